Source: an optimization exercise on an open RTL-to-GDS flow (aim: small area, a short achievable clock period and few clock cycles per item). Production flows keep margins and buffers that such runs may drop. At most, simulation tests tie the RTL to the original design; equivalence was not proved. Order is by start time. A run may have started before the one above it ended, and the first run may already hold edits. Some runs may be left out. An edit can pass the tests and still lose a function that they never use. No functional check of the RTL was part of runs 3, 4, 21, 23, 25, 29 to 32 and 39.

### flow/config.mk
export PLATFORM = sky130hd
export DESIGN_NAME = aes_key_expand
export DESIGN_NICKNAME = aes_key_expand
export VERILOG_FILES = /design/flow/design.v
export SDC_FILE = /design/flow/constraint.sdc
export NUM_CORES = 4
export LEC_CHECK = 0
export CAP_MARGIN = 20
export CORE_MARGIN = 2
export CORE_UTILIZATION = 40
export SLEW_MARGIN = 20
### flow/constraint.sdc
create_clock -name core_clock -period 22.0 [get_ports {clk}]
set_input_delay 4.4000 -clock core_clock [delete_from_list [all_inputs] [get_ports {clk}]]
set_output_delay 4.4000 -clock core_clock [all_outputs]
set_load 0.01 [all_outputs]
### flow/design.v
module aes_key_expand #(
  parameter int KEY_BITS = 256
) (
  input  logic                clk,
  input  logic                rst,
  input  logic                start,
  input  logic [KEY_BITS-1:0] key_in,
  output logic                busy,
  output logic [127:0]        rk_out,
  output logic [3:0]          rk_idx,
  output logic                rk_valid,
  input  logic                rk_ready,
  output logic                done
);
  function automatic logic [7:0] sbox(input logic [7:0] x);
    logic u0, u1, u2, u3, u4, u5, u6, u7;
    logic t1, t2, t3, t4, t5, t6, t7, t8, t9, t10, t11, t12, t13, t14, t15, t16, t17, t18, t19;
    logic t20, t21, t22, t23, t24, t25, t26, t27;
    logic m1, m2, m3, m4, m5, m6, m7, m8, m9, m10, m11, m12, m13, m14, m15, m16, m17, m18, m19;
    logic m20, m21, m22, m23, m24, m25, m26, m27, m28, m29, m30, m31, m32, m33, m34, m35, m36;
    logic m37, m38, m39, m40, m41, m42, m43, m44, m45, m46, m47, m48, m49, m50, m51, m52, m53;
    logic m54, m55, m56, m57, m58, m59, m60, m61, m62, m63;
    logic l0, l1, l2, l3, l4, l5, l6, l7, l8, l9, l10, l11, l12, l13, l14, l15, l16, l17, l18;
    logic l19, l20, l21, l22, l23, l24, l25, l26, l27, l28, l29;
    u0 = x[7]; u1 = x[6]; u2 = x[5]; u3 = x[4]; u4 = x[3]; u5 = x[2]; u6 = x[1]; u7 = x[0];
    t1 = u0 ^ u3;   t2 = u0 ^ u5;   t3 = u0 ^ u6;   t4 = u3 ^ u5;   t5 = u4 ^ u6;
    t6 = t1 ^ t5;   t7 = u1 ^ u2;   t8 = u7 ^ t6;   t9 = u7 ^ t7;   t10 = t6 ^ t7;
    t11 = u1 ^ u5;  t12 = u2 ^ u5;  t13 = t3 ^ t4;  t14 = t6 ^ t11; t15 = t5 ^ t11;
    t16 = t5 ^ t12; t17 = t9 ^ t16; t18 = u3 ^ u7;  t19 = t7 ^ t18; t20 = t1 ^ t19;
    t21 = u6 ^ u7;  t22 = t7 ^ t21; t23 = t2 ^ t22; t24 = t2 ^ t10; t25 = t20 ^ t17;
    t26 = t3 ^ t16; t27 = t1 ^ t12;
    m1 = t13 & t6;  m2 = t23 & t8;  m3 = t14 ^ m1;  m4 = t19 & u7;  m5 = m4 ^ m1;
    m6 = t3 & t16;  m7 = t22 & t9;  m8 = t26 ^ m6;  m9 = t20 & t17; m10 = m9 ^ m6;
    m11 = t1 & t15; m12 = t4 & t27; m13 = m12 ^ m11; m14 = t2 & t10; m15 = m14 ^ m11;
    m16 = m3 ^ m2;  m17 = m5 ^ t24; m18 = m8 ^ m7;  m19 = m10 ^ m15; m20 = m16 ^ m13;
    m21 = m17 ^ m15; m22 = m18 ^ m13; m23 = m19 ^ t25; m24 = m22 ^ m23; m25 = m22 & m20;
    m26 = m21 ^ m25; m27 = m20 ^ m21; m28 = m23 ^ m25; m29 = m28 & m27; m30 = m26 & m24;
    m31 = m20 & m23; m32 = m27 & m31; m33 = m27 ^ m25; m34 = m21 & m22; m35 = m24 & m34;
    m36 = m24 ^ m25; m37 = m21 ^ m29; m38 = m32 ^ m33; m39 = m23 ^ m30; m40 = m35 ^ m36;
    m41 = m38 ^ m40; m42 = m37 ^ m39; m43 = m37 ^ m38; m44 = m39 ^ m40; m45 = m42 ^ m41;
    m46 = m44 & t6;  m47 = m40 & t8;  m48 = m39 & u7;  m49 = m43 & t16; m50 = m38 & t9;
    m51 = m37 & t17; m52 = m42 & t15; m53 = m45 & t27; m54 = m41 & t10; m55 = m44 & t13;
    m56 = m40 & t23; m57 = m39 & t19; m58 = m43 & t3;  m59 = m38 & t22; m60 = m37 & t20;
    m61 = m42 & t1;  m62 = m45 & t4;  m63 = m41 & t2;
    l0 = m61 ^ m62;  l1 = m50 ^ m56;  l2 = m46 ^ m48;  l3 = m47 ^ m55;  l4 = m54 ^ m58;
    l5 = m49 ^ m61;  l6 = m62 ^ l5;   l7 = m46 ^ l3;   l8 = m51 ^ m59;  l9 = m52 ^ m53;
    l10 = m53 ^ l4;  l11 = m60 ^ l2;  l12 = m48 ^ m51; l13 = m50 ^ l0;  l14 = m52 ^ m61;
    l15 = m55 ^ l1;  l16 = m56 ^ l0;  l17 = m57 ^ l1;  l18 = m58 ^ l8;  l19 = m63 ^ l4;
    l20 = l0 ^ l1;   l21 = l1 ^ l7;   l22 = l3 ^ l12;  l23 = l18 ^ l2;  l24 = l15 ^ l9;
    l25 = l6 ^ l10;  l26 = l7 ^ l9;   l27 = l8 ^ l10;  l28 = l11 ^ l14; l29 = l11 ^ l17;
    sbox[7] = l6 ^ l24;
    sbox[6] = ~(l16 ^ l26);
    sbox[5] = ~(l19 ^ l28);
    sbox[4] = l6 ^ l21;
    sbox[3] = l20 ^ l22;
    sbox[2] = l25 ^ l29;
    sbox[1] = ~(l13 ^ l27);
    sbox[0] = ~(l6 ^ l23);
  endfunction
  function automatic logic [31:0] sub_word(input logic [31:0] v);
    sub_word = {sbox(v[31:24]), sbox(v[23:16]), sbox(v[15:8]), sbox(v[7:0])};
  endfunction
  logic [255:0] st;      
  logic [3:0]   idx;     
  logic         act;     
  logic [31:0]  sw, t, p0, p1, p2, p3;
  logic [127:0] nw;
  logic [7:0]   rcon;
  logic         adv;
  assign busy     = act;
  assign rk_valid = act;
  assign rk_out   = st[127:0];
  assign rk_idx   = idx;
  always_comb begin
    rcon = 8'h01 << idx[3:1];
    sw = sub_word(st[255:224]);
    t = idx[0] ? sw : {sw[7:0], sw[31:8]} ^ {24'h0, rcon};
    p0 = st[31:0];
    p1 = p0 ^ st[63:32];
    p2 = p1 ^ st[95:64];
    p3 = p2 ^ st[127:96];
    nw = {p3 ^ t, p2 ^ t, p1 ^ t, p0 ^ t};
    adv = rk_ready;
  end
  always_ff @(posedge clk) begin
    if (!act) st <= key_in;
    else if (adv) st <= {nw, st[255:128]};
  end
  always_ff @(posedge clk or posedge rst) begin
    if (rst) begin
      act <= 1'b0;
      idx <= 4'd0;
      done <= 1'b0;
    end else begin
      done <= 1'b0;
      if (!act) begin
        idx <= 4'd0;
        if (start) act <= 1'b1;
      end else if (adv) begin
        idx <= idx + 4'd1;
        if (idx == 4'd14) begin
          act <= 1'b0;
          done <= 1'b1;
        end
      end
    end
  end
endmodule
### flow/run.sh
#!/bin/bash
# synth_recipe.tcl (not shown) runs the flow's synth.tcl, then flattens the netlist and writes it again
# the make line also repeats each setting of config.mk as NAME=value (left out here)
make -C /OpenROAD-flow-scripts/flow DESIGN_CONFIG=/design/flow/config.mk WORK_HOME=/design/flow/orfs CLKGATE_MAP_FILE= SYNTH_SCRIPT=/design/flow/synth_recipe.tcl finish
==> out/results.ini, run 1 <==
[outcome]
status = timing/DRC/antenna clean

[yosys]
yosysSeqAreaShare = 0.361
syn_area_um2 = 21700
synth_nets = 2298
synth_cells = 2028
synth-edff-count = 256
synth-main-ff-cell = edfxtp_1
synth_cell_types = 91
postSynth.asyncResetShare = 0.0229
syn_avg_cell_area_um2 = 10.7
ys_seq_elements = 262
yosys_warnings = 1

[global_route]
grt_pass1_vias = 16000
grt_pass1_wl_mm = 95.5
global_route.usage.met2 = 0.358
track_usage = 0.216
top_usage_layer = met2
grt_max_degree = 80
antenna_found_initial = 3
gr-usage-met1 = 0.286
overflow = 0
grt_use_met3 = 0.0501

[clock_network]
cts.path.max_buffers = 3
cts_resized = 0
cts_tree = built
post-cts-setup-buffer-count = 0
cts.sinks = 262
htreeDepth = 1
clock_latency_ns = 0.58
cts_buffers = 30
cts_root_buf = clkbuf_16
clk_pin_slew_ns = 0.06
ctsHoldBuffers = 0

[critical_path]
crit_path_frequent_cell = xnor2_1
required_ns = 22.32
setup.worst_path.end = st[242]$_DFFE_PP_
worstPathCellList = xnor2_1 > xnor2_1 > xnor2_1 > ha_1 > xnor3_2 > xnor2_4 > nand2_1 > nor4b_2 > a2111oi_4 > xor2_1 > xnor2_1 > xor3_1 > mux2i_1 > xnor2_1 > xor3_1 > mux2_2
crit_cells = 16
critPathTopFamily = XOR/XNOR gates
cp.buffers_inverters = 0
r2r_start = st[242]$_DFFE_PP_
slowest_delay_ns = 0.83
r2r_setup_slack_ns = 14.45
critPathLaunchType = flip-flop
rr_worst_depth = 16
cp-end-kind = flip-flop
r2r-end = st[242]$_DFFE_PP_
cp-startpoint = st[242]$_DFFE_PP_
cpMaxStageDelayCell = xnor2_1
cp_max_fo = 28
cp_data_arrival_time_ns = 7.88
path_class = reg2reg

[timing]
setup_violations = 0
hold_viol = 0
period_needed_ns = 7.55
post-route-period-util = 0.343
relSlewSlack = 0.276
setup_tns_ns = 0
rsz0062_at_grt = no
timing.fmax_mhz = 132
skew_ns = 0.00914
fin_ws_ns = 14.45
finalMaxSlewViolations = 0
worst_slew_pin_slew_ns = 1.08

[layout]
synthToLayoutAreaGrowth_pct = 20.3
utilization = 0.486
fin_nets = 2496
drive_gt1_frac = 0.137

[drt]
routed_wl_mm = 62.9
drt-initial-drc-count = 1142
num_vias = 16000
drt_first_pass_iters = 5
post_drt_wl_per_cell_um = 21.4
postRouteAntennaNets = 0
route.detailed.drc = 0
vias_per_cell = 5.44

[min_path]
min_path_type = reg2reg

[floorplanning]
dieHeight_um = 237
ioPinCount = 395
start_util = 0.404
die_w_um = 237
dieArea_um2 = 56100
core_area_um2 = 53700
fp-row-count = 85

[placement]
portBuffers = 394
detailed_place_hpwl_mm = 47.3
dp_slack_ns = 14.10
place.gp.congestion = 0.914

[run]
cap_violations = 0

-- cell type report --
class / count / area [µm²]
clock inverters: 16 / 95.1
multi-input cells: 1498 / 12300
inverters: 18 / 67.6
clock buffers: 39 / 806
well taps: 696 / 871
repair buffers: 416 / 4110
flip-flops and latches: 262 / 7840
fillers: 4890 / 27600
diodes: 1 / 2.50
-- how the worst min path moves through the flow --
stage          cells past startpoint               from                to
6_report                           1  st[198]$_DFFE_PP_  st[70]$_DFFE_PP_
5_1_grt                            1  st[164]$_DFFE_PP_  st[36]$_DFFE_PP_
4_1_cts                            1  st[198]$_DFFE_PP_  st[70]$_DFFE_PP_
3_5_place_dp                       1  st[216]$_DFFE_PP_  st[88]$_DFFE_PP_
3_3_place_gp                       1  st[144]$_DFFE_PP_  st[16]$_DFFE_PP_
2_1_floorplan                      1  st[128]$_DFFE_PP_   st[0]$_DFFE_PP_
-- synth_stat cells (all sizes together), types with 8 or more instances --
cell type	n	area [µm²]
xor2	118	1060
xnor2	258	2380
and2	10	65.1
a221oi	11	103
xnor3	52	1170
and3	10	62.6
a21oi	143	716
nor4	10	68.8
mux2	199	2240
a211oi	13	103
nand2	115	432
nor2b	15	93.8
nor3	23	120
nand2b	9	56.3
a21o	8	60.1
nor2	159	609
edfxtp	256	7690
buf	173	1200
nand3	34	170
clkbuf	77	290
o211ai	15	113
a31oi	17	106
xor3	20	477
a2111oi	13	170
mux2i	39	390
o221ai	11	96.3
o22ai	23	144
o21ai	65	325
ha	10	125
inv	18	67.6
-- registers in the layout, summed over array words and instances (netlist names) --
signal and count:
idx 4, done 1, st 256, act 1
-- stage by stage --
stage,cells,instance area (µm²),hold slack (ns)
3_3_place_gp,2889,25200,0.525
3_5_place_dp,2889,25200,0.533
4_1_cts,2944,26100,0.547
5_1_grt,2945,26100,0.555
6_report,2946,26100,0.544
2_1_floorplan,2028,21700,0.523
-- layer usage --
metal | wire, µm | up-vias
met3 | 4640 | 91
met4 | 1510 | 6
li1 | - | 7627
met2 | 29300 | 529
met5 | 28 | -
met1 | 27400 | 7762
-- logic make-up after synthesis --
group           after synthesis  synth area share
xor+xnor                    448             0.234
fa+ha+maj                    11           0.00623
simple gates                419            0.0894
buf+inv                     268            0.0720
compound gates              381             0.115
flops                       262             0.361
mux                         239             0.122
-- layout by cell type, fill, tap and decap left out, types with 7 or more instances in the layout --
cell type	synthesis	layout
nor4_1	9	9
clkinv_1	0	10
nand2_1	115	115
inv_1	18	18
edfxtp_1	256	256
xnor2_1	248	246
clkdlybuf4s50_1	0	394
and2_1	9	9
a221oi_1	10	10
a21oi_1	143	143
and3_1	10	10
xnor2_2	6	8
xnor3_1	51	51
xor3_1	19	19
a2111oi_0	8	7
nor2_1	156	156
o22ai_1	23	23
clkbuf_1	76	8
a21o_1	8	8
buf_4	139	22
xor2_1	116	116
o221ai_1	11	11
o211ai_1	15	15
a31oi_1	17	17
nand2b_1	9	8
a211oi_1	12	12
nor3_1	22	22
clkbuf_16	0	31
nor2b_1	15	15
mux2i_1	39	39
o21ai_0	64	64
or2_2	7	7
ha_1	10	10
nand3_1	34	34
mux2_2	199	199
Testbench counts, summed over its fixed seeds: cycles 3,072, round keys 2,880.
Power of run 1 is not shown: default switching activity piles up to over one toggle a cycle in this logic, so the estimate is an artifact.
==> run 2, diff against run 1 <==
--- a/flow/config.mk
+++ b/flow/config.mk
@@ -7,2 +7,3 @@
 export LEC_CHECK = 0
+export ABC_CLOCK_PERIOD_IN_PS = 3000
 export CAP_MARGIN = 20
==> out/results.ini, run 2 <==
[timing]
relSlewSlack = 0.276  ; unchanged
post-route-period-util = 0.343  ; unchanged
rsz0062_at_grt = no
setup_tns_ns = 0  ; unchanged
hold_viol = 0  ; unchanged
setup_violations = 0  ; unchanged
skew_ns = 0.00914  ; unchanged
period_needed_ns = 7.55  ; unchanged
finalMaxSlewViolations = 0  ; unchanged
timing.fmax_mhz = 132  ; unchanged
worst_slew_pin_slew_ns = 1.08  ; unchanged

[clock_network]
cts_tree = built
clock_latency_ns = 0.58  ; about the same
ctsHoldBuffers = 0  ; unchanged
cts_buffers = 30  ; unchanged
cts_resized = 0  ; unchanged
cts.path.max_buffers = 3  ; unchanged
cts.sinks = 262  ; unchanged
htreeDepth = 1  ; unchanged
clk_pin_slew_ns = 0.06  ; about the same
post-cts-setup-buffer-count = 0  ; unchanged
cts_root_buf = clkbuf_16

[placement]
detailed_place_hpwl_mm = 47.3  ; unchanged
place.gp.congestion = 0.914  ; unchanged
portBuffers = 394  ; unchanged

[floorplanning]
die_w_um = 237  ; unchanged
dieArea_um2 = 56100  ; unchanged
start_util = 0.404  ; unchanged
ioPinCount = 395  ; unchanged
fp-row-count = 85  ; unchanged
core_area_um2 = 53700  ; unchanged
dieHeight_um = 237  ; unchanged

[layout]
fin_nets = 2496  ; unchanged
fill_cells = 4890  ; unchanged
reg.largest.list = st (256), idx (4)
final_common_cell = clkdlybuf4s50_1
synthToLayoutAreaGrowth_pct = 20.3  ; unchanged
drive_gt1_frac = 0.137  ; unchanged
largest_reg_flops = 256  ; unchanged
regMostFlops = st
final_cell_mix = clkdlybuf4s50_1 (394), edfxtp_1 (256), xnor2_1 (246)

[yosys]
synth_nets = 2298  ; unchanged
synth.top_cell.area_share = 0.354  ; unchanged
synth_top_cells_by_area = edfxtp_1 (35%), mux2_2 (10%), xnor2_1 (10%)
synth_cell_types = 91  ; unchanged
syn_avg_cell_area_um2 = 10.7  ; unchanged
synth_cells = 2028  ; unchanged
synth_area_leader_cell = edfxtp_1
yosysSeqAreaShare = 0.361  ; unchanged
syn_area_um2 = 21700  ; unchanged
postSynth.asyncResetShare = 0.0229  ; unchanged
synth-main-ff-cell = edfxtp_1
synth-edff-count = 256  ; unchanged
ys_top_cells_by_count = edfxtp_1 (256), xnor2_1 (248), mux2_2 (199)
ys_seq_elements = 262  ; unchanged
yosys_warnings = 1  ; unchanged
synth_most_common_cell = edfxtp_1

[critical_path]
cp_data_arrival_time_ns = 7.88  ; about the same
rr_worst_depth = 16  ; unchanged
required_ns = 22.32  ; about the same
critPathLaunchType = flip-flop
cp_max_fo = 28  ; unchanged
cp-end-kind = flip-flop
path_class = reg2reg

[global_route]
grt_pass1_wl_mm = 95.5  ; unchanged
grt_max_degree = 80  ; unchanged
overflow = 0  ; unchanged
track_usage = 0.216  ; unchanged
antenna_found_initial = 3  ; unchanged
grt_pass1_vias = 16000  ; unchanged

[min_path]
hold_depth = 1  ; unchanged
min_path_type = reg2reg

[drt]
num_vias = 16000  ; unchanged
drt-initial-drc-count = 1142  ; unchanged
drt_first_pass_iters = 5  ; unchanged
post_drt_wl_per_cell_um = 21.4  ; unchanged
route.detailed.drc = 0  ; unchanged
vias_per_cell = 5.44  ; unchanged
postRouteAntennaNets = 0  ; unchanged
routed_wl_mm = 62.9  ; unchanged

[run]
cap_violations = 0  ; unchanged

[outcome]
status = timing/DRC/antenna clean

[run 2: cell families after synthesis]
| kind of cell | Yosys count | share of synthesized area |
|---|---|---|
| AO/OA/AOI/OAI | 381 | 0.115 |
| XOR/XNOR | 448 | 0.234 |
| adder cells (fa/ha/maj) | 11 | 0.00623 |
| buffers and inverters | 268 | 0.0720 |
| flip-flops | 262 | 0.361 |
| multiplexers | 239 | 0.122 |
| AND/OR/NAND/NOR | 419 | 0.0894 |
[run 2: layout make-up]
| cell class | instances | area, µm² | share of cell area |
|---|---|---|---|
| diodes | 1 | 2.50 | 0.0000958 |
| clock buffers | 39 | 806 | 0.0308 |
| repair buffers | 416 | 4110 | 0.157 |
| multi-input cells | 1498 | 12300 | 0.472 |
| inverters | 18 | 67.6 | 0.00259 |
| well taps | 696 | 871 | 0.0333 |
| clock inverters | 16 | 95.1 | 0.00364 |
| flip-flops and latches | 262 | 7840 | 0.300 |
[run 2: path summary, 6_finish.rpt]
path | from | endpoint | slack [ns]
setup / recovery | st[242]$_DFFE_PP_ | st[242]$_DFFE_PP_ | 14.45
hold / removal | st[198]$_DFFE_PP_ | st[70]$_DFFE_PP_ | 0.54
setup reg to reg | st[242]$_DFFE_PP_ | st[242]$_DFFE_PP_ | 14.45
hold reg to reg | st[198]$_DFFE_PP_ | st[70]$_DFFE_PP_ | 0.54
max in group asynchronous | rst | act$_DFF_PP0_ | 17.70
min in group asynchronous | rst | idx[1]$_DFFE_PP0P_ | 4.06
[run 2: through the flow]
stage	worst slack (ns)	instances	cell area, µm²	hold slack (ns)	utilization
after floorplan	10.54	2028	21700	0.523	-
after global placement	14.21	2889	25200	0.525	0.469
after detailed placement	14.10	2889	25200	0.533	0.469
after CTS	14.49	2944	26100	0.547	0.486
after global routing	13.95	2945	26100	0.555	0.486
final	14.45	2946	26100	0.544	0.486
[run 2: metal layers]
metal,track usage,wire length (µm),vias up
li1,-,-,7627
met1,0.286,27400,7762
met2,0.358,29300,529
met3,0.0501,4640,91
met4,0.0531,1510,6
met5,0,28,-
[run 2: critical path, stage by stage (launching register included)]
cell and delay (ns):
edfxtp_1 0.62, xnor2_1 0.83, xnor2_1 0.40, xnor2_1 0.53
ha_1 0.32, xnor3_2 0.56, xnor2_4 0.63, nand2_1 0.24
nor4b_2 0.25, a2111oi_4 0.61, xor2_1 0.17, xnor2_1 0.36
xor3_1 0.55, mux2i_1 0.33, xnor2_1 0.34, xor3_1 0.30
mux2_2 0.26
Power of run 2 is left out for the same reason.
==> run 3, diff against run 2 <==
--- a/flow/design.v
+++ b/flow/design.v
@@ -13,2 +13,54 @@
   output logic                done
+);
+  logic [255:0] st;      
+  logic [3:0]   idx;     
+  logic         act;     
+  logic [31:0]  sw, p0, p1, p2, p3, rc;
+  logic [127:0] nw;
+  logic [7:0]   rcon;
+  logic         adv;
+  for (genvar b = 0; b < 4; b++) begin : g_sbox
+    aes_ks_sbox u_sbox (.x(st[224+8*b +: 8]), .y(sw[8*b +: 8]));
+  end
+  aes_ks_mix u_mix (.sw(sw), .rot(!idx[0]), .p({p3, p2, p1, p0}), .nw(nw));
+  assign busy     = act;
+  assign rk_valid = act;
+  assign rk_out   = st[127:0];
+  assign rk_idx   = idx;
+  always_comb begin
+    rcon = 8'h01 << idx[3:1];
+    rc = idx[0] ? 32'h0 : {24'h0, rcon};
+    p0 = st[31:0] ^ rc;
+    p1 = p0 ^ st[63:32];
+    p2 = p1 ^ st[95:64];
+    p3 = p2 ^ st[127:96];
+    adv = rk_ready;
+  end
+  always_ff @(posedge clk) begin
+    if (!act) st <= key_in;
+    else if (adv) st <= {nw, st[255:128]};
+  end
+  always_ff @(posedge clk or posedge rst) begin
+    if (rst) begin
+      act <= 1'b0;
+      idx <= 4'd0;
+      done <= 1'b0;
+    end else begin
+      done <= 1'b0;
+      if (!act) begin
+        idx <= 4'd0;
+        if (start) act <= 1'b1;
+      end else if (adv) begin
+        idx <= idx + 4'd1;
+        if (idx == 4'd14) begin
+          act <= 1'b0;
+          done <= 1'b1;
+        end
+      end
+    end
+  end
+endmodule
+module aes_ks_sbox (
+  input  logic [7:0] x,
+  output logic [7:0] y
 );
@@ -59,50 +111,13 @@
   endfunction
-  function automatic logic [31:0] sub_word(input logic [31:0] v);
-    sub_word = {sbox(v[31:24]), sbox(v[23:16]), sbox(v[15:8]), sbox(v[7:0])};
-  endfunction
-  logic [255:0] st;      
-  logic [3:0]   idx;     
-  logic         act;     
-  logic [31:0]  sw, t, p0, p1, p2, p3;
-  logic [127:0] nw;
-  logic [7:0]   rcon;
-  logic         adv;
-  assign busy     = act;
-  assign rk_valid = act;
-  assign rk_out   = st[127:0];
-  assign rk_idx   = idx;
-  always_comb begin
-    rcon = 8'h01 << idx[3:1];
-    sw = sub_word(st[255:224]);
-    t = idx[0] ? sw : {sw[7:0], sw[31:8]} ^ {24'h0, rcon};
-    p0 = st[31:0];
-    p1 = p0 ^ st[63:32];
-    p2 = p1 ^ st[95:64];
-    p3 = p2 ^ st[127:96];
-    nw = {p3 ^ t, p2 ^ t, p1 ^ t, p0 ^ t};
-    adv = rk_ready;
-  end
-  always_ff @(posedge clk) begin
-    if (!act) st <= key_in;
-    else if (adv) st <= {nw, st[255:128]};
-  end
-  always_ff @(posedge clk or posedge rst) begin
-    if (rst) begin
-      act <= 1'b0;
-      idx <= 4'd0;
-      done <= 1'b0;
-    end else begin
-      done <= 1'b0;
-      if (!act) begin
-        idx <= 4'd0;
-        if (start) act <= 1'b1;
-      end else if (adv) begin
-        idx <= idx + 4'd1;
-        if (idx == 4'd14) begin
-          act <= 1'b0;
-          done <= 1'b1;
-        end
-      end
-    end
-  end
+  assign y = sbox(x);
 endmodule
+module aes_ks_mix (
+  input  logic [31:0]  sw,
+  input  logic         rot,
+  input  logic [127:0] p,
+  output logic [127:0] nw
+);
+  logic [31:0] t;
+  assign t = rot ? {sw[7:0], sw[31:8]} : sw;
+  assign nw = p ^ {4{t}};
+endmodule
==> flow/flow/run.sh (new file) <==
#!/bin/bash
# Standard ORFS layout, with two changes:
#  - ports are buffered with the small sky130_fd_sc_hd__buf_1 instead of the default pick;
#  - timing repair aims for a slack margin that leaves TARGET_NS of the clock period (flow/target.txt),
#    so the layout is sized for a shorter period than the constraint asks.
set -euo pipefail
here=$(pwd)
target=$(cat flow/target.txt)
extra=()
if [[ "$target" != "none" ]]; then
  margin=$(python3 -c "print(round($FLOW_PERIOD_NS - $target, 3))")
  extra+=("SETUP_SLACK_MARGIN=$margin")
fi
bash standard.sh synth > "$here/synth.log" 2>&1
bash standard.sh "BUFFER_PORTS_ARGS=-buffer_cell sky130_fd_sc_hd__buf_1" "${extra[@]}" finish > "$here/layout.log" 2>&1
==> flow/flow/target.txt (new file) <==
5.5
==> flow/standard.sh (new file) <==
#!/bin/bash
# synth_recipe.tcl (not shown) runs the flow's synth.tcl, then flattens the netlist and writes it again
# the make line also repeats each setting of config.mk as NAME=value (left out here)
make -C /OpenROAD-flow-scripts/flow DESIGN_CONFIG=/design/flow/config.mk WORK_HOME=/design/flow/orfs CLKGATE_MAP_FILE= SYNTH_SCRIPT=/design/flow/synth_recipe.tcl "${@:-finish}"
--- a/flow/config.mk
+++ b/flow/config.mk
@@ -7,3 +7,2 @@
 export LEC_CHECK = 0
-export ABC_CLOCK_PERIOD_IN_PS = 3000
 export CAP_MARGIN = 20
@@ -12 +11,3 @@
 export SLEW_MARGIN = 20
+export SYNTH_HIERARCHICAL = 1
+export SYNTH_MINIMUM_KEEP_SIZE = 0
removed: flow/run.sh
==> out/results.ini, run 3 <==
[outcome]
status = timing/DRC/antenna clean

[drt]
vias_per_cell = 5.23  ; -3.8%
routed_wl_mm = 64.8  ; +3.0%
drt_first_pass_iters = 5  ; unchanged
drt-initial-drc-count = 1052  ; -7.9%
route.detailed.drc = 0  ; unchanged
num_vias = 16500  ; +2.8%
post_drt_wl_per_cell_um = 20.6  ; -3.5%
postRouteAntennaNets = 0  ; unchanged

[floorplanning]
die_w_um = 239  ; +0.87%
fp-row-count = 86  ; +1.2%
dieArea_um2 = 57100  ; +1.7%
dieHeight_um = 239  ; +0.87%
start_util = 0.403  ; -0.00162
core_area_um2 = 54900  ; +2.2%
ioPinCount = 395  ; unchanged

[timing]
fin_ws_ns = 16.24  ; +1.79 ns
timing.fmax_mhz = 173  ; +31%
setup_tns_ns = 0  ; unchanged
relSlewSlack = 0.277  ; +0.00143
skew_ns = 0.0141  ; +0.00492 ns
period_needed_ns = 5.76  ; -1.79 ns
worst_slew_pin_slew_ns = 1.08  ; +0.00561 ns
post-route-period-util = 0.262  ; -0.0813
finalMaxSlewViolations = 0  ; unchanged
rsz0062_at_grt = yes
setup_violations = 0  ; unchanged
hold_viol = 0  ; unchanged

[critical_path]
path_class = reg2out
r2r_start = st[232]$_DFFE_PP_
critPathTopFamily = flip-flops
r2r-end = st[199]$_DFFE_PP_
worstPathCellList = buf_6 > buf_6
r2r_setup_slack_ns = 16.67  ; +2.22 ns
cp.buffers_inverters = 2  ; +2
crit_cells = 2  ; -14
cp_max_fo = 3  ; -89%
critPathLaunchType = flip-flop
setup.worst_path.end = rk_valid
cp_data_arrival_time_ns = 1.36  ; -6.52 ns
cpMaxStageDelayCell = dfrtp_4
rr_worst_depth = 17  ; +1
cp-startpoint = act$_DFF_PP0_
slowest_delay_ns = 0.52  ; -0.31 ns
crit_path_frequent_cell = buf_6
required_ns = 17.60  ; -4.72 ns
cp-end-kind = primary output

[layout]
reg.largest.list = st (256), idx (4)
drive_gt1_frac = 0.352  ; +0.215
final_common_cell = xnor2_1
fin_nets = 2686  ; +7.6%
largest_reg_flops = 256  ; unchanged
final_cell_mix = xnor2_1 (278), buf_1 (269), mux2_2 (260)
fill_cells = 4923  ; +0.67%
synthToLayoutAreaGrowth_pct = 23.2
regMostFlops = st

[clock_network]
cts_buffers = 30  ; unchanged
cts.path.max_buffers = 3  ; unchanged
cts.sinks = 262  ; unchanged
cts_root_buf = clkbuf_16
clock_latency_ns = 0.58  ; about the same
clk_pin_slew_ns = 0.07  ; about the same
ctsHoldBuffers = 0  ; unchanged
htreeDepth = 1  ; unchanged
cts_tree = built

[global_route]
grt_pass1_vias = 16000  ; -0.29%
overflow = 0  ; unchanged
grt_max_degree = 85  ; +6.3%
grt_pass1_wl_mm = 94.2  ; -1.3%
antenna_found_initial = 11  ; +8
track_usage = 0.213  ; -0.00348

[yosys]
synth_cell_types = 69  ; -24%
synth_nets = 2216  ; -3.6%
synth_area_leader_cell = edfxtp_1
synth-main-ff-cell = edfxtp_1
synth-edff-count = 256  ; unchanged
yosys_warnings = 8  ; +7
synth.top_cell.area_share = 0.348  ; -0.00616
synth_top_cells_by_area = edfxtp_1 (35%), mux2_2 (13%), xnor2_1 (12%)
syn_avg_cell_area_um2 = 11.4  ; +6.1%
ys_seq_elements = 262  ; unchanged
postSynth.asyncResetShare = 0.0229  ; unchanged
synth_most_common_cell = xnor2_1
syn_area_um2 = 22100  ; +1.8%
synth_cells = 1946  ; -4.0%
ys_top_cells_by_count = xnor2_1 (313), mux2_2 (260), edfxtp_1 (256)
yosysSeqAreaShare = 0.355  ; -0.00628

[placement]
place.gp.congestion = 0.905  ; -1.0%
portBuffers = 394  ; unchanged
dp_slack_ns = 13.62  ; -0.471 ns
detailed_place_hpwl_mm = 45.8  ; -3.2%

[min_path]
min_path_type = reg2reg

[run]
cap_violations = 0  ; unchanged

==> run 3: cell count changes after synthesis, moves of 32 or more <==
cell      change
a21oi_1      -75
clkbuf_1     -42
mux2_2       +61
mux2i_4      +32
nand2_1      -32
xnor2_1      +65
xnor3_1      -32
xor2_1       +36
==> run 3: through the flow <==
stage / instance area, µm² / hold slack (ns) / utilization / instances
6_report: 27200 / 0.543 / 0.496 / 3146
3_3_place_gp: 23200 / 0.525 / 0.422 / 2843
2_1_floorplan: 22100 / 0.523 / - / 1946
5_1_grt: 27200 / 0.553 / 0.496 / 3144
4_1_cts: 25900 / 0.539 / 0.472 / 3048
3_5_place_dp: 23200 / 0.534 / 0.422 / 2843
==> run 3: timing repair <==
action                     4_1_cts  5_1_grt
resized for setup              144      133
pin swaps                        1       15
setup buffers                  142       95
setup endpoints to repair      463      263
gates cloned                     8        0
==> run 3: worst min path at each step <==
stage	end	start	cells past startpoint
final	st[60]$_DFFE_PP_	st[188]$_DFFE_PP_	1
after global placement	st[93]$_DFFE_PP_	st[221]$_DFFE_PP_	1
after global routing	st[60]$_DFFE_PP_	st[188]$_DFFE_PP_	1
after detailed placement	st[24]$_DFFE_PP_	st[152]$_DFFE_PP_	1
after CTS	st[60]$_DFFE_PP_	st[188]$_DFFE_PP_	1
after floorplan	st[85]$_DFFE_PP_	st[213]$_DFFE_PP_	1
==> run 3: logic make-up (layout without fill, tap and decap cells) <==
kind of cell    Yosys count  after routing  share of synthesized area
compound gates          257            257                     0.0831
simple gates            340            342                     0.0758
xor+xnor                516            516                      0.236
buf+inv                 253            744                     0.0725
mux                     304            304                      0.171
other cells               0              3                          0
flops                   262            262                      0.355
fa+ha+maj                14             14                    0.00748
==> run 3: per-layer routing <==
layer | vias up | wire, µm | track usage
met1 | 7948 | 26500 | 0.265
met2 | 611 | 30800 | 0.354
met3 | 136 | 5510 | 0.0666
met4 | 16 | 1900 | 0.0612
li1 | 7746 | - | -
met5 | - | 108 | 0
==> run 3: cell type report <==
class	count	area [µm²]	area share
multi-input cells	1433	13300	0.487
flip-flops and latches	262	7850	0.288
repair buffers	666	4180	0.154
well taps	704	881	0.0324
clock buffers	41	863	0.0317
inverters	23	88.8	0.00326
clock inverters	14	76.3	0.00281
diodes	3	7.51	0.000276
==> run 3: per-module statistics from Yosys (local to each module, per instance) <==
| module | cells inside | times used | cell area [µm²] | flip-flops and latches |
|---|---|---|---|---|
| aes_key_expand | 822 | 1 | 13200 | 262 |
| aes_ks_mix | 164 | 1 | 1910 | 0 |
| aes_ks_sbox | 240 | 4 | 1740 | 0 |
Power of run 3 is left out for the same reason.
==> run 4, diff against run 3 <==
==> flow/flow/target.txt (replaced) <==
none
==> out/results.ini, run 4 <==
[clock_network]
cts.path.max_buffers = 3  ; unchanged
post-cts-setup-buffer-count = 0  ; -100%
cts_resized = 0  ; -100%
ctsHoldBuffers = 0  ; unchanged
cts_root_buf = clkbuf_16
clock_latency_ns = 0.57  ; about the same
cts.sinks = 262  ; unchanged
htreeDepth = 1  ; unchanged
cts_tree = built
clk_pin_slew_ns = 0.06  ; about the same
cts_buffers = 29  ; -3.3%

[min_path]
whs_endpoint = st[44]$_DFFE_PP_
hold_depth = 1  ; unchanged
worstHoldStart = st[172]$_DFFE_PP_
min_path_type = reg2reg

[drt]
drt-initial-drc-count = 1033  ; -1.8%
drt_first_pass_iters = 5  ; unchanged
post_drt_wl_per_cell_um = 20.6  ; +0.11%
routed_wl_mm = 59.8  ; -7.8%
num_vias = 15200  ; -7.4%
route.detailed.drc = 0  ; unchanged
vias_per_cell = 5.26  ; +0.50%
postRouteAntennaNets = 0  ; unchanged

[critical_path]
r2r_setup_slack_ns = 15.85  ; -0.82 ns
critPathLaunchType = flip-flop
required_ns = 17.60  ; about the same
rr_worst_depth = 17  ; unchanged
slowest_delay_ns = 0.93  ; +0.41 ns
r2r-end = st[154]$_DFFE_PP_
worstPathCellList = buf_4 > buf_1
cp_data_arrival_time_ns = 2.57  ; +1.21 ns
cp_max_fo = 69  ; +66
path_class = reg2out
r2r_start = st[255]$_DFFE_PP_
cp-startpoint = act$_DFF_PP0_
cp-end-kind = primary output
cpMaxStageDelayCell = dfrtp_4

[floorplanning]
fp-row-count = 86  ; unchanged
dieHeight_um = 239  ; unchanged
start_util = 0.403  ; unchanged
die_w_um = 239  ; unchanged
core_area_um2 = 54900  ; unchanged
dieArea_um2 = 57100  ; unchanged
ioPinCount = 395  ; unchanged

[timing]
post-route-period-util = 0.317  ; +0.0549
setup_tns_ns = 0  ; unchanged
finalMaxSlewViolations = 0  ; unchanged
skew_ns = 0.00940  ; -0.00466 ns
hold_viol = 0  ; unchanged
worst_slew_pin_slew_ns = 1.01  ; -0.0771 ns
rsz0062_at_grt = no
period_needed_ns = 6.97  ; +1.21 ns
setup_violations = 0  ; unchanged
relSlewSlack = 0.324  ; +0.0466
timing.fmax_mhz = 143  ; -17%

[yosys]
syn_avg_cell_area_um2 = 11.4  ; unchanged
synth_top_cells_by_area = edfxtp_1 (35%), mux2_2 (13%), xnor2_1 (12%)
postSynth.asyncResetShare = 0.0229  ; unchanged
synth.top_cell.area_share = 0.348  ; unchanged
yosys_warnings = 8  ; unchanged
synth_cells = 1946  ; unchanged
synth_nets = 2216  ; unchanged
synth-edff-count = 256  ; unchanged
ys_seq_elements = 262  ; unchanged
synth-main-ff-cell = edfxtp_1
syn_area_um2 = 22100  ; unchanged
synth_area_leader_cell = edfxtp_1
yosysSeqAreaShare = 0.355  ; unchanged
synth_cell_types = 69  ; unchanged
ys_top_cells_by_count = xnor2_1 (313), mux2_2 (260), edfxtp_1 (256)
synth_most_common_cell = xnor2_1

[layout]
final_common_cell = buf_1
final_cell_mix = buf_1 (394), xnor2_1 (313), mux2_2 (260)
fin_nets = 2442  ; -9.1%
reg.largest.list = st (256), idx (4)
largest_reg_flops = 256  ; unchanged
synthToLayoutAreaGrowth_pct = 8.75
fill_cells = 5184  ; +5.3%
regMostFlops = st
drive_gt1_frac = 0.194  ; -0.158

[placement]
detailed_place_hpwl_mm = 45.9  ; +0.32%
place.gp.congestion = 0.910  ; +0.59%
portBuffers = 394  ; unchanged

[global_route]
overflow = 0  ; unchanged
grt_pass1_vias = 15100  ; -5.2%
antenna_found_initial = 7  ; -4
grt_max_degree = 91  ; +7.1%
grt_pass1_wl_mm = 89.6  ; -4.9%
track_usage = 0.201  ; -0.0119

[outcome]
status = timing/DRC/antenna clean

[run]
cap_violations = 0  ; unchanged

==> run 4: cell counts after synthesis <==
Identical to the previous run, type by type.
==> run 4: metal layers <==
metal,GRT usage,vias up,routed length [µm]
met1,0.257,7385,24400
met2,0.336,525,28700
li1,-,7239,-
met5,0,-,72
met3,0.0600,76,5430
met4,0.0426,10,1190
==> run 4: worst max-delay path: cells and delay by family (launching register included) <==
kind	cells	cell delay [ns]
buffers and inverters	2	1.05
DFF	1	0.93
==> run 4: per-stage QoR <==
stage               hold WS (ns)  cell area, µm²  std cells   util  setup slack, ns
floorplan                  0.523           22100       1946      -            10.81
global placement           0.525           23200       2844  0.422            14.60
detailed placement         0.531           23200       2845  0.422            14.48
CTS                        0.539           24000       2896  0.438            14.93
global route               0.557           24000       2897  0.438            14.87
finish                     0.538           24000       2898  0.438            15.03
==> run 4: cell families after synthesis <==
logic type	Yosys count	synth area share
buf+inv	253	0.0725
fa+ha+maj	14	0.00748
compound gates	257	0.0831
mux	304	0.171
flops	262	0.355
xor+xnor	516	0.236
simple gates	340	0.0758
==> run 4: area by class of cell <==
cell class | count | area, µm² | area share
multi-input cells | 1431 | 12700 | 0.527
inverters | 23 | 88.8 | 0.00370
flip-flops and latches | 262 | 7840 | 0.326
clock buffers | 40 | 767 | 0.0319
well taps | 704 | 881 | 0.0367
diodes | 2 | 5.00 | 0.000208
repair buffers | 425 | 1720 | 0.0714
clock inverters | 11 | 66.3 | 0.00276
==> run 4: per-module statistics from Yosys (local to each module, per instance) <==
module	cells inside	flops+latches	times used
aes_ks_sbox	240	0	4
aes_ks_mix	164	0	1
aes_key_expand	822	262	1
==> run 4: worst max-delay path by stage <==
stage,to,slack (ns),cells after the start
detailed placement,st[184]$_DFFE_PP_,14.48,4
global route,rk_valid,14.87,2
floorplan,st[0]$_DFFE_PP_,10.81,1
global placement,st[184]$_DFFE_PP_,14.60,4
CTS,rk_valid,14.93,2
finish,rk_valid,15.03,2
Power of run 4 is left out for the same reason.
==> run 5, diff against run 4 <==
--- a/flow/design.v
+++ b/flow/design.v
@@ -17,2 +17,3 @@
   logic         act;     
+  logic         vld;     
   logic [31:0]  sw, p0, p1, p2, p3, rc;
@@ -25,4 +26,4 @@
   aes_ks_mix u_mix (.sw(sw), .rot(!idx[0]), .p({p3, p2, p1, p0}), .nw(nw));
-  assign busy     = act;
-  assign rk_valid = act;
+  assign busy     = vld;
+  assign rk_valid = vld;
   assign rk_out   = st[127:0];
@@ -45,2 +46,3 @@
       act <= 1'b0;
+      vld <= 1'b0;
       idx <= 4'd0;
@@ -49,2 +51,4 @@
       done <= 1'b0;
+      if (!vld) vld <= start;
+      else if (adv && idx == 4'd14) vld <= 1'b0;
       if (!act) begin
==> flow/flow/run.sh (replaced) <==
#!/bin/bash
# Standard ORFS layout (standard.sh), with these changes:
#  - synthesis is the standard flow's own script, but ABC maps with flow/abc.script (area-oriented);
#  - ports are buffered with the small sky130_fd_sc_hd__buf_1 instead of the default pick;
#  - timing repair aims for a slack margin that leaves TARGET_NS (flow/target.txt) of the
#    clock period, so the layout is sized for a shorter period than the constraint asks.
# Each step's full log is in orfs/logs/; the make output is in synth.log and layout.log here.
set -euo pipefail
here=$(pwd)
export FLOW_WORK=$here
export MY_ABC_SCRIPT=$here/flow/abc.script
target=$(cat flow/target.txt)
extra=()
if [[ "$target" != "none" ]]; then
  margin=$(python3 -c "print(round($FLOW_PERIOD_NS - $target, 3))")
  extra+=("SETUP_SLACK_MARGIN=$margin")
fi
bash standard.sh "SYNTH_SCRIPT=$here/flow/my_synth.tcl" synth > "$here/synth.log" 2>&1
bash standard.sh "BUFFER_PORTS_ARGS=-buffer_cell sky130_fd_sc_hd__buf_1" "${extra[@]}" finish > "$here/layout.log" 2>&1
==> flow/flow/abc.script (new file) <==
strash
dch
map -a
topo
stime -c
buffer -c
upsize -c
dnsize -c
==> flow/flow/my_synth.tcl (new file) <==
# The standard synthesis script (synth_recipe.tcl, in the work folder), with one change:
# every ABC mapping call uses the script named by MY_ABC_SCRIPT instead of ORFS's.
proc abc {args} {
  set i [lsearch -exact $args -script]
  if {$i >= 0} { lset args [expr {$i + 1}] $::env(MY_ABC_SCRIPT) }
  yosys abc {*}$args
}
source $::env(FLOW_WORK)/synth_recipe.tcl
==> flow/flow/target.txt (replaced) <==
5.7
==> out/results.ini, run 5 <==
[outcome]
status = timing/DRC/antenna clean

[critical_path]
cp_max_fo = 2  ; -97%
required_ns = 17.60  ; about the same
slowest_delay_ns = 0.51  ; -0.42 ns
critPathLaunchType = flip-flop
cp_data_arrival_time_ns = 1.25  ; -1.32 ns
worstPathCellList = buf_1
path_class = reg2out
cp.buffers_inverters = 1  ; -1
critPathTopFamily = flip-flops
cp-end-kind = primary output
cpMaxStageDelayCell = edfxtp_1

[layout]
largest_reg_flops = 256  ; unchanged
final_common_cell = nand2_1
final_cell_mix = nand2_1 (921), buf_1 (390), xor2_1 (338)
regMostFlops = st
synthToLayoutAreaGrowth_pct = 10.6
reg.largest.list = st (256), idx (4)
layout.cells.non_filler = 3074  ; +6.1%
fin_nets = 2700  ; +11%
drive_gt1_frac = 0.105  ; -0.0886
utilization = 0.445  ; +0.00736

[drt]
num_vias = 14700  ; -3.3%
routed_wl_mm = 57.1  ; -4.6%
drt-initial-drc-count = 1061  ; +2.7%
drt_first_pass_iters = 7  ; +2
postRouteAntennaNets = 0  ; unchanged
vias_per_cell = 4.79  ; -8.9%
post_drt_wl_per_cell_um = 18.6  ; -10%
route.detailed.drc = 0  ; unchanged

[yosys]
yosys_warnings = 8  ; unchanged
syn_avg_cell_area_um2 = 8.96  ; -21%
yosysSeqAreaShare = 0.402  ; +0.0468
synth_top_cells_by_area = edfxtp_1 (39%), nand2_1 (18%), xor2_1 (15%)
synth_nets = 2456  ; +11%
synth-edff-count = 256  ; unchanged
synth_most_common_cell = nand2_1
synth_cells = 2186  ; +12%
ys_top_cells_by_count = nand2_1 (921), xor2_1 (340), edfxtp_1 (256)
postSynth.asyncResetShare = 0.0266  ; +0.00372
synth_area_leader_cell = edfxtp_1
synth_cell_types = 34  ; -51%
syn_area_um2 = 19600  ; -11%
ys_seq_elements = 263  ; +0.38%
synth.top_cell.area_share = 0.393  ; +0.0446
synth-main-ff-cell = edfxtp_1

[clock_network]
clk_pin_slew_ns = 0.06  ; about the same
htreeDepth = 1  ; unchanged
cts_tree = built
cts_root_buf = clkbuf_16
clock_latency_ns = 0.56  ; about the same
cts.sinks = 263  ; +0.38%
cts_buffers = 29  ; unchanged
cts.path.max_buffers = 3  ; unchanged

[timing]
finalMaxSlewViolations = 0  ; unchanged
fin_ws_ns = 16.35  ; +1.32 ns
period_needed_ns = 5.65  ; -1.32 ns
setup_violations = 0  ; unchanged
relSlewSlack = 0.314  ; -0.00989
hold_viol = 0  ; unchanged
setup_tns_ns = 0  ; unchanged
worst_slew_pin_slew_ns = 1.03  ; +0.0221 ns
skew_ns = 0.0137  ; +0.00434 ns
post-route-period-util = 0.257  ; -0.0600
rsz0062_at_grt = no
timing.fmax_mhz = 177  ; +23%

[floorplanning]
dieArea_um2 = 50700  ; -11%
die_w_um = 225  ; -5.8%
core_area_um2 = 48600  ; -11%
dieHeight_um = 225  ; -5.8%
ioPinCount = 395  ; unchanged
fp-row-count = 81  ; -5.8%
start_util = 0.402  ; about the same

[global_route]
grt_max_degree = 109  ; +20%
grt_pass1_wl_mm = 83.7  ; -6.6%
track_usage = 0.217  ; +0.0165
grt_pass1_vias = 14400  ; -4.8%
antenna_found_initial = 3  ; -4
overflow = 0  ; unchanged

[placement]
dp_slack_ns = 14.58  ; +0.0979 ns
portBuffers = 394  ; unchanged
numPlacedInstances = 3017  ; +6.0%
detailed_place_hpwl_mm = 44.4  ; -3.4%
place.gp.congestion = 0.889  ; -2.3%

[run]
cap_violations = 0  ; unchanged

[min_path]
min_path_type = reg2reg

-- run 5: changes by cell type in the layout (fill, tap and decap cells not counted), sizes merged, moves of 24 or more --
cell,before,now
xor2,168,374
a21oi,68,27
buf,425,401
nor3,28,0
nand2,83,942
o22ai,24,0
xnor2,317,130
nor2,135,80
inv,26,79
mux2i,44,0
mux2,260,0
-- run 5: repair_timing --
item | in CTS | in global routing
gates cloned | 1 | 2
resized for setup | 13 | 6
hold buffers | 0 | 0
setup endpoints to repair | 225 | 76
setup buffers | 0 | 1
-- run 5: worst paths after layout --
| path | from | cells after the start | slack, ns | end |
|---|---|---|---|---|
| worst max-delay path | st[3]$_DFFE_PP_ | 1 | 16.35 | rk_out[3] |
| worst min-delay path | st[195]$_DFFE_PP_ | 2 | 0.51 | st[67]$_DFFE_PP_ |
| worst max register to register | st[253]$_DFFE_PP_ | 21 | 16.71 | st[250]$_DFFE_PP_ |
| worst min register to register | st[195]$_DFFE_PP_ | 2 | 0.51 | st[67]$_DFFE_PP_ |
| max in group asynchronous | rst | 2 | 18.00 | act$_DFF_PP0_ |
| min in group asynchronous | rst | 2 | 3.74 | idx[2]$_DFFE_PP0P_ |
-- run 5: cell families (layout without fill, tap and decap cells) --
logic type	after synthesis	count (layout)	synth area share
AOI/OAI and AO/OA	68	68	0.0372
adders and majority gates	10	10	0.00639
and+or+nand+nor	1066	1068	0.216
buffers and inverters	275	538	0.0802
other	0	1	0
DFF	263	263	0.402
xor gates and xnor gates	504	504	0.258
-- run 5: final cells by class --
| type | instances | area [µm²] |
|---|---|---|
| Inverter | 82 | 318 |
| Clock buffer | 32 | 737 |
| Fill cell | 4953 | 27000 |
| Sequential cell | 263 | 7870 |
| Clock inverter | 20 | 145 |
| Tap cell | 622 | 778 |
| Timing Repair Buffer | 404 | 1620 |
| Multi-Input combinational cell | 1650 | 10200 |
| Antenna cell | 1 | 2.50 |
-- run 5: per-module statistics from Yosys, one instance, submodules excluded --
module          flip-flops and latches  cells inside  copies in the design  area (µm²)
aes_key_expand                     263          1363                     1       13300
aes_ks_mix                           0           215                     1        1910
aes_ks_sbox                          0           152                     4        1100
-- run 5: metrics by stage --
stage / cell area, µm² / hold WS [ns]
2_1_floorplan: 19600 / 0.494
3_3_place_gp: 20700 / 0.498
3_5_place_dp: 20700 / 0.504
4_1_cts: 21600 / 0.516
5_1_grt: 21700 / 0.536
6_report: 21700 / 0.506
-- run 5: per-layer routing --
metal	track usage	routed length [µm]	vias up
met3	0.0485	4360	90
met2	0.374	27400	515
met5	0	22	-
met4	0.0748	2110	4
li1	-	-	7161
met1	0.269	23200	6955
Testbench counts for the RTL of run 5, summed over its fixed seeds: cycles 3,072, round keys 2,880.
Power of run 5 is left out for the same reason.
==> run 6, diff against run 5 <==
==> flow/flow/abc.script (replaced) <==
strash
map -a
==> flow/flow/target.txt (replaced) <==
5.4
--- a/flow/config.mk
+++ b/flow/config.mk
@@ -9,3 +9,5 @@
 export CORE_MARGIN = 2
-export CORE_UTILIZATION = 40
+export CORE_UTILIZATION = 55
+export CTS_BUF_LIST = sky130_fd_sc_hd__clkbuf_8
+export CTS_CLUSTER_SIZE = 30
 export SLEW_MARGIN = 20
==> out/results.ini, run 6 <==
[outcome]
status = timing/DRC/antenna clean

[placement]
place.gp.congestion = 0.879  ; -1.1%
portBuffers = 394  ; unchanged
detailed_place_hpwl_mm = 31.8  ; -28%

[critical_path]
critPathTopFamily = flip-flops
cp_max_fo = 2  ; unchanged
rr_worst_depth = 22  ; +4.8%
cpMaxStageDelayCell = edfxtp_1
worstPathCellList = clkbuf_2
slowest_delay_ns = 0.46  ; -0.05 ns
cp_data_arrival_time_ns = 1.24  ; about the same
critPathLaunchType = flip-flop
required_ns = 17.60  ; about the same
path_class = reg2out
cp.buffers_inverters = 1  ; unchanged
r2r_setup_slack_ns = 16.80  ; +0.09 ns
r2r_start = st[253]$_DFFE_PP_
cp-end-kind = primary output
r2r-end = st[177]$_DFFE_PP_

[yosys]
ys_seq_elements = 263  ; unchanged
ys_top_cells_by_count = nand2_1 (884), xor2_1 (432), edfxtp_1 (256)
postSynth.asyncResetShare = 0.0266  ; unchanged
yosys_warnings = 8  ; unchanged
synth_most_common_cell = nand2_1
synth-main-ff-cell = edfxtp_1
synth_cells = 2057  ; -5.9%
synth_area_leader_cell = edfxtp_1
synth_cell_types = 15  ; -56%
synth_fa_ha_area_frac = 0.00681  ; +0.000416
synth_xor_area_frac = 0.273  ; +0.0141
synth-edff-count = 256  ; unchanged
syn_avg_cell_area_um2 = 8.94  ; -0.22%
synth_top_cells_by_area = edfxtp_1 (42%), xor2_1 (21%), nand2_1 (18%)
synth_comb_area_leader = XOR/XNOR gates
synth.top_cell.area_share = 0.418  ; +0.0255
syn_area_um2 = 18400  ; -6.1%
yosys.area_share.simple = 0.203  ; -0.0137
synth_nets = 2327  ; -5.3%
yosysSeqAreaShare = 0.428  ; +0.0261
synth.area.mux_share = 0.0196  ; +0.0196
synth_compound_area_frac = 0.00368  ; -0.0335

[drt]
route.detailed.drc = 0  ; unchanged
routed_wl_mm = 47.8  ; -16%
num_vias = 15000  ; +1.6%
drt_first_pass_iters = 8  ; +1
postRouteAntennaNets = 0  ; unchanged
drt-initial-drc-count = 737  ; -31%
vias_per_cell = 4.86  ; +1.4%
post_drt_wl_per_cell_um = 15.5  ; -16%

[timing]
worst_slew_pin_slew_ns = 0.973  ; -0.0563 ns
period_needed_ns = 5.64  ; -0.0135 ns
relSlewSlack = 0.351  ; +0.0366
skew_ns = 0.0257  ; +0.0119 ns
setup_violations = 0  ; unchanged
hold_viol = 0  ; unchanged
finalMaxSlewViolations = 0  ; unchanged
setup_tns_ns = 0  ; unchanged
rsz0062_at_grt = yes
post-route-period-util = 0.256  ; -0.000614
timing.fmax_mhz = 177  ; +0.24%

[layout]
multi_input_area_um2 = 10400  ; +1.8%
reg.largest.list = st (256), idx (4)
fin_nets = 2874  ; +6.4%
final_common_cell = nand2_1
largest_reg_flops = 256  ; unchanged
diodes = 0  ; -1
drive_gt1_frac = 0.225  ; +0.120
final_cell_mix = nand2_1 (877), xor2_1 (371), buf_1 (271)
synthToLayoutAreaGrowth_pct = 27.6
seq_area_um2 = 7870  ; about the same
regMostFlops = st
fill_cells = 2627  ; -47%

[clock_network]
cts.path.max_buffers = 3  ; unchanged
cts_tree = built
cts_buffers = 48  ; +66%
cts_root_buf = clkbuf_8
clk_pin_slew_ns = 0.06  ; about the same
htreeDepth = 2  ; +1
clock_latency_ns = 0.62  ; +0.06 ns
cts.sinks = 263  ; unchanged

[global_route]
antenna_found_initial = 0  ; -3
grt_pass1_vias = 14600  ; +1.3%
overflow = 0  ; unchanged
grt_max_degree = 92  ; -16%
grt_pass1_wl_mm = 72.6  ; -13%
track_usage = 0.258  ; +0.0401

[floorplanning]
fp-row-count = 66  ; -19%
ioPinCount = 395  ; unchanged
start_util = 0.562  ; +0.160
core_area_um2 = 32700  ; -33%
die_w_um = 187  ; -17%
dieHeight_um = 187  ; -17%
dieArea_um2 = 34900  ; -31%

[min_path]
whs_endpoint = st[90]$_DFFE_PP_
hold_depth = 2  ; unchanged
min_path_type = reg2reg
worstHoldStart = st[218]$_DFFE_PP_

[run]
cap_violations = 0  ; unchanged

-- run 6: cell count changes in the layout (fill, tap and decap cells not counted), moves of 20 or more --
cell / before / now
buf_1: 390 / 271
buf_4: 5 / 226
clkbuf_16: 30 / 0
clkbuf_2: 2 / 91
clkbuf_8: 0 / 55
clkinv_1: 13 / 76
inv_1: 58 / 15
mux2_2: 0 / 20
nand2_1: 921 / 877
nor2_1: 53 / 32
xor2_1: 338 / 371
-- run 6: cell type report --
type / count / share of cell area
inverter: 71 / 0.0117
tap: 442 / 0.0236
sequential: 263 / 0.336
clock buffer: 55 / 0.0323
clock inverter: 29 / 0.00624
timing repair buffer: 624 / 0.149
multi-input combinational: 1596 / 0.442
-- run 6: stage by stage --
stage	hold WS, ns	worst slack [ns]	utilization	instance area, µm²	cells
after floorplan	0.494	12.55	-	18400	2057
after global placement	0.482	14.62	0.597	19500	2771
after detailed placement	0.497	14.56	0.597	19500	2771
after CTS	0.519	16.35	0.663	21700	2983
after global routing	0.533	16.34	0.717	23500	3080
final	0.513	16.36	0.717	23500	3080
-- run 6: logic make-up after synthesis --
logic type | count (synthesis)
compound gates | 11
xor+xnor | 572
fa+ha+maj | 10
buf+inv | 200
flops | 263
mux | 32
simple gates | 969
-- run 6: layer usage --
metal / vias to the layer above / wire length, µm / global-route usage
li1: 7441 / - / -
met2: 446 / 23500 / 0.438
met1: 6985 / 20000 / 0.326
met5: - / 0 / 0
met3: 94 / 2770 / 0.0478
met4: 0 / 1550 / 0.100
-- run 6: repair_timing --
action	4_1_cts	5_1_grt
endpoints found under the setup margin	462	263
gates resized for setup	74	237
hold buffers	0	0
pin swaps	0	37
setup buffers	125	97
gates cloned	3	0
-- run 6: worst max-delay path by stage --
stage / to / cells past startpoint / start / slack [ns]
floorplan: st[0]$_DFFE_PP_ / 2 / act$_DFF_PP0_ / 12.55
global placement: st[151]$_DFFE_PP_ / 4 / rk_ready / 14.62
detailed placement: st[55]$_DFFE_PP_ / 4 / rk_ready / 14.56
CTS: rk_out[119] / 1 / st[119]$_DFFE_PP_ / 16.35
global route: rk_out[119] / 1 / st[119]$_DFFE_PP_ / 16.34
finish: rk_out[119] / 1 / st[119]$_DFFE_PP_ / 16.36
-- run 6: Yosys stat by module, one instance, submodules excluded --
module / times used / cells
aes_key_expand: 1 / 1309
aes_ks_mix: 1 / 160
aes_ks_sbox: 4 / 147
-- run 6: tightest hold or removal path, cell delays in order (launching register included) --
cell and delay (ns):
edfxtp_1 0.31, nand2_1 0.05, nand2_1 0.05
Power of run 6 is left out for the same reason.
==> run 7, diff against run 6 <==
--- a/flow/config.mk
+++ b/flow/config.mk
@@ -10,4 +10,2 @@
 export CORE_UTILIZATION = 55
-export CTS_BUF_LIST = sky130_fd_sc_hd__clkbuf_8
-export CTS_CLUSTER_SIZE = 30
 export SLEW_MARGIN = 20
==> out/results.ini, run 7 <==
[outcome]
status = timing/DRC/antenna clean

[yosys]
synth_nets = 2327  ; unchanged
synth_cell_types = 15  ; unchanged
syn_avg_cell_area_um2 = 8.94  ; unchanged
yosysSeqAreaShare = 0.428  ; unchanged
postSynth.asyncResetShare = 0.0266  ; unchanged
synth_top_cells_by_area = edfxtp_1 (42%), xor2_1 (21%), nand2_1 (18%)
synth.top_cell.area_share = 0.418  ; unchanged
synth-edff-count = 256  ; unchanged
synth_most_common_cell = nand2_1
yosys_warnings = 8  ; unchanged
ys_seq_elements = 263  ; unchanged
syn_area_um2 = 18400  ; unchanged
synth_area_leader_cell = edfxtp_1
synth-main-ff-cell = edfxtp_1
ys_top_cells_by_count = nand2_1 (884), xor2_1 (432), edfxtp_1 (256)
synth_cells = 2057  ; unchanged

[clock_network]
clock_latency_ns = 0.56  ; -0.06 ns
cts_buffers = 31  ; -35%
cts.path.max_buffers = 3  ; unchanged
cts.sinks = 263  ; unchanged
htreeDepth = 1  ; -1
cts_root_buf = clkbuf_16
cts_tree = built
clk_pin_slew_ns = 0.06  ; about the same

[critical_path]
critPathLaunchType = flip-flop
cp-startpoint = st[119]$_DFFE_PP_
worstPathCellList = clkbuf_2
required_ns = 17.60  ; about the same
cp-end-kind = primary output
slowest_delay_ns = 0.45  ; about the same
r2r_start = st[255]$_DFFE_PP_
cp_max_fo = 2  ; unchanged
cp.buffers_inverters = 1  ; unchanged
cp_data_arrival_time_ns = 1.16  ; -0.08 ns
critPathTopFamily = flip-flops
cpMaxStageDelayCell = edfxtp_1
path_class = reg2out

[drt]
wl_met1_mm = 19.8  ; -0.85%
route.detailed.drc = 0  ; unchanged
wl_met3_mm = 2.58  ; -6.9%
num_vias = 15000  ; -0.094%
drt_first_pass_iters = 5  ; -3
vias_per_cell = 4.89  ; +0.56%
routed_wl_mm = 47.9  ; +0.25%
met2_length_mm = 24.2  ; +3.3%
postRouteAntennaNets = 0  ; unchanged
post_drt_wl_per_cell_um = 15.7  ; +0.90%
drt-initial-drc-count = 856  ; +16%
highest_layer = met4

[placement]
place.gp.congestion = 0.879  ; unchanged
detailed_place_hpwl_mm = 31.8  ; unchanged
portBuffers = 394  ; unchanged

[timing]
period_needed_ns = 5.56  ; -0.0782 ns
rsz0062_at_grt = yes
hold_viol = 0  ; unchanged
worst_slew_pin_slew_ns = 1.01  ; +0.0357 ns
timing.fmax_mhz = 180  ; +1.4%
setup_violations = 0  ; unchanged
finalMaxSlewViolations = 0  ; unchanged
setup_tns_ns = 0  ; unchanged
relSlewSlack = 0.328  ; -0.0228
skew_ns = 0.0140  ; -0.0116 ns
post-route-period-util = 0.253  ; -0.00355

[layout]
fin_nets = 2866  ; -0.28%
final_cell_mix = nand2_1 (876), xor2_1 (372), buf_1 (269)
synthToLayoutAreaGrowth_pct = 28.7
reg.largest.list = st (256), idx (4)
fill_cells = 2601  ; -0.99%
multi_input_area_um2 = 10400  ; +0.16%
final_common_cell = nand2_1
largest_reg_flops = 256  ; unchanged
regMostFlops = st
drive_gt1_frac = 0.222  ; -0.00278
seq_area_um2 = 7870  ; unchanged

[global_route]
overflow = 0  ; unchanged
global_route.usage.met2 = 0.445  ; +0.00758
grt_use_met3 = 0.0368  ; -0.0111
top_usage_layer = met2
grt_max_degree = 92  ; unchanged
antenna_found_initial = 1  ; +1
gr-usage-met1 = 0.330  ; +0.00410
grt_pass1_vias = 14600  ; -0.36%
track_usage = 0.255  ; -0.00244
grt_pass1_wl_mm = 72.7  ; +0.23%

[floorplanning]
core_area_um2 = 32700  ; unchanged
die_w_um = 187  ; unchanged
start_util = 0.562  ; unchanged
ioPinCount = 395  ; unchanged
dieArea_um2 = 34900  ; unchanged
dieHeight_um = 187  ; unchanged
fp-row-count = 66  ; unchanged

[min_path]
min_path_type = reg2reg
worstHoldStart = st[135]$_DFFE_PP_

[run]
cap_violations = 0  ; unchanged

==> run 7: worst register-to-register path: stages (launching register included) <==
cell      delay [ns]
edfxtp_1        0.53
clkinv_1        0.09
nor2_1          0.06
nor2_4          0.23
clkinv_1        0.16
xor2_2          0.22
clkinv_1        0.09
ha_1            0.19
xnor2_1         0.31
xnor2_2         0.18
xor2_2          0.27
xor2_1          0.25
xor2_1          0.19
o31ai_1         0.11
nand2_2         0.13
xor2_1          0.19
nand2_1         0.14
xnor2_2         0.22
xor2_1          0.31
xor2_1          0.24
xor2_1          0.29
mux2_2          0.31
xor2_1          0.18
nand2_1         0.07
nand2_1         0.12
==> run 7: path summary, 6_finish.rpt <==
check | to | slack, ns | cells after the start
max | rk_out[119] | 16.44 | 1
min | st[7]$_DFFE_PP_ | 0.51 | 2
max reg2reg | st[253]$_DFFE_PP_ | 16.76 | 24
min reg2reg | st[7]$_DFFE_PP_ | 0.51 | 2
max in group asynchronous | act$_DFF_PP0_ | 18.09 | 2
min in group asynchronous | idx[2]$_DFFE_PP0P_ | 3.70 | 2
==> run 7: logic make-up (layout without fill, tap and decap cells) <==
family / after synthesis / after routing / share of synthesized area
compound gates: 11 / 11 / 0.00368
xor+xnor: 572 / 572 / 0.273
fa+ha+maj: 10 / 10 / 0.00681
buf+inv: 200 / 758 / 0.0672
flops: 263 / 263 / 0.428
mux: 32 / 32 / 0.0196
other cells: 0 / 1 / 0
simple gates: 969 / 971 / 0.203
==> run 7: per-stage QoR <==
stage | setup slack (ns) | utilization | area, µm² | std cells | hold slack [ns]
after floorplan | 12.55 | - | 18400 | 2057 | 0.494
after global placement | 14.62 | 0.597 | 19500 | 2771 | 0.482
after detailed placement | 14.56 | 0.597 | 19500 | 2771 | 0.497
after CTS | 16.43 | 0.666 | 21800 | 2953 | 0.516
after global routing | 16.41 | 0.723 | 23700 | 3060 | 0.532
final | 16.44 | 0.723 | 23700 | 3060 | 0.515
==> run 7: modules after synthesis, one instance, submodules excluded <==
module | cells | cell area [µm²] | copies in the design
aes_ks_sbox | 147 | 1010 | 4
aes_ks_mix | 160 | 1480 | 1
aes_key_expand | 1309 | 12900 | 1
==> run 7: timing repair <==
item | in CTS | in global routing
hold buffers | 0 | 0
setup buffers | 125 | 106
cloned | 3 | 0
pin swaps | 0 | 31
gates resized for setup | 78 | 242
setup endpoints to repair | 462 | 263
==> run 7: layout make-up <==
class                           instances  area share
Multi-Input combinational cell       1596       0.439
Sequential cell                       263       0.333
Timing Repair Buffer                  633       0.152
Clock buffer                           45      0.0367
Tap cell                              442      0.0234
Inverter                               71      0.0116
Clock inverter                          9     0.00497
Antenna cell                            1    0.000106
Power of run 7 is left out for the same reason.
==> run 8, diff against run 7 <==
==> flow/flow/abc.script (replaced) <==
strash
dc2
dch -f
map -a
==> flow/flow/target.txt (replaced) <==
5.8
--- a/flow/config.mk
+++ b/flow/config.mk
@@ -9,3 +9,3 @@
 export CORE_MARGIN = 2
-export CORE_UTILIZATION = 55
+export CORE_UTILIZATION = 40
 export SLEW_MARGIN = 20
==> out/results.ini, run 8 <==
[outcome]
status = timing/DRC/antenna clean

[drt]
postRouteAntennaNets = 0  ; unchanged
route.detailed.drc = 0  ; unchanged
num_vias = 14700  ; -1.7%
routed_wl_mm = 48.2  ; +0.57%
post_drt_wl_per_cell_um = 15.4  ; -2.0%
drt_first_pass_iters = 6  ; +1
vias_per_cell = 4.68  ; -4.2%
drt-initial-drc-count = 1059  ; +24%

[floorplanning]
die_w_um = 218  ; +16%
start_util = 0.404  ; -0.158
ioPinCount = 395  ; unchanged
core_area_um2 = 45200  ; +38%
fp-row-count = 78  ; +18%
dieArea_um2 = 47400  ; +36%
dieHeight_um = 218  ; +16%

[placement]
placed_area_um2 = 19600  ; +0.48%
place.gp.congestion = 0.879  ; about the same
detailed_place_hpwl_mm = 35.2  ; +11%
portBuffers = 394  ; unchanged

[global_route]
antenna_found_initial = 0  ; -1
grt_pass1_vias = 14300  ; -1.9%
grt_pass1_wl_mm = 74.3  ; +2.1%
overflow = 0  ; unchanged
grt_max_degree = 99  ; +7.6%
track_usage = 0.195  ; -0.0605

[timing]
period_needed_ns = 5.64  ; +0.0763 ns
skew_ns = 0.0232  ; +0.00920 ns
setup_violations = 0  ; unchanged
post-route-period-util = 0.256  ; +0.00347
hold_ws_ns = 0.516  ; +0.00160 ns
hold_viol = 0  ; unchanged
finalMaxSlewViolations = 0  ; unchanged
rsz0062_at_grt = yes
setup_tns_ns = 0  ; unchanged
relSlewSlack = 0.301  ; -0.0267
timing.fmax_mhz = 177  ; -1.4%
worst_slew_pin_slew_ns = 1.05  ; +0.0400 ns

[yosys]
syn_area_um2 = 18300  ; -0.69%
yosys_warnings = 8  ; unchanged
synth.top_cell.area_share = 0.421  ; +0.00289
postSynth.asyncResetShare = 0.0266  ; unchanged
synth_cell_types = 15  ; unchanged
synth_area_leader_cell = edfxtp_1
synth_cells = 2193  ; +6.6%
synth_most_common_cell = nand2_1
synth_nets = 2463  ; +5.8%
synth-main-ff-cell = edfxtp_1
ys_seq_elements = 263  ; unchanged
synth_top_cells_by_area = edfxtp_1 (42%), nand2_1 (21%), xor2_1 (19%)
synth-edff-count = 256  ; unchanged
syn_avg_cell_area_um2 = 8.33  ; -6.8%
yosysSeqAreaShare = 0.431  ; +0.00296
ys_top_cells_by_count = nand2_1 (1012), xor2_1 (388), edfxtp_1 (256)

[run]
cap_violations = 0  ; unchanged

[critical_path]
required_ns = 17.60  ; about the same
cp_max_fo = 8  ; +6
path_class = reg2out
cpMaxStageDelayCell = dfrtp_1
worstPathCellList = buf_1
slowest_delay_ns = 0.47  ; +0.02 ns
cp_data_arrival_time_ns = 1.24  ; +0.08 ns
cp-end-kind = primary output
cp.buffers_inverters = 1  ; unchanged
critPathLaunchType = flip-flop
critPathTopFamily = flip-flops

[clock_network]
htreeDepth = 1  ; unchanged
clk_pin_slew_ns = 0.06  ; about the same
cts.path.max_buffers = 3  ; unchanged
cts_tree = built
cts.sinks = 263  ; unchanged
cts_root_buf = clkbuf_16
cts_buffers = 31  ; unchanged
clock_latency_ns = 0.58  ; +0.02 ns

[layout]
fill_cells = 4469  ; +72%
drive_gt1_frac = 0.0662  ; -0.156
reg.largest.list = st (256), idx (4)
fin_nets = 2786  ; -2.8%
synthToLayoutAreaGrowth_pct = 17.3
utilization = 0.474  ; -0.249
diodes = 0  ; -1
final_common_cell = nand2_1
largest_reg_flops = 256  ; unchanged
fin_area_um2 = 21400  ; -9.5%
final_cell_mix = nand2_1 (1009), buf_1 (394), xor2_1 (357)
regMostFlops = st

[min_path]
min_path_type = reg2reg

[run 8: changes by cell type after synthesis, sizes merged, moves of 22 or more]
cell	change
a21oi	+25
mux2	-32
o21ai	+35
xnor2	-52
nand2	+128
xor2	-44
nand3	+22
clkinv	+45
[run 8: layout make-up]
type                       instances  area, µm²  share of cell area
clock buffer                      39        806              0.0376
clock inverter                    17        165             0.00771
inverter                         116        443              0.0207
multi-input combinational       1687       9650               0.451
sequential                       263       7870               0.367
tap                              600        751              0.0351
timing repair buffer             417       1730              0.0808
[run 8: cell families after synthesis]
kind of cell,synth area share
buffers and inverters,0.0769
XOR/XNOR,0.228
AO/OA/AOI/OAI,0.0214
adder cells (fa/ha/maj),0.00685
flip-flops,0.431
AND/OR/NAND/NOR,0.236
[run 8: final timing paths]
kind,from,to,slack [ns],depth (start not counted)
max in group asynchronous,rst,act$_DFF_PP0_,18.13,2
min in group asynchronous,rst,idx[1]$_DFFE_PP0P_,3.68,2
hold / removal,st[177]$_DFFE_PP_,st[49]$_DFFE_PP_,0.52,2
setup reg to reg,st[238]$_DFFE_PP_,st[239]$_DFFE_PP_,16.55,24
setup / recovery,idx[0]$_DFFE_PP0P_,rk_idx[0],16.36,1
hold reg to reg,st[177]$_DFFE_PP_,st[49]$_DFFE_PP_,0.52,2
[run 8: worst min-delay path, stage by stage, from the launching register on]
cell      delay [ns]
edfxtp_1        0.32
nand2_1         0.05
nand2_1         0.05
[run 8: metrics by stage]
step | setup WS, ns | cells
3_3_place_gp | 14.63 | 3068
6_report | 16.36 | 3139
3_5_place_dp | 14.57 | 3068
5_1_grt | 16.02 | 3139
4_1_cts | 15.93 | 3125
2_1_floorplan | 12.59 | 2193
[run 8: what timing repair did]
action | 4_1_cts | 5_1_grt
pin swaps | 0 | 16
hold buffers | 0 | 0
cloned | 1 | 2
resized for setup | 12 | 112
setup endpoints to repair | 323 | 209
setup buffers | 0 | 12
[run 8: modules after synthesis (local to each module, per instance)]
module,times used,cell area [µm²]
aes_key_expand,1,12800
aes_ks_mix,1,1460
aes_ks_sbox,4,990
[run 8: routing by layer]
layer	vias up	global-route usage	wire [µm]
li1	7409	-	-
met1	6827	0.264	22000
met2	388	0.319	22400
met3	68	0.0318	2630
met4	0	0.0580	1190
met5	-	0	0
Power of run 8 is left out for the same reason.
==> run 9, diff against run 8 <==
==> flow/flow/target.txt (replaced) <==
6.1
==> out/results.ini, run 9 <==
[outcome]
status = timing/DRC/antenna clean

[timing]
fin_ws_ns = 16.06  ; -0.305 ns
setup_violations = 0  ; unchanged
worst_slew_pin_slew_ns = 1.08  ; +0.0324 ns
post-route-period-util = 0.270  ; +0.0139
rsz0062_at_grt = yes
skew_ns = 0.0248  ; +0.00153 ns
period_needed_ns = 5.94  ; +0.305 ns
hold_viol = 0  ; unchanged
finalMaxSlewViolations = 0  ; unchanged
timing.fmax_mhz = 168  ; -5.1%
setup_tns_ns = 0  ; unchanged
relSlewSlack = 0.280  ; -0.0216

[critical_path]
cp-end-kind = flip-flop
slowest_delay_ns = 0.46  ; about the same
worstPathCellList = buf_1 > or2_4 > buf_8 > buf_12
cp_data_arrival_time_ns = 6.15  ; +4.91 ns
critPathTopFamily = buffers and inverters
path_class = in2reg
required_ns = 22.21  ; +4.61 ns
cp_max_fo = 81  ; +73
cpMaxStageDelayCell = buf_8
critPathLaunchType = input port
cp.buffers_inverters = 3  ; +2

[clock_network]
clk_pin_slew_ns = 0.06  ; about the same
post-cts-setup-buffer-count = 0  ; unchanged
ctsHoldBuffers = 0  ; unchanged
cts_buffers = 31  ; unchanged
htreeDepth = 1  ; unchanged
cts_tree = built
cts_root_buf = clkbuf_16
cts.path.max_buffers = 3  ; unchanged
clock_latency_ns = 0.58  ; about the same
cts.sinks = 263  ; unchanged

[yosys]
yosysSeqAreaShare = 0.431  ; unchanged
ys_seq_elements = 263  ; unchanged
syn_avg_cell_area_um2 = 8.33  ; unchanged
synth-main-ff-cell = edfxtp_1
yosys_warnings = 8  ; unchanged
synth_cells = 2193  ; unchanged
synth-edff-count = 256  ; unchanged
synth_nets = 2463  ; unchanged
synth_top_cells_by_area = edfxtp_1 (42%), nand2_1 (21%), xor2_1 (19%)
postSynth.asyncResetShare = 0.0266  ; unchanged
ys_top_cells_by_count = nand2_1 (1012), xor2_1 (388), edfxtp_1 (256)
synth_area_leader_cell = edfxtp_1
syn_area_um2 = 18300  ; unchanged
synth_cell_types = 15  ; unchanged
synth_most_common_cell = nand2_1
synth.top_cell.area_share = 0.421  ; unchanged

[layout]
drive_gt1_frac = 0.0440  ; -0.0222
diodes = 0  ; unchanged
largest_reg_flops = 256  ; unchanged
synthToLayoutAreaGrowth_pct = 13.8
final_common_cell = nand2_1
layout.cells.non_filler = 3125  ; -0.45%
regMostFlops = st
fin_nets = 2772  ; -0.50%
final_cell_mix = nand2_1 (1012), buf_1 (394), xor2_1 (380)
fill_cells = 4531  ; +1.4%
reg.largest.list = st (256), idx (4)
fin_area_um2 = 20800  ; -2.9%

[drt]
drt_first_pass_iters = 5  ; -1
vias_per_cell = 4.68  ; about the same
highest_layer = met4
route.detailed.drc = 0  ; unchanged
wl_met3_mm = 2.73  ; +3.8%
postRouteAntennaNets = 0  ; unchanged
post_drt_wl_per_cell_um = 15.2  ; -0.92%
routed_wl_mm = 47.5  ; -1.4%
drt-initial-drc-count = 1198  ; +13%
num_vias = 14600  ; -0.49%
wl_met1_mm = 21.6  ; -1.4%
met2_length_mm = 21.9  ; -2.5%

[global_route]
overflow = 0  ; unchanged
grt_pass1_vias = 14200  ; -0.32%
grt_pass1_wl_mm = 73.9  ; -0.49%
antenna_found_initial = 0  ; unchanged
track_usage = 0.194  ; -0.00109
grt_max_degree = 99  ; unchanged

[floorplanning]
dieHeight_um = 218  ; unchanged
ioPinCount = 395  ; unchanged
core_area_um2 = 45200  ; unchanged
dieArea_um2 = 47400  ; unchanged
fp-row-count = 78  ; unchanged
start_util = 0.404  ; unchanged
die_w_um = 218  ; unchanged

[placement]
place.gp.congestion = 0.879  ; unchanged
dp_slack_ns = 14.57  ; unchanged
placed_area_um2 = 19600  ; unchanged
portBuffers = 394  ; unchanged
numPlacedInstances = 3068  ; unchanged
detailed_place_hpwl_mm = 35.2  ; unchanged

[run]
cap_violations = 0  ; unchanged

[min_path]
min_path_type = reg2reg

[run 9: path summary, 6_finish.rpt]
kind	cells past startpoint	slack (ns)	startpoint	end
max reg2reg	25	16.27	st[249]$_DFFE_PP_	st[250]$_DFFE_PP_
min in group asynchronous	2	3.68	rst	idx[0]$_DFFE_PP0P_
min	1	0.51	vld$_DFF_PP0_	vld$_DFF_PP0_
max	4	16.06	rk_ready	st[27]$_DFFE_PP_
min reg2reg	1	0.51	vld$_DFF_PP0_	vld$_DFF_PP0_
max in group asynchronous	2	18.12	rst	act$_DFF_PP0_
[run 9: what timing repair did]
action                                  in CTS  in global routing
cloned                                       0                  1
endpoints found under the setup margin      88                222
pin swaps                                    0                  0
gates resized for setup                      8                 47
[run 9: final cells by class]
cell class,instances,area (µm²),share of cell area
inverter,116,443,0.0213
multi-input combinational,1686,9180,0.442
clock buffer,39,806,0.0388
timing repair buffer,404,1570,0.0757
clock inverter,17,165,0.00795
sequential,263,7870,0.378
tap,600,751,0.0361
[run 9: metal layers]
| metal | vias up | global-route usage |
|---|---|---|
| li1 | 7403 | - |
| met1 | 6750 | 0.265 |
| met2 | 397 | 0.315 |
| met3 | 70 | 0.0301 |
| met4 | 0 | 0.0578 |
| met5 | - | 0 |
[run 9: Yosys stat by module, one instance, submodules excluded]
| module | flip-flops and latches | cell area (µm²) | cells |
|---|---|---|---|
| aes_key_expand | 263 | 12800 | 1309 |
| aes_ks_mix | 0 | 1460 | 208 |
| aes_ks_sbox | 0 | 990 | 169 |
[run 9: cells by family after synthesis]
logic type | count (synthesis) | synth area share
simple gates | 1125 | 0.236
xor+xnor | 476 | 0.228
buf+inv | 245 | 0.0769
compound gates | 74 | 0.0214
flops | 263 | 0.431
fa+ha+maj | 10 | 0.00685
[run 9: worst register-to-register path, delay by kind of cell (launching register included)]
| kind | cells | cell delay (ns) |
|---|---|---|
| flops | 1 | 0.51 |
| simple gates | 9 | 1.44 |
| buf+inv | 3 | 0.44 |
| fa+ha+maj | 1 | 0.19 |
| xor+xnor | 11 | 2.52 |
| compound gates | 1 | 0.37 |
[run 9: through the flow]
stage,utilization,hold slack (ns)
global placement,0.434,0.498
finish,0.460,0.514
global route,0.460,0.531
floorplan,-,0.494
detailed placement,0.434,0.503
CTS,0.456,0.517
Power of run 9 is left out for the same reason.
==> run 10, diff against run 9 <==
==> flow/flow/abc.script (replaced) <==
strash
map -a
==> flow/flow/target.txt (replaced) <==
5.7
==> out/results.ini, run 10 <==
[outcome]
status = timing/DRC/antenna clean

[timing]
worst_slew_pin_slew_ns = 0.997  ; -0.0837 ns
finalMaxSlewViolations = 0  ; unchanged
skew_ns = 0.0211  ; -0.00372 ns
hold_ws_ns = 0.514  ; -0.000397 ns
timing.fmax_mhz = 178  ; +5.6%
setup_tns_ns = 0  ; unchanged
hold_viol = 0  ; unchanged
period_needed_ns = 5.63  ; -0.315 ns
rsz0062_at_grt = no
setup_violations = 0  ; unchanged
post-route-period-util = 0.256  ; -0.0143
relSlewSlack = 0.335  ; +0.0558

[critical_path]
cp.buffers_inverters = 1  ; -2
cp_max_fo = 8  ; -90%
path_class = reg2out
cpMaxStageDelayCell = dfrtp_1
cp-startpoint = idx[3]$_DFFE_PP0P_
cp_data_arrival_time_ns = 1.23  ; -4.92 ns
worstPathCellList = buf_1
r2r_start = st[253]$_DFFE_PP_
critPathTopFamily = flip-flops
critPathLaunchType = flip-flop
slowest_delay_ns = 0.50  ; +0.04 ns
required_ns = 17.60  ; -4.61 ns
cp-end-kind = primary output

[layout]
utilization = 0.470  ; +0.00990
final_cell_mix = nand2_1 (884), xor2_1 (400), buf_1 (394)
reg.largest.list = st (256), idx (4)
final_common_cell = nand2_1
fin_nets = 2643  ; -4.7%
fill_cells = 4554  ; +0.51%
layout.cells.non_filler = 2994  ; -4.2%
diodes = 0  ; unchanged
drive_gt1_frac = 0.0702  ; +0.0262
synthToLayoutAreaGrowth_pct = 16.0
regMostFlops = st
largest_reg_flops = 256  ; unchanged

[yosys]
yosysSeqAreaShare = 0.428  ; -0.00296
synth_area_leader_cell = edfxtp_1
ys_seq_elements = 263  ; unchanged
synth_most_common_cell = nand2_1
synth_nets = 2327  ; -5.5%
synth_cell_types = 15  ; unchanged
syn_avg_cell_area_um2 = 8.94  ; +7.3%
syn_area_um2 = 18400  ; +0.69%
synth-main-ff-cell = edfxtp_1
yosys_warnings = 8  ; unchanged
synth_top_cells_by_area = edfxtp_1 (42%), xor2_1 (21%), nand2_1 (18%)
synth.top_cell.area_share = 0.418  ; -0.00289
ys_top_cells_by_count = nand2_1 (884), xor2_1 (432), edfxtp_1 (256)
synth_cells = 2057  ; -6.2%
synth-edff-count = 256  ; unchanged
postSynth.asyncResetShare = 0.0266  ; unchanged

[placement]
detailed_place_hpwl_mm = 34.4  ; -2.3%
numPlacedInstances = 2929  ; -4.5%
place.gp.congestion = 0.846  ; -3.7%
portBuffers = 394  ; unchanged

[drt]
routed_wl_mm = 47.7  ; +0.36%
num_vias = 14000  ; -4.4%
vias_per_cell = 4.67  ; -0.18%
drt-initial-drc-count = 921  ; -23%
postRouteAntennaNets = 0  ; unchanged
drt_first_pass_iters = 7  ; +2
route.detailed.drc = 0  ; unchanged
post_drt_wl_per_cell_um = 15.9  ; +4.7%

[global_route]
overflow = 0  ; unchanged
track_usage = 0.195  ; +0.00124
grt_pass1_vias = 14100  ; -0.86%
grt_max_degree = 99  ; unchanged
antenna_found_initial = 3  ; +3
grt_pass1_wl_mm = 73.5  ; -0.56%

[floorplanning]
fp-row-count = 78  ; unchanged
start_util = 0.405  ; +0.00105
dieHeight_um = 218  ; +0.34%
dieArea_um2 = 47700  ; +0.68%
core_area_um2 = 45400  ; +0.43%
die_w_um = 218  ; +0.34%
ioPinCount = 395  ; unchanged

[clock_network]
clk_pin_slew_ns = 0.05  ; about the same
cts.sinks = 263  ; unchanged
clock_latency_ns = 0.54  ; -0.04 ns
cts_buffers = 34  ; +9.7%
cts_tree = built
cts.path.max_buffers = 3  ; unchanged
htreeDepth = 2  ; +1
ctsHoldBuffers = 0  ; unchanged
cts_root_buf = clkbuf_16

[min_path]
min_path_type = reg2reg
worstHoldStart = vld$_DFF_PP0_

[run]
cap_violations = 0  ; unchanged

==> run 10: cell types whose count changed after synthesis, sizes merged, moves of 18 or more <==
cell / previous run / this run
nand2: 1012 / 884
xnor2: 88 / 140
clkinv: 116 / 71
xor2: 388 / 432
o21ai: 41 / 6
mux2: 0 / 32
a21oi: 25 / 0
nand3: 31 / 9
nand4: 1 / 20
nor2: 64 / 46
==> run 10: kinds of logic after synthesis <==
kind of cell,after synthesis,synth area share
AO/OA/AOI/OAI,11,0.00368
XOR/XNOR,572,0.273
adder cells (fa/ha/maj),10,0.00681
flip-flops,263,0.428
multiplexers,32,0.0196
AND/OR/NAND/NOR,969,0.203
buffers and inverters,200,0.0672
==> run 10: modules after synthesis (local to each module, per instance) <==
module	times used	flops+latches
aes_key_expand	1	263
aes_ks_mix	1	0
aes_ks_sbox	4	0
==> run 10: per-stage QoR <==
stage | setup WS, ns | cell area [µm²]
2_1_floorplan | 12.55 | 18400
3_3_place_gp | 15.56 | 19700
3_5_place_dp | 15.46 | 19700
4_1_cts | 16.24 | 20800
5_1_grt | 16.26 | 21300
6_report | 16.37 | 21300
==> run 10: area by class of cell <==
| class | count | area, µm² | share of cell area |
|---|---|---|---|
| inverters | 71 | 274 | 0.0128 |
| multi-input cells | 1595 | 9830 | 0.461 |
| clock inverters | 12 | 73.8 | 0.00346 |
| flip-flops and latches | 263 | 7870 | 0.369 |
| repair buffers | 408 | 1640 | 0.0767 |
| well taps | 600 | 751 | 0.0352 |
| clock buffers | 45 | 892 | 0.0418 |
==> run 10: timing repair <==
action / in CTS / in global routing
endpoints found under the setup margin: 328 / 277
resized for setup: 11 / 71
pin swaps: 0 / 5
setup buffers: 0 / 6
gates cloned: 1 / 1
==> run 10: routing by layer <==
metal  part of all wire  track usage  wire [µm]  vias up
met4              0.027       0.0658       1310        6
met3              0.056       0.0344       2670       73
met5            0.00086            0         41        -
met1               0.43        0.251      20500     6524
met2               0.49        0.329      23200      393
li1                   -            -          -     6986
==> run 10: final timing paths <==
path | end | slack (ns) | depth (start not counted)
worst max-delay path | rk_idx[3] | 16.37 | 1
worst min-delay path | vld$_DFF_PP0_ | 0.51 | 1
worst max register to register | st[215]$_DFFE_PP_ | 16.60 | 22
worst min register to register | vld$_DFF_PP0_ | 0.51 | 1
max in group asynchronous | act$_DFF_PP0_ | 18.05 | 2
min in group asynchronous | idx[1]$_DFFE_PP0P_ | 3.73 | 2
Power of run 10 is left out for the same reason.
==> run 11, diff against run 10 <==
--- a/flow/config.mk
+++ b/flow/config.mk
@@ -9,3 +9,3 @@
 export CORE_MARGIN = 2
-export CORE_UTILIZATION = 40
+export CORE_UTILIZATION = 60
 export SLEW_MARGIN = 20
==> out/results.ini, run 11 <==
[yosys]
yosys_warnings = 8  ; unchanged
syn_avg_cell_area_um2 = 8.94  ; unchanged
postSynth.asyncResetShare = 0.0266  ; unchanged
synth_top_cells_by_area = edfxtp_1 (42%), xor2_1 (21%), nand2_1 (18%)
synth.top_cell.area_share = 0.418  ; unchanged
synth_nets = 2327  ; unchanged
synth_cells = 2057  ; unchanged
synth-main-ff-cell = edfxtp_1
ys_seq_elements = 263  ; unchanged
syn_area_um2 = 18400  ; unchanged
yosysSeqAreaShare = 0.428  ; unchanged
ys_top_cells_by_count = nand2_1 (884), xor2_1 (432), edfxtp_1 (256)
synth-edff-count = 256  ; unchanged
synth_cell_types = 15  ; unchanged
synth_most_common_cell = nand2_1
synth_area_leader_cell = edfxtp_1

[critical_path]
setup.worst_path.end = st[17]$_DFFE_PP_
path_class = in2reg
worstPathCellList = buf_1 > or2_4 > buf_12 > buf_16
critPathTopFamily = buffers and inverters
cp.buffers_inverters = 3  ; +2
critPathLaunchType = input port
cp_data_arrival_time_ns = 5.85  ; +4.62 ns
cp_max_fo = 75  ; +67
crit_cells = 4  ; +3
rr_worst_depth = 21  ; -4.5%
r2r-end = st[197]$_DFFE_PP_
cpMaxStageDelayCell = buf_16
r2r_setup_slack_ns = 16.56  ; -0.04 ns
slowest_delay_ns = 0.34  ; -0.16 ns
cp-end-kind = flip-flop
cp-startpoint = rk_ready
r2r_start = st[225]$_DFFE_PP_
required_ns = 22.21  ; +4.61 ns

[drt]
postRouteAntennaNets = 0  ; unchanged
route.detailed.drc = 0  ; unchanged
num_vias = 13900  ; -0.36%
vias_per_cell = 5.00  ; +7.1%
drt_first_pass_iters = 5  ; -2
routed_wl_mm = 42.9  ; -10%
drt-initial-drc-count = 870  ; -5.5%
post_drt_wl_per_cell_um = 15.4  ; -3.3%

[timing]
setup_tns_ns = 0  ; unchanged
hold_viol = 0  ; unchanged
rsz0062_at_grt = yes
period_needed_ns = 5.64  ; +0.0152 ns
worst_slew_pin_slew_ns = 0.952  ; -0.0449 ns
post-route-period-util = 0.256  ; +0.000691
timing.fmax_mhz = 177  ; -0.27%
finalMaxSlewViolations = 0  ; unchanged
skew_ns = 0.00858  ; -0.0125 ns
setup_violations = 0  ; unchanged
relSlewSlack = 0.365  ; +0.0299

[layout]
final_cell_mix = nand2_1 (884), xor2_1 (407), buf_1 (394)
fin_nets = 2639  ; -0.15%
regMostFlops = st
reg.largest.list = st (256), idx (4)
fin_area_um2 = 20900  ; -2.1%
synthToLayoutAreaGrowth_pct = 13.6
drive_gt1_frac = 0.0636  ; -0.00655
final_common_cell = nand2_1
largest_reg_flops = 256  ; unchanged
layout.cells.non_filler = 2786  ; -6.9%

[clock_network]
cts.sinks = 263  ; unchanged
clock_latency_ns = 0.56  ; +0.02 ns
cts_tree = built
clk_pin_slew_ns = 0.06  ; about the same
htreeDepth = 1  ; -1
cts_root_buf = clkbuf_16
cts.path.max_buffers = 3  ; unchanged
cts_buffers = 30  ; -12%

[run]
cap_violations = 0  ; unchanged

[global_route]
grt_pass1_wl_mm = 65.7  ; -11%
track_usage = 0.257  ; +0.0618
overflow = 0  ; unchanged
grt_pass1_vias = 13400  ; -5.4%
grt_max_degree = 170  ; +72%
antenna_found_initial = 1  ; -2

[placement]
portBuffers = 394  ; unchanged
detailed_place_hpwl_mm = 30.5  ; -11%
placed_area_um2 = 19400  ; -1.4%
numPlacedInstances = 2724  ; -7.0%
place.gp.congestion = 0.894  ; +5.7%

[floorplanning]
core_area_um2 = 30300  ; -33%
start_util = 0.606  ; +0.201
ioPinCount = 395  ; unchanged
fp-row-count = 64  ; -18%
dieHeight_um = 179  ; -18%
dieArea_um2 = 32100  ; -33%
die_w_um = 179  ; -18%

[outcome]
status = timing/DRC/antenna clean

[min_path]
min_path_type = reg2reg
worstHoldStart = vld$_DFF_PP0_

[run 11: cell counts after synthesis]
Identical to the previous run, type by type.
[run 11: cell families (layout without fill, tap and decap cells)]
family                     Yosys count  count (layout)  share of synthesized area
xor gates and xnor gates           572             572                      0.273
and+or+nand+nor                    969             971                      0.203
adders and majority gates           10              10                    0.00681
other                                0               1                          0
muxes                               32              32                     0.0196
AOI/OAI and AO/OA                   11              11                    0.00368
DFF                                263             263                      0.428
buffers and inverters              200             530                     0.0672
[run 11: layout make-up]
type / count / area (µm²)
multi-input cells: 1596 / 9710
fillers: 2560 / 9460
flip-flops and latches: 263 / 7870
repair buffers: 407 / 1610
clock buffers: 42 / 867
well taps: 396 / 495
inverters: 71 / 274
clock inverters: 10 / 51.3
diodes: 1 / 2.50
[run 11: worst min path at each step]
| stage | slack, ns | to | depth (start not counted) |
|---|---|---|---|
| floorplan | 0.49 | st[0]$_DFFE_PP_ | 2 |
| global route | 0.52 | st[94]$_DFFE_PP_ | 2 |
| finish | 0.50 | vld$_DFF_PP0_ | 1 |
| CTS | 0.51 | vld$_DFF_PP0_ | 1 |
| global placement | 0.48 | vld$_DFF_PP0_ | 1 |
| detailed placement | 0.50 | vld$_DFF_PP0_ | 1 |
[run 11: per-module statistics from Yosys (local to each module, per instance)]
module          cells  flops+latches  cell area (µm²)  times used
aes_key_expand   1309            263            12900           1
aes_ks_sbox       147              0             1010           4
aes_ks_mix        160              0             1480           1
[run 11: per-stage QoR]
stage          setup slack, ns  hold WS, ns   util
3_5_place_dp             14.74        0.500  0.641
6_report                 16.36        0.504  0.688
3_3_place_gp             14.75        0.483  0.641
5_1_grt                  16.28        0.519  0.688
2_1_floorplan            12.55        0.494      -
4_1_cts                  16.30        0.508  0.675
[run 11: timing repair]
| action | 4_1_cts | 5_1_grt |
|---|---|---|
| cloned | 2 | 0 |
| setup endpoints to repair | 312 | 180 |
| pin swaps | 0 | 2 |
| setup buffers | 0 | 7 |
| endpoints found under the hold margin | 0 | 0 |
| resized for setup | 16 | 53 |
| hold buffers | 0 | 0 |
[run 11: per-layer routing]
layer	up-vias	global-route usage	wire length [µm]	part of all wire
met5	-	0	0	0
met4	0	0.0847	1320	0.031
met3	63	0.0430	2620	0.061
met2	404	0.441	20900	0.49
met1	6472	0.329	18100	0.42
li1	6993	-	-	-
Power of run 11 is left out for the same reason.
==> run 12, diff against run 11 <==
--- a/flow/flow/run.sh
+++ b/flow/flow/run.sh
@@ -4,2 +4,3 @@
 #  - ports are buffered with the small sky130_fd_sc_hd__buf_1 instead of the default pick;
+#  - clock tree synthesis inserts no dummy loads;
 #  - timing repair aims for a slack margin that leaves TARGET_NS (flow/target.txt) of the
@@ -18,2 +19,2 @@
 bash standard.sh "SYNTH_SCRIPT=$here/flow/my_synth.tcl" synth > "$here/synth.log" 2>&1
-bash standard.sh "BUFFER_PORTS_ARGS=-buffer_cell sky130_fd_sc_hd__buf_1" "${extra[@]}" finish > "$here/layout.log" 2>&1
+bash standard.sh "CTS_ARGS=-sink_clustering_enable -repair_clock_nets -dont_use_dummy_load" "BUFFER_PORTS_ARGS=-buffer_cell sky130_fd_sc_hd__buf_1" "${extra[@]}" finish > "$here/layout.log" 2>&1
--- a/flow/config.mk
+++ b/flow/config.mk
@@ -9,3 +9,4 @@
 export CORE_MARGIN = 2
-export CORE_UTILIZATION = 60
+export CORE_UTILIZATION = 40
+export CTS_BUF_LIST = sky130_fd_sc_hd__clkbuf_4
 export SLEW_MARGIN = 20
==> out/results.ini, run 12 <==
[floorplanning]
core_area_um2 = 45400  ; +50%
fp-row-count = 78  ; +22%
dieArea_um2 = 47700  ; +49%
die_w_um = 218  ; +22%
dieHeight_um = 218  ; +22%
ioPinCount = 395  ; unchanged
start_util = 0.405  ; -0.201

[drt]
drt-initial-drc-count = 911  ; +4.7%
route.detailed.drc = 0  ; unchanged
num_vias = 14000  ; +0.48%
vias_per_cell = 4.70  ; -6.0%
post_drt_wl_per_cell_um = 16.0  ; +4.0%
postRouteAntennaNets = 0  ; unchanged
routed_wl_mm = 47.7  ; +11%
drt_first_pass_iters = 6  ; +1

[placement]
place.gp.congestion = 0.846  ; -5.4%
detailed_place_hpwl_mm = 34.4  ; +13%
portBuffers = 394  ; unchanged
placed_area_um2 = 19700  ; +1.4%

[yosys]
yosysSeqAreaShare = 0.428  ; unchanged
synth_area_leader_cell = edfxtp_1
synth.top_cell.area_share = 0.418  ; unchanged
synth-edff-count = 256  ; unchanged
postSynth.asyncResetShare = 0.0266  ; unchanged
syn_area_um2 = 18400  ; unchanged
synth_cell_types = 15  ; unchanged
synth-main-ff-cell = edfxtp_1
ys_top_cells_by_count = nand2_1 (884), xor2_1 (432), edfxtp_1 (256)
synth_nets = 2327  ; unchanged
ys_seq_elements = 263  ; unchanged
yosys_warnings = 8  ; unchanged
synth_top_cells_by_area = edfxtp_1 (42%), xor2_1 (21%), nand2_1 (18%)
synth_cells = 2057  ; unchanged
syn_avg_cell_area_um2 = 8.94  ; unchanged
synth_most_common_cell = nand2_1

[layout]
fill_cells = 4541  ; +77%
seq_area_um2 = 7870  ; about the same
fin_area_um2 = 21300  ; +2.0%
synthToLayoutAreaGrowth_pct = 15.8
drive_gt1_frac = 0.0690  ; +0.00534
largest_reg_flops = 256  ; unchanged
diodes = 0  ; -1
final_cell_mix = nand2_1 (884), xor2_1 (400), buf_1 (394)
multi_input_area_um2 = 9860  ; +1.5%
reg.largest.list = st (256), idx (4)
final_common_cell = nand2_1
fin_nets = 2650  ; +0.42%
regMostFlops = st

[timing]
hold_viol = 0  ; unchanged
worst_slew_pin_slew_ns = 0.993  ; +0.0411 ns
rsz0062_at_grt = yes
relSlewSlack = 0.338  ; -0.0274
skew_ns = 0.0514  ; +0.0428 ns
post-route-period-util = 0.255  ; -0.00107
setup_violations = 0  ; unchanged
setup_tns_ns = 0  ; unchanged
timing.fmax_mhz = 178  ; +0.42%
finalMaxSlewViolations = 0  ; unchanged
period_needed_ns = 5.62  ; -0.0236 ns

[clock_network]
clk_pin_slew_ns = 0.06  ; about the same
cts.path.max_buffers = 3  ; unchanged
cts_root_buf = clkbuf_16
cts.sinks = 263  ; unchanged
ctsHoldBuffers = 0  ; unchanged
clock_latency_ns = 0.55  ; about the same
cts_buffers = 34  ; +13%
cts_tree = built
htreeDepth = 2  ; +1

[critical_path]
path_class = reg2out
worstPathCellList = buf_1
cp-end-kind = primary output
required_ns = 17.60  ; -4.61 ns
critPathLaunchType = flip-flop
cpMaxStageDelayCell = dfrtp_1
cp_max_fo = 9  ; -88%
cp.buffers_inverters = 1  ; -2
cp_data_arrival_time_ns = 1.22  ; -4.63 ns
critPathTopFamily = flip-flops
slowest_delay_ns = 0.51  ; +0.17 ns

[global_route]
track_usage = 0.195  ; -0.0621
overflow = 0  ; unchanged
grt_pass1_vias = 14100  ; +5.3%
grt_pass1_wl_mm = 73.3  ; +12%
grt_max_degree = 99  ; -42%
antenna_found_initial = 3  ; +2

[outcome]
status = timing/DRC/antenna clean

[min_path]
min_path_type = reg2reg

[run]
cap_violations = 0  ; unchanged

-- run 12: changes by cell type in the layout (fill, tap and decap cells not counted), moves of 3 or more --
cell / change
buf_4: +8
clkbuf_8: -5
clkbuf_1: -6
clkinv_1: -4
xor2_1: -7
clkinv_2: -4
xnor2_1: -7
xor2_2: +5
clkbuf_16: +3
xnor2_2: +5
-- run 12: timing repair --
action                                  CTS  global route
setup buffers                             0            13
endpoints found under the setup margin  337           278
cloned                                    1             1
gates resized for setup                  12            71
pin swaps                                 0             7
-- run 12: worst paths after layout --
path	startpoint	endpoint	slack, ns	depth (start not counted)
hold reg to reg	st[212]$_DFFE_PP_	st[84]$_DFFE_PP_	0.51	2
setup / recovery	idx[1]$_DFFE_PP0P_	rk_idx[1]	16.38	1
setup reg to reg	st[233]$_DFFE_PP_	st[228]$_DFFE_PP_	16.59	21
max in group asynchronous	rst	act$_DFF_PP0_	18.03	2
hold / removal	st[212]$_DFFE_PP_	st[84]$_DFFE_PP_	0.51	2
min in group asynchronous	rst	idx[1]$_DFFE_PP0P_	3.75	2
-- run 12: layout make-up --
cell class,count,share of cell area
Tap cell,600,0.0353
Multi-Input combinational cell,1595,0.463
Sequential cell,263,0.369
Inverter,71,0.0129
Timing Repair Buffer,415,0.0793
Clock buffer,34,0.0400
-- run 12: metrics by stage --
step | instances | hold WS, ns | setup WS [ns] | util
after detailed placement | 2929 | 0.501 | 15.46 | 0.435
after CTS | 2964 | 0.514 | 16.21 | 0.456
after global routing | 2978 | 0.530 | 16.23 | 0.469
after floorplan | 2057 | 0.494 | 12.55 | -
after global placement | 2929 | 0.485 | 15.56 | 0.435
final | 2978 | 0.509 | 16.38 | 0.469
-- run 12: cells by family (layout without fill, tap and decap cells) --
| family | after synthesis | in the layout | share of synthesized area |
|---|---|---|---|
| xor+xnor | 572 | 572 | 0.273 |
| simple gates | 969 | 970 | 0.203 |
| mux | 32 | 32 | 0.0196 |
| compound gates | 11 | 11 | 0.00368 |
| fa+ha+maj | 10 | 10 | 0.00681 |
| buf+inv | 200 | 520 | 0.0672 |
| flops | 263 | 263 | 0.428 |
-- run 12: metal layers --
metal / GRT usage / share of wire / vias up
li1: - / - / 6976
met1: 0.252 / 0.43 / 6556
met2: 0.329 / 0.49 / 392
met3: 0.0338 / 0.056 / 69
met4: 0.0635 / 0.026 / 6
met5: 0 / 0.00086 / -
-- run 12: Yosys stat by module, one instance, submodules excluded --
module          cells  flops+latches  copies in the design  area [µm²]
aes_ks_sbox       147              0                     4        1010
aes_ks_mix        160              0                     1        1480
aes_key_expand   1309            263                     1       12900
Power of run 12 is left out for the same reason.
==> run 13, diff against run 12 <==
--- a/flow/flow/run.sh
+++ b/flow/flow/run.sh
@@ -4,3 +4,3 @@
 #  - ports are buffered with the small sky130_fd_sc_hd__buf_1 instead of the default pick;
-#  - clock tree synthesis inserts no dummy loads;
+#  - clock tree synthesis uses clkbuf_4 buffers and inserts no dummy loads;
 #  - timing repair aims for a slack margin that leaves TARGET_NS (flow/target.txt) of the
@@ -19,2 +19,2 @@
 bash standard.sh "SYNTH_SCRIPT=$here/flow/my_synth.tcl" synth > "$here/synth.log" 2>&1
-bash standard.sh "CTS_ARGS=-sink_clustering_enable -repair_clock_nets -dont_use_dummy_load" "BUFFER_PORTS_ARGS=-buffer_cell sky130_fd_sc_hd__buf_1" "${extra[@]}" finish > "$here/layout.log" 2>&1
+bash standard.sh "CTS_ARGS=-sink_clustering_enable -repair_clock_nets -dont_use_dummy_load -buf_list sky130_fd_sc_hd__clkbuf_4" "BUFFER_PORTS_ARGS=-buffer_cell sky130_fd_sc_hd__buf_1" "${extra[@]}" finish > "$here/layout.log" 2>&1
--- a/flow/config.mk
+++ b/flow/config.mk
@@ -10,3 +10,2 @@
 export CORE_UTILIZATION = 40
-export CTS_BUF_LIST = sky130_fd_sc_hd__clkbuf_4
 export SLEW_MARGIN = 20
==> out/results.ini, run 13 <==
[yosys]
postSynth.asyncResetShare = 0.0266  ; unchanged
synth_most_common_cell = nand2_1
synth_area_leader_cell = edfxtp_1
synth.top_cell.area_share = 0.418  ; unchanged
ys_top_cells_by_count = nand2_1 (884), xor2_1 (432), edfxtp_1 (256)
synth-edff-count = 256  ; unchanged
yosys_warnings = 8  ; unchanged
synth_cells = 2057  ; unchanged
ys_seq_elements = 263  ; unchanged
syn_area_um2 = 18400  ; unchanged
syn_avg_cell_area_um2 = 8.94  ; unchanged
synth-main-ff-cell = edfxtp_1
synth_nets = 2327  ; unchanged
synth_top_cells_by_area = edfxtp_1 (42%), xor2_1 (21%), nand2_1 (18%)
synth_cell_types = 15  ; unchanged
yosysSeqAreaShare = 0.428  ; unchanged

[clock_network]
cts_buffers = 79  ; +130%
cts.path.max_buffers = 3  ; unchanged
cts_tree = built
cts.sinks = 263  ; unchanged
htreeDepth = 3  ; +1
clock_latency_ns = 0.80  ; +0.25 ns
clk_pin_slew_ns = 0.06  ; about the same
cts_root_buf = clkbuf_4
ctsHoldBuffers = 0  ; unchanged

[timing]
worst_slew_pin_slew_ns = 1.06  ; +0.0637 ns
period_needed_ns = 5.81  ; +0.191 ns
setup_violations = 0  ; unchanged
rsz0062_at_grt = yes
relSlewSlack = 0.295  ; -0.0425
skew_ns = 0.0926  ; +0.0412 ns
setup_tns_ns = 0  ; unchanged
post-route-period-util = 0.264  ; +0.00868
hold_viol = 0  ; unchanged
finalMaxSlewViolations = 0  ; unchanged
timing.fmax_mhz = 172  ; -3.3%

[layout]
reg.largest.list = st (256), idx (4)
fin_nets = 2862  ; +8.0%
largest_reg_flops = 256  ; unchanged
drive_gt1_frac = 0.192  ; +0.123
synthToLayoutAreaGrowth_pct = 22.3
utilization = 0.495  ; +0.0262
final_cell_mix = nand2_1 (884), xor2_1 (400), buf_1 (274)
regMostFlops = st
final_common_cell = nand2_1

[run]
cap_violations = 0  ; unchanged

[global_route]
antenna_found_initial = 6  ; +3
overflow = 0  ; unchanged
grt_max_degree = 150  ; +52%
track_usage = 0.200  ; +0.00559
grt_pass1_wl_mm = 75.3  ; +2.7%
grt_pass1_vias = 15000  ; +6.9%

[critical_path]
required_ns = 17.60  ; about the same
slowest_delay_ns = 0.46  ; -0.05 ns
cp-end-kind = primary output
critPathLaunchType = flip-flop
critPathTopFamily = flip-flops
path_class = reg2out
cp_data_arrival_time_ns = 1.41  ; +0.19 ns
worstPathCellList = clkbuf_2
r2r_setup_slack_ns = 16.58  ; about the same
cp_max_fo = 3  ; -6
cp.buffers_inverters = 1  ; unchanged
cpMaxStageDelayCell = edfxtp_1

[floorplanning]
die_w_um = 218  ; unchanged
dieHeight_um = 218  ; unchanged
fp-row-count = 78  ; unchanged
dieArea_um2 = 47700  ; unchanged
start_util = 0.405  ; unchanged
core_area_um2 = 45400  ; unchanged
ioPinCount = 395  ; unchanged

[drt]
routed_wl_mm = 48.7  ; +2.1%
drt-initial-drc-count = 845  ; -7.2%
post_drt_wl_per_cell_um = 15.2  ; -4.8%
vias_per_cell = 4.65  ; -1.1%
postRouteAntennaNets = 0  ; unchanged
route.detailed.drc = 0  ; unchanged
drt_first_pass_iters = 5  ; -1
num_vias = 14900  ; +6.2%

[outcome]
status = timing/DRC/antenna clean

[min_path]
min_path_type = reg2reg

[placement]
detailed_place_hpwl_mm = 34.4  ; unchanged
portBuffers = 394  ; unchanged
place.gp.congestion = 0.846  ; unchanged

[run 13: cell count changes in the layout (fill, tap and decap cells not counted), sizes merged]
cell / change
clkbuf: +138
or2: -1
bufbuf: -1
buf: +76
diode: +6
[run 13: timing repair]
item	CTS	global route
setup buffers	118	64
pin swaps	0	8
resized for setup	41	179
endpoints found under the setup margin	251	339
hold endpoints to repair	0	0
cloned	0	0
[run 13: metal layers]
metal / track usage / part of all wire
met5: 0 / 0.00082
met2: 0.334 / 0.49
met4: 0.0787 / 0.027
met1: 0.249 / 0.42
met3: 0.0477 / 0.058
[run 13: final cells by class]
class | count | area, µm²
Clock buffer | 79 | 593
Antenna cell | 6 | 15.0
Multi-Input combinational cell | 1594 | 9840
Tap cell | 600 | 751
Fill cell | 4503 | 22900
Inverter | 71 | 274
Sequential cell | 263 | 7870
Timing Repair Buffer | 583 | 3140
[run 13: kinds of logic after synthesis]
family / count (synthesis) / synth area share
AO/OA/AOI/OAI: 11 / 0.00368
multiplexers: 32 / 0.0196
flip-flops: 263 / 0.428
XOR/XNOR: 572 / 0.273
AND/OR/NAND/NOR: 969 / 0.203
adder cells (fa/ha/maj): 10 / 0.00681
buffers and inverters: 200 / 0.0672
[run 13: worst paths after layout]
check,start,end,cells past startpoint
worst max-delay path,st[28]$_DFFE_PP_,rk_out[28],1
worst min-delay path,st[168]$_DFFE_PP_,st[40]$_DFFE_PP_,2
worst max register to register,st[225]$_DFFE_PP_,st[230]$_DFFE_PP_,21
worst min register to register,st[168]$_DFFE_PP_,st[40]$_DFFE_PP_,2
max in group asynchronous,rst,act$_DFF_PP0_,2
min in group asynchronous,rst,done$_DFF_PP0_,2
[run 13: per-stage QoR]
step | hold slack [ns] | std cells | setup WS, ns | cell area, µm²
floorplan | 0.494 | 2057 | 12.55 | 18400
global placement | 0.485 | 2929 | 15.56 | 19700
detailed placement | 0.501 | 2929 | 15.46 | 19700
CTS | 0.478 | 3126 | 16.03 | 21300
global route | 0.502 | 3196 | 16.03 | 22500
finish | 0.485 | 3196 | 16.19 | 22500
[run 13: modules after synthesis (local to each module, per instance)]
module / times used / flops+latches / cell area [µm²]
aes_ks_mix: 1 / 0 / 1480
aes_ks_sbox: 4 / 0 / 1010
aes_key_expand: 1 / 263 / 12900
Power of run 13 is left out for the same reason.
==> run 14, diff against run 13 <==
--- a/flow/flow/run.sh
+++ b/flow/flow/run.sh
@@ -4,3 +4,3 @@
 #  - ports are buffered with the small sky130_fd_sc_hd__buf_1 instead of the default pick;
-#  - clock tree synthesis uses clkbuf_4 buffers and inserts no dummy loads;
+#  - clock tree synthesis inserts no dummy loads;
 #  - timing repair aims for a slack margin that leaves TARGET_NS (flow/target.txt) of the
@@ -19,2 +19,2 @@
 bash standard.sh "SYNTH_SCRIPT=$here/flow/my_synth.tcl" synth > "$here/synth.log" 2>&1
-bash standard.sh "CTS_ARGS=-sink_clustering_enable -repair_clock_nets -dont_use_dummy_load -buf_list sky130_fd_sc_hd__clkbuf_4" "BUFFER_PORTS_ARGS=-buffer_cell sky130_fd_sc_hd__buf_1" "${extra[@]}" finish > "$here/layout.log" 2>&1
+bash standard.sh "CTS_ARGS=-sink_clustering_enable -repair_clock_nets -dont_use_dummy_load" "BUFFER_PORTS_ARGS=-buffer_cell sky130_fd_sc_hd__buf_1" "${extra[@]}" finish > "$here/layout.log" 2>&1
==> out/results.ini, run 14 <==
[layout]
fin_area_um2 = 21300  ; -5.3%
fill_cells = 4541  ; +0.84%
synthToLayoutAreaGrowth_pct = 15.8
utilization = 0.469  ; -0.0262
fin_nets = 2650  ; -7.4%
diodes = 0  ; -6
final_common_cell = nand2_1
regMostFlops = st
drive_gt1_frac = 0.0690  ; -0.123
layout.cells.non_filler = 2978  ; -6.8%
final_cell_mix = nand2_1 (884), xor2_1 (400), buf_1 (394)
reg.largest.list = st (256), idx (4)
largest_reg_flops = 256  ; unchanged

[yosys]
yosysSeqAreaShare = 0.428  ; unchanged
synth_most_common_cell = nand2_1
synth.top_cell.area_share = 0.418  ; unchanged
synth_xor_area_frac = 0.273  ; unchanged
synth_cells = 2057  ; unchanged
syn_area_um2 = 18400  ; unchanged
yosys_warnings = 8  ; unchanged
synth_area_leader_cell = edfxtp_1
synth_cell_types = 15  ; unchanged
yosys.area_share.simple = 0.203  ; unchanged
ys_seq_elements = 263  ; unchanged
synth.area.mux_share = 0.0196  ; unchanged
synth_comb_area_leader = XOR/XNOR gates
postSynth.asyncResetShare = 0.0266  ; unchanged
synth-edff-count = 256  ; unchanged
synth_nets = 2327  ; unchanged
syn_avg_cell_area_um2 = 8.94  ; unchanged
ys_top_cells_by_count = nand2_1 (884), xor2_1 (432), edfxtp_1 (256)
synth_compound_area_frac = 0.00368  ; unchanged
synth_top_cells_by_area = edfxtp_1 (42%), xor2_1 (21%), nand2_1 (18%)
synth-main-ff-cell = edfxtp_1
synth_fa_ha_area_frac = 0.00681  ; unchanged

[critical_path]
critPathLaunchType = flip-flop
cp_data_arrival_time_ns = 1.22  ; -0.19 ns
path_class = reg2out
worstPathCellList = buf_1
cpMaxStageDelayCell = dfrtp_1
critPathTopFamily = flip-flops
required_ns = 17.60  ; about the same
cp.buffers_inverters = 1  ; unchanged
slowest_delay_ns = 0.51  ; +0.05 ns
r2r_setup_slack_ns = 16.59  ; about the same
cp-end-kind = primary output
cp_max_fo = 9  ; +6

[timing]
rsz0062_at_grt = yes
worst_slew_pin_slew_ns = 0.993  ; -0.0637 ns
skew_ns = 0.0514  ; -0.0412 ns
setup_tns_ns = 0  ; unchanged
relSlewSlack = 0.338  ; +0.0425
timing.fmax_mhz = 178  ; +3.4%
period_needed_ns = 5.62  ; -0.191 ns
hold_viol = 0  ; unchanged
post-route-period-util = 0.255  ; -0.00868
finalMaxSlewViolations = 0  ; unchanged
setup_violations = 0  ; unchanged

[clock_network]
cts_buffers = 34  ; -57%
cts_root_buf = clkbuf_16
clk_pin_slew_ns = 0.06  ; about the same
ctsHoldBuffers = 0  ; unchanged
cts_tree = built
cts.path.max_buffers = 3  ; unchanged
htreeDepth = 2  ; -1
cts.sinks = 263  ; unchanged
clock_latency_ns = 0.55  ; -0.25 ns

[placement]
detailed_place_hpwl_mm = 34.4  ; unchanged
place.gp.congestion = 0.846  ; unchanged
placed_area_um2 = 19700  ; unchanged
numPlacedInstances = 2929  ; unchanged
portBuffers = 394  ; unchanged

[drt]
post_drt_wl_per_cell_um = 16.0  ; +5.1%
postRouteAntennaNets = 0  ; unchanged
route.detailed.drc = 0  ; unchanged
drt_first_pass_iters = 6  ; +1
num_vias = 14000  ; -5.8%
drt-initial-drc-count = 911  ; +7.8%
vias_per_cell = 4.70  ; +1.1%
routed_wl_mm = 47.7  ; -2.1%

[floorplanning]
core_area_um2 = 45400  ; unchanged
dieArea_um2 = 47700  ; unchanged
start_util = 0.405  ; unchanged
fp-row-count = 78  ; unchanged
die_w_um = 218  ; unchanged
dieHeight_um = 218  ; unchanged
ioPinCount = 395  ; unchanged

[global_route]
overflow = 0  ; unchanged
track_usage = 0.195  ; -0.00559
grt_max_degree = 99  ; -34%
grt_pass1_vias = 14100  ; -6.5%
grt_pass1_wl_mm = 73.3  ; -2.6%
antenna_found_initial = 3  ; -3

[run]
cap_violations = 0  ; unchanged

[min_path]
min_path_type = reg2reg

[outcome]
status = timing/DRC/antenna clean

run 14: cell count changes in the layout (fill, tap and decap cells not counted), sizes merged:
cell,change
or2,+1
bufbuf,+1
diode,-6
buf,-76
clkbuf,-138
run 14: layer usage:
layer,vias up,track usage,part of all wire
li1,6976,-,-
met1,6556,0.252,0.43
met2,392,0.329,0.49
met3,69,0.0338,0.056
met4,6,0.0635,0.026
met5,-,0,0.00086
run 14: cells by family after synthesis:
| kind of cell | count (synthesis) |
|---|---|
| buf+inv | 200 |
| compound gates | 11 |
| flops | 263 |
| xor+xnor | 572 |
| mux | 32 |
| simple gates | 969 |
| fa+ha+maj | 10 |
run 14: through the flow:
step | hold slack (ns) | setup slack (ns)
finish | 0.509 | 16.38
floorplan | 0.494 | 12.55
CTS | 0.514 | 16.21
global route | 0.530 | 16.23
global placement | 0.485 | 15.56
detailed placement | 0.501 | 15.46
run 14: area by class of cell:
class                   instances  area (µm²)  area share
multi-input cells            1595        9860       0.463
flip-flops and latches        263        7870       0.369
clock buffers                  34         851      0.0400
well taps                     600         751      0.0353
repair buffers                415        1690      0.0793
inverters                      71         274      0.0129
run 14: modules after synthesis, one instance, submodules excluded:
module / copies in the design / cells inside
aes_key_expand: 1 / 1309
aes_ks_mix: 1 / 160
aes_ks_sbox: 4 / 147
run 14: repair_timing:
action / 4_1_cts / 5_1_grt
gates resized for setup: 12 / 71
endpoints found under the setup margin: 337 / 278
gates cloned: 1 / 1
setup buffers: 0 / 13
endpoints found under the hold margin: 0 / 0
pin swaps: 0 / 7
run 14: final timing paths:
kind | from | depth (start not counted) | to
worst max-delay path | idx[1]$_DFFE_PP0P_ | 1 | rk_idx[1]
worst min-delay path | st[212]$_DFFE_PP_ | 2 | st[84]$_DFFE_PP_
worst max register to register | st[233]$_DFFE_PP_ | 21 | st[228]$_DFFE_PP_
worst min register to register | st[212]$_DFFE_PP_ | 2 | st[84]$_DFFE_PP_
max in group asynchronous | rst | 2 | act$_DFF_PP0_
min in group asynchronous | rst | 2 | idx[1]$_DFFE_PP0P_
Power of run 14 is left out for the same reason.
==> run 15, diff against run 14 <==
--- a/flow/config.mk
+++ b/flow/config.mk
@@ -9,3 +9,3 @@
 export CORE_MARGIN = 2
-export CORE_UTILIZATION = 40
+export CORE_UTILIZATION = 60
 export SLEW_MARGIN = 20
==> out/results.ini, run 15 <==
[yosys]
syn_area_um2 = 18400  ; unchanged
synth_compound_area_frac = 0.00368  ; unchanged
syn_avg_cell_area_um2 = 8.94  ; unchanged
synth_fa_ha_area_frac = 0.00681  ; unchanged
synth_cells = 2057  ; unchanged
ys_top_cells_by_count = nand2_1 (884), xor2_1 (432), edfxtp_1 (256)
synth_comb_area_leader = XOR/XNOR gates
synth_cell_types = 15  ; unchanged
yosys.area_share.simple = 0.203  ; unchanged
synth_xor_area_frac = 0.273  ; unchanged
ys_seq_elements = 263  ; unchanged
yosysSeqAreaShare = 0.428  ; unchanged
synth-edff-count = 256  ; unchanged
yosys_warnings = 8  ; unchanged
synth_most_common_cell = nand2_1
postSynth.asyncResetShare = 0.0266  ; unchanged
synth.top_cell.area_share = 0.418  ; unchanged
synth_area_leader_cell = edfxtp_1
synth_top_cells_by_area = edfxtp_1 (42%), xor2_1 (21%), nand2_1 (18%)
synth.area.mux_share = 0.0196  ; unchanged
synth_nets = 2327  ; unchanged
synth-main-ff-cell = edfxtp_1

[drt]
routed_wl_mm = 43.1  ; -9.6%
route.detailed.drc = 0  ; unchanged
num_vias = 13900  ; -0.69%
postRouteAntennaNets = 0  ; unchanged
drt_first_pass_iters = 5  ; -1
vias_per_cell = 5.03  ; +6.9%
drt-initial-drc-count = 931  ; +2.2%
post_drt_wl_per_cell_um = 15.6  ; -2.7%

[critical_path]
cp_max_fo = 9  ; unchanged
cp.buffers_inverters = 1  ; unchanged
critPathTopFamily = flip-flops
required_ns = 17.60  ; about the same
cp-end-kind = primary output
cpMaxStageDelayCell = dfrtp_1
path_class = reg2out
cp_data_arrival_time_ns = 1.23  ; about the same
critPathLaunchType = flip-flop
slowest_delay_ns = 0.51  ; about the same
worstPathCellList = buf_1

[clock_network]
clock_latency_ns = 0.56  ; about the same
cts_tree = built
cts_root_buf = clkbuf_16
clk_pin_slew_ns = 0.06  ; about the same
htreeDepth = 1  ; -1
cts_buffers = 30  ; -12%
cts.sinks = 263  ; unchanged
cts.path.max_buffers = 3  ; unchanged

[timing]
finalMaxSlewViolations = 0  ; unchanged
hold_ws_ns = 0.505  ; -0.00409 ns
post-route-period-util = 0.256  ; +0.000732
worst_slew_pin_slew_ns = 0.968  ; -0.0255 ns
timing.fmax_mhz = 177  ; -0.29%
period_needed_ns = 5.63  ; +0.0161 ns
relSlewSlack = 0.355  ; +0.0170
setup_violations = 0  ; unchanged
setup_tns_ns = 0  ; unchanged
rsz0062_at_grt = no
hold_viol = 0  ; unchanged
skew_ns = 0.0292  ; -0.0222 ns

[floorplanning]
die_w_um = 179  ; -18%
start_util = 0.606  ; +0.201
core_area_um2 = 30300  ; -33%
dieHeight_um = 179  ; -18%
fp-row-count = 64  ; -18%
dieArea_um2 = 32100  ; -33%
ioPinCount = 395  ; unchanged

[layout]
largest_reg_flops = 256  ; unchanged
utilization = 0.683  ; +0.214
drive_gt1_frac = 0.0591  ; -0.00987
regMostFlops = st
reg.largest.list = st (256), idx (4)
fin_nets = 2641  ; -0.34%
synthToLayoutAreaGrowth_pct = 12.8
final_common_cell = nand2_1
final_cell_mix = nand2_1 (884), xor2_1 (408), buf_1 (394)
fin_area_um2 = 20700  ; -2.6%

[global_route]
grt_max_degree = 170  ; +72%
antenna_found_initial = 1  ; -2
grt_pass1_vias = 13300  ; -5.1%
grt_pass1_wl_mm = 65.6  ; -10%
overflow = 0  ; unchanged
track_usage = 0.257  ; +0.0623

[placement]
portBuffers = 394  ; unchanged
placed_area_um2 = 19400  ; -1.4%
detailed_place_hpwl_mm = 30.5  ; -11%
place.gp.congestion = 0.894  ; +5.7%

[run]
cap_violations = 0  ; unchanged

[outcome]
status = timing/DRC/antenna clean

[min_path]
min_path_type = reg2reg

## run 15: cell counts after synthesis
Identical to the previous run, type by type.
## run 15: stage by stage
stage | std cells | setup WS, ns
floorplan | 2057 | 12.55
global placement | 2724 | 14.75
detailed placement | 2724 | 14.74
CTS | 2756 | 16.30
global route | 2766 | 16.26
finish | 2766 | 16.37
## run 15: worst paths after layout
kind,startpoint,end,slack (ns),depth (start not counted)
max,idx[1]$_DFFE_PP0P_,rk_idx[1],16.37,1
min,vld$_DFF_PP0_,vld$_DFF_PP0_,0.50,1
max reg2reg,st[225]$_DFFE_PP_,st[197]$_DFFE_PP_,16.55,21
min reg2reg,vld$_DFF_PP0_,vld$_DFF_PP0_,0.50,1
max in group asynchronous,rst,idx[2]$_DFFE_PP0P_,18.10,2
min in group asynchronous,rst,vld$_DFF_PP0_,3.72,2
## run 15: routing by layer
metal  vias up  part of all wire  GRT usage
met1      6455              0.42      0.330
met2       407              0.49      0.440
met4         0             0.031     0.0833
met5         -                 0          0
met3        67             0.063     0.0445
li1       6974                 -          -
## run 15: layout make-up
class	count	area [µm²]
Antenna cell	1	2.50
Clock buffer	30	751
Fill cell	2589	9610
Inverter	71	274
Multi-Input combinational cell	1596	9710
Sequential cell	263	7870
Tap cell	396	495
Timing Repair Buffer	409	1650
## run 15: cell families after synthesis
| group | after synthesis |
|---|---|
| buf+inv | 200 |
| flops | 263 |
| mux | 32 |
| compound gates | 11 |
| simple gates | 969 |
| fa+ha+maj | 10 |
| xor+xnor | 572 |
## run 15: Yosys stat by module, one instance, submodules excluded
module,cells inside,cell area [µm²],copies in the design,flops+latches
aes_key_expand,1309,12900,1,263
aes_ks_sbox,147,1010,4,0
aes_ks_mix,160,1480,1,0
## run 15: what timing repair did
action                                 CTS  global route
setup endpoints to repair              313           191
pin swaps                                0             3
resized for setup                       14            53
gates cloned                             2             1
setup buffers                            0             8
endpoints found under the hold margin    0             0
hold buffers                             0             0
Power of run 15 is left out for the same reason.
==> run 16, diff against run 15 <==
==> flow/flow/target.txt (replaced) <==
5.6
==> out/results.ini, run 16 <==
[outcome]
status = timing/DRC/antenna clean

[clock_network]
cts_buffers = 30  ; unchanged
ctsHoldBuffers = 0  ; unchanged
clk_pin_slew_ns = 0.06  ; about the same
clock_latency_ns = 0.56  ; about the same
cts.sinks = 263  ; unchanged
cts_tree = built
cts.path.max_buffers = 3  ; unchanged
cts_root_buf = clkbuf_16
htreeDepth = 1  ; unchanged

[drt]
routed_wl_mm = 43.6  ; +1.2%
num_vias = 14100  ; +1.1%
vias_per_cell = 5.05  ; +0.51%
drt_first_pass_iters = 5  ; unchanged
post_drt_wl_per_cell_um = 15.7  ; +0.61%
drt-initial-drc-count = 964  ; +3.5%
postRouteAntennaNets = 0  ; unchanged
route.detailed.drc = 0  ; unchanged

[yosys]
synth-edff-count = 256  ; unchanged
yosys_warnings = 8  ; unchanged
synth_area_leader_cell = edfxtp_1
syn_avg_cell_area_um2 = 8.94  ; unchanged
synth-main-ff-cell = edfxtp_1
synth_cells = 2057  ; unchanged
synth_compound_area_frac = 0.00368  ; unchanged
yosys.area_share.simple = 0.203  ; unchanged
synth_most_common_cell = nand2_1
synth_cell_types = 15  ; unchanged
synth_xor_area_frac = 0.273  ; unchanged
synth_fa_ha_area_frac = 0.00681  ; unchanged
synth.top_cell.area_share = 0.418  ; unchanged
synth.area.mux_share = 0.0196  ; unchanged
synth_nets = 2327  ; unchanged
postSynth.asyncResetShare = 0.0266  ; unchanged
syn_area_um2 = 18400  ; unchanged
ys_top_cells_by_count = nand2_1 (884), xor2_1 (432), edfxtp_1 (256)
synth_top_cells_by_area = edfxtp_1 (42%), xor2_1 (21%), nand2_1 (18%)
yosysSeqAreaShare = 0.428  ; unchanged
ys_seq_elements = 263  ; unchanged
synth_comb_area_leader = XOR/XNOR gates

[min_path]
min_path_type = reg2reg
whs_endpoint = vld$_DFF_PP0_
hold_depth = 1  ; unchanged
worstHoldStart = vld$_DFF_PP0_

[global_route]
grt_pass1_vias = 13400  ; +0.79%
grt_max_degree = 170  ; unchanged
overflow = 0  ; unchanged
track_usage = 0.259  ; +0.00208
antenna_found_initial = 1  ; unchanged
grt_pass1_wl_mm = 66.1  ; +0.72%

[critical_path]
cp-end-kind = flip-flop
r2r_start = st[229]$_DFFE_PP_
r2r-end = st[197]$_DFFE_PP_
rr_worst_depth = 22  ; +4.8%
cp_max_fo = 60  ; +51
path_class = in2reg
cp_data_arrival_time_ns = 5.86  ; +4.63 ns
required_ns = 22.24  ; +4.64 ns
critPathLaunchType = input port
cpMaxStageDelayCell = bufbuf_16
slowest_delay_ns = 0.44  ; -0.07 ns
worstPathCellList = buf_1 > or2_4 > buf_16 > bufbuf_16
r2r_setup_slack_ns = 16.60  ; +0.05 ns

[timing]
skew_ns = 0.0352  ; +0.00598 ns
timing.fmax_mhz = 178  ; +0.39%
hold_viol = 0  ; unchanged
post-route-period-util = 0.255  ; -0.00100
setup_tns_ns = 0  ; unchanged
relSlewSlack = 0.351  ; -0.00344
worst_slew_pin_slew_ns = 0.973  ; +0.00516 ns
rsz0062_at_grt = yes
fin_ws_ns = 16.39  ; +0.0220 ns
finalMaxSlewViolations = 0  ; unchanged
period_needed_ns = 5.61  ; -0.0220 ns
setup_violations = 0  ; unchanged

[floorplanning]
start_util = 0.606  ; unchanged
core_area_um2 = 30300  ; unchanged
fp-row-count = 64  ; unchanged
dieHeight_um = 179  ; unchanged
ioPinCount = 395  ; unchanged
die_w_um = 179  ; unchanged
dieArea_um2 = 32100  ; unchanged

[placement]
detailed_place_hpwl_mm = 30.5  ; unchanged
place.gp.congestion = 0.894  ; unchanged
placed_area_um2 = 19400  ; unchanged
numPlacedInstances = 2724  ; unchanged
portBuffers = 394  ; unchanged
dp_slack_ns = 14.74  ; unchanged

[layout]
synthToLayoutAreaGrowth_pct = 14.9
reg.largest.list = st (256), idx (4)
final_common_cell = nand2_1
fin_nets = 2658  ; +0.64%
drive_gt1_frac = 0.0788  ; +0.0197
regMostFlops = st
largest_reg_flops = 256  ; unchanged
fin_area_um2 = 21100  ; +1.8%
layout.cells.non_filler = 2783  ; +0.61%
final_cell_mix = nand2_1 (882), xor2_1 (394), buf_1 (392)

[run]
cap_violations = 0  ; unchanged

## run 16: worst max-delay path by stage
stage	cells after the start	startpoint	to	slack, ns
after floorplan	2	act$_DFF_PP0_	st[0]$_DFFE_PP_	12.55
after global placement	4	rk_ready	st[220]$_DFFE_PP_	14.75
after detailed placement	4	rk_ready	st[215]$_DFFE_PP_	14.74
after CTS	4	rk_ready	st[181]$_DFFE_PP_	16.40
after global routing	22	st[229]$_DFFE_PP_	st[225]$_DFFE_PP_	16.33
final	4	rk_ready	st[176]$_DFFE_PP_	16.39
## run 16: per-layer routing
metal / global-route usage / up-vias / share of wire
li1: - / 7011 / -
met1: 0.333 / 6566 / 0.42
met2: 0.445 / 418 / 0.49
met3: 0.0435 / 65 / 0.063
met4: 0.0833 / 0 / 0.030
met5: 0 / - / 0
## run 16: area by class of cell
cell class                      count  area (µm²)
Antenna cell                        1        2.50
Clock buffer                       30         751
Fill cell                        2514        9240
Inverter                           71         274
Multi-Input combinational cell   1596        9930
Sequential cell                   263        7870
Tap cell                          396         495
Timing Repair Buffer              426        1790
## run 16: cells by family (layout without fill, tap and decap cells)
kind of cell             after synthesis  count (layout)
AND/OR/NAND/NOR                      969             971
XOR/XNOR                             572             572
flip-flops                           263             263
buffers and inverters                200             527
multiplexers                          32              32
AO/OA/AOI/OAI                         11              11
adder cells (fa/ha/maj)               10              10
other                                  0               1
## run 16: per-module statistics from Yosys, one instance, submodules excluded
module	cell area, µm²	flip-flops and latches	cells inside
aes_ks_sbox	1010	0	147
aes_ks_mix	1480	0	160
aes_key_expand	12900	263	1309
## run 16: through the flow
step,hold slack [ns],util
2_1_floorplan,0.494,-
3_3_place_gp,0.483,0.641
3_5_place_dp,0.500,0.641
4_1_cts,0.508,0.673
5_1_grt,0.516,0.696
6_report,0.504,0.696
## run 16: critical path: cells and delay by family
| kind | cells | cell delay, ns |
|---|---|---|
| buffers and inverters | 3 | 1.09 |
| and+or+nand+nor | 1 | 0.34 |
## run 16: what timing repair did
item                       in CTS  in global routing
setup endpoints to repair     348                224
pin swaps                       0                 11
resized for setup              28                 76
setup buffers                   4                 21
gates cloned                    3                  0
Power of run 16 is left out for the same reason.
==> run 17, diff against run 16 <==
==> flow/flow/abc.script (replaced) <==
strash
dc2
dch -f
map -a
==> flow/flow/target.txt (replaced) <==
5.85
--- a/flow/config.mk
+++ b/flow/config.mk
@@ -11,3 +11 @@
 export SLEW_MARGIN = 20
-export SYNTH_HIERARCHICAL = 1
-export SYNTH_MINIMUM_KEEP_SIZE = 0
==> out/results.ini, run 17 <==
[outcome]
status = timing/DRC/antenna clean

[timing]
hold_viol = 0  ; unchanged
fin_ws_ns = 16.26  ; -0.128 ns
timing.fmax_mhz = 174  ; -2.2%
relSlewSlack = 0.403  ; +0.0513
worst_slew_pin_slew_ns = 0.896  ; -0.0769 ns
setup_violations = 0  ; unchanged
skew_ns = 0.0255  ; -0.00973 ns
rsz0062_at_grt = yes
post-route-period-util = 0.261  ; +0.00584
period_needed_ns = 5.74  ; +0.128 ns
finalMaxSlewViolations = 0  ; unchanged
setup_tns_ns = 0  ; unchanged

[critical_path]
critPathLaunchType = input port
r2r_setup_slack_ns = 16.27  ; -0.33 ns
required_ns = 22.17  ; -0.07 ns
cp.buffers_inverters = 3  ; unchanged
cp-end-kind = flip-flop
critPathTopFamily = buffers and inverters
cpMaxStageDelayCell = buf_12
path_class = in2reg
worstPathCellList = buf_1 > or2_4 > buf_12 > buf_12
cp_data_arrival_time_ns = 5.92  ; +0.06 ns
crit_path_frequent_cell = buf_12
r2r_start = st[236]$_DFFE_PP_
r2r-end = st[228]$_DFFE_PP_
slowest_delay_ns = 0.40  ; -0.04 ns
rr_worst_depth = 33  ; +50%
cp_max_fo = 83  ; +38%

[min_path]
min_path_type = reg2reg
worstHoldStart = st[150]$_DFFE_PP_
hold_depth = 2  ; +1
whs_endpoint = st[22]$_DFFE_PP_

[yosys]
ys_seq_elements = 263  ; unchanged
postSynth.asyncResetShare = 0.0266  ; unchanged
yosys_warnings = 2  ; -6
syn_avg_cell_area_um2 = 8.59  ; -3.9%
synth-edff-count = 256  ; unchanged
synth_cells = 2000  ; -2.8%
synth_area_leader_cell = edfxtp_1
synth_most_common_cell = nand2_1
synth-main-ff-cell = edfxtp_1
synth_cell_types = 24  ; +9
ys_top_cells_by_count = nand2_1 (749), edfxtp_1 (256), xor2_1 (216)
syn_area_um2 = 17200  ; -6.5%
yosysSeqAreaShare = 0.458  ; +0.0299
synth.top_cell.area_share = 0.447  ; +0.0292
synth_nets = 2270  ; -2.4%
synth_top_cells_by_area = edfxtp_1 (45%), nand2_1 (16%), xor2_1 (11%)

[global_route]
grt_pass1_vias = 13300  ; -1.3%
grt_max_degree = 122  ; -28%
grt_pass1_wl_mm = 65.3  ; -1.2%
antenna_found_initial = 0  ; -1
overflow = 0  ; unchanged
track_usage = 0.266  ; +0.00678

[clock_network]
cts_buffers = 28  ; -6.7%
clock_latency_ns = 0.55  ; about the same
cts.path.max_buffers = 3  ; unchanged
cts.sinks = 263  ; unchanged
clk_pin_slew_ns = 0.06  ; about the same
cts_tree = built
htreeDepth = 1  ; unchanged
cts_root_buf = clkbuf_16

[floorplanning]
fp-row-count = 61  ; -4.7%
dieArea_um2 = 30000  ; -6.4%
core_area_um2 = 28000  ; -7.7%
ioPinCount = 395  ; unchanged
die_w_um = 173  ; -3.2%
start_util = 0.613  ; +0.00769
dieHeight_um = 173  ; -3.2%

[drt]
drt-initial-drc-count = 1003  ; +4.0%
routed_wl_mm = 42.7  ; -2.1%
post_drt_wl_per_cell_um = 15.6  ; -0.75%
route.detailed.drc = 0  ; unchanged
drt_first_pass_iters = 5  ; unchanged
postRouteAntennaNets = 0  ; unchanged
num_vias = 14300  ; +1.6%
vias_per_cell = 5.21  ; +3.0%

[placement]
portBuffers = 394  ; unchanged
placed_area_um2 = 18200  ; -6.2%
dp_slack_ns = 14.72  ; -0.0270 ns
place.gp.congestion = 0.894  ; unchanged
detailed_place_hpwl_mm = 30.3  ; -0.87%

[layout]
fin_nets = 2639  ; -0.71%
final_common_cell = nand2_1
utilization = 0.729  ; +0.0333
fin_area_um2 = 20400  ; -3.3%
final_cell_mix = nand2_1 (720), buf_1 (394), edfxtp_1 (256)
largest_reg_flops = 256  ; unchanged
drive_gt1_frac = 0.134  ; +0.0547
diodes = 0  ; -1
reg.largest.list = st (256), idx (4)
regMostFlops = st
synthToLayoutAreaGrowth_pct = 18.8

[run]
cap_violations = 0  ; unchanged

==> run 17: changes by cell type after synthesis, sizes merged, moves of 22 or more <==
cell	before	now
a21oi	0	53
mux2	32	0
or2	10	39
nand2	884	749
nor2	46	99
nand3	9	31
clkinv	71	118
o21ai	6	126
xnor2	140	114
o211ai	0	31
xor2	432	216
==> run 17: cell type report <==
cell class / instances / area, µm²
inverter: 118 / 450
multi-input combinational: 1491 / 8870
sequential: 263 / 7870
tap: 378 / 473
clock buffer: 28 / 701
timing repair buffer: 467 / 2060
fill: 2234 / 7590
==> run 17: worst max-delay path by stage <==
| stage | slack, ns | end | cells past startpoint | start |
|---|---|---|---|---|
| floorplan | 12.65 | st[0]$_DFFE_PP_ | 2 | act$_DFF_PP0_ |
| finish | 16.26 | st[107]$_DFFE_PP_ | 4 | rk_ready |
| global placement | 14.76 | st[123]$_DFFE_PP_ | 4 | rk_ready |
| detailed placement | 14.72 | st[219]$_DFFE_PP_ | 4 | rk_ready |
| global route | 15.91 | st[228]$_DFFE_PP_ | 33 | st[236]$_DFFE_PP_ |
| CTS | 16.11 | st[246]$_DFFE_PP_ | 32 | st[245]$_DFFE_PP_ |
==> run 17: tightest hold or removal path, cell delays in order, from the launching register on <==
cell	delay (ns)
edfxtp_1	0.32
nand2_1	0.05
nand2_1	0.05
==> run 17: repair_timing <==
item / CTS / global route
pin swaps: 11 / 84
cloned: 0 / 1
resized for setup: 42 / 185
endpoints found under the setup margin: 230 / 176
hold buffers: 0 / 0
setup buffers: 12 / 52
==> run 17: cell families (layout without fill, tap and decap cells) <==
family | after synthesis | count (layout) | share of synthesized area
adder cells (fa/ha/maj) | 10 | 10 | 0.00728
multiplexers | 9 | 9 | 0.00524
AO/OA/AOI/OAI | 217 | 217 | 0.0687
XOR/XNOR | 330 | 330 | 0.168
flip-flops | 263 | 263 | 0.458
buffers and inverters | 247 | 613 | 0.0821
AND/OR/NAND/NOR | 924 | 925 | 0.211
==> run 17: stage by stage <==
step                instances  hold WS (ns)
finish                   2745         0.514
global route             2745         0.528
global placement         2652         0.497
detailed placement       2652         0.501
floorplan                2000         0.494
CTS                      2692         0.514
==> run 17: per-layer routing <==
| layer | up-vias | GRT usage | wire (µm) |
|---|---|---|---|
| met4 | 0 | 0.0826 | 1220 |
| li1 | 7078 | - | - |
| met5 | - | 0 | 0 |
| met3 | 71 | 0.0417 | 2790 |
| met1 | 6625 | 0.357 | 18200 |
| met2 | 515 | 0.445 | 20500 |
Power of run 17 is left out for the same reason.
==> run 18, diff against run 17 <==
==> flow/flow/abc.script (replaced) <==
strash
map -a
==> out/results.ini, run 18 <==
[outcome]
status = timing/DRC/antenna clean

[floorplanning]
dieHeight_um = 177  ; +2.4%
ioPinCount = 395  ; unchanged
fp-row-count = 63  ; +3.3%
dieArea_um2 = 31500  ; +4.8%
core_area_um2 = 29600  ; +5.8%
start_util = 0.608  ; -0.00494
die_w_um = 177  ; +2.4%

[yosys]
yosys_warnings = 2  ; unchanged
syn_area_um2 = 18000  ; +5.0%
synth_nets = 2244  ; -1.1%
ys_top_cells_by_count = nand2_1 (701), xor2_1 (395), edfxtp_1 (256)
postSynth.asyncResetShare = 0.0266  ; unchanged
ys_seq_elements = 263  ; unchanged
yosysSeqAreaShare = 0.436  ; -0.0216
synth-main-ff-cell = edfxtp_1
syn_avg_cell_area_um2 = 9.14  ; +6.3%
synth-edff-count = 256  ; unchanged
synth_area_leader_cell = edfxtp_1
synth_cells = 1974  ; -1.3%
synth_cell_types = 20  ; -17%
synth.top_cell.area_share = 0.426  ; -0.0211
synth_top_cells_by_area = edfxtp_1 (43%), xor2_1 (19%), nand2_1 (15%)
synth_most_common_cell = nand2_1

[layout]
regMostFlops = st
fin_nets = 2566  ; -2.8%
final_cell_mix = nand2_1 (697), buf_1 (394), xor2_1 (374)
fill_cells = 2454  ; +9.8%
multi_input_area_um2 = 9410  ; +6.0%
synthToLayoutAreaGrowth_pct = 13.8
final_common_cell = nand2_1
diodes = 0  ; unchanged
drive_gt1_frac = 0.0506  ; -0.0829
seq_area_um2 = 7870  ; unchanged
utilization = 0.693  ; -0.0365
largest_reg_flops = 256  ; unchanged
reg.largest.list = st (256), idx (4)

[clock_network]
clk_pin_slew_ns = 0.06  ; about the same
cts.sinks = 263  ; unchanged
cts_tree = built
ctsHoldBuffers = 0  ; unchanged
cts.path.max_buffers = 3  ; unchanged
clock_latency_ns = 0.57  ; +0.02 ns
cts_root_buf = clkbuf_16
htreeDepth = 1  ; unchanged
cts_buffers = 29  ; +3.6%

[placement]
dp_slack_ns = 13.68  ; -1.04 ns
portBuffers = 394  ; unchanged
detailed_place_hpwl_mm = 31.1  ; +2.8%
place.gp.congestion = 0.881  ; -1.5%

[timing]
post-route-period-util = 0.261  ; about the same
fin_ws_ns = 16.25  ; -0.00520 ns
worst_slew_pin_slew_ns = 0.927  ; +0.0314 ns
hold_viol = 0  ; unchanged
finalMaxSlewViolations = 0  ; unchanged
skew_ns = 0.0359  ; +0.0104 ns
setup_tns_ns = 0  ; unchanged
timing.fmax_mhz = 174  ; about the same
relSlewSlack = 0.382  ; -0.0209
period_needed_ns = 5.75  ; +0.00520 ns
setup_violations = 0  ; unchanged
rsz0062_at_grt = no

[drt]
postRouteAntennaNets = 0  ; unchanged
post_drt_wl_per_cell_um = 16.3  ; +5.0%
drt-initial-drc-count = 857  ; -15%
drt_first_pass_iters = 5  ; unchanged
routed_wl_mm = 43.9  ; +2.7%
vias_per_cell = 5.11  ; -1.9%
route.detailed.drc = 0  ; unchanged
num_vias = 13700  ; -4.1%

[min_path]
worstHoldStart = st[148]$_DFFE_PP_
min_path_type = reg2reg
hold_depth = 2  ; unchanged
whs_endpoint = st[20]$_DFFE_PP_

[critical_path]
r2r-end = st[170]$_DFFE_PP_
worstPathCellList = buf_1
cp.buffers_inverters = 1  ; -2
path_class = reg2out
critPathLaunchType = flip-flop
critPathTopFamily = flip-flops
r2r_setup_slack_ns = 16.57  ; +0.30 ns
required_ns = 17.60  ; -4.57 ns
cp_data_arrival_time_ns = 1.35  ; -4.57 ns
r2r_start = st[244]$_DFFE_PP_
cpMaxStageDelayCell = dfrtp_1
crit_cells = 1  ; -3
rr_worst_depth = 21  ; -36%
cp-end-kind = primary output
slowest_delay_ns = 0.56  ; +0.16 ns
cp_max_fo = 11  ; -87%

[global_route]
grt_pass1_vias = 13200  ; -0.33%
antenna_found_initial = 1  ; +1
grt_max_degree = 200  ; +64%
grt_pass1_wl_mm = 67.9  ; +3.9%
overflow = 0  ; unchanged
track_usage = 0.271  ; +0.00564

[run]
cap_violations = 0  ; unchanged

==> run 18: cell types whose count changed in the layout (fill, tap and decap cells not counted), moves of 18 or more <==
cell | previous run | this run
xnor2_2 | 27 | 9
clkinv_1 | 96 | 60
or2_2 | 39 | 11
nand2_1 | 720 | 697
o21ai_1 | 43 | 0
inv_2 | 21 | 0
buf_4 | 70 | 18
o211ai_1 | 31 | 0
nor2_1 | 87 | 41
xor2_1 | 169 | 374
xnor2_1 | 84 | 167
xor2_2 | 45 | 13
o21ai_0 | 63 | 138
a21oi_1 | 51 | 0
==> run 18: worst max-delay path by stage <==
stage,start,to,slack [ns]
2_1_floorplan,rk_ready,st[0]$_DFFE_PP_,13.96
3_3_place_gp,rk_ready,st[82]$_DFFE_PP_,13.73
3_5_place_dp,rk_ready,st[82]$_DFFE_PP_,13.68
4_1_cts,st[225]$_DFFE_PP_,st[250]$_DFFE_PP_,16.16
5_1_grt,st[225]$_DFFE_PP_,st[250]$_DFFE_PP_,16.04
6_report,idx[2]$_DFFE_PP0P_,rk_idx[2],16.25
==> run 18: kinds of logic (layout without fill, tap and decap cells) <==
family | count (synthesis) | after routing | synth area share
AND/OR/NAND/NOR | 789 | 791 | 0.170
XOR/XNOR | 575 | 575 | 0.279
flip-flops | 263 | 263 | 0.436
buffers and inverters | 190 | 508 | 0.0664
AO/OA/AOI/OAI | 147 | 147 | 0.0419
adder cells (fa/ha/maj) | 10 | 10 | 0.00694
==> run 18: repair_timing <==
item / in CTS / in global routing
gates resized for setup: 20 / 50
setup buffers: 0 / 13
cloned: 5 / 0
pin swaps: 0 / 9
endpoints found under the setup margin: 210 / 164
hold endpoints to repair: 0 / 0
==> run 18: stage by stage <==
stage / hold slack [ns] / area (µm²) / cells
2_1_floorplan: 0.494 / 18000 / 1974
3_3_place_gp: 0.497 / 19100 / 2637
3_5_place_dp: 0.501 / 19100 / 2637
4_1_cts: 0.501 / 20100 / 2671
5_1_grt: 0.527 / 20500 / 2684
6_report: 0.502 / 20500 / 2684
==> run 18: layer usage <==
metal | share of wire | GRT usage | up-vias | wire, µm
li1 | - | - | 6865 | -
met1 | 0.43 | 0.375 | 6313 | 18900
met2 | 0.47 | 0.452 | 480 | 20700
met3 | 0.081 | 0.0508 | 48 | 3560
met4 | 0.015 | 0.0502 | 2 | 657
met5 | 0.00030 | 0 | - | 13
==> run 18: area by class of cell <==
class | count | area share
multi-input combinational | 1523 | 0.458
inverter | 61 | 0.0118
timing repair buffer | 418 | 0.0874
clock buffer | 29 | 0.0354
sequential | 263 | 0.383
tap | 390 | 0.0238
Power of run 18 is left out for the same reason.
==> run 19, diff against run 18 <==
==> flow/flow/target.txt (replaced) <==
6.2
--- a/flow/config.mk
+++ b/flow/config.mk
@@ -11 +11,3 @@
 export SLEW_MARGIN = 20
+export SYNTH_HIERARCHICAL = 1
+export SYNTH_MINIMUM_KEEP_SIZE = 0
==> out/results.ini, run 19 <==
[critical_path]
critPathLaunchType = input port
cp_max_fo = 75  ; +64
cp_data_arrival_time_ns = 6.20  ; +4.85 ns
required_ns = 22.17  ; +4.57 ns
critPathTopFamily = buffers and inverters
path_class = in2reg
crit_cells = 4  ; +3
r2r_setup_slack_ns = 16.24  ; -0.33 ns
worstPathCellList = buf_1 > or2_4 > buf_6 > buf_8
cp-end-kind = flip-flop
slowest_delay_ns = 0.52  ; -0.04 ns
cpMaxStageDelayCell = buf_6
setup.worst_path.end = st[213]$_DFFE_PP_
rr_worst_depth = 23  ; +9.5%
r2r_start = st[236]$_DFFE_PP_
r2r-end = st[142]$_DFFE_PP_
cp-startpoint = rk_ready
cp.buffers_inverters = 3  ; +2

[timing]
fin_ws_ns = 15.97  ; -0.288 ns
worst_slew_pin_slew_ns = 0.970  ; +0.0428 ns
relSlewSlack = 0.353  ; -0.0286
post-route-period-util = 0.274  ; +0.0131
period_needed_ns = 6.03  ; +0.288 ns
setup_violations = 0  ; unchanged
rsz0062_at_grt = no
hold_viol = 0  ; unchanged
finalMaxSlewViolations = 0  ; unchanged
setup_tns_ns = 0  ; unchanged
timing.fmax_mhz = 166  ; -4.8%
skew_ns = 0.0347  ; -0.00122 ns

[placement]
portBuffers = 394  ; unchanged
detailed_place_hpwl_mm = 30.5  ; -1.9%
place.gp.congestion = 0.894  ; +1.6%
dp_slack_ns = 14.74  ; +1.07 ns

[drt]
postRouteAntennaNets = 0  ; unchanged
num_vias = 13800  ; +0.33%
route.detailed.drc = 0  ; unchanged
drt-initial-drc-count = 868  ; +1.3%
drt_first_pass_iters = 5  ; unchanged
post_drt_wl_per_cell_um = 15.4  ; -5.8%
vias_per_cell = 4.99  ; -2.4%
routed_wl_mm = 42.5  ; -3.2%

[yosys]
synth-edff-count = 256  ; unchanged
synth_cell_types = 15  ; -25%
syn_area_um2 = 18400  ; +1.9%
synth_compound_area_frac = 0.00368  ; -0.0382
synth_nets = 2327  ; +3.7%
synth_area_leader_cell = edfxtp_1
synth_cells = 2057  ; +4.2%
synth_fa_ha_area_frac = 0.00681  ; -0.000132
synth_xor_area_frac = 0.273  ; -0.00673
syn_avg_cell_area_um2 = 8.94  ; -2.2%
postSynth.asyncResetShare = 0.0266  ; unchanged
ys_top_cells_by_count = nand2_1 (884), xor2_1 (432), edfxtp_1 (256)
synth-main-ff-cell = edfxtp_1
synth_most_common_cell = nand2_1
ys_seq_elements = 263  ; unchanged
yosys_warnings = 8  ; +6
synth_comb_area_leader = XOR/XNOR gates
synth.top_cell.area_share = 0.418  ; -0.00809
yosys.area_share.simple = 0.203  ; +0.0330
synth_top_cells_by_area = edfxtp_1 (42%), xor2_1 (21%), nand2_1 (18%)
synth.area.mux_share = 0.0196  ; +0.0196
yosysSeqAreaShare = 0.428  ; -0.00828

[floorplanning]
ioPinCount = 395  ; unchanged
start_util = 0.606  ; -0.00275
dieHeight_um = 179  ; +0.94%
die_w_um = 179  ; +0.94%
core_area_um2 = 30300  ; +2.4%
dieArea_um2 = 32100  ; +1.9%
fp-row-count = 64  ; +1.6%

[layout]
drive_gt1_frac = 0.0381  ; -0.0124
reg.largest.list = st (256), idx (4)
largest_reg_flops = 256  ; unchanged
synthToLayoutAreaGrowth_pct = 10.4
final_common_cell = nand2_1
utilization = 0.669  ; -0.0237
regMostFlops = st
final_cell_mix = nand2_1 (884), xor2_1 (428), buf_1 (394)
fin_nets = 2632  ; +2.6%

[global_route]
top_usage_layer = met2
overflow = 0  ; unchanged
grt_use_met3 = 0.0437  ; -0.00709
grt_pass1_wl_mm = 65.3  ; -3.8%
track_usage = 0.255  ; -0.0162
grt_pass1_vias = 13300  ; +0.37%
grt_max_degree = 168  ; -16%
global_route.usage.met2 = 0.434  ; -0.0174
antenna_found_initial = 1  ; unchanged
gr-usage-met1 = 0.330  ; -0.0443

[clock_network]
htreeDepth = 1  ; unchanged
cts.sinks = 263  ; unchanged
cts_buffers = 30  ; +3.4%
clock_latency_ns = 0.56  ; about the same
ctsHoldBuffers = 0  ; unchanged
cts_root_buf = clkbuf_16
cts_tree = built
clk_pin_slew_ns = 0.06  ; about the same
cts.path.max_buffers = 3  ; unchanged

[run]
cap_violations = 0  ; unchanged

[outcome]
status = timing/DRC/antenna clean

[min_path]
min_path_type = reg2reg

run 19: per-layer routing:
layer / up-vias / share of wire
li1: 6975 / -
met1: 6310 / 0.43
met2: 402 / 0.48
met3: 66 / 0.060
met4: 0 / 0.031
met5: - / 0
run 19: how the worst min path moves through the flow:
stage | slack [ns] | end | cells past startpoint | from
global placement | 0.48 | vld$_DFF_PP0_ | 1 | vld$_DFF_PP0_
finish | 0.50 | vld$_DFF_PP0_ | 1 | vld$_DFF_PP0_
floorplan | 0.49 | st[0]$_DFFE_PP_ | 2 | st[128]$_DFFE_PP_
detailed placement | 0.50 | vld$_DFF_PP0_ | 1 | vld$_DFF_PP0_
global route | 0.52 | st[94]$_DFFE_PP_ | 2 | st[222]$_DFFE_PP_
CTS | 0.51 | vld$_DFF_PP0_ | 1 | vld$_DFF_PP0_
run 19: layout make-up:
cell class              count  area, µm²
fillers                  2639      10100
multi-input cells        1595       9340
flip-flops and latches    263       7870
repair buffers            401       1560
clock buffers              30        751
well taps                 396        495
inverters                  71        274
diodes                      2       5.00
run 19: Yosys stat by module, one instance, submodules excluded:
module          flops+latches  cell area [µm²]  cells inside  copies in the design
aes_key_expand            263            12900          1309                     1
aes_ks_mix                  0             1480           160                     1
aes_ks_sbox                 0             1010           147                     4
run 19: cells by family after synthesis:
logic type / after synthesis
compound gates: 11
xor+xnor: 572
fa+ha+maj: 10
buf+inv: 200
flops: 263
mux: 32
simple gates: 969
run 19: through the flow:
| step | cell area, µm² | instances | hold slack, ns |
|---|---|---|---|
| finish | 20300 | 2758 | 0.504 |
| global route | 20300 | 2757 | 0.516 |
| CTS | 20200 | 2754 | 0.508 |
| detailed placement | 19400 | 2724 | 0.500 |
| global placement | 19400 | 2724 | 0.483 |
| floorplan | 18400 | 2057 | 0.494 |
run 19: what timing repair did:
item / in CTS / in global routing
endpoints found under the setup margin: 75 / 179
cloned: 0 / 1
gates resized for setup: 3 / 7
setup buffers: 0 / 0
Power of run 19 is left out for the same reason.
==> run 20, diff against run 19 <==
==> flow/flow/target.txt (replaced) <==
6.0
==> out/results.ini, run 20 <==
[layout]
drive_gt1_frac = 0.0436  ; +0.00551
largest_reg_flops = 256  ; unchanged
final_common_cell = nand2_1
synthToLayoutAreaGrowth_pct = 10.9
final_cell_mix = nand2_1 (884), xor2_1 (420), buf_1 (394)
multi_input_area_um2 = 9430  ; +0.94%
reg.largest.list = st (256), idx (4)
fin_nets = 2632  ; unchanged
regMostFlops = st
fill_cells = 2626  ; -0.49%
seq_area_um2 = 7870  ; unchanged

[critical_path]
cp-startpoint = rk_ready
r2r_setup_slack_ns = 16.35  ; +0.11 ns
critPathLaunchType = input port
required_ns = 22.19  ; +0.02 ns
cp-end-kind = flip-flop
rr_worst_depth = 23  ; unchanged
path_class = in2reg
r2r_start = st[231]$_DFFE_PP_
cp_max_fo = 75  ; unchanged
r2r-end = st[197]$_DFFE_PP_
cp_data_arrival_time_ns = 6.03  ; -0.17 ns

[timing]
finalMaxSlewViolations = 0  ; unchanged
hold_viol = 0  ; unchanged
setup_tns_ns = 0  ; unchanged
skew_ns = 0.0345  ; -0.000210 ns
setup_violations = 0  ; unchanged
period_needed_ns = 5.84  ; -0.190 ns
relSlewSlack = 0.354  ; +0.000637
rsz0062_at_grt = no
timing.fmax_mhz = 171  ; +3.2%
post-route-period-util = 0.266  ; -0.00863
worst_slew_pin_slew_ns = 0.969  ; -0.000956 ns

[yosys]
synth-main-ff-cell = edfxtp_1
syn_avg_cell_area_um2 = 8.94  ; unchanged
syn_area_um2 = 18400  ; unchanged
synth_top_cells_by_area = edfxtp_1 (42%), xor2_1 (21%), nand2_1 (18%)
synth_nets = 2327  ; unchanged
synth_area_leader_cell = edfxtp_1
ys_top_cells_by_count = nand2_1 (884), xor2_1 (432), edfxtp_1 (256)
synth_cell_types = 15  ; unchanged
synth_cells = 2057  ; unchanged
postSynth.asyncResetShare = 0.0266  ; unchanged
yosys_warnings = 8  ; unchanged
synth_most_common_cell = nand2_1
synth.top_cell.area_share = 0.418  ; unchanged
ys_seq_elements = 263  ; unchanged
yosysSeqAreaShare = 0.428  ; unchanged
synth-edff-count = 256  ; unchanged

[drt]
drt_first_pass_iters = 7  ; +2
routed_wl_mm = 42.5  ; about the same
post_drt_wl_per_cell_um = 15.4  ; about the same
route.detailed.drc = 0  ; unchanged
num_vias = 13800  ; +0.20%
drt-initial-drc-count = 857  ; -1.3%
vias_per_cell = 5.00  ; +0.24%
postRouteAntennaNets = 0  ; unchanged

[floorplanning]
fp-row-count = 64  ; unchanged
start_util = 0.606  ; unchanged
ioPinCount = 395  ; unchanged
dieHeight_um = 179  ; unchanged
die_w_um = 179  ; unchanged
dieArea_um2 = 32100  ; unchanged
core_area_um2 = 30300  ; unchanged

[clock_network]
clock_latency_ns = 0.56  ; about the same
clk_pin_slew_ns = 0.06  ; about the same
htreeDepth = 1  ; unchanged
cts_root_buf = clkbuf_16
cts_buffers = 30  ; unchanged
cts.path.max_buffers = 3  ; unchanged
cts.sinks = 263  ; unchanged
cts_tree = built

[global_route]
track_usage = 0.257  ; +0.00138
antenna_found_initial = 1  ; unchanged
overflow = 0  ; unchanged
grt_max_degree = 169  ; +0.60%
grt_pass1_wl_mm = 65.5  ; +0.36%
grt_pass1_vias = 13300  ; +0.16%

[placement]
place.gp.congestion = 0.894  ; unchanged
detailed_place_hpwl_mm = 30.5  ; unchanged
portBuffers = 394  ; unchanged

[min_path]
worstHoldStart = vld$_DFF_PP0_
hold_depth = 1  ; unchanged
whs_endpoint = vld$_DFF_PP0_
min_path_type = reg2reg

[run]
cap_violations = 0  ; unchanged

[outcome]
status = timing/DRC/antenna clean

run 20: cell counts after synthesis:
Identical to the previous run, type by type.
run 20: timing repair:
item	CTS	global route
hold buffers	0	0
setup buffers	0	0
cloned	1	0
resized for setup	4	22
setup endpoints to repair	80	132
run 20: cell type report:
| type | instances | share of cell area |
|---|---|---|
| inverters | 71 | 0.0134 |
| clock buffers | 30 | 0.0368 |
| well taps | 396 | 0.0243 |
| repair buffers | 401 | 0.0771 |
| flip-flops and latches | 263 | 0.386 |
| diodes | 1 | 0.000123 |
| multi-input cells | 1595 | 0.462 |
run 20: worst max-delay path by stage:
| stage | endpoint | slack [ns] | cells past startpoint |
|---|---|---|---|
| after floorplan | st[0]$_DFFE_PP_ | 12.55 | 2 |
| after global placement | st[220]$_DFFE_PP_ | 14.75 | 4 |
| after detailed placement | st[215]$_DFFE_PP_ | 14.74 | 4 |
| after CTS | st[213]$_DFFE_PP_ | 16.09 | 4 |
| after global routing | st[218]$_DFFE_PP_ | 16.01 | 23 |
| final | st[213]$_DFFE_PP_ | 16.16 | 4 |
run 20: Yosys stat by module, one instance, submodules excluded:
module	cells	flops+latches	cell area, µm²	times used
aes_key_expand	1309	263	12900	1
aes_ks_mix	160	0	1480	1
aes_ks_sbox	147	0	1010	4
run 20: kinds of logic (layout without fill, tap and decap cells):
group                    Yosys count  count (layout)  synth area share
other                              0               1                 0
adder cells (fa/ha/maj)           10              10           0.00681
multiplexers                      32              32            0.0196
AO/OA/AOI/OAI                     11              11           0.00368
XOR/XNOR                         572             572             0.273
flip-flops                       263             263             0.428
AND/OR/NAND/NOR                  969             970             0.203
buffers and inverters            200             502            0.0672
run 20: stage by stage:
stage / setup slack [ns] / instances / cell area [µm²] / utilization / hold WS, ns
after detailed placement: 14.74 / 2724 / 19400 / 0.641 / 0.500
after floorplan: 12.55 / 2057 / 18400 / - / 0.494
after global placement: 14.75 / 2724 / 19400 / 0.641 / 0.483
final: 16.16 / 2757 / 20400 / 0.672 / 0.504
after global routing: 16.01 / 2757 / 20400 / 0.672 / 0.516
after CTS: 16.09 / 2755 / 20200 / 0.666 / 0.508
run 20: worst max-delay path: stages:
cell and delay (ns):
buf_1 0.27, or2_4 0.42, buf_8 0.44, buf_12 0.38
run 20: layer usage:
layer	part of all wire	routed length, µm	up-vias	global-route usage
met5	0	0	-	0
met4	0.033	1410	0	0.0874
met2	0.48	20400	408	0.437
met3	0.062	2620	68	0.0439
met1	0.42	18000	6337	0.330
li1	-	-	6968	-
Power of run 20 is left out for the same reason.
==> run 21, diff against run 20 <==
--- a/flow/design.v
+++ b/flow/design.v
@@ -17,3 +17,5 @@
   logic         act;     
+  logic [3:0]   act_g;   
   logic         vld;     
+  logic [3:0]   ridx;    
   logic [31:0]  sw, p0, p1, p2, p3, rc;
@@ -29,3 +31,3 @@
   assign rk_out   = st[127:0];
-  assign rk_idx   = idx;
+  assign rk_idx   = ridx;
   always_comb begin
@@ -39,5 +41,18 @@
   end
+  logic [255:0] st_next;
+  assign st_next = {nw, st[255:128]};
+  for (genvar g = 0; g < 4; g++) begin : g_st
+    always_ff @(posedge clk) begin
+      if (!act_g[g]) st[64*g +: 64] <= key_in[64*g +: 64];
+      else if (adv) st[64*g +: 64] <= st_next[64*g +: 64];
+    end
+    always_ff @(posedge clk or posedge rst) begin
+      if (rst) act_g[g] <= 1'b0;
+      else if (!act_g[g]) act_g[g] <= start;
+      else if (adv && idx == 4'd14) act_g[g] <= 1'b0;
+    end
+  end
   always_ff @(posedge clk) begin
-    if (!act) st <= key_in;
-    else if (adv) st <= {nw, st[255:128]};
+    if (!act) ridx <= 4'd0;
+    else if (adv) ridx <= idx + 4'd1;
   end
==> flow/flow/target.txt (replaced) <==
5.85
==> out/results.ini, run 21 <==
[timing]
setup_tns_ns = 0  ; unchanged
setup_violations = 0  ; unchanged
finalMaxSlewViolations = 0  ; unchanged
worst_slew_pin_slew_ns = 1.09  ; +0.121 ns
rsz0062_at_grt = yes
post-route-period-util = 0.265  ; about the same
hold_ws_ns = 0.472  ; -0.0322 ns
relSlewSlack = 0.273  ; -0.0805
timing.fmax_mhz = 171  ; about the same
skew_ns = 0.0555  ; +0.0210 ns
hold_viol = 0  ; unchanged
period_needed_ns = 5.84  ; -0.00490 ns

[drt]
postRouteAntennaNets = 0  ; unchanged
vias_per_cell = 5.31  ; +6.2%
drt-initial-drc-count = 557  ; -35%
route.detailed.drc = 0  ; unchanged
num_vias = 12100  ; -12%
drt_first_pass_iters = 5  ; -2
post_drt_wl_per_cell_um = 19.9  ; +29%
routed_wl_mm = 45.3  ; +6.7%

[critical_path]
cp-startpoint = rk_ready
setup.worst_path.end = st[127]$_DFFE_PP_
r2r_start = st[230]$_DFFE_PP_
critPathLaunchType = input port
r2r_setup_slack_ns = 16.39  ; +0.04 ns
rr_worst_depth = 20  ; -13%
required_ns = 22.14  ; -0.05 ns
path_class = in2reg
cp_data_arrival_time_ns = 5.98  ; -0.05 ns
cp_max_fo = 64  ; -15%
cp-end-kind = flip-flop
r2r-end = st[218]$_DFFE_PP_

[outcome]
status = timing/DRC/antenna clean

[global_route]
grt_pass1_vias = 12500  ; -6.2%
overflow = 0  ; unchanged
grt_max_degree = 68  ; -60%
grt_pass1_wl_mm = 68.8  ; +5.0%
track_usage = 0.270  ; +0.0132
antenna_found_initial = 8  ; +7

[layout]
largest_reg_flops = 256  ; unchanged
fin_nets = 2149  ; -18%
utilization = 0.685  ; +0.0129
synthToLayoutAreaGrowth_pct = 12.2
final_common_cell = xor2_1
final_cell_mix = xor2_1 (409), buf_1 (394), mux2_2 (286)
drive_gt1_frac = 0.205  ; +0.161
regMostFlops = st

[yosys]
synth_most_common_cell = xor2_1
syn_avg_cell_area_um2 = 11.8  ; +32%
synth_cells = 1577  ; -23%
ys_seq_elements = 271  ; +3.0%
synth_cell_types = 17  ; +2
yosysSeqAreaShare = 0.431  ; +0.00326
synth-edff-count = 256  ; unchanged
syn_area_um2 = 18700  ; +1.5%
yosys_warnings = 8  ; unchanged
synth_area_leader_cell = edfxtp_1
synth_top_cells_by_area = edfxtp_1 (41%), xor2_1 (20%), mux2_2 (17%)
synth.top_cell.area_share = 0.412  ; -0.00625
ys_top_cells_by_count = xor2_1 (433), mux2_2 (288), edfxtp_1 (256)
postSynth.asyncResetShare = 0.0406  ; +0.0140
synth-main-ff-cell = edfxtp_1
synth_nets = 1847  ; -21%

[clock_network]
cts_tree = built
cts_root_buf = clkbuf_16
ctsHoldBuffers = 0  ; unchanged
cts.sinks = 271  ; +3.0%
cts_buffers = 30  ; unchanged
clock_latency_ns = 0.58  ; +0.02 ns
clk_pin_slew_ns = 0.06  ; about the same
htreeDepth = 1  ; unchanged
cts.path.max_buffers = 3  ; unchanged

[floorplanning]
ioPinCount = 395  ; unchanged
core_area_um2 = 30600  ; +0.79%
dieHeight_um = 180  ; +0.74%
start_util = 0.610  ; +0.00436
die_w_um = 180  ; +0.74%
fp-row-count = 64  ; unchanged
dieArea_um2 = 32500  ; +1.5%

[placement]
place.gp.congestion = 0.914  ; +2.2%
portBuffers = 394  ; unchanged
detailed_place_hpwl_mm = 32.3  ; +5.7%

[min_path]
min_path_type = reg2reg

[run]
cap_violations = 0  ; unchanged

run 21: through the flow:
| stage | cell area (µm²) | instances | setup WS (ns) |
|---|---|---|---|
| CTS | 20600 | 2271 | 16.14 |
| global route | 20900 | 2280 | 16.04 |
| detailed placement | 19800 | 2241 | 15.57 |
| floorplan | 18700 | 1577 | 15.77 |
| finish | 20900 | 2281 | 16.16 |
| global placement | 19800 | 2241 | 15.62 |
run 21: cell families after synthesis:
| kind of cell | Yosys count | synth area share |
|---|---|---|
| AO/OA/AOI/OAI | 18 | 0.00536 |
| adder cells (fa/ha/maj) | 10 | 0.00670 |
| flip-flops | 271 | 0.431 |
| XOR/XNOR | 574 | 0.269 |
| AND/OR/NAND/NOR | 214 | 0.0473 |
| buffers and inverters | 202 | 0.0666 |
| multiplexers | 288 | 0.174 |
run 21: final cells by class:
| type | count | area [µm²] |
|---|---|---|
| Antenna cell | 8 | 20.0 |
| Clock buffer | 30 | 751 |
| Fill cell | 2448 | 9640 |
| Inverter | 73 | 300 |
| Multi-Input combinational cell | 1104 | 9790 |
| Sequential cell | 271 | 8060 |
| Tap cell | 396 | 495 |
| Timing Repair Buffer | 399 | 1540 |
run 21: layer usage:
metal  part of all wire  GRT usage  vias to the layer above
met5            0.00029          0                        -
met4              0.027     0.0839                        2
li1                   -          -                     5808
met2               0.51      0.480                      313
met3              0.043     0.0350                       66
met1               0.42      0.342                     5918
run 21: worst max-delay path, stage by stage:
cell       delay, ns
buf_1           0.58
clkinv_16       0.16
nand2_4         0.81
run 21: worst min-delay path by stage:
stage                                    start                    to  slack [ns]  cells past startpoint
after detailed placement  ridx[1]$_SDFFE_PN0P_  ridx[1]$_SDFFE_PN0P_        0.47                      2
after CTS                 ridx[1]$_SDFFE_PN0P_  ridx[1]$_SDFFE_PN0P_        0.47                      2
final                     ridx[1]$_SDFFE_PN0P_  ridx[1]$_SDFFE_PN0P_        0.47                      2
after floorplan           ridx[0]$_SDFFE_PN0P_  ridx[0]$_SDFFE_PN0P_        0.48                      2
after global placement    ridx[1]$_SDFFE_PN0P_  ridx[1]$_SDFFE_PN0P_        0.46                      2
after global routing         st[213]$_DFFE_PP_      st[85]$_DFFE_PP_        0.50                      1
run 21: timing repair:
item	4_1_cts	5_1_grt
resized for setup	9	47
endpoints found under the setup margin	83	256
pin swaps	0	3
setup buffers	0	1
run 21: modules after synthesis, one instance, submodules excluded:
module / cells inside / flops+latches / copies in the design / cell area, µm²
aes_ks_mix: 160 / 0 / 1 / 1480
aes_ks_sbox: 147 / 0 / 4 / 1010
aes_key_expand: 829 / 271 / 1 / 13100
Power of run 21 is left out for the same reason.
==> run 22, diff against run 21 <==
--- a/flow/design.v
+++ b/flow/design.v
@@ -17,5 +17,3 @@
   logic         act;     
-  logic [3:0]   act_g;   
   logic         vld;     
-  logic [3:0]   ridx;    
   logic [31:0]  sw, p0, p1, p2, p3, rc;
@@ -31,3 +29,3 @@
   assign rk_out   = st[127:0];
-  assign rk_idx   = ridx;
+  assign rk_idx   = idx;
   always_comb begin
@@ -41,18 +39,5 @@
   end
-  logic [255:0] st_next;
-  assign st_next = {nw, st[255:128]};
-  for (genvar g = 0; g < 4; g++) begin : g_st
-    always_ff @(posedge clk) begin
-      if (!act_g[g]) st[64*g +: 64] <= key_in[64*g +: 64];
-      else if (adv) st[64*g +: 64] <= st_next[64*g +: 64];
-    end
-    always_ff @(posedge clk or posedge rst) begin
-      if (rst) act_g[g] <= 1'b0;
-      else if (!act_g[g]) act_g[g] <= start;
-      else if (adv && idx == 4'd14) act_g[g] <= 1'b0;
-    end
-  end
   always_ff @(posedge clk) begin
-    if (!act) ridx <= 4'd0;
-    else if (adv) ridx <= idx + 4'd1;
+    if (!act) st <= key_in;
+    else if (adv) st <= {nw, st[255:128]};
   end
--- a/flow/flow/run.sh
+++ b/flow/flow/run.sh
@@ -3,3 +3,4 @@
 #  - synthesis is the standard flow's own script, but ABC maps with flow/abc.script (area-oriented);
-#  - ports are buffered with the small sky130_fd_sc_hd__buf_1 instead of the default pick;
+#  - ports are buffered with the small sky130_fd_sc_hd__buf_1 instead of the default pick,
+#    except rk_ready, whose buffer becomes a buf_8 after global placement (flow/port_drivers.tcl);
 #  - clock tree synthesis inserts no dummy loads;
@@ -19,2 +20,2 @@
 bash standard.sh "SYNTH_SCRIPT=$here/flow/my_synth.tcl" synth > "$here/synth.log" 2>&1
-bash standard.sh "CTS_ARGS=-sink_clustering_enable -repair_clock_nets -dont_use_dummy_load" "BUFFER_PORTS_ARGS=-buffer_cell sky130_fd_sc_hd__buf_1" "${extra[@]}" finish > "$here/layout.log" 2>&1
+bash standard.sh "CTS_ARGS=-sink_clustering_enable -repair_clock_nets -dont_use_dummy_load" "BUFFER_PORTS_ARGS=-buffer_cell sky130_fd_sc_hd__buf_1" "POST_GLOBAL_PLACE_TCL=$here/flow/port_drivers.tcl" "${extra[@]}" finish > "$here/layout.log" 2>&1
==> flow/flow/port_drivers.tcl (new file) <==
# After global placement: the input port rk_ready fans out to every state register's
# enable, so its port buffer gets a stronger cell than the buf_1 the other ports use.
foreach port {rk_ready} {
  foreach pin [get_pins -of_objects [get_nets -of_objects [get_ports $port]]] {
    set inst [get_cells -of_objects $pin]
    if {[get_property [get_lib_cells -of_objects $inst] name] eq "sky130_fd_sc_hd__buf_1"} {
      puts "port_drivers: [get_full_name $inst] on $port -> sky130_fd_sc_hd__buf_8"
      replace_cell $inst sky130_fd_sc_hd__buf_8
    }
  }
}
==> out/results.ini, run 22 <==
[yosys]
yosys_warnings = 8  ; unchanged
synth_top_cells_by_area = edfxtp_1 (42%), xor2_1 (21%), nand2_1 (18%)
synth-edff-count = 256  ; unchanged
syn_avg_cell_area_um2 = 8.94  ; -24%
synth_nets = 2327  ; +26%
synth_cell_types = 15  ; -2
ys_top_cells_by_count = nand2_1 (884), xor2_1 (432), edfxtp_1 (256)
synth-main-ff-cell = edfxtp_1
ys_seq_elements = 263  ; -3.0%
synth_area_leader_cell = edfxtp_1
synth.top_cell.area_share = 0.418  ; +0.00625
postSynth.asyncResetShare = 0.0266  ; -0.0140
synth_cells = 2057  ; +30%
yosysSeqAreaShare = 0.428  ; -0.00326
synth_most_common_cell = nand2_1
syn_area_um2 = 18400  ; -1.5%

[placement]
portBuffers = 394  ; unchanged

[floorplanning]
dieHeight_um = 179  ; -0.73%
ioPinCount = 395  ; unchanged
start_util = 0.606  ; -0.00436
die_w_um = 179  ; -0.73%
fp-row-count = 64  ; unchanged

[outcome]
stop_stage = 3_3_place_gp
first-error = [ERROR STA-0100] unsupported object type Port.
status = stopped before the end

-- run 22: changes by cell type after synthesis, moves of 2 or more --
cell | previous run | this run
nand2_1 | 131 | 884
mux2_2 | 288 | 32
a21oi_1 | 4 | 0
dfrtp_1 | 11 | 7
dfxtp_1 | 4 | 0
nand3_1 | 13 | 9
o21ai_0 | 10 | 6
nand4_1 | 17 | 20
clkinv_1 | 73 | 71
or2_2 | 8 | 10
-- run 22: per-module statistics from Yosys, one instance, submodules excluded --
module / area, µm² / flip-flops and latches / times used / cells
aes_key_expand: 12900 / 263 / 1 / 1309
aes_ks_mix: 1480 / 0 / 1 / 160
aes_ks_sbox: 1010 / 0 / 4 / 147
-- run 22: kinds of logic after synthesis --
| logic type | count (synthesis) | share of synthesized area |
|---|---|---|
| AND/OR/NAND/NOR | 969 | 0.203 |
| XOR/XNOR | 572 | 0.273 |
| flip-flops | 263 | 0.428 |
| buffers and inverters | 200 | 0.0672 |
| multiplexers | 32 | 0.0196 |
| AO/OA/AOI/OAI | 11 | 0.00368 |
| adder cells (fa/ha/maj) | 10 | 0.00681 |
Testbench counts for the RTL of run 22, summed over its fixed seeds: cycles 3,072, round keys 2,880.
==> run 23, diff against run 22 <==
--- a/flow/design.v
+++ b/flow/design.v
@@ -17,3 +17,5 @@
   logic         act;     
+  logic [3:0]   act_g;   
   logic         vld;     
+  logic [3:0]   ridx;    
   logic [31:0]  sw, p0, p1, p2, p3, rc;
@@ -29,3 +31,3 @@
   assign rk_out   = st[127:0];
-  assign rk_idx   = idx;
+  assign rk_idx   = ridx;
   always_comb begin
@@ -39,5 +41,18 @@
   end
+  logic [255:0] st_next;
+  assign st_next = {nw, st[255:128]};
+  for (genvar g = 0; g < 4; g++) begin : g_st
+    always_ff @(posedge clk) begin
+      if (!act_g[g]) st[64*g +: 64] <= key_in[64*g +: 64];
+      else if (adv) st[64*g +: 64] <= st_next[64*g +: 64];
+    end
+    always_ff @(posedge clk or posedge rst) begin
+      if (rst) act_g[g] <= 1'b0;
+      else if (!act_g[g]) act_g[g] <= start;
+      else if (adv && idx == 4'd14) act_g[g] <= 1'b0;
+    end
+  end
   always_ff @(posedge clk) begin
-    if (!act) st <= key_in;
-    else if (adv) st <= {nw, st[255:128]};
+    if (!act) ridx <= 4'd0;
+    else if (adv) ridx <= idx + 4'd1;
   end
==> out/results.ini, run 23 <==
[yosys]
synth-edff-count = 256  ; unchanged
synth_most_common_cell = xor2_1
synth_cell_types = 17  ; +2
synth.top_cell.area_share = 0.412  ; -0.00625
syn_area_um2 = 18700  ; +1.5%
synth_area_leader_cell = edfxtp_1
postSynth.asyncResetShare = 0.0406  ; +0.0140
yosysSeqAreaShare = 0.431  ; +0.00326
synth-main-ff-cell = edfxtp_1
synth_nets = 1847  ; -21%
synth_top_cells_by_area = edfxtp_1 (41%), xor2_1 (20%), mux2_2 (17%)
ys_top_cells_by_count = xor2_1 (433), mux2_2 (288), edfxtp_1 (256)
syn_avg_cell_area_um2 = 11.8  ; +32%
yosys_warnings = 8  ; unchanged
ys_seq_elements = 271  ; +3.0%
synth_cells = 1577  ; -23%

[floorplanning]
ioPinCount = 395  ; unchanged
dieHeight_um = 180  ; +0.74%
die_w_um = 180  ; +0.74%
start_util = 0.610  ; +0.00436
fp-row-count = 64  ; unchanged

[outcome]
first-error = [ERROR STA-0100] unsupported object type Port.
status = stopped before the end
stop_stage = 3_3_place_gp

[placement]
portBuffers = 394  ; unchanged

run 23: cells by family after synthesis:
logic type | Yosys count | synth area share
AND/OR/NAND/NOR | 214 | 0.0473
flip-flops | 271 | 0.431
buffers and inverters | 202 | 0.0666
adder cells (fa/ha/maj) | 10 | 0.00670
XOR/XNOR | 574 | 0.269
multiplexers | 288 | 0.174
AO/OA/AOI/OAI | 18 | 0.00536
run 23: per-module statistics from Yosys (local to each module, per instance):
module / cells inside / area [µm²] / copies in the design
aes_ks_mix: 160 / 1480 / 1
aes_key_expand: 829 / 13100 / 1
aes_ks_sbox: 147 / 1010 / 4
==> run 24, diff against run 23 <==
--- a/flow/design.v
+++ b/flow/design.v
@@ -17,5 +17,3 @@
   logic         act;     
-  logic [3:0]   act_g;   
   logic         vld;     
-  logic [3:0]   ridx;    
   logic [31:0]  sw, p0, p1, p2, p3, rc;
@@ -31,3 +29,3 @@
   assign rk_out   = st[127:0];
-  assign rk_idx   = ridx;
+  assign rk_idx   = idx;
   always_comb begin
@@ -41,18 +39,5 @@
   end
-  logic [255:0] st_next;
-  assign st_next = {nw, st[255:128]};
-  for (genvar g = 0; g < 4; g++) begin : g_st
-    always_ff @(posedge clk) begin
-      if (!act_g[g]) st[64*g +: 64] <= key_in[64*g +: 64];
-      else if (adv) st[64*g +: 64] <= st_next[64*g +: 64];
-    end
-    always_ff @(posedge clk or posedge rst) begin
-      if (rst) act_g[g] <= 1'b0;
-      else if (!act_g[g]) act_g[g] <= start;
-      else if (adv && idx == 4'd14) act_g[g] <= 1'b0;
-    end
-  end
   always_ff @(posedge clk) begin
-    if (!act) ridx <= 4'd0;
-    else if (adv) ridx <= idx + 4'd1;
+    if (!act) st <= key_in;
+    else if (adv) st <= {nw, st[255:128]};
   end
--- a/flow/flow/port_drivers.tcl
+++ b/flow/flow/port_drivers.tcl
@@ -3,3 +3,3 @@
 foreach port {rk_ready} {
-  foreach pin [get_pins -of_objects [get_nets -of_objects [get_ports $port]]] {
+  foreach pin [get_pins -of_objects [get_nets $port]] {
     set inst [get_cells -of_objects $pin]
==> out/results.ini, run 24 <==
[layout]
fin_nets = 2634
final_cell_mix = nand2_1 (884), xor2_1 (415), buf_1 (393)
fill_cells = 2662
drive_gt1_frac = 0.0487
largest_reg_flops = 256
synthToLayoutAreaGrowth_pct = 11.4
reg.largest.list = st (256), idx (4)
final_common_cell = nand2_1
regMostFlops = st

[critical_path]
cp-startpoint = idx[2]$_DFFE_PP0P_
setup.worst_path.end = rk_idx[2]
cp-end-kind = primary output
cp_max_fo = 10
slowest_delay_ns = 0.52
crit_cells = 1
cp.buffers_inverters = 1
cp_data_arrival_time_ns = 1.26
path_class = reg2out
worstPathCellList = buf_1
critPathTopFamily = flip-flops
critPathLaunchType = flip-flop
required_ns = 17.60
r2r-end = st[211]$_DFFE_PP_
cpMaxStageDelayCell = dfrtp_1
rr_worst_depth = 22
r2r_start = st[247]$_DFFE_PP_
r2r_setup_slack_ns = 16.44

[yosys]
yosysSeqAreaShare = 0.428  ; -0.00326
synth_top_cells_by_area = edfxtp_1 (42%), xor2_1 (21%), nand2_1 (18%)
synth_cells = 2057  ; +30%
postSynth.asyncResetShare = 0.0266  ; -0.0140
synth.top_cell.area_share = 0.418  ; +0.00625
syn_avg_cell_area_um2 = 8.94  ; -24%
ys_top_cells_by_count = nand2_1 (884), xor2_1 (432), edfxtp_1 (256)
synth_cell_types = 15  ; -2
synth_area_leader_cell = edfxtp_1
synth_nets = 2327  ; +26%
yosys_warnings = 8  ; unchanged
synth_most_common_cell = nand2_1
synth-edff-count = 256  ; unchanged
synth-main-ff-cell = edfxtp_1
ys_seq_elements = 263  ; -3.0%
syn_area_um2 = 18400  ; -1.5%

[drt]
num_vias = 13800
drt-initial-drc-count = 842
routed_wl_mm = 42.6
route.detailed.drc = 0
wl_met1_mm = 18.3
postRouteAntennaNets = 0
highest_layer = met4
vias_per_cell = 5.00
met2_length_mm = 20.5
wl_met3_mm = 2.61
drt_first_pass_iters = 5
post_drt_wl_per_cell_um = 15.5

[timing]
skew_ns = 0.0292
worst_slew_pin_slew_ns = 0.993
rsz0062_at_grt = yes
setup_violations = 0
period_needed_ns = 5.66
post-route-period-util = 0.257
finalMaxSlewViolations = 0
hold_viol = 0
relSlewSlack = 0.338
setup_tns_ns = 0
timing.fmax_mhz = 177
fin_ws_ns = 16.34

[placement]
detailed_place_hpwl_mm = 30.6
portBuffers = 394  ; unchanged
dp_slack_ns = 14.88

[floorplanning]
die_w_um = 179  ; -0.73%
core_area_um2 = 30300
dieArea_um2 = 32100
ioPinCount = 395  ; unchanged
start_util = 0.606  ; -0.00436
dieHeight_um = 179  ; -0.73%
fp-row-count = 64  ; unchanged

[global_route]
grt_pass1_vias = 13300
track_usage = 0.255
antenna_found_initial = 0
grt_max_degree = 168
overflow = 0
grt_pass1_wl_mm = 65.3

[min_path]
min_path_type = reg2reg

[run]
cap_violations = 0

[clock_network]
cts_buffers = 30
cts_tree = built
clk_pin_slew_ns = 0.06
htreeDepth = 1
cts.path.max_buffers = 3
cts_root_buf = clkbuf_16
cts.sinks = 263
ctsHoldBuffers = 0
clock_latency_ns = 0.56

[outcome]
status = timing/DRC/antenna clean

==> run 24: worst reg2reg max path, delay by kind of cell (launching register included) <==
| kind | cells | cell delay (ns) |
|---|---|---|
| buffers and inverters | 2 | 0.34 |
| xor gates and xnor gates | 11 | 2.96 |
| adders and majority gates | 1 | 0.28 |
| DFF | 1 | 0.49 |
| and+or+nand+nor | 7 | 0.98 |
| muxes | 1 | 0.37 |
==> run 24: per-module statistics from Yosys, one instance, submodules excluded <==
module	cells inside	times used	cell area, µm²	flops+latches
aes_key_expand	1309	1	12900	263
aes_ks_mix	160	1	1480	0
aes_ks_sbox	147	4	1010	0
==> run 24: area by class of cell <==
cell class	count	area [µm²]	area share
clock buffer	30	751	0.0366
tap	396	495	0.0242
antenna	1	2.50	0.000122
inverter	71	274	0.0134
sequential	263	7870	0.384
timing repair buffer	403	1600	0.0780
multi-input combinational	1595	9500	0.464
==> run 24: worst min-delay path by stage <==
stage	startpoint	endpoint	slack [ns]	cells past startpoint
floorplan	st[128]$_DFFE_PP_	st[0]$_DFFE_PP_	0.49	2
global placement	vld$_DFF_PP0_	vld$_DFF_PP0_	0.48	1
detailed placement	vld$_DFF_PP0_	vld$_DFF_PP0_	0.50	1
CTS	vld$_DFF_PP0_	vld$_DFF_PP0_	0.51	1
global route	st[222]$_DFFE_PP_	st[94]$_DFFE_PP_	0.52	2
finish	vld$_DFF_PP0_	vld$_DFF_PP0_	0.50	1
==> run 24: timing repair <==
item                                    CTS  global route
endpoints found under the setup margin   92           188
resized for setup                         8            27
setup buffers                             0             2
gates cloned                              0             1
==> run 24: metrics by stage <==
step	std cells	hold slack, ns	utilization	cell area [µm²]
6_report	2759	0.503	0.675	20500
5_1_grt	2758	0.522	0.675	20500
4_1_cts	2754	0.510	0.667	20300
3_5_place_dp	2724	0.503	0.641	19500
3_3_place_gp	2724	0.483	0.641	19400
2_1_floorplan	2057	0.494	-	18400
==> run 24: cells by family (layout without fill, tap and decap cells) <==
group,after synthesis,after routing,synth area share
and+or+nand+nor,969,970,0.203
xor gates and xnor gates,572,572,0.273
DFF,263,263,0.428
buffers and inverters,200,504,0.0672
muxes,32,32,0.0196
AOI/OAI and AO/OA,11,11,0.00368
adders and majority gates,10,10,0.00681
other,0,1,0
==> run 24: metal layers <==
layer | up-vias | GRT usage
met5 | - | 0
met4 | 0 | 0.0833
met3 | 76 | 0.0452
met2 | 388 | 0.435
met1 | 6343 | 0.329
li1 | 6976 | -
Testbench counts for the RTL of run 24, summed over its fixed seeds: cycles 3,072, round keys 2,880.
Power of run 24 is left out for the same reason.
==> run 25, diff against run 24 <==
--- a/flow/design.v
+++ b/flow/design.v
@@ -17,3 +17,5 @@
   logic         act;     
+  logic [3:0]   act_g;   
   logic         vld;     
+  logic [3:0]   ridx;    
   logic [31:0]  sw, p0, p1, p2, p3, rc;
@@ -29,3 +31,3 @@
   assign rk_out   = st[127:0];
-  assign rk_idx   = idx;
+  assign rk_idx   = ridx;
   always_comb begin
@@ -39,5 +41,18 @@
   end
+  logic [255:0] st_next;
+  assign st_next = {nw, st[255:128]};
+  for (genvar g = 0; g < 4; g++) begin : g_st
+    always_ff @(posedge clk) begin
+      if (!act_g[g]) st[64*g +: 64] <= key_in[64*g +: 64];
+      else if (adv) st[64*g +: 64] <= st_next[64*g +: 64];
+    end
+    always_ff @(posedge clk or posedge rst) begin
+      if (rst) act_g[g] <= 1'b0;
+      else if (!act_g[g]) act_g[g] <= start;
+      else if (adv && idx == 4'd14) act_g[g] <= 1'b0;
+    end
+  end
   always_ff @(posedge clk) begin
-    if (!act) st <= key_in;
-    else if (adv) st <= {nw, st[255:128]};
+    if (!act) ridx <= 4'd0;
+    else if (adv) ridx <= idx + 4'd1;
   end
==> out/results.ini, run 25 <==
[outcome]
status = timing/DRC/antenna clean

[critical_path]
cp-end-kind = primary output
required_ns = 17.60  ; about the same
worstPathCellList = buf_1
cp_data_arrival_time_ns = 1.21  ; -0.05 ns
path_class = reg2out
slowest_delay_ns = 0.47  ; -0.05 ns
critPathLaunchType = flip-flop
cpMaxStageDelayCell = edfxtp_1
cp_max_fo = 2  ; -8
cp.buffers_inverters = 1  ; unchanged
critPathTopFamily = flip-flops

[clock_network]
cts.sinks = 271  ; +3.0%
ctsHoldBuffers = 0  ; unchanged
cts_root_buf = clkbuf_16
clk_pin_slew_ns = 0.06  ; about the same
htreeDepth = 1  ; unchanged
clock_latency_ns = 0.57  ; about the same
cts_buffers = 30  ; unchanged
cts_tree = built
cts.path.max_buffers = 3  ; unchanged

[timing]
worst_slew_pin_slew_ns = 1.10  ; +0.105 ns
post-route-period-util = 0.255  ; -0.00266
setup_violations = 0  ; unchanged
timing.fmax_mhz = 178  ; +1.0%
skew_ns = 0.0585  ; +0.0293 ns
finalMaxSlewViolations = 0  ; unchanged
setup_tns_ns = 0  ; unchanged
period_needed_ns = 5.61  ; -0.0585 ns
relSlewSlack = 0.268  ; -0.0703
rsz0062_at_grt = no
hold_viol = 0  ; unchanged

[drt]
routed_wl_mm = 45.7  ; +7.1%
post_drt_wl_per_cell_um = 20.0  ; +29%
drt_first_pass_iters = 4  ; -1
postRouteAntennaNets = 0  ; unchanged
drt-initial-drc-count = 568  ; -33%
route.detailed.drc = 0  ; unchanged
vias_per_cell = 5.30  ; +6.1%
num_vias = 12100  ; -12%

[yosys]
yosys_warnings = 8  ; unchanged
synth_compound_area_frac = 0.00536  ; +0.00169
ys_seq_elements = 271  ; +3.0%
synth_most_common_cell = xor2_1
synth.area.mux_share = 0.174  ; +0.154
synth_area_leader_cell = edfxtp_1
synth_cells = 1577  ; -23%
yosysSeqAreaShare = 0.431  ; +0.00326
synth_xor_area_frac = 0.269  ; -0.00314
syn_area_um2 = 18700  ; +1.5%
synth-edff-count = 256  ; unchanged
synth-main-ff-cell = edfxtp_1
synth_fa_ha_area_frac = 0.00670  ; -0.000102
synth_comb_area_leader = XOR/XNOR gates
synth_nets = 1847  ; -21%
postSynth.asyncResetShare = 0.0406  ; +0.0140
yosys.area_share.simple = 0.0473  ; -0.155
syn_avg_cell_area_um2 = 11.8  ; +32%
ys_top_cells_by_count = xor2_1 (433), mux2_2 (288), edfxtp_1 (256)
synth.top_cell.area_share = 0.412  ; -0.00625
synth_cell_types = 17  ; +2
synth_top_cells_by_area = edfxtp_1 (41%), xor2_1 (20%), mux2_2 (17%)

[layout]
fin_area_um2 = 21000  ; +2.7%
largest_reg_flops = 256  ; unchanged
synthToLayoutAreaGrowth_pct = 12.8
utilization = 0.688  ; +0.0131
final_common_cell = xor2_1
drive_gt1_frac = 0.210  ; +0.161
fin_nets = 2152  ; -18%
layout.cells.non_filler = 2287  ; -17%
final_cell_mix = xor2_1 (404), buf_1 (393), mux2_2 (286)
regMostFlops = st

[global_route]
grt_max_degree = 68  ; -60%
grt_pass1_vias = 12500  ; -5.9%
antenna_found_initial = 9  ; +9
overflow = 0  ; unchanged
grt_pass1_wl_mm = 69.0  ; +5.6%
track_usage = 0.271  ; +0.0160

[floorplanning]
fp-row-count = 64  ; unchanged
dieArea_um2 = 32500  ; +1.5%
dieHeight_um = 180  ; +0.74%
core_area_um2 = 30600  ; +0.79%
die_w_um = 180  ; +0.74%
start_util = 0.610  ; +0.00436
ioPinCount = 395  ; unchanged

[placement]
placed_area_um2 = 19800  ; +1.6%
numPlacedInstances = 2241  ; -18%
portBuffers = 394  ; unchanged
detailed_place_hpwl_mm = 32.3  ; +5.5%

[run]
cap_violations = 0  ; unchanged

[min_path]
min_path_type = reg2reg

==> run 25: path summary, 6_finish.rpt <==
path	startpoint	end	slack (ns)	depth (start not counted)
max reg2reg	st[229]$_DFFE_PP_	st[186]$_DFFE_PP_	16.44	22
min reg2reg	ridx[1]$_SDFFE_PN0P_	ridx[1]$_SDFFE_PN0P_	0.47	2
max in group asynchronous	rst	act_g[0]$_DFF_PP0_	17.99	2
min in group asynchronous	rst	idx[2]$_DFFE_PP0P_	3.74	2
max	st[97]$_DFFE_PP_	rk_out[97]	16.39	1
min	ridx[1]$_SDFFE_PN0P_	ridx[1]$_SDFFE_PN0P_	0.47	2
==> run 25: Yosys stat by module (local to each module, per instance) <==
module / flip-flops and latches / cells / copies in the design / cell area [µm²]
aes_ks_mix: 0 / 160 / 1 / 1480
aes_ks_sbox: 0 / 147 / 4 / 1010
aes_key_expand: 271 / 829 / 1 / 13100
==> run 25: cell type report <==
cell class / instances / area [µm²]
multi-input combinational: 1104 / 9850
fill: 2478 / 9540
sequential: 271 / 8060
timing repair buffer: 402 / 1570
clock buffer: 30 / 751
tap: 396 / 495
inverter: 73 / 300
antenna: 11 / 27.5
==> run 25: stage by stage <==
stage | hold WS (ns) | setup WS, ns
2_1_floorplan | 0.482 | 15.77
3_5_place_dp | 0.463 | 16.00
6_report | 0.469 | 16.39
5_1_grt | 0.500 | 16.12
4_1_cts | 0.471 | 16.14
3_3_place_gp | 0.457 | 15.62
==> run 25: cell families (layout without fill, tap and decap cells) <==
kind of cell,after synthesis,count (layout)
xor gates and xnor gates,574,574
muxes,288,288
DFF,271,271
and+or+nand+nor,214,214
buffers and inverters,202,505
AOI/OAI and AO/OA,18,18
adders and majority gates,10,10
other,0,11
==> run 25: routing by layer <==
metal | track usage | wire [µm] | vias to the layer above | share of wire
met1 | 0.336 | 18700 | 5916 | 0.41
li1 | - | - | 5784 | -
met4 | 0.105 | 1490 | 2 | 0.033
met5 | 0 | 12 | - | 0.00026
met2 | 0.477 | 23300 | 341 | 0.51
met3 | 0.0414 | 2130 | 83 | 0.047
==> run 25: repair_timing <==
item / in CTS / in global routing
setup endpoints to repair: 37 / 128
gates cloned: 0 / 0
pin swaps: 0 / 3
endpoints found under the hold margin: 0 / 0
resized for setup: 7 / 55
setup buffers: 0 / 4
Power of run 25 is left out for the same reason.
==> run 26, diff against run 25 <==
--- a/flow/design.v
+++ b/flow/design.v
@@ -17,5 +17,3 @@
   logic         act;     
-  logic [3:0]   act_g;   
   logic         vld;     
-  logic [3:0]   ridx;    
   logic [31:0]  sw, p0, p1, p2, p3, rc;
@@ -31,3 +29,3 @@
   assign rk_out   = st[127:0];
-  assign rk_idx   = ridx;
+  assign rk_idx   = idx;
   always_comb begin
@@ -41,18 +39,5 @@
   end
-  logic [255:0] st_next;
-  assign st_next = {nw, st[255:128]};
-  for (genvar g = 0; g < 4; g++) begin : g_st
-    always_ff @(posedge clk) begin
-      if (!act_g[g]) st[64*g +: 64] <= key_in[64*g +: 64];
-      else if (adv) st[64*g +: 64] <= st_next[64*g +: 64];
-    end
-    always_ff @(posedge clk or posedge rst) begin
-      if (rst) act_g[g] <= 1'b0;
-      else if (!act_g[g]) act_g[g] <= start;
-      else if (adv && idx == 4'd14) act_g[g] <= 1'b0;
-    end
-  end
   always_ff @(posedge clk) begin
-    if (!act) ridx <= 4'd0;
-    else if (adv) ridx <= idx + 4'd1;
+    if (!act) st <= key_in;
+    else if (adv) st <= {nw, st[255:128]};
   end
--- a/flow/flow/run.sh
+++ b/flow/flow/run.sh
@@ -3,4 +3,3 @@
 #  - synthesis is the standard flow's own script, but ABC maps with flow/abc.script (area-oriented);
-#  - ports are buffered with the small sky130_fd_sc_hd__buf_1 instead of the default pick,
-#    except rk_ready, whose buffer becomes a buf_8 after global placement (flow/port_drivers.tcl);
+#  - ports are buffered with the small sky130_fd_sc_hd__buf_1 instead of the default pick;
 #  - clock tree synthesis inserts no dummy loads;
@@ -20,2 +19,2 @@
 bash standard.sh "SYNTH_SCRIPT=$here/flow/my_synth.tcl" synth > "$here/synth.log" 2>&1
-bash standard.sh "CTS_ARGS=-sink_clustering_enable -repair_clock_nets -dont_use_dummy_load" "BUFFER_PORTS_ARGS=-buffer_cell sky130_fd_sc_hd__buf_1" "POST_GLOBAL_PLACE_TCL=$here/flow/port_drivers.tcl" "${extra[@]}" finish > "$here/layout.log" 2>&1
+bash standard.sh "CTS_ARGS=-sink_clustering_enable -repair_clock_nets -dont_use_dummy_load" "BUFFER_PORTS_ARGS=-buffer_cell sky130_fd_sc_hd__buf_1" "${extra[@]}" finish > "$here/layout.log" 2>&1
removed: flow/flow/port_drivers.tcl
==> out/results.ini, run 26 <==
[floorplanning]
dieArea_um2 = 32100  ; -1.5%
dieHeight_um = 179  ; -0.73%
start_util = 0.606  ; -0.00436
die_w_um = 179  ; -0.73%
fp-row-count = 64  ; unchanged
ioPinCount = 395  ; unchanged
core_area_um2 = 30300  ; -0.79%

[global_route]
overflow = 0  ; unchanged
grt_pass1_wl_mm = 65.5  ; -5.0%
track_usage = 0.257  ; -0.0144
grt_pass1_vias = 13300  ; +6.5%
grt_max_degree = 169  ; +150%
antenna_found_initial = 1  ; -8

[timing]
skew_ns = 0.0350  ; -0.0235 ns
setup_tns_ns = 0  ; unchanged
finalMaxSlewViolations = 0  ; unchanged
relSlewSlack = 0.338  ; +0.0702
setup_violations = 0  ; unchanged
post-route-period-util = 0.257  ; +0.00200
period_needed_ns = 5.65  ; +0.0439 ns
hold_viol = 0  ; unchanged
rsz0062_at_grt = no
timing.fmax_mhz = 177  ; -0.78%
worst_slew_pin_slew_ns = 0.993  ; -0.105 ns

[yosys]
syn_avg_cell_area_um2 = 8.94  ; -24%
synth_compound_area_frac = 0.00368  ; -0.00169
yosysSeqAreaShare = 0.428  ; -0.00326
synth.top_cell.area_share = 0.418  ; +0.00625
synth_cell_types = 15  ; -2
synth_cells = 2057  ; +30%
yosys.area_share.simple = 0.203  ; +0.155
synth_top_cells_by_area = edfxtp_1 (42%), xor2_1 (21%), nand2_1 (18%)
ys_seq_elements = 263  ; -3.0%
synth_xor_area_frac = 0.273  ; +0.00314
yosys_warnings = 8  ; unchanged
synth_nets = 2327  ; +26%
ys_top_cells_by_count = nand2_1 (884), xor2_1 (432), edfxtp_1 (256)
synth.area.mux_share = 0.0196  ; -0.154
synth_area_leader_cell = edfxtp_1
syn_area_um2 = 18400  ; -1.5%
synth_most_common_cell = nand2_1
synth-main-ff-cell = edfxtp_1
postSynth.asyncResetShare = 0.0266  ; -0.0140
synth_fa_ha_area_frac = 0.00681  ; +0.000102
synth_comb_area_leader = XOR/XNOR gates
synth-edff-count = 256  ; unchanged

[clock_network]
cts.sinks = 263  ; -3.0%
cts_buffers = 30  ; unchanged
cts_root_buf = clkbuf_16
ctsHoldBuffers = 0  ; unchanged
clk_pin_slew_ns = 0.06  ; about the same
cts_tree = built
cts.path.max_buffers = 3  ; unchanged
post-cts-setup-buffer-count = 0  ; unchanged
clock_latency_ns = 0.56  ; about the same
htreeDepth = 1  ; unchanged

[drt]
vias_per_cell = 5.01  ; -5.5%
drt-initial-drc-count = 954  ; +68%
num_vias = 13800  ; +14%
post_drt_wl_per_cell_um = 15.4  ; -23%
drt_first_pass_iters = 7  ; +3
postRouteAntennaNets = 0  ; unchanged
route.detailed.drc = 0  ; unchanged
routed_wl_mm = 42.5  ; -6.9%

[critical_path]
cp_data_arrival_time_ns = 1.25  ; +0.04 ns
slowest_delay_ns = 0.53  ; +0.06 ns
cpMaxStageDelayCell = dfrtp_1
critPathTopFamily = flip-flops
path_class = reg2out
critPathLaunchType = flip-flop
required_ns = 17.60  ; about the same
cp-end-kind = primary output
worstPathCellList = buf_1
cp_max_fo = 10  ; +8
cp.buffers_inverters = 1  ; unchanged

[outcome]
status = timing/DRC/antenna clean

[run]
cap_violations = 0  ; unchanged

[layout]
fill_cells = 2607  ; +5.2%
final_cell_mix = nand2_1 (884), xor2_1 (413), buf_1 (394)
reg.largest.list = st (256), idx (4)
drive_gt1_frac = 0.0492  ; -0.161
regMostFlops = st
synthToLayoutAreaGrowth_pct = 11.5
fin_nets = 2632  ; +22%
final_common_cell = nand2_1
largest_reg_flops = 256  ; unchanged

[min_path]
min_path_type = reg2reg

[placement]
detailed_place_hpwl_mm = 30.5  ; -5.3%
portBuffers = 394  ; unchanged
place.gp.congestion = 0.894

run 26: cell types whose count changed after synthesis, sizes merged, moves of 2 or more:
| cell | change |
|---|---|
| nand2 | +753 |
| mux2 | -256 |
| a21oi | -4 |
| dfrtp | -4 |
| dfxtp | -4 |
| nand3 | -4 |
| o21ai | -4 |
| nand4 | +3 |
| clkinv | -2 |
| or2 | +2 |
run 26: what timing repair did:
action	CTS	global route
resized for setup	9	36
setup endpoints to repair	172	203
gates cloned	1	1
run 26: Yosys stat by module (local to each module, per instance):
module,cells inside,times used,flip-flops and latches
aes_key_expand,1309,1,263
aes_ks_mix,160,1,0
aes_ks_sbox,147,4,0
run 26: kinds of logic (layout without fill, tap and decap cells):
logic type	count (synthesis)	in the layout
fa+ha+maj	10	10
other cells	0	2
compound gates	11	11
buf+inv	200	501
simple gates	969	971
mux	32	32
xor+xnor	572	572
flops	263	263
run 26: path summary, 6_finish.rpt:
check                           slack (ns)           endpoint                from  depth (start not counted)
worst max-delay path                 16.35          rk_idx[2]  idx[2]$_DFFE_PP0P_                          1
worst min-delay path                  0.50      vld$_DFF_PP0_       vld$_DFF_PP0_                          1
max in group asynchronous            18.10      act$_DFF_PP0_                 rst                          2
worst min register to register        0.50      vld$_DFF_PP0_       vld$_DFF_PP0_                          1
worst max register to register       16.50  st[197]$_DFFE_PP_   st[225]$_DFFE_PP_                         21
min in group asynchronous             3.72      vld$_DFF_PP0_                 rst                          2
run 26: routing by layer:
layer	up-vias	GRT usage	share of wire
met5	-	0	0
li1	6966	-	-
met4	0	0.0874	0.032
met2	395	0.437	0.48
met1	6386	0.331	0.42
met3	65	0.0439	0.063
run 26: stage by stage:
stage	area [µm²]	hold slack, ns	setup WS, ns	utilization	instances
after floorplan	18400	0.494	12.55	-	2057
after global placement	19400	0.483	14.75	0.641	2724
after detailed placement	19400	0.500	14.74	0.641	2724
after CTS	20300	0.508	16.17	0.667	2755
after global routing	20500	0.516	16.13	0.676	2757
final	20500	0.504	16.35	0.676	2758
run 26: area by class of cell:
type	count	area, µm²	share of cell area
Multi-Input combinational cell	1596	9560	0.466
Inverter	71	274	0.0134
Timing Repair Buffer	400	1550	0.0757
Clock buffer	30	751	0.0366
Tap cell	396	495	0.0242
Antenna cell	2	5.00	0.000244
Sequential cell	263	7870	0.384
run 26: worst register-to-register path: cells and delay by family (launching register included):
| kind | cells | cell delay [ns] |
|---|---|---|
| xor+xnor | 14 | 3.78 |
| simple gates | 4 | 0.51 |
| flops | 1 | 0.50 |
| mux | 1 | 0.31 |
| fa+ha+maj | 1 | 0.20 |
| compound gates | 1 | 0.09 |
Testbench counts for the RTL of run 26, summed over its fixed seeds: cycles 3,072, round keys 2,880.
Power of run 26 is left out for the same reason.
==> run 27, diff against run 26 <==
--- a/flow/design.v
+++ b/flow/design.v
@@ -39,5 +39,14 @@
   end
+  logic sel_ld, sel_sh, sel_hd;
+  assign sel_ld = !act;
+  assign sel_sh = act && adv;
+  assign sel_hd = act && !adv;
+  logic [255:0] st_d, st_n;
+  assign st_n = {nw, st[255:128]};
+  for (genvar j = 0; j < 256; j++) begin : g_sel
+    aes_ks_sel u_sel (.ld(sel_ld), .sh(sel_sh), .hd(sel_hd), .k(key_in[j]),
+                      .n(st_n[j]), .q(st[j]), .d(st_d[j]));
+  end
   always_ff @(posedge clk) begin
-    if (!act) st <= key_in;
-    else if (adv) st <= {nw, st[255:128]};
+    st <= st_d;
   end
@@ -127 +136,7 @@
 endmodule
+module aes_ks_sel (
+  input  logic ld, sh, hd, k, n, q,
+  output logic d
+);
+  assign d = (ld & k) | (sh & n) | (hd & q);
+endmodule
==> out/results.ini, run 27 <==
[outcome]
status = timing/DRC/antenna clean

[yosys]
ys_top_cells_by_count = nand2_1 (628), xor2_1 (432), a22oi_1 (256), dfxtp_1 (256), xnor2_1 (140)
synth_most_common_cell = nand2_1
synth.top_cell.area_share = 0.305  ; -0.113
syn_area_um2 = 16800  ; -8.7%
yosys_warnings = 8  ; unchanged
synth_cell_types = 16  ; +1
yosysSeqAreaShare = 0.316  ; -0.112
synth_nets = 2329  ; +0.086%
synth-main-ff-cell = dfxtp_1
syn_avg_cell_area_um2 = 8.15  ; -8.8%
synth-edff-count = 0  ; -100%
synth_area_leader_cell = dfxtp_1
synth_top_cells_by_area = dfxtp_1 (31%), xor2_1 (23%), nand2_1 (14%)
synth_cells = 2059  ; +0.097%
postSynth.asyncResetShare = 0.0266  ; unchanged
ys_seq_elements = 263  ; unchanged

[global_route]
antenna_found_initial = 1  ; unchanged
grt_pass1_vias = 13300  ; +0.35%
overflow = 0  ; unchanged
grt_max_degree = 115  ; -32%
grt_pass1_wl_mm = 65.2  ; -0.57%
track_usage = 0.270  ; +0.0131

[clock_network]
htreeDepth = 1  ; unchanged
cts.sinks = 263  ; unchanged
clk_pin_slew_ns = 0.06  ; about the same
cts_buffers = 30  ; unchanged
ctsHoldBuffers = 0  ; unchanged
cts_root_buf = clkbuf_16
clock_latency_ns = 0.55  ; about the same
cts.path.max_buffers = 3  ; unchanged
cts_tree = built

[critical_path]
cp_max_fo = 76  ; +66
required_ns = 22.49  ; +4.89 ns
critPathLaunchType = input port
cp-end-kind = flip-flop
path_class = in2reg
cp_data_arrival_time_ns = 6.17  ; +4.92 ns

[layout]
synthToLayoutAreaGrowth_pct = 12.3
fin_nets = 2637  ; +0.19%
reg.largest.list = st (256), idx (4)
final_cell_mix = nand2_1 (628), xor2_1 (417), buf_1 (393)
fill_cells = 2513  ; -3.6%
layout.cells.non_filler = 2745  ; -0.47%
final_common_cell = nand2_1
largest_reg_flops = 256  ; unchanged
regMostFlops = st
drive_gt1_frac = 0.0490  ; -0.000104
fin_area_um2 = 18900  ; -8.0%

[timing]
skew_ns = 0.0285  ; -0.00655 ns
timing.fmax_mhz = 176  ; -0.47%
worst_slew_pin_slew_ns = 1.06  ; +0.0640 ns
period_needed_ns = 5.68  ; +0.0265 ns
post-route-period-util = 0.258  ; +0.00120
hold_viol = 0  ; unchanged
rsz0062_at_grt = no
relSlewSlack = 0.294  ; -0.0434
setup_tns_ns = 0  ; unchanged
finalMaxSlewViolations = 0  ; unchanged
setup_violations = 0  ; unchanged
hold_ws_ns = 0.436  ; -0.0672 ns

[drt]
drt-initial-drc-count = 787  ; -18%
vias_per_cell = 5.24  ; +4.6%
route.detailed.drc = 0  ; unchanged
post_drt_wl_per_cell_um = 15.3  ; -0.86%
num_vias = 14400  ; +4.1%
postRouteAntennaNets = 0  ; unchanged
drt_first_pass_iters = 7  ; unchanged
routed_wl_mm = 41.9  ; -1.3%

[floorplanning]
start_util = 0.606  ; about the same
die_w_um = 171  ; -4.3%
ioPinCount = 395  ; unchanged
dieArea_um2 = 29300  ; -8.5%
fp-row-count = 61  ; -4.7%
core_area_um2 = 27700  ; -8.7%
dieHeight_um = 171  ; -4.3%

[placement]
detailed_place_hpwl_mm = 30.6  ; +0.30%
place.gp.congestion = 0.918  ; +2.6%
placed_area_um2 = 17900  ; -8.1%
numPlacedInstances = 2710  ; -0.51%
portBuffers = 394  ; unchanged

[run]
cap_violations = 0  ; unchanged

[min_path]
min_path_type = reg2reg

==> run 27: metrics by stage <==
stage | setup WS [ns] | util
floorplan | 8.40 | -
global route | 16.13 | 0.680
detailed placement | 14.70 | 0.645
global placement | 14.74 | 0.645
CTS | 16.20 | 0.674
finish | 16.32 | 0.681
==> run 27: path summary, 6_finish.rpt <==
| check | start | end | slack [ns] | depth (start not counted) |
|---|---|---|---|---|
| max in group asynchronous | rst | idx[3]$_DFFE_PP0N_ | 18.12 | 2 |
| worst min-delay path | st[128]$_DFF_P_ | st[128]$_DFF_P_ | 0.44 | 2 |
| worst max register to register | st[231]$_DFF_P_ | st[229]$_DFF_P_ | 16.57 | 22 |
| min in group asynchronous | rst | done$_DFF_PP0_ | 3.72 | 2 |
| worst min register to register | st[128]$_DFF_P_ | st[128]$_DFF_P_ | 0.44 | 2 |
| worst max-delay path | rk_ready | st[108]$_DFF_P_ | 16.32 | 6 |
==> run 27: cell type report <==
class / count / area, µm² / area share
Antenna cell: 2 / 5.00 / 0.000265
Clock buffer: 30 / 751 / 0.0398
Inverter: 73 / 294 / 0.0156
Multi-Input combinational cell: 1597 / 10500 / 0.555
Sequential cell: 263 / 5300 / 0.281
Tap cell: 378 / 473 / 0.0251
Timing Repair Buffer: 402 / 1580 / 0.0835
==> run 27: worst max-delay path: stages <==
cell     delay, ns
buf_2         0.22
nor2_4        0.40
buf_8         0.43
buf_8         0.41
nand2_1       0.11
nand2_1       0.09
==> run 27: routing by layer <==
metal / part of all wire / up-vias / track usage / routed length (µm)
met4: 0.028 / 2 / 0.0807 / 1160
li1: - / 7261 / - / -
met1: 0.43 / 6654 / 0.336 / 18200
met3: 0.060 / 70 / 0.0518 / 2500
met2: 0.48 / 386 / 0.472 / 20100
met5: 0.00031 / - / 0 / 13
==> run 27: timing repair <==
action | CTS | global route
gates resized for setup | 10 | 29
gates cloned | 2 | 1
pin swaps | 1 | 1
setup buffers | 0 | 0
setup endpoints to repair | 250 | 204
==> run 27: cells by family (layout without fill, tap and decap cells) <==
| logic type | count (synthesis) | in the layout | share of synthesized area |
|---|---|---|---|
| AND/OR/NAND/NOR | 713 | 716 | 0.164 |
| XOR/XNOR | 572 | 572 | 0.298 |
| AO/OA/AOI/OAI | 267 | 267 | 0.119 |
| flip-flops | 263 | 263 | 0.316 |
| buffers and inverters | 202 | 505 | 0.0740 |
| multiplexers | 32 | 32 | 0.0215 |
| adder cells (fa/ha/maj) | 10 | 10 | 0.00745 |
| other | 0 | 2 | 0 |
==> run 27: Yosys stat by module, one instance, submodules excluded <==
module / flip-flops and latches / copies in the design / area (µm²)
aes_key_expand: 263 / 1 / 7420
aes_ks_mix: 0 / 1 / 1480
aes_ks_sbox: 0 / 4 / 1010
aes_ks_sel: 0 / 256 / 15.0
Testbench counts for the RTL of run 27, summed over its fixed seeds: cycles 3,072, round keys 2,880.
Power of run 27 is left out for the same reason.
==> run 28, diff against run 27 <==
==> flow/flow/target.txt (replaced) <==
5.7
==> out/results.ini, run 28 <==
[timing]
hold_viol = 0  ; unchanged
rsz0062_at_grt = yes
skew_ns = 0.0285  ; +0.0000272 ns
relSlewSlack = 0.315  ; +0.0204
period_needed_ns = 5.64  ; -0.0378 ns
setup_violations = 0  ; unchanged
post-route-period-util = 0.256  ; -0.00172
worst_slew_pin_slew_ns = 1.03  ; -0.0306 ns
setup_tns_ns = 0  ; unchanged
finalMaxSlewViolations = 0  ; unchanged
timing.fmax_mhz = 177  ; +0.67%

[floorplanning]
dieHeight_um = 171  ; unchanged
fp-row-count = 61  ; unchanged
ioPinCount = 395  ; unchanged
core_area_um2 = 27700  ; unchanged
die_w_um = 171  ; unchanged
dieArea_um2 = 29300  ; unchanged
start_util = 0.606  ; unchanged

[clock_network]
ctsHoldBuffers = 0  ; unchanged
cts_tree = built
cts.path.max_buffers = 3  ; unchanged
clk_pin_slew_ns = 0.05  ; about the same
cts.sinks = 263  ; unchanged
clock_latency_ns = 0.55  ; about the same
cts_root_buf = clkbuf_16
cts_buffers = 30  ; unchanged
htreeDepth = 1  ; unchanged

[drt]
vias_per_cell = 5.26  ; +0.51%
route.detailed.drc = 0  ; unchanged
routed_wl_mm = 42.3  ; +0.94%
post_drt_wl_per_cell_um = 15.4  ; +0.83%
drt_first_pass_iters = 5  ; -2
postRouteAntennaNets = 0  ; unchanged
drt-initial-drc-count = 772  ; -1.9%
num_vias = 14500  ; +0.62%

[critical_path]
cp-end-kind = primary output
critPathLaunchType = flip-flop
slowest_delay_ns = 0.51  ; +0.08 ns
cp_max_fo = 10  ; -87%
cp.buffers_inverters = 1  ; -2
path_class = reg2out
worstPathCellList = buf_1
cpMaxStageDelayCell = dfrtp_1
critPathTopFamily = flip-flops
required_ns = 17.60  ; -4.89 ns
crit_cells = 1  ; -5
rr_worst_depth = 22  ; unchanged
cp_data_arrival_time_ns = 1.24  ; -4.93 ns

[yosys]
synth_top_cells_by_area = dfxtp_1 (31%), xor2_1 (23%), nand2_1 (14%)
ys_seq_elements = 263  ; unchanged
synth_most_common_cell = nand2_1
postSynth.asyncResetShare = 0.0266  ; unchanged
synth-main-ff-cell = dfxtp_1
yosysSeqAreaShare = 0.316  ; unchanged
synth_nets = 2329  ; unchanged
synth_area_leader_cell = dfxtp_1
yosys_warnings = 8  ; unchanged
synth.top_cell.area_share = 0.305  ; unchanged
syn_area_um2 = 16800  ; unchanged
syn_avg_cell_area_um2 = 8.15  ; unchanged
synth_cell_types = 16  ; unchanged
ys_top_cells_by_count = nand2_1 (628), xor2_1 (432), a22oi_1 (256), dfxtp_1 (256), xnor2_1 (140)
synth_cells = 2059  ; unchanged
synth-edff-count = 0  ; unchanged

[layout]
largest_reg_flops = 256  ; unchanged
drive_gt1_frac = 0.0553  ; +0.00627
final_cell_mix = nand2_1 (628), xor2_1 (414), buf_1 (393)
final_common_cell = nand2_1
regMostFlops = st
fill_cells = 2486  ; -1.1%
utilization = 0.687  ; +0.00592
fin_nets = 2640  ; +0.11%
synthToLayoutAreaGrowth_pct = 13.3
reg.largest.list = st (256), idx (4)

[global_route]
grt_pass1_vias = 13400  ; +0.22%
antenna_found_initial = 1  ; unchanged
grt_pass1_wl_mm = 65.4  ; +0.30%
grt_max_degree = 116  ; +0.87%
track_usage = 0.271  ; +0.00100
overflow = 0  ; unchanged

[outcome]
status = timing/DRC/antenna clean

[placement]
portBuffers = 394  ; unchanged
detailed_place_hpwl_mm = 30.6  ; unchanged
place.gp.congestion = 0.918  ; unchanged

[run]
cap_violations = 0  ; unchanged

[min_path]
min_path_type = reg2reg
hold_depth = 2  ; unchanged

## run 28: changes by cell type in the layout (fill, tap and decap cells not counted), moves of 3 or more
cell,delta
nor2_4,+3
xor2_1,-3
nor2_1,-3
xor2_4,+3
xnor2_2,+3
xnor2_1,-3
## run 28: path summary, 6_finish.rpt
path                               startpoint                 end  slack [ns]
max in group asynchronous                 rst  idx[1]$_DFFE_PP0N_       18.11
max                        idx[2]$_DFFE_PP0N_           rk_idx[2]       16.36
min                           st[128]$_DFF_P_     st[128]$_DFF_P_        0.44
min reg2reg                   st[128]$_DFF_P_     st[128]$_DFF_P_        0.44
max reg2reg                   st[231]$_DFF_P_     st[226]$_DFF_P_       16.64
min in group asynchronous                 rst      done$_DFF_PP0_        3.72
## run 28: cell type report
class / count / area [µm²] / area share
multi-input cells: 1597 / 10600 / 0.555
flip-flops and latches: 263 / 5310 / 0.279
repair buffers: 405 / 1630 / 0.0857
clock buffers: 30 / 751 / 0.0395
well taps: 378 / 473 / 0.0249
inverters: 73 / 294 / 0.0155
diodes: 2 / 5.00 / 0.000263
## run 28: worst min-delay path, cell delays in order, from the launching register on
cell and delay [ns]:
dfxtp_1 0.30, nand2_1 0.05, nand2_1 0.04
## run 28: cells by family after synthesis
logic type,count (synthesis),synth area share
adders and majority gates,10,0.00745
buffers and inverters,202,0.0740
AOI/OAI and AO/OA,267,0.119
DFF,263,0.316
xor gates and xnor gates,572,0.298
muxes,32,0.0215
and+or+nand+nor,713,0.164
## run 28: what timing repair did
item / in CTS / in global routing
setup buffers: 0 / 2
pin swaps: 2 / 2
cloned: 3 / 1
setup endpoints to repair: 250 / 172
resized for setup: 15 / 46
## run 28: per-layer routing
layer,share of wire,GRT usage,vias up
met4,0.028,0.0814,2
met1,0.43,0.338,6691
met3,0.062,0.0522,76
li1,-,-,7259
met2,0.48,0.473,434
met5,0.00031,0,-
## run 28: modules after synthesis, one instance, submodules excluded
module	area (µm²)	times used
aes_ks_sel	15.0	256
aes_key_expand	7420	1
aes_ks_sbox	1010	4
aes_ks_mix	1480	1
## run 28: per-stage QoR
| step | setup slack (ns) | hold WS, ns | instances | area [µm²] |
|---|---|---|---|---|
| floorplan | 8.40 | 0.422 | 2059 | 16800 |
| global placement | 14.74 | 0.429 | 2710 | 17900 |
| detailed placement | 14.70 | 0.432 | 2710 | 17900 |
| CTS | 16.31 | 0.439 | 2743 | 18700 |
| global route | 16.25 | 0.454 | 2746 | 19000 |
| finish | 16.36 | 0.438 | 2748 | 19000 |
Power of run 28 is left out for the same reason.
==> run 29, diff against run 28 <==
--- a/flow/design.v
+++ b/flow/design.v
@@ -18,2 +18,3 @@
   logic         vld;     
+  logic [3:0]   ridx;    
   logic [31:0]  sw, p0, p1, p2, p3, rc;
@@ -29,3 +30,3 @@
   assign rk_out   = st[127:0];
-  assign rk_idx   = idx;
+  assign rk_idx   = ridx;
   always_comb begin
@@ -51,2 +52,6 @@
     st <= st_d;
+  end
+  always_ff @(posedge clk) begin
+    if (!act) ridx <= 4'd0;
+    else if (adv) ridx <= idx + 4'd1;
   end
==> flow/flow/target.txt (replaced) <==
5.5
==> out/results.ini, run 29 <==
[critical_path]
cpMaxStageDelayCell = dfrtp_1
critPathLaunchType = flip-flop
required_ns = 17.60  ; about the same
r2r_start = st[243]$_DFF_P_
cp_max_fo = 3  ; -7
cp.buffers_inverters = 1  ; unchanged
cp-startpoint = vld$_DFF_PP0_
crit_cells = 1  ; unchanged
r2r_setup_slack_ns = 16.76  ; +0.12 ns
worstPathCellList = buf_2
cp_data_arrival_time_ns = 1.09  ; -0.15 ns
slowest_delay_ns = 0.40  ; -0.11 ns
setup.worst_path.end = rk_valid
critPathTopFamily = flip-flops
r2r-end = st[239]$_DFF_P_
rr_worst_depth = 20  ; -9.1%
path_class = reg2out
cp-end-kind = primary output

[clock_network]
cts_tree = built
cts_root_buf = clkbuf_16
htreeDepth = 1  ; unchanged
cts.sinks = 267  ; +1.5%
clock_latency_ns = 0.55  ; about the same
clk_pin_slew_ns = 0.06  ; about the same
cts_buffers = 30  ; unchanged
cts.path.max_buffers = 3  ; unchanged

[layout]
fin_nets = 2662  ; +0.83%
final_common_cell = nand2_1
final_cell_mix = nand2_1 (633), xor2_1 (396), buf_1 (265)
drive_gt1_frac = 0.169  ; +0.114
reg.largest.list = st (256), idx (4), ridx (4)
fin_area_um2 = 19900  ; +4.5%
fill_cells = 2373  ; -4.5%
regMostFlops = st
synthToLayoutAreaGrowth_pct = 17.5
utilization = 0.715  ; +0.0289
largest_reg_flops = 256  ; unchanged

[drt]
post_drt_wl_per_cell_um = 15.9  ; +3.3%
routed_wl_mm = 44.1  ; +4.1%
route.detailed.drc = 0  ; unchanged
drt-initial-drc-count = 990  ; +28%
num_vias = 14700  ; +1.6%
postRouteAntennaNets = 0  ; unchanged
drt_first_pass_iters = 5  ; unchanged
vias_per_cell = 5.31  ; +0.87%

[run]
cap_violations = 0  ; unchanged

[outcome]
status = timing/DRC/antenna clean

[timing]
worst_slew_pin_slew_ns = 1.12  ; +0.0982 ns
relSlewSlack = 0.250  ; -0.0648
post-route-period-util = 0.249  ; -0.00697
timing.fmax_mhz = 182  ; +2.8%
finalMaxSlewViolations = 0  ; unchanged
rsz0062_at_grt = yes
setup_tns_ns = 0  ; unchanged
setup_violations = 0  ; unchanged
hold_ws_ns = 0.439  ; +0.00117 ns
hold_viol = 0  ; unchanged
period_needed_ns = 5.49  ; -0.153 ns
skew_ns = 0.0181  ; -0.0104 ns

[yosys]
synth_nets = 2345  ; +0.69%
synth_area_leader_cell = dfxtp_1
syn_area_um2 = 16900  ; +0.77%
synth_top_cells_by_area = dfxtp_1 (31%), xor2_1 (22%), nand2_1 (14%)
synth-edff-count = 0  ; unchanged
synth_cells = 2075  ; +0.78%
syn_avg_cell_area_um2 = 8.15  ; about the same
synth_cell_types = 17  ; +1
synth-main-ff-cell = dfxtp_1
postSynth.asyncResetShare = 0.0262  ; -0.000399
yosysSeqAreaShare = 0.318  ; +0.00233
ys_seq_elements = 267  ; +1.5%
synth.top_cell.area_share = 0.308  ; +0.00241
ys_top_cells_by_count = nand2_1 (634), xor2_1 (433), dfxtp_1 (260)
synth_most_common_cell = nand2_1
yosys_warnings = 8  ; unchanged

[min_path]
min_path_type = reg2reg

[floorplanning]
start_util = 0.609  ; +0.00297
fp-row-count = 61  ; unchanged
dieHeight_um = 172  ; +0.37%
dieArea_um2 = 29600  ; +0.75%
die_w_um = 172  ; +0.37%
ioPinCount = 395  ; unchanged
core_area_um2 = 27800  ; +0.28%

[global_route]
track_usage = 0.271  ; +0.000677
overflow = 0  ; unchanged
antenna_found_initial = 0  ; -1
grt_max_degree = 162  ; +40%
grt_pass1_vias = 13500  ; +1.0%
grt_pass1_wl_mm = 65.9  ; +0.89%

[placement]
placed_area_um2 = 18000  ; +0.62%
detailed_place_hpwl_mm = 30.8  ; +0.60%
portBuffers = 394  ; unchanged
place.gp.congestion = 0.904  ; -1.5%

-- run 29: worst min path at each step --
stage               cells past startpoint             from               to
CTS                                     2  st[217]$_DFF_P_  st[217]$_DFF_P_
global placement                        2  st[182]$_DFF_P_  st[182]$_DFF_P_
floorplan                               2  st[128]$_DFF_P_  st[128]$_DFF_P_
detailed placement                      2  st[217]$_DFF_P_  st[217]$_DFF_P_
finish                                  2  st[165]$_DFF_P_  st[165]$_DFF_P_
global route                            2  st[162]$_DFF_P_  st[162]$_DFF_P_
-- run 29: cells by family after synthesis --
kind of cell / count (synthesis) / synth area share
muxes: 32 / 0.0213
xor gates and xnor gates: 574 / 0.297
AOI/OAI and AO/OA: 270 / 0.118
and+or+nand+nor: 719 / 0.164
DFF: 267 / 0.318
buffers and inverters: 203 / 0.0737
adders and majority gates: 10 / 0.00740
-- run 29: area by class of cell --
type                            count  area [µm²]  area share
Antenna cell                        1        2.50    0.000126
Sequential cell                   267        5520       0.277
Clock buffer                       30         751      0.0378
Inverter                           74         287      0.0144
Multi-Input combinational cell   1606       11000       0.551
Timing Repair Buffer              413        1890      0.0952
Tap cell                          378         473      0.0238
-- run 29: repair_timing --
item | CTS | global route
gates cloned | 1 | 1
hold buffers | 0 | 0
setup buffers | 3 | 8
pin swaps | 1 | 8
gates resized for setup | 167 | 181
endpoints found under the setup margin | 353 | 291
-- run 29: per-layer routing --
| layer | global-route usage | vias up | wire length [µm] |
|---|---|---|---|
| met5 | 0 | - | 0 |
| met4 | 0.0877 | 0 | 1470 |
| met3 | 0.0613 | 97 | 3110 |
| met2 | 0.466 | 446 | 21300 |
| met1 | 0.338 | 6852 | 18200 |
| li1 | - | 7305 | - |
-- run 29: metrics by stage --
step	setup WS [ns]	instances
3_5_place_dp	14.61	2725
2_1_floorplan	8.24	2075
4_1_cts	16.50	2759
6_report	16.51	2769
3_3_place_gp	14.71	2725
5_1_grt	16.41	2768
-- run 29: per-module statistics from Yosys (local to each module, per instance) --
module          copies in the design  cell area (µm²)  flops+latches
aes_key_expand                     1             7550            267
aes_ks_mix                         1             1480              0
aes_ks_sbox                        4             1010              0
aes_ks_sel                       256             15.0              0
Power of run 29 is left out for the same reason.
==> run 30, diff against run 29 <==
==> flow/flow/target.txt (replaced) <==
5.7
==> out/results.ini, run 30 <==
[floorplanning]
fp-row-count = 61  ; unchanged
dieHeight_um = 172  ; unchanged
core_area_um2 = 27800  ; unchanged
die_w_um = 172  ; unchanged
dieArea_um2 = 29600  ; unchanged
ioPinCount = 395  ; unchanged
start_util = 0.609  ; unchanged

[layout]
largest_reg_flops = 256  ; unchanged
drive_gt1_frac = 0.0571  ; -0.112
fin_nets = 2654  ; -0.30%
regMostFlops = st
synthToLayoutAreaGrowth_pct = 13.5
final_cell_mix = nand2_1 (634), xor2_1 (409), buf_1 (393)
reg.largest.list = st (256), idx (4), ridx (4)
final_common_cell = nand2_1

[timing]
relSlewSlack = 0.235  ; -0.0153
rsz0062_at_grt = yes
setup_violations = 0  ; unchanged
finalMaxSlewViolations = 0  ; unchanged
skew_ns = 0.0170  ; -0.00105 ns
hold_viol = 0  ; unchanged
hold_ws_ns = 0.439  ; -0.000808 ns
timing.fmax_mhz = 178  ; -2.6%
worst_slew_pin_slew_ns = 1.15  ; +0.0229 ns
period_needed_ns = 5.63  ; +0.147 ns
post-route-period-util = 0.256  ; +0.00666
setup_tns_ns = 0  ; unchanged

[yosys]
yosysSeqAreaShare = 0.318  ; unchanged
synth_nets = 2345  ; unchanged
postSynth.asyncResetShare = 0.0262  ; unchanged
synth_area_leader_cell = dfxtp_1
synth_top_cells_by_area = dfxtp_1 (31%), xor2_1 (22%), nand2_1 (14%)
synth.area.mux_share = 0.0213  ; unchanged
synth_cell_types = 17  ; unchanged
syn_area_um2 = 16900  ; unchanged
ys_seq_elements = 267  ; unchanged
synth_fa_ha_area_frac = 0.00740  ; unchanged
yosys.area_share.simple = 0.164  ; unchanged
ys_top_cells_by_count = nand2_1 (634), xor2_1 (433), dfxtp_1 (260)
synth_cells = 2075  ; unchanged
synth_xor_area_frac = 0.297  ; unchanged
yosys_warnings = 8  ; unchanged
synth.top_cell.area_share = 0.308  ; unchanged
synth-main-ff-cell = dfxtp_1
synth-edff-count = 0  ; unchanged
synth_comb_area_leader = XOR/XNOR gates
synth_compound_area_frac = 0.118  ; unchanged
synth_most_common_cell = nand2_1
syn_avg_cell_area_um2 = 8.15  ; unchanged

[critical_path]
cp_data_arrival_time_ns = 6.12  ; +5.03 ns
crit_path_frequent_cell = nand2_1
cp_max_fo = 92  ; +89
cp-end-kind = flip-flop
slowest_delay_ns = 0.59  ; +0.19 ns
path_class = in2reg
cpMaxStageDelayCell = buf_4
required_ns = 22.49  ; +4.89 ns
critPathLaunchType = input port
worstPathCellList = buf_2 > nor2_4 > buf_4 > buf_8 > nand2_1 > nand2_1

[global_route]
grt_max_degree = 162  ; unchanged
antenna_found_initial = 0  ; unchanged
track_usage = 0.270  ; -0.00119
overflow = 0  ; unchanged
grt_pass1_vias = 13400  ; -0.70%
grt_pass1_wl_mm = 65.7  ; -0.44%

[drt]
drt-initial-drc-count = 914  ; -7.7%
vias_per_cell = 5.26  ; -0.97%
drt_first_pass_iters = 7  ; +2
post_drt_wl_per_cell_um = 15.5  ; -2.5%
routed_wl_mm = 42.9  ; -2.8%
postRouteAntennaNets = 0  ; unchanged
num_vias = 14500  ; -1.3%
route.detailed.drc = 0  ; unchanged

[clock_network]
clock_latency_ns = 0.55  ; about the same
htreeDepth = 1  ; unchanged
cts_tree = built
cts.path.max_buffers = 3  ; unchanged
cts.sinks = 267  ; unchanged
cts_buffers = 30  ; unchanged
cts_root_buf = clkbuf_16
clk_pin_slew_ns = 0.06  ; about the same

[placement]
portBuffers = 394  ; unchanged
detailed_place_hpwl_mm = 30.8  ; unchanged
place.gp.congestion = 0.904  ; unchanged

[run]
cap_violations = 0  ; unchanged

[min_path]
min_path_type = reg2reg

[outcome]
status = timing/DRC/antenna clean

[run 30: cell count changes in the layout (fill, tap and decap cells not counted), moves of 11 or more]
cell,before,now
xnor2_1,115,130
xor2_1,396,409
xor2_2,29,18
dfxtp_1,156,258
buf_1,265,393
xnor2_2,24,9
dfxtp_2,102,2
buf_2,88,1
clkbuf_2,33,0
[run 30: worst paths after layout]
path                                  from                 end  slack, ns  cells past startpoint
setup / recovery                  rk_ready      st[25]$_DFF_P_      16.37                      6
hold / removal             st[161]$_DFF_P_     st[161]$_DFF_P_       0.44                      2
setup reg to reg           st[231]$_DFF_P_     st[161]$_DFF_P_      16.62                     23
hold reg to reg            st[161]$_DFF_P_     st[161]$_DFF_P_       0.44                      2
max in group asynchronous              rst  idx[3]$_DFFE_PP0N_      18.07                      2
min in group asynchronous              rst       vld$_DFF_PP0_       3.75                      2
[run 30: per-module statistics from Yosys, one instance, submodules excluded]
module / flip-flops and latches / copies in the design / cells inside
aes_key_expand: 267 / 1 / 559
aes_ks_mix: 0 / 1 / 160
aes_ks_sbox: 0 / 4 / 147
aes_ks_sel: 0 / 256 / 3
[run 30: logic make-up after synthesis]
kind of cell,Yosys count
buf+inv,203
fa+ha+maj,10
flops,267
simple gates,719
xor+xnor,574
compound gates,270
mux,32
[run 30: final cells by class]
cell class                      count  area [µm²]
Clock buffer                       30         751
Inverter                           74         287
Timing Repair Buffer              405        1600
Tap cell                          378         473
Fill cell                        2496        8580
Multi-Input combinational cell   1606       10700
Antenna cell                        1        2.50
Sequential cell                   267        5380
[run 30: routing by layer]
| metal | share of wire | vias up | GRT usage |
|---|---|---|---|
| met3 | 0.069 | 89 | 0.0618 |
| met2 | 0.48 | 421 | 0.463 |
| met4 | 0.033 | 0 | 0.0826 |
| met5 | 0 | - | 0 |
| li1 | - | 7297 | - |
| met1 | 0.42 | 6709 | 0.339 |
[run 30: worst max-delay path: cells and delay by family]
family                 cells  cell delay [ns]
and+or+nand+nor            3             0.31
buffers and inverters      3             1.27
[run 30: repair_timing]
item                                    in CTS  in global routing
hold buffers                                 0                  0
endpoints found under the setup margin     237                151
setup buffers                                2                  2
gates resized for setup                     15                 53
cloned                                       1                  0
pin swaps                                    1                  1
[run 30: per-stage QoR]
step / instances / utilization / cell area, µm² / worst slack (ns)
floorplan: 2075 / - / 16900 / 8.24
global placement: 2725 / 0.647 / 18000 / 14.71
detailed placement: 2725 / 0.647 / 18000 / 14.61
CTS: 2758 / 0.678 / 18800 / 16.32
global route: 2760 / 0.691 / 19200 / 16.23
finish: 2761 / 0.691 / 19200 / 16.37
Power of run 30 is left out for the same reason.
==> run 31, diff against run 30 <==
--- a/flow/design.v
+++ b/flow/design.v
@@ -40,6 +40,13 @@
   end
-  logic sel_ld, sel_sh, sel_hd;
-  assign sel_ld = !act;
-  assign sel_sh = act && adv;
-  assign sel_hd = act && !adv;
+  logic [3:0] act_g, sel_ld, sel_sh, sel_hd;
+  for (genvar g = 0; g < 4; g++) begin : g_act
+    assign sel_ld[g] = !act_g[g];
+    assign sel_sh[g] = act_g[g] && adv;
+    assign sel_hd[g] = act_g[g] && !adv;
+    always_ff @(posedge clk or posedge rst) begin
+      if (rst) act_g[g] <= 1'b0;
+      else if (!act_g[g]) act_g[g] <= start;
+      else if (adv && idx == 4'd14) act_g[g] <= 1'b0;
+    end
+  end
   logic [255:0] st_d, st_n;
@@ -47,3 +54,3 @@
   for (genvar j = 0; j < 256; j++) begin : g_sel
-    aes_ks_sel u_sel (.ld(sel_ld), .sh(sel_sh), .hd(sel_hd), .k(key_in[j]),
+    aes_ks_sel u_sel (.ld(sel_ld[j/64]), .sh(sel_sh[j/64]), .hd(sel_hd[j/64]), .k(key_in[j]),
                       .n(st_n[j]), .q(st[j]), .d(st_d[j]));
==> out/results.ini, run 31 <==
[drt]
post_drt_wl_per_cell_um = 18.2  ; +17%
route.detailed.drc = 0  ; unchanged
drt-initial-drc-count = 950  ; +3.9%
postRouteAntennaNets = 0  ; unchanged
routed_wl_mm = 50.7  ; +18%
vias_per_cell = 5.45  ; +3.6%
num_vias = 15200  ; +4.8%
drt_first_pass_iters = 5  ; -2

[clock_network]
htreeDepth = 1  ; unchanged
cts_tree = built
cts.path.max_buffers = 3  ; unchanged
cts.sinks = 271  ; +1.5%
ctsHoldBuffers = 0  ; unchanged
cts_root_buf = clkbuf_16
cts_buffers = 29  ; -3.3%
clock_latency_ns = 0.55  ; about the same
clk_pin_slew_ns = 0.06  ; about the same

[layout]
fin_area_um2 = 19400  ; +0.80%
final_common_cell = nand2_1
fill_cells = 2465  ; -1.2%
regMostFlops = st
synthToLayoutAreaGrowth_pct = 13.2
largest_reg_flops = 256  ; unchanged
drive_gt1_frac = 0.0626  ; +0.00546
utilization = 0.693  ; +0.00173
diodes = 0  ; -1
final_cell_mix = nand2_1 (639), xor2_1 (413), buf_1 (393)
seq_area_um2 = 5490  ; +1.9%
fin_nets = 2686  ; +1.2%
multi_input_area_um2 = 10700  ; +0.23%

[timing]
setup_violations = 0  ; unchanged
skew_ns = 0.0209  ; +0.00395 ns
worst_slew_pin_slew_ns = 0.983  ; -0.164 ns
hold_viol = 0  ; unchanged
period_needed_ns = 5.65  ; +0.0191 ns
timing.fmax_mhz = 177  ; -0.34%
hold_ws_ns = 0.439  ; +0.000539 ns
rsz0062_at_grt = no
setup_tns_ns = 0  ; unchanged
relSlewSlack = 0.345  ; +0.110
finalMaxSlewViolations = 0  ; unchanged
post-route-period-util = 0.257  ; +0.000868

[yosys]
ys_top_cells_by_count = nand2_1 (639), xor2_1 (433), dfxtp_1 (260)
yosys_warnings = 8  ; unchanged
synth_nets = 2367  ; +0.94%
synth_area_leader_cell = dfxtp_1
synth-edff-count = 0  ; unchanged
postSynth.asyncResetShare = 0.0406  ; +0.0144
synth_most_common_cell = nand2_1
synth.top_cell.area_share = 0.305  ; -0.00311
synth_cells = 2097  ; +1.1%
ys_seq_elements = 271  ; +1.5%
syn_area_um2 = 17100  ; +1.0%
synth_top_cells_by_area = dfxtp_1 (30%), xor2_1 (22%), nand2_1 (14%)
synth_cell_types = 17  ; unchanged
synth-main-ff-cell = dfxtp_1
yosysSeqAreaShare = 0.321  ; +0.00264
syn_avg_cell_area_um2 = 8.15  ; about the same

[floorplanning]
fp-row-count = 61  ; unchanged
dieHeight_um = 173  ; +0.50%
die_w_um = 173  ; +0.50%
core_area_um2 = 27900  ; +0.55%
ioPinCount = 395  ; unchanged
dieArea_um2 = 29900  ; +1.0%
start_util = 0.612  ; +0.00285

[outcome]
status = timing/DRC/antenna clean

[critical_path]
cp-end-kind = primary output
cp_data_arrival_time_ns = 1.25  ; -4.87 ns
path_class = reg2out
required_ns = 17.60  ; -4.89 ns
cp_max_fo = 3  ; -97%
slowest_delay_ns = 0.43  ; -0.16 ns
worstPathCellList = buf_1
cp.buffers_inverters = 1  ; -2
critPathTopFamily = flip-flops
cpMaxStageDelayCell = dfxtp_1
crit_cells = 1  ; -5
rr_worst_depth = 20  ; -13%
critPathLaunchType = flip-flop

[global_route]
grt_max_degree = 68  ; -58%
grt_pass1_wl_mm = 78.9  ; +20%
grt_pass1_vias = 14900  ; +11%
overflow = 0  ; unchanged
antenna_found_initial = 0  ; unchanged
track_usage = 0.323  ; +0.0529

[placement]
detailed_place_hpwl_mm = 35.7  ; +16%
place.gp.congestion = 0.929  ; +2.7%
placed_area_um2 = 18200  ; +1.4%
portBuffers = 394  ; unchanged

[min_path]
hold_depth = 2  ; unchanged
min_path_type = reg2reg

[run]
cap_violations = 0  ; unchanged

==> run 31: cell types whose count changed after synthesis, sizes merged <==
cell	previous run	this run
dfrtp	7	11
clkinv	74	77
o21ai	6	10
nand2	634	639
nor2	47	53
==> run 31: what timing repair did <==
item / 4_1_cts / 5_1_grt
cloned: 2 / 1
resized for setup: 9 / 47
endpoints found under the setup margin: 256 / 155
pin swaps: 2 / 5
setup buffers: 2 / 6
==> run 31: per-stage QoR <==
stage               setup WS (ns)  std cells
floorplan                   16.41       2097
global placement            15.03       2752
detailed placement          14.93       2752
CTS                         16.29       2785
global route                16.22       2792
finish                      16.35       2792
==> run 31: final timing paths <==
check / from / end / slack [ns]
setup / recovery: st[87]$_DFF_P_ / rk_out[87] / 16.35
hold reg to reg: st[167]$_DFF_P_ / st[167]$_DFF_P_ / 0.44
max in group asynchronous: rst / idx[3]$_DFFE_PP0P_ / 18.01
hold / removal: st[167]$_DFF_P_ / st[167]$_DFF_P_ / 0.44
setup reg to reg: st[249]$_DFF_P_ / st[154]$_DFF_P_ / 16.58
min in group asynchronous: rst / vld$_DFF_PP0_ / 3.77
==> run 31: worst min-delay path: stages, from the launching register on <==
cell	delay (ns)
dfxtp_1	0.30
nand2_1	0.05
nand2_1	0.04
==> run 31: kinds of logic (layout without fill, tap and decap cells) <==
| kind of cell | Yosys count | after routing | share of synthesized area |
|---|---|---|---|
| DFF | 271 | 271 | 0.321 |
| muxes | 32 | 32 | 0.0211 |
| AOI/OAI and AO/OA | 274 | 274 | 0.118 |
| adders and majority gates | 10 | 10 | 0.00732 |
| and+or+nand+nor | 730 | 733 | 0.165 |
| buffers and inverters | 206 | 520 | 0.0736 |
| xor gates and xnor gates | 574 | 574 | 0.294 |
==> run 31: metal layers <==
| metal | up-vias | share of wire | global-route usage |
|---|---|---|---|
| met5 | - | 0 | 0 |
| met4 | 0 | 0.025 | 0.0823 |
| met3 | 96 | 0.078 | 0.0682 |
| met2 | 534 | 0.48 | 0.561 |
| met1 | 7194 | 0.42 | 0.409 |
| li1 | 7383 | - | - |
==> run 31: per-module statistics from Yosys, one instance, submodules excluded <==
| module | cells | copies in the design | flops+latches |
|---|---|---|---|
| aes_key_expand | 581 | 1 | 271 |
| aes_ks_mix | 160 | 1 | 0 |
| aes_ks_sbox | 147 | 4 | 0 |
| aes_ks_sel | 3 | 256 | 0 |
==> run 31: final cells by class <==
class / instances / share of cell area
multi-input cells: 1623 / 0.555
flip-flops and latches: 271 / 0.283
well taps: 378 / 0.0244
inverters: 77 / 0.0151
repair buffers: 414 / 0.0850
clock buffers: 29 / 0.0375
Power of run 31 is left out for the same reason.
==> run 32, diff against run 31 <==
--- a/flow/design.v
+++ b/flow/design.v
@@ -40,13 +40,6 @@
   end
-  logic [3:0] act_g, sel_ld, sel_sh, sel_hd;
-  for (genvar g = 0; g < 4; g++) begin : g_act
-    assign sel_ld[g] = !act_g[g];
-    assign sel_sh[g] = act_g[g] && adv;
-    assign sel_hd[g] = act_g[g] && !adv;
-    always_ff @(posedge clk or posedge rst) begin
-      if (rst) act_g[g] <= 1'b0;
-      else if (!act_g[g]) act_g[g] <= start;
-      else if (adv && idx == 4'd14) act_g[g] <= 1'b0;
-    end
-  end
+  logic sel_ld, sel_sh, sel_hd;
+  assign sel_ld = !act;
+  assign sel_sh = act && adv;
+  assign sel_hd = act && !adv;
   logic [255:0] st_d, st_n;
@@ -54,3 +47,3 @@
   for (genvar j = 0; j < 256; j++) begin : g_sel
-    aes_ks_sel u_sel (.ld(sel_ld[j/64]), .sh(sel_sh[j/64]), .hd(sel_hd[j/64]), .k(key_in[j]),
+    aes_ks_sel u_sel (.ld(sel_ld), .sh(sel_sh), .hd(sel_hd), .k(key_in[j]),
                       .n(st_n[j]), .q(st[j]), .d(st_d[j]));
--- a/flow/flow/run.sh
+++ b/flow/flow/run.sh
@@ -4,3 +4,3 @@
 #  - ports are buffered with the small sky130_fd_sc_hd__buf_1 instead of the default pick;
-#  - clock tree synthesis inserts no dummy loads;
+#  - clock tree synthesis clusters up to 24 sinks per leaf buffer and inserts no dummy loads;
 #  - timing repair aims for a slack margin that leaves TARGET_NS (flow/target.txt) of the
@@ -19,2 +19,2 @@
 bash standard.sh "SYNTH_SCRIPT=$here/flow/my_synth.tcl" synth > "$here/synth.log" 2>&1
-bash standard.sh "CTS_ARGS=-sink_clustering_enable -repair_clock_nets -dont_use_dummy_load" "BUFFER_PORTS_ARGS=-buffer_cell sky130_fd_sc_hd__buf_1" "${extra[@]}" finish > "$here/layout.log" 2>&1
+bash standard.sh "CTS_ARGS=-sink_clustering_enable -repair_clock_nets -dont_use_dummy_load -sink_clustering_size 24 -sink_clustering_max_diameter 80" "BUFFER_PORTS_ARGS=-buffer_cell sky130_fd_sc_hd__buf_1" "${extra[@]}" finish > "$here/layout.log" 2>&1
==> out/results.ini, run 32 <==
[outcome]
status = timing/DRC/antenna clean

[clock_network]
cts.sinks = 267  ; -1.5%
cts_buffers = 15  ; -48%
cts_root_buf = clkbuf_16
clock_latency_ns = 0.52  ; -0.03 ns
clk_pin_slew_ns = 0.10  ; +0.04 ns
ctsHoldBuffers = 0  ; unchanged
cts_tree = built
cts.path.max_buffers = 3  ; unchanged
htreeDepth = 1  ; unchanged

[drt]
postRouteAntennaNets = 0  ; unchanged
post_drt_wl_per_cell_um = 15.5  ; -15%
route.detailed.drc = 0  ; unchanged
highest_layer = met4
met2_length_mm = 20.3  ; -17%
drt-initial-drc-count = 956  ; +0.63%
num_vias = 14400  ; -5.3%
wl_met1_mm = 18.0  ; -15%
routed_wl_mm = 42.5  ; -16%
vias_per_cell = 5.24  ; -3.7%
drt_first_pass_iters = 5  ; unchanged
wl_met3_mm = 2.90  ; -27%

[timing]
setup_tns_ns = 0  ; unchanged
finalMaxSlewViolations = 0  ; unchanged
worst_slew_pin_slew_ns = 1.13  ; +0.150 ns
post-route-period-util = 0.253  ; -0.00400
skew_ns = 0.0460  ; +0.0251 ns
period_needed_ns = 5.56  ; -0.0881 ns
relSlewSlack = 0.245  ; -0.0998
timing.fmax_mhz = 180  ; +1.6%
hold_viol = 0  ; unchanged
setup_violations = 0  ; unchanged
rsz0062_at_grt = yes

[yosys]
synth-edff-count = 0  ; unchanged
syn_avg_cell_area_um2 = 8.15  ; about the same
syn_area_um2 = 16900  ; -1.0%
postSynth.asyncResetShare = 0.0262  ; -0.0144
synth_top_cells_by_area = dfxtp_1 (31%), xor2_1 (22%), nand2_1 (14%)
ys_seq_elements = 267  ; -1.5%
synth_area_leader_cell = dfxtp_1
synth-main-ff-cell = dfxtp_1
yosys_warnings = 8  ; unchanged
synth.top_cell.area_share = 0.308  ; +0.00311
synth_most_common_cell = nand2_1
synth_cells = 2075  ; -1.0%
yosysSeqAreaShare = 0.318  ; -0.00264
synth_cell_types = 17  ; unchanged
ys_top_cells_by_count = nand2_1 (634), xor2_1 (433), dfxtp_1 (260)
synth_nets = 2345  ; -0.93%

[global_route]
grt_max_degree = 162  ; +140%
grt_use_met3 = 0.0561  ; -0.0121
grt_pass1_vias = 13300  ; -11%
top_usage_layer = met2
grt_pass1_wl_mm = 65.0  ; -18%
antenna_found_initial = 0  ; unchanged
gr-usage-met1 = 0.336  ; -0.0725
overflow = 0  ; unchanged
track_usage = 0.268  ; -0.0556
global_route.usage.met2 = 0.463  ; -0.0987

[floorplanning]
fp-row-count = 61  ; unchanged
start_util = 0.609  ; -0.00285
dieArea_um2 = 29600  ; -0.99%
dieHeight_um = 172  ; -0.49%
ioPinCount = 395  ; unchanged
die_w_um = 172  ; -0.49%
core_area_um2 = 27800  ; -0.55%

[critical_path]
critPathLaunchType = flip-flop
critPathTopFamily = flip-flops
slowest_delay_ns = 0.42  ; about the same
cp.buffers_inverters = 1  ; unchanged
required_ns = 17.60  ; about the same
cp-startpoint = st[28]$_DFF_P_
cp-end-kind = primary output
cp_max_fo = 4  ; +1
r2r_start = st[247]$_DFF_P_
path_class = reg2out
r2r_setup_slack_ns = 16.60  ; +0.02 ns
crit_cells = 1  ; unchanged
rr_worst_depth = 22  ; +10%
setup.worst_path.end = rk_out[28]
worstPathCellList = buf_1
cpMaxStageDelayCell = dfxtp_1
cp_data_arrival_time_ns = 1.16  ; -0.09 ns
r2r-end = st[239]$_DFF_P_

[layout]
drive_gt1_frac = 0.0503  ; -0.0123
synthToLayoutAreaGrowth_pct = 11.4
final_common_cell = nand2_1
final_cell_mix = nand2_1 (634), xor2_1 (409), buf_1 (393)
fill_cells = 2532  ; +2.7%
fin_nets = 2639  ; -1.7%
reg.largest.list = st (256), idx (4), ridx (4)
largest_reg_flops = 256  ; unchanged
regMostFlops = st

[min_path]
min_path_type = reg2reg

[placement]
portBuffers = 394  ; unchanged
place.gp.congestion = 0.904  ; -2.6%
detailed_place_hpwl_mm = 30.8  ; -14%

[run]
cap_violations = 0  ; unchanged

-- run 32: cell types whose count changed after synthesis --
cell      before  now
nor2_1        53   47
nand2_1      639  634
dfrtp_1       11    7
o21ai_0       10    6
clkinv_1      77   74
-- run 32: cell type report --
cell class | count | area [µm²] | area share
Timing Repair Buffer | 405 | 1610 | 0.0852
Multi-Input combinational cell | 1606 | 10700 | 0.569
Inverter | 74 | 287 | 0.0152
Tap cell | 378 | 473 | 0.0251
Sequential cell | 267 | 5380 | 0.286
Clock buffer | 15 | 375 | 0.0199
Antenna cell | 1 | 2.50 | 0.000133
-- run 32: worst min path at each step --
stage	startpoint	to	slack, ns	depth (start not counted)
floorplan	st[128]$_DFF_P_	st[128]$_DFF_P_	0.42	2
global placement	st[182]$_DFF_P_	st[182]$_DFF_P_	0.43	2
detailed placement	st[217]$_DFF_P_	st[217]$_DFF_P_	0.43	2
CTS	st[217]$_DFF_P_	st[217]$_DFF_P_	0.44	2
global route	st[162]$_DFF_P_	st[162]$_DFF_P_	0.46	2
finish	st[165]$_DFF_P_	st[165]$_DFF_P_	0.44	2
-- run 32: per-module statistics from Yosys (local to each module, per instance) --
module,area [µm²],flops+latches
aes_key_expand,7550,267
aes_ks_mix,1480,0
aes_ks_sbox,1010,0
aes_ks_sel,15.0,0
-- run 32: cell families after synthesis --
family | after synthesis | share of synthesized area
mux | 32 | 0.0213
fa+ha+maj | 10 | 0.00740
buf+inv | 203 | 0.0737
compound gates | 270 | 0.118
simple gates | 719 | 0.164
xor+xnor | 574 | 0.297
flops | 267 | 0.318
-- run 32: per-stage QoR --
stage	hold slack (ns)	worst slack (ns)	cell area [µm²]	utilization	instances
after floorplan	0.422	8.24	16900	-	2075
after global placement	0.429	14.71	18000	0.647	2725
after detailed placement	0.432	14.61	18000	0.647	2725
after CTS	0.443	16.34	18500	0.664	2743
after global routing	0.460	16.20	18800	0.678	2745
final	0.444	16.44	18800	0.678	2746
-- run 32: worst reg2reg max path, cell delays in order (launching register included) --
cell and delay [ns]:
dfxtp_1 0.50, nor2_1 0.10, nor2_2 0.30, xor2_2 0.31
xnor2_1 0.16, ha_1 0.25, xor2_2 0.20, xnor2_1 0.27
xor2_2 0.32, xor2_1 0.24, xor2_1 0.10, o31ai_1 0.09
nand2_1 0.17, xnor2_1 0.34, xor2_1 0.22, nand2_1 0.13
xor2_1 0.27, xor2_1 0.20, xor2_1 0.38, mux2_2 0.35
xor2_1 0.09, a22oi_1 0.19, nand2_1 0.08
-- run 32: timing repair --
| action | in CTS | in global routing |
|---|---|---|
| pin swaps | 1 | 1 |
| gates resized for setup | 16 | 53 |
| setup buffers | 2 | 2 |
| setup endpoints to repair | 239 | 168 |
| gates cloned | 1 | 0 |
Power of run 32 is left out for the same reason.
==> run 33, diff against run 32 <==
--- a/flow/design.v
+++ b/flow/design.v
@@ -18,3 +18,2 @@
   logic         vld;     
-  logic [3:0]   ridx;    
   logic [31:0]  sw, p0, p1, p2, p3, rc;
@@ -30,3 +29,3 @@
   assign rk_out   = st[127:0];
-  assign rk_idx   = ridx;
+  assign rk_idx   = idx;
   always_comb begin
@@ -52,6 +51,2 @@
     st <= st_d;
-  end
-  always_ff @(posedge clk) begin
-    if (!act) ridx <= 4'd0;
-    else if (adv) ridx <= idx + 4'd1;
   end
==> out/results.ini, run 33 <==
[global_route]
grt_max_degree = 116  ; -28%
track_usage = 0.267  ; -0.000800
grt_pass1_wl_mm = 64.5  ; -0.73%
grt_pass1_vias = 13100  ; -1.2%
overflow = 0  ; unchanged
antenna_found_initial = 1  ; +1

[timing]
setup_tns_ns = 0  ; unchanged
worst_slew_pin_slew_ns = 1.11  ; -0.0250 ns
rsz0062_at_grt = yes
hold_viol = 0  ; unchanged
timing.fmax_mhz = 178  ; -0.86%
post-route-period-util = 0.255  ; +0.00220
relSlewSlack = 0.261  ; +0.0159
finalMaxSlewViolations = 0  ; unchanged
skew_ns = 0.0312  ; -0.0148 ns
period_needed_ns = 5.61  ; +0.0483 ns
setup_violations = 0  ; unchanged

[critical_path]
cpMaxStageDelayCell = dfrtp_1
r2r_setup_slack_ns = 16.66  ; +0.06 ns
cp_max_fo = 10  ; +6
cp_data_arrival_time_ns = 1.21  ; +0.05 ns
path_class = reg2out
critPathTopFamily = flip-flops
cp.buffers_inverters = 1  ; unchanged
r2r_start = st[231]$_DFF_P_
slowest_delay_ns = 0.54  ; +0.12 ns
critPathLaunchType = flip-flop
required_ns = 17.60  ; about the same
cp-end-kind = primary output
rr_worst_depth = 22  ; unchanged
r2r-end = st[190]$_DFF_P_
worstPathCellList = buf_1

[min_path]
worstHoldStart = st[161]$_DFF_P_
min_path_type = reg2reg
whs_endpoint = st[161]$_DFF_P_
hold_depth = 2  ; unchanged

[clock_network]
post-cts-setup-buffer-count = 0  ; -2
ctsHoldBuffers = 0  ; unchanged
cts.sinks = 263  ; -1.5%
cts_root_buf = clkbuf_16
htreeDepth = 1  ; unchanged
clk_pin_slew_ns = 0.09  ; about the same
cts_tree = built
clock_latency_ns = 0.49  ; -0.03 ns
cts_buffers = 15  ; unchanged
cts.path.max_buffers = 3  ; unchanged

[yosys]
postSynth.asyncResetShare = 0.0266  ; +0.000399
synth.top_cell.area_share = 0.305  ; -0.00241
yosysSeqAreaShare = 0.316  ; -0.00233
syn_area_um2 = 16800  ; -0.76%
synth-edff-count = 0  ; unchanged
ys_seq_elements = 263  ; -1.5%
synth_nets = 2329  ; -0.68%
yosys_warnings = 8  ; unchanged
synth_area_leader_cell = dfxtp_1
synth_most_common_cell = nand2_1
syn_avg_cell_area_um2 = 8.15  ; about the same
ys_top_cells_by_count = nand2_1 (628), xor2_1 (432), a22oi_1 (256), dfxtp_1 (256), xnor2_1 (140)
synth-main-ff-cell = dfxtp_1
synth_cell_types = 16  ; -1
synth_top_cells_by_area = dfxtp_1 (31%), xor2_1 (23%), nand2_1 (14%)
synth_cells = 2059  ; -0.77%

[drt]
postRouteAntennaNets = 0  ; unchanged
routed_wl_mm = 41.8  ; -1.5%
route.detailed.drc = 0  ; unchanged
vias_per_cell = 5.22  ; -0.37%
drt_first_pass_iters = 5  ; unchanged
num_vias = 14300  ; -0.91%
post_drt_wl_per_cell_um = 15.3  ; -0.98%
drt-initial-drc-count = 783  ; -18%

[layout]
largest_reg_flops = 256  ; unchanged
fin_area_um2 = 18600  ; -1.1%
fill_cells = 2537  ; +0.20%
regMostFlops = st
layout.cells.non_filler = 2731  ; -0.55%
fin_nets = 2623  ; -0.61%
final_cell_mix = nand2_1 (628), xor2_1 (415), buf_1 (393)
synthToLayoutAreaGrowth_pct = 11.0
reg.largest.list = st (256), idx (4)
final_common_cell = nand2_1
drive_gt1_frac = 0.0485  ; -0.00178

[placement]
portBuffers = 394  ; unchanged
detailed_place_hpwl_mm = 30.6  ; -0.60%
place.gp.congestion = 0.918  ; +1.5%
numPlacedInstances = 2710  ; -0.55%
placed_area_um2 = 17900  ; -0.61%

[floorplanning]
dieArea_um2 = 29300  ; -0.74%
ioPinCount = 395  ; unchanged
die_w_um = 171  ; -0.37%
start_util = 0.606  ; -0.00297
core_area_um2 = 27700  ; -0.27%
fp-row-count = 61  ; unchanged
dieHeight_um = 171  ; -0.37%

[outcome]
status = timing/DRC/antenna clean

[run]
cap_violations = 0  ; unchanged

run 33: changes by cell type in the layout (fill, tap and decap cells not counted), sizes merged, moves of 2 or more:
cell,change
a21oi,-4
dfxtp,-4
nand2,-6
nand4,+3
nor2,+2
buf,-3
o31ai,+2
nand3,-4
run 33: what timing repair did:
item	4_1_cts	5_1_grt
gates resized for setup	16	48
pin swaps	2	0
setup endpoints to repair	250	221
gates cloned	3	1
run 33: worst max-delay path by stage:
stage	start	to	slack [ns]	cells past startpoint
2_1_floorplan	rk_ready	idx[0]$_DFFE_PP0N_	8.40	3
3_3_place_gp	rk_ready	st[115]$_DFF_P_	14.74	6
3_5_place_dp	rk_ready	st[108]$_DFF_P_	14.70	6
4_1_cts	rk_ready	st[131]$_DFF_P_	16.30	6
5_1_grt	st[234]$_DFF_P_	st[229]$_DFF_P_	16.19	20
6_report	idx[1]$_DFFE_PP0N_	rk_idx[1]	16.39	1
run 33: cell type report:
type	instances	area, µm²	share of cell area
Timing Repair Buffer	403	1630	0.0872
Clock buffer	15	375	0.0201
Antenna cell	2	5.00	0.000268
Multi-Input combinational cell	1597	10600	0.567
Sequential cell	263	5310	0.285
Inverter	73	294	0.0158
Tap cell	378	473	0.0254
run 33: cell families after synthesis:
family          synth area share
simple gates               0.164
xor+xnor                   0.298
compound gates             0.119
flops                      0.316
buf+inv                   0.0740
mux                       0.0215
fa+ha+maj                0.00745
run 33: routing by layer:
metal  track usage  vias to the layer above  share of wire
li1              -                     7220              -
met1         0.340                     6598           0.44
met2         0.465                      387           0.48
met3        0.0488                       58          0.062
met4        0.0682                        2          0.022
met5             0                        -        0.00031
run 33: stage by stage:
step | utilization | hold WS, ns | worst slack (ns)
after floorplan | - | 0.422 | 8.40
final | 0.673 | 0.443 | 16.39
after global placement | 0.645 | 0.429 | 14.74
after CTS | 0.662 | 0.444 | 16.30
after detailed placement | 0.645 | 0.432 | 14.70
after global routing | 0.673 | 0.457 | 16.19
run 33: per-module statistics from Yosys (local to each module, per instance):
| module | flops+latches | cells inside | cell area [µm²] |
|---|---|---|---|
| aes_key_expand | 263 | 543 | 7420 |
| aes_ks_mix | 0 | 160 | 1480 |
| aes_ks_sbox | 0 | 147 | 1010 |
| aes_ks_sel | 0 | 3 | 15.0 |
Testbench counts for the RTL of run 33, summed over its fixed seeds: cycles 3,072, round keys 2,880.
Power of run 33 is left out for the same reason.
==> run 34, diff against run 33 <==
==> flow/flow/abc.script (replaced) <==
strash
dc2
dch -f
amap
--- a/flow/config.mk
+++ b/flow/config.mk
@@ -9,3 +9,3 @@
 export CORE_MARGIN = 2
-export CORE_UTILIZATION = 60
+export CORE_UTILIZATION = 50
 export SLEW_MARGIN = 20
==> out/results.ini, run 34 <==
[yosys]
synth_area_leader_cell = dfxtp_1
postSynth.asyncResetShare = 0.0266  ; unchanged
ys_top_cells_by_count = nor2_1 (467), clkinv_1 (414), a21oi_1 (366)
synth-main-ff-cell = dfxtp_1
yosysSeqAreaShare = 0.331  ; +0.0158
syn_area_um2 = 16000  ; -4.8%
synth.top_cell.area_share = 0.321  ; +0.0153
ys_seq_elements = 263  ; unchanged
yosys_warnings = 8  ; unchanged
synth_cells = 2254  ; +9.5%
synth_cell_types = 21  ; +5
synth_top_cells_by_area = dfxtp_1 (32%), a222oi_1 (16%), a21oi_1 (11%)
synth_nets = 2524  ; +8.4%
syn_avg_cell_area_um2 = 7.09  ; -13%
synth-edff-count = 0  ; unchanged
synth_most_common_cell = nor2_1

[timing]
worst_slew_pin_slew_ns = 0.915  ; -0.192 ns
hold_viol = 0  ; unchanged
rsz0062_at_grt = yes
finalMaxSlewViolations = 0  ; unchanged
period_needed_ns = 5.63  ; +0.0191 ns
setup_violations = 0  ; unchanged
post-route-period-util = 0.256  ; +0.000868
setup_tns_ns = 0  ; unchanged
skew_ns = 0.0717  ; +0.0405 ns
hold_ws_ns = 0.442  ; -0.000864 ns
timing.fmax_mhz = 178  ; -0.34%
relSlewSlack = 0.390  ; +0.129

[placement]
portBuffers = 394  ; unchanged
place.gp.congestion = 0.957  ; +4.3%
detailed_place_hpwl_mm = 33.1  ; +8.1%

[critical_path]
critPathLaunchType = flip-flop
required_ns = 17.60  ; about the same
cp-end-kind = primary output
slowest_delay_ns = 0.53  ; about the same
critPathTopFamily = flip-flops
cp.buffers_inverters = 1  ; unchanged
cp_data_arrival_time_ns = 1.23  ; +0.02 ns
cpMaxStageDelayCell = dfxtp_1
path_class = reg2out
cp_max_fo = 6  ; -4
worstPathCellList = buf_1

[floorplanning]
ioPinCount = 395  ; unchanged
dieHeight_um = 183  ; +6.7%
core_area_um2 = 31600  ; +14%
dieArea_um2 = 33400  ; +14%
start_util = 0.507  ; -0.0993
fp-row-count = 65  ; +6.6%
die_w_um = 183  ; +6.7%

[global_route]
grt_max_degree = 193  ; +66%
grt_pass1_vias = 15200  ; +15%
track_usage = 0.267  ; about the same
antenna_found_initial = 1  ; unchanged
overflow = 0  ; unchanged
grt_pass1_wl_mm = 75.0  ; +16%

[layout]
regMostFlops = st
drive_gt1_frac = 0.190  ; +0.141
synthToLayoutAreaGrowth_pct = 27.8
largest_reg_flops = 256  ; unchanged
reg.largest.list = st (256), idx (4)
final_common_cell = nor2_1
fin_nets = 2914  ; +11%
final_cell_mix = nor2_1 (427), buf_1 (393), clkinv_1 (320)

[clock_network]
clock_latency_ns = 0.54  ; +0.05 ns
ctsHoldBuffers = 0  ; unchanged
cts.path.max_buffers = 3  ; unchanged
cts_root_buf = clkbuf_16
htreeDepth = 1  ; unchanged
cts_buffers = 17  ; +2
cts_tree = built
clk_pin_slew_ns = 0.10  ; about the same
cts.sinks = 263  ; unchanged

[drt]
num_vias = 17600  ; +24%
drt_first_pass_iters = 10  ; +5
route.detailed.drc = 0  ; unchanged
vias_per_cell = 5.79  ; +11%
routed_wl_mm = 50.3  ; +20%
met2_length_mm = 24.6  ; +23%
post_drt_wl_per_cell_um = 16.5  ; +7.9%
highest_layer = met4
postRouteAntennaNets = 0  ; unchanged
wl_met3_mm = 3.60  ; +39%
drt-initial-drc-count = 1770  ; +130%
wl_met1_mm = 20.9  ; +14%

[outcome]
status = timing/DRC/antenna clean

[run]
cap_violations = 0  ; unchanged

[min_path]
min_path_type = reg2reg

-- run 34: cell count changes in the layout (fill, tap and decap cells not counted), sizes merged, moves of 19 or more --
cell    change
inv        +65
xor2      -416
o21ai      +68
nand4      -19
xnor2     -140
o22ai     +132
a22oi     -256
mux2       -32
clkinv    +261
nand2     -532
buf        +96
a222oi    +256
nor2      +417
a21oi     +366
-- run 34: area by class of cell --
type	instances	area (µm²)
inverters	414	1660
flip-flops and latches	263	5380
well taps	402	503
diodes	2	5.00
fillers	2876	11100
multi-input cells	1448	10000
clock buffers	17	425
repair buffers	500	2450
-- run 34: cells by family (layout without fill, tap and decap cells) --
kind of cell | after synthesis | after routing | synth area share
other cells | 0 | 2 | 0
buf+inv | 543 | 931 | 0.158
compound gates | 839 | 839 | 0.355
flops | 263 | 263 | 0.331
fa+ha+maj | 10 | 10 | 0.00782
xor+xnor | 16 | 16 | 0.00876
simple gates | 583 | 583 | 0.139
-- run 34: Yosys stat by module, one instance, submodules excluded --
module,cells inside,cell area (µm²)
aes_key_expand,629,7370
aes_ks_mix,321,1450
aes_ks_sbox,198,913
aes_ks_sel,2,13.8
-- run 34: per-stage QoR --
stage | util | setup slack (ns) | std cells | instance area [µm²]
global placement | 0.542 | 14.98 | 2929 | 17100
global route | 0.648 | 16.12 | 3045 | 20400
detailed placement | 0.542 | 14.96 | 2929 | 17100
floorplan | - | 8.72 | 2254 | 16000
finish | 0.648 | 16.37 | 3046 | 20400
CTS | 0.598 | 16.30 | 2992 | 18900
-- run 34: path summary, 6_finish.rpt --
check	cells past startpoint	slack [ns]	startpoint	end
worst max-delay path	1	16.37	st[10]$_DFF_P_	rk_out[10]
worst min-delay path	2	0.44	st[187]$_DFF_P_	st[59]$_DFF_P_
worst max register to register	37	16.43	st[253]$_DFF_P_	st[209]$_DFF_P_
worst min register to register	2	0.44	st[187]$_DFF_P_	st[59]$_DFF_P_
max in group asynchronous	2	18.11	rst	idx[1]$_DFFE_PP0N_
min in group asynchronous	2	3.71	rst	idx[3]$_DFFE_PP0N_
-- run 34: what timing repair did --
item	CTS	global route
setup buffers	46	50
gates resized for setup	227	330
endpoints found under the setup margin	222	231
gates cloned	0	1
endpoints found under the hold margin	0	0
pin swaps	40	102
-- run 34: layer usage --
layer / vias to the layer above / track usage
li1: 8913 / -
met1: 8064 / 0.345
met2: 581 / 0.461
met3: 81 / 0.0457
met4: 0 / 0.0698
met5: - / 0
Power of run 34 is left out for the same reason.
==> run 35, diff against run 34 <==
==> flow/flow/abc.script (replaced) <==
strash
map -a
==> flow/flow/target.txt (replaced) <==
5.85
--- a/flow/config.mk
+++ b/flow/config.mk
@@ -9,3 +9,3 @@
 export CORE_MARGIN = 2
-export CORE_UTILIZATION = 50
+export CORE_UTILIZATION = 60
 export SLEW_MARGIN = 20
==> out/results.ini, run 35 <==
[yosys]
synth.top_cell.area_share = 0.305  ; -0.0153
synth_area_leader_cell = dfxtp_1
synth_top_cells_by_area = dfxtp_1 (31%), xor2_1 (23%), nand2_1 (14%)
ys_top_cells_by_count = nand2_1 (628), xor2_1 (432), a22oi_1 (256), dfxtp_1 (256), xnor2_1 (140)
syn_area_um2 = 16800  ; +5.0%
synth_cell_types = 16  ; -24%
yosysSeqAreaShare = 0.316  ; -0.0158
synth_nets = 2329  ; -7.7%
yosys_warnings = 8  ; unchanged
synth-main-ff-cell = dfxtp_1
ys_seq_elements = 263  ; unchanged
synth_most_common_cell = nand2_1
synth_cells = 2059  ; -8.7%
synth-edff-count = 0  ; unchanged
syn_avg_cell_area_um2 = 8.15  ; +15%
postSynth.asyncResetShare = 0.0266  ; unchanged

[drt]
route.detailed.drc = 0  ; unchanged
routed_wl_mm = 41.4  ; -18%
drt-initial-drc-count = 818  ; -54%
postRouteAntennaNets = 0  ; unchanged
num_vias = 14200  ; -20%
post_drt_wl_per_cell_um = 15.2  ; -8.3%
vias_per_cell = 5.20  ; -10%
drt_first_pass_iters = 7  ; -3

[floorplanning]
fp-row-count = 61  ; -6.2%
ioPinCount = 395  ; unchanged
die_w_um = 171  ; -6.3%
dieHeight_um = 171  ; -6.3%
dieArea_um2 = 29300  ; -12%
start_util = 0.606  ; +0.0993
core_area_um2 = 27700  ; -12%

[min_path]
hold_depth = 2  ; unchanged
min_path_type = reg2reg

[placement]
portBuffers = 394  ; unchanged
dp_slack_ns = 14.70  ; -0.262 ns
place.gp.congestion = 0.918  ; -4.1%
detailed_place_hpwl_mm = 30.6  ; -7.5%

[clock_network]
cts.path.max_buffers = 3  ; unchanged
ctsHoldBuffers = 0  ; unchanged
cts_root_buf = clkbuf_16
clock_latency_ns = 0.49  ; -0.05 ns
clk_pin_slew_ns = 0.07  ; -0.03 ns
cts.sinks = 263  ; unchanged
cts_tree = built
cts_buffers = 15  ; -2
htreeDepth = 1  ; unchanged

[critical_path]
slowest_delay_ns = 0.42  ; -0.11 ns
cp-end-kind = flip-flop
worstPathCellList = buf_2 > nor2_4 > buf_8 > buf_8 > nand2_1 > nand2_1
required_ns = 22.41  ; +4.81 ns
cp_max_fo = 76  ; +70
path_class = in2reg
cp_data_arrival_time_ns = 6.17  ; +4.94 ns
cpMaxStageDelayCell = buf_8
critPathLaunchType = input port
rr_worst_depth = 22  ; -41%

[layout]
synthToLayoutAreaGrowth_pct = 10.1
final_common_cell = nand2_1
regMostFlops = st
fin_nets = 2622  ; -10%
largest_reg_flops = 256  ; unchanged
reg.largest.list = st (256), idx (4)
final_cell_mix = nand2_1 (628), xor2_1 (417), buf_1 (393)
drive_gt1_frac = 0.0430  ; -0.147

[global_route]
track_usage = 0.266  ; -0.000778
grt_max_degree = 115  ; -40%
grt_pass1_wl_mm = 64.4  ; -14%
grt_pass1_vias = 13100  ; -13%
overflow = 0  ; unchanged
antenna_found_initial = 1  ; unchanged

[timing]
skew_ns = 0.0300  ; -0.0417 ns
setup_violations = 0  ; unchanged
relSlewSlack = 0.258  ; -0.132
worst_slew_pin_slew_ns = 1.11  ; +0.197 ns
fin_ws_ns = 16.23  ; -0.137 ns
hold_ws_ns = 0.441  ; -0.00107 ns
period_needed_ns = 5.77  ; +0.137 ns
rsz0062_at_grt = yes
finalMaxSlewViolations = 0  ; unchanged
setup_tns_ns = 0  ; unchanged
hold_viol = 0  ; unchanged
timing.fmax_mhz = 173  ; -2.4%
post-route-period-util = 0.262  ; +0.00625

[run]
cap_violations = 0  ; unchanged

[outcome]
status = timing/DRC/antenna clean

[run 35: layout make-up]
type | count | area (µm²)
tap | 378 | 473
antenna | 2 | 5.00
sequential | 263 | 5300
multi-input combinational | 1597 | 10500
timing repair buffer | 402 | 1580
inverter | 73 | 294
fill | 2561 | 9220
clock buffer | 15 | 375
[run 35: path summary, 6_finish.rpt]
kind	slack (ns)	end	start
min in group asynchronous	3.76	done$_DFF_PP0_	rst
max in group asynchronous	18.08	idx[3]$_DFFE_PP0N_	rst
hold / removal	0.44	st[128]$_DFF_P_	st[128]$_DFF_P_
setup / recovery	16.23	st[131]$_DFF_P_	rk_ready
hold reg to reg	0.44	st[128]$_DFF_P_	st[128]$_DFF_P_
setup reg to reg	16.54	st[229]$_DFF_P_	st[231]$_DFF_P_
[run 35: worst max-delay path, delay by kind of cell]
family        cells  cell delay (ns)
buf+inv           3             1.04
simple gates      3             0.60
[run 35: stage by stage]
| stage | utilization | cell area (µm²) | instances |
|---|---|---|---|
| CTS | 0.660 | 18300 | 2727 |
| detailed placement | 0.645 | 17900 | 2710 |
| finish | 0.667 | 18500 | 2730 |
| global route | 0.667 | 18500 | 2728 |
| floorplan | - | 16800 | 2059 |
| global placement | 0.645 | 17900 | 2710 |
[run 35: modules after synthesis, one instance, submodules excluded]
module,cells inside,times used,flops+latches,area [µm²]
aes_ks_sel,3,256,0,15.0
aes_key_expand,543,1,263,7420
aes_ks_sbox,147,4,0,1010
aes_ks_mix,160,1,0,1480
[run 35: logic make-up after synthesis]
kind of cell,synth area share
xor gates and xnor gates,0.298
AOI/OAI and AO/OA,0.119
buffers and inverters,0.0740
muxes,0.0215
and+or+nand+nor,0.164
DFF,0.316
adders and majority gates,0.00745
[run 35: repair_timing]
item,CTS,global route
gates cloned,2,1
setup buffers,0,0
setup endpoints to repair,250,228
gates resized for setup,9,31
pin swaps,1,1
[run 35: routing by layer]
metal	GRT usage	wire, µm	vias to the layer above	share of wire
li1	-	-	7224	-
met1	0.338	18100	6563	0.44
met2	0.465	19900	346	0.48
met3	0.0486	2500	54	0.060
met4	0.0678	903	2	0.022
met5	0	13	-	0.00031
Power of run 35 is left out for the same reason.
==> run 36, diff against run 35 <==
==> flow/flow/target.txt (replaced) <==
5.55
==> out/results.ini, run 36 <==
[outcome]
status = timing/DRC/antenna clean

[critical_path]
cp-end-kind = primary output
critPathLaunchType = flip-flop
required_ns = 17.60  ; -4.81 ns
critPathTopFamily = flip-flops
cpMaxStageDelayCell = dfxtp_1
slowest_delay_ns = 0.41  ; about the same
cp_data_arrival_time_ns = 1.10  ; -5.07 ns
worstPathCellList = buf_1
cp_max_fo = 4  ; -95%
path_class = reg2out
cp.buffers_inverters = 1  ; -2

[yosys]
yosys_warnings = 8  ; unchanged
synth-main-ff-cell = dfxtp_1
synth_cells = 2059  ; unchanged
synth_cell_types = 16  ; unchanged
synth.top_cell.area_share = 0.305  ; unchanged
synth.area.mux_share = 0.0215  ; unchanged
synth_nets = 2329  ; unchanged
synth_fa_ha_area_frac = 0.00745  ; unchanged
synth_most_common_cell = nand2_1
synth_xor_area_frac = 0.298  ; unchanged
ys_top_cells_by_count = nand2_1 (628), xor2_1 (432), a22oi_1 (256), dfxtp_1 (256), xnor2_1 (140)
synth_comb_area_leader = XOR/XNOR gates
ys_seq_elements = 263  ; unchanged
postSynth.asyncResetShare = 0.0266  ; unchanged
syn_avg_cell_area_um2 = 8.15  ; unchanged
synth_top_cells_by_area = dfxtp_1 (31%), xor2_1 (23%), nand2_1 (14%)
yosys.area_share.simple = 0.164  ; unchanged
syn_area_um2 = 16800  ; unchanged
yosysSeqAreaShare = 0.316  ; unchanged
synth_compound_area_frac = 0.119  ; unchanged
synth-edff-count = 0  ; unchanged
synth_area_leader_cell = dfxtp_1

[floorplanning]
dieHeight_um = 171  ; unchanged
fp-row-count = 61  ; unchanged
dieArea_um2 = 29300  ; unchanged
ioPinCount = 395  ; unchanged
die_w_um = 171  ; unchanged
start_util = 0.606  ; unchanged
core_area_um2 = 27700  ; unchanged

[layout]
fin_nets = 2639  ; +0.65%
regMostFlops = st
drive_gt1_frac = 0.0710  ; +0.0280
synthToLayoutAreaGrowth_pct = 13.2
reg.largest.list = st (256), idx (4)
largest_reg_flops = 256  ; unchanged
final_common_cell = nand2_1
final_cell_mix = nand2_1 (628), xor2_1 (404), buf_1 (391)
fill_cells = 2465  ; -3.7%

[placement]
detailed_place_hpwl_mm = 30.6  ; unchanged
portBuffers = 394  ; unchanged
place.gp.congestion = 0.918  ; unchanged

[global_route]
grt_pass1_vias = 13200  ; +0.78%
overflow = 0  ; unchanged
grt_pass1_wl_mm = 65.3  ; +1.4%
antenna_found_initial = 1  ; unchanged
grt_max_degree = 116  ; +0.87%
track_usage = 0.271  ; +0.00464

[clock_network]
cts_root_buf = clkbuf_16
htreeDepth = 1  ; unchanged
clk_pin_slew_ns = 0.10  ; +0.03 ns
cts_tree = built
cts.sinks = 263  ; unchanged
clock_latency_ns = 0.49  ; about the same
cts_buffers = 15  ; unchanged
cts.path.max_buffers = 3  ; unchanged

[drt]
routed_wl_mm = 42.4  ; +2.4%
drt-initial-drc-count = 789  ; -3.5%
drt_first_pass_iters = 7  ; unchanged
postRouteAntennaNets = 0  ; unchanged
num_vias = 14400  ; +1.2%
post_drt_wl_per_cell_um = 15.4  ; +1.8%
route.detailed.drc = 0  ; unchanged
vias_per_cell = 5.23  ; +0.56%

[timing]
setup_violations = 0  ; unchanged
skew_ns = 0.0298  ; -0.000220 ns
worst_slew_pin_slew_ns = 1.11  ; -0.00160 ns
relSlewSlack = 0.259  ; +0.00107
setup_tns_ns = 0  ; unchanged
hold_ws_ns = 0.441  ; +0.000133 ns
hold_viol = 0  ; unchanged
post-route-period-util = 0.250  ; -0.0123
finalMaxSlewViolations = 0  ; unchanged
timing.fmax_mhz = 182  ; +4.9%
period_needed_ns = 5.50  ; -0.271 ns
rsz0062_at_grt = yes

[run]
cap_violations = 0  ; unchanged

[min_path]
min_path_type = reg2reg

==> run 36: cell type report <==
class | count | area (µm²) | share of cell area
Antenna cell | 2 | 5.00 | 0.000263
Clock buffer | 15 | 375 | 0.0197
Inverter | 73 | 294 | 0.0155
Multi-Input combinational cell | 1597 | 10800 | 0.567
Sequential cell | 263 | 5330 | 0.280
Tap cell | 378 | 473 | 0.0249
Timing Repair Buffer | 419 | 1770 | 0.0929
==> run 36: cell families (layout without fill, tap and decap cells) <==
family / Yosys count / count (layout)
simple gates: 713 / 716
mux: 32 / 32
other cells: 0 / 2
buf+inv: 202 / 507
flops: 263 / 263
compound gates: 267 / 267
xor+xnor: 572 / 572
fa+ha+maj: 10 / 10
==> run 36: path summary, 6_finish.rpt <==
path / from / to / slack [ns] / cells after the start
max: st[14]$_DFF_P_ / rk_out[14] / 16.50 / 1
max reg2reg: st[249]$_DFF_P_ / st[244]$_DFF_P_ / 16.82 / 22
min reg2reg: st[128]$_DFF_P_ / st[128]$_DFF_P_ / 0.44 / 2
min: st[128]$_DFF_P_ / st[128]$_DFF_P_ / 0.44 / 2
min in group asynchronous: rst / done$_DFF_PP0_ / 3.76 / 2
max in group asynchronous: rst / idx[3]$_DFFE_PP0N_ / 18.06 / 2
==> run 36: timing repair <==
action,4_1_cts,5_1_grt
cloned,4,0
gates resized for setup,30,81
endpoints found under the setup margin,258,202
setup buffers,2,14
hold buffers,0,0
pin swaps,2,13
==> run 36: metrics by stage <==
step | util | std cells | cell area (µm²) | setup WS [ns]
after global routing | 0.686 | 2745 | 19000 | 16.36
after CTS | 0.666 | 2731 | 18500 | 16.45
after detailed placement | 0.645 | 2710 | 17900 | 14.70
final | 0.686 | 2747 | 19000 | 16.50
after floorplan | - | 2059 | 16800 | 8.40
after global placement | 0.645 | 2710 | 17900 | 14.74
==> run 36: modules after synthesis, one instance, submodules excluded <==
module	flops+latches	times used	cells
aes_ks_sbox	0	4	147
aes_key_expand	263	1	543
aes_ks_mix	0	1	160
aes_ks_sel	0	256	3
==> run 36: routing by layer <==
layer / up-vias / part of all wire / track usage
met1: 6684 / 0.43 / 0.345
li1: 7253 / - / -
met2: 361 / 0.49 / 0.472
met5: - / 0.00031 / 0
met4: 2 / 0.022 / 0.0689
met3: 58 / 0.060 / 0.0492
==> run 36: worst min-delay path: stages (launching register included) <==
cell and delay, ns:
dfxtp_1 0.31, nand2_1 0.05, nand2_1 0.04
Power of run 36 is left out for the same reason.
==> run 37, diff against run 36 <==
==> flow/flow/target.txt (replaced) <==
5.7
--- a/flow/config.mk
+++ b/flow/config.mk
@@ -9,3 +9,3 @@
 export CORE_MARGIN = 2
-export CORE_UTILIZATION = 60
+export CORE_UTILIZATION = 70
 export SLEW_MARGIN = 20
==> out/results.ini, run 37 <==
[critical_path]
cpMaxStageDelayCell = dfrtp_1
required_ns = 17.60  ; about the same
critPathTopFamily = flip-flops
slowest_delay_ns = 0.53  ; +0.12 ns
critPathLaunchType = flip-flop
worstPathCellList = buf_1
cp.buffers_inverters = 1  ; unchanged
cp-end-kind = primary output
cp_data_arrival_time_ns = 1.21  ; +0.11 ns
cp_max_fo = 10  ; +6
path_class = reg2out

[yosys]
yosys_warnings = 8  ; unchanged
syn_avg_cell_area_um2 = 8.15  ; unchanged
synth_cell_types = 16  ; unchanged
synth-main-ff-cell = dfxtp_1
ys_top_cells_by_count = nand2_1 (628), xor2_1 (432), a22oi_1 (256), dfxtp_1 (256), xnor2_1 (140)
synth_most_common_cell = nand2_1
synth_nets = 2329  ; unchanged
synth.top_cell.area_share = 0.305  ; unchanged
yosysSeqAreaShare = 0.316  ; unchanged
syn_area_um2 = 16800  ; unchanged
synth_cells = 2059  ; unchanged
synth-edff-count = 0  ; unchanged
synth_top_cells_by_area = dfxtp_1 (31%), xor2_1 (23%), nand2_1 (14%)
postSynth.asyncResetShare = 0.0266  ; unchanged
ys_seq_elements = 263  ; unchanged
synth_area_leader_cell = dfxtp_1

[global_route]
antenna_found_initial = 1  ; unchanged
track_usage = 0.314  ; +0.0429
overflow = 0  ; unchanged
grt_pass1_wl_mm = 67.2  ; +3.0%
grt_max_degree = 159  ; +37%
grt_pass1_vias = 14000  ; +5.6%

[layout]
synthToLayoutAreaGrowth_pct = 10.9
regMostFlops = st
largest_reg_flops = 256  ; unchanged
final_common_cell = nand2_1
final_cell_mix = nand2_1 (628), xor2_1 (415), buf_1 (393)
reg.largest.list = st (256), idx (4)
diodes = 0  ; -2
fin_nets = 2621  ; -0.68%
multi_input_area_um2 = 10600  ; -1.5%
seq_area_um2 = 5310  ; -0.35%
fill_cells = 1755  ; -29%
drive_gt1_frac = 0.0502  ; -0.0207

[timing]
setup_tns_ns = 0  ; unchanged
timing.fmax_mhz = 178  ; -2.0%
finalMaxSlewViolations = 0  ; unchanged
period_needed_ns = 5.61  ; +0.113 ns
worst_slew_pin_slew_ns = 1.05  ; -0.0591 ns
relSlewSlack = 0.299  ; +0.0402
rsz0062_at_grt = no
skew_ns = 0.0236  ; -0.00622 ns
hold_viol = 0  ; unchanged
setup_violations = 0  ; unchanged
post-route-period-util = 0.255  ; +0.00511

[clock_network]
htreeDepth = 1  ; unchanged
cts_tree = built
cts.sinks = 263  ; unchanged
clk_pin_slew_ns = 0.09  ; about the same
cts.path.max_buffers = 3  ; unchanged
clock_latency_ns = 0.49  ; about the same
ctsHoldBuffers = 0  ; unchanged
cts_buffers = 15  ; unchanged
cts_root_buf = clkbuf_16

[drt]
drt_first_pass_iters = 8  ; +1
routed_wl_mm = 42.3  ; -0.27%
route.detailed.drc = 0  ; unchanged
num_vias = 14700  ; +2.3%
vias_per_cell = 5.51  ; +5.4%
post_drt_wl_per_cell_um = 15.8  ; +2.7%
drt-initial-drc-count = 1200  ; +52%
postRouteAntennaNets = 0  ; unchanged

[floorplanning]
ioPinCount = 395  ; unchanged
start_util = 0.713  ; +0.107
fp-row-count = 56  ; -8.2%
dieArea_um2 = 25200  ; -14%
core_area_um2 = 23500  ; -15%
dieHeight_um = 159  ; -7.2%
die_w_um = 159  ; -7.2%

[outcome]
status = timing/DRC/antenna clean

[placement]
detailed_place_hpwl_mm = 30.7  ; +0.23%
place.gp.congestion = 0.910  ; -0.86%
portBuffers = 394  ; unchanged

[min_path]
min_path_type = reg2reg

[run]
cap_violations = 0  ; unchanged

==> run 37: layout make-up <==
type,count,area share
Multi-Input combinational cell,1594,0.570
Sequential cell,263,0.285
Timing Repair Buffer,404,0.0874
Tap cell,319,0.0214
Clock buffer,15,0.0202
Inverter,73,0.0158
==> run 37: repair_timing <==
item,CTS,global route
setup endpoints to repair,235,221
cloned,0,0
pin swaps,0,3
gates resized for setup,19,58
setup buffers,0,3
==> run 37: per-layer routing <==
metal  vias to the layer above  wire length [µm]  global-route usage
li1                       7217                 -                   -
met1                      6890             17200               0.384
met2                       494             21000               0.557
met3                        90              2790              0.0569
met4                         2              1290               0.102
met5                         -                11                   0
==> run 37: modules after synthesis, one instance, submodules excluded <==
| module | flip-flops and latches | area (µm²) | cells | times used |
|---|---|---|---|---|
| aes_key_expand | 263 | 7420 | 543 | 1 |
| aes_ks_mix | 0 | 1480 | 160 | 1 |
| aes_ks_sbox | 0 | 1010 | 147 | 4 |
| aes_ks_sel | 0 | 15.0 | 3 | 256 |
==> run 37: cells by family after synthesis <==
group,count (synthesis),synth area share
and+or+nand+nor,713,0.164
xor gates and xnor gates,572,0.298
AOI/OAI and AO/OA,267,0.119
DFF,263,0.316
buffers and inverters,202,0.0740
muxes,32,0.0215
adders and majority gates,10,0.00745
==> run 37: through the flow <==
step / std cells / setup WS, ns / cell area, µm² / utilization / hold slack [ns]
after global routing: 2668 / 16.16 / 18600 / 0.791 / 0.464
after global placement: 2650 / 15.07 / 17800 / 0.756 / 0.429
final: 2668 / 16.39 / 18600 / 0.791 / 0.443
after detailed placement: 2650 / 14.99 / 17800 / 0.756 / 0.432
after floorplan: 2059 / 8.40 / 16800 / - / 0.422
after CTS: 2665 / 16.27 / 18300 / 0.776 / 0.446
==> run 37: worst paths after layout <==
check | end | depth (start not counted) | from | slack [ns]
max | rk_idx[1] | 1 | idx[1]$_DFFE_PP0N_ | 16.39
max in group asynchronous | idx[2]$_DFFE_PP0N_ | 2 | rst | 18.09
min | st[222]$_DFF_P_ | 2 | st[222]$_DFF_P_ | 0.44
max reg2reg | st[134]$_DFF_P_ | 22 | st[232]$_DFF_P_ | 16.53
min in group asynchronous | vld$_DFF_PP0_ | 2 | rst | 3.75
min reg2reg | st[222]$_DFF_P_ | 2 | st[222]$_DFF_P_ | 0.44
Power of run 37 is left out for the same reason.
==> run 38, diff against run 37 <==
==> flow/flow/abc.script (replaced) <==
strash
dc2
dch -f
map -a
--- a/flow/config.mk
+++ b/flow/config.mk
@@ -9,3 +9,3 @@
 export CORE_MARGIN = 2
-export CORE_UTILIZATION = 70
+export CORE_UTILIZATION = 60
 export SLEW_MARGIN = 20
==> out/results.ini, run 38 <==
[outcome]
status = timing/DRC/antenna clean

[timing]
skew_ns = 0.0337  ; +0.0101 ns
hold_ws_ns = 0.423  ; -0.0199 ns
finalMaxSlewViolations = 0  ; unchanged
hold_viol = 0  ; unchanged
timing.fmax_mhz = 179  ; +0.38%
rsz0062_at_grt = yes
setup_violations = 0  ; unchanged
post-route-period-util = 0.254  ; -0.000973
period_needed_ns = 5.59  ; -0.0214 ns
setup_tns_ns = 0  ; unchanged
worst_slew_pin_slew_ns = 1.38  ; +0.330 ns
relSlewSlack = 0.0791  ; -0.220

[layout]
synthToLayoutAreaGrowth_pct = 13.1
reg.largest.list = st (256), idx (4)
drive_gt1_frac = 0.0535  ; +0.00324
final_cell_mix = nand2_1 (754), buf_1 (393), xor2_1 (368)
fill_cells = 2466  ; +41%
final_common_cell = nand2_1
largest_reg_flops = 256  ; unchanged
regMostFlops = st
diodes = 0  ; unchanged
fin_area_um2 = 18800  ; +1.2%
fin_nets = 2778  ; +6.0%

[drt]
post_drt_wl_per_cell_um = 15.1  ; -4.9%
vias_per_cell = 5.25  ; -4.7%
routed_wl_mm = 43.5  ; +2.8%
drt-initial-drc-count = 1097  ; -8.6%
num_vias = 15100  ; +3.0%
drt_first_pass_iters = 6  ; -2
route.detailed.drc = 0  ; unchanged
postRouteAntennaNets = 0  ; unchanged

[clock_network]
cts_root_buf = clkbuf_16
clock_latency_ns = 0.51  ; +0.02 ns
cts.path.max_buffers = 3  ; unchanged
cts_tree = built
htreeDepth = 1  ; unchanged
cts_buffers = 15  ; unchanged
ctsHoldBuffers = 0  ; unchanged
clk_pin_slew_ns = 0.10  ; about the same
cts.sinks = 263  ; unchanged

[critical_path]
cp_data_arrival_time_ns = 6.04  ; +4.83 ns
slowest_delay_ns = 0.36  ; -0.17 ns
cp.buffers_inverters = 4  ; +3
critPathTopFamily = buffers and inverters
critPathLaunchType = input port
cp_max_fo = 85  ; +75
cp-end-kind = flip-flop
cpMaxStageDelayCell = clkbuf_8
worstPathCellList = buf_2 > clkinv_1 > nor2_4 > clkbuf_8 > buf_16 > nand2_1 > nand2_1
required_ns = 22.45  ; +4.85 ns
path_class = in2reg
crit_path_frequent_cell = nand2_1

[yosys]
yosysSeqAreaShare = 0.318  ; +0.00242
ys_seq_elements = 263  ; unchanged
synth.top_cell.area_share = 0.308  ; +0.00234
synth_nets = 2465  ; +5.8%
synth_cell_types = 17  ; +1
postSynth.asyncResetShare = 0.0266  ; unchanged
synth_top_cells_by_area = dfxtp_1 (31%), xor2_1 (20%), nand2_1 (17%)
synth_area_leader_cell = dfxtp_1
synth_most_common_cell = nand2_1
ys_top_cells_by_count = nand2_1 (757), xor2_1 (388), a22oi_1 (256), dfxtp_1 (256), buf_4 (129)
syn_area_um2 = 16700  ; -0.76%
syn_avg_cell_area_um2 = 7.59  ; -6.9%
yosys_warnings = 8  ; unchanged
synth-main-ff-cell = dfxtp_1
synth_cells = 2195  ; +6.6%
synth-edff-count = 0  ; unchanged

[floorplanning]
start_util = 0.605  ; -0.108
ioPinCount = 395  ; unchanged
core_area_um2 = 27600  ; +17%
dieHeight_um = 171  ; +7.4%
dieArea_um2 = 29100  ; +15%
fp-row-count = 61  ; +8.9%
die_w_um = 171  ; +7.4%

[placement]
portBuffers = 394  ; unchanged
detailed_place_hpwl_mm = 31.6  ; +3.1%
placed_area_um2 = 17700  ; -0.33%
place.gp.congestion = 0.935  ; +2.7%

[global_route]
grt_max_degree = 102  ; -36%
antenna_found_initial = 0  ; -1
grt_pass1_vias = 13800  ; -1.5%
overflow = 0  ; unchanged
grt_pass1_wl_mm = 67.3  ; +0.15%
track_usage = 0.281  ; -0.0329

[min_path]
min_path_type = reg2reg

[run]
cap_violations = 0  ; unchanged

run 38: cells by family (layout without fill, tap and decap cells):
logic type,count (synthesis),after routing,share of synthesized area
AOI/OAI and AO/OA,329,329,0.139
and+or+nand+nor,871,873,0.201
DFF,263,263,0.318
xor gates and xnor gates,476,476,0.250
buffers and inverters,246,555,0.0845
adders and majority gates,10,10,0.00751
run 38: metal layers:
layer / GRT usage / vias up / wire length [µm]
met3: 0.0442 / 51 / 2620
met2: 0.469 / 404 / 20500
met4: 0.0702 / 0 / 907
met1: 0.379 / 7028 / 19500
met5: 0 / - / 0
li1: - / 7646 / -
run 38: stage by stage:
stage / worst slack, ns / std cells / utilization
global route: 16.22 / 2884 / 0.684
floorplan: 9.28 / 2195 / -
finish: 16.41 / 2884 / 0.684
detailed placement: 14.99 / 2846 / 0.643
global placement: 15.04 / 2846 / 0.643
CTS: 16.19 / 2866 / 0.661
run 38: worst reg2reg max path, cell delays in order (launching register included):
cell,delay (ns)
dfxtp_2,0.39
clkinv_1,0.13
or2_2,0.30
nand2_1,0.20
xor2_4,0.24
xor2_1,0.27
ha_1,0.20
clkinv_1,0.10
xor2_2,0.22
xor2_1,0.21
or2_2,0.29
nand2_1,0.11
clkinv_1,0.17
nor2_1,0.19
xnor2_1,0.23
xnor2_1,0.19
nand2_1,0.09
xor2_1,0.24
xor2_1,0.29
xor2_1,0.22
xor2_1,0.18
clkinv_1,0.16
o21ai_2,0.15
buf_4,0.20
xor2_1,0.18
nand2_1,0.08
nand2_1,0.09
run 38: worst paths after layout:
path | from | end | slack (ns) | cells past startpoint
worst max-delay path | rk_ready | st[120]$_DFF_P_ | 16.41 | 7
worst min-delay path | st[156]$_DFF_P_ | st[28]$_DFF_P_ | 0.42 | 2
worst max register to register | st[241]$_DFF_P_ | st[146]$_DFF_P_ | 16.66 | 26
worst min register to register | st[156]$_DFF_P_ | st[28]$_DFF_P_ | 0.42 | 2
max in group asynchronous | rst | idx[0]$_DFFE_PP0N_ | 18.07 | 2
min in group asynchronous | rst | idx[2]$_DFFE_PP0N_ | 3.75 | 2
run 38: cell type report:
type | instances | area [µm²] | area share
Inverter | 117 | 447 | 0.0237
Multi-Input combinational cell | 1688 | 10500 | 0.556
Clock buffer | 15 | 375 | 0.0199
Tap cell | 378 | 473 | 0.0251
Sequential cell | 263 | 5310 | 0.282
Timing Repair Buffer | 423 | 1760 | 0.0935
run 38: repair_timing:
action	in CTS	in global routing
endpoints found under the setup margin	215	165
hold endpoints to repair	0	0
gates cloned	2	0
setup buffers	3	18
gates resized for setup	32	82
pin swaps	2	17
Power of run 38 is left out for the same reason.
==> run 39, diff against run 38 <==
--- a/flow/design.v
+++ b/flow/design.v
@@ -18,2 +18,3 @@
   logic         vld;     
+  logic [3:0]   ridx;    
   logic [31:0]  sw, p0, p1, p2, p3, rc;
@@ -29,3 +30,3 @@
   assign rk_out   = st[127:0];
-  assign rk_idx   = idx;
+  assign rk_idx   = ridx;
   always_comb begin
@@ -39,6 +40,13 @@
   end
-  logic sel_ld, sel_sh, sel_hd;
-  assign sel_ld = !act;
-  assign sel_sh = act && adv;
-  assign sel_hd = act && !adv;
+  logic [3:0] act_g, sel_ld, sel_sh, sel_hd;
+  for (genvar g = 0; g < 4; g++) begin : g_act
+    assign sel_ld[g] = !act_g[g];
+    assign sel_sh[g] = act_g[g] && adv;
+    assign sel_hd[g] = act_g[g] && !adv;
+    always_ff @(posedge clk or posedge rst) begin
+      if (rst) act_g[g] <= 1'b0;
+      else if (!act_g[g]) act_g[g] <= start;
+      else if (adv && idx == 4'd14) act_g[g] <= 1'b0;
+    end
+  end
   logic [255:0] st_d, st_n;
@@ -46,3 +54,3 @@
   for (genvar j = 0; j < 256; j++) begin : g_sel
-    aes_ks_sel u_sel (.ld(sel_ld), .sh(sel_sh), .hd(sel_hd), .k(key_in[j]),
+    aes_ks_sel u_sel (.ld(sel_ld[j/64]), .sh(sel_sh[j/64]), .hd(sel_hd[j/64]), .k(key_in[j]),
                       .n(st_n[j]), .q(st[j]), .d(st_d[j]));
@@ -51,2 +59,6 @@
     st <= st_d;
+  end
+  always_ff @(posedge clk) begin
+    if (!act) ridx <= 4'd0;
+    else if (adv) ridx <= idx + 4'd1;
   end
==> flow/flow/abc.script (replaced) <==
strash
map -a
==> flow/flow/target.txt (replaced) <==
5.5
==> out/results.ini, run 39 <==
[yosys]
ys_seq_elements = 271  ; +3.0%
yosys_warnings = 8  ; unchanged
synth-main-ff-cell = dfxtp_1
synth_most_common_cell = nand2_1
synth-edff-count = 0  ; unchanged
yosysSeqAreaShare = 0.321  ; +0.00255
ys_top_cells_by_count = nand2_1 (639), xor2_1 (433), dfxtp_1 (260)
synth.top_cell.area_share = 0.305  ; -0.00304
synth_cell_types = 17  ; unchanged
synth_cells = 2097  ; -4.5%
synth_top_cells_by_area = dfxtp_1 (30%), xor2_1 (22%), nand2_1 (14%)
synth_nets = 2367  ; -4.0%
syn_avg_cell_area_um2 = 8.15  ; +7.4%
synth_area_leader_cell = dfxtp_1
postSynth.asyncResetShare = 0.0406  ; +0.0140
syn_area_um2 = 17100  ; +2.6%

[timing]
hold_viol = 0  ; unchanged
post-route-period-util = 0.249  ; -0.00472
rsz0062_at_grt = yes
setup_tns_ns = 0  ; unchanged
skew_ns = 0.0378  ; +0.00415 ns
fin_ws_ns = 16.52  ; +0.104 ns
relSlewSlack = 0.311  ; +0.232
finalMaxSlewViolations = 0  ; unchanged
setup_violations = 0  ; unchanged
timing.fmax_mhz = 182  ; +1.9%
period_needed_ns = 5.48  ; -0.104 ns
worst_slew_pin_slew_ns = 1.03  ; -0.349 ns

[clock_network]
cts_root_buf = clkbuf_16
cts.sinks = 271  ; +3.0%
cts.path.max_buffers = 3  ; unchanged
cts_tree = built
htreeDepth = 1  ; unchanged
cts_buffers = 15  ; unchanged
clock_latency_ns = 0.52  ; about the same
clk_pin_slew_ns = 0.09  ; about the same

[global_route]
grt_max_degree = 68  ; -33%
antenna_found_initial = 0  ; unchanged
overflow = 0  ; unchanged
track_usage = 0.306  ; +0.0255
grt_pass1_vias = 14600  ; +6.0%
grt_pass1_wl_mm = 75.7  ; +12%

[critical_path]
cp_max_fo = 3  ; -96%
cp.buffers_inverters = 1  ; -3
cp-end-kind = primary output
cpMaxStageDelayCell = dfxtp_2
r2r_setup_slack_ns = 16.74  ; +0.08 ns
critPathTopFamily = flip-flops
path_class = reg2out
worstPathCellList = buf_2
cp-startpoint = st[76]$_DFF_P_
slowest_delay_ns = 0.39  ; +0.03 ns
critPathLaunchType = flip-flop
setup.worst_path.end = rk_out[76]
rr_worst_depth = 22  ; -15%
r2r_start = st[253]$_DFF_P_
cp_data_arrival_time_ns = 1.08  ; -4.96 ns
required_ns = 17.60  ; -4.85 ns
crit_cells = 1  ; -6
r2r-end = st[153]$_DFF_P_

[layout]
final_cell_mix = nand2_1 (639), xor2_1 (402), buf_1 (347)
regMostFlops = st
diodes = 0  ; unchanged
fin_nets = 2672  ; -3.8%
final_common_cell = nand2_1
drive_gt1_frac = 0.109  ; +0.0553
fill_cells = 2430  ; -1.5%
synthToLayoutAreaGrowth_pct = 13.4
largest_reg_flops = 256  ; unchanged

[run]
cap_violations = 0  ; unchanged

[outcome]
status = timing/DRC/antenna clean

[placement]
dp_slack_ns = 15.51  ; +0.519 ns
place.gp.congestion = 0.915  ; -2.1%
portBuffers = 394  ; unchanged
detailed_place_hpwl_mm = 33.2  ; +4.8%

[drt]
routed_wl_mm = 47.9  ; +10%
vias_per_cell = 5.30  ; +1.1%
postRouteAntennaNets = 0  ; unchanged
route.detailed.drc = 0  ; unchanged
num_vias = 14700  ; -2.7%
post_drt_wl_per_cell_um = 17.3  ; +14%
drt_first_pass_iters = 5  ; -1
drt-initial-drc-count = 961  ; -12%

[min_path]
worstHoldStart = st[137]$_DFF_P_
min_path_type = reg2reg

[floorplanning]
dieArea_um2 = 29900  ; +2.5%
fp-row-count = 61  ; unchanged
start_util = 0.612  ; +0.00710
dieHeight_um = 173  ; +1.2%
die_w_um = 173  ; +1.2%
core_area_um2 = 27900  ; +1.4%
ioPinCount = 395  ; unchanged

-- run 39: area by class of cell --
class | count | area (µm²) | area share
Clock buffer | 15 | 375 | 0.0194
Tap cell | 378 | 473 | 0.0244
Inverter | 77 | 294 | 0.0152
Multi-Input combinational cell | 1622 | 10900 | 0.565
Timing Repair Buffer | 415 | 1740 | 0.0896
Sequential cell | 271 | 5560 | 0.287
-- run 39: worst min path at each step --
stage	to	slack [ns]	cells after the start
5_1_grt	st[174]$_DFF_P_	0.46	2
6_report	st[137]$_DFF_P_	0.45	2
2_1_floorplan	st[128]$_DFF_P_	0.42	2
4_1_cts	st[213]$_DFF_P_	0.45	2
3_3_place_gp	st[133]$_DFF_P_	0.43	2
3_5_place_dp	st[137]$_DFF_P_	0.43	2
-- run 39: modules after synthesis, one instance, submodules excluded --
module	cells	area [µm²]	flops+latches
aes_key_expand	581	7720	271
aes_ks_mix	160	1480	0
aes_ks_sbox	147	1010	0
aes_ks_sel	3	15.0	0
-- run 39: stage by stage --
step | hold slack, ns | util | area (µm²) | cells
5_1_grt | 0.463 | 0.694 | 19400 | 2778
2_1_floorplan | 0.422 | - | 17200 | 2097
6_report | 0.445 | 0.694 | 19400 | 2778
3_3_place_gp | 0.430 | 0.653 | 18200 | 2753
4_1_cts | 0.447 | 0.674 | 18800 | 2772
3_5_place_dp | 0.433 | 0.653 | 18200 | 2753
-- run 39: logic make-up after synthesis --
kind of cell / Yosys count / synth area share
AOI/OAI and AO/OA: 274 / 0.118
DFF: 271 / 0.321
and+or+nand+nor: 730 / 0.165
muxes: 32 / 0.0211
adders and majority gates: 10 / 0.00732
xor gates and xnor gates: 574 / 0.294
buffers and inverters: 206 / 0.0736
-- run 39: timing repair --
| item | 4_1_cts | 5_1_grt |
|---|---|---|
| gates resized for setup | 64 | 138 |
| pin swaps | 2 | 6 |
| cloned | 2 | 0 |
| hold buffers | 0 | 0 |
| endpoints found under the setup margin | 289 | 231 |
| hold endpoints to repair | 0 | 0 |
| setup buffers | 2 | 6 |
-- run 39: layer usage --
| layer | vias up | track usage | part of all wire |
|---|---|---|---|
| met5 | - | 0 | 0 |
| met4 | 0 | 0.0830 | 0.026 |
| met3 | 69 | 0.0602 | 0.074 |
| met2 | 496 | 0.535 | 0.48 |
| met1 | 6816 | 0.385 | 0.42 |
| li1 | 7347 | - | - |
Power of run 39 is left out for the same reason.
==> run 40, diff against run 39 <==
--- a/flow/design.v
+++ b/flow/design.v
@@ -18,3 +18,2 @@
   logic         vld;     
-  logic [3:0]   ridx;    
   logic [31:0]  sw, p0, p1, p2, p3, rc;
@@ -30,3 +29,3 @@
   assign rk_out   = st[127:0];
-  assign rk_idx   = ridx;
+  assign rk_idx   = idx;
   always_comb begin
@@ -40,13 +39,6 @@
   end
-  logic [3:0] act_g, sel_ld, sel_sh, sel_hd;
-  for (genvar g = 0; g < 4; g++) begin : g_act
-    assign sel_ld[g] = !act_g[g];
-    assign sel_sh[g] = act_g[g] && adv;
-    assign sel_hd[g] = act_g[g] && !adv;
-    always_ff @(posedge clk or posedge rst) begin
-      if (rst) act_g[g] <= 1'b0;
-      else if (!act_g[g]) act_g[g] <= start;
-      else if (adv && idx == 4'd14) act_g[g] <= 1'b0;
-    end
-  end
+  logic sel_ld, sel_sh, sel_hd;
+  assign sel_ld = !act;
+  assign sel_sh = act && adv;
+  assign sel_hd = act && !adv;
   logic [255:0] st_d, st_n;
@@ -54,3 +46,3 @@
   for (genvar j = 0; j < 256; j++) begin : g_sel
-    aes_ks_sel u_sel (.ld(sel_ld[j/64]), .sh(sel_sh[j/64]), .hd(sel_hd[j/64]), .k(key_in[j]),
+    aes_ks_sel u_sel (.ld(sel_ld), .sh(sel_sh), .hd(sel_hd), .k(key_in[j]),
                       .n(st_n[j]), .q(st[j]), .d(st_d[j]));
@@ -59,6 +51,2 @@
     st <= st_d;
-  end
-  always_ff @(posedge clk) begin
-    if (!act) ridx <= 4'd0;
-    else if (adv) ridx <= idx + 4'd1;
   end
==> flow/flow/target.txt (replaced) <==
5.7
--- a/flow/config.mk
+++ b/flow/config.mk
@@ -10,2 +10,3 @@
 export CORE_UTILIZATION = 60
+export GPL_TIMING_DRIVEN = 0
 export SLEW_MARGIN = 20
==> out/results.ini, run 40 <==
[yosys]
synth.area.mux_share = 0.0215  ; +0.000379
yosysSeqAreaShare = 0.316  ; -0.00497
synth_most_common_cell = nand2_1
synth_nets = 2329  ; -1.6%
syn_area_um2 = 16800  ; -1.8%
synth_fa_ha_area_frac = 0.00745  ; +0.000131
synth_compound_area_frac = 0.119  ; +0.000336
synth_xor_area_frac = 0.298  ; +0.00424
postSynth.asyncResetShare = 0.0266  ; -0.0140
ys_seq_elements = 263  ; -3.0%
synth.top_cell.area_share = 0.305  ; +0.000700
synth-main-ff-cell = dfxtp_1
synth_comb_area_leader = XOR/XNOR gates
synth-edff-count = 0  ; unchanged
synth_area_leader_cell = dfxtp_1
synth_cells = 2059  ; -1.8%
synth_top_cells_by_area = dfxtp_1 (31%), xor2_1 (23%), nand2_1 (14%)
ys_top_cells_by_count = nand2_1 (628), xor2_1 (432), a22oi_1 (256), dfxtp_1 (256), xnor2_1 (140)
yosys_warnings = 8  ; unchanged
synth_cell_types = 16  ; -1
yosys.area_share.simple = 0.164  ; -0.000540
syn_avg_cell_area_um2 = 8.15  ; about the same

[critical_path]
slowest_delay_ns = 0.42  ; +0.03 ns
critPathTopFamily = flip-flops
worstPathCellList = buf_4 > buf_1
path_class = reg2out
cp.buffers_inverters = 2  ; +1
cp_data_arrival_time_ns = 1.24  ; +0.16 ns
cp-end-kind = primary output
cp_max_fo = 4  ; +1
required_ns = 17.60  ; about the same
cpMaxStageDelayCell = dfxtp_1
critPathLaunchType = flip-flop

[placement]
place.gp.congestion = 0.918  ; +0.39%
portBuffers = 394  ; unchanged
numPlacedInstances = 2848  ; +3.5%
detailed_place_hpwl_mm = 32.2  ; -2.9%

[timing]
worst_slew_pin_slew_ns = 0.702  ; -0.330 ns
post-route-period-util = 0.257  ; +0.00725
skew_ns = 0.0379  ; +0.0000187 ns
relSlewSlack = 0.532  ; +0.221
rsz0062_at_grt = yes
hold_viol = 0  ; unchanged
timing.fmax_mhz = 177  ; -2.8%
period_needed_ns = 5.64  ; +0.160 ns
finalMaxSlewViolations = 0  ; unchanged
setup_violations = 0  ; unchanged
setup_tns_ns = 0  ; unchanged

[global_route]
overflow = 0  ; unchanged
track_usage = 0.273  ; -0.0332
antenna_found_initial = 0  ; unchanged
grt_pass1_vias = 13600  ; -7.1%
grt_pass1_wl_mm = 66.0  ; -13%
grt_max_degree = 135  ; +99%

[layout]
final_cell_mix = nand2_1 (628), xor2_1 (416), buf_1 (393)
reg.largest.list = st (256), idx (4)
regMostFlops = st
drive_gt1_frac = 0.103  ; -0.00579
synthToLayoutAreaGrowth_pct = 18.5
fill_cells = 2395  ; -1.4%
final_common_cell = nand2_1
diodes = 0  ; unchanged
layout.cells.non_filler = 2874  ; +3.5%
fin_nets = 2768  ; +3.6%
utilization = 0.718  ; +0.0238
largest_reg_flops = 256  ; unchanged

[drt]
vias_per_cell = 5.13  ; -3.2%
met2_length_mm = 21.2  ; -8.4%
routed_wl_mm = 42.6  ; -11%
drt_first_pass_iters = 6  ; +1
drt-initial-drc-count = 903  ; -6.0%
postRouteAntennaNets = 0  ; unchanged
wl_met1_mm = 18.2  ; -8.9%
wl_met3_mm = 2.46  ; -30%
post_drt_wl_per_cell_um = 14.8  ; -14%
num_vias = 14800  ; +0.18%
highest_layer = met4
route.detailed.drc = 0  ; unchanged

[clock_network]
cts.sinks = 263  ; -3.0%
clock_latency_ns = 0.51  ; about the same
clk_pin_slew_ns = 0.10  ; about the same
ctsHoldBuffers = 0  ; unchanged
cts_buffers = 16  ; +1
cts_tree = built
cts_root_buf = clkbuf_16
htreeDepth = 1  ; unchanged
cts.path.max_buffers = 3  ; unchanged

[floorplanning]
core_area_um2 = 27700  ; -0.82%
die_w_um = 171  ; -0.87%
start_util = 0.606  ; -0.00583
ioPinCount = 395  ; unchanged
fp-row-count = 61  ; unchanged
dieArea_um2 = 29300  ; -1.7%
dieHeight_um = 171  ; -0.87%

[min_path]
min_path_type = reg2reg

[outcome]
status = timing/DRC/antenna clean

[run]
cap_violations = 0  ; unchanged

==> run 40: path summary, 6_finish.rpt <==
check | startpoint | end | slack [ns] | cells after the start
worst max-delay path | st[25]$_DFF_P_ | rk_out[25] | 16.36 | 2
worst min-delay path | st[201]$_DFF_P_ | st[73]$_DFF_P_ | 0.44 | 2
worst max register to register | st[231]$_DFF_P_ | st[254]$_DFF_P_ | 16.63 | 22
worst min register to register | st[201]$_DFF_P_ | st[73]$_DFF_P_ | 0.44 | 2
max in group asynchronous | rst | idx[1]$_DFFE_PP0N_ | 18.08 | 2
min in group asynchronous | rst | idx[3]$_DFFE_PP0N_ | 3.75 | 2
==> run 40: modules after synthesis, one instance, submodules excluded <==
module          cell area [µm²]  cells inside
aes_ks_mix                 1480           160
aes_ks_sbox                1010           147
aes_key_expand             7420           543
aes_ks_sel                 15.0             3
==> run 40: layer usage <==
layer | track usage | vias to the layer above
met5 | 0 | -
met4 | 0.0586 | 0
met3 | 0.0462 | 49
met2 | 0.491 | 369
met1 | 0.342 | 6824
li1 | - | 7512
==> run 40: worst reg2reg max path, delay by kind of cell, from the launching register on <==
family / cells / cell delay [ns]
flip-flops: 1 / 0.49
AND/OR/NAND/NOR: 5 / 0.81
adder cells (fa/ha/maj): 1 / 0.21
AO/OA/AOI/OAI: 2 / 0.28
XOR/XNOR: 13 / 3.06
multiplexers: 1 / 0.38
==> run 40: cell families after synthesis <==
kind of cell / after synthesis
AO/OA/AOI/OAI: 267
XOR/XNOR: 572
adder cells (fa/ha/maj): 10
buffers and inverters: 202
flip-flops: 263
multiplexers: 32
AND/OR/NAND/NOR: 713
==> run 40: repair_timing <==
item | in CTS | in global routing
setup buffers | 1 | 7
endpoints found under the setup margin | 116 | 129
pin swaps | 2 | 4
resized for setup | 4 | 37
cloned | 2 | 0
==> run 40: layout make-up <==
class,count,area [µm²],share of cell area
Tap cell,378,473,0.0238
Multi-Input combinational cell,1596,10500,0.529
Inverter,73,300,0.0151
Clock buffer,16,400,0.0201
Timing Repair Buffer,419,1930,0.0968
Buffer,129,968,0.0487
Sequential cell,263,5300,0.267
==> run 40: metrics by stage <==
step | hold WS, ns | cell area [µm²] | setup WS, ns
6_report | 0.437 | 19900 | 16.36
5_1_grt | 0.457 | 19900 | 16.22
4_1_cts | 0.438 | 19600 | 16.31
3_5_place_dp | 0.432 | 19200 | 15.36
3_3_place_gp | 0.429 | 18800 | 2.57
2_1_floorplan | 0.422 | 16800 | 8.40
Testbench counts for the RTL of run 40, summed over its fixed seeds: cycles 3,072, round keys 2,880.
Power of run 40 is left out for the same reason.
==> run 41, diff against run 40 <==
--- a/flow/config.mk
+++ b/flow/config.mk
@@ -7,7 +7,6 @@
 export LEC_CHECK = 0
-export CAP_MARGIN = 20
+export CAP_MARGIN = 0
 export CORE_MARGIN = 2
 export CORE_UTILIZATION = 60
-export GPL_TIMING_DRIVEN = 0
-export SLEW_MARGIN = 20
+export SLEW_MARGIN = 0
 export SYNTH_HIERARCHICAL = 1
==> out/results.ini, run 41 <==
[clock_network]
cts_tree = built
cts.path.max_buffers = 3  ; unchanged
cts_root_buf = clkbuf_16
htreeDepth = 1  ; unchanged
cts.sinks = 263  ; unchanged
clk_pin_slew_ns = 0.09  ; about the same
ctsHoldBuffers = 0  ; unchanged
post-cts-setup-buffer-count = 0  ; -1
cts_buffers = 15  ; -1
clock_latency_ns = 0.49  ; -0.02 ns

[global_route]
antenna_found_initial = 1  ; +1
overflow = 0  ; unchanged
grt_pass1_vias = 13100  ; -3.1%
grt_max_degree = 116  ; -14%
grt_pass1_wl_mm = 64.5  ; -2.3%
track_usage = 0.267  ; -0.00620

[critical_path]
cp-end-kind = primary output
worstPathCellList = buf_1
cp.buffers_inverters = 1  ; -1
cp-startpoint = idx[1]$_DFFE_PP0N_
r2r-end = st[190]$_DFF_P_
cp_max_fo = 10  ; +6
cpMaxStageDelayCell = dfrtp_1
r2r_start = st[231]$_DFF_P_
cp_data_arrival_time_ns = 1.21  ; -0.03 ns
path_class = reg2out
critPathLaunchType = flip-flop
rr_worst_depth = 22  ; unchanged
required_ns = 17.60  ; about the same
slowest_delay_ns = 0.54  ; +0.12 ns
r2r_setup_slack_ns = 16.66  ; +0.03 ns
crit_cells = 1  ; -1
critPathTopFamily = flip-flops

[drt]
postRouteAntennaNets = 0  ; unchanged
drt_first_pass_iters = 5  ; -1
num_vias = 14300  ; -3.3%
post_drt_wl_per_cell_um = 15.3  ; +3.3%
route.detailed.drc = 0  ; unchanged
vias_per_cell = 5.22  ; +1.7%
drt-initial-drc-count = 783  ; -13%
routed_wl_mm = 41.8  ; -1.8%

[timing]
worst_slew_pin_slew_ns = 1.11  ; +0.406 ns
relSlewSlack = 0.261  ; -0.271
skew_ns = 0.0312  ; -0.00664 ns
hold_viol = 0  ; unchanged
post-route-period-util = 0.255  ; -0.00145
period_needed_ns = 5.61  ; -0.0320 ns
finalMaxSlewViolations = 0  ; unchanged
setup_violations = 0  ; unchanged
timing.fmax_mhz = 178  ; +0.57%
rsz0062_at_grt = yes
setup_tns_ns = 0  ; unchanged

[layout]
regMostFlops = st
final_common_cell = nand2_1
final_cell_mix = nand2_1 (628), xor2_1 (415), buf_1 (393)
fill_cells = 2537  ; +5.9%
fin_nets = 2623  ; -5.2%
reg.largest.list = st (256), idx (4)
synthToLayoutAreaGrowth_pct = 11.0
largest_reg_flops = 256  ; unchanged
drive_gt1_frac = 0.0485  ; -0.0545

[yosys]
synth.top_cell.area_share = 0.305  ; unchanged
yosys_warnings = 8  ; unchanged
ys_seq_elements = 263  ; unchanged
postSynth.asyncResetShare = 0.0266  ; unchanged
synth_nets = 2329  ; unchanged
syn_area_um2 = 16800  ; unchanged
syn_avg_cell_area_um2 = 8.15  ; unchanged
yosysSeqAreaShare = 0.316  ; unchanged
synth-main-ff-cell = dfxtp_1
synth_cell_types = 16  ; unchanged
ys_top_cells_by_count = nand2_1 (628), xor2_1 (432), a22oi_1 (256), dfxtp_1 (256), xnor2_1 (140)
synth_cells = 2059  ; unchanged
synth_most_common_cell = nand2_1
synth_top_cells_by_area = dfxtp_1 (31%), xor2_1 (23%), nand2_1 (14%)
synth-edff-count = 0  ; unchanged
synth_area_leader_cell = dfxtp_1

[min_path]
hold_depth = 2  ; unchanged
min_path_type = reg2reg
whs_endpoint = st[161]$_DFF_P_
worstHoldStart = st[161]$_DFF_P_

[floorplanning]
fp-row-count = 61  ; unchanged
start_util = 0.606  ; unchanged
ioPinCount = 395  ; unchanged
dieHeight_um = 171  ; unchanged
dieArea_um2 = 29300  ; unchanged
die_w_um = 171  ; unchanged
core_area_um2 = 27700  ; unchanged

[outcome]
status = timing/DRC/antenna clean

[placement]
place.gp.congestion = 0.918  ; about the same
portBuffers = 394  ; unchanged
detailed_place_hpwl_mm = 30.6  ; -4.8%

[run]
cap_violations = 0  ; unchanged

[run 41: repair_timing]
action,4_1_cts,5_1_grt
cloned,3,1
gates resized for setup,16,48
pin swaps,2,0
setup endpoints to repair,250,221
[run 41: cell families (layout without fill, tap and decap cells)]
kind of cell / Yosys count / count (layout) / share of synthesized area
multiplexers: 32 / 32 / 0.0215
other: 0 / 2 / 0
AND/OR/NAND/NOR: 713 / 716 / 0.164
buffers and inverters: 202 / 491 / 0.0740
XOR/XNOR: 572 / 572 / 0.298
AO/OA/AOI/OAI: 267 / 267 / 0.119
adder cells (fa/ha/maj): 10 / 10 / 0.00745
flip-flops: 263 / 263 / 0.316
[run 41: per-layer routing]
layer | wire [µm] | GRT usage | part of all wire
met1 | 18400 | 0.340 | 0.44
met2 | 19900 | 0.465 | 0.48
met3 | 2590 | 0.0488 | 0.062
met4 | 934 | 0.0682 | 0.022
met5 | 13 | 0 | 0.00031
[run 41: area by class of cell]
cell class                      instances  area [µm²]  share of cell area
Timing Repair Buffer                  403        1630              0.0872
Clock buffer                           15         375              0.0201
Inverter                               73         294              0.0158
Sequential cell                       263        5310               0.285
Tap cell                              378         473              0.0254
Multi-Input combinational cell       1597       10600               0.567
Antenna cell                            2        5.00            0.000268
[run 41: worst max-delay path by stage]
stage | slack [ns] | endpoint
3_3_place_gp | 14.74 | st[115]$_DFF_P_
5_1_grt | 16.19 | st[229]$_DFF_P_
2_1_floorplan | 8.40 | idx[0]$_DFFE_PP0N_
3_5_place_dp | 14.70 | st[108]$_DFF_P_
4_1_cts | 16.30 | st[131]$_DFF_P_
6_report | 16.39 | rk_idx[1]
[run 41: through the flow]
stage,instance area [µm²],setup slack (ns),std cells,hold WS (ns),util
after floorplan,16800,8.40,2059,0.422,-
after global placement,17900,14.74,2710,0.429,0.645
after detailed placement,17900,14.70,2710,0.432,0.645
after CTS,18300,16.30,2728,0.444,0.662
after global routing,18600,16.19,2729,0.457,0.673
final,18600,16.39,2731,0.443,0.673
[run 41: modules after synthesis, one instance, submodules excluded]
| module | area (µm²) | times used | cells inside |
|---|---|---|---|
| aes_ks_mix | 1480 | 1 | 160 |
| aes_key_expand | 7420 | 1 | 543 |
| aes_ks_sbox | 1010 | 4 | 147 |
| aes_ks_sel | 15.0 | 256 | 3 |
Power of run 41 is left out for the same reason.
==> run 42, diff against run 41 <==
--- a/flow/flow/run.sh
+++ b/flow/flow/run.sh
@@ -2,3 +2,4 @@
 # Standard ORFS layout (standard.sh), with these changes:
-#  - synthesis is the standard flow's own script, but ABC maps with flow/abc.script (area-oriented);
+#  - synthesis is the standard flow's own script, but ABC maps with flow/abc.script (area-oriented),
+#    and the per-bit select module with flow/abc_sel.script (amap, which finds a222oi);
 #  - ports are buffered with the small sky130_fd_sc_hd__buf_1 instead of the default pick;
@@ -12,2 +13,3 @@
 export MY_ABC_SCRIPT=$here/flow/abc.script
+export MY_ABC_SCRIPT_SEL=$here/flow/abc_sel.script
 target=$(cat flow/target.txt)
==> flow/flow/abc_sel.script (new file) <==
strash
amap
==> flow/flow/my_synth.tcl (replaced) <==
# The standard synthesis script (synth_recipe.tcl, in the work folder), with one change:
# ABC maps the per-bit select module aes_ks_sel with MY_ABC_SCRIPT_SEL and every other module
# with MY_ABC_SCRIPT, instead of ORFS's script.
proc abc {args} {
  set i [lsearch -exact $args -script]
  if {$i < 0} { yosys abc {*}$args; return }
  set a1 $args; lset a1 [expr {$i + 1}] $::env(MY_ABC_SCRIPT)
  set a2 $args; lset a2 [expr {$i + 1}] $::env(MY_ABC_SCRIPT_SEL)
  yosys abc {*}$a2 aes_ks_sel
  yosys abc {*}$a1 * aes_ks_sel %d
}
source $::env(FLOW_WORK)/synth_recipe.tcl
--- a/flow/config.mk
+++ b/flow/config.mk
@@ -7,6 +7,6 @@
 export LEC_CHECK = 0
-export CAP_MARGIN = 0
+export CAP_MARGIN = 20
 export CORE_MARGIN = 2
 export CORE_UTILIZATION = 60
-export SLEW_MARGIN = 0
+export SLEW_MARGIN = 20
 export SYNTH_HIERARCHICAL = 1
==> out/results.ini, run 42 <==
[outcome]
status = timing/DRC/antenna clean

[drt]
postRouteAntennaNets = 0  ; unchanged
highest_layer = met4
wl_met1_mm = 18.5  ; +0.88%
drt_first_pass_iters = 12  ; +7
drt-initial-drc-count = 1891  ; +140%
num_vias = 13900  ; -2.3%
route.detailed.drc = 0  ; unchanged
vias_per_cell = 5.70  ; +9.1%
met2_length_mm = 21.0  ; +5.3%
post_drt_wl_per_cell_um = 17.7  ; +16%
routed_wl_mm = 43.4  ; +3.8%
wl_met3_mm = 2.92  ; +13%

[critical_path]
critPathTopFamily = flip-flops
cp_data_arrival_time_ns = 1.22  ; about the same
cp_max_fo = 10  ; unchanged
critPathLaunchType = flip-flop
cp-end-kind = primary output
cp.buffers_inverters = 1  ; unchanged
cpMaxStageDelayCell = dfrtp_1
worstPathCellList = buf_1
required_ns = 17.60  ; about the same
slowest_delay_ns = 0.53  ; about the same
path_class = reg2out

[min_path]
min_path_type = reg2reg

[yosys]
postSynth.asyncResetShare = 0.0266  ; unchanged
syn_area_um2 = 16500  ; -1.9%
synth_cells = 1803  ; -12%
synth_area_leader_cell = dfxtp_1
syn_avg_cell_area_um2 = 9.13  ; +12%
synth-main-ff-cell = dfxtp_1
yosys_warnings = 8  ; unchanged
ys_seq_elements = 263  ; unchanged
synth_nets = 2073  ; -11%
synth_most_common_cell = xor2_1
ys_top_cells_by_count = xor2_1 (432), clkinv_1 (329), a222oi_1 (256), dfxtp_1 (256), xnor2_1 (140)
synth.top_cell.area_share = 0.311  ; +0.00594
synth_top_cells_by_area = dfxtp_1 (31%), xor2_1 (23%), a222oi_1 (16%)
synth-edff-count = 0  ; unchanged
yosysSeqAreaShare = 0.322  ; +0.00614
synth_cell_types = 16  ; unchanged

[layout]
regMostFlops = st
utilization = 0.694  ; +0.0215
fin_nets = 2378  ; -9.3%
final_common_cell = xor2_1
synthToLayoutAreaGrowth_pct = 13.6
final_cell_mix = xor2_1 (397), buf_1 (394), clkinv_1 (326)
reg.largest.list = st (256), idx (4)
drive_gt1_frac = 0.0821  ; +0.0337
fill_cells = 2280  ; -10%
diodes = 0  ; -2
layout.cells.non_filler = 2447  ; -10%
largest_reg_flops = 256  ; unchanged

[timing]
setup_violations = 0  ; unchanged
fin_ws_ns = 16.38  ; -0.0126 ns
post-route-period-util = 0.256  ; +0.000573
period_needed_ns = 5.62  ; +0.0126 ns
hold_viol = 0  ; unchanged
worst_slew_pin_slew_ns = 1.06  ; -0.0472 ns
timing.fmax_mhz = 178  ; -0.22%
setup_tns_ns = 0  ; unchanged
rsz0062_at_grt = yes
finalMaxSlewViolations = 0  ; unchanged
relSlewSlack = 0.293  ; +0.0323
skew_ns = 0.0248  ; -0.00645 ns

[floorplanning]
dieHeight_um = 170  ; -0.93%
start_util = 0.611  ; +0.00508
die_w_um = 170  ; -0.93%
ioPinCount = 395  ; unchanged
fp-row-count = 60  ; -1.6%
core_area_um2 = 27000  ; -2.7%
dieArea_um2 = 28800  ; -1.9%

[clock_network]
cts_buffers = 15  ; unchanged
clk_pin_slew_ns = 0.09  ; about the same
cts_root_buf = clkbuf_16
cts.sinks = 263  ; unchanged
ctsHoldBuffers = 0  ; unchanged
htreeDepth = 1  ; unchanged
clock_latency_ns = 0.50  ; about the same
cts_tree = built
cts.path.max_buffers = 3  ; unchanged

[placement]
place.gp.congestion = 0.893  ; -2.7%
detailed_place_hpwl_mm = 30.0  ; -2.0%
dp_slack_ns = 14.84  ; +0.138 ns
numPlacedInstances = 2414  ; -11%
portBuffers = 394  ; unchanged

[global_route]
grt_pass1_wl_mm = 64.4  ; -0.13%
overflow = 0  ; unchanged
grt_pass1_vias = 12700  ; -3.4%
track_usage = 0.271  ; +0.00428
grt_max_degree = 259  ; +120%
antenna_found_initial = 0  ; -1

[run]
cap_violations = 0  ; unchanged

==> run 42: cell count changes after synthesis <==
cell      delta
nand2_1    -512
a222oi_1   +256
a22oi_1    -256
clkinv_1   +256
==> run 42: area by class of cell <==
cell class / count / area, µm² / area share
Tap cell: 341 / 427 / 0.0228
Inverter: 329 / 1250 / 0.0667
Timing Repair Buffer: 416 / 1740 / 0.0931
Sequential cell: 263 / 5320 / 0.284
Clock buffer: 15 / 375 / 0.0201
Multi-Input combinational cell: 1083 / 9600 / 0.513
==> run 42: final timing paths <==
check / from / endpoint / slack, ns / depth (start not counted)
max reg2reg: st[234]$_DFF_P_ / st[202]$_DFF_P_ / 16.65 / 22
max: idx[2]$_DFFE_PP0N_ / rk_idx[2] / 16.38 / 1
max in group asynchronous: rst / idx[0]$_DFFE_PP0N_ / 18.06 / 2
min reg2reg: st[181]$_DFF_P_ / st[181]$_DFF_P_ / 0.47 / 2
min in group asynchronous: rst / idx[2]$_DFFE_PP0N_ / 3.76 / 2
min: st[181]$_DFF_P_ / st[181]$_DFF_P_ / 0.47 / 2
==> run 42: layer usage <==
metal / vias up / global-route usage
li1: 6712 / -
met1: 6682 / 0.356
met2: 487 / 0.462
met3: 59 / 0.0459
met4: 0 / 0.0728
met5: - / 0
==> run 42: through the flow <==
| step | hold WS (ns) | area (µm²) |
|---|---|---|
| floorplan | 0.431 | 16500 |
| global placement | 0.444 | 17500 |
| detailed placement | 0.447 | 17500 |
| CTS | 0.469 | 18000 |
| global route | 0.488 | 18700 |
| finish | 0.468 | 18700 |
==> run 42: cell families after synthesis <==
group,count (synthesis),synth area share
AOI/OAI and AO/OA,267,0.160
xor gates and xnor gates,572,0.304
adders and majority gates,10,0.00760
buffers and inverters,458,0.134
DFF,263,0.322
muxes,32,0.0219
and+or+nand+nor,201,0.0509
==> run 42: Yosys stat by module, one instance, submodules excluded <==
module	area [µm²]	flops+latches
aes_key_expand	7420	263
aes_ks_mix	1480	0
aes_ks_sbox	1010	0
aes_ks_sel	13.8	0
==> run 42: what timing repair did <==
action | in CTS | in global routing
gates cloned | 1 | 2
resized for setup | 22 | 92
setup buffers | 3 | 12
pin swaps | 1 | 12
setup endpoints to repair | 224 | 139
endpoints found under the hold margin | 0 | 0
Power of run 42 is left out for the same reason.
==> run 43, diff against run 42 <==
==> flow/flow/run.sh (replaced) <==
#!/bin/bash
# Standard ORFS layout (standard.sh), with these changes:
#  - synthesis is the standard flow's own script, but ABC maps with flow/abc.script (area-oriented);
#  - ports are buffered with the small sky130_fd_sc_hd__buf_1 instead of the default pick;
#  - clock tree synthesis clusters up to 24 sinks per leaf buffer and inserts no dummy loads;
#  - the post-placement repair caps net fanout at 24 (flow/fanout.tcl);
#  - timing repair aims for a slack margin that leaves TARGET_NS (flow/target.txt) of the
#    clock period, so the layout is sized for a shorter period than the constraint asks.
# Each step's full log is in orfs/logs/; the make output is in synth.log and layout.log here.
set -euo pipefail
here=$(pwd)
export FLOW_WORK=$here
export MY_ABC_SCRIPT=$here/flow/abc.script
target=$(cat flow/target.txt)
extra=()
if [[ "$target" != "none" ]]; then
  margin=$(python3 -c "print(round($FLOW_PERIOD_NS - $target, 3))")
  extra+=("SETUP_SLACK_MARGIN=$margin")
fi
bash standard.sh "SYNTH_SCRIPT=$here/flow/my_synth.tcl" synth > "$here/synth.log" 2>&1
bash standard.sh "CTS_ARGS=-sink_clustering_enable -repair_clock_nets -dont_use_dummy_load -sink_clustering_size 24 -sink_clustering_max_diameter 80" "BUFFER_PORTS_ARGS=-buffer_cell sky130_fd_sc_hd__buf_1" "PRE_RESIZE_TCL=$here/flow/fanout.tcl" "${extra[@]}" finish > "$here/layout.log" 2>&1
==> flow/flow/fanout.tcl (new file) <==
# Before the post-placement repair: cap the fanout of every net, so that repair_design builds
# buffer trees for the wide select nets (rk_ready's state-register selects) instead of
# leaving one driver on a few hundred pins.
set_max_fanout 24 [current_design]
==> flow/flow/my_synth.tcl (replaced) <==
# The standard synthesis script (synth_recipe.tcl, in the work folder), with one change:
# every ABC mapping call uses the script named by MY_ABC_SCRIPT instead of ORFS's.
proc abc {args} {
  set i [lsearch -exact $args -script]
  if {$i >= 0} { lset args [expr {$i + 1}] $::env(MY_ABC_SCRIPT) }
  yosys abc {*}$args
}
source $::env(FLOW_WORK)/synth_recipe.tcl
removed: flow/flow/abc_sel.script
==> out/results.ini, run 43 <==
[floorplanning]
fp-row-count = 61  ; +1.7%
dieHeight_um = 171  ; +0.94%
dieArea_um2 = 29300  ; +1.9%
die_w_um = 171  ; +0.94%
core_area_um2 = 27700  ; +2.8%
ioPinCount = 395  ; unchanged
start_util = 0.606  ; -0.00508

[timing]
skew_ns = 0.0320  ; +0.00728 ns
timing.fmax_mhz = 177  ; -0.71%
fin_ws_ns = 16.34  ; -0.0404 ns
finalMaxSlewViolations = 0  ; unchanged
worst_slew_pin_slew_ns = 1.10  ; +0.0433 ns
rsz0062_at_grt = yes
post-route-period-util = 0.257  ; +0.00184
period_needed_ns = 5.66  ; +0.0404 ns
setup_violations = 0  ; unchanged
relSlewSlack = 0.262  ; -0.0312
hold_viol = 0  ; unchanged
setup_tns_ns = 0  ; unchanged

[yosys]
syn_avg_cell_area_um2 = 8.15  ; -11%
synth-edff-count = 0  ; unchanged
postSynth.asyncResetShare = 0.0266  ; unchanged
synth_most_common_cell = nand2_1
synth_top_cells_by_area = dfxtp_1 (31%), xor2_1 (23%), nand2_1 (14%)
ys_top_cells_by_count = nand2_1 (628), xor2_1 (432), a22oi_1 (256), dfxtp_1 (256), xnor2_1 (140)
synth_nets = 2329  ; +12%
synth_cell_types = 16  ; unchanged
synth_area_leader_cell = dfxtp_1
yosysSeqAreaShare = 0.316  ; -0.00614
synth-main-ff-cell = dfxtp_1
syn_area_um2 = 16800  ; +1.9%
ys_seq_elements = 263  ; unchanged
synth_cells = 2059  ; +14%
synth.top_cell.area_share = 0.305  ; -0.00594
yosys_warnings = 8  ; unchanged

[layout]
fin_nets = 2662  ; +12%
largest_reg_flops = 256  ; unchanged
regMostFlops = st
drive_gt1_frac = 0.0590  ; -0.0232
fin_area_um2 = 19000  ; +1.4%
final_common_cell = nand2_1
fill_cells = 2518  ; +10%
reg.largest.list = st (256), idx (4)
final_cell_mix = nand2_1 (628), xor2_1 (409), buf_1 (393)
synthToLayoutAreaGrowth_pct = 13.0

[critical_path]
cpMaxStageDelayCell = buf_4
worstPathCellList = buf_2 > clkinv_8 > nor2_4 > buf_4 > buf_4 > buf_4 > buf_4 > buf_4 > a22oi_1 > nand2_1
r2r_start = st[231]$_DFF_P_
slowest_delay_ns = 0.25  ; -0.28 ns
r2r-end = st[194]$_DFF_P_
required_ns = 22.44  ; +4.84 ns
cp_data_arrival_time_ns = 6.10  ; +4.88 ns
critPathLaunchType = input port
rr_worst_depth = 22  ; unchanged
cp_max_fo = 17  ; +7
path_class = in2reg
cp.buffers_inverters = 7  ; +6
cp-end-kind = flip-flop
crit_path_frequent_cell = buf_4
critPathTopFamily = buffers and inverters
cp-startpoint = rk_ready
r2r_setup_slack_ns = 16.63  ; -0.02 ns

[global_route]
track_usage = 0.284  ; +0.0128
gr-usage-met1 = 0.353  ; -0.00285
grt_max_degree = 26  ; -90%
grt_pass1_vias = 13700  ; +7.5%
global_route.usage.met2 = 0.501  ; +0.0386
grt_use_met3 = 0.0483  ; +0.00238
grt_pass1_wl_mm = 67.6  ; +5.0%
top_usage_layer = met2
overflow = 0  ; unchanged
antenna_found_initial = 0  ; unchanged

[drt]
postRouteAntennaNets = 0  ; unchanged
drt_first_pass_iters = 5  ; -7
vias_per_cell = 5.26  ; -7.7%
route.detailed.drc = 0  ; unchanged
routed_wl_mm = 44.2  ; +1.8%
num_vias = 14600  ; +4.5%
post_drt_wl_per_cell_um = 15.9  ; -10%
drt-initial-drc-count = 862  ; -54%

[min_path]
min_path_type = reg2reg
worstHoldStart = st[128]$_DFF_P_
whs_endpoint = st[128]$_DFF_P_
hold_depth = 2  ; unchanged

[placement]
portBuffers = 394  ; unchanged
detailed_place_hpwl_mm = 33.5  ; +12%
placed_area_um2 = 18200  ; +4.4%
dp_slack_ns = 12.70  ; -2.14 ns
place.gp.congestion = 0.918  ; +2.8%

[clock_network]
cts_buffers = 15  ; unchanged
cts.sinks = 263  ; unchanged
ctsHoldBuffers = 0  ; unchanged
clock_latency_ns = 0.50  ; about the same
cts_tree = built
cts_root_buf = clkbuf_16
htreeDepth = 1  ; unchanged
cts.path.max_buffers = 3  ; unchanged
clk_pin_slew_ns = 0.09  ; about the same

[outcome]
status = timing/DRC/antenna clean

[run]
cap_violations = 0  ; unchanged

## run 43: cell count changes after synthesis, sizes merged
cell,delta
a22oi,+256
a222oi,-256
nand2,+512
clkinv,-256
## run 43: routing by layer
| layer | vias to the layer above | share of wire |
|---|---|---|
| li1 | 7309 | - |
| met3 | 58 | 0.066 |
| met4 | 0 | 0.023 |
| met2 | 386 | 0.49 |
| met5 | - | 0 |
| met1 | 6811 | 0.42 |
## run 43: cells by family after synthesis
logic type	Yosys count	synth area share
compound gates	267	0.119
buf+inv	202	0.0740
fa+ha+maj	10	0.00745
xor+xnor	572	0.298
mux	32	0.0215
flops	263	0.316
simple gates	713	0.164
## run 43: repair_timing
action,CTS,global route
setup endpoints to repair,251,184
pin swaps,1,2
gates cloned,1,0
resized for setup,142,48
setup buffers,2,2
## run 43: final cells by class
cell class                      instances  area (µm²)  area share
Multi-Input combinational cell       1595       10600       0.559
Timing Repair Buffer                  444        1920       0.101
Antenna cell                            3        7.51    0.000396
Tap cell                              378         473      0.0249
Clock buffer                           15         375      0.0198
Inverter                               73         294      0.0155
Sequential cell                       263        5300       0.279
## run 43: worst max-delay path by stage
stage / cells after the start / end / slack [ns]
finish: 10 / st[239]$_DFF_P_ / 16.34
floorplan: 3 / idx[0]$_DFFE_PP0N_ / 8.40
CTS: 22 / st[179]$_DFF_P_ / 16.32
detailed placement: 9 / st[117]$_DFF_P_ / 12.70
global route: 23 / st[132]$_DFF_P_ / 16.19
global placement: 6 / st[115]$_DFF_P_ / 14.74
## run 43: worst register-to-register path, cell delays in order (launching register included)
cell and delay (ns):
dfxtp_1 0.49, nor2_1 0.10, nor2_2 0.29, xor2_2 0.27, xnor2_1 0.23, ha_1 0.26
xor2_2 0.24, xnor2_1 0.21, xor2_2 0.32, xor2_1 0.25, xor2_1 0.10, o31ai_1 0.08
nand2_1 0.20, xnor2_1 0.33, xor2_1 0.22, nand2_1 0.21, xnor2_4 0.30, xor2_1 0.22
xor2_1 0.27, mux2_2 0.34, xor2_1 0.09, a22oi_1 0.18, nand2_1 0.08
## run 43: per-module statistics from Yosys (local to each module, per instance)
module / times used / flip-flops and latches / cell area (µm²) / cells
aes_ks_sbox: 4 / 0 / 1010 / 147
aes_ks_sel: 256 / 0 / 15.0 / 3
aes_key_expand: 1 / 263 / 7420 / 543
aes_ks_mix: 1 / 0 / 1480 / 160
## run 43: per-stage QoR
stage	cells	util	hold WS, ns
2_1_floorplan	2059	-	0.422
3_3_place_gp	2710	0.645	0.429
3_5_place_dp	2748	0.659	0.432
4_1_cts	2766	0.673	0.447
5_1_grt	2768	0.684	0.455
6_report	2771	0.685	0.446
Power of run 43 is left out for the same reason.
==> run 44, diff against run 43 <==
--- a/flow/flow/run.sh
+++ b/flow/flow/run.sh
@@ -5,3 +5,2 @@
 #  - clock tree synthesis clusters up to 24 sinks per leaf buffer and inserts no dummy loads;
-#  - the post-placement repair caps net fanout at 24 (flow/fanout.tcl);
 #  - timing repair aims for a slack margin that leaves TARGET_NS (flow/target.txt) of the
@@ -20,2 +19,2 @@
 bash standard.sh "SYNTH_SCRIPT=$here/flow/my_synth.tcl" synth > "$here/synth.log" 2>&1
-bash standard.sh "CTS_ARGS=-sink_clustering_enable -repair_clock_nets -dont_use_dummy_load -sink_clustering_size 24 -sink_clustering_max_diameter 80" "BUFFER_PORTS_ARGS=-buffer_cell sky130_fd_sc_hd__buf_1" "PRE_RESIZE_TCL=$here/flow/fanout.tcl" "${extra[@]}" finish > "$here/layout.log" 2>&1
+bash standard.sh "CTS_ARGS=-sink_clustering_enable -repair_clock_nets -dont_use_dummy_load -sink_clustering_size 24 -sink_clustering_max_diameter 80" "BUFFER_PORTS_ARGS=-buffer_cell sky130_fd_sc_hd__buf_1" "${extra[@]}" finish > "$here/layout.log" 2>&1
==> flow/flow/target.txt (replaced) <==
5.4
removed: flow/flow/fanout.tcl
==> out/results.ini, run 44 <==
[timing]
worst_slew_pin_slew_ns = 1.07  ; -0.0361 ns
skew_ns = 0.0291  ; -0.00299 ns
relSlewSlack = 0.287  ; +0.0256
post-route-period-util = 0.247  ; -0.0107
setup_violations = 0  ; unchanged
hold_viol = 0  ; unchanged
rsz0062_at_grt = yes
finalMaxSlewViolations = 0  ; unchanged
timing.fmax_mhz = 184  ; +4.4%
setup_tns_ns = 0  ; unchanged
period_needed_ns = 5.43  ; -0.236 ns
fin_ws_ns = 16.57  ; +0.236 ns

[clock_network]
htreeDepth = 1  ; unchanged
clk_pin_slew_ns = 0.09  ; about the same
cts_buffers = 15  ; unchanged
cts_root_buf = clkbuf_16
cts_tree = built
cts.sinks = 263  ; unchanged
clock_latency_ns = 0.49  ; about the same
cts.path.max_buffers = 3  ; unchanged

[critical_path]
cp.buffers_inverters = 1  ; -6
cp_data_arrival_time_ns = 1.03  ; -5.07 ns
slowest_delay_ns = 0.42  ; +0.17 ns
path_class = reg2out
cp-startpoint = idx[3]$_DFFE_PP0N_
r2r_start = st[231]$_DFF_P_
cp_max_fo = 2  ; -15
critPathLaunchType = flip-flop
cpMaxStageDelayCell = dfrtp_2
critPathTopFamily = flip-flops
required_ns = 17.60  ; -4.84 ns
cp-end-kind = primary output
worstPathCellList = buf_6

[yosys]
syn_avg_cell_area_um2 = 8.15  ; unchanged
ys_top_cells_by_count = nand2_1 (628), xor2_1 (432), a22oi_1 (256), dfxtp_1 (256), xnor2_1 (140)
synth_area_leader_cell = dfxtp_1
synth_cells = 2059  ; unchanged
yosys_warnings = 8  ; unchanged
postSynth.asyncResetShare = 0.0266  ; unchanged
synth_top_cells_by_area = dfxtp_1 (31%), xor2_1 (23%), nand2_1 (14%)
synth_most_common_cell = nand2_1
ys_seq_elements = 263  ; unchanged
yosysSeqAreaShare = 0.316  ; unchanged
synth-main-ff-cell = dfxtp_1
synth_cell_types = 16  ; unchanged
synth_nets = 2329  ; unchanged
synth-edff-count = 0  ; unchanged
synth.top_cell.area_share = 0.305  ; unchanged
syn_area_um2 = 16800  ; unchanged

[placement]
numPlacedInstances = 2710  ; -1.4%
place.gp.congestion = 0.918  ; unchanged
portBuffers = 394  ; unchanged
dp_slack_ns = 14.70  ; +2.00 ns
placed_area_um2 = 17900  ; -2.1%
detailed_place_hpwl_mm = 30.6  ; -8.6%

[global_route]
grt_use_met3 = 0.0502  ; +0.00184
grt_max_degree = 116  ; +350%
grt_pass1_wl_mm = 66.6  ; -1.6%
gr-usage-met1 = 0.346  ; -0.00667
global_route.usage.met2 = 0.486  ; -0.0142
top_usage_layer = met2
grt_pass1_vias = 13600  ; -0.14%
antenna_found_initial = 1  ; +1
track_usage = 0.276  ; -0.00796
overflow = 0  ; unchanged

[layout]
final_cell_mix = nand2_1 (628), xor2_1 (385), buf_1 (258)
drive_gt1_frac = 0.229  ; +0.170
largest_reg_flops = 256  ; unchanged
reg.largest.list = st (256), idx (4)
fin_area_um2 = 20600  ; +8.8%
regMostFlops = st
synthToLayoutAreaGrowth_pct = 22.9
fin_nets = 2728  ; +2.5%
layout.cells.non_filler = 2836  ; +2.3%
final_common_cell = nand2_1

[drt]
route.detailed.drc = 0  ; unchanged
drt_first_pass_iters = 5  ; unchanged
num_vias = 14900  ; +2.2%
post_drt_wl_per_cell_um = 15.7  ; -1.8%
drt-initial-drc-count = 838  ; -2.8%
vias_per_cell = 5.25  ; -0.14%
postRouteAntennaNets = 0  ; unchanged
routed_wl_mm = 44.4  ; +0.47%

[floorplanning]
fp-row-count = 61  ; unchanged
die_w_um = 171  ; unchanged
core_area_um2 = 27700  ; unchanged
ioPinCount = 395  ; unchanged
dieArea_um2 = 29300  ; unchanged
start_util = 0.606  ; unchanged
dieHeight_um = 171  ; unchanged

[min_path]
min_path_type = reg2reg
worstHoldStart = st[161]$_DFF_P_

[outcome]
status = timing/DRC/antenna clean

[run]
cap_violations = 0  ; unchanged

-- run 44: per-stage QoR --
| step | utilization | hold WS [ns] |
|---|---|---|
| finish | 0.745 | 0.441 |
| global route | 0.744 | 0.458 |
| CTS | 0.691 | 0.444 |
| detailed placement | 0.645 | 0.432 |
| global placement | 0.645 | 0.429 |
| floorplan | - | 0.422 |
-- run 44: metal layers --
metal,share of wire,vias up
met5,0.00029,-
met4,0.022,2
met3,0.059,68
met2,0.50,417
met1,0.42,6995
li1,-,7403
-- run 44: Yosys stat by module (local to each module, per instance) --
module / flops+latches / cells / times used
aes_ks_sel: 0 / 3 / 256
aes_key_expand: 263 / 543 / 1
aes_ks_mix: 0 / 160 / 1
aes_ks_sbox: 0 / 147 / 4
-- run 44: worst paths after layout --
kind / to / slack (ns) / depth (start not counted)
setup reg to reg: st[229]$_DFF_P_ / 16.87 / 23
hold / removal: st[161]$_DFF_P_ / 0.44 / 2
hold reg to reg: st[161]$_DFF_P_ / 0.44 / 2
max in group asynchronous: idx[2]$_DFFE_PP0N_ / 18.06 / 2
setup / recovery: rk_idx[3] / 16.57 / 1
min in group asynchronous: vld$_DFF_PP0_ / 3.77 / 2
-- run 44: repair_timing --
| item | CTS | global route |
|---|---|---|
| endpoints found under the hold margin | 0 | 0 |
| pin swaps | 2 | 25 |
| hold buffers | 0 | 0 |
| setup buffers | 38 | 67 |
| cloned | 4 | 0 |
| endpoints found under the setup margin | 387 | 241 |
| gates resized for setup | 301 | 186 |
-- run 44: area by class of cell --
cell class	count	area, µm²
multi-input combinational	1597	11100
fill	2233	7080
sequential	263	5510
timing repair buffer	508	2890
tap	378	473
clock buffer	15	375
inverter	73	294
antenna	2	5.00
-- run 44: cell families (layout without fill, tap and decap cells) --
kind of cell	after synthesis	in the layout	share of synthesized area
AND/OR/NAND/NOR	713	716	0.164
flip-flops	263	263	0.316
buffers and inverters	202	596	0.0740
multiplexers	32	32	0.0215
adder cells (fa/ha/maj)	10	10	0.00745
AO/OA/AOI/OAI	267	267	0.119
other	0	2	0
XOR/XNOR	572	572	0.298
Power of run 44 is left out for the same reason.
==> run 45, diff against run 44 <==
--- a/flow/flow/run.sh
+++ b/flow/flow/run.sh
@@ -4,3 +4,3 @@
 #  - ports are buffered with the small sky130_fd_sc_hd__buf_1 instead of the default pick;
-#  - clock tree synthesis clusters up to 24 sinks per leaf buffer and inserts no dummy loads;
+#  - clock tree synthesis clusters up to 16 sinks per clkbuf_8 leaf buffer and inserts no dummy loads;
 #  - timing repair aims for a slack margin that leaves TARGET_NS (flow/target.txt) of the
@@ -19,2 +19,2 @@
 bash standard.sh "SYNTH_SCRIPT=$here/flow/my_synth.tcl" synth > "$here/synth.log" 2>&1
-bash standard.sh "CTS_ARGS=-sink_clustering_enable -repair_clock_nets -dont_use_dummy_load -sink_clustering_size 24 -sink_clustering_max_diameter 80" "BUFFER_PORTS_ARGS=-buffer_cell sky130_fd_sc_hd__buf_1" "${extra[@]}" finish > "$here/layout.log" 2>&1
+bash standard.sh "CTS_ARGS=-sink_clustering_enable -repair_clock_nets -dont_use_dummy_load -sink_clustering_size 16 -sink_clustering_max_diameter 60 -buf_list sky130_fd_sc_hd__clkbuf_8 -root_buf sky130_fd_sc_hd__clkbuf_16" "BUFFER_PORTS_ARGS=-buffer_cell sky130_fd_sc_hd__buf_1" "${extra[@]}" finish > "$here/layout.log" 2>&1
==> flow/flow/target.txt (replaced) <==
5.7
==> out/results.ini, run 45 <==
[clock_network]
cts_tree = built
clk_pin_slew_ns = 0.10  ; about the same
cts.path.max_buffers = 3  ; unchanged
cts_buffers = 29  ; +14
clock_latency_ns = 0.53  ; +0.04 ns
htreeDepth = 1  ; unchanged
cts_root_buf = clkbuf_16
ctsHoldBuffers = 0  ; unchanged
cts.sinks = 263  ; unchanged

[min_path]
worstHoldStart = st[190]$_DFF_P_
min_path_type = reg2reg
whs_endpoint = st[62]$_DFF_P_
hold_depth = 2  ; unchanged

[critical_path]
path_class = in2reg
rr_worst_depth = 22  ; -4.3%
slowest_delay_ns = 0.37  ; -0.05 ns
r2r_setup_slack_ns = 16.65  ; -0.22 ns
worstPathCellList = buf_2 > clkinv_8 > nor2_4 > buf_6 > clkbuf_16 > a22oi_1 > nand2_1
cp-end-kind = flip-flop
critPathTopFamily = buffers and inverters
cp.buffers_inverters = 4  ; +3
cp_max_fo = 47  ; +45
cp_data_arrival_time_ns = 6.06  ; +5.03 ns
required_ns = 22.42  ; +4.82 ns
critPathLaunchType = input port
r2r-end = st[130]$_DFF_P_
r2r_start = st[231]$_DFF_P_
cpMaxStageDelayCell = buf_6

[timing]
timing.fmax_mhz = 177  ; -3.7%
rsz0062_at_grt = yes
worst_slew_pin_slew_ns = 1.04  ; -0.0250 ns
post-route-period-util = 0.256  ; +0.00944
finalMaxSlewViolations = 0  ; unchanged
setup_violations = 0  ; unchanged
setup_tns_ns = 0  ; unchanged
period_needed_ns = 5.64  ; +0.208 ns
hold_viol = 0  ; unchanged
skew_ns = 0.0744  ; +0.0454 ns
relSlewSlack = 0.304  ; +0.0167

[drt]
drt_first_pass_iters = 5  ; unchanged
post_drt_wl_per_cell_um = 15.4  ; -1.9%
drt-initial-drc-count = 723  ; -14%
num_vias = 14400  ; -3.5%
postRouteAntennaNets = 0  ; unchanged
route.detailed.drc = 0  ; unchanged
routed_wl_mm = 42.2  ; -4.9%
vias_per_cell = 5.22  ; -0.50%

[global_route]
global_route.usage.met2 = 0.467  ; -0.0191
gr-usage-met1 = 0.341  ; -0.00567
overflow = 0  ; unchanged
antenna_found_initial = 1  ; unchanged
track_usage = 0.269  ; -0.00697
top_usage_layer = met2
grt_max_degree = 116  ; unchanged
grt_use_met3 = 0.0495  ; -0.000690
grt_pass1_vias = 13300  ; -2.8%
grt_pass1_wl_mm = 64.9  ; -2.5%

[run]
cap_violations = 0  ; unchanged

[layout]
largest_reg_flops = 256  ; unchanged
reg.largest.list = st (256), idx (4)
final_common_cell = nand2_1
regMostFlops = st
final_cell_mix = nand2_1 (628), xor2_1 (414), buf_1 (393)
synthToLayoutAreaGrowth_pct = 11.5
fin_nets = 2643  ; -3.1%
fill_cells = 2542  ; +14%
drive_gt1_frac = 0.0565  ; -0.173

[yosys]
synth_most_common_cell = nand2_1
synth-main-ff-cell = dfxtp_1
syn_avg_cell_area_um2 = 8.15  ; unchanged
yosys_warnings = 8  ; unchanged
ys_top_cells_by_count = nand2_1 (628), xor2_1 (432), a22oi_1 (256), dfxtp_1 (256), xnor2_1 (140)
synth_cells = 2059  ; unchanged
postSynth.asyncResetShare = 0.0266  ; unchanged
syn_area_um2 = 16800  ; unchanged
ys_seq_elements = 263  ; unchanged
synth_area_leader_cell = dfxtp_1
synth_nets = 2329  ; unchanged
synth_top_cells_by_area = dfxtp_1 (31%), xor2_1 (23%), nand2_1 (14%)
yosysSeqAreaShare = 0.316  ; unchanged
synth-edff-count = 0  ; unchanged
synth.top_cell.area_share = 0.305  ; unchanged
synth_cell_types = 16  ; unchanged

[floorplanning]
core_area_um2 = 27700  ; unchanged
dieArea_um2 = 29300  ; unchanged
fp-row-count = 61  ; unchanged
ioPinCount = 395  ; unchanged
die_w_um = 171  ; unchanged
start_util = 0.606  ; unchanged
dieHeight_um = 171  ; unchanged

[placement]
portBuffers = 394  ; unchanged
place.gp.congestion = 0.918  ; unchanged
detailed_place_hpwl_mm = 30.6  ; unchanged

[outcome]
status = timing/DRC/antenna clean

run 45: cells by family after synthesis:
logic type,after synthesis,synth area share
XOR/XNOR,572,0.298
adder cells (fa/ha/maj),10,0.00745
AO/OA/AOI/OAI,267,0.119
flip-flops,263,0.316
multiplexers,32,0.0215
buffers and inverters,202,0.0740
AND/OR/NAND/NOR,713,0.164
run 45: metrics by stage:
| step | hold WS (ns) | setup WS (ns) | area [µm²] | instances | util |
|---|---|---|---|---|---|
| finish | 0.420 | 16.36 | 18700 | 2751 | 0.676 |
| global route | 0.428 | 16.26 | 18700 | 2749 | 0.676 |
| CTS | 0.410 | 16.30 | 18400 | 2742 | 0.664 |
| detailed placement | 0.432 | 14.70 | 17900 | 2710 | 0.645 |
| global placement | 0.429 | 14.74 | 17900 | 2710 | 0.645 |
| floorplan | 0.422 | 8.40 | 16800 | 2059 | - |
run 45: timing repair:
item | 4_1_cts | 5_1_grt
setup buffers | 0 | 6
pin swaps | 2 | 4
gates cloned | 3 | 1
endpoints found under the setup margin | 250 | 187
gates resized for setup | 16 | 44
run 45: worst max path at each step:
stage / from / end / slack [ns] / depth (start not counted)
floorplan: rk_ready / idx[0]$_DFFE_PP0N_ / 8.40 / 3
global placement: rk_ready / st[115]$_DFF_P_ / 14.74 / 6
detailed placement: rk_ready / st[108]$_DFF_P_ / 14.70 / 6
CTS: rk_ready / st[131]$_DFF_P_ / 16.30 / 6
global route: st[231]$_DFF_P_ / st[130]$_DFF_P_ / 16.26 / 22
finish: rk_ready / st[131]$_DFF_P_ / 16.36 / 7
run 45: modules after synthesis, one instance, submodules excluded:
| module | times used | flops+latches | cell area (µm²) |
|---|---|---|---|
| aes_ks_sel | 256 | 0 | 15.0 |
| aes_ks_sbox | 4 | 0 | 1010 |
| aes_ks_mix | 1 | 0 | 1480 |
| aes_key_expand | 1 | 263 | 7420 |
run 45: cell type report:
cell class / instances / area, µm² / area share
multi-input combinational: 1597 / 10600 / 0.564
sequential: 263 / 5310 / 0.283
timing repair buffer: 409 / 1660 / 0.0887
tap: 378 / 473 / 0.0253
clock buffer: 29 / 433 / 0.0231
inverter: 73 / 294 / 0.0157
antenna: 2 / 5.00 / 0.000267
run 45: metal layers:
| layer | vias up | routed length, µm |
|---|---|---|
| met5 | - | 13 |
| met4 | 2 | 1140 |
| li1 | 7262 | - |
| met2 | 379 | 20200 |
| met3 | 71 | 2480 |
| met1 | 6653 | 18400 |
run 45: tightest hold or removal path, cell delays in order, from the launching register on:
cell	delay, ns
dfxtp_1	0.33
a22oi_1	0.07
nand2_1	0.05
Power of run 45 is left out for the same reason.
==> run 46, diff against run 45 <==
==> flow/flow/run.sh (replaced) <==
#!/bin/bash
# Standard ORFS layout (standard.sh), with these changes:
#  - synthesis is the standard flow's own script, but ABC maps with flow/abc.script (area-oriented),
#    and the S-box module with flow/abc_sbox.script (amap);
#  - ports are buffered with the small sky130_fd_sc_hd__buf_1 instead of the default pick;
#  - clock tree synthesis clusters up to 24 sinks per leaf buffer and inserts no dummy loads;
#  - timing repair aims for a slack margin that leaves TARGET_NS (flow/target.txt) of the
#    clock period, so the layout is sized for a shorter period than the constraint asks.
# Each step's full log is in orfs/logs/; the make output is in synth.log and layout.log here.
set -euo pipefail
here=$(pwd)
export FLOW_WORK=$here
export MY_ABC_SCRIPT=$here/flow/abc.script
export MY_ABC_SCRIPT_SBOX=$here/flow/abc_sbox.script
target=$(cat flow/target.txt)
extra=()
if [[ "$target" != "none" ]]; then
  margin=$(python3 -c "print(round($FLOW_PERIOD_NS - $target, 3))")
  extra+=("SETUP_SLACK_MARGIN=$margin")
fi
bash standard.sh "SYNTH_SCRIPT=$here/flow/my_synth.tcl" synth > "$here/synth.log" 2>&1
bash standard.sh "CTS_ARGS=-sink_clustering_enable -repair_clock_nets -dont_use_dummy_load -sink_clustering_size 24 -sink_clustering_max_diameter 80" "BUFFER_PORTS_ARGS=-buffer_cell sky130_fd_sc_hd__buf_1" "${extra[@]}" finish > "$here/layout.log" 2>&1
==> flow/flow/abc_sbox.script (new file) <==
strash
dc2
dch -f
amap
==> flow/flow/my_synth.tcl (replaced) <==
# The standard synthesis script (synth_recipe.tcl, in the work folder), with one change:
# ABC maps the S-box module aes_ks_sbox with MY_ABC_SCRIPT_SBOX and every other module with
# MY_ABC_SCRIPT, instead of ORFS's script.
proc abc {args} {
  set i [lsearch -exact $args -script]
  if {$i < 0} { yosys abc {*}$args; return }
  set a1 $args; lset a1 [expr {$i + 1}] $::env(MY_ABC_SCRIPT)
  set a2 $args; lset a2 [expr {$i + 1}] $::env(MY_ABC_SCRIPT_SBOX)
  yosys abc {*}$a2 aes_ks_sbox
  yosys abc {*}$a1 * aes_ks_sbox %d
}
source $::env(FLOW_WORK)/synth_recipe.tcl
==> out/results.ini, run 46 <==
[yosys]
synth_most_common_cell = nand2_1
synth_nets = 2533  ; +8.8%
synth-edff-count = 0  ; unchanged
synth_cell_types = 22  ; +6
synth.top_cell.area_share = 0.313  ; +0.00727
synth-main-ff-cell = dfxtp_1
ys_top_cells_by_count = nand2_1 (608), a22oi_1 (256), dfxtp_1 (256)
syn_avg_cell_area_um2 = 7.25  ; -11%
synth_area_leader_cell = dfxtp_1
postSynth.asyncResetShare = 0.0266  ; unchanged
synth_cells = 2263  ; +9.9%
yosysSeqAreaShare = 0.323  ; +0.00751
syn_area_um2 = 16400  ; -2.3%
synth_top_cells_by_area = dfxtp_1 (31%), nand2_1 (14%), a22oi_1 (12%)
ys_seq_elements = 263  ; unchanged
yosys_warnings = 8  ; unchanged

[critical_path]
rr_worst_depth = 31  ; +41%
worstPathCellList = buf_1
path_class = reg2out
cp_data_arrival_time_ns = 1.25  ; -4.81 ns
critPathLaunchType = flip-flop
cpMaxStageDelayCell = dfrtp_1
crit_cells = 1  ; -6
cp-end-kind = primary output
required_ns = 17.60  ; -4.82 ns
cp.buffers_inverters = 1  ; -3
cp_max_fo = 10  ; -79%
slowest_delay_ns = 0.56  ; +0.19 ns
critPathTopFamily = flip-flops

[global_route]
gr-usage-met1 = 0.406  ; +0.0649
grt_pass1_vias = 14600  ; +10%
top_usage_layer = met2
overflow = 0  ; unchanged
antenna_found_initial = 0  ; -1
track_usage = 0.302  ; +0.0328
global_route.usage.met2 = 0.507  ; +0.0396
grt_max_degree = 172  ; +48%
grt_pass1_wl_mm = 72.5  ; +12%
grt_use_met3 = 0.0567  ; +0.00720

[clock_network]
cts_tree = built
clk_pin_slew_ns = 0.10  ; about the same
cts.sinks = 263  ; unchanged
cts_root_buf = clkbuf_16
cts_buffers = 15  ; -48%
cts.path.max_buffers = 3  ; unchanged
htreeDepth = 1  ; unchanged
clock_latency_ns = 0.51  ; -0.02 ns

[layout]
reg.largest.list = st (256), idx (4)
fin_nets = 2867  ; +8.5%
final_cell_mix = nand2_1 (608), buf_1 (393), a22oi_1 (255)
final_common_cell = nand2_1
fin_area_um2 = 19100  ; +2.2%
drive_gt1_frac = 0.117  ; +0.0606
largest_reg_flops = 256  ; unchanged
fill_cells = 2314  ; -9.0%
utilization = 0.712  ; +0.0362
regMostFlops = st
synthToLayoutAreaGrowth_pct = 16.7
diodes = 0  ; -2

[floorplanning]
ioPinCount = 395  ; unchanged
core_area_um2 = 26900  ; -3.0%
die_w_um = 169  ; -1.1%
dieHeight_um = 169  ; -1.1%
start_util = 0.610  ; +0.00418
dieArea_um2 = 28700  ; -2.3%
fp-row-count = 60  ; -1.6%

[drt]
route.detailed.drc = 0  ; unchanged
num_vias = 16500  ; +15%
post_drt_wl_per_cell_um = 15.9  ; +3.8%
routed_wl_mm = 46.8  ; +11%
postRouteAntennaNets = 0  ; unchanged
drt-initial-drc-count = 1279  ; +77%
vias_per_cell = 5.61  ; +7.5%
drt_first_pass_iters = 6  ; +1

[min_path]
min_path_type = reg2reg
hold_depth = 2  ; unchanged

[placement]
place.gp.congestion = 0.956  ; +4.2%
placed_area_um2 = 17400  ; -2.4%
portBuffers = 394  ; unchanged
detailed_place_hpwl_mm = 33.1  ; +7.9%

[timing]
skew_ns = 0.0325  ; -0.0419 ns
rsz0062_at_grt = yes
setup_violations = 0  ; unchanged
relSlewSlack = 0.291  ; -0.0128
timing.fmax_mhz = 177  ; -0.29%
finalMaxSlewViolations = 0  ; unchanged
post-route-period-util = 0.257  ; +0.000759
setup_tns_ns = 0  ; unchanged
hold_viol = 0  ; unchanged
worst_slew_pin_slew_ns = 1.06  ; +0.0204 ns
period_needed_ns = 5.65  ; +0.0167 ns

[outcome]
status = timing/DRC/antenna clean

[run]
cap_violations = 0  ; unchanged

[run 46: cell types whose count changed in the layout (fill, tap and decap cells not counted), sizes merged, moves of 15 or more]
cell | previous run | this run
xor2 | 432 | 216
clkbuf | 30 | 15
o22ai | 0 | 100
buf | 408 | 446
xnor2 | 140 | 24
nor2 | 50 | 239
nand2 | 628 | 608
o21ai | 5 | 77
inv | 2 | 31
clkinv | 71 | 97
a21oi | 0 | 140
[run 46: worst paths after layout]
path                                    startpoint                 end  slack (ns)
worst max-delay path            idx[2]$_DFFE_PP0N_           rk_idx[2]       16.35
worst min-delay path               st[167]$_DFF_P_      st[39]$_DFF_P_        0.44
worst max register to register     st[253]$_DFF_P_     st[153]$_DFF_P_       16.59
worst min register to register     st[167]$_DFF_P_      st[39]$_DFF_P_        0.44
max in group asynchronous                      rst  idx[1]$_DFFE_PP0N_       18.07
min in group asynchronous                      rst  idx[1]$_DFFE_PP0N_        3.74
[run 46: layout make-up]
| type | instances | area, µm² | area share |
|---|---|---|---|
| multi-input cells | 1738 | 10500 | 0.550 |
| flip-flops and latches | 263 | 5350 | 0.279 |
| repair buffers | 446 | 1910 | 0.100 |
| inverters | 133 | 552 | 0.0288 |
| well taps | 341 | 427 | 0.0223 |
| clock buffers | 15 | 375 | 0.0196 |
[run 46: metal layers]
metal / vias up / wire, µm / share of wire
li1: 8313 / - / -
met1: 7532 / 20500 / 0.44
met2: 563 / 21900 / 0.47
met3: 75 / 3370 / 0.072
met4: 0 / 991 / 0.021
met5: - / 0 / 0
[run 46: logic make-up (layout without fill, tap and decap cells)]
group / after synthesis / count (layout) / share of synthesized area
buffers and inverters: 262 / 594 / 0.0895
AND/OR/NAND/NOR: 873 / 873 / 0.204
multiplexers: 32 / 32 / 0.0220
adder cells (fa/ha/maj): 10 / 10 / 0.00763
AO/OA/AOI/OAI: 583 / 583 / 0.226
XOR/XNOR: 240 / 240 / 0.128
flip-flops: 263 / 263 / 0.323
[run 46: modules after synthesis (local to each module, per instance)]
module	times used	area, µm²
aes_ks_sbox	4	913
aes_key_expand	1	7420
aes_ks_sel	256	15.0
aes_ks_mix	1	1480
[run 46: what timing repair did]
item	in CTS	in global routing
pin swaps	5	28
hold endpoints to repair	0	0
resized for setup	118	183
endpoints found under the setup margin	229	144
hold buffers	0	0
setup buffers	6	37
[run 46: through the flow]
step / hold slack [ns] / instances / setup slack (ns)
after floorplan: 0.422 / 2263 / 8.40
after global placement: 0.429 / 2878 / 15.22
after detailed placement: 0.433 / 2878 / 15.11
after CTS: 0.441 / 2899 / 16.28
after global routing: 0.463 / 2936 / 16.15
final: 0.436 / 2936 / 16.35
Power of run 46 is left out for the same reason.
==> run 47, diff against run 46 <==
--- a/flow/flow/run.sh
+++ b/flow/flow/run.sh
@@ -2,4 +2,3 @@
 # Standard ORFS layout (standard.sh), with these changes:
-#  - synthesis is the standard flow's own script, but ABC maps with flow/abc.script (area-oriented),
-#    and the S-box module with flow/abc_sbox.script (amap);
+#  - synthesis is the standard flow's own script, but ABC maps with flow/abc.script (area-oriented);
 #  - ports are buffered with the small sky130_fd_sc_hd__buf_1 instead of the default pick;
@@ -13,3 +12,2 @@
 export MY_ABC_SCRIPT=$here/flow/abc.script
-export MY_ABC_SCRIPT_SBOX=$here/flow/abc_sbox.script
 target=$(cat flow/target.txt)
==> flow/flow/my_synth.tcl (replaced) <==
# The standard synthesis script (synth_recipe.tcl, in the work folder), with one change:
# every ABC mapping call uses the script named by MY_ABC_SCRIPT instead of ORFS's.
proc abc {args} {
  set i [lsearch -exact $args -script]
  if {$i >= 0} { lset args [expr {$i + 1}] $::env(MY_ABC_SCRIPT) }
  yosys abc {*}$args
}
source $::env(FLOW_WORK)/synth_recipe.tcl
==> flow/flow/target.txt (replaced) <==
none
removed: flow/flow/abc_sbox.script
==> out/results.ini, run 47 <==
[outcome]
status = timing/DRC/antenna clean

[clock_network]
ctsHoldBuffers = 0  ; unchanged
cts_buffers = 15  ; unchanged
cts.sinks = 263  ; unchanged
clock_latency_ns = 0.50  ; about the same
cts.path.max_buffers = 3  ; unchanged
cts_tree = built
cts_resized = 0  ; -100%
cts_root_buf = clkbuf_16
htreeDepth = 1  ; unchanged
clk_pin_slew_ns = 0.10  ; about the same
post-cts-setup-buffer-count = 0  ; -6

[layout]
fin_area_um2 = 18200  ; -4.8%
regMostFlops = st
fin_nets = 2618  ; -8.7%
final_common_cell = nand2_1
synthToLayoutAreaGrowth_pct = 8.54
drive_gt1_frac = 0.0286  ; -0.0886
utilization = 0.658  ; -0.0542
diodes = 0  ; unchanged
fill_cells = 2566  ; +11%
final_cell_mix = nand2_1 (628), xor2_1 (432), buf_1 (394)
reg.largest.list = st (256), idx (4)
largest_reg_flops = 256  ; unchanged

[floorplanning]
core_area_um2 = 27700  ; +3.1%
dieHeight_um = 171  ; +1.2%
die_w_um = 171  ; +1.2%
start_util = 0.606  ; -0.00418
dieArea_um2 = 29300  ; +2.3%
fp-row-count = 61  ; +1.7%
ioPinCount = 395  ; unchanged

[placement]
detailed_place_hpwl_mm = 30.6  ; -7.5%
placed_area_um2 = 17800  ; +2.3%
portBuffers = 394  ; unchanged
dp_slack_ns = 14.87  ; -0.244 ns
place.gp.congestion = 0.872  ; -8.8%

[drt]
route.detailed.drc = 0  ; unchanged
routed_wl_mm = 41.3  ; -12%
drt-initial-drc-count = 901  ; -30%
post_drt_wl_per_cell_um = 15.2  ; -4.9%
postRouteAntennaNets = 0  ; unchanged
drt_first_pass_iters = 8  ; +2
vias_per_cell = 5.21  ; -7.2%
num_vias = 14200  ; -14%

[critical_path]
cpMaxStageDelayCell = buf_4
cp_max_fo = 92  ; +82
path_class = in2reg
critPathLaunchType = input port
required_ns = 22.44  ; +4.84 ns
cp.buffers_inverters = 4  ; +3
slowest_delay_ns = 0.82  ; +0.26 ns
cp-end-kind = flip-flop
critPathTopFamily = buffers and inverters
crit_path_frequent_cell = buf_4
worstPathCellList = buf_1 > clkinv_1 > nor2_4 > buf_4 > buf_4 > a22oi_1 > nand2_1
cp_data_arrival_time_ns = 7.12  ; +5.87 ns

[timing]
relSlewSlack = 0.312  ; +0.0210
setup_violations = 0  ; unchanged
setup_tns_ns = 0  ; unchanged
post-route-period-util = 0.304  ; +0.0466
rsz0062_at_grt = no
skew_ns = 0.0221  ; -0.0105 ns
finalMaxSlewViolations = 0  ; unchanged
fin_ws_ns = 15.32  ; -1.03 ns
hold_viol = 0  ; unchanged
period_needed_ns = 6.68  ; +1.03 ns
worst_slew_pin_slew_ns = 1.03  ; -0.0315 ns
timing.fmax_mhz = 150  ; -15%

[global_route]
grt_pass1_wl_mm = 64.9  ; -11%
grt_pass1_vias = 13300  ; -9.0%
track_usage = 0.267  ; -0.0351
grt_max_degree = 164  ; -4.7%
antenna_found_initial = 0  ; unchanged
overflow = 0  ; unchanged

[min_path]
min_path_type = reg2reg

[yosys]
synth_nets = 2329  ; -8.1%
synth_top_cells_by_area = dfxtp_1 (31%), xor2_1 (23%), nand2_1 (14%)
syn_avg_cell_area_um2 = 8.15  ; +13%
synth_most_common_cell = nand2_1
synth_cell_types = 16  ; -27%
synth-edff-count = 0  ; unchanged
synth.top_cell.area_share = 0.305  ; -0.00727
synth_area_leader_cell = dfxtp_1
ys_seq_elements = 263  ; unchanged
syn_area_um2 = 16800  ; +2.4%
yosys_warnings = 8  ; unchanged
ys_top_cells_by_count = nand2_1 (628), xor2_1 (432), a22oi_1 (256), dfxtp_1 (256), xnor2_1 (140)
yosysSeqAreaShare = 0.316  ; -0.00751
synth-main-ff-cell = dfxtp_1
postSynth.asyncResetShare = 0.0266  ; unchanged
synth_cells = 2059  ; -9.0%

[run]
cap_violations = 0  ; unchanged

[run 47: cell count changes in the layout (fill, tap and decap cells not counted), sizes merged, moves of 29 or more]
cell,previous run,this run
a21oi,140,0
buf,446,401
inv,31,2
nor2,239,47
o21ai,77,5
o22ai,100,0
xnor2,24,140
xor2,216,432
[run 47: layer usage]
metal | vias up | share of wire | track usage
li1 | 7227 | - | -
met1 | 6554 | 0.44 | 0.348
met2 | 361 | 0.47 | 0.449
met3 | 57 | 0.067 | 0.0525
met4 | 0 | 0.025 | 0.0737
met5 | - | 0 | 0
[run 47: path summary, 6_finish.rpt]
check / startpoint / to / slack, ns / depth (start not counted)
max in group asynchronous: rst / act$_DFF_PP0_ / 18.08 / 2
hold / removal: st[189]$_DFF_P_ / st[189]$_DFF_P_ / 0.44 / 2
setup / recovery: rk_ready / st[186]$_DFF_P_ / 15.32 / 7
hold reg to reg: st[189]$_DFF_P_ / st[189]$_DFF_P_ / 0.44 / 2
min in group asynchronous: rst / vld$_DFF_PP0_ / 3.75 / 2
setup reg to reg: st[255]$_DFF_P_ / st[179]$_DFF_P_ / 16.01 / 22
[run 47: final cells by class]
type	instances	area (µm²)	area share
multi-input cells	1594	10300	0.563
flip-flops and latches	263	5300	0.291
repair buffers	401	1530	0.0840
well taps	378	473	0.0260
clock buffers	15	375	0.0206
inverters	73	282	0.0154
[run 47: cell families (layout without fill, tap and decap cells)]
kind of cell,after synthesis,in the layout,share of synthesized area
and+or+nand+nor,713,713,0.164
xor gates and xnor gates,572,572,0.298
AOI/OAI and AO/OA,267,267,0.119
DFF,263,263,0.316
buffers and inverters,202,489,0.0740
muxes,32,32,0.0215
adders and majority gates,10,10,0.00745
[run 47: stage by stage]
stage               hold WS, ns  std cells
floorplan                 0.422       2059
global placement          0.429       2709
detailed placement        0.433       2709
CTS                       0.447       2724
global route              0.463       2724
finish                    0.445       2724
[run 47: worst reg2reg max path: cells and delay by family, from the launching register on]
family                   cells  cell delay (ns)
AO/OA/AOI/OAI                2             0.24
multiplexers                 1             0.36
AND/OR/NAND/NOR              5             0.82
flip-flops                   1             0.53
XOR/XNOR                    13             3.69
adder cells (fa/ha/maj)      1             0.24
[run 47: modules after synthesis (local to each module, per instance)]
| module | cell area, µm² | copies in the design | flops+latches | cells |
|---|---|---|---|---|
| aes_ks_sbox | 1010 | 4 | 0 | 147 |
| aes_ks_mix | 1480 | 1 | 0 | 160 |
| aes_key_expand | 7420 | 1 | 263 | 543 |
| aes_ks_sel | 15.0 | 256 | 0 | 3 |
Power of run 47 is left out for the same reason.
==> run 48, diff against run 47 <==
==> flow/flow/target.txt (replaced) <==
5.55
--- a/flow/config.mk
+++ b/flow/config.mk
@@ -9,3 +9,3 @@
 export CORE_MARGIN = 2
-export CORE_UTILIZATION = 60
+export CORE_UTILIZATION = 70
 export SLEW_MARGIN = 20
==> out/results.ini, run 48 <==
[floorplanning]
dieArea_um2 = 25200  ; -14%
ioPinCount = 395  ; unchanged
fp-row-count = 56  ; -8.2%
core_area_um2 = 23500  ; -15%
dieHeight_um = 159  ; -7.2%
start_util = 0.713  ; +0.107
die_w_um = 159  ; -7.2%

[critical_path]
worstPathCellList = buf_1
cp.buffers_inverters = 1  ; -3
cpMaxStageDelayCell = dfxtp_1
critPathLaunchType = flip-flop
path_class = reg2out
critPathTopFamily = flip-flops
cp-end-kind = primary output
cp-startpoint = st[28]$_DFF_P_
cp_data_arrival_time_ns = 1.12  ; -6.00 ns
r2r_start = st[245]$_DFF_P_
slowest_delay_ns = 0.42  ; -0.40 ns
required_ns = 17.60  ; -4.84 ns
cp_max_fo = 4  ; -96%

[clock_network]
clock_latency_ns = 0.49  ; about the same
cts_root_buf = clkbuf_16
cts_tree = built
cts.sinks = 263  ; unchanged
clk_pin_slew_ns = 0.10  ; about the same
cts.path.max_buffers = 3  ; unchanged
cts_buffers = 15  ; unchanged
htreeDepth = 1  ; unchanged

[layout]
final_cell_mix = nand2_1 (628), xor2_1 (394), buf_1 (393)
fin_nets = 2625  ; +0.27%
fin_area_um2 = 18900  ; +3.7%
diodes = 0  ; unchanged
multi_input_area_um2 = 10900  ; +5.8%
fill_cells = 1693  ; -34%
regMostFlops = st
drive_gt1_frac = 0.0705  ; +0.0420
seq_area_um2 = 5330  ; +0.47%
reg.largest.list = st (256), idx (4)
synthToLayoutAreaGrowth_pct = 12.6
largest_reg_flops = 256  ; unchanged
final_common_cell = nand2_1

[timing]
post-route-period-util = 0.251  ; -0.0528
relSlewSlack = 0.305  ; -0.00673
skew_ns = 0.0212  ; -0.000886 ns
worst_slew_pin_slew_ns = 1.04  ; +0.0101 ns
finalMaxSlewViolations = 0  ; unchanged
period_needed_ns = 5.52  ; -1.16 ns
hold_viol = 0  ; unchanged
timing.fmax_mhz = 181  ; +21%
setup_tns_ns = 0  ; unchanged
rsz0062_at_grt = yes
setup_violations = 0  ; unchanged

[min_path]
min_path_type = reg2reg
worstHoldStart = st[148]$_DFF_P_

[yosys]
syn_area_um2 = 16800  ; unchanged
syn_avg_cell_area_um2 = 8.15  ; unchanged
synth.top_cell.area_share = 0.305  ; unchanged
yosysSeqAreaShare = 0.316  ; unchanged
yosys_warnings = 8  ; unchanged
synth_cell_types = 16  ; unchanged
ys_seq_elements = 263  ; unchanged
synth_top_cells_by_area = dfxtp_1 (31%), xor2_1 (23%), nand2_1 (14%)
synth_most_common_cell = nand2_1
synth_nets = 2329  ; unchanged
synth-edff-count = 0  ; unchanged
synth_area_leader_cell = dfxtp_1
ys_top_cells_by_count = nand2_1 (628), xor2_1 (432), a22oi_1 (256), dfxtp_1 (256), xnor2_1 (140)
synth-main-ff-cell = dfxtp_1
postSynth.asyncResetShare = 0.0266  ; unchanged
synth_cells = 2059  ; unchanged

[run]
cap_violations = 0  ; unchanged

[global_route]
track_usage = 0.314  ; +0.0477
overflow = 0  ; unchanged
grt_max_degree = 159  ; -3.0%
antenna_found_initial = 1  ; +1
grt_pass1_vias = 14000  ; +5.5%
grt_pass1_wl_mm = 67.6  ; +4.1%

[placement]
placed_area_um2 = 17800  ; -0.34%
place.gp.congestion = 0.910  ; +4.3%
detailed_place_hpwl_mm = 30.7  ; +0.42%
portBuffers = 394  ; unchanged

[drt]
route.detailed.drc = 0  ; unchanged
num_vias = 14700  ; +3.2%
met2_length_mm = 21.6  ; +12%
postRouteAntennaNets = 0  ; unchanged
wl_met3_mm = 2.71  ; -1.8%
wl_met1_mm = 17.4  ; -4.6%
drt_first_pass_iters = 9  ; +1
vias_per_cell = 5.49  ; +5.3%
highest_layer = met5
routed_wl_mm = 42.8  ; +3.8%
post_drt_wl_per_cell_um = 16.0  ; +5.8%
drt-initial-drc-count = 1332  ; +48%

[outcome]
status = timing/DRC/antenna clean

[run 48: layout make-up]
class                           count  share of cell area
Multi-Input combinational cell   1594               0.574
Clock buffer                       15              0.0199
Tap cell                          319              0.0211
Sequential cell                   263               0.282
Timing Repair Buffer              408              0.0877
Inverter                           73              0.0156
[run 48: worst paths after layout]
| path | endpoint | cells past startpoint | slack (ns) |
|---|---|---|---|
| worst max-delay path | rk_out[28] | 1 | 16.48 |
| worst min-delay path | st[148]$_DFF_P_ | 2 | 0.45 |
| worst max register to register | st[138]$_DFF_P_ | 22 | 16.67 |
| worst min register to register | st[148]$_DFF_P_ | 2 | 0.45 |
| max in group asynchronous | idx[2]$_DFFE_PP0N_ | 2 | 18.06 |
| min in group asynchronous | done$_DFF_PP0_ | 2 | 3.76 |
[run 48: modules after synthesis, one instance, submodules excluded]
module          flip-flops and latches  cell area [µm²]  times used
aes_key_expand                     263             7420           1
aes_ks_sel                           0             15.0         256
aes_ks_sbox                          0             1010           4
aes_ks_mix                           0             1480           1
[run 48: layer usage]
metal	track usage	vias up
met2	0.563	506
met4	0.0909	2
li1	-	7193
met3	0.0486	76
met1	0.392	6883
met5	0	-
[run 48: what timing repair did]
item / in CTS / in global routing
gates cloned: 0 / 0
pin swaps: 0 / 8
hold buffers: 0 / 0
setup endpoints to repair: 238 / 171
setup buffers: 0 / 7
gates resized for setup: 35 / 88
[run 48: cells by family after synthesis]
| kind of cell | after synthesis | synth area share |
|---|---|---|
| AND/OR/NAND/NOR | 713 | 0.164 |
| XOR/XNOR | 572 | 0.298 |
| AO/OA/AOI/OAI | 267 | 0.119 |
| flip-flops | 263 | 0.316 |
| buffers and inverters | 202 | 0.0740 |
| multiplexers | 32 | 0.0215 |
| adder cells (fa/ha/maj) | 10 | 0.00745 |
[run 48: stage by stage]
| stage | util | std cells | hold slack [ns] | worst slack [ns] |
|---|---|---|---|---|
| floorplan | - | 2059 | 0.422 | 8.40 |
| global placement | 0.756 | 2650 | 0.429 | 15.07 |
| finish | 0.803 | 2672 | 0.445 | 16.48 |
| global route | 0.803 | 2672 | 0.464 | 16.33 |
| CTS | 0.779 | 2665 | 0.446 | 16.46 |
| detailed placement | 0.756 | 2650 | 0.432 | 14.99 |
Power of run 48 is left out for the same reason.

-- what the ideal ports hide --
In the flow no input, the clock included, has a driving cell. The finished layouts below were timed again as built, in two steps. Step 1: set_driving_cell puts a clkbuf_16 on clk and a buf_2 on each other input, an assumption about the parent block. Step 2, shift: input delay + t, output delay - t, t = (earliest + latest rising clock arrival at the registers) / 2. This alone moves slack from input paths to output paths. Three values: ideal ports, drivers, drivers and shift; two values: the first two.
run	shift t [ns]	setup slack, ns	hold WS [ns]	worst setup path at the end	latest minus earliest clock arrival (ns)
run 1	0.625	14.448 / 14.448 / 14.189	0.544 / 0.544 / 0.544	input to register	0.010 / 0.011
run 2	0.625	14.448 / 14.448 / 14.189	0.544 / 0.544 / 0.544	input to register	0.010 / 0.011
run 3	0.627	16.235 / 16.178 / 15.946	0.543 / 0.543 / 0.543	input to register	0.015 / 0.015
run 4	0.617	15.028 / 14.971 / 14.670	0.538 / 0.538 / 0.538	input to register	0.014 / 0.014
run 5	0.609	16.348 / 16.296 / 15.773	0.506 / 0.506 / 0.506	input to register	0.014 / 0.015
run 6	0.653	16.362 / 16.314 / 15.992	0.513 / 0.513 / 0.513	input to register	0.026 / 0.025
run 7	0.607	16.440 / 16.385 / 16.074	0.515 / 0.515 / 0.515	input to register	0.015 / 0.015
run 8	0.628	16.364 / 16.306 / 15.786	0.516 / 0.516 / 0.516	input to register	0.024 / 0.024
run 9	0.627	16.059 / 16.083 / 15.457	0.514 / 0.514 / 0.514	input to register	0.025 / 0.025
run 10	0.589	16.374 / 16.317 / 15.931	0.514 / 0.514 / 0.514	input to register	0.022 / 0.022
run 11	0.606	16.358 / 16.313 / 15.776	0.504 / 0.504 / 0.504	input to register	0.009 / 0.010
run 12	0.578	16.382 / 16.325 / 15.917	0.509 / 0.509 / 0.509	input to register	0.053 / 0.053
run 13	0.804	16.191 / 16.136 / 15.542	0.485 / 0.485 / 0.485	input to register	0.093 / 0.093
run 14	0.578	16.382 / 16.325 / 15.917	0.509 / 0.509 / 0.509	input to register	0.053 / 0.053
run 15	0.594	16.366 / 16.314 / 15.881	0.505 / 0.505 / 0.505	input to register	0.030 / 0.030
run 16	0.591	16.388 / 16.375 / 15.821	0.504 / 0.504 / 0.504	input to register	0.036 / 0.035
run 17	0.581	16.259 / 16.265 / 15.684	0.514 / 0.514 / 0.514	input to register	0.029 / 0.029
run 18	0.600	16.254 / 16.202 / 15.701	0.502 / 0.502 / 0.502	input to register	0.036 / 0.036
run 19	0.591	15.967 / 15.992 / 15.400	0.504 / 0.504 / 0.504	input to register	0.036 / 0.035
run 20	0.591	16.156 / 16.181 / 15.590	0.504 / 0.504 / 0.504	input to register	0.035 / 0.035
run 21	0.599	16.161 / 16.156 / 15.557	0.472 / 0.472 / 0.472	input to register	0.056 / 0.056
run 24	0.596	16.335 / 16.282 / 15.822	0.503 / 0.503 / 0.503	input to register	0.030 / 0.030
run 25	0.595	16.394 / 16.342 / 16.048	0.469 / 0.469 / 0.469	input to register	0.062 / 0.063
run 26	0.591	16.350 / 16.298 / 15.797	0.504 / 0.504 / 0.504	input to register	0.036 / 0.035
run 27	0.589	16.323 / 16.293 / 15.766	0.436 / 0.436 / 0.436	input to register	0.028 / 0.029
run 28	0.590	16.361 / 16.307 / 15.844	0.438 / 0.438 / 0.438	input to register	0.029 / 0.028
run 29	0.595	16.514 / 16.462 / 15.999	0.439 / 0.439 / 0.439	input to register	0.019 / 0.019
run 30	0.597	16.368 / 16.369 / 15.786	0.439 / 0.439 / 0.439	input to register	0.017 / 0.018
run 31	0.593	16.349 / 16.296 / 15.820	0.439 / 0.439 / 0.439	input to register	0.021 / 0.021
run 32	0.550	16.437 / 16.384 / 15.911	0.444 / 0.444 / 0.444	input to register	0.048 / 0.048
run 33	0.528	16.389 / 16.334 / 15.930	0.443 / 0.443 / 0.443	input to register	0.032 / 0.033
run 34	0.557	16.370 / 16.315 / 15.939	0.442 / 0.442 / 0.442	input to register	0.072 / 0.072
run 35	0.528	16.232 / 16.264 / 15.737	0.441 / 0.441 / 0.441	input to register	0.031 / 0.031
run 36	0.528	16.503 / 16.449 / 16.074	0.441 / 0.441 / 0.441	input to register	0.030 / 0.030
run 37	0.536	16.391 / 16.336 / 15.960	0.443 / 0.443 / 0.443	input to register	0.024 / 0.023
run 38	0.545	16.412 / 16.389 / 15.895	0.423 / 0.423 / 0.423	input to register	0.034 / 0.034
run 39	0.553	16.516 / 16.463 / 16.188	0.445 / 0.445 / 0.445	input to register	0.040 / 0.039
run 40	0.545	16.357 / 16.302 / 15.887	0.437 / 0.437 / 0.437	input to register	0.038 / 0.038
run 41	0.528	16.389 / 16.334 / 15.930	0.443 / 0.443 / 0.443	input to register	0.032 / 0.033
run 42	0.538	16.376 / 16.327 / 15.922	0.468 / 0.468 / 0.468	input to register	0.025 / 0.025
run 43	0.536	16.336 / 16.317 / 15.828	0.446 / 0.446 / 0.446	input to register	0.032 / 0.033
run 44	0.528	16.572 / 16.517 / 16.169	0.441 / 0.441 / 0.441	input to register	0.030 / 0.030
run 45	0.546	16.364 / 16.339 / 15.847	0.420 / 0.420 / 0.420	input to register	0.075 / 0.075
run 46	0.543	16.348 / 16.296 / 15.860	0.436 / 0.436 / 0.436	input to register	0.033 / 0.032
run 47	0.542	15.323 / 15.354 / 14.812	0.445 / 0.445 / 0.445	input to register	0.022 / 0.022
run 48	0.536	16.485 / 16.430 / 16.004	0.445 / 0.445 / 0.445	input to register	0.022 / 0.022
After both steps every run listed still meets setup and hold. The setup slack of run 13, which loses most, moves by -0.055 ns with the drivers and by -0.649 ns with both steps.
